Context: an optimization exercise on an open-source flow, tuned for a short achievable clock period. The choices shown serve that exercise and are no tape-out recipe.
The RTL was checked by simulation tests, not by an equivalence proof against the original design.
Order is by start time. A run may have started before the one above it ended, and the first run may already hold edits.
Not every run is shown, and edits may drop behaviour that the tests do not exercise.
The clock input has no modelled driver; a real chip could not lean on it and would need a root buffer or a full tree.
No activity file was given, so power comes from the tool's default toggle rates.

==> design.v <==
module mc_fifo #(
    parameter int NUM_CHANNELS      = 4,
    parameter int BUFFER_SIZE       = 16,
    parameter int DATA_WIDTH        = 32,
    parameter int ALMOST_FULL_LEVEL = 14,
    localparam int LEVEL_WIDTH      = $clog2(BUFFER_SIZE + 1)
) (
    input  logic                                clock,
    input  logic                                rst_n,
    input  logic [NUM_CHANNELS*DATA_WIDTH-1:0]  data_in,
    input  logic [NUM_CHANNELS-1:0]             data_in_valid,
    output logic [NUM_CHANNELS-1:0]             data_in_full,
    output logic [NUM_CHANNELS-1:0]             data_in_almost_full,
    output logic [NUM_CHANNELS*DATA_WIDTH-1:0]  data_out,
    output logic [NUM_CHANNELS-1:0]             data_out_valid,
    input  logic [NUM_CHANNELS-1:0]             data_out_ack,
    input  logic [NUM_CHANNELS-1:0]             flush,
    output logic [NUM_CHANNELS*LEVEL_WIDTH-1:0] level,
    output logic [NUM_CHANNELS-1:0]             overflow
);
    localparam int PTR_WIDTH = $clog2(BUFFER_SIZE);
    localparam logic [PTR_WIDTH-1:0]   PTR_LAST = PTR_WIDTH'(BUFFER_SIZE - 1);
    localparam logic [LEVEL_WIDTH-1:0] LVL_FULL = LEVEL_WIDTH'(BUFFER_SIZE);
    localparam logic [LEVEL_WIDTH-1:0] LVL_AF   = LEVEL_WIDTH'(ALMOST_FULL_LEVEL);
    localparam logic [LEVEL_WIDTH-1:0] LVL_ONE  = LEVEL_WIDTH'(1);
    function automatic logic [PTR_WIDTH-1:0] ptr_inc(input logic [PTR_WIDTH-1:0] p);
        if (p == PTR_LAST)
            ptr_inc = {PTR_WIDTH{1'b0}};
        else
            ptr_inc = p + PTR_WIDTH'(1);
    endfunction
    for (genvar c = 0; c < NUM_CHANNELS; c++) begin : g_ch
        logic [DATA_WIDTH-1:0]  mem [BUFFER_SIZE];
        logic [PTR_WIDTH-1:0]   wr_ptr;
        logic [PTR_WIDTH-1:0]   rd_ptr;
        logic [LEVEL_WIDTH-1:0] lvl_q;
        logic [LEVEL_WIDTH-1:0] lvl_d;
        logic                   full_q;
        logic                   afull_q;
        logic                   valid_q;
        logic                   ovf_q;
        logic                   push;
        logic                   pop;
        logic                   wr_while_full;
        assign push          = data_in_valid[c] & ~full_q & ~flush[c];
        assign pop           = valid_q & data_out_ack[c] & ~flush[c];
        assign wr_while_full = data_in_valid[c] & full_q & ~flush[c];
        always_comb begin
            lvl_d = lvl_q;
            if (flush[c])
                lvl_d = '0;
            else if (push && !pop)
                lvl_d = lvl_q + LVL_ONE;
            else if (pop && !push)
                lvl_d = lvl_q - LVL_ONE;
        end
        always_ff @(posedge clock or negedge rst_n) begin
            if (!rst_n) begin
                lvl_q   <= '0;
                wr_ptr  <= '0;
                rd_ptr  <= '0;
                full_q  <= 1'b0;
                afull_q <= 1'b0;
                valid_q <= 1'b0;
                ovf_q   <= 1'b0;
            end else begin
                lvl_q   <= lvl_d;
                full_q  <= (lvl_d == LVL_FULL);
                afull_q <= (lvl_d >= LVL_AF);
                valid_q <= (lvl_d != '0);
                if (flush[c]) begin
                    wr_ptr <= '0;
                    rd_ptr <= '0;
                    ovf_q  <= 1'b0;
                end else begin
                    if (push)
                        wr_ptr <= ptr_inc(wr_ptr);
                    if (pop)
                        rd_ptr <= ptr_inc(rd_ptr);
                    if (wr_while_full)
                        ovf_q <= 1'b1;
                end
            end
        end
        always_ff @(posedge clock) begin
            if (push)
                mem[wr_ptr] <= data_in[c*DATA_WIDTH +: DATA_WIDTH];
        end
        assign data_out[c*DATA_WIDTH +: DATA_WIDTH]  = valid_q ? mem[rd_ptr] : '0;
        assign level[c*LEVEL_WIDTH +: LEVEL_WIDTH]   = lvl_q;
        assign data_in_full[c]                       = full_q;
        assign data_in_almost_full[c]                = afull_q;
        assign data_out_valid[c]                     = valid_q;
        assign overflow[c]                           = ovf_q;
    end
endmodule
==> run.sh <==
#!/bin/bash
# synth_recipe.tcl (not shown) runs the flow's synth.tcl, then flattens the netlist and writes it again
# the make line also repeats each setting of config.mk as NAME=value (left out here)
make -C /OpenROAD-flow-scripts/flow DESIGN_CONFIG=/design/flow/config.mk WORK_HOME=/design/flow/orfs CLKGATE_MAP_FILE= SYNTH_SCRIPT=/design/flow/synth_recipe.tcl finish
==> config.mk <==
export PLATFORM = sky130hd
export DESIGN_NAME = mc_fifo
export DESIGN_NICKNAME = mc_fifo
export VERILOG_FILES = /design/flow/design.v
export SDC_FILE = /design/flow/constraint.sdc
export NUM_CORES = 4
export LEC_CHECK = 0
export CAP_MARGIN = 20
export CORE_MARGIN = 2
export CORE_UTILIZATION = 40
export SLEW_MARGIN = 20
==> constraint.sdc <==
create_clock -name core_clock -period 4.3 [get_ports {clock}]
set_input_delay 0.8600 -clock core_clock [delete_from_list [all_inputs] [get_ports {clock}]]
set_output_delay 0.8600 -clock core_clock [all_outputs]
set_load 0.01 [all_outputs]
==> flow_summary_export.csv, run 1 <==
group,metric,value,unit
logic_synthesis,synth.lib_cells_used.distinct,45,
placed_design,place_hpwl,101200,um
sta,finalCriticalPeriod,4.207,ns
sta,grt_setup_unrepaired,"true",
logic_synthesis,synth_seq_cells,2116,
sta,clock-skew-final,0.02752,ns
worst_setup_path,crit_path_max_incr_delay,0.52,ns
logic_synthesis,seq_area_frac_synth,77.08,%
detailed_routing,detailroute.via_count,38418,
sta,slew-limit-headroom,27.10,%
detailed_routing,drc,0,
detailed_routing,drt_wl_total,196500,um
placed_design,detailed_place.area,89580,sq um
sta,fin_worst_hold_slack,0.04105,ns
pwr,netSwitchingPower,11.42,mW
grt,grt_util_all_layers,18.90,%
finish,multi_input_gate_area,17890,sq um
outcome,outcome,"timing/DRC/antenna clean",
clock_network,cts_max_path_buffers,3,
placed_design,port_buffers,305,
clock_network,insertion_delay_of_the_later_clocked_pin_in_the_worst_skew_pair,0.85,ns
sta,worst_pin_slew,1.094,ns
detailed_routing,drt_pass1_iterations,7,
worst_setup_path,timing.critical_path.fanout_max,9,
finish,register_area,63250,sq um
logic_synthesis,syn_avg_cell_area,23.39,sq um
logic_synthesis,synth_edf_count,2048,
placed_design,place.gp.congestion,0.7279,
finish,final_common_cell,"edfxtp_1",
worst_setup_path,critical_path_required,3.44,ns
grt,antenna_found_initial,28,
finish,finalNonFillerCells,6943,
finish,areaGrowthSynthToFinish,19.89,%
logic_synthesis,synth_flop_cell,"edfxtp_1",
worst_setup_path,arrival,3.35,ns
logic_synthesis,postSynthCellCount,3506,
finish,fin_area,98300,sq um
floorplanning,design.portCount,306,
grt,vias_in_the_first_global_route,39989,
pwr,power.switching_fraction,23.34,%
sta,drv_slew,0,
pwr,ir_drop,0.0003904,V
floorplanning,die_height,456.7,um
pwr,cellLeakagePower,30.79,nW
sta,layout_worst_path_cycle_share,97.84,%
floorplanning,die-area,208600,sq um
grt,grt.overflow.total,0,
worst_setup_path,setup.worst_path.class,"register to output pin",
floorplanning,effective_utilization_at_floorplan,40.16,%
logic_synthesis,synth_nets,3676,
grt,grt_first_pass_wirelength,285000,um
clock_network,htree_levels,4,
detailed_routing,detail_route.iter0.violations,3787,
finish,nNetsFinal,4237,
clock_network,cts_inserted_buffers,215,
pwr,p_comb_share,15.3,%
sta,final-setup-viol-count,0,
worst_setup_path,start_kind,"register",
sta,achievable_freq,237.7,MHz
floorplanning,die_w,456.7,um
clock_network,clk_pin_slew_worst_paths,0.06,ns
floorplanning,core_area,204200,sq um
finish,drive_above_1_share,30.32,%
finish,layout_filler_cell_count,16383,
detailed_routing,post_drt_wl_per_cell,28.30,um
finish,finish.utilization,48.15,%
pwr,clock_power_share,37.4,%
clock_network,cts_tree,"done",
detailed_routing,viasPerCell,5.533,
detailed_routing,drt.antenna.violating_nets,0,
worst_setup_path,worst_setup_path_end_kind,"output pin",
grt,grt_start_max_net_pins,69,
pwr,p_per_area,497.7,nW/um^2
worst_setup_path,cell_type_of_the_slowest_stage_on_the_worst_timing_path,"mux4_2",
pwr,power_frac_seq,47.3,%
clock_network,clock_sinks,2116,
logic_synthesis,yosysWarnings,1,
worst_setup_path,cp_cell_sequence,"buf_12, buf_6, buf_4, buf_16, mux4_2, mux4_2, and2_1, clkdlybuf4s15_1",
pwr,internal_power,37.50,mW
clock_network,clock-root-buffer,"clkbuf_16",
sta,final_hold_viol_count,0,
placed_design,placed_cells_incl_taps,6444,
hold_path,tightest_hold_check_type,"primary input to async pin",
finish,mostFrequentLayoutCells,"2048 x edfxtp_1, 640 x mux4_2, 220 x clkbuf_16, 198 x clkdlybuf4s50_1, 122 x and2_1",
job,max-cap-violations,0,
worst_setup_path,crit_top_cell,"mux4_2",
logic_synthesis,syn_area,81990,sq um
floorplanning,core.rowCount,166,
logic_synthesis,async_flop_share,3.214,%
==> repair_timing <==
item / 4_1_cts / 5_1_grt
setup buffers: 60 / 4
gates cloned: 29 / 2
endpoints found under the setup margin: 126 / 28
gates resized for setup: 187 / 21
hold endpoints to repair: 0 / 0
hold buffers: 0 / 0
==> kinds of logic (layout without fill, tap and decap cells) <==
group,Yosys count,in the layout,synth area share (%)
AO/OA/AOI/OAI,88,88,0.6776
XOR/XNOR,15,15,0.1602
buffers and inverters,228,967,1.470
adder cells (fa/ha/maj),28,28,0.4273
multiplexers,647,647,17.67
flip-flops,2116,2116,77.08
AND/OR/NAND/NOR,384,384,2.507
other,0,10,0
==> sequential cells by signal, indices dropped and copies added, names as in the netlist <==
name,cells
g_ch.mem,2048
g_ch.lvl_q,20
g_ch.rd_ptr,16
g_ch.wr_ptr,16
g_ch.afull_q,4
g_ch.full_q,4
g_ch.ovf_q,4
g_ch.valid_q,4
==> Yosys cell counts (7+ instances only) <==
| library cell | n | share of area, % |
|---|---|---|
| a21oi_1 | 37 | 0.23 |
| a311oi_1 | 11 | 0.12 |
| and2_1 | 157 | 1.2 |
| and3_1 | 11 | 0.084 |
| buf_1 | 29 | 0.13 |
| buf_2 | 21 | 0.13 |
| buf_4 | 20 | 0.18 |
| buf_6 | 33 | 0.45 |
| clkbuf_1 | 100 | 0.46 |
| dfrtp_1 | 68 | 2.1 |
| edfxtp_1 | 2048 | 75 |
| ha_1 | 28 | 0.43 |
| inv_1 | 25 | 0.11 |
| mux4_2 | 640 | 18 |
| nand2_1 | 61 | 0.28 |
| nand2b_1 | 10 | 0.076 |
| nand3_1 | 13 | 0.079 |
| nor2_1 | 73 | 0.33 |
| nor2b_1 | 12 | 0.092 |
| nor3_1 | 18 | 0.11 |
| nor4_1 | 7 | 0.053 |
| o21ai_0 | 17 | 0.10 |
| or3_1 | 8 | 0.061 |
| xnor2_1 | 7 | 0.075 |
| xor2_1 | 8 | 0.085 |
==> worst paths after layout <==
path / cells past startpoint / end / from / slack, ns
max: 8 / data_out[62] / g_ch[1].rd_ptr[0] / 0.09
min: 1 / g_ch[2].lvl_q[2] / rst_n / 0.04
max reg2reg: 4 / g_ch[1].mem[5][19] / g_ch[1].full_q / 1.71
min reg2reg: 2 / g_ch[0].ovf_q / g_ch[0].ovf_q / 0.50
max in group asynchronous: 2 / g_ch[3].rd_ptr[3] / rst_n / 3.43
min in group core_clock: 2 / g_ch[0].ovf_q / g_ch[0].ovf_q / 0.50
==> power groups by stage <==
stage	logic (mW)	registers, mW	clock network, mW
after global routing	8.00	23.1	19.6
final	7.49	23.1	18.3
after global placement	6.68	23.6	0
after floorplan	4.15	23.5	0
after detailed placement	6.72	23.6	0
after CTS	7.61	23.1	18.7
==> metal layers <==
layer	vias up	GRT usage, %	wire (um)
met2	1145	30.95	98100
met1	20944	25.86	81880
li1	16015	-	-
met5	-	0	156
met3	290	3.403	11330
met4	24	5.827	5011
==> cell type report <==
cell class | count | area share [%]
diodes | 10 | 0.02546
clock buffers | 291 | 5.930
clock inverters | 104 | 1.115
inverters | 25 | 0.09546
multi-input cells | 1162 | 18.20
flip-flops and latches | 2116 | 64.34
well taps | 2688 | 3.421
repair buffers | 547 | 6.871
==> metrics by stage <==
stage / setup WS (ns) / power [mW] / TNS (ns)
after detailed placement: 0.6622 / 30.34 / 0
after global placement: 0.6866 / 30.29 / 0
after global routing: -0.01525 / 50.71 / -0.01540
after CTS: -0.06125 / 49.46 / -0.06631
final: 0.09301 / 48.92 / 0
after floorplan: 0.2344 / 27.63 / 0
==> critical path, delay by kind of cell, from the launching register on <==
family / cells / cell delay, ns
mux: 2 / 1.01
buf+inv: 5 / 0.82
flops: 1 / 0.49
simple gates: 1 / 0.19
==> run 2, diff against run 1 <==
==> design.v (replaced) <==
module mc_fifo #(
    parameter int NUM_CHANNELS      = 4,
    parameter int BUFFER_SIZE       = 16,
    parameter int DATA_WIDTH        = 32,
    parameter int ALMOST_FULL_LEVEL = 14,
    localparam int LEVEL_WIDTH      = $clog2(BUFFER_SIZE + 1)
) (
    input  logic                                clock,
    input  logic                                rst_n,
    input  logic [NUM_CHANNELS*DATA_WIDTH-1:0]  data_in,
    input  logic [NUM_CHANNELS-1:0]             data_in_valid,
    output logic [NUM_CHANNELS-1:0]             data_in_full,
    output logic [NUM_CHANNELS-1:0]             data_in_almost_full,
    output logic [NUM_CHANNELS*DATA_WIDTH-1:0]  data_out,
    output logic [NUM_CHANNELS-1:0]             data_out_valid,
    input  logic [NUM_CHANNELS-1:0]             data_out_ack,
    input  logic [NUM_CHANNELS-1:0]             flush,
    output logic [NUM_CHANNELS*LEVEL_WIDTH-1:0] level,
    output logic [NUM_CHANNELS-1:0]             overflow
);
    localparam logic [LEVEL_WIDTH-1:0] LVL_FULL = LEVEL_WIDTH'(BUFFER_SIZE);
    localparam logic [LEVEL_WIDTH-1:0] LVL_AF   = LEVEL_WIDTH'(ALMOST_FULL_LEVEL);
    localparam logic [LEVEL_WIDTH-1:0] LVL_ONE  = LEVEL_WIDTH'(1);
    for (genvar c = 0; c < NUM_CHANNELS; c++) begin : g_ch
        logic [BUFFER_SIZE*DATA_WIDTH-1:0] mem;
        logic [DATA_WIDTH-1:0]  din;
        logic [LEVEL_WIDTH-1:0] lvl_q;
        logic [LEVEL_WIDTH-1:0] lvl_d;
        logic [BUFFER_SIZE:0]   oh_q;      
        logic [BUFFER_SIZE:0]   oh_d;
        logic                   full_q;
        logic                   afull_q;
        logic                   valid_q;
        logic                   ovf_q;
        logic                   push;
        logic                   pop;
        assign din = data_in[c*DATA_WIDTH +: DATA_WIDTH];
        assign push = data_in_valid[c] & ~full_q & ~flush[c];
        assign pop  = data_out_ack[c] & valid_q & ~flush[c];
        always_comb begin
            lvl_d = lvl_q;
            oh_d  = oh_q;
            if (flush[c]) begin
                lvl_d = '0;
                oh_d  = {{BUFFER_SIZE{1'b0}}, 1'b1};
            end else if (push && !pop) begin
                lvl_d = lvl_q + LVL_ONE;
                oh_d  = {oh_q[BUFFER_SIZE-1:0], 1'b0};
            end else if (pop && !push) begin
                lvl_d = lvl_q - LVL_ONE;
                oh_d  = {1'b0, oh_q[BUFFER_SIZE:1]};
            end
        end
        always_ff @(posedge clock or negedge rst_n) begin
            if (!rst_n) begin
                lvl_q   <= '0;
                oh_q    <= {{BUFFER_SIZE{1'b0}}, 1'b1};
                full_q  <= 1'b0;
                afull_q <= 1'b0;
                valid_q <= 1'b0;
                ovf_q   <= 1'b0;
            end else begin
                lvl_q   <= lvl_d;
                oh_q    <= oh_d;
                full_q  <= (lvl_d == LVL_FULL);
                afull_q <= (lvl_d >= LVL_AF);
                valid_q <= (lvl_d != '0);
                if (flush[c])
                    ovf_q <= 1'b0;
                else if (data_in_valid[c] && full_q)
                    ovf_q <= 1'b1;
            end
        end
        always_ff @(posedge clock or negedge rst_n) begin
            if (!rst_n)
                mem[0 +: DATA_WIDTH] <= '0;
            else if (flush[c])
                mem[0 +: DATA_WIDTH] <= '0;
            else if (pop) begin
                if (oh_q[1])
                    mem[0 +: DATA_WIDTH] <= push ? din : '0;
                else
                    mem[0 +: DATA_WIDTH] <= mem[DATA_WIDTH +: DATA_WIDTH];
            end else if (push && oh_q[0])
                mem[0 +: DATA_WIDTH] <= din;
        end
        for (genvar i = 1; i < BUFFER_SIZE; i++) begin : g_ent
            always_ff @(posedge clock) begin
                if (pop) begin
                    if (push && oh_q[i+1])
                        mem[i*DATA_WIDTH +: DATA_WIDTH] <= din;
                    else if (i < BUFFER_SIZE - 1)
                        mem[i*DATA_WIDTH +: DATA_WIDTH] <= mem[((i < BUFFER_SIZE - 1) ? i + 1 : i)*DATA_WIDTH +: DATA_WIDTH];
                end else if (push && oh_q[i])
                    mem[i*DATA_WIDTH +: DATA_WIDTH] <= din;
            end
        end
        assign data_out[c*DATA_WIDTH +: DATA_WIDTH]  = mem[0 +: DATA_WIDTH];
        assign level[c*LEVEL_WIDTH +: LEVEL_WIDTH]   = lvl_q;
        assign data_in_full[c]                       = full_q;
        assign data_in_almost_full[c]                = afull_q;
        assign data_out_valid[c]                     = valid_q;
        assign overflow[c]                           = ovf_q;
    end
endmodule
==> flow_summary_export.csv, run 2 <==
group,metric,value,unit
outcome,outcome,"timing/DRC/antenna clean",
placed_design,port_buffers,305,
detailed_routing,drc,0,
finish,largest_register,"g_ch.mem",
floorplanning,design.portCount,306,
logic_synthesis,synth_area_leaders,"dfxtp_1 38%, o221a_2 16%, nand2b_1 8.9%, edfxtp_1 8.7%, dfrtp_1 6.4%",
grt,grt_start_max_net_pins,80,
worst_setup_path,setup.worst_path.class,"primary input to register",
clock_network,cts_max_path_buffers,3,
logic_synthesis,synth_nets,8447,
pwr,netSwitchingPower,20.62,mW
floorplanning,die-area,225300,sq um
floorplanning,die_height,474.7,um
logic_synthesis,post-synth-top-count-cell,"dfxtp_1",
sta,clock-skew-final,0.05320,ns
hold_path,min_path_cells,1,
grt,antenna_found_initial,10,
placed_design,worst_setup_slack_before_clock_tree_synthesis,0.3200,ns
sta,slew-limit-headroom,31.33,%
clock_network,insertion_delay_of_the_later_clocked_pin_in_the_worst_skew_pair,0.86,ns
worst_setup_path,reg2reg_setup_slack,1.42,ns
hold_path,hp-start,"g_ch[3].mem[318]",
hold_path,tightest_hold_check_type,"register to register",
logic_synthesis,netlist.area_leader.share,37.60,%
worst_setup_path,cell_type_of_the_slowest_stage_on_the_worst_timing_path,"a21oi_4",
sta,achievable_freq,322.5,MHz
finish,largest_reg_flops,2048,
logic_synthesis,synth_seq_cells,2152,
detailed_routing,drt_wl_total,220400,um
finish,areaGrowthSynthToFinish,13.06,%
clock_network,cts_inserted_buffers,223,
detailed_routing,drt_pass1_iterations,7,
logic_synthesis,syn_avg_cell_area,10.68,sq um
pwr,ir_drop,0.0003957,V
grt,grt.overflow.total,0,
sta,drv_slew,0,
pwr,power.switching_fraction,28.57,%
sta,final-setup-viol-count,0,
sta,grt_setup_unrepaired,"false",
sta,finalCriticalPeriod,3.101,ns
sta,final_hold_viol_count,0,
pwr,cellLeakagePower,37.80,nW
placed_design,place_hpwl,138000,um
placed_design,place.gp.congestion,0.7846,
pwr,internal_power,51.55,mW
worst_setup_path,timing.critical_path.from,"flush[3]",
floorplanning,effective_utilization_at_floorplan,40.29,%
finish,largest_registers,"g_ch.mem x2048, g_ch.oh_q x68, g_ch.lvl_q x20",
pwr,clock_power_share,27.1,%
logic_synthesis,async_flop_share,10.78,%
sta,worst_slack,1.199,ns
finish,finalNonFillerCells,11221,
placed_design,placed_cells_incl_taps,10790,
finish,finish.utilization,45.55,%
worst_setup_path,arrival,3.69,ns
floorplanning,core_area,219900,sq um
grt,vias_in_the_first_global_route,62606,
logic_synthesis,synth_edf_count,256,
worst_setup_path,timing.critical_path.fanout_max,32,
detailed_routing,post_drt_wl_per_cell,19.64,um
worst_setup_path,critical_path_required,4.89,ns
logic_synthesis,synth_flop_cell,"dfxtp_1",
worst_setup_path,start_kind,"primary input",
logic_synthesis,synth_largest_area_cell,"dfxtp_1",
finish,drive_above_1_share,25.79,%
clock_network,clk_pin_slew_worst_paths,0.06,ns
sta,layout_worst_path_cycle_share,72.11,%
worst_setup_path,critPathTopFamily,"buffers and inverters",
logic_synthesis,yosysWarnings,1,
sta,fin_worst_hold_slack,0.4583,ns
worst_setup_path,r2r_start,"g_ch[3].valid_q",
worst_setup_path,cp_cell_sequence,"clkdlybuf4s50_1, inv_1, nand2_2, a21oi_4, mux2_2",
logic_synthesis,seq_area_frac_synth,52.83,%
logic_synthesis,most_frequent_cells_after_synthesis,"1664 x dfxtp_1, 1254 x nand2b_1, 1225 x o221a_2, 883 x nor2_1, 438 x nand2_1",
clock_network,htree_levels,4,
finish,mostFrequentLayoutCells,"1664 x dfxtp_1, 1254 x nand2b_1, 1225 x o221a_2, 876 x nor2_1, 438 x nand2_1",
detailed_routing,detail_route.iter0.violations,4617,
sta,worst_pin_slew,1.027,ns
clock_network,post_cts.resized_instances,0,
grt,grt_first_pass_wirelength,357900,um
worst_setup_path,rr_endpoint,"g_ch[3].mem[36]",
detailed_routing,detailroute.via_count,62361,
floorplanning,die_w,474.7,um
pwr,power_frac_seq,47.1,%
logic_synthesis,syn_area,88600,sq um
pwr,p_comb_share,25.8,%
sta,totalNegativeSetupSlack,0,ns
finish,final_common_cell,"dfxtp_1",
grt,grt_util_all_layers,19.10,%
clock_network,clock_sinks,2152,
detailed_routing,drt.antenna.violating_nets,0,
clock_network,clock-root-buffer,"clkbuf_16",
detailed_routing,viasPerCell,5.558,
logic_synthesis,postSynthCellCount,8297,
worst_setup_path,reg2regPathDepth,4,
pwr,p_per_area,720.3,nW/um^2
job,max-cap-violations,0,
floorplanning,core.rowCount,172,
finish,nNetsFinal,8208,
worst_setup_path,worst_setup_path_end_kind,"register",
hold_path,min_delay_worst_endpoint,"g_ch[3].mem[286]",
logic_synthesis,synth.lib_cells_used.distinct,66,
clock_network,cts_tree,"done",
worst_setup_path,worstPathBufferInverterCount,2,
worst_setup_path,crit_path_max_incr_delay,0.84,ns
## run 2: cell types whose count changed after synthesis, moves of 240 or more
| cell | previous run | this run |
|---|---|---|
| dfxtp_1 | 0 | 1664 |
| clkbuf_1 | 100 | 421 |
| mux2_2 | 5 | 245 |
| nand2_1 | 61 | 438 |
| nand2b_1 | 10 | 1254 |
| edfxtp_1 | 2048 | 256 |
| o221a_2 | 0 | 1225 |
| o22ai_1 | 0 | 417 |
| nor2_1 | 73 | 883 |
| mux4_2 | 640 | 0 |
## run 2: metrics by stage
step                      power [mW]  instance area (sq um)
after floorplan                47.89                  88610
after global placement         51.98                  92550
after detailed placement       52.63                  92570
after CTS                      72.69                 100200
after global routing           76.49                 100200
final                          72.16                 100200
## run 2: worst max-delay path by stage
stage / cells after the start / slack (ns) / end
6_report: 5 / 1.20 / g_ch[3].mem[36]
3_5_place_dp: 5 / 0.32 / g_ch[3].mem[40]
2_1_floorplan: 6 / 1.45 / g_ch[3].mem[480]
4_1_cts: 1 / 1.22 / level[17]
5_1_grt: 5 / 1.03 / g_ch[3].mem[36]
3_3_place_gp: 5 / 0.41 / g_ch[3].mem[34]
## run 2: power by group through the flow
stage | logic [mW] | registers (mW) | clock network, mW
2_1_floorplan | 15.4 | 32.5 | 0
3_3_place_gp | 17.9 | 34.1 | 0
3_5_place_dp | 18.5 | 34.1 | 0
4_1_cts | 18.7 | 33.9 | 20.0
5_1_grt | 20.6 | 35.0 | 20.9
6_report | 18.6 | 34.0 | 19.6
## run 2: cells by family after synthesis
kind of cell | synth area share, %
XOR/XNOR | 0.1087
AND/OR/NAND/NOR | 15.45
AO/OA/AOI/OAI | 21.71
buffers and inverters | 5.424
flip-flops | 52.83
adder cells (fa/ha/maj) | 0.1130
multiplexers | 4.363
## run 2: cell type report
class / count / area, sq um
fillers: 20178 / 119800
flip-flops and latches: 2152 / 46810
multi-input cells: 5142 / 37290
clock buffers: 337 / 6628
repair buffers: 521 / 4715
well taps: 2958 / 3701
clock inverters: 86 / 949.7
inverters: 18 / 67.56
diodes: 7 / 17.52
## run 2: metal layers
metal	up-vias	track usage [%]	part of all wire (%)
li1	29865	-	-
met1	30697	26.92	48
met2	1497	30.46	45
met3	296	2.854	4.9
met4	6	5.029	2.1
met5	-	0	0.015
## run 2: worst register-to-register path: stages (launching register included)
cell and delay, ns:
dfrtp_1 0.54, and2_1 0.49, nand2_2 0.30, a21oi_4 0.84
mux2_2 0.45
## run 2: timing repair
action                    CTS  global route
hold buffers                1             0
setup buffers               0             0
hold endpoints to repair   23             0
==> run 3, diff against run 2 <==
--- a/design.v
+++ b/design.v
@@ -36,6 +36,6 @@
         logic                   pop;
         assign din = data_in[c*DATA_WIDTH +: DATA_WIDTH];
-        assign push = data_in_valid[c] & ~full_q & ~flush[c];
-        assign pop  = data_out_ack[c] & valid_q & ~flush[c];
+        assign push = data_in_valid[c] & ~oh_q[BUFFER_SIZE] & ~flush[c];
+        assign pop  = data_out_ack[c] & ~oh_q[0] & ~flush[c];
         always_comb begin
             lvl_d = lvl_q;
@@ -68,5 +68,5 @@
                 if (flush[c])
                     ovf_q <= 1'b0;
-                else if (data_in_valid[c] && full_q)
+                else if (data_in_valid[c] && oh_q[BUFFER_SIZE])
                     ovf_q <= 1'b1;
             end
--- a/config.mk
+++ b/config.mk
@@ -9,3 +9,4 @@
 export CORE_MARGIN = 2
 export CORE_UTILIZATION = 40
+export SETUP_SLACK_MARGIN = 2.3
 export SLEW_MARGIN = 20
==> flow_summary_export.csv, run 3 <==
group,metric,value,unit
outcome,outcome,"timing/DRC/antenna clean",
hold_path,tightest_hold_check_type,"primary input to register",
sta,achievable_freq,431.5,MHz
logic_synthesis,syn_avg_cell_area,11.28,sq um
pwr,p_per_area,587.5,nW/um^2
sta,clock-skew-final,0.06586,ns
placed_design,port_buffers,305,
placed_design,place_hpwl,139600,um
logic_synthesis,synth.lib_cells_used.distinct,60,
grt,global_route.usage.met3,2.700,%
grt,grtUsageMet2,30.87,%
placed_design,placed_cells_incl_taps,10383,
worst_setup_path,timing.critical_path.fanout_max,2,
clock_network,htree_levels,4,
grt,busiest_layer,"met2",
clock_network,clock_sinks,2152,
worst_setup_path,worstPathBufferInverterCount,1,
logic_synthesis,synth_largest_area_cell,"dfxtp_1",
sta,worst_pin_slew,1.102,ns
floorplanning,die_w,476,um
floorplanning,core.rowCount,173,
logic_synthesis,yosysWarnings,1,
finish,mostFrequentLayoutCells,"1664 x dfxtp_1, 1500 x nand2b_1, 1232 x o221a_2, 304 x clkbuf_16, 273 x nor2_1",
finish,fin_area,111100,sq um
logic_synthesis,postSynthCellCount,7897,
worst_setup_path,crit_path_max_incr_delay,0.47,ns
job,max-cap-violations,0,
grt,vias_in_the_first_global_route,61464,
worst_setup_path,critical_path_required,3.44,ns
logic_synthesis,synth_edf_count,256,
detailed_routing,drt_pass1_iterations,7,
clock_network,insertion_delay_of_the_later_clocked_pin_in_the_worst_skew_pair,0.85,ns
worst_setup_path,cell_type_of_the_slowest_stage_on_the_worst_timing_path,"dfrtp_2",
worst_setup_path,arrival,1.46,ns
sta,slew-limit-headroom,26.27,%
logic_synthesis,netlist.area_leader.share,37.38,%
worst_setup_path,critPathTopFamily,"flip-flops",
floorplanning,effective_utilization_at_floorplan,40.16,%
grt,grt_start_max_net_pins,67,
worst_setup_path,start_kind,"register",
grt,grt_util_all_layers,19.10,%
logic_synthesis,synth_seq_cells,2152,
detailed_routing,drt_wl_total,240900,um
sta,final-setup-viol-count,0,
clock_network,clk_pin_slew_worst_paths,0.06,ns
pwr,ir_drop,0.0003658,V
worst_setup_path,worst_setup_path_end_kind,"output pin",
clock_network,clock-root-buffer,"clkbuf_16",
sta,finalCriticalPeriod,2.317,ns
grt,antenna_found_initial,3,
worst_setup_path,setup.worst_path.class,"register to output pin",
pwr,cellLeakagePower,44.28,nW
finish,areaGrowthSynthToFinish,24.66,%
clock_network,cts_max_path_buffers,3,
grt,grt_util_met1,26.62,%
logic_synthesis,syn_area,89110,sq um
clock_network,cts_tree,"done",
logic_synthesis,seq_area_frac_synth,52.53,%
logic_synthesis,synth_nets,8047,
logic_synthesis,synth_area_leaders,"dfxtp_1 37%, o221a_2 19%, nand2b_1 11%, edfxtp_1 8.6%, dfrtp_1 6.4%",
logic_synthesis,synth_flop_cell,"dfxtp_1",
floorplanning,die_height,476,um
clock_network,cts_inserted_buffers,225,
detailed_routing,drc,0,
sta,totalNegativeSetupSlack,0,ns
floorplanning,die-area,226600,sq um
finish,largest_reg_flops,2048,
detailed_routing,drt.antenna.violating_nets,0,
detailed_routing,post_drt_wl_per_cell,21.55,um
placed_design,place.gp.congestion,0.7753,
logic_synthesis,async_flop_share,10.78,%
finish,largest_register,"g_ch.mem",
finish,drive_above_1_share,38.23,%
finish,nNetsFinal,8152,
placed_design,detailed_place.area,93580,sq um
logic_synthesis,most_frequent_cells_after_synthesis,"1664 x dfxtp_1, 1548 x nand2b_1, 1465 x o221a_2, 388 x clkbuf_1, 312 x buf_1",
grt,grt_first_pass_wirelength,356400,um
sta,layout_worst_path_cycle_share,53.90,%
detailed_routing,viasPerCell,5.619,
detailed_routing,detailroute.via_count,62806,
grt,grt.overflow.total,0,
finish,largest_registers,"g_ch.mem x2048, g_ch.oh_q x68, g_ch.lvl_q x20",
detailed_routing,detail_route.iter0.violations,5070,
finish,final_common_cell,"dfxtp_1",
sta,final_hold_viol_count,0,
worst_setup_path,cp_cell_sequence,"buf_6",
logic_synthesis,post-synth-top-count-cell,"dfxtp_1",
sta,grt_setup_unrepaired,"true",
floorplanning,design.portCount,306,
floorplanning,core_area,221900,sq um
finish,finalNonFillerCells,11178,
sta,drv_slew,0,
[run 3: changes by cell type after synthesis, moves of 62 or more]
cell	delta
inv_1	+135
nand2b_1	+294
a22oi_1	-134
nor2_1	-586
mux2_1	-63
nand2_1	-153
o22ai_1	-289
mux2_2	+62
o21ai_0	-119
a222oi_1	+128
buf_1	+180
o221a_2	+240
buf_2	-77
[run 3: final cells by class]
class / instances / area (sq um)
timing repair buffer: 873 / 10770
fill: 19033 / 110800
antenna: 3 / 7.507
clock inverter: 90 / 1060
inverter: 153 / 593.1
clock buffer: 335 / 6705
sequential: 2152 / 46830
tap: 2975 / 3722
multi-input combinational: 4597 / 41400
[run 3: power breakdown]
part,switching [mW],internal [mW],leakage (nW)
Clock,8.36,11.7,3.84
Combinational,4.99,9.66,20.9
Sequential,3.56,27.0,19.6
Total,16.9,48.4,44.3
[run 3: logic make-up (layout without fill, tap and decap cells)]
family                     after synthesis  after routing  synth area share (%)
AOI/OAI and AO/OA                     1969           1970                 23.02
xor gates and xnor gates                 9              9               0.08846
adders and majority gates                8              8                0.1123
buffers and inverters                 1160           1451                 5.740
DFF                                   2152           2152                 52.53
muxes                                  334            334                 4.191
other                                    0              3                     0
and+or+nand+nor                       2265           2276                 14.32
[run 3: metrics by stage]
stage               hold slack (ns)  setup slack (ns)  utilization, %  power [mW]
finish                       0.3658             1.983           50.07       65.27
global route                 0.3158             1.899           50.07       68.66
CTS                          0.4228             1.897           47.08       64.08
detailed placement           0.4673            0.4753           42.18       43.35
global placement             0.4590            0.5274           42.18       42.97
floorplan                    0.4532             1.324               -       40.33
[run 3: path summary, 6_finish.rpt]
| check | start | slack, ns | depth (start not counted) | endpoint |
|---|---|---|---|---|
| worst max-delay path | g_ch[0].mem[9] | 1.98 | 1 | data_out[9] |
| worst min-delay path | flush[3] | 0.37 | 2 | g_ch[3].lvl_q[0] |
| worst max register to register | g_ch[3].oh_q[0] | 2.24 | 11 | g_ch[3].mem[307] |
| worst min register to register | g_ch[3].mem[341] | 0.45 | 1 | g_ch[3].mem[309] |
| max in group asynchronous | rst_n | 2.62 | 3 | g_ch[2].mem[14] |
| min in group asynchronous | rst_n | 0.62 | 2 | g_ch[1].oh_q[1] |
[run 3: repair_timing]
action | 4_1_cts | 5_1_grt
hold buffers | 1 | 0
endpoints found under the setup margin | 2371 | 1881
resized for setup | 1165 | 679
endpoints found under the hold margin | 20 | 0
setup buffers | 168 | 81
pin swaps | 17 | 49
gates cloned | 34 | 83
[run 3: metal layers]
metal	routed length, um	vias to the layer above
met5	0	-
met4	5907	0
met3	10410	306
met2	114400	1432
met1	110200	31324
li1	-	29744
==> run 4, diff against run 3 <==
--- a/config.mk
+++ b/config.mk
@@ -8,5 +8,5 @@
 export CAP_MARGIN = 20
 export CORE_MARGIN = 2
-export CORE_UTILIZATION = 40
+export CORE_UTILIZATION = 65
 export SETUP_SLACK_MARGIN = 2.3
 export SLEW_MARGIN = 20
==> flow_summary_export.csv, run 4 <==
group,metric,value,unit
outcome,outcome,"timing/DRC/antenna clean",
detailed_routing,drt_pass1_iterations,8,
sta,final_hold_viol_count,0,
clock_network,htree_levels,4,
floorplanning,core.rowCount,135,
logic_synthesis,yosysWarnings,1,
sta,worst_pin_slew,1.230,ns
clock_network,clk_pin_slew_worst_paths,0.06,ns
worst_setup_path,critical_path_required,3.44,ns
worst_setup_path,worst_setup_path_end_kind,"output pin",
detailed_routing,viasPerCell,7.069,
worst_setup_path,crit_path_max_incr_delay,0.52,ns
grt,grt_first_pass_wirelength,389800,um
grt,grt_util_met1,46.36,%
logic_synthesis,netlist.area_leader.share,37.38,%
floorplanning,design.portCount,306,
logic_synthesis,synth_edf_count,256,
floorplanning,die-area,140100,sq um
logic_synthesis,seq_area_frac_synth,52.53,%
detailed_routing,detail_route.iter0.violations,10208,
logic_synthesis,compound_cell_area_share_of_the_yosys_netlist,23.02,%
detailed_routing,post_drt_wl_per_cell,30.04,um
pwr,internal_power,47.69,mW
logic_synthesis,synth_comb_area_leader,"compound AO/OA/AOI/OAI gates",
finish,nNetsFinal,8254,
logic_synthesis,synth_simple_gate_area_share,14.32,%
sta,layout_worst_path_cycle_share,55.54,%
logic_synthesis,synth.lib_cells_used.distinct,60,
sta,final-setup-viol-count,0,
finish,drive_above_1_share,38.87,%
worst_setup_path,start_kind,"register",
logic_synthesis,synth-adder-area-share,0.1123,%
detailed_routing,detailroute.via_count,71173,
logic_synthesis,synth_xor_xnor_area_share,0.08846,%
logic_synthesis,post-synth-top-count-cell,"dfxtp_1",
clock_network,insertion_delay_of_the_later_clocked_pin_in_the_worst_skew_pair,0.86,ns
finish,finish.utilization,81.78,%
pwr,cellLeakagePower,45.10,nW
clock_network,cts_max_path_buffers,3,
placed_design,worst_setup_slack_before_clock_tree_synthesis,0.7354,ns
finish,largest_reg_flops,2048,
sta,totalNegativeSetupSlack,0,ns
logic_synthesis,async_flop_share,10.78,%
hold_path,tightest_hold_check_type,"primary input to async pin",
finish,final_common_cell,"dfxtp_1",
logic_synthesis,postSynthCellCount,7897,
logic_synthesis,synth_flop_cell,"dfxtp_1",
sta,drv_slew,0,
clock_network,cts_tree,"done",
worst_setup_path,cell_type_of_the_slowest_stage_on_the_worst_timing_path,"dfrtp_2",
pwr,netSwitchingPower,17.68,mW
finish,layout_filler_cell_count,7425,
sta,achievable_freq,418.7,MHz
job,max-cap-violations,0,
finish,largest_registers,"g_ch.mem x2048, g_ch.oh_q x68, g_ch.lvl_q x20",
finish,largest_register,"g_ch.mem",
clock_network,cts_inserted_buffers,208,
grt,grt_start_max_net_pins,90,
grt,vias_in_the_first_global_route,66574,
worst_setup_path,cp_cell_sequence,"buf_6",
detailed_routing,drc,0,
floorplanning,die_w,374.3,um
grt,grt_util_all_layers,34.62,%
logic_synthesis,syn_area,89110,sq um
pwr,p_comb_share,23.8,%
logic_synthesis,most_frequent_cells_after_synthesis,"1664 x dfxtp_1, 1548 x nand2b_1, 1465 x o221a_2, 388 x clkbuf_1, 312 x buf_1",
grt,antenna_found_initial,10,
sta,grt_setup_unrepaired,"true",
detailed_routing,drt_wl_total,302400,um
grt,grt.overflow.total,0,
pwr,power.switching_fraction,27.05,%
grt,global_route.usage.met3,7.011,%
grt,busiest_layer,"met2",
pwr,p_per_area,588.6,nW/um^2
pwr,power_frac_seq,47.4,%
worst_setup_path,arrival,1.53,ns
floorplanning,core_area,135800,sq um
sta,worst_slack,1.912,ns
clock_network,cts_hold_bufs,0,
finish,areaGrowthSynthToFinish,24.63,%
logic_synthesis,syn_avg_cell_area,11.28,sq um
sta,clock-skew-final,0.03039,ns
pwr,clock_power_share,28.9,%
worst_setup_path,worstPathBufferInverterCount,1,
logic_synthesis,synth_nets,8047,
worst_setup_path,timing.critical_path.fanout_max,2,
clock_network,clock-root-buffer,"clkbuf_16",
logic_synthesis,yosys-mux-area-fraction,4.191,%
placed_design,place.gp.congestion,0.8352,
finish,mostFrequentLayoutCells,"1664 x dfxtp_1, 1516 x nand2b_1, 1265 x o221a_2, 324 x clkbuf_16, 277 x nor2_1",
grt,grtUsageMet2,55.24,%
clock_network,clock_sinks,2152,
sta,slew-limit-headroom,17.71,%
pwr,ir_drop,0.0004192,V
floorplanning,effective_utilization_at_floorplan,65.62,%
placed_design,place_hpwl,140200,um
sta,finalCriticalPeriod,2.388,ns
worst_setup_path,critPathTopFamily,"flip-flops",
detailed_routing,drt.antenna.violating_nets,0,
placed_design,port_buffers,305,
worst_setup_path,setup.worst_path.class,"register to output pin",
logic_synthesis,synth_area_leaders,"dfxtp_1 37%, o221a_2 19%, nand2b_1 11%, edfxtp_1 8.6%, dfrtp_1 6.4%",
logic_synthesis,synth_largest_area_cell,"dfxtp_1",
floorplanning,die_height,374.3,um
logic_synthesis,synth_seq_cells,2152,
==> run 4: cell counts after synthesis <==
No cell type changed its count.
==> run 4: power by group through the flow <==
stage | sequential, mW | clock [mW] | combinational (mW)
detailed placement | 30.7 | 0 | 12.9
global placement | 30.6 | 0 | 12.5
global route | 31.5 | 19.7 | 16.6
floorplan | 29.3 | 0 | 11.0
finish | 31.0 | 18.9 | 15.5
CTS | 30.4 | 18.8 | 13.5
==> run 4: per-layer routing <==
layer	wire (um)	part of all wire, %
met5	161	0.053
met4	18070	6.0
met3	34920	12
met2	135100	45
met1	114200	38
==> run 4: final cells by class <==
class | instances | area (sq um) | area share [%]
flip-flops and latches | 2152 | 46830 | 42.17
diodes | 3 | 7.507 | 0.006759
inverters | 153 | 598.1 | 0.5385
repair buffers | 995 | 12720 | 11.45
well taps | 1781 | 2228 | 2.006
multi-input cells | 4594 | 41620 | 37.48
clock buffers | 332 | 6480 | 5.834
clock inverters | 59 | 574.3 | 0.5171
==> run 4: cell families after synthesis <==
| logic type | after synthesis |
|---|---|
| buffers and inverters | 1160 |
| XOR/XNOR | 9 |
| multiplexers | 334 |
| AND/OR/NAND/NOR | 2265 |
| AO/OA/AOI/OAI | 1969 |
| flip-flops | 2152 |
| adder cells (fa/ha/maj) | 8 |
==> run 4: final timing paths <==
path,from,endpoint,slack (ns),depth (start not counted)
worst max-delay path,g_ch[1].lvl_q[4],level[9],1.91,1
worst min register to register,g_ch[3].mem[36],g_ch[3].mem[4],0.47,2
worst min-delay path,rst_n,g_ch[0].mem[24],0.03,1
worst max register to register,g_ch[3].oh_q[0],g_ch[3].valid_q,2.04,6
max in group asynchronous,rst_n,g_ch[0].mem[27],3.13,2
min in group core_clock,g_ch[3].mem[36],g_ch[3].mem[4],0.47,2
==> run 4: through the flow <==
step / cell area (sq um) / power [mW] / cells / hold WS [ns]
5_1_grt: 111100 / 67.84 / 10068 / 0.08325
3_5_place_dp: 92430 / 43.61 / 9206 / 0.4669
6_report: 111100 / 65.38 / 10069 / 0.03359
3_3_place_gp: 92430 / 43.11 / 9206 / 0.4571
4_1_cts: 102300 / 62.70 / 9770 / 0.08483
2_1_floorplan: 89860 / 40.33 / 7897 / 0.4532
==> run 4: what timing repair did <==
| action | CTS | global route |
|---|---|---|
| pin swaps | 24 | 83 |
| setup buffers | 142 | 163 |
| resized for setup | 1114 | 836 |
| setup endpoints to repair | 2397 | 2185 |
| cloned | 31 | 133 |
==> run 5, diff against run 4 <==
==> flow/run.sh (new file) <==
#!/bin/bash
# Standard ORFS layout, except that after CTS the top of the clock tree is
# rebuilt (flow/post_cts.tcl). make's output goes to make.log; each ORFS step
# writes its own log under orfs/logs/.
set -euo pipefail
W=$(pwd)
bash standard.sh \
  "CTS_ARGS=-sink_clustering_enable -repair_clock_nets -sink_clustering_size 22 -sink_clustering_max_diameter 100" \
  SKIP_CTS_REPAIR_TIMING=1 \
  "POST_CTS_TCL=$W/flow/post_cts.tcl" \
  finish > make.log 2>&1
==> flow/post_cts.tcl (new file) <==
# Runs inside ORFS's cts.tcl after clock_tree_synthesis (CTS repair timing is
# skipped there). Replaces the top of the clock tree with four inverters fed by
# the clock port, each driving the leaf buffers of one quadrant (the leaves
# become inverting buffers, so every register sees the true clock), then does
# the timing repair cts.tcl would have done.
set NTOP 4
set TOPCELL sky130_fd_sc_hd__clkinv_16
set LEAFCELL sky130_fd_sc_hd__bufinv_16
source [file join [file dirname [info script]] rework.tcl]
detailed_placement
estimate_parasitics -placement
set_propagated_clock [all_clocks]
report_clock_latency
repair_timing_helper
detailed_placement
check_placement -verbose
estimate_parasitics -placement
report_clock_latency
report_worst_slack -max
==> flow/rework.tcl (new file) <==
# Rebuild the top of the clock tree: the clock port drives NTOP clkbuf_16
# buffers (one per region of the die), each of which drives the CTS leaf
# buffers of its region directly. Leaf buffers are those whose output net
# reaches a register clock pin.
if {![info exists NTOP]} { set NTOP 4 }
if {![info exists TOPCELL]} { set TOPCELL sky130_fd_sc_hd__clkbuf_16 }
if {![info exists LEAFCELL]} { set LEAFCELL "" }
proc outpin {inst} { set o [$inst findITerm X]; if {$o == "NULL"} { set o [$inst findITerm Y] }; return $o }
set block [ord::get_db_block]
set cnet [$block findNet clock]
set master [[ord::get_db] findMaster $TOPCELL]
# find clock buffers
set leaves {}
set upper {}
foreach inst [$block getInsts] {
  set m [[$inst getMaster] getName]
  if {![string match "sky130_fd_sc_hd__clkbuf*" $m] && ![string match "sky130_fd_sc_hd__clkinv*" $m] && ![string match "sky130_fd_sc_hd__inv*" $m] && ![string match "sky130_fd_sc_hd__buf*" $m]} continue
  set out [$inst findITerm X]
  if {$out == "NULL"} { set out [$inst findITerm Y] }
  if {$out == "NULL"} continue
  set onet [$out getNet]
  if {$onet == "NULL"} {
    # dummy load without output: belongs to upper tree if input on clock net
    continue
  }
  if {[$onet getSigType] != "CLOCK"} continue
  set isleaf 0
  foreach it [$onet getITerms] {
    if {[$it isInputSignal] && [[$it getInst] isBlock] == 0} {
      set mm [[[$it getInst] getMaster] getName]
      if {[string match "*df*" $mm]} { set isleaf 1; break }
    }
  }
  if {$isleaf} { lappend leaves $inst } else { lappend upper $inst }
}
puts "REWORK leaves [llength $leaves] upper [llength $upper]"
# remove upper-tree buffers and any cell hanging on their nets other than leaves
set leafnames {}
foreach l $leaves { dict set leafnames [$l getName] 1 }
set kill {}
foreach u $upper {
  lappend kill $u
}
# nets of upper tree: clock + outputs of upper
set unets [list $cnet]
foreach u $upper {
  set out [$u findITerm X]; if {$out == "NULL"} { set out [$u findITerm Y] }
  lappend unets [$out getNet]
}
foreach n $unets {
  foreach it [$n getITerms] {
    set i [$it getInst]
    if {[dict exists $leafnames [$i getName]]} continue
    if {[lsearch -exact $kill $i] < 0} { lappend kill $i }
  }
}
foreach i $kill {
  foreach it [$i getITerms] {
    set n [$it getNet]
    if {$n != "NULL" && ![$it isInputSignal]} { $it disconnect; if {$n != $cnet && [llength [$n getITerms]] == 0 && [llength [$n getBTerms]] == 0} { } }
    $it disconnect
  }
  puts "REWORK kill [$i getName] [[$i getMaster] getName]"
  odb::dbInst_destroy $i
}
foreach n $unets { if {$n != $cnet} { odb::dbNet_destroy $n } }
# group leaves: split by x then y median into NTOP groups (NTOP = 1, 2 or 4)
proc cx {i} { set b [$i getBBox]; return [expr {([$b xMin]+[$b xMax])/2}] }
proc cy {i} { set b [$i getBBox]; return [expr {([$b yMin]+[$b yMax])/2}] }
proc split_by {lst key} {
  set s [lsort -integer -index 0 [lmap i $lst {list [$key $i] $i}]]
  set h [expr {[llength $s]/2}]
  return [list [lmap p [lrange $s 0 [expr {$h-1}]] {lindex $p 1}] [lmap p [lrange $s $h end] {lindex $p 1}]]
}
set groups [list $leaves]
if {$NTOP >= 2} { set groups [split_by $leaves cx] }
if {$NTOP >= 4} {
  set g2 {}
  foreach g $groups { foreach h [split_by $g cy] { lappend g2 $h } }
  set groups $g2
}
set k 0
foreach g $groups {
  set sx 0; set sy 0
  foreach l $g { incr sx [cx $l]; incr sy [cy $l] }
  set x [expr {$sx / [llength $g]}]; set y [expr {$sy / [llength $g]}]
  set name "clkbuf_top_${k}_clock"
  set b [odb::dbInst_create $block $master $name]
  $b setLocation [expr {$x - 3000}] $y
  $b setPlacementStatus PLACED
  set onet [odb::dbNet_create $block "clknet_top_${k}_clock"]
  $onet setSigType CLOCK
  [$b findITerm A] connect $cnet
  [outpin $b] connect $onet
  foreach l $g { set a [$l findITerm A]; $a disconnect; $a connect $onet }
  puts "REWORK top $name at $x $y drives [llength $g]"
  incr k
}
if {$LEAFCELL != ""} {
  set lm [[ord::get_db] findMaster $LEAFCELL]
  set k 0
  foreach l $leaves {
    set in [[$l findITerm A] getNet]; set out [[outpin $l] getNet]
    set loc [$l getLocation]
    foreach it [$l getITerms] { $it disconnect }
    set nm [$l getName]
    odb::dbInst_destroy $l
    set n [odb::dbInst_create $block $lm $nm]
    $n setLocation [lindex $loc 0] [lindex $loc 1]
    $n setPlacementStatus PLACED
    [$n findITerm A] connect $in
    [outpin $n] connect $out
  }
  puts "REWORK leaves now $LEAFCELL"
}
==> standard.sh (new file) <==
#!/bin/bash
# synth_recipe.tcl (not shown) runs the flow's synth.tcl, then flattens the netlist and writes it again
# the make line also repeats each setting of config.mk as NAME=value (left out here)
make -C /OpenROAD-flow-scripts/flow DESIGN_CONFIG=/design/flow/config.mk WORK_HOME=/design/flow/orfs CLKGATE_MAP_FILE= SYNTH_SCRIPT=/design/flow/synth_recipe.tcl "${@:-finish}"
--- a/config.mk
+++ b/config.mk
@@ -8,5 +8,5 @@
 export CAP_MARGIN = 20
 export CORE_MARGIN = 2
-export CORE_UTILIZATION = 65
-export SETUP_SLACK_MARGIN = 2.3
+export CORE_UTILIZATION = 55
+export SETUP_SLACK_MARGIN = 2.6
 export SLEW_MARGIN = 20
removed: run.sh
==> flow_summary_export.csv, run 5 <==
group,metric,value,unit
logic_synthesis,synth.lib_cells_used.distinct,60,
floorplanning,design.portCount,306,
hold_path,tightest_hold_check_type,"primary input to async pin",
detailed_routing,drt.antenna.violating_nets,0,
worst_setup_path,setup.worst_path.class,"register to register",
worst_setup_path,timing.critical_path.fanout_max,16,
finish,nNetsFinal,8813,
finish,finalNonFillerCells,10909,
floorplanning,effective_utilization_at_floorplan,55.44,%
grt,vias_in_the_first_global_route,75180,
worst_setup_path,critical_path_required,4.77,ns
sta,final_hold_viol_count,0,
floorplanning,core_area,160800,sq um
grt,antenna_found_initial,18,
pwr,post-layout-total-power,72.93,mW
sta,slew-limit-headroom,-14.26,%
floorplanning,core.rowCount,147,
logic_synthesis,post-synth-top-count-cell,"dfxtp_1",
grt,grt_util_all_layers,42.64,%
logic_synthesis,syn_avg_cell_area,11.28,sq um
placed_design,place_hpwl,136100,um
logic_synthesis,netlist.area_leader.share,37.38,%
pwr,cellLeakagePower,60.34,nW
grt,grt_first_pass_wirelength,525800,um
grt,grt.overflow.total,0,
logic_synthesis,synth_seq_cells,2152,
sta,final-setup-viol-count,0,
detailed_routing,detailroute.via_count,83200,
clock_network,clock_sinks,2152,
detailed_routing,viasPerCell,7.627,
placed_design,worst_setup_slack_before_clock_tree_synthesis,0.5940,ns
placed_design,place.gp.congestion,0.8093,
logic_synthesis,async_flop_share,10.78,%
finish,largest_registers,"g_ch.mem x2048, g_ch.oh_q x68, g_ch.lvl_q x20",
sta,finalCriticalPeriod,2.536,ns
grt,grt_start_max_net_pins,85,
logic_synthesis,synth_flop_cell,"dfxtp_1",
clock_network,insertion_delay_of_the_later_clocked_pin_in_the_worst_skew_pair,0.56,ns
finish,mostFrequentLayoutCells,"1664 x dfxtp_1, 1430 x o221a_4, 852 x nand2b_4, 697 x nand2b_1, 353 x buf_12",
job,max-cap-violations,2,
finish,final_common_cell,"dfxtp_1",
finish,layout_filler_cell_count,5724,
sta,grt_setup_unrepaired,"true",
logic_synthesis,synth_area_leaders,"dfxtp_1 37%, o221a_2 19%, nand2b_1 11%, edfxtp_1 8.6%, dfrtp_1 6.4%",
floorplanning,die_height,406.5,um
sta,fin_worst_hold_slack,0.4069,ns
logic_synthesis,synth_edf_count,256,
sta,clock-skew-final,0.05901,ns
sta,worst_pin_slew,1.714,ns
logic_synthesis,postSynthCellCount,7897,
finish,areaGrowthSynthToFinish,59.89,%
logic_synthesis,syn_area,89110,sq um
sta,totalNegativeSetupSlack,0,ns
logic_synthesis,yosysWarnings,1,
logic_synthesis,most_frequent_cells_after_synthesis,"1664 x dfxtp_1, 1548 x nand2b_1, 1465 x o221a_2, 388 x clkbuf_1, 312 x buf_1",
outcome,outcome,"complete, but fails checks",
detailed_routing,drc,0,
detailed_routing,drt_pass1_iterations,13,
finish,drive_above_1_share,55.57,%
floorplanning,die_w,406.5,um
detailed_routing,detail_route.iter0.violations,12012,
logic_synthesis,synth_nets,8047,
pwr,ir_drop,0.0005486,V
detailed_routing,post_drt_wl_per_cell,42.32,um
logic_synthesis,synth_largest_area_cell,"dfxtp_1",
detailed_routing,drt_wl_total,461700,um
sta,worst_slack,1.764,ns
worst_setup_path,worst_setup_path_end_kind,"register",
clock_network,clk_pin_slew_worst_paths,0.12,ns
finish,register_area,46830,sq um
finish,largest_register,"g_ch.mem",
finish,largest_reg_flops,2048,
floorplanning,die-area,165300,sq um
worst_setup_path,arrival,3.00,ns
sta,achievable_freq,394.4,MHz
outcome,failed_checks,"capacitance limit, slew limit",
finish,multi_input_gate_area,62440,sq um
placed_design,placed_cells_incl_taps,9560,
sta,layout_worst_path_cycle_share,58.97,%
placed_design,port_buffers,305,
sta,drv_slew,34,
logic_synthesis,seq_area_frac_synth,52.53,%
worst_setup_path,start_kind,"register",
pwr,p_per_area,511.9,nW/um^2
[run 5: cell counts after synthesis]
Identical to the previous run, type by type.
[run 5: cells by family after synthesis]
group	share of synthesized area [%]
simple gates	14.32
compound gates	23.02
mux	4.191
fa+ha+maj	0.1123
buf+inv	5.740
xor+xnor	0.08846
flops	52.53
[run 5: worst max-delay path: stages (launching register included)]
cell and delay, ns:
dfstp_2 0.41, nor3b_4 0.29, buf_4 0.17, buf_6 0.13, buf_12 0.14, buf_6 0.12
buf_16 0.13, a21oi_4 0.04, buf_12 0.16, buf_16 0.17, nand2b_1 0.34, o221a_4 0.33
[run 5: final timing paths]
path,startpoint,to,slack (ns),cells past startpoint
hold / removal,rst_n,g_ch[0].afull_q,0.41,1
min in group core_clock,g_ch[3].mem[33],g_ch[3].mem[1],0.48,2
max in group asynchronous,rst_n,g_ch[1].lvl_q[1],2.87,2
setup reg to reg,g_ch[3].oh_q[0],g_ch[3].mem[286],1.76,11
setup / recovery,g_ch[3].oh_q[0],g_ch[3].mem[286],1.76,11
hold reg to reg,g_ch[3].mem[33],g_ch[3].mem[1],0.48,2
[run 5: where the power goes]
part | switching [mW] | internal [mW]
registers | 5.79 | 27.0
logic | 9.48 | 17.0
clock network | 7.01 | 6.69
total | 22.3 | 50.7
[run 5: cell type report, clock buffers not listed]
class                           count  share of cell area [%]
Timing Repair Buffer             1629                   18.61
Antenna cell                       14                 0.02459
Tap cell                         2160                   1.897
Inverter                          255                   2.566
Multi-Input combinational cell   4625                   43.82
Sequential cell                  2152                   32.87
[run 5: stage by stage]
step	utilization, %	cell area (sq um)
final	88.64	142500
after global routing	88.62	142500
after detailed placement	57.87	93020
after global placement	57.87	93020
after floorplan	-	90560
[run 5: routing by layer]
layer / vias to the layer above / wire, um / track usage, %
met5: - / 329 / 0
met3: 3319 / 66120 / 12.10
met1: 40861 / 149000 / 52.32
li1: 31565 / - / -
met2: 7443 / 194700 / 66.24
met4: 12 / 51530 / 26.47
==> run 6, diff against run 5 <==
--- a/design.v
+++ b/design.v
@@ -19,6 +19,4 @@
     output logic [NUM_CHANNELS-1:0]             overflow
 );
-    localparam logic [LEVEL_WIDTH-1:0] LVL_FULL = LEVEL_WIDTH'(BUFFER_SIZE);
-    localparam logic [LEVEL_WIDTH-1:0] LVL_AF   = LEVEL_WIDTH'(ALMOST_FULL_LEVEL);
     localparam logic [LEVEL_WIDTH-1:0] LVL_ONE  = LEVEL_WIDTH'(1);
     for (genvar c = 0; c < NUM_CHANNELS; c++) begin : g_ch
@@ -63,7 +61,7 @@
                 lvl_q   <= lvl_d;
                 oh_q    <= oh_d;
-                full_q  <= (lvl_d == LVL_FULL);
-                afull_q <= (lvl_d >= LVL_AF);
-                valid_q <= (lvl_d != '0);
+                full_q  <= oh_d[BUFFER_SIZE];
+                afull_q <= |oh_d[BUFFER_SIZE:ALMOST_FULL_LEVEL];
+                valid_q <= ~oh_d[0];
                 if (flush[c])
                     ovf_q <= 1'b0;
@@ -77,21 +75,24 @@
             else if (flush[c])
                 mem[0 +: DATA_WIDTH] <= '0;
-            else if (pop) begin
-                if (oh_q[1])
-                    mem[0 +: DATA_WIDTH] <= push ? din : '0;
-                else
-                    mem[0 +: DATA_WIDTH] <= mem[DATA_WIDTH +: DATA_WIDTH];
-            end else if (push && oh_q[0])
+            else if (data_out_ack[c])
+                mem[0 +: DATA_WIDTH] <= (oh_q[0] | oh_q[1]) ? (data_in_valid[c] ? din : '0)
+                                                            : mem[DATA_WIDTH +: DATA_WIDTH];
+            else if (data_in_valid[c] && oh_q[0])
                 mem[0 +: DATA_WIDTH] <= din;
         end
         for (genvar i = 1; i < BUFFER_SIZE; i++) begin : g_ent
-            always_ff @(posedge clock) begin
-                if (pop) begin
-                    if (push && oh_q[i+1])
+            if (i < BUFFER_SIZE - 1) begin : g_mid
+                always_ff @(posedge clock) begin
+                    if (data_out_ack[c])
+                        mem[i*DATA_WIDTH +: DATA_WIDTH] <= (data_in_valid[c] && oh_q[i+1])
+                            ? din : mem[(i+1)*DATA_WIDTH +: DATA_WIDTH];
+                    else if (data_in_valid[c] && oh_q[i])
                         mem[i*DATA_WIDTH +: DATA_WIDTH] <= din;
-                    else if (i < BUFFER_SIZE - 1)
-                        mem[i*DATA_WIDTH +: DATA_WIDTH] <= mem[((i < BUFFER_SIZE - 1) ? i + 1 : i)*DATA_WIDTH +: DATA_WIDTH];
-                end else if (push && oh_q[i])
-                    mem[i*DATA_WIDTH +: DATA_WIDTH] <= din;
+                end
+            end else begin : g_last
+                always_ff @(posedge clock) begin
+                    if (data_in_valid[c] && (data_out_ack[c] ? oh_q[i+1] : oh_q[i]))
+                        mem[i*DATA_WIDTH +: DATA_WIDTH] <= din;
+                end
             end
         end
--- a/config.mk
+++ b/config.mk
@@ -9,4 +9,4 @@
 export CORE_MARGIN = 2
 export CORE_UTILIZATION = 55
-export SETUP_SLACK_MARGIN = 2.6
+export SETUP_SLACK_MARGIN = 2.8
 export SLEW_MARGIN = 20
==> flow_summary_export.csv, run 6 <==
group,metric,value,unit
logic_synthesis,yosysWarnings,1,
finish,finish.utilization,80.35,%
detailed_routing,detail_route.iter0.violations,7059,
sta,final-setup-viol-count,0,
sta,clock-skew-final,0.02806,ns
worst_setup_path,critPathTopFamily,"flip-flops",
logic_synthesis,most_frequent_cells_after_synthesis,"2975 x mux2i_1, 1664 x dfxtp_1, 333 x clkbuf_1, 297 x a21oi_1, 276 x buf_2",
pwr,post-layout-total-power,60.94,mW
worst_setup_path,worstPathBufferInverterCount,1,
logic_synthesis,synth_flop_cell,"dfxtp_1",
floorplanning,die_w,413.2,um
detailed_routing,drt_pass1_iterations,8,
detailed_routing,drt.antenna.violating_nets,0,
sta,drv_slew,0,
logic_synthesis,syn_avg_cell_area,11.89,sq um
finish,largest_reg_flops,2048,
sta,fin_worst_hold_slack,0.2972,ns
floorplanning,core_area,166700,sq um
placed_design,port_buffers,305,
finish,mostFrequentLayoutCells,"1779 x mux2i_1, 1664 x dfxtp_1, 979 x mux2i_4, 290 x buf_4, 276 x buf_12",
logic_synthesis,synth.lib_cells_used.distinct,45,
floorplanning,design.portCount,306,
pwr,ir_drop,0.0005012,V
sta,achievable_freq,472.9,MHz
grt,antenna_found_initial,12,
detailed_routing,drc,0,
detailed_routing,drt_wl_total,345000,um
placed_design,place.gp.congestion,0.7699,
finish,register_area,46800,sq um
detailed_routing,viasPerCell,6.529,
worst_setup_path,crit_path_max_incr_delay,0.58,ns
logic_synthesis,netlist.area_leader.share,36.17,%
sta,slew-limit-headroom,39.61,%
logic_synthesis,synth_nets,7909,
finish,drive_above_1_share,43.58,%
worst_setup_path,critical_path_required,3.44,ns
logic_synthesis,async_flop_share,10.61,%
sta,totalNegativeSetupSlack,0,ns
worst_setup_path,setup.worst_path.class,"register to output pin",
floorplanning,core.rowCount,150,
logic_synthesis,syn_area,92100,sq um
clock_network,clock_sinks,2148,
worst_setup_path,cp_cell_sequence,"buf_6",
finish,areaGrowthSynthToFinish,45.40,%
finish,multi_input_gate_area,61340,sq um
floorplanning,effective_utilization_at_floorplan,55.26,%
finish,nNetsFinal,8652,
sta,worst_pin_slew,0.9059,ns
outcome,outcome,"timing/DRC/antenna clean",
logic_synthesis,post-synth-top-count-cell,"mux2i_1",
sta,grt_setup_unrepaired,"true",
pwr,cellLeakagePower,57.00,nW
floorplanning,die-area,170700,sq um
grt,grt_util_all_layers,35.12,%
grt,grt_start_max_net_pins,77,
worst_setup_path,start_kind,"register",
finish,largest_register,"g_ch.mem",
worst_setup_path,arrival,1.25,ns
logic_synthesis,synth_area_leaders,"dfxtp_1 36%, mux2i_1 32%, edfxtp_1 8.3%, dfrtp_1 6.1%, a211oi_1 2.2%",
grt,vias_in_the_first_global_route,66521,
worst_setup_path,cell_type_of_the_slowest_stage_on_the_worst_timing_path,"dfrtp_4",
logic_synthesis,synth_seq_cells,2148,
grt,grt_first_pass_wirelength,449900,um
clock_network,insertion_delay_of_the_later_clocked_pin_in_the_worst_skew_pair,0.52,ns
worst_setup_path,worst_setup_path_end_kind,"output pin",
sta,layout_worst_path_cycle_share,49.18,%
finish,layout_filler_cell_count,8757,
detailed_routing,detailroute.via_count,70387,
logic_synthesis,postSynthCellCount,7747,
finish,largest_registers,"g_ch.mem x2048, g_ch.oh_q x68, g_ch.lvl_q x20",
logic_synthesis,synth_largest_area_cell,"dfxtp_1",
sta,final_hold_viol_count,0,
detailed_routing,post_drt_wl_per_cell,32.00,um
sta,worst_slack,2.185,ns
logic_synthesis,seq_area_frac_synth,50.72,%
job,max-cap-violations,0,
placed_design,place_hpwl,120600,um
pwr,p_per_area,455.1,nW/um^2
hold_path,tightest_hold_check_type,"primary input to async pin",
logic_synthesis,synth_edf_count,256,
finish,final_common_cell,"mux2i_1",
worst_setup_path,timing.critical_path.fanout_max,3,
sta,finalCriticalPeriod,2.115,ns
grt,grt.overflow.total,0,
placed_design,worst_setup_slack_before_clock_tree_synthesis,1.092,ns
floorplanning,die_height,413.2,um
clock_network,clk_pin_slew_worst_paths,0.11,ns
==> run 6: where the power goes <==
part | total, mW | switching, mW | internal [mW]
Clock | 13.3 | 6.59 | 6.69
Sequential | 30.2 | 3.81 | 26.4
Combinational | 17.5 | 7.69 | 9.76
==> run 6: layout make-up, clock buffers not listed <==
class / count / share of cell area (%)
Inverter: 114 / 2.360
Clock inverter: 1 / 0.006541
Timing Repair inverter: 2 / 0.01308
Multi-Input combinational cell: 4872 / 45.81
Tap cell: 2204 / 2.059
Antenna cell: 3 / 0.005606
Sequential cell: 2148 / 34.95
Timing Repair Buffer: 1352 / 14.56
==> run 6: kinds of logic (layout without fill, tap and decap cells) <==
kind of cell             count (synthesis)  count (layout)  synth area share, %
multiplexers                          3146            3146                34.43
flip-flops                            2148            2148                50.72
AO/OA/AOI/OAI                          887             888                6.027
buffers and inverters                  840            1553                4.585
AND/OR/NAND/NOR                        693             805                3.816
adder cells (fa/ha/maj)                 20              20               0.3043
XOR/XNOR                                13              13               0.1236
other                                    0               3                    0
==> run 6: layer usage <==
metal	up-vias	GRT usage (%)	share of wire, %
met5	-	0	0.021
met4	12	14.93	7.1
met3	1309	5.827	8.9
met2	3729	56.89	46
met1	35434	46.53	38
li1	29903	-	-
==> run 6: final timing paths <==
kind | startpoint | endpoint | slack (ns) | cells after the start
hold / removal | rst_n | g_ch[3].mem[25] | 0.30 | 1
setup reg to reg | g_ch[1].oh_q[16] | g_ch[1].lvl_q[4] | 2.22 | 8
setup / recovery | g_ch[1].oh_q[16] | data_in_full[1] | 2.19 | 1
hold reg to reg | g_ch[2].mem[14] | g_ch[2].mem[14] | 0.48 | 2
min in group core_clock | g_ch[2].mem[14] | g_ch[2].mem[14] | 0.48 | 2
max in group asynchronous | rst_n | g_ch[0].mem[1] | 2.98 | 2
==> run 6: per-stage QoR <==
stage	instances	cell area, sq um
detailed placement	9521	96450
floorplan	7747	96250
global placement	9520	96420
finish	10780	133900
global route	10778	133900
==> run 7, diff against run 6 <==
--- a/design.v
+++ b/design.v
@@ -19,4 +19,6 @@
     output logic [NUM_CHANNELS-1:0]             overflow
 );
+    localparam logic [LEVEL_WIDTH-1:0] LVL_FULL = LEVEL_WIDTH'(BUFFER_SIZE);
+    localparam logic [LEVEL_WIDTH-1:0] LVL_AF   = LEVEL_WIDTH'(ALMOST_FULL_LEVEL);
     localparam logic [LEVEL_WIDTH-1:0] LVL_ONE  = LEVEL_WIDTH'(1);
     for (genvar c = 0; c < NUM_CHANNELS; c++) begin : g_ch
@@ -25,4 +27,11 @@
         logic [LEVEL_WIDTH-1:0] lvl_q;
         logic [LEVEL_WIDTH-1:0] lvl_d;
+        logic [LEVEL_WIDTH-1:0] lvl_p1;
+        logic [LEVEL_WIDTH-1:0] lvl_m1;
+        logic                   full_d;
+        logic                   afull_d;
+        logic                   valid_d;
+        logic                   inc;
+        logic                   dec;
         logic [BUFFER_SIZE:0]   oh_q;      
         logic [BUFFER_SIZE:0]   oh_d;
@@ -36,16 +45,38 @@
         assign push = data_in_valid[c] & ~oh_q[BUFFER_SIZE] & ~flush[c];
         assign pop  = data_out_ack[c] & ~oh_q[0] & ~flush[c];
+        assign inc  = push & ~pop;
+        assign dec  = pop & ~push;
         always_comb begin
-            lvl_d = lvl_q;
-            oh_d  = oh_q;
+            oh_d = oh_q;
+            if (flush[c])
+                oh_d = {{BUFFER_SIZE{1'b0}}, 1'b1};
+            else if (inc)
+                oh_d = {oh_q[BUFFER_SIZE-1:0], 1'b0};
+            else if (dec)
+                oh_d = {1'b0, oh_q[BUFFER_SIZE:1]};
+        end
+        assign lvl_p1 = lvl_q + LVL_ONE;
+        assign lvl_m1 = lvl_q - LVL_ONE;
+        always_comb begin
             if (flush[c]) begin
-                lvl_d = '0;
-                oh_d  = {{BUFFER_SIZE{1'b0}}, 1'b1};
-            end else if (push && !pop) begin
-                lvl_d = lvl_q + LVL_ONE;
-                oh_d  = {oh_q[BUFFER_SIZE-1:0], 1'b0};
-            end else if (pop && !push) begin
-                lvl_d = lvl_q - LVL_ONE;
-                oh_d  = {1'b0, oh_q[BUFFER_SIZE:1]};
+                lvl_d   = '0;
+                full_d  = 1'b0;
+                afull_d = 1'b0;
+                valid_d = 1'b0;
+            end else if (inc) begin
+                lvl_d   = lvl_p1;
+                full_d  = (lvl_p1 == LVL_FULL);
+                afull_d = (lvl_p1 >= LVL_AF);
+                valid_d = 1'b1;
+            end else if (dec) begin
+                lvl_d   = lvl_m1;
+                full_d  = 1'b0;
+                afull_d = (lvl_m1 >= LVL_AF);
+                valid_d = (lvl_m1 != '0);
+            end else begin
+                lvl_d   = lvl_q;
+                full_d  = full_q;
+                afull_d = afull_q;
+                valid_d = valid_q;
             end
         end
@@ -61,7 +92,7 @@
                 lvl_q   <= lvl_d;
                 oh_q    <= oh_d;
-                full_q  <= oh_d[BUFFER_SIZE];
-                afull_q <= |oh_d[BUFFER_SIZE:ALMOST_FULL_LEVEL];
-                valid_q <= ~oh_d[0];
+                full_q  <= full_d;
+                afull_q <= afull_d;
+                valid_q <= valid_d;
                 if (flush[c])
                     ovf_q <= 1'b0;
--- a/config.mk
+++ b/config.mk
@@ -6,4 +6,5 @@
 export NUM_CORES = 4
 export LEC_CHECK = 0
+export ABC_CLOCK_PERIOD_IN_PS = 1500
 export CAP_MARGIN = 20
 export CORE_MARGIN = 2
==> flow_summary_export.csv, run 7 <==
group,metric,value,unit
outcome,outcome,"timing/DRC/antenna clean",
logic_synthesis,synth.lib_cells_used.distinct,64,
worst_setup_path,arrival,1.14,ns
finish,nNetsFinal,8789,
worst_setup_path,worstPathBufferInverterCount,1,
sta,grt_setup_unrepaired,"true",
sta,slew-limit-headroom,42.05,%
logic_synthesis,synth_area_leaders,"dfxtp_1 36%, mux2i_1 32%, edfxtp_1 8.3%, dfrtp_1 6.2%, a211oi_1 2.3%",
detailed_routing,drt_pass1_iterations,6,
sta,final_hold_viol_count,0,
pwr,post-layout-total-power,65.36,mW
finish,final_common_cell,"mux2i_1",
floorplanning,core_area,167000,sq um
clock_network,clk_pin_slew_worst_paths,0.10,ns
logic_synthesis,seq_area_frac_synth,50.67,%
worst_setup_path,worst_setup_path_end_kind,"output pin",
finish,largest_reg_flops,2048,
worst_setup_path,start_kind,"register",
sta,worst_pin_slew,0.8692,ns
detailed_routing,detailroute.via_count,70494,
worst_setup_path,timing.critical_path.fanout_max,2,
detailed_routing,drt.antenna.violating_nets,0,
placed_design,place.gp.congestion,0.7805,
sta,drv_slew,0,
grt,grt.overflow.total,0,
floorplanning,design.portCount,306,
worst_setup_path,cp_cell_sequence,"buf_2",
floorplanning,die-area,171300,sq um
logic_synthesis,synth_nets,8037,
finish,largest_registers,"g_ch.mem x2048, g_ch.oh_q x68, g_ch.lvl_q x20",
logic_synthesis,synth_largest_area_cell,"dfxtp_1",
grt,vias_in_the_first_global_route,65166,
logic_synthesis,async_flop_share,10.78,%
placed_design,place_hpwl,122100,um
job,max-cap-violations,0,
grt,grt_first_pass_wirelength,436100,um
pwr,cellLeakagePower,56.57,nW
hold_path,tightest_hold_check_type,"primary input to async pin",
finish,mostFrequentLayoutCells,"1865 x mux2i_1, 1664 x dfxtp_1, 887 x mux2i_4, 311 x buf_4, 283 x buf_6",
placed_design,worst_setup_slack_before_clock_tree_synthesis,0.9390,ns
sta,totalNegativeSetupSlack,0,ns
logic_synthesis,netlist.area_leader.share,36.06,%
floorplanning,die_w,413.8,um
clock_network,clock_sinks,2152,
placed_design,detailed_place.area,97390,sq um
floorplanning,core.rowCount,150,
detailed_routing,detail_route.iter0.violations,6757,
floorplanning,die_height,413.8,um
finish,areaGrowthSynthToFinish,44.07,%
pwr,ir_drop,0.0004900,V
finish,finalNonFillerCells,10920,
sta,worst_slack,2.296,ns
detailed_routing,viasPerCell,6.455,
logic_synthesis,yosysWarnings,1,
sta,finalCriticalPeriod,2.004,ns
finish,largest_register,"g_ch.mem",
worst_setup_path,crit_path_max_incr_delay,0.46,ns
logic_synthesis,postSynthCellCount,7879,
logic_synthesis,most_frequent_cells_after_synthesis,"2972 x mux2i_1, 1664 x dfxtp_1, 404 x clkbuf_1, 304 x nand2_1, 299 x a21oi_1",
detailed_routing,post_drt_wl_per_cell,30.85,um
grt,antenna_found_initial,6,
finish,drive_above_1_share,42.38,%
worst_setup_path,cell_type_of_the_slowest_stage_on_the_worst_timing_path,"dfrtp_1",
sta,layout_worst_path_cycle_share,46.61,%
sta,achievable_freq,499.0,MHz
clock_network,insertion_delay_of_the_later_clocked_pin_in_the_worst_skew_pair,0.52,ns
grt,grt_start_max_net_pins,96,
worst_setup_path,critPathTopFamily,"flip-flops",
pwr,p_per_area,491.0,nW/um^2
floorplanning,effective_utilization_at_floorplan,55.31,%
logic_synthesis,synth_edf_count,256,
sta,final-setup-viol-count,0,
worst_setup_path,setup.worst_path.class,"register to output pin",
grt,grt_util_all_layers,33.81,%
logic_synthesis,syn_area,92390,sq um
logic_synthesis,post-synth-top-count-cell,"mux2i_1",
worst_setup_path,critical_path_required,3.44,ns
detailed_routing,drc,0,
finish,fin_area,133100,sq um
logic_synthesis,synth_flop_cell,"dfxtp_1",
sta,clock-skew-final,0.03297,ns
placed_design,placed_cells_incl_taps,9636,
logic_synthesis,syn_avg_cell_area,11.73,sq um
placed_design,port_buffers,305,
detailed_routing,drt_wl_total,336900,um
logic_synthesis,synth_seq_cells,2152,
-- run 7: cell types whose count changed in the layout (fill, tap and decap cells not counted), moves of 26 or more --
| cell | change |
|---|---|
| buf_12 | -26 |
| a22oi_2 | +29 |
| nand2_1 | +31 |
| mux2i_1 | +86 |
| nand2_2 | +28 |
| a21oi_2 | -58 |
| nand2_8 | +36 |
| mux2_4 | -30 |
| buf_6 | +33 |
| buf_16 | -37 |
| a21oi_1 | +60 |
| clkdlybuf4s15_2 | -28 |
| mux2i_4 | -92 |
-- run 7: final cells by class, clock buffers not listed --
cell class                 instances  area, sq um
antenna                            4        10.01
clock inverter                     1        30.03
fill                            9141        33940
inverter                         124         3258
multi-input combinational       5002        61220
sequential                      2152        46940
tap                             2204         2758
timing repair buffer            1340        18410
timing repair inverter            11        177.7
-- run 7: power by group --
part	internal, mW	switching (mW)
sequential	27.2	4.29
combinational	11.4	9.19
clock	6.74	6.59
total	45.3	20.1
-- run 7: path summary, 6_finish.rpt --
check,start,end,slack (ns),cells after the start
max,g_ch[0].mem[0],data_out[0],2.30,1
min,rst_n,g_ch[3].mem[16],0.29,1
max reg2reg,g_ch[1].lvl_q[0],g_ch[1].afull_q,2.33,9
min reg2reg,g_ch[0].mem[21],g_ch[0].mem[21],0.48,2
max in group asynchronous,rst_n,g_ch[2].mem[31],3.07,2
min in group core_clock,g_ch[0].mem[21],g_ch[0].mem[21],0.48,2
-- run 7: metrics by stage --
step / hold WS [ns] / utilization [%]
6_report: 0.2930 / 79.68
2_1_floorplan: 0.4498 / -
5_1_grt: 0.3451 / 79.68
3_5_place_dp: 0.4710 / 58.30
3_3_place_gp: 0.4615 / 58.30
-- run 7: per-layer routing --
layer | vias up | wire length (um) | share of wire, % | global-route usage (%)
met5 | - | 26 | 0.0077 | 0.3392
met1 | 35637 | 130800 | 39 | 45.11
met4 | 4 | 22120 | 6.6 | 13.92
li1 | 30450 | - | - | -
met3 | 1170 | 28470 | 8.5 | 5.150
met2 | 3233 | 155500 | 46 | 54.86
-- run 7: kinds of logic (layout without fill, tap and decap cells) --
group	Yosys count	after routing	share of synthesized area, %
xor+xnor	35	35	0.3318
simple gates	796	931	4.327
mux	3101	3101	33.77
buf+inv	860	1558	4.422
fa+ha+maj	16	16	0.2167
compound gates	919	919	6.262
other cells	0	4	0
flops	2152	2152	50.67
==> run 8, diff against run 7 <==
--- a/flow/run.sh
+++ b/flow/run.sh
@@ -6,5 +6,5 @@
 W=$(pwd)
 bash standard.sh \
-  "CTS_ARGS=-sink_clustering_enable -repair_clock_nets -sink_clustering_size 22 -sink_clustering_max_diameter 100" \
+  "CTS_ARGS=-sink_clustering_enable -repair_clock_nets -sink_clustering_size 20 -sink_clustering_max_diameter 100" \
   SKIP_CTS_REPAIR_TIMING=1 \
   "POST_CTS_TCL=$W/flow/post_cts.tcl" \
--- a/config.mk
+++ b/config.mk
@@ -7,7 +7,7 @@
 export LEC_CHECK = 0
 export ABC_CLOCK_PERIOD_IN_PS = 1500
-export CAP_MARGIN = 20
+export CAP_MARGIN = 30
 export CORE_MARGIN = 2
-export CORE_UTILIZATION = 55
+export CORE_UTILIZATION = 65
 export SETUP_SLACK_MARGIN = 2.8
-export SLEW_MARGIN = 20
+export SLEW_MARGIN = 30
==> flow_summary_export.csv, run 8 <==
group,metric,value,unit
sta,final_hold_viol_count,0,
floorplanning,die_w,381.0,um
sta,finalCriticalPeriod,2.378,ns
finish,final_common_cell,"mux2i_1",
detailed_routing,detail_route.iter0.violations,12309,
pwr,cellLeakagePower,56.59,nW
sta,worst_pin_slew,0.9522,ns
clock_network,insertion_delay_of_the_later_clocked_pin_in_the_worst_skew_pair,0.55,ns
finish,largest_registers,"g_ch.mem x2048, g_ch.oh_q x68, g_ch.lvl_q x20",
floorplanning,die_height,381.0,um
finish,mostFrequentLayoutCells,"2009 x mux2i_1, 1664 x dfxtp_1, 780 x mux2i_4, 314 x buf_4, 256 x edfxtp_1",
worst_setup_path,critical_path_required,4.64,ns
placed_design,place.gp.congestion,0.8254,
sta,final-setup-viol-count,0,
hold_path,tightest_hold_check_type,"primary input to async pin",
logic_synthesis,netlist.area_leader.share,36.06,%
sta,totalNegativeSetupSlack,0,ns
worst_setup_path,setup.worst_path.class,"primary input to register",
logic_synthesis,synth_nets,8037,
logic_synthesis,async_flop_share,10.78,%
grt,antenna_found_initial,34,
logic_synthesis,postSynthCellCount,7879,
floorplanning,die-area,145200,sq um
finish,drive_above_1_share,40.53,%
sta,drv_slew,0,
floorplanning,core.rowCount,138,
logic_synthesis,seq_area_frac_synth,50.67,%
logic_synthesis,synth_edf_count,256,
finish,largest_reg_flops,2048,
sta,achievable_freq,420.5,MHz
worst_setup_path,reg2regPathDepth,3,
placed_design,port_buffers,305,
placed_design,place_hpwl,118000,um
logic_synthesis,most_frequent_cells_after_synthesis,"2972 x mux2i_1, 1664 x dfxtp_1, 404 x clkbuf_1, 304 x nand2_1, 299 x a21oi_1",
finish,nNetsFinal,8702,
worst_setup_path,r2r_start,"g_ch[2].oh_q[13]",
detailed_routing,drt_wl_total,421200,um
detailed_routing,viasPerCell,7.597,
worst_setup_path,timing.critical_path.fanout_max,8,
logic_synthesis,synth.lib_cells_used.distinct,64,
clock_network,clk_pin_slew_worst_paths,0.10,ns
logic_synthesis,post-synth-top-count-cell,"mux2i_1",
floorplanning,effective_utilization_at_floorplan,65.41,%
finish,areaGrowthSynthToFinish,41.00,%
pwr,post-layout-total-power,68.38,mW
clock_network,clock_sinks,2152,
logic_synthesis,synth_flop_cell,"dfxtp_1",
detailed_routing,post_drt_wl_per_cell,39.96,um
logic_synthesis,syn_avg_cell_area,11.73,sq um
grt,grt_first_pass_wirelength,442800,um
sta,slew-limit-headroom,36.52,%
outcome,outcome,"timing/DRC/antenna clean",
pwr,ir_drop,0.0005728,V
logic_synthesis,synth_largest_area_cell,"dfxtp_1",
floorplanning,core_area,141200,sq um
worst_setup_path,rr_endpoint,"g_ch[2].mem[418]",
worst_setup_path,worst_setup_path_end_kind,"register",
worst_setup_path,arrival,2.72,ns
sta,clock-skew-final,0.04207,ns
logic_synthesis,syn_area,92390,sq um
grt,grt.overflow.total,0,
grt,vias_in_the_first_global_route,68464,
job,max-cap-violations,0,
detailed_routing,drt.antenna.violating_nets,0,
logic_synthesis,synth_area_leaders,"dfxtp_1 36%, mux2i_1 32%, edfxtp_1 8.3%, dfrtp_1 6.2%, a211oi_1 2.3%",
worst_setup_path,start_kind,"primary input",
grt,grt_start_max_net_pins,95,
sta,grt_setup_unrepaired,"true",
grt,grt_util_all_layers,39.75,%
floorplanning,design.portCount,306,
detailed_routing,detailroute.via_count,80084,
sta,layout_worst_path_cycle_share,55.30,%
pwr,p_per_area,525.0,nW/um^2
logic_synthesis,synth_seq_cells,2152,
detailed_routing,drc,0,
worst_setup_path,reg2reg_setup_slack,2.14,ns
logic_synthesis,yosysWarnings,1,
finish,largest_register,"g_ch.mem",
detailed_routing,drt_pass1_iterations,8,
run 8: cell counts after synthesis:
No cell type changed its count.
run 8: cells by family (layout without fill, tap and decap cells):
group | Yosys count | in the layout | share of synthesized area [%]
XOR/XNOR | 35 | 36 | 0.3318
buffers and inverters | 860 | 1452 | 4.422
AND/OR/NAND/NOR | 796 | 961 | 4.327
flip-flops | 2152 | 2152 | 50.67
multiplexers | 3101 | 3101 | 33.77
other | 0 | 15 | 0
adder cells (fa/ha/maj) | 16 | 16 | 0.2167
AO/OA/AOI/OAI | 919 | 919 | 6.262
run 8: how the worst max path moves through the flow:
stage	startpoint	end	slack, ns	cells past startpoint
2_1_floorplan	data_out_ack[0]	g_ch[0].mem[480]	1.98	5
3_3_place_gp	data_in_valid[1]	g_ch[1].mem[488]	1.04	4
3_5_place_dp	data_in_valid[1]	g_ch[1].mem[157]	0.96	5
5_1_grt	data_in_valid[2]	g_ch[2].mem[418]	2.00	7
6_report	data_in_valid[2]	g_ch[2].mem[418]	1.92	7
run 8: layout make-up, clock buffers not listed:
| type | count | area, sq um |
|---|---|---|
| multi-input combinational | 5033 | 60430 |
| sequential | 2152 | 46970 |
| timing repair buffer | 1208 | 16250 |
| fill | 4230 | 10980 |
| inverter | 134 | 3563 |
| tap | 1890 | 2365 |
| timing repair inverter | 15 | 284.0 |
| antenna | 15 | 37.54 |
| clock inverter | 1 | 8.758 |
run 8: per-layer routing:
metal  share of wire [%]  global-route usage [%]  routed length (um)
met5               0.064                       0                 269
met4                  11                   21.62               48360
met3                  16                   8.224               65560
met2                  42                   62.70              176100
met1                  31                   51.35              131000
run 8: power by group:
group / internal (mW) / switching (mW) / total [mW]
clock: 7.35 / 6.95 / 14.3
combinational: 10.7 / 11.4 / 22.0
sequential: 27.2 / 4.85 / 32.1
run 8: per-stage QoR:
step                      setup WS (ns)  instance area [sq um]  util, %  hold slack, ns  instances
final                             1.922                 130300    92.23          0.3290      10542
after detailed placement         0.9631                  96950    68.64          0.4740       9307
after floorplan                   1.978                  98340        -          0.4498       7879
after global placement            1.041                  96930    68.63          0.4653       9307
after global routing              2.003                 130200    92.20          0.4545      10529
run 8: worst max-delay path, cell delays in order:
cell and delay [ns]:
buf_16 0.12, buf_16 0.15, buf_12 0.15, buf_16 0.20, nand2_8 0.19, mux2i_4 0.28
mux2i_1 0.72
==> run 9, diff against run 8 <==
--- a/design.v
+++ b/design.v
@@ -101,4 +101,16 @@
             end
         end
+        logic                   ack_r;
+        logic [BUFFER_SIZE-1:1] wr_r;
+        logic [DATA_WIDTH-1:0]  din_r;
+        logic [DATA_WIDTH-1:0]  ent1;
+        always_ff @(posedge clock) begin
+            ack_r <= data_out_ack[c];
+            for (int i = 1; i < BUFFER_SIZE; i++)
+                wr_r[i] <= data_in_valid[c] & (data_out_ack[c] ? oh_q[i+1] : oh_q[i]);
+            din_r <= din;
+        end
+        assign ent1 = wr_r[1] ? din_r
+                              : (ack_r ? mem[2*DATA_WIDTH +: DATA_WIDTH] : mem[DATA_WIDTH +: DATA_WIDTH]);
         always_ff @(posedge clock or negedge rst_n) begin
             if (!rst_n)
@@ -107,6 +119,5 @@
                 mem[0 +: DATA_WIDTH] <= '0;
             else if (data_out_ack[c])
-                mem[0 +: DATA_WIDTH] <= (oh_q[0] | oh_q[1]) ? (data_in_valid[c] ? din : '0)
-                                                            : mem[DATA_WIDTH +: DATA_WIDTH];
+                mem[0 +: DATA_WIDTH] <= (oh_q[0] | oh_q[1]) ? (data_in_valid[c] ? din : '0) : ent1;
             else if (data_in_valid[c] && oh_q[0])
                 mem[0 +: DATA_WIDTH] <= din;
@@ -115,14 +126,13 @@
             if (i < BUFFER_SIZE - 1) begin : g_mid
                 always_ff @(posedge clock) begin
-                    if (data_out_ack[c])
-                        mem[i*DATA_WIDTH +: DATA_WIDTH] <= (data_in_valid[c] && oh_q[i+1])
-                            ? din : mem[(i+1)*DATA_WIDTH +: DATA_WIDTH];
-                    else if (data_in_valid[c] && oh_q[i])
-                        mem[i*DATA_WIDTH +: DATA_WIDTH] <= din;
+                    if (wr_r[i])
+                        mem[i*DATA_WIDTH +: DATA_WIDTH] <= din_r;
+                    else if (ack_r)
+                        mem[i*DATA_WIDTH +: DATA_WIDTH] <= mem[(i+1)*DATA_WIDTH +: DATA_WIDTH];
                 end
             end else begin : g_last
                 always_ff @(posedge clock) begin
-                    if (data_in_valid[c] && (data_out_ack[c] ? oh_q[i+1] : oh_q[i]))
-                        mem[i*DATA_WIDTH +: DATA_WIDTH] <= din;
+                    if (wr_r[i])
+                        mem[i*DATA_WIDTH +: DATA_WIDTH] <= din_r;
                 end
             end
--- a/flow/post_cts.tcl
+++ b/flow/post_cts.tcl
@@ -1,9 +1,9 @@
 # Runs inside ORFS's cts.tcl after clock_tree_synthesis (CTS repair timing is
-# skipped there). Replaces the top of the clock tree with four inverters fed by
+# skipped there). Replaces the top of the clock tree with four inverters (inv_16) fed by
 # the clock port, each driving the leaf buffers of one quadrant (the leaves
 # become inverting buffers, so every register sees the true clock), then does
 # the timing repair cts.tcl would have done.
 set NTOP 4
-set TOPCELL sky130_fd_sc_hd__clkinv_16
+set TOPCELL sky130_fd_sc_hd__inv_16
 set LEAFCELL sky130_fd_sc_hd__bufinv_16
 source [file join [file dirname [info script]] rework.tcl]
--- a/config.mk
+++ b/config.mk
@@ -7,7 +7,7 @@
 export LEC_CHECK = 0
 export ABC_CLOCK_PERIOD_IN_PS = 1500
-export CAP_MARGIN = 30
+export CAP_MARGIN = 20
 export CORE_MARGIN = 2
-export CORE_UTILIZATION = 65
+export CORE_UTILIZATION = 55
 export SETUP_SLACK_MARGIN = 2.8
-export SLEW_MARGIN = 30
+export SLEW_MARGIN = 20
==> flow_summary_export.csv, run 9 <==
group,metric,value,unit
outcome,outcome,"timing/DRC/antenna clean",
logic_synthesis,netlist.area_leader.share,55.74,%
worst_setup_path,arrival,2.30,ns
detailed_routing,drt.antenna.violating_nets,0,
logic_synthesis,synth_area_leaders,"edfxtp_1 56%, mux2_2 19%, dfxtp_1 6.6%, dfrtp_1 5.9%, mux2i_1 2.5%",
sta,grt_setup_unrepaired,"true",
floorplanning,core.rowCount,153,
worst_setup_path,r2r_start,"g_ch[1].oh_q[0]",
grt,grt_first_pass_wirelength,351700,um
worst_setup_path,timing.critical_path.from,"data_out_ack[3]",
finish,mostFrequentLayoutCells,"1792 x edfxtp_1, 1664 x mux2_2, 289 x nand2_1, 261 x dfxtp_1, 242 x buf_4",
finish,largest_register,"g_ch.mem",
detailed_routing,viasPerCell,5.912,
worst_setup_path,setup.worst_path.class,"primary input to register",
grt,antenna_found_initial,9,
logic_synthesis,synth_seq_cells,2344,
sta,totalNegativeSetupSlack,0,ns
logic_synthesis,yosysWarnings,1,
placed_design,place_hpwl,126800,um
detailed_routing,detail_route.iter0.violations,4193,
worst_setup_path,reg2regPathDepth,7,
logic_synthesis,seq_area_frac_synth,68.40,%
worst_setup_path,critical_path_required,4.62,ns
floorplanning,die-area,178900,sq um
detailed_routing,detailroute.via_count,52294,
detailed_routing,post_drt_wl_per_cell,26.74,um
sta,clock-skew-final,0.03103,ns
hold_path,tightest_hold_check_type,"primary input to async pin",
clock_network,clk_pin_slew_worst_paths,0.09,ns
floorplanning,core_area,174200,sq um
worst_setup_path,critPathTopFamily,"buffers and inverters",
worst_setup_path,start_kind,"primary input",
finish,largest_registers,"g_ch.mem x2048, g_ch.din_r x128, g_ch.oh_q x68",
worst_setup_path,timing.critical_path.fanout_max,4,
detailed_routing,drt_wl_total,236500,um
job,max-cap-violations,0,
grt,grt_start_max_net_pins,77,
floorplanning,effective_utilization_at_floorplan,55.42,%
logic_synthesis,synth_flop_cell,"edfxtp_1",
worst_setup_path,cp_cell_sequence,"buf_8, buf_12, and2b_4, buf_12, nor3b_4, buf_6, buf_6, mux2i_2, nand2_1, a21oi_2",
logic_synthesis,synth.lib_cells_used.distinct,49,
clock_network,clock_sinks,2344,
grt,vias_in_the_first_global_route,53567,
grt,grt.overflow.total,0,
sta,final_hold_viol_count,0,
floorplanning,design.portCount,306,
sta,finalCriticalPeriod,1.988,ns
worst_setup_path,cell_type_of_the_slowest_stage_on_the_worst_timing_path,"nor3b_4",
logic_synthesis,synth_edf_count,1792,
floorplanning,die_height,423.0,um
worst_setup_path,critPathCapture,"g_ch[3].lvl_q[3]",
sta,worst_pin_slew,0.7959,ns
grt,grt_util_all_layers,25.87,%
logic_synthesis,postSynthCellCount,6045,
worst_setup_path,path_depth,10,
worst_setup_path,worst_setup_path_end_kind,"register",
logic_synthesis,syn_area,96540,sq um
worst_setup_path,rr_endpoint,"g_ch[1].oh_q[12]",
worst_setup_path,worstPathBufferInverterCount,5,
floorplanning,die_w,423.0,um
logic_synthesis,async_flop_share,9.898,%
finish,drive_above_1_share,46.52,%
detailed_routing,drt_pass1_iterations,7,
placed_design,port_buffers,305,
worst_setup_path,crit_path_max_incr_delay,0.24,ns
sta,drv_slew,0,
finish,areaGrowthSynthToFinish,16.98,%
logic_synthesis,post-synth-top-count-cell,"edfxtp_1",
detailed_routing,drc,0,
logic_synthesis,synth_nets,6203,
pwr,p_per_area,449.4,nW/um^2
clock_network,insertion_delay_of_the_later_clocked_pin_in_the_worst_skew_pair,0.41,ns
sta,final-setup-viol-count,0,
worst_setup_path,reg2reg_setup_slack,2.40,ns
logic_synthesis,syn_avg_cell_area,15.97,sq um
sta,achievable_freq,503.0,MHz
sta,slew-limit-headroom,46.38,%
sta,layout_worst_path_cycle_share,46.23,%
pwr,post-layout-total-power,50.75,mW
finish,nNetsFinal,6585,
logic_synthesis,synth_largest_area_cell,"edfxtp_1",
pwr,ir_drop,0.0005070,V
placed_design,place.gp.congestion,0.8903,
logic_synthesis,most_frequent_cells_after_synthesis,"1792 x edfxtp_1, 1664 x mux2_2, 434 x clkbuf_1, 320 x dfxtp_1, 301 x nand2_1",
finish,largest_reg_flops,2048,
pwr,cellLeakagePower,40.00,nW
finish,final_common_cell,"edfxtp_1",
run 9: cell count changes after synthesis, moves of 34 or more:
cell      change
mux2i_1    -2735
edfxtp_1   +1536
mux2_2     +1535
dfxtp_1    -1344
and3_1      -274
a21oi_1     -254
a211oi_1    -233
buf_2       -206
o21ai_0     +127
nand3_1      -55
or2_2        +50
buf_1        -39
nor2b_1      +34
run 9: kinds of logic after synthesis:
| kind of cell | synth area share (%) |
|---|---|
| compound gates | 3.279 |
| simple gates | 2.727 |
| xor+xnor | 0.3499 |
| mux | 21.87 |
| buf+inv | 3.172 |
| fa+ha+maj | 0.2074 |
| flops | 68.40 |
run 9: worst min path at each step:
| stage | endpoint | slack, ns | cells after the start |
|---|---|---|---|
| detailed placement | g_ch[0].mem[4] | 0.47 | 2 |
| global route | g_ch[1].lvl_q[0] | 0.40 | 1 |
| floorplan | g_ch[0].mem[0] | 0.46 | 2 |
| global placement | g_ch[0].mem[4] | 0.47 | 2 |
| finish | g_ch[1].lvl_q[0] | 0.39 | 1 |
run 9: report_power, final:
group	total (mW)	switching, mW	internal, mW
sequential	28.7	1.28	27.4
combinational	7.15	3.41	3.74
clock	14.9	6.89	7.97
run 9: through the flow:
stage / std cells / cell area [sq um] / utilization, % / hold WS, ns / worst slack [ns]
floorplan: 6045 / 97910 / - / 0.4568 / 2.145
global placement: 8134 / 101200 / 58.08 / 0.4700 / 0.8928
detailed placement: 8135 / 101200 / 58.09 / 0.4744 / 0.8672
global route: 8844 / 112900 / 64.83 / 0.3952 / 2.244
finish: 8846 / 112900 / 64.83 / 0.3912 / 2.312
run 9: layer usage:
metal  track usage, %  wire [um]
met3            2.759      10100
met5           0.4032        172
met1            37.03     104700
met4            6.281       6038
met2            42.65     115500
run 9: cell type report, clock buffers not listed:
type | count | area (sq um)
Antenna cell | 6 | 15.01
Clock inverter | 1 | 16.27
Multi-Input combinational cell | 3124 | 30070
Tap cell | 2325 | 2909
Timing Repair Buffer | 823 | 9647
Fill cell | 12504 | 61270
Inverter | 134 | 3682
Sequential cell | 2344 | 66260
==> run 10, diff against run 9 <==
--- a/design.v
+++ b/design.v
@@ -101,16 +101,4 @@
             end
         end
-        logic                   ack_r;
-        logic [BUFFER_SIZE-1:1] wr_r;
-        logic [DATA_WIDTH-1:0]  din_r;
-        logic [DATA_WIDTH-1:0]  ent1;
-        always_ff @(posedge clock) begin
-            ack_r <= data_out_ack[c];
-            for (int i = 1; i < BUFFER_SIZE; i++)
-                wr_r[i] <= data_in_valid[c] & (data_out_ack[c] ? oh_q[i+1] : oh_q[i]);
-            din_r <= din;
-        end
-        assign ent1 = wr_r[1] ? din_r
-                              : (ack_r ? mem[2*DATA_WIDTH +: DATA_WIDTH] : mem[DATA_WIDTH +: DATA_WIDTH]);
         always_ff @(posedge clock or negedge rst_n) begin
             if (!rst_n)
@@ -119,5 +107,6 @@
                 mem[0 +: DATA_WIDTH] <= '0;
             else if (data_out_ack[c])
-                mem[0 +: DATA_WIDTH] <= (oh_q[0] | oh_q[1]) ? (data_in_valid[c] ? din : '0) : ent1;
+                mem[0 +: DATA_WIDTH] <= (oh_q[0] | oh_q[1]) ? (data_in_valid[c] ? din : '0)
+                                                            : mem[DATA_WIDTH +: DATA_WIDTH];
             else if (data_in_valid[c] && oh_q[0])
                 mem[0 +: DATA_WIDTH] <= din;
@@ -126,13 +115,14 @@
             if (i < BUFFER_SIZE - 1) begin : g_mid
                 always_ff @(posedge clock) begin
-                    if (wr_r[i])
-                        mem[i*DATA_WIDTH +: DATA_WIDTH] <= din_r;
-                    else if (ack_r)
-                        mem[i*DATA_WIDTH +: DATA_WIDTH] <= mem[(i+1)*DATA_WIDTH +: DATA_WIDTH];
+                    if (data_out_ack[c])
+                        mem[i*DATA_WIDTH +: DATA_WIDTH] <= (data_in_valid[c] && oh_q[i+1])
+                            ? din : mem[(i+1)*DATA_WIDTH +: DATA_WIDTH];
+                    else if (data_in_valid[c] && oh_q[i])
+                        mem[i*DATA_WIDTH +: DATA_WIDTH] <= din;
                 end
             end else begin : g_last
                 always_ff @(posedge clock) begin
-                    if (wr_r[i])
-                        mem[i*DATA_WIDTH +: DATA_WIDTH] <= din_r;
+                    if (data_in_valid[c] && (data_out_ack[c] ? oh_q[i+1] : oh_q[i]))
+                        mem[i*DATA_WIDTH +: DATA_WIDTH] <= din;
                 end
             end
==> flow_summary_export.csv, run 10 <==
group,metric,value,unit
outcome,outcome,"timing/DRC/antenna clean",
detailed_routing,drt.antenna.violating_nets,0,
grt,global_route.usage.met3,6.475,%
worst_setup_path,critPathCapture,"g_ch[0].mem[31]",
detailed_routing,post_drt_wl_per_cell,32.83,um
logic_synthesis,yosysWarnings,1,
detailed_routing,drt_pass1_iterations,6,
sta,layout_worst_path_cycle_share,46.02,%
sta,slew-limit-headroom,46.69,%
detailed_routing,drt_wl_total,359700,um
logic_synthesis,synth_largest_area_cell,"dfxtp_1",
floorplanning,effective_utilization_at_floorplan,55.31,%
finish,mostFrequentLayoutCells,"1790 x mux2i_1, 1664 x dfxtp_1, 945 x mux2i_4, 291 x buf_12, 274 x buf_4",
pwr,p_per_area,491.4,nW/um^2
worst_setup_path,reg2reg_setup_slack,2.32,ns
worst_setup_path,rr_endpoint,"g_ch[0].mem[31]",
sta,drv_slew,0,
placed_design,port_buffers,305,
logic_synthesis,netlist.area_leader.share,36.06,%
sta,final-setup-viol-count,0,
logic_synthesis,synth_flop_cell,"dfxtp_1",
sta,worst_slack,2.321,ns
grt,antenna_found_initial,8,
finish,largest_reg_flops,2048,
grt,vias_in_the_first_global_route,68664,
placed_design,place_hpwl,122100,um
placed_design,detailed_place.area,97390,sq um
worst_setup_path,r2r_start,"g_ch[0].oh_q[0]",
sta,fin_worst_hold_slack,0.4137,ns
logic_synthesis,synth_seq_cells,2152,
worst_setup_path,worst_setup_path_end_kind,"register",
logic_synthesis,seq_area_frac_synth,50.67,%
finish,finish.utilization,81.74,%
sta,achievable_freq,505.3,MHz
pwr,ir_drop,0.0005224,V
logic_synthesis,async_flop_share,10.78,%
pwr,post-layout-total-power,67.10,mW
hold_path,tightest_hold_check_type,"primary input to async pin",
grt,grt_first_pass_wirelength,471700,um
logic_synthesis,syn_avg_cell_area,11.73,sq um
sta,clock-skew-final,0.03068,ns
worst_setup_path,timing.critical_path.fanout_max,6,
detailed_routing,drc,0,
logic_synthesis,synth_nets,8037,
detailed_routing,viasPerCell,6.587,
sta,grt_setup_unrepaired,"true",
logic_synthesis,postSynthCellCount,7879,
floorplanning,die_w,413.8,um
worst_setup_path,cell_type_of_the_slowest_stage_on_the_worst_timing_path,"dfstp_2",
sta,finalCriticalPeriod,1.979,ns
grt,grt_util_met1,48.45,%
logic_synthesis,post-synth-top-count-cell,"mux2i_1",
grt,grtUsageMet2,58.13,%
floorplanning,design.portCount,306,
logic_synthesis,synth_edf_count,256,
worst_setup_path,timing.critical_path.from,"g_ch[0].oh_q[0]",
finish,fin_area,136500,sq um
clock_network,insertion_delay_of_the_later_clocked_pin_in_the_worst_skew_pair,0.42,ns
logic_synthesis,syn_area,92390,sq um
floorplanning,core.rowCount,150,
logic_synthesis,synth.lib_cells_used.distinct,64,
finish,nNetsFinal,8814,
pwr,cellLeakagePower,57.27,nW
sta,totalNegativeSetupSlack,0,ns
worst_setup_path,arrival,2.27,ns
grt,grt_util_all_layers,36.90,%
worst_setup_path,reg2regPathDepth,8,
detailed_routing,detailroute.via_count,72166,
worst_setup_path,crit_top_cell,"buf_12",
grt,grt_start_max_net_pins,96,
placed_design,worst_setup_slack_before_clock_tree_synthesis,0.9390,ns
worst_setup_path,start_kind,"register",
worst_setup_path,setup.worst_path.class,"register to register",
floorplanning,die-area,171300,sq um
logic_synthesis,synth_area_leaders,"dfxtp_1 36%, mux2i_1 32%, edfxtp_1 8.3%, dfrtp_1 6.2%, a211oi_1 2.3%",
grt,busiest_layer,"met2",
sta,final_hold_viol_count,0,
placed_design,placed_cells_incl_taps,9636,
logic_synthesis,most_frequent_cells_after_synthesis,"2972 x mux2i_1, 1664 x dfxtp_1, 404 x clkbuf_1, 304 x nand2_1, 299 x a21oi_1",
finish,areaGrowthSynthToFinish,47.79,%
finish,register_area,46940,sq um
placed_design,place.gp.congestion,0.7805,
worst_setup_path,crit_path_max_incr_delay,0.59,ns
finish,drive_above_1_share,44.66,%
worst_setup_path,cp_cell_sequence,"nand2b_4, buf_12, nor2_4, buf_12, buf_12, buf_12, a22oi_2, o21ai_2",
finish,multi_input_gate_area,63060,sq um
clock_network,clk_pin_slew_worst_paths,0.10,ns
job,max-cap-violations,0,
finish,largest_register,"g_ch.mem",
detailed_routing,detail_route.iter0.violations,6920,
finish,largest_registers,"g_ch.mem x2048, g_ch.oh_q x68, g_ch.lvl_q x20",
floorplanning,core_area,167000,sq um
grt,grt.overflow.total,0,
sta,worst_pin_slew,0.7996,ns
worst_setup_path,critical_path_required,4.59,ns
finish,layout_filler_cell_count,8647,
finish,final_common_cell,"mux2i_1",
finish,finalNonFillerCells,10955,
floorplanning,die_height,413.8,um
clock_network,clock_sinks,2152,
## run 10: logic make-up after synthesis
family,count (synthesis),synth area share [%]
adder cells (fa/ha/maj),16,0.2167
XOR/XNOR,35,0.3318
multiplexers,3101,33.77
AO/OA/AOI/OAI,919,6.262
buffers and inverters,860,4.422
flip-flops,2152,50.67
AND/OR/NAND/NOR,796,4.327
## run 10: worst max-delay path, delay by kind of cell (launching register included)
kind	cells	cell delay, ns
compound gates	2	0.49
buf+inv	4	0.55
flops	1	0.59
simple gates	2	0.19
## run 10: cell type report, clock buffers not listed
class | count | area share [%]
Sequential cell | 2152 | 34.38
Timing Repair inverter | 5 | 0.05315
Clock inverter | 1 | 0.006415
Multi-Input combinational cell | 5022 | 46.19
Antenna cell | 9 | 0.01650
Timing Repair Buffer | 1341 | 14.53
Inverter | 134 | 2.568
Tap cell | 2204 | 2.020
## run 10: worst min-delay path by stage
stage / start / end / slack (ns) / cells past startpoint
after floorplan: g_ch[3].valid_q / g_ch[3].valid_q / 0.45 / 2
after global routing: rst_n / g_ch[3].mem[16] / 0.46 / 1
final: rst_n / g_ch[3].mem[16] / 0.41 / 1
after global placement: g_ch[0].mem[16] / g_ch[0].mem[16] / 0.46 / 2
after detailed placement: g_ch[0].mem[21] / g_ch[0].mem[21] / 0.47 / 2
## run 10: report_power, final
group	total, mW	switching (mW)	internal, mW
Sequential	31.7	4.52	27.2
Combinational	21.3	9.63	11.6
Clock	14.1	6.79	7.33
## run 10: routing by layer
layer / vias to the layer above / wire, um
met4: 2 / 27970
li1: 30519 / -
met2: 3807 / 164600
met5: - / 16
met3: 1391 / 32170
met1: 36447 / 134900
==> run 11, diff against run 10 <==
==> design.v (replaced) <==
module mc_fifo #(
    parameter int NUM_CHANNELS      = 4,
    parameter int BUFFER_SIZE       = 16,
    parameter int DATA_WIDTH        = 32,
    parameter int ALMOST_FULL_LEVEL = 14,
    localparam int LEVEL_WIDTH      = $clog2(BUFFER_SIZE + 1)
) (
    input  logic                                clock,
    input  logic                                rst_n,
    input  logic [NUM_CHANNELS*DATA_WIDTH-1:0]  data_in,
    input  logic [NUM_CHANNELS-1:0]             data_in_valid,
    output logic [NUM_CHANNELS-1:0]             data_in_full,
    output logic [NUM_CHANNELS-1:0]             data_in_almost_full,
    output logic [NUM_CHANNELS*DATA_WIDTH-1:0]  data_out,
    output logic [NUM_CHANNELS-1:0]             data_out_valid,
    input  logic [NUM_CHANNELS-1:0]             data_out_ack,
    input  logic [NUM_CHANNELS-1:0]             flush,
    output logic [NUM_CHANNELS*LEVEL_WIDTH-1:0] level,
    output logic [NUM_CHANNELS-1:0]             overflow
);
    localparam logic [LEVEL_WIDTH-1:0] LVL_FULL = LEVEL_WIDTH'(BUFFER_SIZE);
    localparam logic [LEVEL_WIDTH-1:0] LVL_AF   = LEVEL_WIDTH'(ALMOST_FULL_LEVEL);
    localparam logic [LEVEL_WIDTH-1:0] LVL_ONE  = LEVEL_WIDTH'(1);
    for (genvar c = 0; c < NUM_CHANNELS; c++) begin : g_ch
        logic [BUFFER_SIZE*DATA_WIDTH-1:0] mem;
        logic [DATA_WIDTH-1:0]  din;
        logic [LEVEL_WIDTH-1:0] lvl_q;
        logic [LEVEL_WIDTH-1:0] lvl_p1;
        logic [LEVEL_WIDTH-1:0] lvl_m1;
        logic [BUFFER_SIZE:0]   oh_q;      
        logic                   full_q;
        logic                   afull_q;
        logic                   valid_q;
        logic                   ovf_q;
        assign din = data_in[c*DATA_WIDTH +: DATA_WIDTH];
        logic [3:0]                   up_c;     
        logic [3:0]                   dn_c;     
        logic [4*(BUFFER_SIZE+1)-1:0] oh_c;     
        logic [4*LEVEL_WIDTH-1:0]     lvl_c;
        logic [3:0]                   full_c;
        logic [3:0]                   afull_c;
        logic [3:0]                   valid_c;
        logic [1:0]                   op;
        assign op = {data_in_valid[c], data_out_ack[c]};
        assign up_c = {oh_q[0],           ~oh_q[BUFFER_SIZE], 1'b0,     1'b0};
        assign dn_c = {oh_q[BUFFER_SIZE], 1'b0,               ~oh_q[0], 1'b0};
        assign lvl_p1 = lvl_q + LVL_ONE;
        assign lvl_m1 = lvl_q - LVL_ONE;
        always_comb begin
            for (int k = 0; k < 4; k++) begin
                if (up_c[k]) begin
                    oh_c[k*(BUFFER_SIZE+1) +: BUFFER_SIZE+1] = {oh_q[BUFFER_SIZE-1:0], 1'b0};
                    lvl_c[k*LEVEL_WIDTH +: LEVEL_WIDTH]      = lvl_p1;
                    full_c[k]  = (lvl_p1 == LVL_FULL);
                    afull_c[k] = (lvl_p1 >= LVL_AF);
                    valid_c[k] = 1'b1;
                end else if (dn_c[k]) begin
                    oh_c[k*(BUFFER_SIZE+1) +: BUFFER_SIZE+1] = {1'b0, oh_q[BUFFER_SIZE:1]};
                    lvl_c[k*LEVEL_WIDTH +: LEVEL_WIDTH]      = lvl_m1;
                    full_c[k]  = 1'b0;
                    afull_c[k] = (lvl_m1 >= LVL_AF);
                    valid_c[k] = (lvl_m1 != '0);
                end else begin
                    oh_c[k*(BUFFER_SIZE+1) +: BUFFER_SIZE+1] = oh_q;
                    lvl_c[k*LEVEL_WIDTH +: LEVEL_WIDTH]      = lvl_q;
                    full_c[k]  = full_q;
                    afull_c[k] = afull_q;
                    valid_c[k] = valid_q;
                end
            end
        end
        always_ff @(posedge clock or negedge rst_n) begin
            if (!rst_n) begin
                lvl_q   <= '0;
                oh_q    <= {{BUFFER_SIZE{1'b0}}, 1'b1};
                full_q  <= 1'b0;
                afull_q <= 1'b0;
                valid_q <= 1'b0;
                ovf_q   <= 1'b0;
            end else if (flush[c]) begin
                lvl_q   <= '0;
                oh_q    <= {{BUFFER_SIZE{1'b0}}, 1'b1};
                full_q  <= 1'b0;
                afull_q <= 1'b0;
                valid_q <= 1'b0;
                ovf_q   <= 1'b0;
            end else begin
                lvl_q   <= lvl_c[op*LEVEL_WIDTH +: LEVEL_WIDTH];
                oh_q    <= oh_c[op*(BUFFER_SIZE+1) +: BUFFER_SIZE+1];
                full_q  <= full_c[op];
                afull_q <= afull_c[op];
                valid_q <= valid_c[op];
                if (data_in_valid[c] && oh_q[BUFFER_SIZE])
                    ovf_q <= 1'b1;
            end
        end
        logic                   ack_r;
        logic [BUFFER_SIZE-1:1] wr_r;
        logic [DATA_WIDTH-1:0]  din_r;
        logic [DATA_WIDTH-1:0]  ent1;
        always_ff @(posedge clock) begin
            ack_r <= data_out_ack[c];
            for (int i = 1; i < BUFFER_SIZE; i++)
                wr_r[i] <= data_in_valid[c] & (data_out_ack[c] ? oh_q[i+1] : oh_q[i]);
            din_r <= din;
        end
        assign ent1 = wr_r[1] ? din_r
                              : (ack_r ? mem[2*DATA_WIDTH +: DATA_WIDTH] : mem[DATA_WIDTH +: DATA_WIDTH]);
        always_ff @(posedge clock or negedge rst_n) begin
            if (!rst_n)
                mem[0 +: DATA_WIDTH] <= '0;
            else if (flush[c])
                mem[0 +: DATA_WIDTH] <= '0;
            else if (data_out_ack[c])
                mem[0 +: DATA_WIDTH] <= (oh_q[0] | oh_q[1]) ? (data_in_valid[c] ? din : '0) : ent1;
            else if (data_in_valid[c] && oh_q[0])
                mem[0 +: DATA_WIDTH] <= din;
        end
        for (genvar i = 1; i < BUFFER_SIZE; i++) begin : g_ent
            if (i < BUFFER_SIZE - 1) begin : g_mid
                always_ff @(posedge clock) begin
                    if (wr_r[i])
                        mem[i*DATA_WIDTH +: DATA_WIDTH] <= din_r;
                    else if (ack_r)
                        mem[i*DATA_WIDTH +: DATA_WIDTH] <= mem[(i+1)*DATA_WIDTH +: DATA_WIDTH];
                end
            end else begin : g_last
                always_ff @(posedge clock) begin
                    if (wr_r[i])
                        mem[i*DATA_WIDTH +: DATA_WIDTH] <= din_r;
                end
            end
        end
        assign data_out[c*DATA_WIDTH +: DATA_WIDTH]  = mem[0 +: DATA_WIDTH];
        assign level[c*LEVEL_WIDTH +: LEVEL_WIDTH]   = lvl_q;
        assign data_in_full[c]                       = full_q;
        assign data_in_almost_full[c]                = afull_q;
        assign data_out_valid[c]                     = valid_q;
        assign overflow[c]                           = ovf_q;
    end
endmodule
==> flow/run.sh (replaced) <==
#!/bin/bash
# Standard ORFS layout with two additions:
#  - flow/io.tcl: each channel's ports on one edge of the die, data_in and
#    data_out bits interleaved;
#  - flow/post_cts.tcl (after CTS): the top of the clock tree rebuilt as four
#    inverters fed by the clock port.
# make's output goes to make.log; each ORFS step writes its own log under
# orfs/logs/.
set -euo pipefail
W=$(pwd)
bash standard.sh \
  "IO_CONSTRAINTS=$W/flow/io.tcl" \
  "PLACE_PINS_ARGS=-min_distance 5" \
  "CTS_ARGS=-sink_clustering_enable -repair_clock_nets -sink_clustering_size 20 -sink_clustering_max_diameter 100" \
  SKIP_CTS_REPAIR_TIMING=1 \
  "POST_CTS_TCL=$W/flow/post_cts.tcl" \
  finish > make.log 2>&1
==> flow/io.tcl (new file) <==
# Pin placement: each channel's ports share one edge of the die, data_in and
# data_out bits interleaved and the control ports in the middle, so the
# head register of each bit can sit next to both of its pins.
set_io_pin_constraint -region left:* -group -order -pin_names {{data_in[0]} {data_out[0]} {data_in[1]} {data_out[1]} {data_in[2]} {data_out[2]} {data_in[3]} {data_out[3]} {data_in[4]} {data_out[4]} {data_in[5]} {data_out[5]} {data_in[6]} {data_out[6]} {data_in[7]} {data_out[7]} {data_in[8]} {data_out[8]} {data_in[9]} {data_out[9]} {data_in[10]} {data_out[10]} {data_in[11]} {data_out[11]} {data_in[12]} {data_out[12]} {data_in[13]} {data_out[13]} {data_in[14]} {data_out[14]} {data_in[15]} {data_out[15]} {data_in_valid[0]} {data_out_ack[0]} {flush[0]} {data_in_full[0]} {data_in_almost_full[0]} {data_out_valid[0]} {overflow[0]} {level[0]} {level[1]} {level[2]} {level[3]} {level[4]} {clock} {rst_n} {data_in[16]} {data_out[16]} {data_in[17]} {data_out[17]} {data_in[18]} {data_out[18]} {data_in[19]} {data_out[19]} {data_in[20]} {data_out[20]} {data_in[21]} {data_out[21]} {data_in[22]} {data_out[22]} {data_in[23]} {data_out[23]} {data_in[24]} {data_out[24]} {data_in[25]} {data_out[25]} {data_in[26]} {data_out[26]} {data_in[27]} {data_out[27]} {data_in[28]} {data_out[28]} {data_in[29]} {data_out[29]} {data_in[30]} {data_out[30]} {data_in[31]} {data_out[31]}}
set_io_pin_constraint -region top:* -group -order -pin_names {{data_in[32]} {data_out[32]} {data_in[33]} {data_out[33]} {data_in[34]} {data_out[34]} {data_in[35]} {data_out[35]} {data_in[36]} {data_out[36]} {data_in[37]} {data_out[37]} {data_in[38]} {data_out[38]} {data_in[39]} {data_out[39]} {data_in[40]} {data_out[40]} {data_in[41]} {data_out[41]} {data_in[42]} {data_out[42]} {data_in[43]} {data_out[43]} {data_in[44]} {data_out[44]} {data_in[45]} {data_out[45]} {data_in[46]} {data_out[46]} {data_in[47]} {data_out[47]} {data_in_valid[1]} {data_out_ack[1]} {flush[1]} {data_in_full[1]} {data_in_almost_full[1]} {data_out_valid[1]} {overflow[1]} {level[5]} {level[6]} {level[7]} {level[8]} {level[9]} {data_in[48]} {data_out[48]} {data_in[49]} {data_out[49]} {data_in[50]} {data_out[50]} {data_in[51]} {data_out[51]} {data_in[52]} {data_out[52]} {data_in[53]} {data_out[53]} {data_in[54]} {data_out[54]} {data_in[55]} {data_out[55]} {data_in[56]} {data_out[56]} {data_in[57]} {data_out[57]} {data_in[58]} {data_out[58]} {data_in[59]} {data_out[59]} {data_in[60]} {data_out[60]} {data_in[61]} {data_out[61]} {data_in[62]} {data_out[62]} {data_in[63]} {data_out[63]}}
set_io_pin_constraint -region right:* -group -order -pin_names {{data_in[64]} {data_out[64]} {data_in[65]} {data_out[65]} {data_in[66]} {data_out[66]} {data_in[67]} {data_out[67]} {data_in[68]} {data_out[68]} {data_in[69]} {data_out[69]} {data_in[70]} {data_out[70]} {data_in[71]} {data_out[71]} {data_in[72]} {data_out[72]} {data_in[73]} {data_out[73]} {data_in[74]} {data_out[74]} {data_in[75]} {data_out[75]} {data_in[76]} {data_out[76]} {data_in[77]} {data_out[77]} {data_in[78]} {data_out[78]} {data_in[79]} {data_out[79]} {data_in_valid[2]} {data_out_ack[2]} {flush[2]} {data_in_full[2]} {data_in_almost_full[2]} {data_out_valid[2]} {overflow[2]} {level[10]} {level[11]} {level[12]} {level[13]} {level[14]} {data_in[80]} {data_out[80]} {data_in[81]} {data_out[81]} {data_in[82]} {data_out[82]} {data_in[83]} {data_out[83]} {data_in[84]} {data_out[84]} {data_in[85]} {data_out[85]} {data_in[86]} {data_out[86]} {data_in[87]} {data_out[87]} {data_in[88]} {data_out[88]} {data_in[89]} {data_out[89]} {data_in[90]} {data_out[90]} {data_in[91]} {data_out[91]} {data_in[92]} {data_out[92]} {data_in[93]} {data_out[93]} {data_in[94]} {data_out[94]} {data_in[95]} {data_out[95]}}
set_io_pin_constraint -region bottom:* -group -order -pin_names {{data_in[96]} {data_out[96]} {data_in[97]} {data_out[97]} {data_in[98]} {data_out[98]} {data_in[99]} {data_out[99]} {data_in[100]} {data_out[100]} {data_in[101]} {data_out[101]} {data_in[102]} {data_out[102]} {data_in[103]} {data_out[103]} {data_in[104]} {data_out[104]} {data_in[105]} {data_out[105]} {data_in[106]} {data_out[106]} {data_in[107]} {data_out[107]} {data_in[108]} {data_out[108]} {data_in[109]} {data_out[109]} {data_in[110]} {data_out[110]} {data_in[111]} {data_out[111]} {data_in_valid[3]} {data_out_ack[3]} {flush[3]} {data_in_full[3]} {data_in_almost_full[3]} {data_out_valid[3]} {overflow[3]} {level[15]} {level[16]} {level[17]} {level[18]} {level[19]} {data_in[112]} {data_out[112]} {data_in[113]} {data_out[113]} {data_in[114]} {data_out[114]} {data_in[115]} {data_out[115]} {data_in[116]} {data_out[116]} {data_in[117]} {data_out[117]} {data_in[118]} {data_out[118]} {data_in[119]} {data_out[119]} {data_in[120]} {data_out[120]} {data_in[121]} {data_out[121]} {data_in[122]} {data_out[122]} {data_in[123]} {data_out[123]} {data_in[124]} {data_out[124]} {data_in[125]} {data_out[125]} {data_in[126]} {data_out[126]} {data_in[127]} {data_out[127]}}
==> flow_summary_export.csv, run 11 <==
group,metric,value,unit
logic_synthesis,synth_edf_count,1792,
pwr,p_comb_share,12.1,%
sta,worst_slack,2.414,ns
logic_synthesis,syn_avg_cell_area,15.25,sq um
logic_synthesis,syn_area,98680,sq um
logic_synthesis,synth_area_leaders,"edfxtp_1 55%, mux2_2 19%, dfxtp_1 6.5%, dfrtp_1 5.8%, mux2i_1 2.1%",
logic_synthesis,yosysWarnings,1,
pwr,power.switching_fraction,22.30,%
finish,drive_above_1_share,45.82,%
sta,finalCriticalPeriod,1.886,ns
detailed_routing,drt_wl_total,231400,um
placed_design,port_buffers,305,
placed_design,place_hpwl,128700,um
job,max-cap-violations,0,
grt,grt_first_pass_wirelength,349600,um
floorplanning,core_area,178400,sq um
logic_synthesis,async_flop_share,9.898,%
grt,grt_start_max_net_pins,69,
floorplanning,die-area,182800,sq um
floorplanning,design.portCount,306,
grt,vias_in_the_first_global_route,55846,
worst_setup_path,worst_setup_path_end_kind,"output pin",
finish,final_common_cell,"edfxtp_1",
hold_path,tightest_hold_check_type,"primary input to async pin",
detailed_routing,drc,0,
detailed_routing,post_drt_wl_per_cell,25.01,um
logic_synthesis,synth_flop_cell,"edfxtp_1",
pwr,netSwitchingPower,10.83,mW
floorplanning,core.rowCount,155,
detailed_routing,viasPerCell,5.978,
clock_network,clk_pin_slew_worst_paths,0.09,ns
logic_synthesis,synth_seq_cells,2344,
clock_network,clock_sinks,2344,
floorplanning,effective_utilization_at_floorplan,55.31,%
pwr,power_frac_seq,57.3,%
grt,grt.overflow.total,0,
logic_synthesis,seq_area_frac_synth,66.91,%
finish,largest_registers,"g_ch.mem x2048, g_ch.din_r x128, g_ch.oh_q x68",
grt,grt_util_all_layers,24.66,%
sta,achievable_freq,530.3,MHz
pwr,ir_drop,0.0005047,V
sta,worst_pin_slew,1.049,ns
finish,nNetsFinal,6975,
sta,final-setup-viol-count,0,
logic_synthesis,netlist.area_leader.share,54.53,%
logic_synthesis,synth_largest_area_cell,"edfxtp_1",
worst_setup_path,setup.worst_path.class,"register to output pin",
detailed_routing,detailroute.via_count,55324,
pwr,internal_power,37.74,mW
finish,largest_register,"g_ch.mem",
pwr,clock_power_share,30.6,%
worst_setup_path,arrival,1.03,ns
worst_setup_path,crit_path_max_incr_delay,0.46,ns
detailed_routing,drt.antenna.violating_nets,0,
worst_setup_path,worstPathBufferInverterCount,1,
floorplanning,die_height,427.6,um
finish,largest_reg_flops,2048,
placed_design,place.gp.congestion,0.8346,
worst_setup_path,critical_path_required,3.44,ns
logic_synthesis,most_frequent_cells_after_synthesis,"1792 x edfxtp_1, 1668 x mux2_2, 445 x clkbuf_1, 385 x nand2_1, 320 x dfxtp_1",
floorplanning,die_w,427.6,um
placed_design,worst_setup_slack_before_clock_tree_synthesis,0.9683,ns
detailed_routing,drt_pass1_iterations,6,
sta,slew-limit-headroom,30.06,%
grt,antenna_found_initial,0,
worst_setup_path,cp_cell_sequence,"buf_2",
finish,areaGrowthSynthToFinish,16.67,%
worst_setup_path,critPathTopFamily,"flip-flops",
logic_synthesis,synth.lib_cells_used.distinct,78,
worst_setup_path,start_kind,"register",
sta,layout_worst_path_cycle_share,43.86,%
sta,drv_slew,0,
pwr,cellLeakagePower,40.93,nW
clock_network,insertion_delay_of_the_later_clocked_pin_in_the_worst_skew_pair,0.39,ns
logic_synthesis,post-synth-top-count-cell,"edfxtp_1",
detailed_routing,detail_route.iter0.violations,4256,
sta,grt_setup_unrepaired,"true",
finish,mostFrequentLayoutCells,"1792 x edfxtp_1, 1667 x mux2_2, 358 x nand2_1, 266 x dfxtp_1, 262 x buf_4",
logic_synthesis,synth_nets,6635,
worst_setup_path,timing.critical_path.fanout_max,2,
logic_synthesis,postSynthCellCount,6473,
sta,final_hold_viol_count,0,
sta,clock-skew-final,0.02338,ns
sta,totalNegativeSetupSlack,0,ns
pwr,p_per_area,421.9,nW/um^2
worst_setup_path,cell_type_of_the_slowest_stage_on_the_worst_timing_path,"dfrtp_1",
outcome,outcome,"timing/DRC/antenna clean",
[run 11: changes by cell type after synthesis, sizes merged, moves of 41 or more]
| cell | previous run | this run |
|---|---|---|
| edfxtp | 256 | 1792 |
| nand3 | 68 | 22 |
| nor2 | 67 | 176 |
| and3 | 277 | 14 |
| or2 | 6 | 60 |
| o21ai | 155 | 317 |
| mux2i | 2972 | 208 |
| mux2 | 129 | 1668 |
| a21oi | 299 | 96 |
| clkbuf | 404 | 445 |
| dfxtp | 1664 | 320 |
| a211oi | 287 | 14 |
| buf | 434 | 252 |
| nand2 | 304 | 386 |
[run 11: logic make-up (layout without fill, tap and decap cells)]
logic type / Yosys count / in the layout / synth area share [%]
adders and majority gates: 21 / 21 / 0.2637
other: 0 / 1 / 0
AOI/OAI and AO/OA: 719 / 720 / 4.543
and+or+nand+nor: 762 / 836 / 3.418
DFF: 2344 / 2344 / 66.91
xor gates and xnor gates: 29 / 29 / 0.2574
muxes: 1876 / 1876 / 21.14
buffers and inverters: 722 / 1072 / 3.464
[run 11: worst paths after layout]
kind	start	end	slack, ns	depth (start not counted)
worst max-delay path	g_ch[1].mem[1]	data_out[33]	2.41	1
worst min-delay path	rst_n	g_ch[0].mem[15]	0.41	1
worst max register to register	g_ch[0].lvl_q[0]	g_ch[0].afull_q	2.49	8
worst min register to register	g_ch[2].mem[2]	g_ch[2].mem[2]	0.48	2
max in group asynchronous	rst_n	g_ch[2].oh_q[0]	2.93	2
min in group core_clock	g_ch[2].mem[2]	g_ch[2].mem[2]	0.48	2
[run 11: layout make-up, clock buffers not listed]
type,instances,area (sq um)
diodes,1,2.502
repair buffers,838,9340
flip-flops and latches,2344,66280
clock inverters,2,20.02
fillers,12884,63290
well taps,2355,2947
multi-input cells,3482,32430
inverters,147,3791
[run 11: power groups by stage]
stage	Clock, mW	Combinational (mW)	Sequential (mW)
6_report	14.9	5.90	27.8
2_1_floorplan	0	3.65	27.7
3_5_place_dp	0	4.40	28.4
3_3_place_gp	0	4.34	28.4
5_1_grt	16.0	6.32	28.1
[run 11: per-stage QoR]
| stage | area (sq um) | hold slack, ns | instances | util, % | power [mW] |
|---|---|---|---|---|---|
| 6_report | 115100 | 0.4066 | 9254 | 64.53 | 48.58 |
| 3_3_place_gp | 102800 | 0.4656 | 8541 | 57.62 | 32.76 |
| 2_1_floorplan | 99970 | 0.4568 | 6473 | - | 31.33 |
| 5_1_grt | 115100 | 0.4270 | 9253 | 64.53 | 50.40 |
| 3_5_place_dp | 102800 | 0.4748 | 8541 | 57.62 | 32.84 |
[run 11: worst reg2reg max path, stage by stage, from the launching register on]
cell and delay (ns):
dfrtp_2 0.40, buf_6 0.11, buf_8 0.13, buf_4 0.13, nand3_1 0.10, xor2_2 0.17, o311ai_1 0.29, nand2_1 0.11
o41ai_2 0.27
[run 11: layer usage]
metal	up-vias	share of wire (%)	routed length (um)	GRT usage [%]
met5	-	0	0	0
met4	0	3.0	6887	6.509
met3	357	4.4	10140	2.770
met2	1444	48	111600	40.78
met1	28835	44	102800	34.92
li1	24688	-	-	-
==> run 12, diff against run 11 <==
==> flow/run.sh (replaced) <==
#!/bin/bash
# Standard ORFS layout, except that after CTS the top of the clock tree is
# rebuilt (flow/post_cts.tcl). make's output goes to make.log; each ORFS step
# writes its own log under orfs/logs/.
set -euo pipefail
W=$(pwd)
bash standard.sh \
  "CTS_ARGS=-sink_clustering_enable -repair_clock_nets -sink_clustering_size 20 -sink_clustering_max_diameter 100" \
  SKIP_CTS_REPAIR_TIMING=1 \
  "POST_CTS_TCL=$W/flow/post_cts.tcl" \
  finish > make.log 2>&1
removed: flow/io.tcl
==> flow_summary_export.csv, run 12 <==
group,metric,value,unit
outcome,outcome,"timing/DRC/antenna clean",
hold_path,tightest_hold_check_type,"primary input to async pin",
finish,largest_register,"g_ch.mem",
finish,final_common_cell,"edfxtp_1",
worst_setup_path,setup.worst_path.class,"register to output pin",
logic_synthesis,postSynthCellCount,6473,
finish,finalNonFillerCells,9328,
worst_setup_path,timing.critical_path.from,"g_ch[0].lvl_q[1]",
finish,layout_filler_cell_count,12723,
finish,fin_area,117000,sq um
floorplanning,die_w,427.6,um
grt,grt_start_max_net_pins,76,
pwr,post-layout-total-power,49.05,mW
sta,layout_worst_path_cycle_share,43.86,%
sta,fin_worst_hold_slack,0.4096,ns
worst_setup_path,start_kind,"register",
logic_synthesis,syn_avg_cell_area,15.25,sq um
grt,antenna_found_initial,4,
sta,final_hold_viol_count,0,
sta,worst_slack,2.414,ns
logic_synthesis,synth_area_leaders,"edfxtp_1 55%, mux2_2 19%, dfxtp_1 6.5%, dfrtp_1 5.8%, mux2i_1 2.1%",
worst_setup_path,crit_path_max_incr_delay,0.48,ns
sta,slew-limit-headroom,30.30,%
worst_setup_path,worst_setup_path_end_kind,"output pin",
pwr,ir_drop,0.0004856,V
worst_setup_path,timing.critical_path.fanout_max,2,
floorplanning,design.portCount,306,
detailed_routing,drt_pass1_iterations,5,
clock_network,clk_pin_slew_worst_paths,0.09,ns
finish,mostFrequentLayoutCells,"1792 x edfxtp_1, 1668 x mux2_2, 342 x nand2_1, 279 x buf_4, 265 x dfxtp_1",
placed_design,place.gp.congestion,0.8895,
detailed_routing,post_drt_wl_per_cell,26.31,um
sta,clock-skew-final,0.03113,ns
logic_synthesis,yosysWarnings,1,
worst_setup_path,cp_cell_sequence,"buf_6",
sta,totalNegativeSetupSlack,0,ns
worst_setup_path,critPathTopFamily,"flip-flops",
clock_network,clock_sinks,2344,
floorplanning,die_height,427.6,um
logic_synthesis,post-synth-top-count-cell,"edfxtp_1",
placed_design,placed_cells_incl_taps,8526,
placed_design,worst_setup_slack_before_clock_tree_synthesis,0.9466,ns
finish,drive_above_1_share,46.95,%
detailed_routing,viasPerCell,6.004,
finish,areaGrowthSynthToFinish,18.52,%
worst_setup_path,arrival,1.03,ns
detailed_routing,detailroute.via_count,56006,
sta,grt_setup_unrepaired,"true",
sta,worst_pin_slew,1.046,ns
logic_synthesis,synth_seq_cells,2344,
grt,grt_util_all_layers,25.77,%
logic_synthesis,seq_area_frac_synth,66.91,%
finish,nNetsFinal,7040,
worst_setup_path,reg2reg_setup_slack,2.49,ns
sta,achievable_freq,530.3,MHz
floorplanning,die-area,182800,sq um
logic_synthesis,syn_area,98680,sq um
logic_synthesis,synth_largest_area_cell,"edfxtp_1",
logic_synthesis,async_flop_share,9.898,%
detailed_routing,drc,0,
logic_synthesis,synth_edf_count,1792,
detailed_routing,detail_route.iter0.violations,4686,
floorplanning,core.rowCount,155,
placed_design,place_hpwl,131800,um
worst_setup_path,critical_path_required,3.44,ns
clock_network,insertion_delay_of_the_later_clocked_pin_in_the_worst_skew_pair,0.42,ns
floorplanning,core_area,178400,sq um
pwr,p_per_area,419.4,nW/um^2
sta,finalCriticalPeriod,1.886,ns
detailed_routing,drt_wl_total,245400,um
grt,vias_in_the_first_global_route,56537,
worst_setup_path,worstPathBufferInverterCount,1,
logic_synthesis,synth.lib_cells_used.distinct,78,
logic_synthesis,netlist.area_leader.share,54.53,%
logic_synthesis,synth_flop_cell,"edfxtp_1",
logic_synthesis,most_frequent_cells_after_synthesis,"1792 x edfxtp_1, 1668 x mux2_2, 445 x clkbuf_1, 385 x nand2_1, 320 x dfxtp_1",
finish,largest_reg_flops,2048,
grt,grt_first_pass_wirelength,360700,um
logic_synthesis,synth_nets,6635,
sta,final-setup-viol-count,0,
placed_design,port_buffers,305,
pwr,cellLeakagePower,41.70,nW
worst_setup_path,r2r_start,"g_ch[2].oh_q[0]",
job,max-cap-violations,0,
grt,grt.overflow.total,0,
finish,finish.utilization,65.55,%
worst_setup_path,cell_type_of_the_slowest_stage_on_the_worst_timing_path,"dfrtp_2",
floorplanning,effective_utilization_at_floorplan,55.31,%
sta,drv_slew,0,
detailed_routing,drt.antenna.violating_nets,0,
placed_design,detailed_place.area,102700,sq um
finish,largest_registers,"g_ch.mem x2048, g_ch.din_r x128, g_ch.oh_q x68",
==> run 12: cell counts after synthesis <==
Identical to the previous run, type by type.
==> run 12: layout make-up, clock buffers not listed <==
cell class | instances | area, sq um | area share, %
Antenna cell | 2 | 5.005 | 0.004279
Clock inverter | 2 | 22.52 | 0.01926
Inverter | 147 | 3804 | 3.252
Multi-Input combinational cell | 3489 | 32950 | 28.18
Sequential cell | 2344 | 66260 | 56.65
Tap cell | 2355 | 2947 | 2.519
Timing Repair Buffer | 894 | 10600 | 9.061
Timing Repair inverter | 2 | 17.52 | 0.01498
==> run 12: kinds of logic (layout without fill, tap and decap cells) <==
logic type	after synthesis	count (layout)	share of synthesized area [%]
adders and majority gates	21	21	0.2637
DFF	2344	2344	66.91
buffers and inverters	722	1138	3.464
xor gates and xnor gates	29	29	0.2574
other	0	2	0
muxes	1876	1876	21.14
and+or+nand+nor	762	843	3.418
AOI/OAI and AO/OA	719	720	4.543
==> run 12: path summary, 6_finish.rpt <==
| check | end | cells past startpoint |
|---|---|---|
| min | g_ch[2].mem[0] | 1 |
| min reg2reg | g_ch[2].mem[15] | 2 |
| max reg2reg | g_ch[2].mem[29] | 6 |
| max | level[1] | 1 |
| min in group core_clock | g_ch[2].mem[15] | 2 |
| max in group asynchronous | g_ch[0].mem[30] | 2 |
==> run 12: where the power goes <==
group / internal [mW] / leakage, nW / switching [mW]
combinational: 3.24 / 16.6 / 3.00
sequential: 26.7 / 23.3 / 1.11
clock: 7.99 / 1.83 / 6.98
total: 38.0 / 41.7 / 11.1
==> run 12: routing by layer <==
metal	GRT usage [%]	vias to the layer above	share of wire (%)
met5	0	-	0.0081
met4	6.357	2	2.5
met3	2.869	316	4.3
met2	42.64	1317	49
met1	36.69	29512	44
li1	-	24859	-
==> run 13, diff against run 12 <==
--- a/design.v
+++ b/design.v
@@ -20,12 +20,8 @@
 );
     localparam logic [LEVEL_WIDTH-1:0] LVL_FULL = LEVEL_WIDTH'(BUFFER_SIZE);
-    localparam logic [LEVEL_WIDTH-1:0] LVL_AF   = LEVEL_WIDTH'(ALMOST_FULL_LEVEL);
-    localparam logic [LEVEL_WIDTH-1:0] LVL_ONE  = LEVEL_WIDTH'(1);
     for (genvar c = 0; c < NUM_CHANNELS; c++) begin : g_ch
         logic [BUFFER_SIZE*DATA_WIDTH-1:0] mem;
         logic [DATA_WIDTH-1:0]  din;
         logic [LEVEL_WIDTH-1:0] lvl_q;
-        logic [LEVEL_WIDTH-1:0] lvl_p1;
-        logic [LEVEL_WIDTH-1:0] lvl_m1;
         logic [BUFFER_SIZE:0]   oh_q;      
         logic                   full_q;
@@ -34,4 +30,6 @@
         logic                   ovf_q;
         assign din = data_in[c*DATA_WIDTH +: DATA_WIDTH];
+        logic [LEVEL_WIDTH-1:0]       nlvl_q;
+        logic [LEVEL_WIDTH-1:0]       lvl_cur;
         logic [3:0]                   up_c;     
         logic [3:0]                   dn_c;     
@@ -45,26 +43,53 @@
         assign up_c = {oh_q[0],           ~oh_q[BUFFER_SIZE], 1'b0,     1'b0};
         assign dn_c = {oh_q[BUFFER_SIZE], 1'b0,               ~oh_q[0], 1'b0};
-        assign lvl_p1 = lvl_q + LVL_ONE;
-        assign lvl_m1 = lvl_q - LVL_ONE;
+        assign lvl_cur = ~nlvl_q;
+        logic [BUFFER_SIZE:0]   oh_up, oh_dn;
+        logic [LEVEL_WIDTH-1:0] lv_up, lv_dn, lv_hd;
+        logic                   fl_up, fl_hd, af_up, af_dn, af_hd, vl_dn, vl_hd;
+        assign oh_up = {oh_q[BUFFER_SIZE-1:0], 1'b0};
+        assign oh_dn = {1'b0, oh_q[BUFFER_SIZE:1]};
+        always_comb begin
+            for (int b = 0; b < LEVEL_WIDTH - 1; b++) begin
+                lv_up[b] = 1'b0;
+                lv_dn[b] = 1'b0;
+                lv_hd[b] = 1'b0;
+                for (int i = 0; i <= BUFFER_SIZE; i++)
+                    if (i[b]) begin
+                        lv_up[b] = lv_up[b] | oh_up[i];
+                        lv_dn[b] = lv_dn[b] | oh_dn[i];
+                        lv_hd[b] = lv_hd[b] | oh_q[i];
+                    end
+            end
+        end
+        assign lv_up[LEVEL_WIDTH-1] = &lvl_cur[LEVEL_WIDTH-2:0];
+        assign lv_dn[LEVEL_WIDTH-1] = 1'b0;
+        assign lv_hd[LEVEL_WIDTH-1] = lvl_cur[LEVEL_WIDTH-1];
+        assign fl_up = oh_up[BUFFER_SIZE];
+        assign fl_hd = lvl_cur == LVL_FULL;
+        assign af_up = |oh_up[BUFFER_SIZE:ALMOST_FULL_LEVEL];
+        assign af_dn = |oh_dn[BUFFER_SIZE:ALMOST_FULL_LEVEL];
+        assign af_hd = |oh_q[BUFFER_SIZE:ALMOST_FULL_LEVEL];
+        assign vl_dn = ~oh_dn[0];
+        assign vl_hd = ~oh_q[0];
         always_comb begin
             for (int k = 0; k < 4; k++) begin
                 if (up_c[k]) begin
-                    oh_c[k*(BUFFER_SIZE+1) +: BUFFER_SIZE+1] = {oh_q[BUFFER_SIZE-1:0], 1'b0};
-                    lvl_c[k*LEVEL_WIDTH +: LEVEL_WIDTH]      = lvl_p1;
-                    full_c[k]  = (lvl_p1 == LVL_FULL);
-                    afull_c[k] = (lvl_p1 >= LVL_AF);
+                    oh_c[k*(BUFFER_SIZE+1) +: BUFFER_SIZE+1] = oh_up;
+                    lvl_c[k*LEVEL_WIDTH +: LEVEL_WIDTH]      = lv_up;
+                    full_c[k]  = fl_up;
+                    afull_c[k] = af_up;
                     valid_c[k] = 1'b1;
                 end else if (dn_c[k]) begin
-                    oh_c[k*(BUFFER_SIZE+1) +: BUFFER_SIZE+1] = {1'b0, oh_q[BUFFER_SIZE:1]};
-                    lvl_c[k*LEVEL_WIDTH +: LEVEL_WIDTH]      = lvl_m1;
+                    oh_c[k*(BUFFER_SIZE+1) +: BUFFER_SIZE+1] = oh_dn;
+                    lvl_c[k*LEVEL_WIDTH +: LEVEL_WIDTH]      = lv_dn;
                     full_c[k]  = 1'b0;
-                    afull_c[k] = (lvl_m1 >= LVL_AF);
-                    valid_c[k] = (lvl_m1 != '0);
+                    afull_c[k] = af_dn;
+                    valid_c[k] = vl_dn;
                 end else begin
                     oh_c[k*(BUFFER_SIZE+1) +: BUFFER_SIZE+1] = oh_q;
-                    lvl_c[k*LEVEL_WIDTH +: LEVEL_WIDTH]      = lvl_q;
-                    full_c[k]  = full_q;
-                    afull_c[k] = afull_q;
-                    valid_c[k] = valid_q;
+                    lvl_c[k*LEVEL_WIDTH +: LEVEL_WIDTH]      = lv_hd;
+                    full_c[k]  = fl_hd;
+                    afull_c[k] = af_hd;
+                    valid_c[k] = vl_hd;
                 end
             end
@@ -73,4 +98,5 @@
             if (!rst_n) begin
                 lvl_q   <= '0;
+                nlvl_q  <= '1;
                 oh_q    <= {{BUFFER_SIZE{1'b0}}, 1'b1};
                 full_q  <= 1'b0;
@@ -80,4 +106,5 @@
             end else if (flush[c]) begin
                 lvl_q   <= '0;
+                nlvl_q  <= '1;
                 oh_q    <= {{BUFFER_SIZE{1'b0}}, 1'b1};
                 full_q  <= 1'b0;
@@ -87,4 +114,5 @@
             end else begin
                 lvl_q   <= lvl_c[op*LEVEL_WIDTH +: LEVEL_WIDTH];
+                nlvl_q  <= ~lvl_c[op*LEVEL_WIDTH +: LEVEL_WIDTH];
                 oh_q    <= oh_c[op*(BUFFER_SIZE+1) +: BUFFER_SIZE+1];
                 full_q  <= full_c[op];
==> flow/run.sh (replaced) <==
#!/bin/bash
# Standard ORFS layout with three additions:
#  - flow/io.tcl: each channel's ports on one edge of the die, data_in and
#    data_out bits interleaved;
#  - flow/pull_outputs.tcl (before detailed placement): output registers and
#    their port buffers moved next to their pins;
#  - flow/post_cts.tcl (after CTS): the top of the clock tree rebuilt as four
#    inverters fed by the clock port.
# make's output goes to make.log; each ORFS step writes its own log under
# orfs/logs/.
set -euo pipefail
W=$(pwd)
bash standard.sh \
  "IO_CONSTRAINTS=$W/flow/io.tcl" \
  "PLACE_PINS_ARGS=-min_distance 5" \
  "PRE_DETAIL_PLACE_TCL=$W/flow/pull_outputs.tcl" \
  "CTS_ARGS=-sink_clustering_enable -repair_clock_nets -sink_clustering_size 20 -sink_clustering_max_diameter 100" \
  SKIP_CTS_REPAIR_TIMING=1 \
  "POST_CTS_TCL=$W/flow/post_cts.tcl" \
  finish > make.log 2>&1
==> flow/io.tcl: back to that of run 11 <==
==> flow/pull_outputs.tcl (new file) <==
# Runs before detailed placement: moves each data_out port's buffer next to its
# pin, and the register that drives the buffer (with the single-load cells of
# its D-side logic) just inside it, so the register-to-output
# wires are short. Detailed placement then legalizes the moved cells.
set block [ord::get_db_block]
if {![info exists ::PULL_DEPTH]} { set ::PULL_DEPTH 3 }
set core [$block getCoreArea]
set cx0 [$core xMin]; set cy0 [$core yMin]; set cx1 [$core xMax]; set cy1 [$core yMax]
set die [$block getDieArea]
proc drv_of {net} {
  if {$net == "NULL"} { return "NULL" }
  foreach it [$net getITerms] { if {[$it isOutputSignal]} { return [$it getInst] } }
  return "NULL"
}
proc nloads {net} {
  set n 0
  foreach it [$net getITerms] { if {[$it isInputSignal]} { incr n } }
  return [expr {$n + [llength [$net getBTerms]]}]
}
proc put {inst x y} {
  if {[$inst getPlacementStatus] == "FIRM" || [$inst getPlacementStatus] == "LOCKED"} { return }
  $inst setLocation [expr {int($x)}] [expr {int($y)}]
  $inst setPlacementStatus PLACED
}
set moved 0
foreach bt [$block getBTerms] {
  if {[$bt getIoType] != "OUTPUT"} continue
  if {![regexp {^data_out\[} [$bt getName]]} continue
  set bp [lindex [$bt getBPins] 0]
  set bb [$bp getBBox]
  set px [expr {([$bb xMin] + [$bb xMax]) / 2}]
  set py [expr {([$bb yMin] + [$bb yMax]) / 2}]
  # inward direction and clamp into core
  if {[$bb xMin] <= [$die xMin]} { set dx 1; set dy 0 } elseif {[$bb xMax] >= [$die xMax]} { set dx -1; set dy 0 } elseif {[$bb yMin] <= [$die yMin]} { set dx 0; set dy 1 } else { set dx 0; set dy -1 }
  set bx [expr {min(max($px, $cx0), $cx1 - 10000)}]
  set by [expr {min(max($py, $cy0), $cy1 - 3000)}]
  if {$dx == 1} { set bx $cx0 } elseif {$dx == -1} { set bx [expr {$cx1 - 6000}] }
  if {$dy == 1} { set by $cy0 } elseif {$dy == -1} { set by [expr {$cy1 - 2720}] }
  set buf [drv_of [$bt getNet]]
  if {$buf == "NULL"} continue
  set a [$buf findITerm A]
  if {$a == "NULL"} continue
  set ff [drv_of [$a getNet]]
  if {$ff == "NULL" || ![string match "*df*" [[$ff getMaster] getName]]} continue
  put $buf $bx $by
  put $ff [expr {$bx + $dx * 8000}] [expr {$by + $dy * 8160}]
  # Bring along the cells of the register's D-side cone that feed only
  # that cone (single-load outputs), up to PULL_DEPTH levels, each level a
  # little further inside.
  set front [list $ff]
  for {set lvl 1} {$lvl <= $::PULL_DEPTH} {incr lvl} {
    set next {}
    foreach cell $front {
      foreach it [$cell getITerms] {
        if {![$it isInputSignal]} continue
        set n [$it getNet]
        if {$n == "NULL" || [$n getSigType] == "CLOCK" || [$n getSigType] == "POWER" || [$n getSigType] == "GROUND"} continue
        set m [drv_of $n]
        if {$m == "NULL" || [nloads $n] != 1} continue
        if {[string match "*df*" [[$m getMaster] getName]]} continue
        put $m [expr {$bx + $dx * (8000 + 6000 * $lvl)}] [expr {$by + $dy * (8160 + 5440 * $lvl)}]
        lappend next $m
      }
    }
    set front $next
  }
  incr moved
}
puts "PULL moved $moved output registers"
==> flow_summary_export.csv, run 13 <==
group,metric,value,unit
floorplanning,die_w,429.4,um
logic_synthesis,most_frequent_cells_after_synthesis,"1792 x edfxtp_1, 1689 x mux2_2, 486 x clkbuf_1, 375 x nand2_1, 320 x dfxtp_1",
worst_setup_path,cell_type_of_the_slowest_stage_on_the_worst_timing_path,"dfrtp_2",
finish,layout_filler_cell_count,12981,
worst_setup_path,path_depth,1,
pwr,netSwitchingPower,11.09,mW
placed_design,placed_cells_incl_taps,8570,
finish,register_area,66790,sq um
logic_synthesis,seq_area_frac_synth,66.87,%
floorplanning,design.portCount,306,
worst_setup_path,crit_path_max_incr_delay,0.48,ns
detailed_routing,drt.antenna.violating_nets,0,
pwr,p_per_area,423.8,nW/um^2
placed_design,place.gp.congestion,0.8432,
logic_synthesis,synth_seq_cells,2364,
logic_synthesis,syn_avg_cell_area,15.26,sq um
floorplanning,die-area,184400,sq um
detailed_routing,drt_wl_total,237100,um
clock_network,clk_pin_slew_worst_paths,0.09,ns
pwr,ir_drop,0.0004487,V
detailed_routing,post_drt_wl_per_cell,25.41,um
sta,final-setup-viol-count,0,
finish,fin_area,116500,sq um
grt,vias_in_the_first_global_route,55834,
sta,layout_worst_path_cycle_share,44.04,%
worst_setup_path,reg2reg_setup_slack,2.52,ns
detailed_routing,drc,0,
sta,worst_slack,2.406,ns
finish,areaGrowthSynthToFinish,17.05,%
outcome,outcome,"timing/DRC/antenna clean",
grt,grt_first_pass_wirelength,352700,um
placed_design,detailed_place.area,103700,sq um
worst_setup_path,reg2regPathDepth,5,
logic_synthesis,synth_edf_count,1792,
worst_setup_path,cp_cell_sequence,"buf_6",
grt,antenna_found_initial,5,
pwr,post-layout-total-power,49.37,mW
grt,grt_util_all_layers,24.61,%
pwr,power.switching_fraction,22.46,%
finish,largest_register,"g_ch.mem",
finish,largest_registers,"g_ch.mem x2048, g_ch.din_r x128, g_ch.oh_q x68",
finish,finish.utilization,64.60,%
finish,nNetsFinal,7012,
pwr,power_frac_seq,57.2,%
floorplanning,core_area,180400,sq um
detailed_routing,viasPerCell,5.980,
logic_synthesis,synth.lib_cells_used.distinct,74,
sta,worst_pin_slew,0.8384,ns
pwr,clock_power_share,30.4,%
finish,drive_above_1_share,47.70,%
finish,multi_input_gate_area,32840,sq um
detailed_routing,detail_route.iter0.violations,4763,
hold_path,tightest_hold_check_type,"primary input to async pin",
sta,totalNegativeSetupSlack,0,ns
worst_setup_path,worstPathBufferInverterCount,1,
worst_setup_path,start_kind,"register",
worst_setup_path,critPathTopFamily,"flip-flops",
logic_synthesis,async_flop_share,10.66,%
logic_synthesis,syn_area,99530,sq um
sta,finalCriticalPeriod,1.894,ns
sta,drv_slew,0,
worst_setup_path,r2r_start,"g_ch[2].oh_q[7]",
placed_design,worst_setup_slack_before_clock_tree_synthesis,0.9365,ns
placed_design,port_buffers,305,
logic_synthesis,synth_area_leaders,"edfxtp_1 54%, mux2_2 19%, dfxtp_1 6.4%, dfrtp_1 5.7%, mux2i_1 2.4%",
pwr,cellLeakagePower,41.73,nW
floorplanning,effective_utilization_at_floorplan,55.19,%
grt,grt_start_max_net_pins,92,
finish,mostFrequentLayoutCells,"1792 x edfxtp_1, 1678 x mux2_2, 339 x nand2_1, 301 x buf_4, 264 x dfxtp_1",
worst_setup_path,critPathCapture,"level[15]",
logic_synthesis,yosysWarnings,13,
job,max-cap-violations,0,
grt,grt.overflow.total,0,
clock_network,clock_sinks,2364,
sta,grt_setup_unrepaired,"true",
sta,clock-skew-final,0.02669,ns
worst_setup_path,arrival,1.03,ns
floorplanning,core.rowCount,156,
logic_synthesis,postSynthCellCount,6523,
pwr,p_comb_share,12.4,%
sta,final_hold_viol_count,0,
sta,slew-limit-headroom,43.51,%
clock_network,insertion_delay_of_the_later_clocked_pin_in_the_worst_skew_pair,0.40,ns
logic_synthesis,synth_largest_area_cell,"edfxtp_1",
worst_setup_path,timing.critical_path.from,"g_ch[3].lvl_q[0]",
finish,largest_reg_flops,2048,
pwr,internal_power,38.28,mW
worst_setup_path,critical_path_required,3.44,ns
worst_setup_path,timing.critical_path.fanout_max,1,
finish,final_common_cell,"edfxtp_1",
detailed_routing,detailroute.via_count,55801,
placed_design,place_hpwl,134100,um
finish,finalNonFillerCells,9331,
logic_synthesis,netlist.area_leader.share,54.06,%
worst_setup_path,setup.worst_path.class,"register to output pin",
logic_synthesis,post-synth-top-count-cell,"edfxtp_1",
sta,achievable_freq,528.0,MHz
logic_synthesis,synth_nets,6665,
logic_synthesis,synth_flop_cell,"edfxtp_1",
worst_setup_path,rr_endpoint,"g_ch[2].lvl_q[0]",
sta,fin_worst_hold_slack,0.3415,ns
worst_setup_path,worst_setup_path_end_kind,"output pin",
floorplanning,die_height,429.4,um
detailed_routing,drt_pass1_iterations,6,
[run 13: cell count changes after synthesis, sizes merged, moves of 21 or more]
cell,previous run,this run
nor2,176,120
clkbuf,445,487
nor2b,15,44
mux2i,208,237
nor4,4,25
a211oi,14,51
mux2,1668,1709
[run 13: worst min path at each step]
stage,startpoint,end
after global routing,rst_n,g_ch[0].oh_q[13]
final,rst_n,g_ch[0].oh_q[13]
after detailed placement,g_ch[2].mem[15],g_ch[2].mem[15]
after floorplan,g_ch[0].mem[0],g_ch[0].mem[0]
after global placement,g_ch[2].mem[4],g_ch[2].mem[4]
[run 13: layout make-up, clock buffers not listed]
class	instances	share of cell area, %
diodes	3	0.006444
flip-flops and latches	2364	57.33
multi-input cells	3474	28.19
repair inverters	2	0.01933
repair buffers	882	8.344
well taps	2370	2.545
inverters	146	3.263
clock inverters	1	0.01396
[run 13: metal layers]
layer / share of wire (%) / vias up / global-route usage (%)
met5: 0 / - / 0
met4: 3.0 / 0 / 6.344
met3: 6.0 / 407 / 4.316
met2: 48 / 1667 / 39.75
met1: 43 / 28822 / 34.68
li1: - / 24905 / -
[run 13: cell families (layout without fill, tap and decap cells)]
| family | count (synthesis) | in the layout | share of synthesized area, % |
|---|---|---|---|
| mux | 1946 | 1946 | 21.72 |
| flops | 2364 | 2364 | 66.87 |
| buf+inv | 761 | 1120 | 3.542 |
| compound gates | 720 | 720 | 4.493 |
| other cells | 0 | 3 | 0 |
| fa+ha+maj | 1 | 1 | 0.01006 |
| simple gates | 731 | 807 | 3.369 |
[run 13: power by group through the flow]
stage | sequential (mW) | combinational (mW) | clock [mW]
after global placement | 28.8 | 4.52 | 0
after floorplan | 28.0 | 3.87 | 0
after global routing | 28.5 | 6.50 | 16.2
final | 28.3 | 6.10 | 15.0
after detailed placement | 28.8 | 4.68 | 0
==> run 14, diff against run 13 <==
==> flow/run.sh (replaced) <==
#!/bin/bash
# Standard ORFS layout, except that after CTS the top of the clock tree is
# rebuilt (flow/post_cts.tcl). make's output goes to make.log; each ORFS step
# writes its own log under orfs/logs/.
set -euo pipefail
W=$(pwd)
bash standard.sh \
  "CTS_ARGS=-sink_clustering_enable -repair_clock_nets -sink_clustering_size 20 -sink_clustering_max_diameter 100" \
  SKIP_CTS_REPAIR_TIMING=1 \
  "POST_CTS_TCL=$W/flow/post_cts.tcl" \
  finish > make.log 2>&1
removed: flow/io.tcl
removed: flow/pull_outputs.tcl
==> flow_summary_export.csv, run 14 <==
group,metric,value,unit
outcome,outcome,"timing/DRC/antenna clean",
floorplanning,core_area,180400,sq um
logic_synthesis,synth_largest_area_cell,"edfxtp_1",
detailed_routing,post_drt_wl_per_cell,28.33,um
detailed_routing,viasPerCell,6.159,
worst_setup_path,crit_path_max_incr_delay,0.55,ns
sta,final-setup-viol-count,0,
worst_setup_path,critical_path_required,3.44,ns
floorplanning,effective_utilization_at_floorplan,55.19,%
floorplanning,design.portCount,306,
logic_synthesis,syn_area,99530,sq um
worst_setup_path,reg2reg_setup_slack,2.54,ns
sta,worst_pin_slew,0.7718,ns
logic_synthesis,synth.lib_cells_used.distinct,74,
sta,layout_worst_path_cycle_share,46.24,%
grt,vias_in_the_first_global_route,56195,
worst_setup_path,reg2regPathDepth,6,
floorplanning,core.rowCount,156,
hold_path,tightest_hold_check_type,"primary input to async pin",
pwr,cellLeakagePower,41.28,nW
worst_setup_path,cell_type_of_the_slowest_stage_on_the_worst_timing_path,"dfrtp_2",
pwr,ir_drop,0.0005037,V
finish,register_area,66880,sq um
worst_setup_path,arrival,1.13,ns
worst_setup_path,r2r_start,"g_ch[0].oh_q[0]",
worst_setup_path,cp_cell_sequence,"buf_6",
worst_setup_path,rr_endpoint,"g_ch[0].mem[9]",
finish,drive_above_1_share,47.51,%
floorplanning,die-area,184400,sq um
grt,grt.overflow.total,0,
sta,achievable_freq,502.9,MHz
sta,clock-skew-final,0.02414,ns
clock_network,clock_sinks,2364,
detailed_routing,drt_pass1_iterations,5,
worst_setup_path,start_kind,"register",
logic_synthesis,synth_area_leaders,"edfxtp_1 54%, mux2_2 19%, dfxtp_1 6.4%, dfrtp_1 5.7%, mux2i_1 2.4%",
sta,drv_slew,0,
logic_synthesis,postSynthCellCount,6523,
finish,multi_input_gate_area,32880,sq um
grt,grtUsageMet2,45.41,%
logic_synthesis,netlist.area_leader.share,54.06,%
worst_setup_path,critPathTopFamily,"flip-flops",
grt,grt_start_max_net_pins,87,
finish,layout_filler_cell_count,12934,
grt,grt_util_all_layers,27.61,%
logic_synthesis,synth_flop_cell,"edfxtp_1",
finish,nNetsFinal,6922,
finish,largest_register,"g_ch.mem",
finish,largest_reg_flops,2048,
placed_design,place.gp.congestion,0.8298,
grt,antenna_found_initial,8,
placed_design,place_hpwl,134600,um
grt,grt_util_met1,39.98,%
finish,largest_registers,"g_ch.mem x2048, g_ch.din_r x128, g_ch.oh_q x68",
detailed_routing,drt_wl_total,262100,um
job,max-cap-violations,0,
placed_design,port_buffers,305,
worst_setup_path,path_depth,1,
finish,mostFrequentLayoutCells,"1792 x edfxtp_1, 1687 x mux2_2, 341 x nand2_1, 259 x dfxtp_1, 231 x mux2i_1",
sta,slew-limit-headroom,48.48,%
detailed_routing,detailroute.via_count,56987,
logic_synthesis,seq_area_frac_synth,66.87,%
sta,finalCriticalPeriod,1.989,ns
finish,final_common_cell,"edfxtp_1",
logic_synthesis,yosysWarnings,13,
sta,final_hold_viol_count,0,
logic_synthesis,synth_nets,6665,
logic_synthesis,synth_edf_count,1792,
logic_synthesis,post-synth-top-count-cell,"edfxtp_1",
logic_synthesis,async_flop_share,10.66,%
logic_synthesis,syn_avg_cell_area,15.26,sq um
floorplanning,die_w,429.4,um
worst_setup_path,worstPathBufferInverterCount,1,
pwr,p_per_area,426.2,nW/um^2
sta,fin_worst_hold_slack,0.3704,ns
logic_synthesis,most_frequent_cells_after_synthesis,"1792 x edfxtp_1, 1689 x mux2_2, 486 x clkbuf_1, 375 x nand2_1, 320 x dfxtp_1",
detailed_routing,detail_route.iter0.violations,5367,
sta,totalNegativeSetupSlack,0,ns
finish,areaGrowthSynthToFinish,16.83,%
worst_setup_path,timing.critical_path.fanout_max,2,
detailed_routing,drc,0,
grt,grt_first_pass_wirelength,384100,um
grt,busiest_layer,"met2",
sta,grt_setup_unrepaired,"true",
worst_setup_path,setup.worst_path.class,"register to output pin",
detailed_routing,drt.antenna.violating_nets,0,
logic_synthesis,synth_seq_cells,2364,
floorplanning,die_height,429.4,um
grt,global_route.usage.met3,3.255,%
worst_setup_path,worst_setup_path_end_kind,"output pin",
clock_network,insertion_delay_of_the_later_clocked_pin_in_the_worst_skew_pair,0.42,ns
clock_network,clk_pin_slew_worst_paths,0.09,ns
-- run 14: cell counts after synthesis --
No cell type changed its count.
-- run 14: worst max-delay path by stage --
stage / start / to / slack (ns)
2_1_floorplan: data_out_ack[0] / g_ch[0].nlvl_q[1] / 2.45
5_1_grt: g_ch[2].mem[27] / data_out[91] / 2.31
3_5_place_dp: data_in_valid[0] / g_ch[0].mem[0] / 1.19
6_report: g_ch[2].mem[27] / data_out[91] / 2.31
3_3_place_gp: flush[0] / g_ch[0].mem[11] / 1.24
-- run 14: final cells by class, clock buffers not listed --
class / count / area share [%]
diodes: 1 / 0.002152
clock inverters: 2 / 0.01722
inverters: 146 / 3.267
multi-input cells: 3467 / 28.28
flip-flops and latches: 2364 / 57.52
well taps: 2370 / 2.550
repair buffers: 801 / 8.041
-- run 14: worst reg2reg max path, delay by kind of cell, from the launching register on --
kind | cells | cell delay, ns
compound gates | 1 | 0.16
buf+inv | 2 | 0.28
flops | 1 | 0.70
simple gates | 3 | 0.57
-- run 14: cell families (layout without fill, tap and decap cells) --
| family | count (synthesis) | after routing | synth area share, % |
|---|---|---|---|
| AOI/OAI and AO/OA | 720 | 720 | 4.493 |
| adders and majority gates | 1 | 1 | 0.01006 |
| buffers and inverters | 761 | 1050 | 3.542 |
| DFF | 2364 | 2364 | 66.87 |
| muxes | 1946 | 1946 | 21.72 |
| other | 0 | 1 | 0 |
| and+or+nand+nor | 731 | 800 | 3.369 |
-- run 14: per-stage QoR --
step / instances / total power, mW / cell area (sq um) / setup WS, ns / util, %
floorplan: 6523 / 31.89 / 101000 / 2.452 / -
global placement: 8547 / 33.50 / 103600 / 1.239 / 57.42
detailed placement: 8548 / 33.59 / 103600 / 1.188 / 57.43
global route: 9252 / 51.29 / 116300 / 2.314 / 64.47
finish: 9252 / 49.56 / 116300 / 2.311 / 64.47
-- run 14: routing by layer --
layer / wire, um / up-vias
li1: - / 24736
met1: 115200 / 30061
met2: 126600 / 1830
met3: 14200 / 360
met4: 6091 / 0
met5: 0 / -
-- run 14: report_power, final --
part | leakage [nW] | internal [mW] | switching, mW | total [mW]
Clock | 1.85 | 8.08 | 7.09 | 15.2
Combinational | 16.0 | 3.07 | 2.99 | 6.06
Sequential | 23.4 | 27.1 | 1.22 | 28.3
Total | 41.3 | 38.3 | 11.3 | 49.6
==> run 15, diff against run 14 <==
==> flow/run.sh (replaced) <==
#!/bin/bash
# Standard ORFS layout with three additions:
#  - flow/io.tcl: each channel's ports on one edge of the die, data_in and
#    data_out bits interleaved;
#  - flow/pull_outputs.tcl (before detailed placement): output registers and
#    their port buffers moved next to their pins;
#  - flow/post_cts.tcl (after CTS): the top of the clock tree rebuilt as four
#    inverters fed by the clock port.
# make's output goes to make.log; each ORFS step writes its own log under
# orfs/logs/.
set -euo pipefail
W=$(pwd)
bash standard.sh \
  "IO_CONSTRAINTS=$W/flow/io.tcl" \
  "PLACE_PINS_ARGS=-min_distance 5" \
  "PRE_DETAIL_PLACE_TCL=$W/flow/pull_outputs.tcl" \
  "CTS_ARGS=-sink_clustering_enable -repair_clock_nets -sink_clustering_size 20 -sink_clustering_max_diameter 100" \
  SKIP_CTS_REPAIR_TIMING=1 \
  "POST_CTS_TCL=$W/flow/post_cts.tcl" \
  finish > make.log 2>&1
==> flow/io.tcl: back to that of run 11 <==
==> flow/pull_outputs.tcl (new file) <==
# Runs before detailed placement: moves each output port's buffer next to its
# pin, and the register that drives the buffer (with the single-load cells of
# its D-side logic) just inside it, so the register-to-output
# wires are short. Detailed placement then legalizes the moved cells.
set block [ord::get_db_block]
if {![info exists ::PULL_DEPTH]} { set ::PULL_DEPTH 3 }
set core [$block getCoreArea]
set cx0 [$core xMin]; set cy0 [$core yMin]; set cx1 [$core xMax]; set cy1 [$core yMax]
set die [$block getDieArea]
proc drv_of {net} {
  if {$net == "NULL"} { return "NULL" }
  foreach it [$net getITerms] { if {[$it isOutputSignal]} { return [$it getInst] } }
  return "NULL"
}
proc nloads {net} {
  set n 0
  foreach it [$net getITerms] { if {[$it isInputSignal]} { incr n } }
  return [expr {$n + [llength [$net getBTerms]]}]
}
proc put {inst x y} {
  if {[$inst getPlacementStatus] == "FIRM" || [$inst getPlacementStatus] == "LOCKED"} { return }
  $inst setLocation [expr {int($x)}] [expr {int($y)}]
  $inst setPlacementStatus PLACED
}
set moved 0
foreach bt [$block getBTerms] {
  if {[$bt getIoType] != "OUTPUT"} continue
  set bp [lindex [$bt getBPins] 0]
  set bb [$bp getBBox]
  set px [expr {([$bb xMin] + [$bb xMax]) / 2}]
  set py [expr {([$bb yMin] + [$bb yMax]) / 2}]
  # inward direction and clamp into core
  if {[$bb xMin] <= [$die xMin]} { set dx 1; set dy 0 } elseif {[$bb xMax] >= [$die xMax]} { set dx -1; set dy 0 } elseif {[$bb yMin] <= [$die yMin]} { set dx 0; set dy 1 } else { set dx 0; set dy -1 }
  set bx [expr {min(max($px, $cx0), $cx1 - 10000)}]
  set by [expr {min(max($py, $cy0), $cy1 - 3000)}]
  if {$dx == 1} { set bx $cx0 } elseif {$dx == -1} { set bx [expr {$cx1 - 6000}] }
  if {$dy == 1} { set by $cy0 } elseif {$dy == -1} { set by [expr {$cy1 - 2720}] }
  set buf [drv_of [$bt getNet]]
  if {$buf == "NULL"} continue
  set a [$buf findITerm A]
  if {$a == "NULL"} continue
  set ff [drv_of [$a getNet]]
  if {$ff == "NULL" || ![string match "*df*" [[$ff getMaster] getName]]} continue
  put $buf $bx $by
  put $ff [expr {$bx + $dx * 8000}] [expr {$by + $dy * 8160}]
  # Bring along the cells of the register's D-side cone that feed only
  # that cone (single-load outputs), up to PULL_DEPTH levels, each level a
  # little further inside.
  set front [list $ff]
  for {set lvl 1} {$lvl <= $::PULL_DEPTH} {incr lvl} {
    set next {}
    foreach cell $front {
      foreach it [$cell getITerms] {
        if {![$it isInputSignal]} continue
        set n [$it getNet]
        if {$n == "NULL" || [$n getSigType] == "CLOCK" || [$n getSigType] == "POWER" || [$n getSigType] == "GROUND"} continue
        set m [drv_of $n]
        if {$m == "NULL" || [nloads $n] != 1} continue
        if {[string match "*df*" [[$m getMaster] getName]]} continue
        put $m [expr {$bx + $dx * (8000 + 6000 * $lvl)}] [expr {$by + $dy * (8160 + 5440 * $lvl)}]
        lappend next $m
      }
    }
    set front $next
  }
  incr moved
}
puts "PULL moved $moved output registers"
==> flow_summary_export.csv, run 15 <==
group,metric,value,unit
worst_setup_path,crit_path_max_incr_delay,0.33,ns
logic_synthesis,most_frequent_cells_after_synthesis,"1792 x edfxtp_1, 1689 x mux2_2, 486 x clkbuf_1, 375 x nand2_1, 320 x dfxtp_1",
logic_synthesis,async_flop_share,10.66,%
pwr,ir_drop,0.0004579,V
worst_setup_path,reg2reg_setup_slack,2.43,ns
finish,final_common_cell,"edfxtp_1",
finish,mostFrequentLayoutCells,"1792 x edfxtp_1, 1684 x mux2_2, 332 x nand2_1, 325 x buf_4, 267 x dfxtp_1",
logic_synthesis,synth_flop_cell,"edfxtp_1",
floorplanning,effective_utilization_at_floorplan,55.19,%
logic_synthesis,synth_seq_cells,2364,
detailed_routing,drt_wl_total,246000,um
worst_setup_path,reg2regPathDepth,6,
detailed_routing,drt_pass1_iterations,6,
detailed_routing,drt.antenna.violating_nets,0,
grt,grt_first_pass_wirelength,364100,um
grt,grt_util_all_layers,25.53,%
sta,slew-limit-headroom,39.47,%
floorplanning,die_w,429.4,um
finish,largest_registers,"g_ch.mem x2048, g_ch.din_r x128, g_ch.oh_q x68",
finish,areaGrowthSynthToFinish,18.01,%
grt,grt.overflow.total,0,
finish,finalNonFillerCells,9385,
worst_setup_path,start_kind,"primary input",
floorplanning,die_height,429.4,um
grt,antenna_found_initial,4,
floorplanning,design.portCount,306,
finish,largest_reg_flops,2048,
logic_synthesis,netlist.area_leader.share,54.06,%
sta,fin_worst_hold_slack,0.3563,ns
finish,largest_register,"g_ch.mem",
placed_design,place_hpwl,139300,um
detailed_routing,post_drt_wl_per_cell,26.22,um
clock_network,clk_pin_slew_worst_paths,0.09,ns
worst_setup_path,timing.critical_path.fanout_max,18,
finish,drive_above_1_share,48.60,%
logic_synthesis,yosysWarnings,13,
detailed_routing,detailroute.via_count,56475,
worst_setup_path,arrival,2.18,ns
sta,totalNegativeSetupSlack,0,ns
detailed_routing,viasPerCell,6.018,
grt,vias_in_the_first_global_route,57034,
grt,grt_start_max_net_pins,92,
logic_synthesis,synth_nets,6665,
detailed_routing,drc,0,
placed_design,worst_setup_slack_before_clock_tree_synthesis,0.7656,ns
sta,achievable_freq,532.7,MHz
job,max-cap-violations,0,
placed_design,placed_cells_incl_taps,8570,
hold_path,tightest_hold_check_type,"primary input to async pin",
worst_setup_path,cp_cell_sequence,"buf_16, nor2b_4, a32oi_2, o22ai_2, nand3_2, and3_4",
detailed_routing,detail_route.iter0.violations,4566,
sta,final_hold_viol_count,0,
finish,nNetsFinal,7066,
sta,worst_slack,2.423,ns
logic_synthesis,synth_area_leaders,"edfxtp_1 54%, mux2_2 19%, dfxtp_1 6.4%, dfrtp_1 5.7%, mux2i_1 2.4%",
worst_setup_path,rr_endpoint,"g_ch[0].lvl_q[2]",
logic_synthesis,post-synth-top-count-cell,"edfxtp_1",
clock_network,clock_sinks,2364,
sta,final-setup-viol-count,0,
worst_setup_path,worst_setup_path_end_kind,"register",
logic_synthesis,seq_area_frac_synth,66.87,%
outcome,outcome,"timing/DRC/antenna clean",
logic_synthesis,syn_area,99530,sq um
sta,finalCriticalPeriod,1.877,ns
worst_setup_path,r2r_start,"g_ch[0].oh_q[0]",
floorplanning,core.rowCount,156,
pwr,p_per_area,422.4,nW/um^2
sta,drv_slew,0,
placed_design,port_buffers,305,
logic_synthesis,synth_edf_count,1792,
clock_network,insertion_delay_of_the_later_clocked_pin_in_the_worst_skew_pair,0.40,ns
logic_synthesis,postSynthCellCount,6523,
logic_synthesis,synth.lib_cells_used.distinct,74,
sta,layout_worst_path_cycle_share,43.66,%
floorplanning,core_area,180400,sq um
sta,clock-skew-final,0.02593,ns
worst_setup_path,setup.worst_path.class,"primary input to register",
sta,worst_pin_slew,0.8984,ns
finish,layout_filler_cell_count,12888,
logic_synthesis,syn_avg_cell_area,15.26,sq um
pwr,cellLeakagePower,42.16,nW
worst_setup_path,critical_path_required,4.60,ns
sta,grt_setup_unrepaired,"true",
floorplanning,die-area,184400,sq um
placed_design,place.gp.congestion,0.8432,
finish,finish.utilization,65.13,%
logic_synthesis,synth_largest_area_cell,"edfxtp_1",
worst_setup_path,cell_type_of_the_slowest_stage_on_the_worst_timing_path,"nor2b_4",
==> run 15: how the worst max path moves through the flow <==
stage | from | end | cells past startpoint | slack, ns
floorplan | data_out_ack[0] | g_ch[0].nlvl_q[1] | 7 | 2.45
finish | data_out_ack[0] | g_ch[0].lvl_q[2] | 6 | 2.42
detailed placement | data_out_ack[3] | g_ch[3].nlvl_q[2] | 4 | 0.77
global route | g_ch[2].oh_q[15] | g_ch[2].lvl_q[0] | 4 | 2.42
global placement | data_in_valid[0] | g_ch[0].mem[4] | 6 | 1.05
==> run 15: worst max-delay path, delay by kind of cell <==
family,cells,cell delay [ns]
compound gates,2,0.49
buf+inv,1,0.16
simple gates,3,0.65
==> run 15: power breakdown <==
group	switching, mW	leakage [nW]	internal (mW)
clock	6.97	1.83	8.03
combinational	3.15	16.9	3.23
sequential	1.13	23.5	27.1
total	11.2	42.2	38.4
==> run 15: cell families (layout without fill, tap and decap cells) <==
| family | count (synthesis) | in the layout | synth area share, % |
|---|---|---|---|
| flops | 2364 | 2364 | 66.87 |
| other cells | 0 | 4 | 0 |
| buf+inv | 761 | 1174 | 3.542 |
| fa+ha+maj | 1 | 1 | 0.01006 |
| mux | 1946 | 1946 | 21.72 |
| compound gates | 720 | 720 | 4.493 |
| simple gates | 731 | 806 | 3.369 |
==> run 15: layer usage <==
layer | vias up | track usage, % | part of all wire [%]
li1 | 25020 | - | -
met1 | 29160 | 35.44 | 42
met2 | 1792 | 40.96 | 47
met3 | 497 | 4.908 | 6.6
met4 | 6 | 7.654 | 3.7
met5 | - | 0.6245 | 0.14
==> run 15: per-stage QoR <==
stage | total power, mW | instance area (sq um)
floorplan | 31.89 | 101000
global placement | 33.31 | 103700
detailed placement | 33.54 | 103700
global route | 51.37 | 117500
finish | 49.62 | 117500
==> run 15: area by class of cell, clock buffers not listed <==
class / count / area, sq um / area share (%)
inverters: 146 / 3792 / 3.229
repair inverters: 4 / 52.55 / 0.04474
diodes: 4 / 10.01 / 0.008522
flip-flops and latches: 2364 / 66780 / 56.85
well taps: 2370 / 2965 / 2.525
multi-input cells: 3473 / 33280 / 28.33
clock inverters: 1 / 16.27 / 0.01385
repair buffers: 935 / 10230 / 8.714
==> run 16, diff against run 15 <==
--- a/config.mk
+++ b/config.mk
@@ -9,5 +9,5 @@
 export CAP_MARGIN = 20
 export CORE_MARGIN = 2
-export CORE_UTILIZATION = 55
+export CORE_UTILIZATION = 65
 export SETUP_SLACK_MARGIN = 2.8
 export SLEW_MARGIN = 20
==> flow_summary_export.csv, run 16 <==
group,metric,value,unit
outcome,outcome,"did not finish",
outcome,stop_stage,"I/O pin placement (3_2_place_iop)",
outcome,toolErrorMsg,"[ERROR PPL-0024] Number of IO pins (306) exceeds maximum number of available positions (302). Increase the die perimeter from 1581.24um to 1664.64um.",
logic_synthesis,syn_avg_cell_area,15.26,sq um
floorplanning,core.rowCount,143,
logic_synthesis,synth_edf_count,1792,
floorplanning,die_height,395.3,um
logic_synthesis,most_frequent_cells_after_synthesis,"1792 x edfxtp_1, 1689 x mux2_2, 486 x clkbuf_1, 375 x nand2_1, 320 x dfxtp_1",
logic_synthesis,synth_flop_cell,"edfxtp_1",
logic_synthesis,synth_largest_area_cell,"edfxtp_1",
logic_synthesis,synth_area_leaders,"edfxtp_1 54%, mux2_2 19%, dfxtp_1 6.4%, dfrtp_1 5.7%, mux2i_1 2.4%",
logic_synthesis,netlist.area_leader.share,54.06,%
logic_synthesis,async_flop_share,10.66,%
logic_synthesis,seq_area_frac_synth,66.87,%
logic_synthesis,syn_area,99530,sq um
logic_synthesis,synth.lib_cells_used.distinct,74,
floorplanning,effective_utilization_at_floorplan,65.45,%
logic_synthesis,post-synth-top-count-cell,"edfxtp_1",
logic_synthesis,yosysWarnings,13,
logic_synthesis,synth_seq_cells,2364,
logic_synthesis,synth_nets,6665,
logic_synthesis,postSynthCellCount,6523,
floorplanning,die_w,395.3,um
==> run 16: cell counts after synthesis <==
Identical to the previous run, type by type.
==> run 16: cell families after synthesis <==
| family | after synthesis | share of synthesized area, % |
|---|---|---|
| muxes | 1946 | 21.72 |
| adders and majority gates | 1 | 0.01006 |
| buffers and inverters | 761 | 3.542 |
| AOI/OAI and AO/OA | 720 | 4.493 |
| DFF | 2364 | 66.87 |
| and+or+nand+nor | 731 | 3.369 |
==> run 17, diff against run 16 <==
--- a/flow/run.sh
+++ b/flow/run.sh
@@ -13,5 +13,5 @@
 bash standard.sh \
   "IO_CONSTRAINTS=$W/flow/io.tcl" \
-  "PLACE_PINS_ARGS=-min_distance 5" \
+  "PLACE_PINS_ARGS=-min_distance 4" \
   "PRE_DETAIL_PLACE_TCL=$W/flow/pull_outputs.tcl" \
   "CTS_ARGS=-sink_clustering_enable -repair_clock_nets -sink_clustering_size 20 -sink_clustering_max_diameter 100" \
==> flow_summary_export.csv, run 17 <==
group,metric,value,unit
floorplanning,die_w,395.3,um
floorplanning,core_area,152100,sq um
clock_network,clk_pin_slew_worst_paths,0.08,ns
finish,drive_above_1_share,48.99,%
grt,grt_util_all_layers,29.02,%
placed_design,port_buffers,305,
logic_synthesis,syn_area,99530,sq um
logic_synthesis,most_frequent_cells_after_synthesis,"1792 x edfxtp_1, 1689 x mux2_2, 486 x clkbuf_1, 375 x nand2_1, 320 x dfxtp_1",
worst_setup_path,setup.worst_path.class,"register to register",
logic_synthesis,netlist.area_leader.share,54.06,%
sta,totalNegativeSetupSlack,0,ns
detailed_routing,drc,0,
grt,grt_start_max_net_pins,109,
grt,antenna_found_initial,2,
logic_synthesis,synth.lib_cells_used.distinct,74,
logic_synthesis,synth_seq_cells,2364,
finish,largest_register,"g_ch.mem",
sta,clock-skew-final,0.02629,ns
grt,vias_in_the_first_global_route,57955,
logic_synthesis,synth_xor_xnor_area_share,0,%
sta,achievable_freq,520.8,MHz
logic_synthesis,yosys-mux-area-fraction,21.72,%
floorplanning,effective_utilization_at_floorplan,65.45,%
logic_synthesis,synth_area_leaders,"edfxtp_1 54%, mux2_2 19%, dfxtp_1 6.4%, dfrtp_1 5.7%, mux2i_1 2.4%",
placed_design,placed_cells_incl_taps,8228,
placed_design,detailed_place.area,103300,sq um
pwr,clock_power_share,30.2,%
worst_setup_path,rr_endpoint,"g_ch[2].lvl_q[0]",
sta,final-setup-viol-count,0,
pwr,p_comb_share,12.6,%
logic_synthesis,yosysWarnings,13,
worst_setup_path,timing.critical_path.fanout_max,2,
logic_synthesis,async_flop_share,10.66,%
worst_setup_path,arrival,2.18,ns
worst_setup_path,worst_setup_path_end_kind,"register",
sta,worst_pin_slew,0.8123,ns
logic_synthesis,synth_flop_cell,"edfxtp_1",
detailed_routing,detailroute.via_count,57560,
grt,grt.overflow.total,0,
finish,final_common_cell,"edfxtp_1",
worst_setup_path,reg2regPathDepth,4,
pwr,power_frac_seq,57.2,%
finish,multi_input_gate_area,33390,sq um
finish,finish.utilization,76.78,%
worst_setup_path,cp_cell_sequence,"or4_4, nor4b_4, a211o_1, a21oi_2",
sta,slew-limit-headroom,45.77,%
sta,grt_setup_unrepaired,"true",
logic_synthesis,compound_cell_area_share_of_the_yosys_netlist,4.493,%
detailed_routing,detail_route.iter0.violations,5347,
outcome,outcome,"timing/DRC/antenna clean",
clock_network,clock_sinks,2364,
sta,finalCriticalPeriod,1.920,ns
worst_setup_path,start_kind,"register",
finish,largest_reg_flops,2048,
sta,final_hold_viol_count,0,
worst_setup_path,reg2reg_setup_slack,2.38,ns
logic_synthesis,seq_area_frac_synth,66.87,%
job,max-cap-violations,0,
worst_setup_path,critical_path_required,4.56,ns
logic_synthesis,post-synth-top-count-cell,"edfxtp_1",
logic_synthesis,synth-adder-area-share,0.01006,%
detailed_routing,viasPerCell,6.381,
logic_synthesis,synth_nets,6665,
grt,grt_first_pass_wirelength,353800,um
finish,register_area,66810,sq um
worst_setup_path,cell_type_of_the_slowest_stage_on_the_worst_timing_path,"or4_4",
floorplanning,die-area,156300,sq um
detailed_routing,drt.antenna.violating_nets,0,
pwr,cellLeakagePower,41.90,nW
floorplanning,core.rowCount,143,
finish,largest_registers,"g_ch.mem x2048, g_ch.din_r x128, g_ch.oh_q x68",
logic_synthesis,synth_edf_count,1792,
logic_synthesis,synth_largest_area_cell,"edfxtp_1",
sta,layout_worst_path_cycle_share,44.66,%
logic_synthesis,syn_avg_cell_area,15.26,sq um
logic_synthesis,synth_simple_gate_area_share,3.369,%
hold_path,tightest_hold_check_type,"primary input to async pin",
pwr,p_per_area,423.2,nW/um^2
finish,areaGrowthSynthToFinish,17.32,%
detailed_routing,drt_pass1_iterations,5,
detailed_routing,drt_wl_total,237300,um
clock_network,insertion_delay_of_the_later_clocked_pin_in_the_worst_skew_pair,0.40,ns
pwr,power.switching_fraction,22.44,%
worst_setup_path,worstPathBufferInverterCount,0,
sta,drv_slew,0,
pwr,internal_power,38.33,mW
finish,nNetsFinal,7042,
finish,finalNonFillerCells,9021,
worst_setup_path,crit_path_max_incr_delay,0.57,ns
placed_design,place_hpwl,128300,um
finish,fin_area,116800,sq um
finish,mostFrequentLayoutCells,"1792 x edfxtp_1, 1680 x mux2_2, 352 x buf_4, 337 x nand2_1, 268 x dfxtp_1",
worst_setup_path,critPathTopFamily,"simple AND/OR/NAND/NOR gates",
placed_design,place.gp.congestion,0.8506,
pwr,ir_drop,0.0004725,V
worst_setup_path,r2r_start,"g_ch[2].oh_q[15]",
pwr,netSwitchingPower,11.09,mW
detailed_routing,post_drt_wl_per_cell,26.30,um
finish,layout_filler_cell_count,8664,
logic_synthesis,synth_comb_area_leader,"multiplexers",
floorplanning,design.portCount,306,
logic_synthesis,postSynthCellCount,6523,
floorplanning,die_height,395.3,um
run 17: cells by family (layout without fill, tap and decap cells):
logic type	after synthesis	in the layout
fa+ha+maj	1	1
mux	1946	1946
compound gates	720	720
flops	2364	2364
buf+inv	761	1157
other cells	0	2
simple gates	731	801
run 17: worst max-delay path by stage:
stage / from / cells past startpoint / to / slack, ns
6_report: g_ch[2].oh_q[15] / 4 / g_ch[2].lvl_q[0] / 2.38
5_1_grt: g_ch[2].oh_q[15] / 4 / g_ch[2].lvl_q[0] / 2.38
3_5_place_dp: data_in_valid[3] / 5 / g_ch[3].mem[1] / 1.03
2_1_floorplan: data_out_ack[0] / 7 / g_ch[0].nlvl_q[1] / 2.45
3_3_place_gp: data_in_valid[3] / 5 / g_ch[3].mem[27] / 1.20
run 17: power by group through the flow:
stage	registers, mW	logic, mW	clock network [mW]
after floorplan	28.0	3.87	0
after global placement	28.8	4.40	0
after detailed placement	28.8	4.60	0
after global routing	28.5	6.59	16.0
final	28.3	6.23	14.9
run 17: stage by stage:
stage / hold slack (ns) / power (mW) / setup slack, ns
after floorplan: 0.4568 / 31.89 / 2.452
after global placement: 0.4658 / 33.16 / 1.203
after detailed placement: 0.4781 / 33.41 / 1.032
after global routing: 0.5046 / 51.05 / 2.382
final: 0.4760 / 49.41 / 2.380
run 17: routing by layer:
metal	share of wire (%)	GRT usage (%)
met5	0.036	0.3387
met4	3.8	8.596
met3	7.5	5.549
met2	48	47.38
met1	41	39.93
run 17: layout make-up, clock buffers not listed:
type,instances,share of cell area [%]
well taps,2030,2.175
inverters,146,3.244
multi-input cells,3468,28.60
diodes,2,0.004286
clock inverters,1,0.01393
repair buffers,920,8.463
flip-flops and latches,2364,57.21
==> run 18, diff against run 17 <==
--- a/flow/run.sh
+++ b/flow/run.sh
@@ -13,5 +13,5 @@
 bash standard.sh \
   "IO_CONSTRAINTS=$W/flow/io.tcl" \
-  "PLACE_PINS_ARGS=-min_distance 4" \
+  "PLACE_PINS_ARGS=-min_distance 5" \
   "PRE_DETAIL_PLACE_TCL=$W/flow/pull_outputs.tcl" \
   "CTS_ARGS=-sink_clustering_enable -repair_clock_nets -sink_clustering_size 20 -sink_clustering_max_diameter 100" \
--- a/flow/pull_outputs.tcl
+++ b/flow/pull_outputs.tcl
@@ -2,7 +2,10 @@
 # pin, and the register that drives the buffer (with the single-load cells of
 # its D-side logic) just inside it, so the register-to-output
-# wires are short. Detailed placement then legalizes the moved cells.
+# wires are short, and makes each port buffer a buf_6. Detailed placement
+# then legalizes the moved cells.
 set block [ord::get_db_block]
 if {![info exists ::PULL_DEPTH]} { set ::PULL_DEPTH 3 }
+if {![info exists ::OUT_BUF]} { set ::OUT_BUF sky130_fd_sc_hd__buf_6 }
+set ::OUT_BUF_MASTER [[ord::get_db] findMaster $::OUT_BUF]
 set core [$block getCoreArea]
 set cx0 [$core xMin]; set cy0 [$core yMin]; set cx1 [$core xMax]; set cy1 [$core yMax]
@@ -42,4 +45,5 @@
   set ff [drv_of [$a getNet]]
   if {$ff == "NULL" || ![string match "*df*" [[$ff getMaster] getName]]} continue
+  if {[[$buf getMaster] getName] != $::OUT_BUF} { $buf swapMaster $::OUT_BUF_MASTER }
   put $buf $bx $by
   put $ff [expr {$bx + $dx * 8000}] [expr {$by + $dy * 8160}]
--- a/config.mk
+++ b/config.mk
@@ -9,5 +9,5 @@
 export CAP_MARGIN = 20
 export CORE_MARGIN = 2
-export CORE_UTILIZATION = 65
+export CORE_UTILIZATION = 55
 export SETUP_SLACK_MARGIN = 2.8
 export SLEW_MARGIN = 20
==> flow_summary_export.csv, run 18 <==
group,metric,value,unit
outcome,outcome,"timing/DRC/antenna clean",
logic_synthesis,synth_area_leaders,"edfxtp_1 54%, mux2_2 19%, dfxtp_1 6.4%, dfrtp_1 5.7%, mux2i_1 2.4%",
placed_design,place_hpwl,139500,um
sta,slew-limit-headroom,37.88,%
detailed_routing,viasPerCell,6.030,
worst_setup_path,arrival,2.19,ns
grt,grt.overflow.total,0,
sta,grt_setup_unrepaired,"true",
finish,drive_above_1_share,49.24,%
floorplanning,die_height,429.4,um
finish,mostFrequentLayoutCells,"1792 x edfxtp_1, 1687 x mux2_2, 342 x nand2_1, 315 x buf_4, 267 x buf_6",
clock_network,clock_sinks,2364,
placed_design,place.gp.congestion,0.8432,
floorplanning,design.portCount,306,
sta,totalNegativeSetupSlack,0,ns
job,max-cap-violations,0,
sta,layout_worst_path_cycle_share,42.88,%
pwr,netSwitchingPower,11.26,mW
sta,clock-skew-final,0.02133,ns
pwr,clock_power_share,30.1,%
logic_synthesis,synth_flop_cell,"edfxtp_1",
logic_synthesis,async_flop_share,10.66,%
sta,worst_pin_slew,0.9221,ns
logic_synthesis,synth_nets,6665,
floorplanning,die_w,429.4,um
logic_synthesis,most_frequent_cells_after_synthesis,"1792 x edfxtp_1, 1689 x mux2_2, 486 x clkbuf_1, 375 x nand2_1, 320 x dfxtp_1",
detailed_routing,drc,0,
finish,final_common_cell,"edfxtp_1",
logic_synthesis,syn_avg_cell_area,15.26,sq um
detailed_routing,drt_pass1_iterations,6,
sta,final-setup-viol-count,0,
pwr,ir_drop,0.0004715,V
floorplanning,core_area,180400,sq um
pwr,p_comb_share,13.0,%
detailed_routing,post_drt_wl_per_cell,26.28,um
logic_synthesis,netlist.area_leader.share,54.06,%
logic_synthesis,synth.lib_cells_used.distinct,74,
clock_network,clk_pin_slew_worst_paths,0.09,ns
grt,antenna_found_initial,5,
detailed_routing,drt_wl_total,245200,um
logic_synthesis,synth_seq_cells,2364,
worst_setup_path,timing.critical_path.fanout_max,2,
worst_setup_path,setup.worst_path.class,"register to register",
worst_setup_path,reg2reg_setup_slack,2.46,ns
finish,fin_area,118100,sq um
finish,largest_reg_flops,2048,
grt,grt_util_all_layers,25.89,%
pwr,internal_power,38.46,mW
worst_setup_path,worst_setup_path_end_kind,"register",
placed_design,port_buffers,305,
pwr,power.switching_fraction,22.65,%
pwr,power_frac_seq,56.9,%
sta,finalCriticalPeriod,1.844,ns
finish,areaGrowthSynthToFinish,18.66,%
logic_synthesis,synth_edf_count,1792,
pwr,p_per_area,421.0,nW/um^2
placed_design,detailed_place.area,103900,sq um
sta,drv_slew,0,
logic_synthesis,synth_largest_area_cell,"edfxtp_1",
worst_setup_path,start_kind,"register",
finish,largest_register,"g_ch.mem",
sta,achievable_freq,542.3,MHz
detailed_routing,drt.antenna.violating_nets,0,
pwr,cellLeakagePower,42.05,nW
worst_setup_path,critical_path_required,4.65,ns
hold_path,tightest_hold_check_type,"primary input to async pin",
logic_synthesis,syn_area,99530,sq um
floorplanning,core.rowCount,156,
sta,final_hold_viol_count,0,
floorplanning,die-area,184400,sq um
detailed_routing,detail_route.iter0.violations,4595,
grt,grt_first_pass_wirelength,367600,um
finish,nNetsFinal,7021,
grt,vias_in_the_first_global_route,56965,
clock_network,insertion_delay_of_the_later_clocked_pin_in_the_worst_skew_pair,0.40,ns
logic_synthesis,postSynthCellCount,6523,
logic_synthesis,post-synth-top-count-cell,"edfxtp_1",
logic_synthesis,yosysWarnings,13,
finish,layout_filler_cell_count,12789,
grt,grt_start_max_net_pins,92,
logic_synthesis,seq_area_frac_synth,66.87,%
floorplanning,effective_utilization_at_floorplan,55.19,%
detailed_routing,detailroute.via_count,56262,
finish,largest_registers,"g_ch.mem x2048, g_ch.din_r x128, g_ch.oh_q x68",
-- run 18: metal layers --
layer | GRT usage [%] | routed length, um
met3 | 5.054 | 16570
met2 | 41.54 | 115800
met1 | 36.22 | 104900
met5 | 0.5725 | 155
met4 | 6.927 | 7855
-- run 18: layout make-up, clock buffers not listed --
| class | count | area, sq um | area share, % |
|---|---|---|---|
| timing repair buffer | 905 | 10830 | 9.172 |
| timing repair inverter | 1 | 8.758 | 0.007416 |
| antenna | 1 | 2.502 | 0.002119 |
| clock inverter | 1 | 16.27 | 0.01377 |
| sequential | 2364 | 66780 | 56.54 |
| inverter | 146 | 3791 | 3.210 |
| multi-input combinational | 3461 | 33400 | 28.28 |
| tap | 2370 | 2965 | 2.511 |
-- run 18: worst paths after layout --
path	startpoint	end	depth (start not counted)
min reg2reg	g_ch[2].mem[21]	g_ch[2].mem[21]	2
max	g_ch[2].oh_q[15]	g_ch[2].nlvl_q[0]	5
max in group asynchronous	rst_n	g_ch[3].oh_q[15]	2
max reg2reg	g_ch[2].oh_q[15]	g_ch[2].nlvl_q[0]	5
min	rst_n	g_ch[0].lvl_q[3]	1
min in group core_clock	g_ch[2].mem[21]	g_ch[2].mem[21]	2
-- run 18: worst max-delay path: stages, from the launching register on --
cell      delay (ns)
dfrtp_4         0.50
or4_4           0.51
nor4b_4         0.31
nand2_1         0.15
o311ai_4        0.15
a21o_1          0.18
-- run 18: metrics by stage --
step	hold slack (ns)	total power, mW	worst slack [ns]	instances	utilization [%]
finish	0.3504	49.72	2.456	9331	65.49
detailed placement	0.5006	33.59	0.7415	8570	57.59
global placement	0.4663	33.31	1.047	8570	57.48
global route	0.3570	51.50	2.397	9331	65.49
floorplan	0.4568	31.89	2.452	6523	-
-- run 18: cell families after synthesis --
family                     share of synthesized area (%)
DFF                                                66.87
adders and majority gates                        0.01006
buffers and inverters                              3.542
muxes                                              21.72
AOI/OAI and AO/OA                                  4.493
and+or+nand+nor                                    3.369
-- run 18: power by group through the flow --
stage / logic (mW) / clock network [mW] / registers, mW
detailed placement: 4.77 / 0 / 28.8
finish: 6.48 / 15.0 / 28.3
global placement: 4.52 / 0 / 28.8
floorplan: 3.87 / 0 / 28.0
global route: 6.87 / 16.1 / 28.5
==> run 19, diff against run 18 <==
--- a/flow/pull_outputs.tcl
+++ b/flow/pull_outputs.tcl
@@ -2,10 +2,7 @@
 # pin, and the register that drives the buffer (with the single-load cells of
 # its D-side logic) just inside it, so the register-to-output
-# wires are short, and makes each port buffer a buf_6. Detailed placement
-# then legalizes the moved cells.
+# wires are short. Detailed placement then legalizes the moved cells.
 set block [ord::get_db_block]
 if {![info exists ::PULL_DEPTH]} { set ::PULL_DEPTH 3 }
-if {![info exists ::OUT_BUF]} { set ::OUT_BUF sky130_fd_sc_hd__buf_6 }
-set ::OUT_BUF_MASTER [[ord::get_db] findMaster $::OUT_BUF]
 set core [$block getCoreArea]
 set cx0 [$core xMin]; set cy0 [$core yMin]; set cx1 [$core xMax]; set cy1 [$core yMax]
@@ -45,5 +42,4 @@
   set ff [drv_of [$a getNet]]
   if {$ff == "NULL" || ![string match "*df*" [[$ff getMaster] getName]]} continue
-  if {[[$buf getMaster] getName] != $::OUT_BUF} { $buf swapMaster $::OUT_BUF_MASTER }
   put $buf $bx $by
   put $ff [expr {$bx + $dx * 8000}] [expr {$by + $dy * 8160}]
--- a/config.mk
+++ b/config.mk
@@ -6,5 +6,5 @@
 export NUM_CORES = 4
 export LEC_CHECK = 0
-export ABC_CLOCK_PERIOD_IN_PS = 1500
+export ABC_CLOCK_PERIOD_IN_PS = 600
 export CAP_MARGIN = 20
 export CORE_MARGIN = 2
==> flow_summary_export.csv, run 19 <==
group,metric,value,unit
pwr,p_per_area,422.4,nW/um^2
job,max-cap-violations,0,
worst_setup_path,arrival,2.18,ns
logic_synthesis,synth_edf_count,1792,
worst_setup_path,critical_path_required,4.60,ns
finish,drive_above_1_share,48.60,%
logic_synthesis,yosysWarnings,13,
floorplanning,effective_utilization_at_floorplan,55.19,%
worst_setup_path,reg2regPathDepth,6,
sta,fin_worst_hold_slack,0.3563,ns
sta,grt_setup_unrepaired,"true",
clock_network,clock_sinks,2364,
placed_design,place.gp.congestion,0.8432,
logic_synthesis,syn_avg_cell_area,15.26,sq um
detailed_routing,drt.antenna.violating_nets,0,
finish,largest_registers,"g_ch.mem x2048, g_ch.din_r x128, g_ch.oh_q x68",
worst_setup_path,worst_setup_path_end_kind,"register",
detailed_routing,viasPerCell,6.018,
worst_setup_path,setup.worst_path.class,"primary input to register",
logic_synthesis,most_frequent_cells_after_synthesis,"1792 x edfxtp_1, 1689 x mux2_2, 486 x clkbuf_1, 375 x nand2_1, 320 x dfxtp_1",
grt,grt_start_max_net_pins,92,
finish,layout_filler_cell_count,12888,
grt,grt_first_pass_wirelength,364100,um
logic_synthesis,seq_area_frac_synth,66.87,%
detailed_routing,detail_route.iter0.violations,4566,
logic_synthesis,syn_area,99530,sq um
logic_synthesis,synth_area_leaders,"edfxtp_1 54%, mux2_2 19%, dfxtp_1 6.4%, dfrtp_1 5.7%, mux2i_1 2.4%",
grt,antenna_found_initial,4,
pwr,cellLeakagePower,42.16,nW
worst_setup_path,timing.critical_path.from,"data_out_ack[0]",
detailed_routing,detailroute.via_count,56475,
finish,fin_area,117500,sq um
sta,slew-limit-headroom,39.47,%
logic_synthesis,synth_seq_cells,2364,
sta,worst_pin_slew,0.8984,ns
pwr,post-layout-total-power,49.62,mW
logic_synthesis,synth_largest_area_cell,"edfxtp_1",
hold_path,tightest_hold_check_type,"primary input to async pin",
floorplanning,core_area,180400,sq um
floorplanning,die_w,429.4,um
placed_design,port_buffers,305,
logic_synthesis,synth_flop_cell,"edfxtp_1",
grt,vias_in_the_first_global_route,57034,
sta,drv_slew,0,
clock_network,insertion_delay_of_the_later_clocked_pin_in_the_worst_skew_pair,0.40,ns
logic_synthesis,netlist.area_leader.share,54.06,%
worst_setup_path,r2r_start,"g_ch[0].oh_q[0]",
placed_design,place_hpwl,139300,um
finish,register_area,66780,sq um
finish,largest_register,"g_ch.mem",
pwr,ir_drop,0.0004579,V
sta,final-setup-viol-count,0,
sta,final_hold_viol_count,0,
logic_synthesis,synth.lib_cells_used.distinct,74,
logic_synthesis,synth_nets,6665,
placed_design,detailed_place.area,103700,sq um
detailed_routing,post_drt_wl_per_cell,26.22,um
finish,nNetsFinal,7066,
grt,grt_util_all_layers,25.53,%
worst_setup_path,rr_endpoint,"g_ch[0].lvl_q[2]",
logic_synthesis,postSynthCellCount,6523,
logic_synthesis,post-synth-top-count-cell,"edfxtp_1",
finish,mostFrequentLayoutCells,"1792 x edfxtp_1, 1684 x mux2_2, 332 x nand2_1, 325 x buf_4, 267 x dfxtp_1",
worst_setup_path,critPathCapture,"g_ch[0].lvl_q[2]",
sta,finalCriticalPeriod,1.877,ns
worst_setup_path,timing.critical_path.fanout_max,18,
sta,totalNegativeSetupSlack,0,ns
clock_network,clk_pin_slew_worst_paths,0.09,ns
floorplanning,core.rowCount,156,
detailed_routing,drt_pass1_iterations,6,
finish,finish.utilization,65.13,%
floorplanning,design.portCount,306,
logic_synthesis,async_flop_share,10.66,%
floorplanning,die-area,184400,sq um
sta,clock-skew-final,0.02593,ns
detailed_routing,drc,0,
grt,grt.overflow.total,0,
outcome,outcome,"timing/DRC/antenna clean",
finish,final_common_cell,"edfxtp_1",
detailed_routing,drt_wl_total,246000,um
worst_setup_path,start_kind,"primary input",
finish,areaGrowthSynthToFinish,18.01,%
floorplanning,die_height,429.4,um
worst_setup_path,reg2reg_setup_slack,2.43,ns
sta,layout_worst_path_cycle_share,43.66,%
finish,largest_reg_flops,2048,
finish,multi_input_gate_area,33280,sq um
sta,achievable_freq,532.7,MHz
[run 19: kinds of logic after synthesis]
| kind of cell | after synthesis | synth area share [%] |
|---|---|---|
| mux | 1946 | 21.72 |
| buf+inv | 761 | 3.542 |
| fa+ha+maj | 1 | 0.01006 |
| compound gates | 720 | 4.493 |
| flops | 2364 | 66.87 |
| simple gates | 731 | 3.369 |
[run 19: final cells by class, clock buffers not listed]
class / count / area share, %
repair inverters: 4 / 0.04474
well taps: 2370 / 2.525
inverters: 146 / 3.229
repair buffers: 935 / 8.714
clock inverters: 1 / 0.01385
flip-flops and latches: 2364 / 56.85
diodes: 4 / 0.008522
multi-input cells: 3473 / 28.33
[run 19: report_power, final]
part / leakage, nW / total (mW) / switching, mW / internal [mW]
Clock: 1.83 / 15.0 / 6.97 / 8.03
Sequential: 23.5 / 28.2 / 1.13 / 27.1
Combinational: 16.9 / 6.38 / 3.15 / 3.23
Total: 42.2 / 49.6 / 11.2 / 38.4
[run 19: worst min path at each step]
stage,from,endpoint,slack [ns]
floorplan,g_ch[0].mem[0],g_ch[0].mem[0],0.46
global placement,g_ch[2].mem[4],g_ch[2].mem[4],0.47
detailed placement,g_ch[0].mem[21],g_ch[0].mem[21],0.47
global route,rst_n,g_ch[0].lvl_q[3],0.36
finish,rst_n,g_ch[0].full_q,0.36
[run 19: worst max-delay path, cell delays in order]
cell and delay [ns]:
buf_16 0.16, nor2b_4 0.33, a32oi_2 0.25, o22ai_2 0.24, nand3_2 0.12, and3_4 0.20
[run 19: layer usage]
layer | vias up | GRT usage, % | share of wire (%) | routed length, um
met4 | 6 | 7.654 | 3.7 | 9070
met5 | - | 0.6245 | 0.14 | 347
met3 | 497 | 4.908 | 6.6 | 16250
met2 | 1792 | 40.96 | 47 | 116000
li1 | 25020 | - | - | -
met1 | 29160 | 35.44 | 42 | 104400
[run 19: through the flow]
step           worst slack (ns)  std cells
2_1_floorplan             2.452       6523
3_3_place_gp              1.047       8570
3_5_place_dp             0.7656       8570
5_1_grt                   2.420       9383
6_report                  2.423       9385
==> run 20, diff against run 19 <==
==> design.v (replaced) <==
module mc_fifo #(
    parameter int NUM_CHANNELS      = 4,
    parameter int BUFFER_SIZE       = 16,
    parameter int DATA_WIDTH        = 32,
    parameter int ALMOST_FULL_LEVEL = 14,
    localparam int LEVEL_WIDTH      = $clog2(BUFFER_SIZE + 1)
) (
    input  logic                                clock,
    input  logic                                rst_n,
    input  logic [NUM_CHANNELS*DATA_WIDTH-1:0]  data_in,
    input  logic [NUM_CHANNELS-1:0]             data_in_valid,
    output logic [NUM_CHANNELS-1:0]             data_in_full,
    output logic [NUM_CHANNELS-1:0]             data_in_almost_full,
    output logic [NUM_CHANNELS*DATA_WIDTH-1:0]  data_out,
    output logic [NUM_CHANNELS-1:0]             data_out_valid,
    input  logic [NUM_CHANNELS-1:0]             data_out_ack,
    input  logic [NUM_CHANNELS-1:0]             flush,
    output logic [NUM_CHANNELS*LEVEL_WIDTH-1:0] level,
    output logic [NUM_CHANNELS-1:0]             overflow
);
    localparam int STW = LEVEL_WIDTH + 3;
    function automatic logic [BUFFER_SIZE:0] step(input logic [BUFFER_SIZE:0] oh,
                                                  input logic [1:0] op);
        logic up, dn;
        up = (op == 2'b10) ? ~oh[BUFFER_SIZE] : (op == 2'b11) ? oh[0] : 1'b0;
        dn = (op == 2'b01) ? ~oh[0] : (op == 2'b11) ? oh[BUFFER_SIZE] : 1'b0;
        if (up)
            step = {oh[BUFFER_SIZE-1:0], 1'b0};
        else if (dn)
            step = {1'b0, oh[BUFFER_SIZE:1]};
        else
            step = oh;
    endfunction
    function automatic logic [STW-1:0] status(input logic [BUFFER_SIZE:0] oh);
        logic [LEVEL_WIDTH-1:0] l;
        l = '0;
        for (int i = 0; i <= BUFFER_SIZE; i++)
            if (oh[i])
                l = l | LEVEL_WIDTH'(i);
        status = {l, oh[BUFFER_SIZE], |oh[BUFFER_SIZE:ALMOST_FULL_LEVEL], ~oh[0]};
    endfunction
    localparam logic [BUFFER_SIZE:0] OH_EMPTY = {{BUFFER_SIZE{1'b0}}, 1'b1};
    for (genvar c = 0; c < NUM_CHANNELS; c++) begin : g_ch
        logic [BUFFER_SIZE*DATA_WIDTH-1:0] mem;
        logic [DATA_WIDTH-1:0]  din;
        logic [1:0]             op;
        logic [BUFFER_SIZE:0]   oh_q;      
        logic [STW-1:0]         st_q;      
        logic [4*STW-1:0]       nx_q;      
        logic [4*STW-1:0]       nx_d;
        logic [4*STW-1:0]       nx_rst;
        logic [3:0]             nxf_q;     
        logic                   ovf_q;
        assign din = data_in[c*DATA_WIDTH +: DATA_WIDTH];
        assign op  = {data_in_valid[c], data_out_ack[c]};
        always_comb begin
            for (int x = 0; x < 4; x++) begin
                nx_rst[x*STW +: STW] = status(step(OH_EMPTY, 2'(x)));
                nx_d[x*STW +: STW]   = status(step(step(oh_q, op), 2'(x)));
            end
        end
        always_ff @(posedge clock or negedge rst_n) begin
            if (!rst_n) begin
                oh_q  <= OH_EMPTY;
                st_q  <= '0;
                nx_q  <= nx_rst;
                nxf_q <= ~{nx_rst[3*STW+2], nx_rst[2*STW+2], nx_rst[STW+2], nx_rst[2]};
                ovf_q <= 1'b0;
            end else if (flush[c]) begin
                oh_q  <= OH_EMPTY;
                st_q  <= '0;
                nx_q  <= nx_rst;
                nxf_q <= ~{nx_rst[3*STW+2], nx_rst[2*STW+2], nx_rst[STW+2], nx_rst[2]};
                ovf_q <= 1'b0;
            end else begin
                oh_q  <= step(oh_q, op);
                st_q  <= {nx_q[op*STW+3 +: STW-3], ~nxf_q[op], nx_q[op*STW +: 2]};
                nx_q  <= nx_d;
                nxf_q <= ~{nx_d[3*STW+2], nx_d[2*STW+2], nx_d[STW+2], nx_d[2]};
                if (data_in_valid[c] && oh_q[BUFFER_SIZE])
                    ovf_q <= 1'b1;
            end
        end
        logic                   ack_r;
        logic [BUFFER_SIZE-1:1] wr_r;
        logic [DATA_WIDTH-1:0]  din_r;
        logic [DATA_WIDTH-1:0]  ent1;
        always_ff @(posedge clock) begin
            ack_r <= data_out_ack[c];
            for (int i = 1; i < BUFFER_SIZE; i++)
                wr_r[i] <= data_in_valid[c] & (data_out_ack[c] ? oh_q[i+1] : oh_q[i]);
            din_r <= din;
        end
        assign ent1 = wr_r[1] ? din_r
                              : (ack_r ? mem[2*DATA_WIDTH +: DATA_WIDTH] : mem[DATA_WIDTH +: DATA_WIDTH]);
        logic le1;
        logic [DATA_WIDTH-1:0] head_d;
        assign le1 = oh_q[0] | oh_q[1];
        always_comb begin
            case (op)
                2'b00: head_d = mem[0 +: DATA_WIDTH];
                2'b01: head_d = le1 ? '0 : ent1;
                2'b10: head_d = oh_q[0] ? din : mem[0 +: DATA_WIDTH];
                default: head_d = le1 ? din : ent1;
            endcase
        end
        always_ff @(posedge clock or negedge rst_n) begin
            if (!rst_n)
                mem[0 +: DATA_WIDTH] <= '0;
            else if (flush[c])
                mem[0 +: DATA_WIDTH] <= '0;
            else
                mem[0 +: DATA_WIDTH] <= head_d;
        end
        for (genvar i = 1; i < BUFFER_SIZE; i++) begin : g_ent
            if (i < BUFFER_SIZE - 1) begin : g_mid
                always_ff @(posedge clock) begin
                    if (wr_r[i])
                        mem[i*DATA_WIDTH +: DATA_WIDTH] <= din_r;
                    else if (ack_r)
                        mem[i*DATA_WIDTH +: DATA_WIDTH] <= mem[(i+1)*DATA_WIDTH +: DATA_WIDTH];
                end
            end else begin : g_last
                always_ff @(posedge clock) begin
                    if (wr_r[i])
                        mem[i*DATA_WIDTH +: DATA_WIDTH] <= din_r;
                end
            end
        end
        assign data_out[c*DATA_WIDTH +: DATA_WIDTH]  = mem[0 +: DATA_WIDTH];
        assign level[c*LEVEL_WIDTH +: LEVEL_WIDTH]   = st_q[STW-1 -: LEVEL_WIDTH];
        assign data_in_full[c]                       = st_q[2];
        assign data_in_almost_full[c]                = st_q[1];
        assign data_out_valid[c]                     = st_q[0];
        assign overflow[c]                           = ovf_q;
    end
endmodule
--- a/flow/pull_outputs.tcl
+++ b/flow/pull_outputs.tcl
@@ -2,7 +2,10 @@
 # pin, and the register that drives the buffer (with the single-load cells of
 # its D-side logic) just inside it, so the register-to-output
-# wires are short. Detailed placement then legalizes the moved cells.
+# wires are short, and makes each port buffer a buf_6. Detailed placement
+# then legalizes the moved cells.
 set block [ord::get_db_block]
 if {![info exists ::PULL_DEPTH]} { set ::PULL_DEPTH 3 }
+if {![info exists ::OUT_BUF]} { set ::OUT_BUF sky130_fd_sc_hd__buf_6 }
+set ::OUT_BUF_MASTER [[ord::get_db] findMaster $::OUT_BUF]
 set core [$block getCoreArea]
 set cx0 [$core xMin]; set cy0 [$core yMin]; set cx1 [$core xMax]; set cy1 [$core yMax]
@@ -42,4 +45,5 @@
   set ff [drv_of [$a getNet]]
   if {$ff == "NULL" || ![string match "*df*" [[$ff getMaster] getName]]} continue
+  if {[[$buf getMaster] getName] != $::OUT_BUF} { $buf swapMaster $::OUT_BUF_MASTER }
   put $buf $bx $by
   put $ff [expr {$bx + $dx * 8000}] [expr {$by + $dy * 8160}]
--- a/config.mk
+++ b/config.mk
@@ -6,5 +6,5 @@
 export NUM_CORES = 4
 export LEC_CHECK = 0
-export ABC_CLOCK_PERIOD_IN_PS = 600
+export ABC_CLOCK_PERIOD_IN_PS = 1500
 export CAP_MARGIN = 20
 export CORE_MARGIN = 2
==> flow_summary_export.csv, run 20 <==
group,metric,value,unit
sta,worst_slack,1.619,ns
grt,global_route.usage.met3,7.954,%
clock_network,clock_sinks,2464,
floorplanning,die_height,440.4,um
placed_design,place_hpwl,181300,um
grt,vias_in_the_first_global_route,62916,
detailed_routing,drt.antenna.violating_nets,0,
worst_setup_path,cp_cell_sequence,"buf_12, buf_12, ha_4, buf_6, a211o_1, o211a_1, nor2_4, mux4_2, a2111oi_4, a31oi_1",
finish,largest_registers,"g_ch.mem x2048, g_ch.din_r x128, g_ch.nx_q x109",
floorplanning,effective_utilization_at_floorplan,55.19,%
job,max-cap-violations,0,
logic_synthesis,post-synth-top-count-cell,"edfxtp_1",
logic_synthesis,synth_largest_area_cell,"edfxtp_1",
worst_setup_path,worstPathBufferInverterCount,3,
placed_design,place.gp.congestion,0.8887,
placed_design,port_buffers,305,
logic_synthesis,netlist.area_leader.share,51.38,%
worst_setup_path,critical_path_required,4.61,ns
finish,nNetsFinal,7859,
sta,achievable_freq,373.0,MHz
grt,grt.overflow.total,0,
logic_synthesis,seq_area_frac_synth,65.94,%
worst_setup_path,arrival,2.99,ns
finish,finish.utilization,67.95,%
finish,layout_filler_cell_count,12852,
sta,final-setup-viol-count,0,
grt,antenna_found_initial,25,
finish,multi_input_gate_area,38680,sq um
pwr,cellLeakagePower,46.75,nW
worst_setup_path,crit_top_cell,"buf_12",
detailed_routing,post_drt_wl_per_cell,29.59,um
clock_network,clk_pin_slew_worst_paths,0.10,ns
sta,layout_worst_path_cycle_share,62.35,%
sta,final_hold_viol_count,0,
worst_setup_path,timing.critical_path.fanout_max,4,
sta,grt_setup_unrepaired,"true",
floorplanning,design.portCount,306,
detailed_routing,detail_route.iter0.violations,5962,
logic_synthesis,yosysWarnings,1,
logic_synthesis,postSynthCellCount,7022,
detailed_routing,drt_wl_total,305000,um
grt,grt_first_pass_wirelength,438400,um
grt,grt_start_max_net_pins,81,
detailed_routing,drc,0,
sta,fin_worst_hold_slack,0.4132,ns
outcome,outcome,"timing/DRC/antenna clean",
finish,final_common_cell,"edfxtp_1",
worst_setup_path,crit_path_max_incr_delay,0.62,ns
floorplanning,die-area,193900,sq um
logic_synthesis,synth_area_leaders,"edfxtp_1 51%, mux2_2 18%, dfrtp_1 7.6%, dfxtp_1 6.1%, mux2i_1 1.9%",
hold_path,tightest_hold_check_type,"primary input to async pin",
pwr,ir_drop,0.0005854,V
sta,worst_pin_slew,1.034,ns
sta,slew-limit-headroom,30.33,%
sta,totalNegativeSetupSlack,0,ns
clock_network,insertion_delay_of_the_later_clocked_pin_in_the_worst_skew_pair,0.41,ns
pwr,p_per_area,430.0,nW/um^2
finish,drive_above_1_share,50.74,%
sta,clock-skew-final,0.02972,ns
sta,drv_slew,0,
floorplanning,die_w,440.4,um
logic_synthesis,async_flop_share,14.29,%
detailed_routing,detailroute.via_count,63802,
finish,areaGrowthSynthToFinish,23.12,%
worst_setup_path,setup.worst_path.class,"primary input to register",
finish,largest_register,"g_ch.mem",
worst_setup_path,critPathTopFamily,"compound AO/OA/AOI/OAI gates",
logic_synthesis,synth_flop_cell,"edfxtp_1",
worst_setup_path,cell_type_of_the_slowest_stage_on_the_worst_timing_path,"mux4_2",
logic_synthesis,syn_avg_cell_area,14.92,sq um
finish,largest_reg_flops,2048,
sta,finalCriticalPeriod,2.681,ns
finish,register_area,69270,sq um
logic_synthesis,synth.lib_cells_used.distinct,111,
grt,grt_util_all_layers,30.40,%
finish,mostFrequentLayoutCells,"1792 x edfxtp_1, 1666 x mux2_2, 438 x buf_4, 383 x buf_6, 314 x dfrtp_1",
logic_synthesis,most_frequent_cells_after_synthesis,"1792 x edfxtp_1, 1669 x mux2_2, 480 x clkbuf_1, 372 x nand2_1, 327 x o21ai_0",
logic_synthesis,synth_nets,7180,
detailed_routing,viasPerCell,6.191,
logic_synthesis,synth_edf_count,1792,
detailed_routing,drt_pass1_iterations,5,
worst_setup_path,worst_setup_path_end_kind,"register",
grt,grt_util_met1,43.20,%
worst_setup_path,start_kind,"primary input",
floorplanning,core.rowCount,160,
floorplanning,core_area,189800,sq um
logic_synthesis,syn_area,104700,sq um
grt,grtUsageMet2,44.77,%
grt,busiest_layer,"met2",
placed_design,worst_setup_slack_before_clock_tree_synthesis,0.1669,ns
logic_synthesis,synth_seq_cells,2464,
==> run 20: cell count changes after synthesis, sizes merged, moves of 35 or more <==
cell	before	now
mux2i	237	200
dfrtp	228	320
a22oi	132	94
a31oi	13	62
mux2	1709	1672
a21oi	112	167
mux4	0	35
nand3	13	81
o21ai	306	352
nor2	120	270
==> run 20: path summary, 6_finish.rpt <==
| kind | slack [ns] | to | start | cells after the start |
|---|---|---|---|---|
| min in group core_clock | 0.51 | g_ch[2].mem[15] | g_ch[2].mem[15] | 2 |
| min reg2reg | 0.51 | g_ch[2].mem[15] | g_ch[2].mem[15] | 2 |
| max in group asynchronous | 2.93 | g_ch[3].nx_q[27] | rst_n | 2 |
| max reg2reg | 1.74 | g_ch[3].nx_q[11] | g_ch[3].oh_q[0] | 8 |
| min | 0.41 | g_ch[0].mem[15] | rst_n | 1 |
| max | 1.62 | g_ch[1].nx_q[21] | data_in_valid[1] | 10 |
==> run 20: where the power goes <==
part           switching (mW)  total [mW]  internal (mW)
Clock                    7.35        15.8           8.41
Combinational            4.83        9.66           4.83
Sequential               1.68        30.0           28.4
Total                    13.9        55.5           41.6
==> run 20: logic make-up (layout without fill, tap and decap cells) <==
group	count (synthesis)	after routing	share of synthesized area [%]
AOI/OAI and AO/OA	875	876	5.287
muxes	1907	1907	20.66
DFF	2464	2464	65.94
other	0	10	0
adders and majority gates	16	16	0.1911
buffers and inverters	745	1430	3.327
and+or+nand+nor	1015	1092	4.587
==> run 20: cell type report, clock buffers not listed <==
cell class | instances | share of cell area [%]
inverters | 176 | 3.186
repair buffers | 1168 | 10.37
clock inverters | 7 | 0.03784
diodes | 10 | 0.01941
flip-flops and latches | 2464 | 53.72
well taps | 2511 | 2.436
multi-input cells | 3891 | 30.00
==> run 20: through the flow <==
stage               instance area, sq um  power (mW)  cells
floorplan                         107700       34.58   7022
finish                            129000       55.45  10306
detailed placement                111000       37.14   9280
global route                      128900       57.25  10297
global placement                  110700       36.72   9280
==> run 20: per-layer routing <==
| metal | vias up | wire length (um) |
|---|---|---|
| met5 | - | 322 |
| met4 | 20 | 14330 |
| met3 | 590 | 26760 |
| met2 | 2587 | 133900 |
| met1 | 33138 | 129700 |
| li1 | 27467 | - |
==> run 21, diff against run 20 <==
==> design.v: back to that of run 13 <==
--- a/config.mk
+++ b/config.mk
@@ -6,8 +6,7 @@
 export NUM_CORES = 4
 export LEC_CHECK = 0
-export ABC_CLOCK_PERIOD_IN_PS = 1500
 export CAP_MARGIN = 20
 export CORE_MARGIN = 2
 export CORE_UTILIZATION = 55
-export SETUP_SLACK_MARGIN = 2.8
+export SETUP_SLACK_MARGIN = 3.3
 export SLEW_MARGIN = 20
==> flow_summary_export.csv, run 21 <==
group,metric,value,unit
sta,achievable_freq,508.4,MHz
logic_synthesis,synth_area_leaders,"edfxtp_1 54%, mux2_2 19%, dfxtp_1 6.4%, dfrtp_1 5.7%, mux2i_1 2.4%",
worst_setup_path,reg2regPathDepth,4,
sta,worst_pin_slew,0.6052,ns
logic_synthesis,synth_flop_cell,"edfxtp_1",
floorplanning,core.rowCount,156,
pwr,ir_drop,0.0005286,V
detailed_routing,drc,0,
grt,grt_start_max_net_pins,65,
worst_setup_path,critical_path_required,4.59,ns
floorplanning,die_height,429.4,um
sta,slew-limit-headroom,59.66,%
grt,grt.overflow.total,0,
finish,finish.utilization,77.83,%
pwr,internal_power,40.86,mW
logic_synthesis,synth.lib_cells_used.distinct,74,
worst_setup_path,crit_path_max_incr_delay,0.56,ns
pwr,power_frac_seq,53.5,%
worst_setup_path,cp_cell_sequence,"nor4_4, a221o_1, nand4_1, and2_1",
worst_setup_path,r2r_start,"g_ch[3].oh_q[13]",
clock_network,insertion_delay_of_the_later_clocked_pin_in_the_worst_skew_pair,0.41,ns
detailed_routing,post_drt_wl_per_cell,30.74,um
floorplanning,core_area,180400,sq um
logic_synthesis,most_frequent_cells_after_synthesis,"1792 x edfxtp_1, 1689 x mux2_2, 486 x clkbuf_1, 375 x nand2_1, 320 x dfxtp_1",
logic_synthesis,netlist.area_leader.share,54.06,%
worst_setup_path,start_kind,"register",
logic_synthesis,synth_edf_count,1792,
finish,final_common_cell,"edfxtp_1",
grt,grt_util_all_layers,31.47,%
detailed_routing,viasPerCell,6.251,
detailed_routing,drt_wl_total,310300,um
logic_synthesis,synth_seq_cells,2364,
logic_synthesis,postSynthCellCount,6523,
sta,layout_worst_path_cycle_share,45.74,%
finish,nNetsFinal,7780,
sta,final_hold_viol_count,0,
detailed_routing,drt.antenna.violating_nets,0,
placed_design,placed_cells_incl_taps,8566,
finish,largest_register,"g_ch.mem",
worst_setup_path,timing.critical_path.fanout_max,10,
sta,drv_slew,0,
logic_synthesis,synth_largest_area_cell,"edfxtp_1",
job,max-cap-violations,0,
pwr,clock_power_share,28.3,%
finish,areaGrowthSynthToFinish,41.02,%
logic_synthesis,syn_area,99530,sq um
worst_setup_path,rr_endpoint,"g_ch[3].lvl_q[1]",
logic_synthesis,syn_avg_cell_area,15.26,sq um
worst_setup_path,reg2reg_setup_slack,2.33,ns
logic_synthesis,seq_area_frac_synth,66.87,%
pwr,p_per_area,381.2,nW/um^2
pwr,power.switching_fraction,23.64,%
clock_network,clk_pin_slew_worst_paths,0.09,ns
grt,antenna_found_initial,13,
grt,vias_in_the_first_global_route,62312,
sta,final-setup-viol-count,0,
detailed_routing,detail_route.iter0.violations,5982,
finish,largest_reg_flops,2048,
placed_design,place_hpwl,144600,um
detailed_routing,drt_pass1_iterations,6,
outcome,outcome,"timing/DRC/antenna clean",
sta,clock-skew-final,0.02631,ns
detailed_routing,detailroute.via_count,63089,
pwr,cellLeakagePower,54.75,nW
floorplanning,design.portCount,306,
finish,mostFrequentLayoutCells,"1792 x edfxtp_1, 1689 x mux2_4, 453 x buf_6, 383 x buf_12, 330 x nand2_1",
finish,largest_registers,"g_ch.mem x2048, g_ch.din_r x128, g_ch.oh_q x68",
grt,grt_first_pass_wirelength,433100,um
pwr,netSwitchingPower,12.65,mW
logic_synthesis,yosysWarnings,13,
worst_setup_path,arrival,2.26,ns
worst_setup_path,cell_type_of_the_slowest_stage_on_the_worst_timing_path,"dfrtp_2",
worst_setup_path,setup.worst_path.class,"register to register",
finish,layout_filler_cell_count,9705,
sta,grt_setup_unrepaired,"true",
pwr,p_comb_share,18.2,%
clock_network,clock_sinks,2364,
worst_setup_path,worst_setup_path_end_kind,"register",
sta,totalNegativeSetupSlack,0,ns
logic_synthesis,post-synth-top-count-cell,"edfxtp_1",
finish,finalNonFillerCells,10093,
logic_synthesis,synth_nets,6665,
floorplanning,die_w,429.4,um
placed_design,port_buffers,305,
logic_synthesis,async_flop_share,10.66,%
finish,drive_above_1_share,57.99,%
floorplanning,effective_utilization_at_floorplan,55.19,%
placed_design,place.gp.congestion,0.8577,
floorplanning,die-area,184400,sq um
hold_path,tightest_hold_check_type,"primary input to async pin",
sta,finalCriticalPeriod,1.967,ns
-- run 21: changes by cell type after synthesis, sizes merged, moves of 38 or more --
cell	previous run	this run
a21oi	167	112
a22oi	94	132
nor2	270	120
dfrtp	320	228
nand3	81	13
a31oi	62	13
o21ai	352	306
-- run 21: worst max path at each step --
stage,from,endpoint
2_1_floorplan,data_out_ack[0],g_ch[0].nlvl_q[1]
3_3_place_gp,data_in_valid[3],g_ch[3].mem[30]
3_5_place_dp,data_in_valid[3],g_ch[3].nlvl_q[4]
5_1_grt,g_ch[2].oh_q[15],g_ch[2].nlvl_q[0]
6_report,g_ch[3].oh_q[13],g_ch[3].lvl_q[1]
-- run 21: kinds of logic (layout without fill, tap and decap cells) --
group | Yosys count | after routing | share of synthesized area [%]
flip-flops | 2364 | 2364 | 66.87
multiplexers | 1946 | 1946 | 21.72
buffers and inverters | 761 | 1835 | 3.542
adder cells (fa/ha/maj) | 1 | 1 | 0.01006
AND/OR/NAND/NOR | 731 | 852 | 3.369
AO/OA/AOI/OAI | 720 | 720 | 4.493
other | 0 | 5 | 0
-- run 21: per-layer routing --
layer,vias to the layer above,part of all wire (%),GRT usage (%)
met5,-,0.027,0
met4,12,4.2,10.34
met3,689,7.9,6.363
met2,2786,48,51.24
met1,33000,40,42.47
li1,26602,-,-
-- run 21: through the flow --
step	total power, mW	worst slack (ns)	cell area, sq um	hold WS (ns)
after floorplan	33.49	2.452	111800	0.4768
after global placement	34.53	1.068	110000	0.4672
after detailed placement	34.82	0.7691	110200	0.5020
after global routing	55.00	2.442	140400	0.2937
final	53.50	2.333	140400	0.3046
-- run 21: layout make-up, clock buffers not listed --
| class | count | area [sq um] | share of cell area [%] |
|---|---|---|---|
| flip-flops and latches | 2364 | 67050 | 47.77 |
| well taps | 2370 | 2965 | 2.113 |
| multi-input cells | 3519 | 41660 | 29.68 |
| inverters | 146 | 3821 | 2.722 |
| repair buffers | 1607 | 24520 | 17.47 |
| clock inverters | 1 | 16.27 | 0.01159 |
| diodes | 5 | 12.51 | 0.008914 |
-- run 21: power groups by stage --
stage                     clock, mW  combinational [mW]  sequential (mW)
final                          15.2                9.74             28.6
after global routing           16.1                10.1             28.8
after detailed placement          0                5.69             29.1
after global placement            0                5.45             29.1
after floorplan                   0                5.39             28.1
-- run 21: critical path, delay by kind of cell, from the launching register on --
| kind | cells | cell delay [ns] |
|---|---|---|
| AND/OR/NAND/NOR | 3 | 1.07 |
| flip-flops | 1 | 0.56 |
| AO/OA/AOI/OAI | 1 | 0.22 |
==> run 22, diff against run 21 <==
--- a/config.mk
+++ b/config.mk
@@ -9,4 +9,4 @@
 export CORE_MARGIN = 2
 export CORE_UTILIZATION = 55
-export SETUP_SLACK_MARGIN = 3.3
+export SETUP_SLACK_MARGIN = 2.55
 export SLEW_MARGIN = 20
==> flow_summary_export.csv, run 22 <==
group,metric,value,unit
outcome,outcome,"timing/DRC/antenna clean",
pwr,ir_drop,0.0004946,V
detailed_routing,detail_route.iter0.violations,4214,
logic_synthesis,synth_flop_cell,"edfxtp_1",
hold_path,tightest_hold_check_type,"primary input to async pin",
sta,clock-skew-final,0.02589,ns
logic_synthesis,synth_area_leaders,"edfxtp_1 54%, mux2_2 19%, dfxtp_1 6.4%, dfrtp_1 5.7%, mux2i_1 2.4%",
logic_synthesis,seq_area_frac_synth,66.87,%
grt,grt_first_pass_wirelength,347500,um
placed_design,place.gp.congestion,0.8434,
placed_design,place_hpwl,137100,um
worst_setup_path,start_kind,"primary input",
finish,multi_input_gate_area,30830,sq um
detailed_routing,drt.antenna.violating_nets,0,
floorplanning,core.rowCount,156,
logic_synthesis,syn_avg_cell_area,15.26,sq um
sta,layout_worst_path_cycle_share,42.57,%
pwr,p_per_area,436.5,nW/um^2
job,max-cap-violations,0,
logic_synthesis,most_frequent_cells_after_synthesis,"1792 x edfxtp_1, 1689 x mux2_2, 486 x clkbuf_1, 375 x nand2_1, 320 x dfxtp_1",
grt,antenna_found_initial,4,
detailed_routing,detailroute.via_count,54475,
finish,areaGrowthSynthToFinish,12.07,%
floorplanning,core_area,180400,sq um
logic_synthesis,async_flop_share,10.66,%
worst_setup_path,timing.critical_path.fanout_max,7,
floorplanning,die_w,429.4,um
sta,totalNegativeSetupSlack,0,ns
clock_network,insertion_delay_of_the_later_clocked_pin_in_the_worst_skew_pair,0.40,ns
grt,vias_in_the_first_global_route,55337,
floorplanning,design.portCount,306,
logic_synthesis,synth_largest_area_cell,"edfxtp_1",
finish,largest_register,"g_ch.mem",
grt,grt.overflow.total,0,
sta,drv_slew,0,
worst_setup_path,arrival,2.12,ns
floorplanning,effective_utilization_at_floorplan,55.19,%
sta,slew-limit-headroom,42.20,%
worst_setup_path,critical_path_required,4.59,ns
grt,grt_util_all_layers,24.14,%
sta,grt_setup_unrepaired,"true",
placed_design,worst_setup_slack_before_clock_tree_synthesis,0.6184,ns
detailed_routing,drc,0,
clock_network,clock_sinks,2364,
finish,largest_registers,"g_ch.mem x2048, g_ch.din_r x128, g_ch.oh_q x68",
sta,final-setup-viol-count,0,
worst_setup_path,crit_top_cell,"buf_12",
sta,worst_slack,2.470,ns
logic_synthesis,post-synth-top-count-cell,"edfxtp_1",
worst_setup_path,cell_type_of_the_slowest_stage_on_the_worst_timing_path,"a211oi_4",
finish,final_common_cell,"edfxtp_1",
logic_synthesis,synth_seq_cells,2364,
sta,finalCriticalPeriod,1.830,ns
logic_synthesis,yosysWarnings,13,
worst_setup_path,cp_cell_sequence,"buf_12, buf_12, buf_12, a211oi_4, buf_12, or2_4, buf_12, buf_16, o21ai_2",
grt,grt_start_max_net_pins,88,
logic_synthesis,postSynthCellCount,6523,
worst_setup_path,worst_setup_path_end_kind,"register",
detailed_routing,drt_wl_total,228800,um
sta,final_hold_viol_count,0,
clock_network,clk_pin_slew_worst_paths,0.09,ns
pwr,cellLeakagePower,39.48,nW
worst_setup_path,crit_path_max_incr_delay,0.22,ns
sta,achievable_freq,546.3,MHz
detailed_routing,post_drt_wl_per_cell,25.27,um
logic_synthesis,synth.lib_cells_used.distinct,74,
finish,mostFrequentLayoutCells,"1792 x edfxtp_1, 1689 x mux2_2, 372 x nand2_1, 299 x dfxtp_1, 254 x buf_4",
logic_synthesis,syn_area,99530,sq um
worst_setup_path,critPathTopFamily,"buffers and inverters",
logic_synthesis,netlist.area_leader.share,54.06,%
finish,drive_above_1_share,39.91,%
detailed_routing,drt_pass1_iterations,6,
finish,register_area,66660,sq um
floorplanning,die-area,184400,sq um
placed_design,port_buffers,305,
floorplanning,die_height,429.4,um
logic_synthesis,synth_nets,6665,
worst_setup_path,worstPathBufferInverterCount,6,
finish,layout_filler_cell_count,13473,
finish,largest_reg_flops,2048,
finish,nNetsFinal,6736,
detailed_routing,viasPerCell,6.017,
sta,worst_pin_slew,0.8658,ns
worst_setup_path,setup.worst_path.class,"primary input to register",
logic_synthesis,synth_edf_count,1792,
[run 22: cell counts after synthesis]
Identical to the previous run, type by type.
[run 22: worst paths after layout]
| kind | start | end | slack [ns] | cells after the start |
|---|---|---|---|---|
| max | data_out_ack[3] | g_ch[3].mem[7] | 2.47 | 9 |
| max in group asynchronous | rst_n | g_ch[2].oh_q[0] | 2.84 | 2 |
| min reg2reg | g_ch[0].mem[31] | g_ch[0].mem[31] | 0.51 | 2 |
| min | rst_n | g_ch[0].full_q | 0.46 | 1 |
| max reg2reg | g_ch[3].oh_q[0] | g_ch[3].mem[7] | 2.49 | 7 |
| min in group core_clock | g_ch[0].mem[31] | g_ch[0].mem[31] | 0.51 | 2 |
[run 22: worst reg2reg max path, delay by kind of cell, from the launching register on]
family	cells	cell delay, ns
buffers and inverters	4	0.59
AND/OR/NAND/NOR	1	0.27
flip-flops	1	0.69
AO/OA/AOI/OAI	2	0.19
[run 22: cell families after synthesis]
group	after synthesis	synth area share, %
AO/OA/AOI/OAI	720	4.493
adder cells (fa/ha/maj)	1	0.01006
buffers and inverters	761	3.542
flip-flops	2364	66.87
multiplexers	1946	21.72
AND/OR/NAND/NOR	731	3.369
[run 22: through the flow]
stage               utilization [%]  instances  total power [mW]  instance area (sq um)  hold WS [ns]
floorplan                         -       6523             31.75                  99890        0.4568
detailed placement            57.24       8564             33.52                 103200        0.5015
global route                  61.85       9053             50.55                 111500        0.4983
global placement              57.12       8564             33.27                 103000        0.4667
finish                        61.85       9054             48.69                 111500        0.4604
[run 22: layout make-up, clock buffers not listed]
type                       count  area share, %
sequential                  2364          59.76
multi-input combinational   3433          27.64
timing repair buffer         649          6.259
inverter                     146          3.364
tap                         2370          2.658
clock inverter                 1        0.01458
antenna                        2       0.004487
[run 22: per-layer routing]
layer / global-route usage (%) / wire length, um / part of all wire, %
met1: 34.19 / 100700 / 44
met2: 38.90 / 107400 / 47
met3: 4.139 / 13620 / 6.0
met4: 6.159 / 6883 / 3.0
met5: 0 / 146 / 0.064
[run 22: power by group]
| group | switching, mW | internal, mW | leakage, nW |
|---|---|---|---|
| registers | 1.09 | 27.1 | 23.5 |
| clock network | 6.92 | 8.04 | 1.83 |
| logic | 2.76 | 2.77 | 14.2 |
| total | 10.8 | 37.9 | 39.5 |
==> run 23, diff against run 22 <==
--- a/design.v
+++ b/design.v
@@ -135,4 +135,15 @@
         assign ent1 = wr_r[1] ? din_r
                               : (ack_r ? mem[2*DATA_WIDTH +: DATA_WIDTH] : mem[DATA_WIDTH +: DATA_WIDTH]);
+        logic                  le1;
+        logic [DATA_WIDTH-1:0] head_d;
+        assign le1 = oh_q[0] | oh_q[1];
+        always_comb begin
+            case (op)
+                2'b00:   head_d = mem[0 +: DATA_WIDTH];
+                2'b01:   head_d = le1 ? '0 : ent1;
+                2'b10:   head_d = oh_q[0] ? din : mem[0 +: DATA_WIDTH];
+                default: head_d = le1 ? din : ent1;
+            endcase
+        end
         always_ff @(posedge clock or negedge rst_n) begin
             if (!rst_n)
@@ -140,8 +151,6 @@
             else if (flush[c])
                 mem[0 +: DATA_WIDTH] <= '0;
-            else if (data_out_ack[c])
-                mem[0 +: DATA_WIDTH] <= (oh_q[0] | oh_q[1]) ? (data_in_valid[c] ? din : '0) : ent1;
-            else if (data_in_valid[c] && oh_q[0])
-                mem[0 +: DATA_WIDTH] <= din;
+            else
+                mem[0 +: DATA_WIDTH] <= head_d;
         end
         for (genvar i = 1; i < BUFFER_SIZE; i++) begin : g_ent
==> flow_summary_export.csv, run 23 <==
group,metric,value,unit
logic_synthesis,synth_area_leaders,"edfxtp_1 54%, mux2_2 19%, dfxtp_1 6.4%, dfrtp_1 5.7%, mux2i_1 2.3%",
outcome,outcome,"timing/DRC/antenna clean",
floorplanning,die_w,431.5,um
finish,finish.utilization,63.96,%
floorplanning,core.rowCount,156,
detailed_routing,highest-signal-layer,"met5",
floorplanning,core_area,181100,sq um
worst_setup_path,reg2reg_setup_slack,2.14,ns
logic_synthesis,yosysWarnings,13,
sta,achievable_freq,461.9,MHz
worst_setup_path,reg2regPathDepth,7,
finish,finalNonFillerCells,9241,
pwr,cellLeakagePower,41.07,nW
floorplanning,die-area,186200,sq um
grt,grt_start_max_net_pins,78,
clock_network,clock_sinks,2364,
worst_setup_path,rr_endpoint,"g_ch[1].mem[1]",
pwr,p_per_area,424.2,nW/um^2
finish,nNetsFinal,6927,
logic_synthesis,async_flop_share,10.66,%
finish,largest_register,"g_ch.mem",
grt,vias_in_the_first_global_route,56437,
finish,mostFrequentLayoutCells,"1792 x edfxtp_1, 1679 x mux2_2, 299 x buf_4, 279 x dfxtp_1, 235 x buf_6",
logic_synthesis,synth_nets,6711,
logic_synthesis,syn_area,100500,sq um
sta,finalCriticalPeriod,2.165,ns
sta,final-setup-viol-count,0,
clock_network,clk_pin_slew_worst_paths,0.09,ns
detailed_routing,detailroute.via_count,57610,
detailed_routing,wirelength_met1,111200,um
logic_synthesis,synth_flop_cell,"edfxtp_1",
worst_setup_path,worst_setup_path_end_kind,"register",
detailed_routing,viasPerCell,6.234,
sta,layout_worst_path_cycle_share,50.34,%
detailed_routing,post_drt_wl_per_cell,28.19,um
logic_synthesis,syn_avg_cell_area,15.33,sq um
worst_setup_path,timing.critical_path.fanout_max,13,
grt,antenna_found_initial,20,
logic_synthesis,synth.lib_cells_used.distinct,89,
logic_synthesis,postSynthCellCount,6557,
logic_synthesis,seq_area_frac_synth,66.22,%
finish,areaGrowthSynthToFinish,15.26,%
placed_design,port_buffers,305,
worst_setup_path,start_kind,"register",
hold_path,tightest_hold_check_type,"primary input to async pin",
placed_design,place.gp.congestion,0.8461,
placed_design,place_hpwl,155400,um
placed_design,placed_cells_incl_taps,8598,
detailed_routing,drt_wl_total,260500,um
detailed_routing,route.met2.wl,116400,um
logic_synthesis,synth_seq_cells,2364,
sta,worst_pin_slew,1.098,ns
grt,grt.overflow.total,0,
worst_setup_path,arrival,2.45,ns
detailed_routing,detail_route.iter0.violations,5673,
worst_setup_path,critical_path_required,4.59,ns
logic_synthesis,most_frequent_cells_after_synthesis,"1792 x edfxtp_1, 1680 x mux2_2, 471 x clkbuf_1, 320 x dfxtp_1, 257 x o21ai_0",
floorplanning,design.portCount,306,
logic_synthesis,post-synth-top-count-cell,"edfxtp_1",
finish,largest_registers,"g_ch.mem x2048, g_ch.din_r x128, g_ch.oh_q x68",
floorplanning,effective_utilization_at_floorplan,55.49,%
sta,drv_slew,0,
floorplanning,die_height,431.5,um
grt,grt_first_pass_wirelength,379000,um
grt,grt_util_all_layers,26.92,%
sta,slew-limit-headroom,26.05,%
sta,totalNegativeSetupSlack,0,ns
pwr,ir_drop,0.0004817,V
detailed_routing,wl_met3,20320,um
logic_synthesis,synth_edf_count,1792,
sta,final_hold_viol_count,0,
finish,drive_above_1_share,43.76,%
clock_network,insertion_delay_of_the_later_clocked_pin_in_the_worst_skew_pair,0.41,ns
sta,clock-skew-final,0.03844,ns
finish,largest_reg_flops,2048,
logic_synthesis,netlist.area_leader.share,53.54,%
logic_synthesis,synth_largest_area_cell,"edfxtp_1",
job,max-cap-violations,0,
finish,final_common_cell,"edfxtp_1",
detailed_routing,drc,0,
detailed_routing,drt.antenna.violating_nets,0,
worst_setup_path,r2r_start,"g_ch[1].oh_q[1]",
sta,grt_setup_unrepaired,"true",
worst_setup_path,setup.worst_path.class,"register to register",
detailed_routing,drt_pass1_iterations,10,
## run 23: cell types whose count changed after synthesis, moves of 23 or more
cell / previous run / this run
o21ai_1: 178 / 10
nand2_1: 375 / 239
o21ai_0: 128 / 257
a22oi_1: 132 / 33
nor2_1: 120 / 204
a221o_1: 4 / 70
a21o_1: 9 / 72
a32o_1: 1 / 60
a211oi_1: 50 / 13
nor3b_1: 1 / 31
nor2b_1: 44 / 21
## run 23: through the flow
step | setup WS [ns] | area, sq um | hold WS (ns) | power, mW
after floorplan | 1.623 | 101600 | 0.4573 | 31.32
after global placement | 0.5006 | 104600 | 0.4756 | 32.84
after detailed placement | 0.06288 | 104800 | 0.4998 | 33.23
after global routing | 2.122 | 115800 | 0.4939 | 50.81
final | 2.135 | 115800 | 0.4562 | 49.14
## run 23: area by class of cell, clock buffers not listed
cell class              instances  area, sq um
repair inverters                4        41.29
multi-input cells            3474        33170
flip-flops and latches       2364        66750
fillers                     12901        65290
well taps                    2370         2965
inverters                     150         3869
repair buffers                779         8680
diodes                         13        32.53
clock inverters                 2        20.02
## run 23: metal layers
| layer | vias to the layer above | track usage [%] |
|---|---|---|
| li1 | 25040 | - |
| met1 | 29514 | 37.84 |
| met2 | 2347 | 40.87 |
| met3 | 697 | 6.226 |
| met4 | 12 | 10.29 |
| met5 | - | 0 |
## run 23: worst max path at each step
| stage | start | to | depth (start not counted) |
|---|---|---|---|
| 2_1_floorplan | data_in_valid[1] | g_ch[1].mem[10] | 11 |
| 3_3_place_gp | data_in_valid[3] | g_ch[3].mem[4] | 5 |
| 3_5_place_dp | data_in_valid[3] | g_ch[3].mem[27] | 5 |
| 5_1_grt | data_in_valid[1] | g_ch[1].mem[6] | 11 |
| 6_report | g_ch[1].oh_q[1] | g_ch[1].mem[1] | 7 |
## run 23: cell families after synthesis
group                      after synthesis  synth area share, %
AOI/OAI and AO/OA                      801                5.542
xor gates and xnor gates                 2              0.01743
adders and majority gates               12               0.1494
buffers and inverters                  759                3.576
DFF                                   2364                66.22
muxes                                 1908                21.09
and+or+nand+nor                        711                3.406
## run 23: where the power goes
group / switching (mW) / internal [mW] / total [mW]
logic: 3.18 / 2.98 / 6.17
clock network: 7.02 / 8.03 / 15.0
registers: 1.11 / 26.8 / 27.9
## run 23: critical path, cell delays in order (launching register included)
cell      delay [ns]
dfrtp_1         0.70
nor2_4          0.11
buf_4           0.26
nand4b_1        0.17
buf_6           0.14
buf_12          0.14
and2b_1         0.20
a221o_1         0.27
==> run 24, diff against run 23 <==
--- a/design.v
+++ b/design.v
@@ -135,15 +135,4 @@
         assign ent1 = wr_r[1] ? din_r
                               : (ack_r ? mem[2*DATA_WIDTH +: DATA_WIDTH] : mem[DATA_WIDTH +: DATA_WIDTH]);
-        logic                  le1;
-        logic [DATA_WIDTH-1:0] head_d;
-        assign le1 = oh_q[0] | oh_q[1];
-        always_comb begin
-            case (op)
-                2'b00:   head_d = mem[0 +: DATA_WIDTH];
-                2'b01:   head_d = le1 ? '0 : ent1;
-                2'b10:   head_d = oh_q[0] ? din : mem[0 +: DATA_WIDTH];
-                default: head_d = le1 ? din : ent1;
-            endcase
-        end
         always_ff @(posedge clock or negedge rst_n) begin
             if (!rst_n)
@@ -151,6 +140,8 @@
             else if (flush[c])
                 mem[0 +: DATA_WIDTH] <= '0;
-            else
-                mem[0 +: DATA_WIDTH] <= head_d;
+            else if (data_out_ack[c])
+                mem[0 +: DATA_WIDTH] <= (oh_q[0] | oh_q[1]) ? (data_in_valid[c] ? din : '0) : ent1;
+            else if (data_in_valid[c] && oh_q[0])
+                mem[0 +: DATA_WIDTH] <= din;
         end
         for (genvar i = 1; i < BUFFER_SIZE; i++) begin : g_ent
--- a/config.mk
+++ b/config.mk
@@ -8,5 +8,5 @@
 export CAP_MARGIN = 20
 export CORE_MARGIN = 2
-export CORE_UTILIZATION = 55
+export CORE_UTILIZATION = 45
 export SETUP_SLACK_MARGIN = 2.55
 export SLEW_MARGIN = 20
==> flow_summary_export.csv, run 24 <==
group,metric,value,unit
outcome,outcome,"timing/DRC/antenna clean",
sta,final_hold_viol_count,0,
placed_design,worst_setup_slack_before_clock_tree_synthesis,1.047,ns
worst_setup_path,arrival,2.11,ns
logic_synthesis,synth.lib_cells_used.distinct,74,
logic_synthesis,yosysWarnings,13,
pwr,internal_power,38.02,mW
pwr,netSwitchingPower,10.77,mW
floorplanning,core_area,219700,sq um
detailed_routing,drt.antenna.violating_nets,0,
placed_design,place.gp.congestion,0.8559,
detailed_routing,viasPerCell,5.571,
finish,final_antenna_diode_count,0,
logic_synthesis,synth_seq_cells,2364,
pwr,ir_drop,0.0004953,V
worst_setup_path,rr_endpoint,"g_ch[1].lvl_q[1]",
pwr,power_frac_seq,57.8,%
sta,grt_setup_unrepaired,"true",
logic_synthesis,synth_flop_cell,"edfxtp_1",
detailed_routing,drt_pass1_iterations,8,
floorplanning,die_w,474.3,um
placed_design,port_buffers,305,
finish,nNetsFinal,6719,
logic_synthesis,postSynthCellCount,6523,
sta,achievable_freq,546.1,MHz
logic_synthesis,seq_area_frac_synth,66.87,%
worst_setup_path,critical_path_required,4.58,ns
logic_synthesis,most_frequent_cells_after_synthesis,"1792 x edfxtp_1, 1689 x mux2_2, 486 x clkbuf_1, 375 x nand2_1, 320 x dfxtp_1",
grt,grt.overflow.total,0,
worst_setup_path,crit_path_max_incr_delay,0.25,ns
grt,antenna_found_initial,6,
detailed_routing,detailroute.via_count,53595,
worst_setup_path,r2r_start,"g_ch[1].oh_q[0]",
finish,largest_reg_flops,2048,
grt,grt_start_max_net_pins,88,
logic_synthesis,post-synth-top-count-cell,"edfxtp_1",
detailed_routing,drc,0,
worst_setup_path,critPathTopFamily,"buffers and inverters",
finish,largest_register,"g_ch.mem",
worst_setup_path,cell_type_of_the_slowest_stage_on_the_worst_timing_path,"o211ai_1",
sta,worst_pin_slew,0.8241,ns
worst_setup_path,reg2reg_setup_slack,2.50,ns
worst_setup_path,setup.worst_path.class,"primary input to register",
placed_design,place_hpwl,131200,um
floorplanning,effective_utilization_at_floorplan,45.30,%
clock_network,clk_pin_slew_worst_paths,0.09,ns
job,max-cap-violations,0,
logic_synthesis,synth_nets,6665,
grt,vias_in_the_first_global_route,54455,
floorplanning,design.portCount,306,
finish,mostFrequentLayoutCells,"1792 x edfxtp_1, 1689 x mux2_2, 372 x nand2_1, 304 x dfxtp_1, 236 x mux2i_1",
finish,largest_registers,"g_ch.mem x2048, g_ch.din_r x128, g_ch.oh_q x68",
floorplanning,core.rowCount,172,
finish,layout_filler_cell_count,18133,
pwr,power.switching_fraction,22.07,%
worst_setup_path,timing.critical_path.fanout_max,14,
finish,drive_above_1_share,39.16,%
logic_synthesis,synth_largest_area_cell,"edfxtp_1",
logic_synthesis,syn_area,99530,sq um
sta,clock-skew-final,0.01704,ns
worst_setup_path,reg2regPathDepth,7,
worst_setup_path,worst_setup_path_end_kind,"register",
sta,finalCriticalPeriod,1.831,ns
sta,worst_slack,2.469,ns
worst_setup_path,cp_cell_sequence,"buf_6, buf_12, nand2b_2, a21boi_2, o211ai_1, buf_4, a21oi_1",
sta,slew-limit-headroom,44.98,%
detailed_routing,drt_wl_total,223900,um
worst_setup_path,worstPathBufferInverterCount,3,
pwr,p_comb_share,11.0,%
logic_synthesis,syn_avg_cell_area,15.26,sq um
sta,totalNegativeSetupSlack,0,ns
grt,grt_first_pass_wirelength,340400,um
logic_synthesis,synth_area_leaders,"edfxtp_1 54%, mux2_2 19%, dfxtp_1 6.4%, dfrtp_1 5.7%, mux2i_1 2.4%",
detailed_routing,detail_route.iter0.violations,4067,
finish,finish.utilization,51.01,%
sta,layout_worst_path_cycle_share,42.59,%
floorplanning,die_height,474.3,um
worst_setup_path,start_kind,"primary input",
pwr,clock_power_share,31.2,%
finish,final_common_cell,"edfxtp_1",
sta,final-setup-viol-count,0,
logic_synthesis,netlist.area_leader.share,54.06,%
sta,drv_slew,0,
detailed_routing,post_drt_wl_per_cell,23.27,um
pwr,p_per_area,435.2,nW/um^2
grt,grt_util_all_layers,19.31,%
logic_synthesis,synth_edf_count,1792,
pwr,cellLeakagePower,39.39,nW
finish,areaGrowthSynthToFinish,12.61,%
clock_network,insertion_delay_of_the_later_clocked_pin_in_the_worst_skew_pair,0.41,ns
floorplanning,die-area,225000,sq um
hold_path,tightest_hold_check_type,"primary input to async pin",
clock_network,clock_sinks,2364,
logic_synthesis,async_flop_share,10.66,%
[run 24: how the worst max path moves through the flow]
stage,startpoint,endpoint,slack (ns),cells past startpoint
6_report,data_out_ack[1],g_ch[1].lvl_q[0],2.47,7
5_1_grt,g_ch[1].mem[21],data_out[53],2.44,1
3_5_place_dp,data_in_valid[3],g_ch[3].lvl_q[3],1.05,6
3_3_place_gp,flush[0],g_ch[0].mem[0],1.45,7
2_1_floorplan,data_out_ack[0],g_ch[0].lvl_q[2],2.45,7
[run 24: logic make-up (layout without fill, tap and decap cells)]
kind of cell               after synthesis  in the layout  share of synthesized area [%]
buffers and inverters                  761            862                          3.542
and+or+nand+nor                        731            770                          3.369
DFF                                   2364           2364                          66.87
AOI/OAI and AO/OA                      720            720                          4.493
muxes                                 1946           1946                          21.72
adders and majority gates                1              1                        0.01006
[run 24: final cells by class, clock buffers not listed]
class	count	area [sq um]	area share, %
inverters	147	3787	3.379
flip-flops and latches	2364	66650	59.46
well taps	2958	3701	3.302
repair buffers	627	6940	6.192
clock inverters	6	67.56	0.06028
multi-input cells	3437	30620	27.32
[run 24: per-stage QoR]
step	cell area, sq um	total power [mW]	cells	hold WS (ns)
6_report	112100	48.78	9621	0.4221
5_1_grt	112100	50.71	9621	0.4657
3_5_place_dp	104000	33.46	9151	0.5015
3_3_place_gp	103700	33.23	9151	0.4669
2_1_floorplan	99890	31.75	6523	0.4568
[run 24: layer usage]
layer	vias up	track usage [%]	wire, um
met5	-	0	78
met4	4	4.573	5131
met3	312	3.212	12330
met2	1340	31.23	105400
met1	27674	27.21	101000
li1	24265	-	-
[run 24: power groups by stage]
stage	clock, mW	combinational [mW]	sequential [mW]
finish	15.2	5.39	28.2
floorplan	0	3.72	28.0
global placement	0	4.53	28.7
detailed placement	0	4.71	28.7
global route	16.5	5.82	28.4
==> run 25, diff against run 24 <==
--- a/flow/run.sh
+++ b/flow/run.sh
@@ -15,5 +15,5 @@
   "PLACE_PINS_ARGS=-min_distance 5" \
   "PRE_DETAIL_PLACE_TCL=$W/flow/pull_outputs.tcl" \
-  "CTS_ARGS=-sink_clustering_enable -repair_clock_nets -sink_clustering_size 20 -sink_clustering_max_diameter 100" \
+  "CTS_ARGS=-sink_clustering_enable -repair_clock_nets -sink_clustering_size 16 -sink_clustering_max_diameter 100" \
   SKIP_CTS_REPAIR_TIMING=1 \
   "POST_CTS_TCL=$W/flow/post_cts.tcl" \
--- a/config.mk
+++ b/config.mk
@@ -8,5 +8,5 @@
 export CAP_MARGIN = 20
 export CORE_MARGIN = 2
-export CORE_UTILIZATION = 45
+export CORE_UTILIZATION = 55
 export SETUP_SLACK_MARGIN = 2.55
 export SLEW_MARGIN = 20
==> flow_summary_export.csv, run 25 <==
group,metric,value,unit
outcome,outcome,"timing/DRC/antenna clean",
logic_synthesis,synth_largest_area_cell,"edfxtp_1",
finish,largest_reg_flops,2048,
detailed_routing,post_drt_wl_per_cell,25.15,um
floorplanning,effective_utilization_at_floorplan,55.19,%
finish,mostFrequentLayoutCells,"1792 x edfxtp_1, 1689 x mux2_2, 372 x nand2_1, 299 x dfxtp_1, 256 x buf_4",
worst_setup_path,path_depth,1,
detailed_routing,viasPerCell,6.003,
placed_design,detailed_place.area,103200,sq um
finish,finalNonFillerCells,9085,
sta,final-setup-viol-count,0,
worst_setup_path,setup.worst_path.class,"register to output pin",
logic_synthesis,syn_area,99530,sq um
grt,grt_start_max_net_pins,88,
worst_setup_path,start_kind,"register",
worst_setup_path,r2r_start,"g_ch[1].oh_q[14]",
logic_synthesis,seq_area_frac_synth,66.87,%
logic_synthesis,synth.lib_cells_used.distinct,74,
logic_synthesis,post-synth-top-count-cell,"edfxtp_1",
logic_synthesis,syn_avg_cell_area,15.26,sq um
floorplanning,core_area,180400,sq um
worst_setup_path,worstPathBufferInverterCount,1,
logic_synthesis,synth_seq_cells,2364,
logic_synthesis,postSynthCellCount,6523,
logic_synthesis,synth_edf_count,1792,
logic_synthesis,yosysWarnings,13,
placed_design,place_hpwl,137100,um
worst_setup_path,cell_type_of_the_slowest_stage_on_the_worst_timing_path,"dfrtp_1",
pwr,ir_drop,0.0005822,V
finish,largest_register,"g_ch.mem",
finish,largest_registers,"g_ch.mem x2048, g_ch.din_r x128, g_ch.oh_q x68",
grt,grt_util_all_layers,24.12,%
sta,grt_setup_unrepaired,"true",
floorplanning,core.rowCount,156,
sta,fin_worst_hold_slack,0.4420,ns
detailed_routing,drt.antenna.violating_nets,0,
detailed_routing,drt_pass1_iterations,8,
grt,antenna_found_initial,5,
detailed_routing,detail_route.iter0.violations,4395,
finish,layout_filler_cell_count,13429,
worst_setup_path,reg2regPathDepth,3,
sta,worst_slack,2.467,ns
pwr,cellLeakagePower,39.73,nW
sta,totalNegativeSetupSlack,0,ns
logic_synthesis,synth_nets,6665,
worst_setup_path,crit_path_max_incr_delay,0.42,ns
placed_design,worst_setup_slack_before_clock_tree_synthesis,0.6184,ns
floorplanning,die-area,184400,sq um
logic_synthesis,synth_flop_cell,"edfxtp_1",
worst_setup_path,critPathCapture,"data_out[3]",
logic_synthesis,synth_area_leaders,"edfxtp_1 54%, mux2_2 19%, dfxtp_1 6.4%, dfrtp_1 5.7%, mux2i_1 2.4%",
pwr,p_per_area,454.0,nW/um^2
worst_setup_path,reg2reg_setup_slack,2.49,ns
clock_network,clock_sinks,2364,
finish,final_common_cell,"edfxtp_1",
worst_setup_path,worst_setup_path_end_kind,"output pin",
grt,grt.overflow.total,0,
logic_synthesis,netlist.area_leader.share,54.06,%
floorplanning,design.portCount,306,
finish,areaGrowthSynthToFinish,12.54,%
worst_setup_path,critical_path_required,3.44,ns
clock_network,clk_pin_slew_worst_paths,0.08,ns
sta,final_hold_viol_count,0,
sta,achievable_freq,545.6,MHz
job,max-cap-violations,0,
grt,vias_in_the_first_global_route,55419,
logic_synthesis,async_flop_share,10.66,%
worst_setup_path,timing.critical_path.fanout_max,2,
detailed_routing,drt_wl_total,228400,um
finish,drive_above_1_share,39.42,%
finish,nNetsFinal,6751,
placed_design,place.gp.congestion,0.8434,
clock_network,insertion_delay_of_the_later_clocked_pin_in_the_worst_skew_pair,0.43,ns
sta,finalCriticalPeriod,1.833,ns
worst_setup_path,cp_cell_sequence,"buf_6",
detailed_routing,detailroute.via_count,54533,
floorplanning,die_height,429.4,um
worst_setup_path,rr_endpoint,"g_ch[1].lvl_q[2]",
worst_setup_path,timing.critical_path.from,"g_ch[0].mem[3]",
floorplanning,die_w,429.4,um
worst_setup_path,arrival,0.97,ns
finish,fin_area,112000,sq um
sta,layout_worst_path_cycle_share,42.62,%
hold_path,tightest_hold_check_type,"primary input to async pin",
sta,slew-limit-headroom,42.27,%
sta,worst_pin_slew,0.8659,ns
logic_synthesis,most_frequent_cells_after_synthesis,"1792 x edfxtp_1, 1689 x mux2_2, 486 x clkbuf_1, 375 x nand2_1, 320 x dfxtp_1",
worst_setup_path,critPathTopFamily,"flip-flops",
detailed_routing,drc,0,
sta,clock-skew-final,0.02597,ns
placed_design,port_buffers,305,
placed_design,placed_cells_incl_taps,8564,
grt,grt_first_pass_wirelength,347400,um
sta,drv_slew,0,
-- run 25: layer usage --
metal | vias to the layer above | part of all wire (%) | track usage, %
met4 | 2 | 3.1 | 6.996
li1 | 24356 | - | -
met5 | - | 0.0057 | 0
met1 | 28137 | 44 | 34.29
met2 | 1657 | 47 | 38.47
met3 | 381 | 6.3 | 3.961
-- run 25: cells by family (layout without fill, tap and decap cells) --
logic type,count (synthesis),count (layout),synth area share [%]
multiplexers,1946,1946,21.72
flip-flops,2364,2364,66.87
adder cells (fa/ha/maj),1,1,0.01006
AO/OA/AOI/OAI,720,720,4.493
other,0,2,0
AND/OR/NAND/NOR,731,766,3.369
buffers and inverters,761,916,3.542
-- run 25: cell type report, clock buffers not listed --
type / count / area [sq um] / share of cell area, %
flip-flops and latches: 2364 / 66660 / 59.51
multi-input cells: 3433 / 30640 / 27.35
repair buffers: 635 / 6699 / 5.981
inverters: 175 / 4621 / 4.125
well taps: 2370 / 2965 / 2.647
clock inverters: 1 / 30.03 / 0.02681
diodes: 2 / 5.005 / 0.004468
-- run 25: metrics by stage --
step                total power, mW  util (%)
finish                        50.86     62.11
global route                  52.74     62.11
detailed placement            33.52     57.24
global placement              33.27     57.12
floorplan                     31.75         -
-- run 25: where the power goes --
part,internal (mW),switching (mW)
Sequential,27.1,1.10
Combinational,2.72,2.71
Clock,9.98,7.20
Total,39.8,11.0
-- run 25: how the worst min path moves through the flow --
stage	to	slack, ns	cells after the start
6_report	g_ch[0].full_q	0.44	1
5_1_grt	g_ch[0].full_q	0.48	1
3_5_place_dp	g_ch[0].mem[22]	0.50	2
3_3_place_gp	g_ch[2].mem[5]	0.47	2
2_1_floorplan	g_ch[0].mem[0]	0.46	2
==> run 26, diff against run 25 <==
--- a/flow/run.sh
+++ b/flow/run.sh
@@ -15,5 +15,5 @@
   "PLACE_PINS_ARGS=-min_distance 5" \
   "PRE_DETAIL_PLACE_TCL=$W/flow/pull_outputs.tcl" \
-  "CTS_ARGS=-sink_clustering_enable -repair_clock_nets -sink_clustering_size 16 -sink_clustering_max_diameter 100" \
+  "CTS_ARGS=-sink_clustering_enable -repair_clock_nets -sink_clustering_size 20 -sink_clustering_max_diameter 100" \
   SKIP_CTS_REPAIR_TIMING=1 \
   "POST_CTS_TCL=$W/flow/post_cts.tcl" \
--- a/flow/post_cts.tcl
+++ b/flow/post_cts.tcl
@@ -3,5 +3,5 @@
 # the clock port, each driving the leaf buffers of one quadrant (the leaves
 # become inverting buffers, so every register sees the true clock), then does
-# the timing repair cts.tcl would have done.
+# the timing repair cts.tcl would have done, in two passes.
 set NTOP 4
 set TOPCELL sky130_fd_sc_hd__inv_16
@@ -14,4 +14,9 @@
 repair_timing_helper
 detailed_placement
+estimate_parasitics -placement
+report_worst_slack -max
+# A second pass often finds more once the first pass's changes are placed.
+repair_timing_helper
+detailed_placement
 check_placement -verbose
 estimate_parasitics -placement
==> flow_summary_export.csv, run 26 <==
group,metric,value,unit
grt,grt.overflow.total,0,
grt,antenna_found_initial,5,
worst_setup_path,r2r_start,"g_ch[3].ack_r",
sta,achievable_freq,547.8,MHz
worst_setup_path,setup.worst_path.class,"primary input to register",
floorplanning,core_area,180400,sq um
finish,final_common_cell,"edfxtp_1",
sta,final_hold_viol_count,0,
logic_synthesis,synth_flop_cell,"edfxtp_1",
pwr,netSwitchingPower,10.80,mW
grt,vias_in_the_first_global_route,55468,
finish,mostFrequentLayoutCells,"1792 x edfxtp_1, 1689 x mux2_2, 371 x nand2_1, 298 x dfxtp_1, 258 x buf_4",
pwr,cellLeakagePower,39.49,nW
logic_synthesis,synth_edf_count,1792,
floorplanning,die_w,429.4,um
sta,clock-skew-final,0.02520,ns
grt,grt_first_pass_wirelength,348800,um
sta,worst_slack,2.475,ns
finish,drive_above_1_share,40.16,%
finish,largest_registers,"g_ch.mem x2048, g_ch.din_r x128, g_ch.oh_q x68",
sta,drv_slew,0,
pwr,p_comb_share,11.4,%
sta,grt_setup_unrepaired,"true",
pwr,ir_drop,0.0004945,V
logic_synthesis,syn_avg_cell_area,15.26,sq um
grt,grt_util_all_layers,24.24,%
detailed_routing,post_drt_wl_per_cell,25.30,um
sta,finalCriticalPeriod,1.825,ns
detailed_routing,detail_route.iter0.violations,4248,
placed_design,port_buffers,305,
pwr,power_frac_seq,57.9,%
placed_design,place.gp.congestion,0.8434,
logic_synthesis,postSynthCellCount,6523,
floorplanning,die-area,184400,sq um
finish,finalNonFillerCells,9060,
placed_design,placed_cells_incl_taps,8564,
logic_synthesis,most_frequent_cells_after_synthesis,"1792 x edfxtp_1, 1689 x mux2_2, 486 x clkbuf_1, 375 x nand2_1, 320 x dfxtp_1",
floorplanning,core.rowCount,156,
detailed_routing,drc,0,
finish,largest_register,"g_ch.mem",
worst_setup_path,timing.critical_path.fanout_max,7,
placed_design,worst_setup_slack_before_clock_tree_synthesis,0.6184,ns
logic_synthesis,netlist.area_leader.share,54.06,%
finish,largest_reg_flops,2048,
clock_network,insertion_delay_of_the_later_clocked_pin_in_the_worst_skew_pair,0.40,ns
pwr,p_per_area,436.4,nW/um^2
pwr,internal_power,37.94,mW
logic_synthesis,yosysWarnings,13,
worst_setup_path,reg2regPathDepth,5,
sta,layout_worst_path_cycle_share,42.45,%
worst_setup_path,rr_endpoint,"g_ch[3].mem[30]",
worst_setup_path,arrival,2.11,ns
finish,fin_area,111700,sq um
floorplanning,design.portCount,306,
pwr,clock_power_share,30.7,%
logic_synthesis,synth_area_leaders,"edfxtp_1 54%, mux2_2 19%, dfxtp_1 6.4%, dfrtp_1 5.7%, mux2i_1 2.4%",
finish,nNetsFinal,6742,
pwr,post-layout-total-power,48.73,mW
clock_network,clock_sinks,2364,
hold_path,tightest_hold_check_type,"primary input to async pin",
logic_synthesis,synth.lib_cells_used.distinct,74,
detailed_routing,drt_wl_total,229200,um
sta,worst_pin_slew,0.8590,ns
worst_setup_path,critical_path_required,4.59,ns
logic_synthesis,seq_area_frac_synth,66.87,%
job,max-cap-violations,0,
logic_synthesis,post-synth-top-count-cell,"edfxtp_1",
pwr,power.switching_fraction,22.15,%
detailed_routing,detailroute.via_count,54537,
floorplanning,effective_utilization_at_floorplan,55.19,%
clock_network,clk_pin_slew_worst_paths,0.09,ns
sta,final-setup-viol-count,0,
logic_synthesis,synth_seq_cells,2364,
worst_setup_path,reg2reg_setup_slack,2.51,ns
placed_design,detailed_place.area,103200,sq um
detailed_routing,drt.antenna.violating_nets,0,
detailed_routing,drt_pass1_iterations,5,
sta,slew-limit-headroom,42.73,%
logic_synthesis,synth_nets,6665,
logic_synthesis,synth_largest_area_cell,"edfxtp_1",
outcome,outcome,"timing/DRC/antenna clean",
finish,areaGrowthSynthToFinish,12.18,%
logic_synthesis,async_flop_share,10.66,%
worst_setup_path,start_kind,"primary input",
sta,totalNegativeSetupSlack,0,ns
detailed_routing,viasPerCell,6.020,
placed_design,place_hpwl,137100,um
worst_setup_path,worst_setup_path_end_kind,"register",
grt,grt_start_max_net_pins,88,
logic_synthesis,syn_area,99530,sq um
floorplanning,die_height,429.4,um
[run 26: cell types whose count changed in the layout (fill, tap and decap cells not counted), moves of 5 or more]
cell / before / now
a221oi_1: 14 / 8
o21ai_1: 181 / 164
a22oi_2: 7 / 21
o21ai_2: 30 / 44
clkbuf_1: 105 / 89
a22oi_1: 125 / 111
bufinv_16: 149 / 119
buf_12: 37 / 48
buf_16: 2 / 7
[run 26: how the worst max path moves through the flow]
stage | endpoint | start
6_report | g_ch[3].mem[29] | data_out_ack[3]
5_1_grt | data_out[124] | g_ch[3].mem[28]
3_5_place_dp | g_ch[3].lvl_q[3] | data_in_valid[3]
3_3_place_gp | g_ch[0].mem[0] | data_in_valid[0]
2_1_floorplan | g_ch[0].lvl_q[2] | data_out_ack[0]
[run 26: worst max-delay path, cell delays in order]
cell and delay, ns:
buf_12 0.11, buf_12 0.12, buf_12 0.12, a211oi_4 0.22
buf_12 0.15, or2_4 0.14, buf_12 0.13, buf_16 0.17
o21ai_2 0.06
[run 26: through the flow]
step | hold WS (ns) | utilization, %
after detailed placement | 0.5015 | 57.24
after floorplan | 0.4568 | -
after global placement | 0.4667 | 57.12
final | 0.4598 | 61.91
after global routing | 0.4983 | 61.91
[run 26: layer usage]
layer	global-route usage [%]	part of all wire, %
met5	0	0
met4	6.355	3.0
met3	4.390	6.0
met2	38.97	47
met1	34.20	44
[run 26: final cells by class, clock buffers not listed]
class / count / area (sq um)
antenna: 2 / 5.005
clock inverter: 1 / 16.27
fill: 13475 / 68690
inverter: 146 / 3752
multi-input combinational: 3434 / 30910
sequential: 2364 / 66660
tap: 2370 / 2965
timing repair buffer: 654 / 7012
[run 26: kinds of logic after synthesis]
group / synth area share [%]
flip-flops: 66.87
multiplexers: 21.72
buffers and inverters: 3.542
AND/OR/NAND/NOR: 3.369
AO/OA/AOI/OAI: 4.493
adder cells (fa/ha/maj): 0.01006
[run 26: power by group through the flow]
stage               logic, mW  registers, mW  clock network [mW]
floorplan                3.72           28.0                   0
global placement         4.55           28.7                   0
detailed placement       4.76           28.8                   0
global route             5.96           28.4                16.2
finish                   5.56           28.2                15.0
==> run 27, diff against run 26 <==
--- a/flow/run.sh
+++ b/flow/run.sh
@@ -13,5 +13,5 @@
 bash standard.sh \
   "IO_CONSTRAINTS=$W/flow/io.tcl" \
-  "PLACE_PINS_ARGS=-min_distance 5" \
+  "PLACE_PINS_ARGS=-min_distance 2" \
   "PRE_DETAIL_PLACE_TCL=$W/flow/pull_outputs.tcl" \
   "CTS_ARGS=-sink_clustering_enable -repair_clock_nets -sink_clustering_size 20 -sink_clustering_max_diameter 100" \
--- a/flow/post_cts.tcl
+++ b/flow/post_cts.tcl
@@ -3,5 +3,5 @@
 # the clock port, each driving the leaf buffers of one quadrant (the leaves
 # become inverting buffers, so every register sees the true clock), then does
-# the timing repair cts.tcl would have done, in two passes.
+# the timing repair cts.tcl would have done.
 set NTOP 4
 set TOPCELL sky130_fd_sc_hd__inv_16
@@ -14,9 +14,4 @@
 repair_timing_helper
 detailed_placement
-estimate_parasitics -placement
-report_worst_slack -max
-# A second pass often finds more once the first pass's changes are placed.
-repair_timing_helper
-detailed_placement
 check_placement -verbose
 estimate_parasitics -placement
==> flow_summary_export.csv, run 27 <==
group,metric,value,unit
finish,drive_above_1_share,39.98,%
finish,nNetsFinal,6730,
logic_synthesis,synth_nets,6665,
detailed_routing,viasPerCell,5.994,
floorplanning,effective_utilization_at_floorplan,55.19,%
logic_synthesis,postSynthCellCount,6523,
finish,final_common_cell,"edfxtp_1",
sta,worst_slack,2.434,ns
sta,achievable_freq,535.9,MHz
grt,antenna_found_initial,3,
finish,final_antenna_diode_count,0,
detailed_routing,drt_wl_total,226900,um
logic_synthesis,syn_avg_cell_area,15.26,sq um
detailed_routing,drc,0,
worst_setup_path,r2r_start,"g_ch[2].oh_q[15]",
finish,largest_reg_flops,2048,
logic_synthesis,synth_area_leaders,"edfxtp_1 54%, mux2_2 19%, dfxtp_1 6.4%, dfrtp_1 5.7%, mux2i_1 2.4%",
clock_network,clock_sinks,2364,
pwr,cellLeakagePower,39.34,nW
worst_setup_path,critical_path_required,4.57,ns
sta,worst_pin_slew,1.076,ns
detailed_routing,drt_pass1_iterations,6,
placed_design,port_buffers,305,
outcome,outcome,"timing/DRC/antenna clean",
finish,mostFrequentLayoutCells,"1792 x edfxtp_1, 1689 x mux2_2, 370 x nand2_1, 283 x dfxtp_1, 256 x buf_4",
floorplanning,die_w,429.4,um
worst_setup_path,reg2reg_setup_slack,2.43,ns
logic_synthesis,synth_seq_cells,2364,
logic_synthesis,synth.lib_cells_used.distinct,74,
pwr,p_per_area,436.1,nW/um^2
detailed_routing,detailroute.via_count,54173,
logic_synthesis,seq_area_frac_synth,66.87,%
sta,fin_worst_hold_slack,0.4898,ns
sta,slew-limit-headroom,28.26,%
worst_setup_path,reg2regPathDepth,4,
detailed_routing,detail_route.iter0.violations,4738,
worst_setup_path,start_kind,"register",
sta,final-setup-viol-count,0,
detailed_routing,post_drt_wl_per_cell,25.10,um
grt,grt_start_max_net_pins,89,
logic_synthesis,syn_area,99530,sq um
logic_synthesis,post-synth-top-count-cell,"edfxtp_1",
logic_synthesis,synth_edf_count,1792,
floorplanning,core_area,180400,sq um
logic_synthesis,synth_flop_cell,"edfxtp_1",
logic_synthesis,async_flop_share,10.66,%
placed_design,place_hpwl,133600,um
finish,layout_filler_cell_count,13509,
sta,totalNegativeSetupSlack,0,ns
sta,finalCriticalPeriod,1.866,ns
floorplanning,die_height,429.4,um
sta,grt_setup_unrepaired,"true",
sta,clock-skew-final,0.02957,ns
sta,layout_worst_path_cycle_share,43.39,%
grt,grt_first_pass_wirelength,345300,um
finish,multi_input_gate_area,31020,sq um
logic_synthesis,synth_largest_area_cell,"edfxtp_1",
clock_network,insertion_delay_of_the_later_clocked_pin_in_the_worst_skew_pair,0.40,ns
worst_setup_path,timing.critical_path.fanout_max,2,
finish,register_area,66690,sq um
finish,areaGrowthSynthToFinish,11.92,%
pwr,post-layout-total-power,48.58,mW
worst_setup_path,setup.worst_path.class,"register to register",
floorplanning,design.portCount,306,
job,max-cap-violations,0,
grt,grt.overflow.total,0,
grt,vias_in_the_first_global_route,54778,
worst_setup_path,rr_endpoint,"g_ch[2].lvl_q[0]",
hold_path,tightest_hold_check_type,"primary input to async pin",
sta,drv_slew,0,
detailed_routing,drt.antenna.violating_nets,0,
pwr,ir_drop,0.0004936,V
worst_setup_path,arrival,2.14,ns
floorplanning,die-area,184400,sq um
logic_synthesis,netlist.area_leader.share,54.06,%
logic_synthesis,most_frequent_cells_after_synthesis,"1792 x edfxtp_1, 1689 x mux2_2, 486 x clkbuf_1, 375 x nand2_1, 320 x dfxtp_1",
floorplanning,core.rowCount,156,
placed_design,placed_cells_incl_taps,8560,
finish,finalNonFillerCells,9038,
placed_design,place.gp.congestion,0.8499,
clock_network,clk_pin_slew_worst_paths,0.09,ns
finish,largest_registers,"g_ch.mem x2048, g_ch.din_r x128, g_ch.oh_q x68",
logic_synthesis,yosysWarnings,13,
grt,grt_util_all_layers,23.99,%
placed_design,worst_setup_slack_before_clock_tree_synthesis,0.7010,ns
worst_setup_path,worst_setup_path_end_kind,"register",
sta,final_hold_viol_count,0,
finish,largest_register,"g_ch.mem",
-- run 27: changes by cell type in the layout (fill, tap and decap cells not counted), moves of 13 or more --
cell	delta
o21ai_0	+13
dfxtp_1	-15
buf_12	-15
o21ai_1	+24
o21ai_2	-36
dfxtp_2	+16
-- run 27: power by group --
part           total [mW]  switching, mW  internal [mW]
sequential           28.2           1.07           27.1
clock                14.9           6.92           8.01
combinational        5.45           2.72           2.73
total                48.6           10.7           37.9
-- run 27: worst max path at each step --
stage	depth (start not counted)	start	end	slack [ns]
floorplan	7	data_out_ack[0]	g_ch[0].lvl_q[2]	2.45
global route	5	g_ch[2].oh_q[15]	g_ch[2].lvl_q[0]	2.42
detailed placement	6	data_in_valid[2]	g_ch[2].lvl_q[1]	0.70
global placement	5	data_in_valid[0]	g_ch[0].mem[0]	1.17
finish	4	g_ch[2].oh_q[15]	g_ch[2].lvl_q[0]	2.43
-- run 27: logic make-up (layout without fill, tap and decap cells) --
logic type	Yosys count	in the layout	synth area share, %
AOI/OAI and AO/OA	720	720	4.493
muxes	1946	1946	21.72
and+or+nand+nor	731	778	3.369
buffers and inverters	761	859	3.542
adders and majority gates	1	1	0.01006
DFF	2364	2364	66.87
-- run 27: routing by layer --
metal	GRT usage [%]	wire length (um)
met5	0	85
met4	4.820	5234
met3	3.464	12520
met2	37.42	103600
met1	36.07	105400
-- run 27: layout make-up, clock buffers not listed --
cell class                 count  share of cell area, %
inverter                     146                  3.388
sequential                  2364                  59.86
clock inverter                 1                0.01460
timing repair buffer         631                  5.953
tap                         2370                  2.662
multi-input combinational   3445                  27.85
-- run 27: through the flow --
| stage | utilization (%) | instance area, sq um |
|---|---|---|
| after floorplan | - | 99890 |
| after global placement | 57.14 | 103000 |
| after detailed placement | 57.26 | 103300 |
| after global routing | 61.77 | 111400 |
| final | 61.77 | 111400 |
-- run 27: worst max-delay path, stage by stage (launching register included) --
cell and delay [ns]:
dfrtp_4 0.50, or4_4 0.55, nor4b_4 0.28, a211o_1 0.32
a21oi_2 0.09
==> run 28, diff against run 27 <==
--- a/flow/run.sh
+++ b/flow/run.sh
@@ -13,7 +13,7 @@
 bash standard.sh \
   "IO_CONSTRAINTS=$W/flow/io.tcl" \
-  "PLACE_PINS_ARGS=-min_distance 2" \
+  "PLACE_PINS_ARGS=-min_distance 5" \
   "PRE_DETAIL_PLACE_TCL=$W/flow/pull_outputs.tcl" \
-  "CTS_ARGS=-sink_clustering_enable -repair_clock_nets -sink_clustering_size 20 -sink_clustering_max_diameter 100" \
+  "CTS_ARGS=-sink_clustering_enable -repair_clock_nets -sink_clustering_size 16 -sink_clustering_max_diameter 100" \
   SKIP_CTS_REPAIR_TIMING=1 \
   "POST_CTS_TCL=$W/flow/post_cts.tcl" \
--- a/flow/post_cts.tcl
+++ b/flow/post_cts.tcl
@@ -3,5 +3,5 @@
 # the clock port, each driving the leaf buffers of one quadrant (the leaves
 # become inverting buffers, so every register sees the true clock), then does
-# the timing repair cts.tcl would have done.
+# the timing repair cts.tcl would have done, in two passes.
 set NTOP 4
 set TOPCELL sky130_fd_sc_hd__inv_16
@@ -14,4 +14,9 @@
 repair_timing_helper
 detailed_placement
+estimate_parasitics -placement
+report_worst_slack -max
+# A second pass often finds more once the first pass's changes are placed.
+repair_timing_helper
+detailed_placement
 check_placement -verbose
 estimate_parasitics -placement
==> flow_summary_export.csv, run 28 <==
group,metric,value,unit
worst_setup_path,setup.worst_path.class,"register to output pin",
grt,antenna_found_initial,6,
sta,finalCriticalPeriod,1.832,ns
worst_setup_path,critPathTopFamily,"flip-flops",
pwr,ir_drop,0.0005815,V
worst_setup_path,path_depth,1,
logic_synthesis,most_frequent_cells_after_synthesis,"1792 x edfxtp_1, 1689 x mux2_2, 486 x clkbuf_1, 375 x nand2_1, 320 x dfxtp_1",
logic_synthesis,synth.lib_cells_used.distinct,74,
worst_setup_path,timing.critical_path.fanout_max,2,
sta,worst_slack,2.468,ns
pwr,p_per_area,453.4,nW/um^2
worst_setup_path,reg2regPathDepth,6,
worst_setup_path,r2r_start,"g_ch[1].oh_q[0]",
detailed_routing,detailroute.via_count,54696,
grt,grt.overflow.total,0,
sta,grt_setup_unrepaired,"true",
sta,final-setup-viol-count,0,
floorplanning,effective_utilization_at_floorplan,55.19,%
worst_setup_path,worstPathBufferInverterCount,1,
grt,vias_in_the_first_global_route,55610,
logic_synthesis,seq_area_frac_synth,66.87,%
sta,slew-limit-headroom,42.25,%
grt,grt_util_met1,34.42,%
worst_setup_path,start_kind,"register",
placed_design,port_buffers,305,
floorplanning,design.portCount,306,
logic_synthesis,post-synth-top-count-cell,"edfxtp_1",
grt,grt_util_all_layers,24.30,%
finish,mostFrequentLayoutCells,"1792 x edfxtp_1, 1689 x mux2_2, 372 x nand2_1, 300 x dfxtp_1, 264 x buf_4",
grt,grt_first_pass_wirelength,349400,um
logic_synthesis,synth_seq_cells,2364,
logic_synthesis,syn_avg_cell_area,15.26,sq um
clock_network,clk_pin_slew_worst_paths,0.08,ns
logic_synthesis,synth_nets,6665,
detailed_routing,drt.antenna.violating_nets,0,
logic_synthesis,syn_area,99530,sq um
sta,fin_worst_hold_slack,0.4408,ns
grt,global_route.usage.met3,4.122,%
floorplanning,die-area,184400,sq um
floorplanning,die_w,429.4,um
placed_design,detailed_place.area,103200,sq um
floorplanning,core_area,180400,sq um
worst_setup_path,cell_type_of_the_slowest_stage_on_the_worst_timing_path,"dfrtp_1",
grt,grt_start_max_net_pins,88,
sta,final_hold_viol_count,0,
placed_design,place.gp.congestion,0.8434,
logic_synthesis,async_flop_share,10.66,%
placed_design,placed_cells_incl_taps,8564,
detailed_routing,drt_wl_total,229000,um
finish,largest_registers,"g_ch.mem x2048, g_ch.din_r x128, g_ch.oh_q x68",
outcome,outcome,"timing/DRC/antenna clean",
worst_setup_path,rr_endpoint,"g_ch[1].lvl_q[1]",
logic_synthesis,synth_area_leaders,"edfxtp_1 54%, mux2_2 19%, dfxtp_1 6.4%, dfrtp_1 5.7%, mux2i_1 2.4%",
pwr,post-layout-total-power,50.88,mW
sta,totalNegativeSetupSlack,0,ns
logic_synthesis,postSynthCellCount,6523,
placed_design,worst_setup_slack_before_clock_tree_synthesis,0.6184,ns
sta,layout_worst_path_cycle_share,42.60,%
floorplanning,core.rowCount,156,
detailed_routing,viasPerCell,6.011,
finish,finalNonFillerCells,9100,
pwr,cellLeakagePower,39.86,nW
logic_synthesis,netlist.area_leader.share,54.06,%
grt,grtUsageMet2,38.80,%
finish,largest_reg_flops,2048,
logic_synthesis,yosysWarnings,13,
worst_setup_path,critPathCapture,"data_out[3]",
worst_setup_path,timing.critical_path.from,"g_ch[0].mem[3]",
finish,finish.utilization,62.22,%
detailed_routing,drc,0,
finish,nNetsFinal,6766,
finish,largest_register,"g_ch.mem",
finish,fin_area,112200,sq um
sta,worst_pin_slew,0.8651,ns
finish,final_common_cell,"edfxtp_1",
detailed_routing,post_drt_wl_per_cell,25.16,um
worst_setup_path,arrival,0.97,ns
logic_synthesis,synth_edf_count,1792,
job,max-cap-violations,0,
clock_network,insertion_delay_of_the_later_clocked_pin_in_the_worst_skew_pair,0.43,ns
grt,busiest_layer,"met2",
logic_synthesis,synth_largest_area_cell,"edfxtp_1",
finish,areaGrowthSynthToFinish,12.74,%
clock_network,clock_sinks,2364,
sta,clock-skew-final,0.02385,ns
placed_design,place_hpwl,137100,um
sta,drv_slew,0,
hold_path,tightest_hold_check_type,"primary input to async pin",
detailed_routing,drt_pass1_iterations,8,
sta,achievable_freq,546.0,MHz
worst_setup_path,crit_path_max_incr_delay,0.41,ns
logic_synthesis,synth_flop_cell,"edfxtp_1",
floorplanning,die_height,429.4,um
worst_setup_path,cp_cell_sequence,"buf_6",
detailed_routing,detail_route.iter0.violations,4385,
finish,drive_above_1_share,39.64,%
worst_setup_path,critical_path_required,3.44,ns
worst_setup_path,worst_setup_path_end_kind,"output pin",
worst_setup_path,reg2reg_setup_slack,2.48,ns
run 28: cell types whose count changed in the layout (fill, tap and decap cells not counted), sizes merged:
| cell | delta |
|---|---|
| inv | -1 |
| diode | +2 |
| nand2 | -4 |
| or2 | -5 |
| buf | +18 |
| clkbuf | +25 |
| nor2b | -1 |
| bufbuf | +1 |
| dlygate4sd2 | -2 |
| bufinv | +30 |
| and3 | -1 |
run 28: cell type report, clock buffers not listed:
type | instances | area [sq um]
timing repair buffer | 649 | 6873
inverter | 175 | 4621
fill | 13425 | 68140
tap | 2370 | 2965
multi-input combinational | 3434 | 30670
sequential | 2364 | 66660
antenna | 2 | 5.005
clock inverter | 1 | 30.03
run 28: worst register-to-register path: stages (launching register included):
cell,delay (ns)
dfstp_4,0.73
nor2b_4,0.11
buf_4,0.15
nand2_1,0.05
nand2_1,0.05
a31oi_1,0.45
and2_1,0.22
run 28: routing by layer:
metal  vias to the layer above  share of wire (%)
li1                      24399                  -
met1                     28256                 44
met2                      1647                 47
met3                       390                6.3
met4                         4                3.1
met5                         -              0.012
run 28: worst min path at each step:
stage	end	slack, ns
3_3_place_gp	g_ch[2].mem[5]	0.47
6_report	g_ch[0].full_q	0.44
3_5_place_dp	g_ch[0].mem[22]	0.50
5_1_grt	g_ch[0].full_q	0.48
2_1_floorplan	g_ch[0].mem[0]	0.46
run 28: kinds of logic (layout without fill, tap and decap cells):
logic type / Yosys count / in the layout / share of synthesized area (%)
other: 0 / 2 / 0
buffers and inverters: 761 / 930 / 3.542
AOI/OAI and AO/OA: 720 / 720 / 4.493
adders and majority gates: 1 / 1 / 0.01006
DFF: 2364 / 2364 / 66.87
muxes: 1946 / 1946 / 21.72
and+or+nand+nor: 731 / 767 / 3.369
run 28: power breakdown:
part	internal, mW	leakage [nW]	switching [mW]
Clock	9.98	2.27	7.20
Sequential	27.1	23.5	1.10
Combinational	2.74	14.1	2.72
Total	39.9	39.9	11.0
==> run 29, diff against run 28 <==
--- a/flow/run.sh
+++ b/flow/run.sh
@@ -15,5 +15,5 @@
   "PLACE_PINS_ARGS=-min_distance 5" \
   "PRE_DETAIL_PLACE_TCL=$W/flow/pull_outputs.tcl" \
-  "CTS_ARGS=-sink_clustering_enable -repair_clock_nets -sink_clustering_size 16 -sink_clustering_max_diameter 100" \
+  "CTS_ARGS=-sink_clustering_enable -repair_clock_nets -sink_clustering_size 20 -sink_clustering_max_diameter 100" \
   SKIP_CTS_REPAIR_TIMING=1 \
   "POST_CTS_TCL=$W/flow/post_cts.tcl" \
--- a/config.mk
+++ b/config.mk
@@ -9,4 +9,4 @@
 export CORE_MARGIN = 2
 export CORE_UTILIZATION = 55
-export SETUP_SLACK_MARGIN = 2.55
+export SETUP_SLACK_MARGIN = 2.45
 export SLEW_MARGIN = 20
==> flow_summary_export.csv, run 29 <==
group,metric,value,unit
logic_synthesis,synth.lib_cells_used.distinct,74,
sta,grt_setup_unrepaired,"true",
sta,drv_slew,0,
worst_setup_path,r2r_start,"g_ch[1].oh_q[0]",
floorplanning,effective_utilization_at_floorplan,55.19,%
logic_synthesis,postSynthCellCount,6523,
floorplanning,design.portCount,306,
clock_network,clock_sinks,2364,
logic_synthesis,synth_area_leaders,"edfxtp_1 54%, mux2_2 19%, dfxtp_1 6.4%, dfrtp_1 5.7%, mux2i_1 2.4%",
detailed_routing,drc,0,
logic_synthesis,netlist.area_leader.share,54.06,%
floorplanning,die_height,429.4,um
worst_setup_path,crit_path_max_incr_delay,0.68,ns
detailed_routing,drt.antenna.violating_nets,0,
detailed_routing,detailroute.via_count,53327,
placed_design,port_buffers,305,
pwr,cellLeakagePower,38.23,nW
finish,finish.utilization,60.51,%
logic_synthesis,post-synth-top-count-cell,"edfxtp_1",
sta,worst_slack,2.423,ns
logic_synthesis,synth_nets,6665,
worst_setup_path,rr_endpoint,"g_ch[1].lvl_q[1]",
finish,mostFrequentLayoutCells,"1792 x edfxtp_1, 1689 x mux2_2, 374 x nand2_1, 307 x dfxtp_1, 237 x mux2i_1",
floorplanning,core_area,180400,sq um
logic_synthesis,synth_edf_count,1792,
placed_design,place.gp.congestion,0.8420,
sta,final-setup-viol-count,0,
hold_path,tightest_hold_check_type,"primary input to async pin",
grt,grt.overflow.total,0,
logic_synthesis,syn_area,99530,sq um
grt,grt_util_all_layers,23.72,%
worst_setup_path,start_kind,"register",
outcome,outcome,"timing/DRC/antenna clean",
detailed_routing,drt_pass1_iterations,5,
floorplanning,core.rowCount,156,
sta,totalNegativeSetupSlack,0,ns
sta,achievable_freq,532.8,MHz
sta,layout_worst_path_cycle_share,43.65,%
logic_synthesis,synth_largest_area_cell,"edfxtp_1",
logic_synthesis,synth_seq_cells,2364,
finish,final_common_cell,"edfxtp_1",
grt,grt_first_pass_wirelength,342000,um
detailed_routing,viasPerCell,6.024,
logic_synthesis,syn_avg_cell_area,15.26,sq um
worst_setup_path,reg2reg_setup_slack,2.42,ns
detailed_routing,detail_route.iter0.violations,4329,
floorplanning,die-area,184400,sq um
worst_setup_path,reg2regPathDepth,7,
sta,fin_worst_hold_slack,0.4942,ns
sta,worst_pin_slew,1.060,ns
clock_network,insertion_delay_of_the_later_clocked_pin_in_the_worst_skew_pair,0.40,ns
job,max-cap-violations,0,
placed_design,detailed_place.area,103100,sq um
finish,largest_reg_flops,2048,
finish,fin_area,109100,sq um
finish,largest_registers,"g_ch.mem x2048, g_ch.din_r x128, g_ch.oh_q x68",
finish,drive_above_1_share,36.51,%
finish,largest_register,"g_ch.mem",
logic_synthesis,yosysWarnings,13,
worst_setup_path,worst_setup_path_end_kind,"register",
sta,finalCriticalPeriod,1.877,ns
sta,clock-skew-final,0.02600,ns
pwr,ir_drop,0.0005092,V
logic_synthesis,async_flop_share,10.66,%
finish,layout_filler_cell_count,13678,
floorplanning,die_w,429.4,um
worst_setup_path,setup.worst_path.class,"register to register",
finish,areaGrowthSynthToFinish,9.646,%
logic_synthesis,synth_flop_cell,"edfxtp_1",
grt,vias_in_the_first_global_route,54139,
logic_synthesis,seq_area_frac_synth,66.87,%
worst_setup_path,cp_cell_sequence,"buf_12, nor2b_4, buf_4, nand2_1, nand2_1, a31oi_1, and2_1",
worst_setup_path,critPathCapture,"g_ch[1].lvl_q[1]",
logic_synthesis,most_frequent_cells_after_synthesis,"1792 x edfxtp_1, 1689 x mux2_2, 486 x clkbuf_1, 375 x nand2_1, 320 x dfxtp_1",
sta,final_hold_viol_count,0,
clock_network,clk_pin_slew_worst_paths,0.09,ns
grt,grt_start_max_net_pins,87,
detailed_routing,post_drt_wl_per_cell,25.19,um
finish,nNetsFinal,6543,
grt,antenna_found_initial,3,
worst_setup_path,critical_path_required,4.65,ns
worst_setup_path,arrival,2.23,ns
worst_setup_path,cell_type_of_the_slowest_stage_on_the_worst_timing_path,"dfstp_4",
sta,slew-limit-headroom,29.34,%
worst_setup_path,timing.critical_path.from,"g_ch[1].oh_q[0]",
placed_design,place_hpwl,138000,um
pwr,p_per_area,442.7,nW/um^2
worst_setup_path,crit_top_cell,"nand2_1",
placed_design,worst_setup_slack_before_clock_tree_synthesis,0.6693,ns
worst_setup_path,timing.critical_path.fanout_max,8,
detailed_routing,drt_wl_total,223000,um
[run 29: layout make-up, clock buffers not listed]
class	count	area, sq um	share of cell area [%]
Multi-Input combinational cell	3416	30240	27.70
Timing Repair Buffer	473	5235	4.797
Inverter	146	3757	3.443
Tap cell	2370	2965	2.717
Sequential cell	2364	66620	61.04
Antenna cell	1	2.502	0.002293
Clock inverter	1	16.27	0.01490
[run 29: logic make-up after synthesis]
| kind of cell | share of synthesized area (%) |
|---|---|
| DFF | 66.87 |
| AOI/OAI and AO/OA | 4.493 |
| muxes | 21.72 |
| adders and majority gates | 0.01006 |
| buffers and inverters | 3.542 |
| and+or+nand+nor | 3.369 |
[run 29: worst max-delay path, delay by kind of cell, from the launching register on]
family          cells  cell delay (ns)
simple gates        4             0.37
compound gates      1             0.48
flops               1             0.68
buf+inv             2             0.29
[run 29: power breakdown]
part	switching (mW)	total (mW)	internal, mW
clock	6.93	14.9	8.01
combinational	2.62	5.15	2.53
sequential	1.10	28.2	27.1
[run 29: worst min path at each step]
stage	startpoint	end
after floorplan	g_ch[0].mem[0]	g_ch[0].mem[0]
after global placement	g_ch[2].mem[7]	g_ch[2].mem[7]
after detailed placement	g_ch[0].mem[19]	g_ch[0].mem[19]
after global routing	rst_n	g_ch[0].lvl_q[4]
final	rst_n	g_ch[0].lvl_q[4]
[run 29: metrics by stage]
| step | total power [mW] | std cells |
|---|---|---|
| 6_report | 48.31 | 8852 |
| 2_1_floorplan | 31.72 | 6523 |
| 3_5_place_dp | 33.54 | 8561 |
| 5_1_grt | 50.15 | 8852 |
| 3_3_place_gp | 33.28 | 8561 |
[run 29: routing by layer]
metal	global-route usage (%)	part of all wire (%)
met1	34.43	45
met2	37.37	46
met3	3.610	5.8
met4	6.621	3.0
met5	0	0
==> run 30, diff against run 29 <==
--- a/config.mk
+++ b/config.mk
@@ -9,4 +9,4 @@
 export CORE_MARGIN = 2
 export CORE_UTILIZATION = 55
-export SETUP_SLACK_MARGIN = 2.45
+export SETUP_SLACK_MARGIN = 2.65
 export SLEW_MARGIN = 20
==> flow_summary_export.csv, run 30 <==
group,metric,value,unit
worst_setup_path,setup.worst_path.class,"register to register",
hold_path,tightest_hold_check_type,"primary input to async pin",
logic_synthesis,yosys-mux-area-fraction,21.72,%
logic_synthesis,syn_avg_cell_area,15.26,sq um
finish,areaGrowthSynthToFinish,15.32,%
grt,antenna_found_initial,1,
grt,grt_util_all_layers,25.11,%
floorplanning,die_height,429.4,um
sta,slew-limit-headroom,36.29,%
grt,vias_in_the_first_global_route,55570,
finish,layout_filler_cell_count,13095,
pwr,ir_drop,0.0004162,V
sta,clock-skew-final,0.02672,ns
detailed_routing,drt_pass1_iterations,6,
floorplanning,die_w,429.4,um
sta,achievable_freq,545.8,MHz
detailed_routing,drt.antenna.violating_nets,0,
logic_synthesis,synth_flop_cell,"edfxtp_1",
placed_design,port_buffers,305,
floorplanning,effective_utilization_at_floorplan,55.19,%
logic_synthesis,syn_area,99530,sq um
detailed_routing,post_drt_wl_per_cell,26.29,um
sta,grt_setup_unrepaired,"true",
finish,final_common_cell,"edfxtp_1",
finish,largest_registers,"g_ch.mem x2048, g_ch.din_r x128, g_ch.oh_q x68",
finish,finalNonFillerCells,9174,
finish,mostFrequentLayoutCells,"1792 x edfxtp_1, 1688 x mux2_2, 357 x nand2_1, 280 x buf_4, 267 x dfxtp_1",
job,max-cap-violations,0,
logic_synthesis,postSynthCellCount,6523,
logic_synthesis,synth-adder-area-share,0.01006,%
clock_network,clk_pin_slew_worst_paths,0.09,ns
logic_synthesis,synth_seq_cells,2364,
grt,grt.overflow.total,0,
floorplanning,core.rowCount,156,
logic_synthesis,synth_nets,6665,
logic_synthesis,synth_edf_count,1792,
sta,totalNegativeSetupSlack,0,ns
logic_synthesis,synth_comb_area_leader,"multiplexers",
logic_synthesis,synth_xor_xnor_area_share,0,%
placed_design,placed_cells_incl_taps,8573,
placed_design,place.gp.congestion,0.8399,
sta,finalCriticalPeriod,1.832,ns
finish,nNetsFinal,6865,
sta,drv_slew,0,
grt,grt_first_pass_wirelength,358000,um
worst_setup_path,arrival,2.15,ns
sta,worst_pin_slew,0.9456,ns
worst_setup_path,start_kind,"register",
logic_synthesis,synth_area_leaders,"edfxtp_1 54%, mux2_2 19%, dfxtp_1 6.4%, dfrtp_1 5.7%, mux2i_1 2.4%",
logic_synthesis,synth.lib_cells_used.distinct,74,
sta,final-setup-viol-count,0,
worst_setup_path,timing.critical_path.fanout_max,16,
finish,largest_reg_flops,2048,
detailed_routing,drt_wl_total,241200,um
worst_setup_path,critical_path_required,4.62,ns
detailed_routing,drc,0,
logic_synthesis,netlist.area_leader.share,54.06,%
floorplanning,core_area,180400,sq um
floorplanning,design.portCount,306,
pwr,cellLeakagePower,40.67,nW
finish,largest_register,"g_ch.mem",
logic_synthesis,yosysWarnings,13,
outcome,outcome,"timing/DRC/antenna clean",
grt,grt_start_max_net_pins,77,
detailed_routing,viasPerCell,6.015,
detailed_routing,detailroute.via_count,55185,
floorplanning,die-area,184400,sq um
placed_design,place_hpwl,140500,um
logic_synthesis,seq_area_frac_synth,66.87,%
pwr,post-layout-total-power,49.23,mW
logic_synthesis,synth_largest_area_cell,"edfxtp_1",
sta,layout_worst_path_cycle_share,42.61,%
clock_network,insertion_delay_of_the_later_clocked_pin_in_the_worst_skew_pair,0.39,ns
logic_synthesis,compound_cell_area_share_of_the_yosys_netlist,4.493,%
logic_synthesis,async_flop_share,10.66,%
worst_setup_path,worst_setup_path_end_kind,"register",
logic_synthesis,most_frequent_cells_after_synthesis,"1792 x edfxtp_1, 1689 x mux2_2, 486 x clkbuf_1, 375 x nand2_1, 320 x dfxtp_1",
finish,drive_above_1_share,44.47,%
logic_synthesis,synth_simple_gate_area_share,3.369,%
detailed_routing,detail_route.iter0.violations,4941,
pwr,p_per_area,428.9,nW/um^2
clock_network,clock_sinks,2364,
sta,final_hold_viol_count,0,
logic_synthesis,post-synth-top-count-cell,"edfxtp_1",
-- run 30: cell counts after synthesis --
Identical to the previous run, type by type.
-- run 30: per-stage QoR --
| step | util, % | worst slack, ns | hold WS, ns | area [sq um] |
|---|---|---|---|---|
| after global placement | 57.35 | 1.269 | 0.4678 | 103400 |
| after floorplan | - | 2.452 | 0.4568 | 100400 |
| after detailed placement | 57.46 | 0.7542 | 0.5018 | 103600 |
| final | 63.64 | 2.468 | 0.4150 | 114800 |
| after global routing | 63.64 | 2.447 | 0.4169 | 114800 |
-- run 30: layout make-up, clock buffers not listed --
class	count	area [sq um]	share of cell area [%]
multi-input combinational	3449	32130	27.99
tap	2370	2965	2.583
clock inverter	1	16.27	0.01417
inverter	146	3781	3.294
timing repair inverter	1	8.758	0.007630
sequential	2364	66750	58.15
antenna	2	5.005	0.004360
timing repair buffer	761	8822	7.686
-- run 30: logic make-up after synthesis --
kind of cell             Yosys count
flip-flops                      2364
multiplexers                    1946
buffers and inverters            761
AND/OR/NAND/NOR                  731
AO/OA/AOI/OAI                    720
adder cells (fa/ha/maj)            1
-- run 30: worst max-delay path, stage by stage, from the launching register on --
cell and delay (ns):
dfstp_2 0.40, buf_6 0.12, buf_12 0.14, nand2b_4 0.15
buf_4 0.14, nor2_4 0.29, buf_12 0.23, a22oi_1 0.10
o21ai_1 0.18
-- run 30: power breakdown --
| group | leakage, nW | internal [mW] | switching, mW |
|---|---|---|---|
| Sequential | 23.5 | 27.1 | 1.21 |
| Combinational | 15.4 | 3.04 | 2.90 |
| Clock | 1.82 | 8.01 | 6.95 |
-- run 30: worst paths after layout --
| kind | start | end | slack [ns] | cells after the start |
|---|---|---|---|---|
| setup / recovery | g_ch[3].oh_q[0] | g_ch[3].mem[6] | 2.47 | 8 |
| hold / removal | rst_n | g_ch[0].mem[16] | 0.41 | 1 |
| setup reg to reg | g_ch[3].oh_q[0] | g_ch[3].mem[6] | 2.47 | 8 |
| hold reg to reg | g_ch[2].mem[15] | g_ch[2].mem[15] | 0.51 | 2 |
| max in group asynchronous | rst_n | g_ch[2].mem[5] | 2.96 | 2 |
| min in group core_clock | g_ch[2].mem[15] | g_ch[2].mem[15] | 0.51 | 2 |
-- run 30: metal layers --
layer  track usage (%)  up-vias  wire [um]
met5            0.5725        -        149
li1                  -    24555          -
met2             39.85     1703     113600
met3             4.786      383      15900
met1             35.85    28542     104200
met4             6.136        2       7366

[afterwards: timing with drivers on the ports]
In the flow no input, the clock included, has a driving cell. The finished layouts below were timed again as built, in two steps. Step 1: set_driving_cell puts a clkbuf_16 on clock and a buf_2 on each other input, an assumption about the parent block. Step 2 adds t to the input delays and takes it off the output delays; t is the mean of the earliest and latest rising clock arrival at the registers after step 1. Input paths then give back, and output paths get back, about the clock's delay inside the block. Slacks: ideal ports / drivers / drivers and shift; pairs: ideal ports / drivers.
run	shift t [ns]	slack for setup (ns)	hold slack, ns	pins driven straight from the clock port
run 1	0.925	0.093 / 0.007 / 0.710	0.041 / -0.022 / 0.504	1
run 2	0.919	1.199 / 1.196 / 0.342	0.458 / 0.458 / 0.458	1
run 3	0.898	1.983 / 1.908 / 1.358	0.366 / 0.318 / 0.451	1
run 4	0.938	1.912 / 1.818 / 1.103	0.034 / -0.006 / 0.466	1
run 5	0.885	1.764 / 1.764 / 1.054	0.407 / 0.104 / 0.479	4
run 6	0.818	2.185 / 1.875 / 1.651	0.297 / 0.038 / 0.477	4
run 7	0.833	2.296 / 1.967 / 1.531	0.293 / 0.029 / 0.481	4
run 8	0.849	1.922 / 1.771 / 1.277	0.329 / 0.064 / 0.481	4
run 9	0.688	2.312 / 2.052 / 1.880	0.391 / 0.154 / 0.498	4
run 10	0.713	2.321 / 2.080 / 1.631	0.414 / 0.165 / 0.484	4
run 11	0.672	2.414 / 2.128 / 2.051	0.407 / 0.173 / 0.475	4
run 12	0.703	2.414 / 2.109 / 1.933	0.410 / 0.165 / 0.480	4
run 13	0.676	2.406 / 2.122 / 2.064	0.341 / 0.117 / 0.491	4
run 14	0.696	2.311 / 2.024 / 1.942	0.370 / 0.145 / 0.486	4
run 15	0.679	2.423 / 2.185 / 1.897	0.356 / 0.135 / 0.488	4
run 17	0.668	2.380 / 2.198 / 1.983	0.476 / 0.252 / 0.494	4
run 18	0.671	2.456 / 2.210 / 1.937	0.350 / 0.137 / 0.511	4
run 19	0.679	2.423 / 2.185 / 1.897	0.356 / 0.135 / 0.488	4
run 20	0.697	1.619 / 1.741 / 1.075	0.413 / 0.185 / 0.515	4
run 21	0.687	2.333 / 2.155 / 1.937	0.305 / 0.338 / 0.514	4
run 22	0.678	2.470 / 2.211 / 1.977	0.460 / 0.221 / 0.515	4
run 23	0.682	2.135 / 2.134 / 1.635	0.456 / 0.221 / 0.527	4
run 24	0.697	2.469 / 2.186 / 2.014	0.422 / 0.171 / 0.515	4
run 25	0.706	2.467 / 2.179 / 1.980	0.442 / 0.204 / 0.515	4
run 26	0.677	2.475 / 2.213 / 1.983	0.460 / 0.220 / 0.515	4
run 27	0.677	2.434 / 2.198 / 2.017	0.490 / 0.249 / 0.519	4
run 28	0.704	2.468 / 2.180 / 1.993	0.441 / 0.202 / 0.514	4
run 29	0.669	2.423 / 2.206 / 1.999	0.494 / 0.261 / 0.516	4
run 30	0.676	2.468 / 2.201 / 2.028	0.415 / 0.176 / 0.514	4
For run 2, which loses most, drivers alone change the setup slack by -0.003 ns; drivers and shift together by -0.857 ns.
